Context: an optimization exercise on an open-source flow, tuned for small area, a short achievable clock period and few clock cycles per item. The choices shown serve that exercise and are no tape-out recipe.
At most, simulation tests tie the RTL to the original design; equivalence was not proved.
Runs are listed by start time; runs that overlapped did not see each other's results, and the first one shown may already differ from the original design.
Not every run is shown, and edits may drop behaviour that the tests do not exercise.
Only the layout flow was run in runs 5 to 17, 20, 28, 30, 31, 37, 38, 43 and 45; the RTL was not checked for function there.

==> design.v <==
`timescale 1ns / 1ps
package oult_pkg;
  localparam int ValueW = 32;
  localparam int PosW   = 5;
  localparam int CountW = 5;
  typedef enum logic [1:0] {
    CMD_LOOKUP = 2'd0,
    CMD_INSERT = 2'd1,
    CMD_REMOVE = 2'd2,
    CMD_SPARE  = 2'd3
  } cmd_t;
  typedef enum logic [2:0] {
    STAT_OK       = 3'd0,
    STAT_RANGE    = 3'd1,
    STAT_DUP      = 3'd2,
    STAT_NOTFOUND = 3'd3,
    STAT_FULL     = 3'd4
  } status_t;
  typedef enum logic [1:0] {
    OP_HOLD       = 2'd0,
    OP_LOAD       = 2'd1,
    OP_TAKE_LOWER = 2'd2,
    OP_TAKE_UPPER = 2'd3
  } cell_op_t;
  typedef enum logic [1:0] {
    S_IDLE  = 2'd0,
    S_MATCH = 2'd1,
    S_APPLY = 2'd2
  } state_t;
endpackage
`timescale 1ns / 1ps
module oult_cell (
  input  logic                          clk,
  input  oult_pkg::cell_op_t            op,
  input  logic [oult_pkg::ValueW-1:0]   key,
  input  logic [oult_pkg::ValueW-1:0]   lower_val,
  input  logic [oult_pkg::ValueW-1:0]   upper_val,
  input  logic                          in_list,
  output logic [oult_pkg::ValueW-1:0]   entry,
  output logic                          match
);
  logic [oult_pkg::ValueW-1:0] entry_r;
  logic [oult_pkg::ValueW-1:0] entry_nxt;
  logic                        match_r;
  always_comb begin
    unique case (op)
      oult_pkg::OP_HOLD:       entry_nxt = entry_r;
      oult_pkg::OP_LOAD:       entry_nxt = key;
      oult_pkg::OP_TAKE_LOWER: entry_nxt = lower_val;
      oult_pkg::OP_TAKE_UPPER: entry_nxt = upper_val;
      default:                 entry_nxt = entry_r;
    endcase
  end
  always_ff @(posedge clk) begin
    entry_r <= entry_nxt;
    match_r <= in_list && (entry_r == key);
  end
  assign entry = entry_r;
  assign match = match_r;
endmodule
`timescale 1ns / 1ps
module ordered_unique_list_table #(
  parameter int CAPACITY = 16
) (
  input  logic        clk,
  input  logic        rst_n,
  input  logic        in_tvalid,
  output logic        in_tready,
  input  logic [39:0] in_tdata,    
  output logic        out_tvalid,
  input  logic        out_tready,
  output logic [15:0] out_tdata    
);
  localparam int IW = (CAPACITY > 1) ? $clog2(CAPACITY) : 1;
  localparam int CW = $clog2(CAPACITY + 1);
  localparam int PW = (CW > oult_pkg::PosW) ? CW : oult_pkg::PosW;
  localparam int EW = (CW > oult_pkg::CountW) ? CW : oult_pkg::CountW;
  oult_pkg::state_t state_r, state_nxt;
  logic [1:0]                  cmd_r;
  logic [oult_pkg::PosW-1:0]   pos_r;
  logic [oult_pkg::ValueW-1:0] val_r;
  logic [CW-1:0]               occ_r, occ_nxt;
  logic                        out_valid_r, out_valid_nxt;
  logic [15:0]                 out_tdata_r;
  logic in_acc;
  logic apply_go;
  logic [oult_pkg::ValueW-1:0] entry   [CAPACITY];
  logic [CAPACITY-1:0]         match;
  oult_pkg::cell_op_t          cell_op [CAPACITY];
  logic                 present;
  logic [IW-1:0]        slot;
  logic                 pos_bad;
  logic                 full;
  logic                 do_ins;
  logic                 do_rem;
  oult_pkg::status_t    status;
  logic [EW-1:0]        count_wide;
  assign in_acc = in_tvalid && in_tready;
  always_comb begin
    in_tready = 1'b0;
    apply_go  = 1'b0;
    unique case (state_r)
      oult_pkg::S_IDLE:  in_tready = 1'b1;
      oult_pkg::S_MATCH: in_tready = 1'b0;
      oult_pkg::S_APPLY: begin
        apply_go  = !out_valid_r || out_tready;
        in_tready = apply_go;
      end
      default: in_tready = 1'b0;
    endcase
  end
  always_comb begin
    state_nxt = state_r;
    unique case (state_r)
      oult_pkg::S_IDLE: begin
        if (in_acc) state_nxt = oult_pkg::S_MATCH;
      end
      oult_pkg::S_MATCH: state_nxt = oult_pkg::S_APPLY;
      oult_pkg::S_APPLY: begin
        if (apply_go) state_nxt = in_acc ? oult_pkg::S_MATCH : oult_pkg::S_IDLE;
      end
      default: state_nxt = oult_pkg::S_IDLE;
    endcase
  end
  always_comb begin
    slot = '0;
    for (int k = 0; k < CAPACITY; k++) begin
      if (match[k]) slot = slot | IW'(k);
    end
  end
  assign present = |match;
  assign pos_bad = PW'(pos_r) > PW'(occ_r);
  assign full    = occ_r == CW'(CAPACITY);
  always_comb begin
    do_ins = 1'b0;
    do_rem = 1'b0;
    status = present ? oult_pkg::STAT_OK : oult_pkg::STAT_NOTFOUND;
    if (cmd_r == oult_pkg::CMD_INSERT) begin
      priority if (pos_bad) begin
        status = oult_pkg::STAT_RANGE;
      end else if (present) begin
        status = oult_pkg::STAT_DUP;
      end else if (full) begin
        status = oult_pkg::STAT_FULL;
      end else begin
        status = oult_pkg::STAT_OK;
        do_ins = apply_go;
      end
    end else if (cmd_r == oult_pkg::CMD_REMOVE) begin
      do_rem = present && apply_go;
    end
  end
  always_comb begin
    occ_nxt = occ_r;
    if (do_ins) occ_nxt = occ_r + CW'(1);
    else if (do_rem) occ_nxt = occ_r - CW'(1);
  end
  assign count_wide = EW'(occ_nxt);
  for (genvar k = 0; k < CAPACITY; k++) begin : g_cell
    logic [oult_pkg::ValueW-1:0] lower_val;
    logic [oult_pkg::ValueW-1:0] upper_val;
    if (k == 0) begin : g_first
      assign lower_val = entry[k];
    end else begin : g_mid_lo
      assign lower_val = entry[k-1];
    end
    if (k == CAPACITY - 1) begin : g_last
      assign upper_val = entry[k];
    end else begin : g_mid_hi
      assign upper_val = entry[k+1];
    end
    always_comb begin
      cell_op[k] = oult_pkg::OP_HOLD;
      if (do_ins) begin
        priority if (PW'(k) == PW'(pos_r)) cell_op[k] = oult_pkg::OP_LOAD;
        else if (PW'(k) > PW'(pos_r))      cell_op[k] = oult_pkg::OP_TAKE_LOWER;
        else                               cell_op[k] = oult_pkg::OP_HOLD;
      end else if (do_rem) begin
        if (IW'(k) >= slot) cell_op[k] = oult_pkg::OP_TAKE_UPPER;
      end
    end
    oult_cell u_cell (
      .clk       (clk),
      .op        (cell_op[k]),
      .key       (val_r),
      .lower_val (lower_val),
      .upper_val (upper_val),
      .in_list   (CW'(k) < occ_r),
      .entry     (entry[k]),
      .match     (match[k])
    );
  end
  always_comb begin
    out_valid_nxt = out_valid_r;
    if (apply_go) out_valid_nxt = 1'b1;
    else if (out_tready) out_valid_nxt = 1'b0;
  end
  always_ff @(posedge clk) begin
    if (!rst_n) begin
      state_r     <= oult_pkg::S_IDLE;
      occ_r       <= '0;
      out_valid_r <= 1'b0;
    end else begin
      state_r     <= state_nxt;
      occ_r       <= occ_nxt;
      out_valid_r <= out_valid_nxt;
    end
  end
  always_ff @(posedge clk) begin
    if (in_acc) begin
      cmd_r <= in_tdata[1:0];
      pos_r <= in_tdata[6:2];
      val_r <= in_tdata[38:7];
    end
    if (apply_go) begin
      out_tdata_r <= {7'd0, count_wide[oult_pkg::CountW-1:0], present, status};
    end
  end
  assign out_tvalid = out_valid_r;
  assign out_tdata  = out_tdata_r;
endmodule
==> run.sh <==
#!/bin/bash
# synth_recipe.tcl (not shown) runs the flow's synth.tcl, then flattens the netlist and writes it again
# the make line also repeats each setting of config.mk as NAME=value (left out here)
make -C /OpenROAD-flow-scripts/flow DESIGN_CONFIG=/design/flow/config.mk WORK_HOME=/design/flow/orfs CLKGATE_MAP_FILE= SYNTH_SCRIPT=/design/flow/synth_recipe.tcl finish
==> config.mk <==
export PLATFORM = sky130hd
export DESIGN_NAME = ordered_unique_list_table
export DESIGN_NICKNAME = ordered_unique_list_table
export VERILOG_FILES = /design/flow/design.v
export SDC_FILE = /design/flow/constraint.sdc
export NUM_CORES = 4
export LEC_CHECK = 0
export CAP_MARGIN = 20
export CORE_MARGIN = 2
export CORE_UTILIZATION = 40
export SLEW_MARGIN = 20
==> constraint.sdc <==
create_clock -name core_clock -period 4.5 [get_ports {clk}]
set_input_delay 0.9000 -clock core_clock [delete_from_list [all_inputs] [get_ports {clk}]]
set_output_delay 0.9000 -clock core_clock [all_outputs]
set_load 0.01 [all_outputs]
==> results by group, run 1 <==
Status
  – Status: complete, no violations

Layout
  – Area grow syn2layout: 13.4%
  – Final #Nets: 2868
  – Share of cells above drive strength 1: 10.2%
  – Most frequent cells in the layout: edfxtp_1, xnor2_1, a221o_1
  – Finished Layout Cells: 3942
  – Final instance area: 37600 sq um
  – Most common cell after layout, fill and taps aside: edfxtp_1
  – Final Util: 45.8%

Yosys
  – Post-synthesis sequential area ratio: a little over half
  – Share of flip-flops with an asynchronous set or reset: 0%
  – Adder-cell share of the synthesized area: less than 1%
  – Area share of xor/xnor cells in the synthesized design: 13.6%
  – Synthesized area: 33200 sq um
  – Complex-gate fraction of the synthesized area: 19.2%
  – Main synth FF type: edfxtp_1
  – Largest family of logic cells by synthesized area: compound AO/OA/AOI/OAI gates
  – Top-area cell type share of the netlist area: 50.7%
  – Simple-gate share of the synthesized area: 10.9%
  – Synthesis-stage register bit count: 584
  – Post-Synthesis Cells: 2813
  – Post-synthesis mux area share: 0.0302%
  – Yosys top cell by area: edfxtp_1
  – Most area-consuming cells after synthesis: edfxtp_1, xnor2_1, a221o_1
  – Number of enable flip-flop cells after synthesis: 560
  – Yosys warns: 5
  – Syn Area/Cell: 11.8 sq um
  – Yosys cell types: 58

Worst setup path
  – Reg2Reg Capture Point: g_cell[10].u_cell.entry_r[13]$_DFFE_PP_
  – Register-to-Register Path Depth: 8
  – Slowest stage delay, CP: 0.68 ns
  – WP data required: roughly 4.8 ns
  – Cells along the critical path: nor4_2 > nand4_1 > buf_4 > or2_1 > buf_4 > a2111oi_0 > or2_2 > o21ai_0
  – Critical path capture point type: flip-flop
  – CP max stage cell: or2_2
  – Worst Setup Start Kind: flip-flop
  – Cell mode on critical path: buf_4
  – Crit path DAT: 4.33 ns
  – Max FO, Critical Path: 32
  – Worst flop-to-flop path startpoint: g_cell[1].u_cell.match_r$_DFF_P_
  – R2R Setup Slk: 0.49 ns
  – Critical path class: reg -> reg

Global route
  – First-pass GRT wire length: between 150 and 200 mm
  – Global route overflow: 0
  – Vias in the first global route: 25900
  – Initial antenna violation count: 9
  – Largest net degree at the start of global routing: slightly below 100
  – Gr usage total: 32.8%

Clock network
  – Post-cts sizing count: 0
  – Root Buffer: clkbuf_16
  – CTS tree: done
  – H-tree depth: 3
  – Clock buffer depth: 3
  – Cts hold-fix bufs: 0
  – Post-CTS Setup Bufs: 0
  – Later-pin clock latency in the skew report: 0.64 ns
  – Total CTS buffers: 70
  – Clock transition at path regs: 0.06 ns
  – Clock sinks: 584

STA
  – Slew Viols, Final: 0
  – Final setup violation count: 0
  – Peak Freq: 249 MHz
  – Slew @ Worst Pin: 1.27 ns
  – Total negative setup slack: 0 ns
  – RSZ-0062 raised after global routing: no
  – Hold Fails Final Rpt: 0
  – Worst clock skew: 0.0367 ns
  – Max-slew headroom: 15.2%
  – Final Critical Period: 4.01 ns
  – Final period utilization: 89.2%

Routing
  – WL/cell: roughly 37 um
  – Iter 0 DRT Violations: roughly 4200
  – DRT Pass-1 Iters: 8
  – Via count: approximately 27000
  – Detailed Route WL: 144 mm
  – DRC Markers: 0
  – Vias/cell: 6.83
  – Number of routed nets with antenna violations: 0

Placement
  – DP Area: 35400 sq um
  – Port Buf Inserts: 53
  – Dpl cells: 3812
  – DP HPWL: 99.2 mm
  – GP Congestion: 1.02

Hold path
  – Worst hold start: state_r[0]$_SDFFE_PN0P_
  – WHS Path Cells: 1
  – Worst hold path class: reg -> reg
  – WHS Endpoint: state_r[1]$_SDFFE_PN0P_

Floorplanning
  – Die Wd: 292 um
  – Die H: 292 um
  – Die ar.: 85200 sq um
  – Core Region: ~82000 sq um
  – Cell Rows: 105
  – IO Pins: between 60 and 70
  – Starting Density: between 40% and 50%

Job
  – Max-Cap Viols: 0
layout make-up:
type,instances,area [sq um]
clock buffers,101,2000
well taps,1070,1340
inverters,40,150
multi-input cells,1921,14900
flip-flops and latches,584,17300
clock inverters,27,198
repair buffers,198,1740
diodes,1,2.50
fillers,7401,44500
sequential cells by signal, summed over array words and instances (netlist names):
name / cells
g_cell.u_cell.entry_r: 512
cmd_r: 2
g_cell.u_cell.match_r: 16
pos_r: 5
val_r: 32
state_r: 2
occ_r: 5
out_valid_r: 1
out_tdata_r: 9
worst max-delay path by stage:
stage / slack, ns / startpoint / to
floorplan: 0.22 / occ_r[2]$_SDFF_PN0_ / g_cell[10].u_cell.entry_r[0]$_DFFE_PP_
global placement: 0.49 / out_tready / g_cell[10].u_cell.entry_r[28]$_DFFE_PP_
detailed placement: 0.34 / out_tready / g_cell[10].u_cell.entry_r[15]$_DFFE_PP_
CTS: 0.37 / g_cell[1].u_cell.match_r$_DFF_P_ / g_cell[10].u_cell.entry_r[13]$_DFFE_PP_
global route: 0.30 / g_cell[1].u_cell.match_r$_DFF_P_ / g_cell[10].u_cell.entry_r[13]$_DFFE_PP_
finish: 0.49 / g_cell[1].u_cell.match_r$_DFF_P_ / g_cell[10].u_cell.entry_r[13]$_DFFE_PP_
cell usage after synthesis, types with 67 or more instances:
master	instances
buf_1	67
and2_1	152
edfxtp_1	560
clkbuf_1	165
and3_1	86
nor4_1	71
nand4_1	89
a221o_1	256
xor2_1	191
a22o_1	160
nand2_1	77
xnor2_1	325
o21ai_0	105
a21o_1	167
layer usage:
metal / global-route usage (%) / vias up / part of all wire [%]
met5: 0.851 / - / 0.096
met4: 21.5 / 6 / 8.1
met3: 10.0 / 503 / 13
met2: 49.4 / 2151 / 43
met1: 40.7 / 13400 / 36
li1: - / 10800 / -
metrics by stage:
stage	worst slack (ns)	hold slack, ns
4_1_cts	0.366	0.494
2_1_floorplan	0.222	0.451
3_5_place_dp	0.341	0.480
6_report	0.487	0.494
3_3_place_gp	0.485	0.474
5_1_grt	0.297	0.514
worst max-delay path, delay by kind of cell, from the launching register on:
kind	cells	cell delay (ns)
AO/OA/AOI/OAI	2	0.88
buffers and inverters	2	0.50
flip-flops	1	0.40
AND/OR/NAND/NOR	4	1.93
cell families after synthesis:
family,after synthesis
simple gates,611
xor+xnor,516
compound gates,777
mux,1
buf+inv,314
other cells,1
fa+ha+maj,9
flops,584
Testbench counts, summed over its fixed seeds: cycles 24,016, items 12,000.
Power of run 1 is not shown: the default activity estimate is doubtful for this run.
==> run 2, diff against run 1 <==
==> design.v (replaced) <==
`timescale 1ns / 1ps
package oult_pkg;
  localparam int ValueW = 32;
  localparam int PosW   = 5;
  localparam int CountW = 5;
  typedef enum logic [1:0] {
    CMD_LOOKUP = 2'd0,
    CMD_INSERT = 2'd1,
    CMD_REMOVE = 2'd2,
    CMD_SPARE  = 2'd3
  } cmd_t;
  typedef enum logic [2:0] {
    STAT_OK       = 3'd0,
    STAT_RANGE    = 3'd1,
    STAT_DUP      = 3'd2,
    STAT_NOTFOUND = 3'd3,
    STAT_FULL     = 3'd4
  } status_t;
endpackage
`timescale 1ns / 1ps
module oult_cell (
  input  logic                          clk,
  input  logic                          load,
  input  logic [oult_pkg::ValueW-1:0]   wr_val,
  input  logic [oult_pkg::ValueW-1:0]   key,
  output logic                          eq
);
  logic [oult_pkg::ValueW-1:0] entry_r;
  always_ff @(posedge clk) begin
    if (load) entry_r <= wr_val;
  end
  assign eq = (entry_r == key);
endmodule
`timescale 1ns / 1ps
module ordered_unique_list_table #(
  parameter int CAPACITY = 16
) (
  input  logic        clk,
  input  logic        rst_n,
  input  logic        in_tvalid,
  output logic        in_tready,
  input  logic [39:0] in_tdata,    
  output logic        out_tvalid,
  input  logic        out_tready,
  output logic [15:0] out_tdata    
);
  localparam int CW   = $clog2(CAPACITY + 1);
  localparam int OUTQ = 4;
  localparam int RW   = 4 + oult_pkg::CountW;    
  logic [CAPACITY-1:0]         valid_r;
  logic [CW-1:0]               count_r;
  logic                        vld1_r;
  logic [1:0]                  cmd1_r;
  logic [oult_pkg::PosW-1:0]   pos1_r;
  logic [oult_pkg::ValueW-1:0] val1_r;
  logic                        vld2_r;
  logic                        ins2_r;      
  logic                        rem2_r;      
  logic                        bad2_r;      
  logic [oult_pkg::ValueW-1:0] val2_r;
  logic [CAPACITY-1:0]         hit2_r;
  logic [OUTQ-1:0]             qv_r;
  logic [RW-1:0]               qd_r [OUTQ];
  logic [2:0]                  outst_r;     
  logic                        rdy_r;
  logic in_acc;
  assign in_tready = rdy_r;
  assign in_acc    = in_tvalid && rdy_r;
  logic                present;
  logic                full;
  logic                ins_ok;
  logic                do_ins;
  logic                do_rem;
  logic [CAPACITY-1:0] free1h;      
  logic [CAPACITY-1:0] ins_k;
  logic [CAPACITY-1:0] rem_k;
  logic [CW-1:0]       count_nxt;
  logic [2:0]          status;
  assign present = |hit2_r;
  assign full    = count_r[CW-1];    
  assign ins_ok  = vld2_r && ins2_r && !bad2_r && !full;
  assign do_ins  = ins_ok && !present;
  assign do_rem  = vld2_r && rem2_r && present;
  always_comb begin
    logic seen;
    seen = 1'b0;
    for (int k = 0; k < CAPACITY; k++) begin
      free1h[k] = !valid_r[k] && !seen;
      seen      = seen || !valid_r[k];
    end
  end
  always_comb begin
    for (int k = 0; k < CAPACITY; k++) begin
      ins_k[k] = do_ins && free1h[k];
      rem_k[k] = vld2_r && rem2_r && hit2_r[k];
    end
  end
  always_comb begin
    count_nxt = count_r;
    if (do_ins)      count_nxt = count_r + CW'(1);
    else if (do_rem) count_nxt = count_r - CW'(1);
  end
  always_comb begin
    if (ins2_r) begin
      if (bad2_r)       status = oult_pkg::STAT_RANGE;
      else if (present) status = oult_pkg::STAT_DUP;
      else if (full)    status = oult_pkg::STAT_FULL;
      else              status = oult_pkg::STAT_OK;
    end else begin
      status = present ? oult_pkg::STAT_OK : oult_pkg::STAT_NOTFOUND;
    end
  end
  logic [CAPACITY-1:0] eq_k;
  for (genvar k = 0; k < CAPACITY; k++) begin : g_slot
    oult_cell u_cell (
      .clk    (clk),
      .load   (ins_k[k]),
      .wr_val (val2_r),
      .key    (val1_r),
      .eq     (eq_k[k])
    );
  end
  logic                same12;
  logic [CAPACITY-1:0] hit_nxt;
  logic                bad_nxt;
  assign same12 = (val1_r == val2_r);
  always_comb begin
    for (int k = 0; k < CAPACITY; k++) begin
      hit_nxt[k] = (eq_k[k] && valid_r[k] && !rem_k[k]) || (ins_k[k] && same12);
    end
  end
  assign bad_nxt = {1'b0, pos1_r} > {{(oult_pkg::PosW + 1 - CW){1'b0}}, count_nxt};
  logic          pop;
  logic          push;
  logic [RW-1:0] res;
  assign pop  = qv_r[0] && out_tready;
  assign push = vld2_r;
  assign res  = {count_nxt[oult_pkg::CountW-1:0], present, status};
  logic [OUTQ-1:0] qv_nxt;
  logic [RW-1:0]   qd_nxt [OUTQ];
  logic [OUTQ-1:0] tgt;
  always_comb begin
    for (int i = 0; i < OUTQ; i++) begin
      logic above, below;
      above = (i + 1 < OUTQ) ? qv_r[(i + 1) % OUTQ] : 1'b0;
      below = (i == 0) ? 1'b1 : qv_r[(i + OUTQ - 1) % OUTQ];
      tgt[i] = push && (pop ? (qv_r[i] && !above) : (!qv_r[i] && below));
      qv_nxt[i] = (pop ? above : qv_r[i]) || tgt[i];
      if (tgt[i])   qd_nxt[i] = res;
      else if (pop) qd_nxt[i] = (i + 1 < OUTQ) ? qd_r[(i + 1) % OUTQ] : qd_r[i];
      else          qd_nxt[i] = qd_r[i];
    end
  end
  logic [2:0] outst_nxt;
  always_comb begin
    outst_nxt = outst_r;
    if (in_acc && !pop)      outst_nxt = outst_r + 3'd1;
    else if (!in_acc && pop) outst_nxt = outst_r - 3'd1;
  end
  always_ff @(posedge clk) begin
    if (!rst_n) begin
      valid_r <= '0;
      count_r <= '0;
      vld1_r  <= 1'b0;
      vld2_r  <= 1'b0;
      qv_r    <= '0;
      outst_r <= '0;
      rdy_r   <= 1'b1;
    end else begin
      valid_r <= (valid_r & ~rem_k) | ins_k;
      count_r <= count_nxt;
      vld1_r  <= in_acc;
      vld2_r  <= vld1_r;
      qv_r    <= qv_nxt;
      outst_r <= outst_nxt;
      rdy_r   <= outst_nxt < 3'(OUTQ);
    end
  end
  always_ff @(posedge clk) begin
    cmd1_r <= in_tdata[1:0];
    pos1_r <= in_tdata[6:2];
    val1_r <= in_tdata[38:7];
    ins2_r <= cmd1_r == oult_pkg::CMD_INSERT;
    rem2_r <= cmd1_r == oult_pkg::CMD_REMOVE;
    bad2_r <= bad_nxt;
    val2_r <= val1_r;
    hit2_r <= hit_nxt;
    for (int i = 0; i < OUTQ; i++) qd_r[i] <= qd_nxt[i];
  end
  assign out_tvalid = qv_r[0];
  assign out_tdata  = {7'd0, qd_r[0]};
endmodule
==> results by group, run 2 <==
Routing
  – Met3 WL post-DR: 5.63 mm
  – Highest metal used: met5
  – Routed wl met2: 37.8 mm
  – WL/cell: 27.6 um
  – Number of routed nets with antenna violations: 0
  – Via count: 15200
  – Vias/cell: 5.37
  – Wl on met1: about 32 mm
  – Iter 0 DRT Violations: ~1800
  – DRC Markers: 0
  – DRT Pass-1 Iters: 5
  – Detailed Route WL: 78.2 mm

Yosys
  – Yosys warns: 4
  – Synthesized area: 26800 sq um
  – Post-synthesis sequential area ratio: 70.4%
  – Most area-consuming cells after synthesis: edfxtp_1, xnor2_1, dfxtp_1
  – Share of flip-flops with an asynchronous set or reset: 0%
  – Top-area cell type share of the netlist area: approximately three fifths
  – Number of enable flip-flop cells after synthesis: about 550
  – Synthesis-stage register bit count: about 670
  – Main synth FF type: edfxtp_1
  – Post-Synthesis Cells: around 1800
  – Yosys top cell by area: edfxtp_1
  – Syn Area/Cell: 15.3 sq um
  – Yosys cell types: 59
  – Most numerous cell in the Yosys netlist: edfxtp_1
  – Top post-synthesis cells by count: edfxtp_1, xnor2_1, xor2_1

Placement
  – Dpl cells: around 2700
  – Port Buf Inserts: 53
  – GP Congestion: 0.851
  – DP HPWL: about 48 mm
  – Setup WS pre-CTS: ~1.2 ns

Clock network
  – Clock sinks: approximately 670
  – Clock transition at path regs: 0.06 ns
  – Post-CTS Setup Bufs: 0
  – CTS tree: done
  – Total CTS buffers: around 70
  – H-tree depth: 3
  – Post-cts sizing count: 0
  – Root Buffer: clkbuf_16
  – Later-pin clock latency in the skew report: 0.63 ns
  – Cts hold-fix bufs: 0
  – Clock buffer depth: 3

Global route
  – First-pass GRT wire length: 109 mm
  – Vias in the first global route: between 10000 and 15000
  – Largest net degree at the start of global routing: 34
  – Initial antenna violation count: 5
  – Global route overflow: 0
  – Gr usage total: between 20% and 30%

Layout
  – Final Util: a little under half
  – Area grow syn2layout: 16.4%
  – Largest regs: g_slot.u_cell.entry_r: 512 flops, qd_r: 36 flops
  – Max reg flops: 512
  – Share of cells above drive strength 1: between 10% and 20%
  – Finished Layout Cells: 2828
  – Most common cell after layout, fill and taps aside: edfxtp_1
  – Top reg by flops: g_slot.u_cell.entry_r
  – Final #Nets: approximately 2000
  – Filler instances: 5735
  – Most frequent cells in the layout: edfxtp_1, xnor2_1, xor2_1

STA
  – Max-slew headroom: 26.9%
  – Final setup violation count: 0
  – Final Critical Period: 3.34 ns
  – Slew Viols, Final: 0
  – Slew @ Worst Pin: between 1 and 1.5 ns
  – Worst clock skew: about 0.033 ns
  – Setup slack after layout: 1.16 ns
  – RSZ-0062 raised after global routing: no
  – Peak Freq: 299 MHz
  – Total negative setup slack: 0 ns
  – Final period utilization: roughly 74%
  – Hold Fails Final Rpt: 0

Hold path
  – Worst hold path class: reg -> reg
  – WHS Path Cells: 1
  – WHS Endpoint: rem2_r$_DFF_P_
  – Worst hold start: cmd1_r[0]$_DFF_P_

Floorplanning
  – Die H: 263 um
  – Die Wd: 263 um
  – IO Pins: between 60 and 70
  – Cell Rows: 94
  – Core Region: 66100 sq um
  – Starting Density: 40.6%
  – Die ar.: 69200 sq um

Worst setup path
  – Family with the most delay on the worst path: simple AND/OR/NAND/NOR gates
  – Register-to-Register Path Depth: 6
  – Critical Path Source: hit2_r[10]$_DFF_P_
  – Worst flop-to-flop path startpoint: hit2_r[10]$_DFF_P_
  – WP data required: between 4 and 5 ns
  – CP bufs+invs: 2
  – R2R Setup Slk: 1.16 ns
  – CP max stage cell: and4_1
  – Slowest stage delay, CP: 0.74 ns
  – Reg2Reg Capture Point: g_slot[9].u_cell.entry_r[4]$_DFFE_PP_
  – Cells along the critical path: nor4_1 > and4_1 > nand3_2 > or2_2 > inv_1 > buf_4
  – Critical path capture point type: flip-flop
  – Worst Setup Start Kind: flip-flop
  – Crit path DAT: 3.62 ns
  – Max FO, Critical Path: 24
  – Critical path class: reg -> reg

Job
  – Max-Cap Viols: 0

Status
  – Status: complete, no violations
==> run 2: cell count changes in the layout (fill, tap and decap cells not counted), sizes merged, moves of 18 or more <==
cell / previous run / this run
xnor2: 325 / 361
dfxtp: 24 / 121
and3: 86 / 1
and2: 152 / 4
a221o: 256 / 0
nand4: 89 / 107
buf: 145 / 102
a21o: 167 / 1
a22oi: 35 / 1
a22o: 160 / 0
nor3: 42 / 2
o21ai: 106 / 32
==> run 2: worst register-to-register path, delay by kind of cell (launching register included) <==
kind / cells / cell delay (ns)
AND/OR/NAND/NOR: 4 / 1.75
buffers and inverters: 2 / 0.89
flip-flops: 1 / 0.32
==> run 2: cell type report <==
type	instances	area [sq um]	share of cell area, %
Tap cell	864	1080	3.46
Antenna cell	1	2.50	0.00801
Timing Repair Buffer	155	1300	4.15
Inverter	35	131	0.421
Multi-Input combinational cell	973	7430	23.8
Clock inverter	35	419	1.34
Clock buffer	96	2000	6.39
Sequential cell	669	18900	60.4
==> run 2: logic make-up (layout without fill, tap and decap cells) <==
kind of cell | count (synthesis) | count (layout) | share of synthesized area, %
compound gates | 85 | 85 | 1.98
simple gates | 315 | 315 | 6.84
fa+ha+maj | 11 | 11 | 0.513
flops | 669 | 669 | 70.4
buf+inv | 119 | 321 | 2.11
xor+xnor | 548 | 548 | 17.9
other cells | 1 | 8 | 0.0140
mux | 7 | 7 | 0.280
==> run 2: through the flow <==
stage,hold slack [ns],area [sq um]
after floorplan,0.326,26900
after global placement,0.400,28800
after detailed placement,0.400,28800
after CTS,0.408,31200
after global routing,0.434,31200
final,0.406,31200
==> run 2: worst max-delay path by stage <==
stage | end | slack [ns] | cells after the start
floorplan | g_slot[2].u_cell.entry_r[0]$_DFFE_PP_ | 1.56 | 6
global placement | qd_r[1][1]$_DFFE_PP_ | 1.06 | 3
detailed placement | g_slot[9].u_cell.entry_r[4]$_DFFE_PP_ | 1.19 | 6
CTS | bad2_r$_DFF_P_ | 1.18 | 11
global route | bad2_r$_DFF_P_ | 0.96 | 11
finish | g_slot[9].u_cell.entry_r[4]$_DFFE_PP_ | 1.16 | 6
==> run 2: routing by layer <==
layer | vias up | GRT usage, %
met3 | 151 | 4.00
met1 | 7742 | 29.6
li1 | 6641 | -
met2 | 640 | 37.2
met4 | 2 | 8.90
met5 | - | 0
Testbench counts for the RTL of run 2, summed over its fixed seeds: cycles 12,024, items 12,000.
Power of run 2 is not shown: the default activity estimate is doubtful for this run.
==> run 3, diff against run 2 <==
--- a/config.mk
+++ b/config.mk
@@ -7,2 +7,3 @@
 export LEC_CHECK = 0
+export ABC_CLOCK_PERIOD_IN_PS = 2000
 export CAP_MARGIN = 20
@@ -10,2 +11,3 @@
 export CORE_UTILIZATION = 40
+export SETUP_SLACK_MARGIN = 2.5
 export SLEW_MARGIN = 20
==> results by group, run 3 <==
Status
  – Status: complete, no violations

Layout
  – Max reg flops: ~510
  – Final Util: 54.6%
  – Most common cell after layout, fill and taps aside: edfxtp_1
  – Most frequent cells in the layout: edfxtp_1, xnor2_1, xor2_1
  – Share of cells above drive strength 1: a little under a third
  – Filler instances: 5152
  – Final #Nets: 2236
  – Register Area: 19000 sq um
  – Top reg by flops: g_slot.u_cell.entry_r
  – Area grow syn2layout: 34.5%
  – Multi-input logic area: 8350 sq um
  – Largest regs: g_slot.u_cell.entry_r: 512 flops, qd_r: 36 flops

Clock network
  – Clock transition at path regs: 0.06 ns
  – Later-pin clock latency in the skew report: ~0.62 ns
  – Clock buffer depth: 3
  – CTS tree: done
  – Root Buffer: clkbuf_16
  – H-tree depth: 3
  – Clock sinks: 669
  – Total CTS buffers: 71

Worst setup path
  – Worst Setup Start Kind: flip-flop
  – CP max stage cell: dfxtp_2
  – Register-to-Register Path Depth: 11
  – Cells along the critical path: nor4_4 > and4_4 > buf_12 > clkinvlp_4 > buf_6 > a311oi_2 > nor3_2 > inv_1 > ha_1 > and4_1 > a22oi_1
  – Slowest stage delay, CP: roughly 0.34 ns
  – R2R Setup Slk: 2.00 ns
  – Worst setup path end: bad2_r$_DFF_P_
  – Critical path capture point type: flip-flop
  – WP data required: about 5.0 ns
  – Critical Path Source: hit2_r[4]$_DFF_P_
  – Reg2Reg Capture Point: bad2_r$_DFF_P_
  – Worst flop-to-flop path startpoint: hit2_r[4]$_DFF_P_
  – Critical path class: reg -> reg
  – Max FO, Critical Path: 6
  – Crit path DAT: 3.02 ns

Yosys
  – Synthesized area: between 20000 and 30000 sq um
  – Yosys cell types: between 50 and 60
  – Top post-synthesis cells by count: edfxtp_1, xnor2_1, xor2_1
  – Syn Area/Cell: 15.3 sq um
  – Most area-consuming cells after synthesis: edfxtp_1, xnor2_1, dfxtp_1
  – Synthesis-stage register bit count: 669
  – Main synth FF type: edfxtp_1
  – Yosys top cell by area: edfxtp_1
  – Most numerous cell in the Yosys netlist: edfxtp_1
  – Post-synthesis sequential area ratio: 70.4%
  – Number of enable flip-flop cells after synthesis: approximately 550
  – Yosys warns: 4
  – Top-area cell type share of the netlist area: 61.3%
  – Post-Synthesis Cells: approximately 1800
  – Share of flip-flops with an asynchronous set or reset: 0%

Floorplanning
  – Die Wd: 263 um
  – Cell Rows: 94
  – Die ar.: 69200 sq um
  – Die H: 263 um
  – Core Region: 66100 sq um
  – Starting Density: 40.6%
  – IO Pins: 62

STA
  – Hold Fails Final Rpt: 0
  – Final Critical Period: 2.50 ns
  – Peak Freq: 400 MHz
  – Total negative setup slack: 0 ns
  – Worst clock skew: 0.0270 ns
  – Slew Viols, Final: 0
  – Final setup violation count: 0
  – Max-slew headroom: between 50% and 60%
  – RSZ-0062 raised after global routing: yes
  – Slew @ Worst Pin: ~0.74 ns
  – Final period utilization: 55.5%

Global route
  – Initial antenna violation count: 7
  – Gr usage total: 25.4%
  – Vias in the first global route: 16700
  – First-pass GRT wire length: 123 mm
  – Largest net degree at the start of global routing: 27
  – Global route overflow: 0

Routing
  – DRC Markers: 0
  – Number of routed nets with antenna violations: 0
  – Detailed Route WL: 90.1 mm
  – Iter 0 DRT Violations: 1927
  – Vias/cell: about 5.5
  – WL/cell: a little under 30 um
  – Via count: 17100
  – DRT Pass-1 Iters: 5

Hold path
  – Worst hold path class: reg -> reg
  – Worst hold start: cmd1_r[1]$_DFF_P_

Job
  – Max-Cap Viols: 0

Placement
  – DP HPWL: 46.4 mm
  – Port Buf Inserts: 53
  – GP Congestion: 0.838
-- run 3: stage by stage --
| step | hold WS (ns) | std cells | cell area (sq um) | setup slack, ns |
|---|---|---|---|---|
| detailed placement | 0.405 | 2678 | 28900 | 1.26 |
| CTS | 0.412 | 3051 | 35000 | 2.03 |
| global route | 0.421 | 3102 | 36100 | 1.91 |
| finish | 0.406 | 3103 | 36100 | 2.00 |
| floorplan | 0.326 | 1761 | 27000 | 2.22 |
| global placement | 0.398 | 2678 | 28900 | 1.28 |
-- run 3: critical path: cells and delay by family, from the launching register on --
| family | cells | cell delay [ns] |
|---|---|---|
| AOI/OAI and AO/OA | 2 | 0.42 |
| buffers and inverters | 4 | 0.52 |
| and+or+nand+nor | 4 | 0.87 |
| DFF | 1 | 0.34 |
| adders and majority gates | 1 | 0.24 |
-- run 3: logic make-up after synthesis --
| family | count (synthesis) | synth area share [%] |
|---|---|---|
| DFF | 669 | 70.4 |
| xor gates and xnor gates | 548 | 17.9 |
| and+or+nand+nor | 315 | 6.84 |
| buffers and inverters | 119 | 2.11 |
| AOI/OAI and AO/OA | 85 | 1.98 |
| adders and majority gates | 11 | 0.513 |
| muxes | 7 | 0.280 |
| other | 1 | 0.0140 |
-- run 3: timing repair --
action	4_1_cts	5_1_grt
pin swaps	55	46
cloned	28	5
resized for setup	314	116
hold buffers	0	0
setup endpoints to repair	626	592
setup buffers	215	46
-- run 3: worst min path at each step --
stage	to	cells after the start
after floorplan	val2_r[0]$_DFF_P_	0
after detailed placement	rem2_r$_DFF_P_	1
after global placement	rem2_r$_DFF_P_	1
final	ins2_r$_DFF_P_	1
after CTS	ins2_r$_DFF_P_	1
after global routing	rem2_r$_DFF_P_	1
-- run 3: per-layer routing --
metal	routed length (um)	vias up	GRT usage, %	share of wire (%)
met2	42500	882	40.9	47
li1	-	7204	-	-
met1	35000	8786	33.0	39
met3	7310	241	4.93	8.1
met4	5210	2	12.7	5.8
met5	15	-	0	0.017
-- run 3: cell type report --
type	instances	area share [%]
sequential	669	52.6
timing repair buffer	413	13.9
clock buffer	108	5.73
antenna	1	0.00693
multi-input combinational	976	23.1
tap	864	3.00
inverter	35	0.530
timing repair inverter	15	0.312
clock inverter	22	0.794
Power of run 3 is not shown: the default activity estimate is doubtful for this run.
==> run 4, diff against run 3 <==
--- a/config.mk
+++ b/config.mk
@@ -7,3 +7,3 @@
 export LEC_CHECK = 0
-export ABC_CLOCK_PERIOD_IN_PS = 2000
+export ABC_CLOCK_PERIOD_IN_PS = 3000
 export CAP_MARGIN = 20
@@ -11,3 +11,3 @@
 export CORE_UTILIZATION = 40
-export SETUP_SLACK_MARGIN = 2.5
+export SETUP_SLACK_MARGIN = 1.5
 export SLEW_MARGIN = 20
==> results by group, run 4 <==
Status
  – Status: complete, no violations

STA
  – Hold Fails Final Rpt: 0
  – Final period utilization: 65.4%
  – Worst clock skew: about 0.032 ns
  – Final setup violation count: 0
  – RSZ-0062 raised after global routing: yes
  – Slew Viols, Final: 0
  – Total negative setup slack: 0 ns
  – Slew @ Worst Pin: about 1.1 ns
  – Final Critical Period: 2.94 ns
  – Setup slack after layout: 1.56 ns
  – Max-slew headroom: 26.1%
  – Peak Freq: ~340 MHz

Global route
  – First-pass GRT wire length: 109 mm
  – Global route overflow: 0
  – Vias in the first global route: 14900
  – Largest net degree at the start of global routing: 34
  – Gr usage total: 22.6%
  – Initial antenna violation count: 5

Layout
  – Most common cell after layout, fill and taps aside: edfxtp_1
  – Filler instances: 5737
  – Share of cells above drive strength 1: 12.3%
  – Top reg by flops: g_slot.u_cell.entry_r
  – Area grow syn2layout: 16.5%
  – Antenna diode count: 0
  – Max reg flops: between 500 and 600
  – Finished Layout Cells: approximately 2800
  – Most frequent cells in the layout: edfxtp_1, xnor2_1, xor2_1
  – Final #Nets: 1961
  – Largest regs: g_slot.u_cell.entry_r: 512 flops, qd_r: 36 flops

Routing
  – DRT Pass-1 Iters: 5
  – Via count: 15200
  – Number of routed nets with antenna violations: 0
  – Detailed Route WL: 78.2 mm
  – WL/cell: 27.7 um
  – Iter 0 DRT Violations: 1905
  – Vias/cell: between 5 and 6
  – DRC Markers: 0

Floorplanning
  – Starting Density: 40.6%
  – Die H: 263 um
  – IO Pins: between 60 and 70
  – Cell Rows: 94
  – Die Wd: 263 um
  – Core Region: 66100 sq um
  – Die ar.: 69200 sq um

Worst setup path
  – R2R Setup Slk: 1.56 ns
  – Worst flop-to-flop path startpoint: val1_r[31]$_DFF_P_
  – WP data required: about 5 ns
  – Worst setup path end: hit2_r[2]$_DFF_P_
  – Register-to-Register Path Depth: 6
  – Critical path class: reg -> reg
  – Critical path capture point type: flip-flop
  – Max FO, Critical Path: 16
  – Worst Setup Start Kind: flip-flop
  – Reg2Reg Capture Point: hit2_r[2]$_DFF_P_
  – Crit path DAT: about 3.5 ns
  – Critical Path Source: val1_r[31]$_DFF_P_

Placement
  – Setup WS pre-CTS: around 1.2 ns
  – Dpl cells: ~2700
  – GP Congestion: 0.851
  – DP HPWL: 47.7 mm
  – Port Buf Inserts: 53

Clock network
  – Later-pin clock latency in the skew report: 0.63 ns
  – Root Buffer: clkbuf_16
  – H-tree depth: 3
  – Clock buffer depth: 3
  – CTS tree: done
  – Clock sinks: 669
  – Clock transition at path regs: ~0.060 ns
  – Total CTS buffers: 72
  – Cts hold-fix bufs: 0

Yosys
  – Top-area cell type share of the netlist area: 61.3%
  – Number of enable flip-flop cells after synthesis: 548
  – Syn Area/Cell: 15.3 sq um
  – Synthesized area: around 27000 sq um
  – Main synth FF type: edfxtp_1
  – Most area-consuming cells after synthesis: edfxtp_1, xnor2_1, dfxtp_1
  – Share of flip-flops with an asynchronous set or reset: 0%
  – Most numerous cell in the Yosys netlist: edfxtp_1
  – Yosys top cell by area: edfxtp_1
  – Synthesis-stage register bit count: 669
  – Post-Synthesis Cells: approximately 1800
  – Post-synthesis sequential area ratio: between 70% and 80%
  – Yosys warns: 4
  – Top post-synthesis cells by count: edfxtp_1, xnor2_1, xor2_1
  – Yosys cell types: 59

Job
  – Max-Cap Viols: 0

Hold path
  – Worst hold path class: reg -> reg
[run 4: cell types whose count changed in the layout (fill, tap and decap cells not counted), sizes merged, moves of 3 or more]
| cell | delta |
|---|---|
| clkbuf | -17 |
| bufinv | +3 |
| buf | -262 |
| inv | +14 |
| clkinv | +9 |
| clkinvlp | -28 |
| clkdlybuf4s50 | +12 |
[run 4: metal layers]
metal  vias to the layer above  wire length, um  part of all wire (%)  track usage, %
met5                         -               13                 0.017               0
met4                         2             3070                   3.9            8.90
met3                       166             6100                   7.8            4.00
met2                       692            37600                    48            37.2
met1                      7708            31400                    40            29.6
li1                       6639                -                     -               -
[run 4: worst min path at each step]
stage,endpoint,start,cells after the start
after floorplan,val2_r[0]$_DFF_P_,val1_r[0]$_DFF_P_,0
after global placement,rem2_r$_DFF_P_,cmd1_r[0]$_DFF_P_,1
after detailed placement,ins2_r$_DFF_P_,cmd1_r[1]$_DFF_P_,1
after CTS,ins2_r$_DFF_P_,cmd1_r[1]$_DFF_P_,1
after global routing,rem2_r$_DFF_P_,cmd1_r[0]$_DFF_P_,1
final,rem2_r$_DFF_P_,cmd1_r[0]$_DFF_P_,1
[run 4: critical path, cell delays in order, from the launching register on]
cell	delay, ns
dfxtp_1	0.70
buf_4	0.40
xnor2_1	0.24
nand4_1	0.17
nor4_1	0.53
nand2_2	0.42
o32ai_1	0.35
[run 4: cells by family (layout without fill, tap and decap cells)]
kind of cell	after synthesis	count (layout)	share of synthesized area [%]
buffers and inverters	119	321	2.11
multiplexers	7	7	0.280
AND/OR/NAND/NOR	315	315	6.84
other	1	7	0.0140
adder cells (fa/ha/maj)	11	11	0.513
AO/OA/AOI/OAI	85	85	1.98
flip-flops	669	669	70.4
XOR/XNOR	548	548	17.9
[run 4: final cells by class]
type | count | area (sq um) | share of cell area, %
sequential | 669 | 18900 | 60.4
multi-input combinational | 973 | 7440 | 23.8
clock buffer | 96 | 2000 | 6.38
timing repair buffer | 155 | 1300 | 4.17
tap | 864 | 1080 | 3.46
clock inverter | 35 | 419 | 1.34
inverter | 35 | 131 | 0.420
[run 4: timing repair]
item / 4_1_cts / 5_1_grt
setup endpoints to repair: 198 / 31
pin swaps: 0 / 1
gates resized for setup: 6 / 6
setup buffers: 0 / 0
[run 4: per-stage QoR]
stage	hold WS [ns]	area, sq um	utilization [%]
after floorplan	0.326	26900	-
after global placement	0.400	28800	43.6
after detailed placement	0.400	28800	43.6
after CTS	0.408	31200	47.3
after global routing	0.434	31300	47.3
final	0.406	31300	47.3
Power of run 4 is not shown: the default activity estimate is doubtful for this run.
==> run 5, diff against run 4 <==
==> design.v (replaced) <==
`timescale 1ns / 1ps
package oult_pkg;
  localparam int ValueW = 32;
  localparam int PosW   = 5;
  localparam int CountW = 5;
  typedef enum logic [1:0] {
    CMD_LOOKUP = 2'd0,
    CMD_INSERT = 2'd1,
    CMD_REMOVE = 2'd2,
    CMD_SPARE  = 2'd3
  } cmd_t;
  typedef enum logic [2:0] {
    STAT_OK       = 3'd0,
    STAT_RANGE    = 3'd1,
    STAT_DUP      = 3'd2,
    STAT_NOTFOUND = 3'd3,
    STAT_FULL     = 3'd4
  } status_t;
endpackage
`timescale 1ns / 1ps
module oult_cell (
  input  logic                          clk,
  input  logic                          load,
  input  logic [oult_pkg::ValueW-1:0]   wr_val,
  input  logic [oult_pkg::ValueW-1:0]   key,
  output logic                          eq
);
  logic [oult_pkg::ValueW-1:0] entry_r;
  always_ff @(posedge clk) begin
    if (load) entry_r <= wr_val;
  end
  assign eq = (entry_r == key);
endmodule
`timescale 1ns / 1ps
module ordered_unique_list_table #(
  parameter int CAPACITY = 16
) (
  input  logic        clk,
  input  logic        rst_n,
  input  logic        in_tvalid,
  output logic        in_tready,
  input  logic [39:0] in_tdata,    
  output logic        out_tvalid,
  input  logic        out_tready,
  output logic [15:0] out_tdata    
);
  localparam int CW   = $clog2(CAPACITY + 1);
  localparam int OUTQ = 3;
  localparam int OW   = $clog2(OUTQ + 1);
  localparam int RW   = 4 + oult_pkg::CountW;    
  logic [CAPACITY-1:0] valid_r;
  logic [CW-1:0]       count_r;
  logic                vld2_r;
  logic                ins2_r;      
  logic                rem2_r;      
  logic                bad2_r;      
  logic [CAPACITY-1:0] hit2_r;
  logic [CAPACITY-1:0] park2_r;     
  logic [OUTQ-1:0]     qv_r;
  logic [RW-1:0]       qd_r [OUTQ];
  logic [OW-1:0]       outst_r;     
  logic                rdy_r;
  logic                        in_acc;
  logic [1:0]                  in_cmd;
  logic [oult_pkg::PosW-1:0]   in_pos;
  logic [oult_pkg::ValueW-1:0] in_val;
  assign in_tready = rdy_r;
  assign in_acc    = in_tvalid && rdy_r;
  assign in_cmd    = in_tdata[1:0];
  assign in_pos    = in_tdata[6:2];
  assign in_val    = in_tdata[38:7];
  logic                present;
  logic                full;
  logic                do_ins;
  logic                do_rem;
  logic [CAPACITY-1:0] ins_k;
  logic [CAPACITY-1:0] rem_k;
  logic [CW-1:0]       count_nxt;
  logic [2:0]          status;
  assign present = |hit2_r;
  assign full    = count_r[CW-1];    
  assign do_ins  = vld2_r && ins2_r && !bad2_r && !full && !present;
  assign do_rem  = vld2_r && rem2_r && present;
  assign ins_k   = park2_r & {CAPACITY{do_ins}};
  assign rem_k   = hit2_r & {CAPACITY{vld2_r && rem2_r}};
  always_comb begin
    count_nxt = count_r;
    if (do_ins)      count_nxt = count_r + CW'(1);
    else if (do_rem) count_nxt = count_r - CW'(1);
  end
  always_comb begin
    if (ins2_r) begin
      if (bad2_r)       status = oult_pkg::STAT_RANGE;
      else if (present) status = oult_pkg::STAT_DUP;
      else if (full)    status = oult_pkg::STAT_FULL;
      else              status = oult_pkg::STAT_OK;
    end else begin
      status = present ? oult_pkg::STAT_OK : oult_pkg::STAT_NOTFOUND;
    end
  end
  logic [CAPACITY-1:0] valid_nxt;
  assign valid_nxt = (valid_r & ~rem_k) | ins_k;
  logic [CAPACITY-1:0] avail_all, avail_exc;
  logic [CAPACITY-1:0] first_all, first_exc;
  logic [CAPACITY-1:0] park_nxt;
  assign avail_all = ~valid_r | rem_k;
  assign avail_exc = avail_all & ~park2_r;
  always_comb begin
    logic seen_a, seen_e;
    seen_a = 1'b0;
    seen_e = 1'b0;
    for (int k = 0; k < CAPACITY; k++) begin
      first_all[k] = avail_all[k] && !seen_a;
      first_exc[k] = avail_exc[k] && !seen_e;
      seen_a       = seen_a || avail_all[k];
      seen_e       = seen_e || avail_exc[k];
    end
  end
  assign park_nxt = do_ins ? first_exc : first_all;
  logic [CAPACITY-1:0] eq_k;
  for (genvar k = 0; k < CAPACITY; k++) begin : g_slot
    oult_cell u_cell (
      .clk    (clk),
      .load   (park_nxt[k]),
      .wr_val (in_val),
      .key    (in_val),
      .eq     (eq_k[k])
    );
  end
  logic [CAPACITY-1:0] hit_nxt;
  logic                bad_nxt;
  assign hit_nxt = eq_k & valid_nxt;
  assign bad_nxt = {1'b0, in_pos} > {{(oult_pkg::PosW + 1 - CW){1'b0}}, count_nxt};
  logic          pop;
  logic          push;
  logic [RW-1:0] res;
  assign pop  = qv_r[0] && out_tready;
  assign push = vld2_r;
  assign res  = {count_nxt[oult_pkg::CountW-1:0], present, status};
  logic [OUTQ-1:0] qv_nxt;
  logic [RW-1:0]   qd_nxt [OUTQ];
  always_comb begin
    for (int i = 0; i < OUTQ; i++) begin
      logic above, below, tgt;
      above = (i + 1 < OUTQ) ? qv_r[(i + 1) % OUTQ] : 1'b0;
      below = (i == 0) ? 1'b1 : qv_r[(i + OUTQ - 1) % OUTQ];
      tgt = push && (pop ? (qv_r[i] && !above) : (!qv_r[i] && below));
      qv_nxt[i] = (pop ? above : qv_r[i]) || tgt;
      if (tgt)      qd_nxt[i] = res;
      else if (pop) qd_nxt[i] = (i + 1 < OUTQ) ? qd_r[(i + 1) % OUTQ] : qd_r[i];
      else          qd_nxt[i] = qd_r[i];
    end
  end
  logic [OW-1:0] outst_nxt;
  always_comb begin
    outst_nxt = outst_r;
    if (in_acc && !pop)      outst_nxt = outst_r + OW'(1);
    else if (!in_acc && pop) outst_nxt = outst_r - OW'(1);
  end
  always_ff @(posedge clk) begin
    if (!rst_n) begin
      valid_r <= '0;
      count_r <= '0;
      vld2_r  <= 1'b0;
      qv_r    <= '0;
      outst_r <= '0;
      rdy_r   <= 1'b1;
    end else begin
      valid_r <= valid_nxt;
      count_r <= count_nxt;
      vld2_r  <= in_acc;
      qv_r    <= qv_nxt;
      outst_r <= outst_nxt;
      rdy_r   <= outst_nxt < OW'(OUTQ);
    end
  end
  always_ff @(posedge clk) begin
    ins2_r  <= in_cmd == oult_pkg::CMD_INSERT;
    rem2_r  <= in_cmd == oult_pkg::CMD_REMOVE;
    bad2_r  <= bad_nxt;
    hit2_r  <= hit_nxt;
    park2_r <= park_nxt;
    for (int i = 0; i < OUTQ; i++) qd_r[i] <= qd_nxt[i];
  end
  assign out_tvalid = qv_r[0];
  assign out_tdata  = {7'd0, qd_r[0]};
endmodule
--- a/config.mk
+++ b/config.mk
@@ -7,3 +7,3 @@
 export LEC_CHECK = 0
-export ABC_CLOCK_PERIOD_IN_PS = 3000
+export ABC_CLOCK_PERIOD_IN_PS = 2500
 export CAP_MARGIN = 20
@@ -11,3 +11,3 @@
 export CORE_UTILIZATION = 40
-export SETUP_SLACK_MARGIN = 1.5
+export SETUP_SLACK_MARGIN = 2.0
 export SLEW_MARGIN = 20
==> results by group, run 5 <==
Routing
  – Vias/cell: a little over 5
  – Number of routed nets with antenna violations: 0
  – Detailed Route WL: 65.3 mm
  – Highest metal used: met4
  – Via count: about 14000
  – Routed wl met2: approximately 31 mm
  – DRC Markers: 0
  – Iter 0 DRT Violations: 1274
  – Met3 WL post-DR: around 3.1 mm
  – WL/cell: between 20 and 25 um
  – DRT Pass-1 Iters: 5
  – Wl on met1: ~30 mm

Status
  – Status: complete, no violations

Floorplanning
  – Die H: 254 um
  – IO Pins: 62
  – Starting Density: 40.4%
  – Cell Rows: 91
  – Die Wd: 254 um
  – Core Region: a little over 60000 sq um
  – Die ar.: 64300 sq um

Yosys
  – Main synth FF type: edfxtp_1
  – Top-area cell type share of the netlist area: 65.0%
  – Yosys cell types: 57
  – Number of enable flip-flop cells after synthesis: 539
  – Synthesis-stage register bit count: 602
  – Most numerous cell in the Yosys netlist: edfxtp_1
  – Yosys top cell by area: edfxtp_1
  – Yosys warns: 4
  – Syn Area/Cell: 15.1 sq um
  – Synthesized area: 24900 sq um
  – Post-Synthesis Cells: 1654
  – Most area-consuming cells after synthesis: edfxtp_1, xor2_1, dfxtp_1
  – Share of flip-flops with an asynchronous set or reset: 0%
  – Post-synthesis sequential area ratio: a little over two thirds
  – Top post-synthesis cells by count: edfxtp_1, xor2_1, nor4_1

Placement
  – DP HPWL: ~37 mm
  – GP Congestion: 0.872
  – Port Buf Inserts: 53

Global route
  – Global route overflow: 0
  – Largest net degree at the start of global routing: 37
  – Vias in the first global route: 14100
  – First-pass GRT wire length: 93.1 mm
  – Initial antenna violation count: 1
  – Gr usage total: 20.0%

STA
  – Worst clock skew: ~0.015 ns
  – Total negative setup slack: 0 ns
  – Final period utilization: 64.4%
  – Peak Freq: ~340 MHz
  – Slew @ Worst Pin: 1.02 ns
  – Final setup violation count: 0
  – Max-slew headroom: 32.3%
  – Hold Fails Final Rpt: 0
  – RSZ-0062 raised after global routing: yes
  – Final Critical Period: 2.90 ns
  – Slew Viols, Final: 0

Layout
  – Area grow syn2layout: 25.7%
  – Register Area: 17500 sq um
  – Final #Nets: 1951
  – Max reg flops: 512
  – Share of cells above drive strength 1: 20.6%
  – Largest regs: g_slot.u_cell.entry_r: 512 flops, qd_r: 27 flops
  – Most frequent cells in the layout: edfxtp_1, xor2_1, nor4_1
  – Most common cell after layout, fill and taps aside: edfxtp_1
  – Multi-input logic area: ~7600 sq um
  – Top reg by flops: g_slot.u_cell.entry_r
  – Filler instances: 5078

Worst setup path
  – Max FO, Critical Path: 8
  – Crit path DAT: 3.21 ns
  – WP data required: just under 5 ns
  – Critical path capture point type: flip-flop
  – Worst Setup Start Kind: flip-flop
  – Critical path class: reg -> reg

Clock network
  – Clock buffer depth: 3
  – Cts hold-fix bufs: 0
  – Clock sinks: roughly 600
  – CTS tree: done
  – Total CTS buffers: 66
  – Clock transition at path regs: 0.06 ns
  – H-tree depth: 3
  – Later-pin clock latency in the skew report: 0.60 ns
  – Root Buffer: clkbuf_16

Job
  – Max-Cap Viols: 0

Hold path
  – Worst hold path class: reg -> reg
[run 5: stage by stage]
step / setup slack (ns) / instance area (sq um) / util (%) / std cells / hold slack, ns
after floorplan: 1.56 / 25100 / - / 1660 / 0.476
after global placement: 1.04 / 26800 / 43.5 / 2546 / 0.499
after detailed placement: 0.987 / 26800 / 43.5 / 2546 / 0.509
after CTS: 1.68 / 30400 / 49.3 / 2739 / 0.523
after global routing: 1.57 / 31300 / 50.8 / 2788 / 0.541
final: 1.60 / 31300 / 50.8 / 2789 / 0.520
[run 5: timing repair]
| action | 4_1_cts | 5_1_grt |
|---|---|---|
| gates cloned | 21 | 17 |
| pin swaps | 16 | 16 |
| setup buffers | 53 | 32 |
| resized for setup | 118 | 60 |
| setup endpoints to repair | 537 | 480 |
[run 5: kinds of logic (layout without fill, tap and decap cells)]
group           count (synthesis)  count (layout)  share of synthesized area, %
other cells                     1               8                        0.0151
fa+ha+maj                       7               7                         0.352
flops                         602             602                          70.0
compound gates                 99             105                          2.44
buf+inv                        98             383                          1.68
xor+xnor                      516             516                          18.1
simple gates                  331             331                          7.31
[run 5: critical path, stage by stage, from the launching register on]
cell       delay, ns
dfxtp_2         0.33
buf_8           0.14
nand2_8         0.08
o211ai_1        0.16
a2111o_1        0.47
or2_4           0.27
or4_4           0.51
buf_6           0.14
o2bb2ai_4       0.20
buf_6           0.16
clkbuf_16       0.15
[run 5: layer usage]
metal	vias up	GRT usage, %
met5	-	0
met2	376	32.2
li1	6543	-
met4	0	5.71
met3	101	3.36
met1	7358	27.9
[run 5: cell type report]
class	count	area share (%)
Antenna cell	1	0.00800
Inverter	15	0.188
Timing Repair Buffer	249	9.47
Clock inverter	24	0.776
Sequential cell	602	55.8
Clock buffer	95	6.22
Tap cell	837	3.35
Multi-Input combinational cell	966	24.1
[run 5: path summary, 6_finish.rpt]
kind,endpoint,cells past startpoint,start,slack (ns)
min,qd_r[1][0]$_DFFE_PP_,2,qd_r[2][0]$_DFFE_PP_,0.52
min reg2reg,qd_r[1][0]$_DFFE_PP_,2,qd_r[2][0]$_DFFE_PP_,0.52
max reg2reg,g_slot[15].u_cell.entry_r[0]$_DFFE_PP_,10,vld2_r$_SDFF_PN0_,1.60
max,g_slot[15].u_cell.entry_r[0]$_DFFE_PP_,10,vld2_r$_SDFF_PN0_,1.60
Power of run 5 is not shown: the default activity estimate is doubtful for this run.
==> run 6, diff against run 5 <==
--- a/design.v
+++ b/design.v
@@ -56,2 +56,4 @@
   logic                bad2_r;      
+  logic                ok2_r;       
+  logic                pres2_r;     
   logic [CAPACITY-1:0] hit2_r;
@@ -79,5 +81,5 @@
   logic [2:0]          status;
-  assign present = |hit2_r;
+  assign present = pres2_r;
   assign full    = count_r[CW-1];    
-  assign do_ins  = vld2_r && ins2_r && !bad2_r && !full && !present;
+  assign do_ins  = vld2_r && ok2_r && !present;
   assign do_rem  = vld2_r && rem2_r && present;
@@ -131,4 +133,6 @@
   logic                bad_nxt;
+  logic                full_nxt;
   assign hit_nxt = eq_k & valid_nxt;
-  assign bad_nxt = {1'b0, in_pos} > {{(oult_pkg::PosW + 1 - CW){1'b0}}, count_nxt};
+  assign bad_nxt  = {1'b0, in_pos} > {{(oult_pkg::PosW + 1 - CW){1'b0}}, count_nxt};
+  assign full_nxt = count_nxt[CW-1];
   logic          pop;
@@ -180,2 +184,4 @@
     bad2_r  <= bad_nxt;
+    ok2_r   <= in_cmd == oult_pkg::CMD_INSERT && !bad_nxt && !full_nxt;
+    pres2_r <= |hit_nxt;
     hit2_r  <= hit_nxt;
==> results by group, run 6 <==
Yosys
  – Post-Synthesis Cells: 1645
  – Synthesized area: roughly 25000 sq um
  – Most numerous cell in the Yosys netlist: edfxtp_1
  – Most area-consuming cells after synthesis: edfxtp_1, xor2_1, dfxtp_1
  – Yosys cell types: 54
  – Yosys warns: 4
  – Top post-synthesis cells by count: edfxtp_1, xor2_1, nor4_1
  – Post-synthesis sequential area ratio: between 60% and 70%
  – Syn Area/Cell: 15.3 sq um
  – Main synth FF type: edfxtp_1
  – Top-area cell type share of the netlist area: 64.5%
  – Synthesis-stage register bit count: 604
  – Yosys top cell by area: edfxtp_1
  – Number of enable flip-flop cells after synthesis: 539
  – Share of flip-flops with an asynchronous set or reset: 0%

Layout
  – Top reg by flops: g_slot.u_cell.entry_r
  – Most frequent cells in the layout: edfxtp_1, xor2_1, nor4_1
  – Finished Layout Cells: 2703
  – Share of cells above drive strength 1: 17.5%
  – Final #Nets: 1865
  – Largest regs: g_slot.u_cell.entry_r: 512 flops, qd_r: 27 flops
  – Max reg flops: 512
  – Area grow syn2layout: 19.6%
  – Most common cell after layout, fill and taps aside: edfxtp_1
  – Antenna diode count: 0
  – Final Util: 48.5%

Worst setup path
  – Worst Setup Start Kind: flip-flop
  – Worst flop-to-flop path startpoint: vld2_r$_SDFF_PN0_
  – Critical Path Source: vld2_r$_SDFF_PN0_
  – Max FO, Critical Path: 33
  – Critical path capture point type: flip-flop
  – R2R Setup Slk: 1.98 ns
  – WP data required: 4.79 ns
  – Critical path class: reg -> reg
  – Crit path DAT: between 2 and 3 ns

STA
  – Slew Viols, Final: 0
  – Setup slack after layout: 1.98 ns
  – RSZ-0062 raised after global routing: yes
  – Final period utilization: between 50% and 60%
  – Total negative setup slack: 0 ns
  – Worst clock skew: 0.0326 ns
  – Max-slew headroom: 30.7%
  – Slew @ Worst Pin: 1.04 ns
  – Hold Fails Final Rpt: 0
  – Final setup violation count: 0
  – Final Critical Period: 2.52 ns
  – Peak Freq: 396 MHz

Routing
  – Iter 0 DRT Violations: 872
  – DRT Pass-1 Iters: 5
  – Detailed Route WL: 61.2 mm
  – Via count: 13700
  – WL/cell: 22.6 um
  – DRC Markers: 0
  – Number of routed nets with antenna violations: 0
  – Vias/cell: 5.07

Floorplanning
  – IO Pins: 62
  – Die H: 255 um
  – Starting Density: slightly above 40%
  – Cell Rows: 91
  – Core Region: 61900 sq um
  – Die Wd: 255 um
  – Die ar.: 64800 sq um

Hold path
  – Worst hold start: in_tdata[20]
  – Worst hold path class: in -> reg

Global route
  – Vias in the first global route: 14000
  – Initial antenna violation count: 2
  – Largest net degree at the start of global routing: 35
  – Gr usage total: 19.2%
  – First-pass GRT wire length: 90.2 mm
  – Global route overflow: 0

Clock network
  – Clock buffer depth: 3
  – H-tree depth: 3
  – Root Buffer: clkbuf_16
  – Clock transition at path regs: roughly 0.060 ns
  – CTS tree: done
  – Cts hold-fix bufs: 0
  – Clock sinks: slightly above 600
  – Later-pin clock latency in the skew report: 0.61 ns
  – Total CTS buffers: 66

Placement
  – Dpl cells: 2527
  – DP HPWL: 36.0 mm
  – Port Buf Inserts: 53
  – Setup WS pre-CTS: ~1.1 ns
  – GP Congestion: roughly 0.80

Status
  – Status: complete, no violations

Job
  – Max-Cap Viols: 0
==> run 6: cell types whose count changed in the layout (fill, tap and decap cells not counted), moves of 13 or more <==
cell,delta
buf_2,-14
dfxtp_1,+16
nor2_1,-28
o21ai_0,-13
buf_16,-14
buf_6,-21
xor2_1,+35
clkbuf_16,-17
xnor2_1,-34
nor2b_1,+18
dfxtp_2,-14
==> run 6: repair_timing <==
item | CTS | global route
pin swaps | 18 | 7
setup buffers | 34 | 12
gates resized for setup | 50 | 45
gates cloned | 7 | 3
endpoints found under the hold margin | 0 | 0
endpoints found under the setup margin | 543 | 446
==> run 6: final timing paths <==
check	depth (start not counted)	endpoint
max	7	g_slot[8].u_cell.entry_r[17]$_DFFE_PP_
min	1	g_slot[8].u_cell.entry_r[13]$_DFFE_PP_
max reg2reg	7	g_slot[8].u_cell.entry_r[17]$_DFFE_PP_
min reg2reg	1	vld2_r$_SDFF_PN0_
==> run 6: critical path: stages (launching register included) <==
cell     delay, ns
dfxtp_4       0.43
and3b_2       0.32
o21ai_4       0.10
nor3_4        0.25
nand2_1       0.15
or4b_4        0.55
a21oi_4       0.16
buf_12        0.21
==> run 6: kinds of logic (layout without fill, tap and decap cells) <==
group,count (synthesis),count (layout),synth area share [%]
compound gates,87,88,2.16
fa+ha+maj,7,7,0.349
buf+inv,98,306,2.00
other cells,1,7,0.0149
simple gates,322,328,7.40
flops,604,604,69.6
mux,9,9,0.404
xor+xnor,517,517,18.0
==> run 6: through the flow <==
stage / cell area [sq um] / hold WS, ns
after floorplan: 25300 / 0.431
after global placement: 26900 / 0.511
after detailed placement: 26900 / 0.511
after CTS: 29700 / 0.465
after global routing: 30000 / 0.476
final: 30000 / 0.491
==> run 6: final cells by class <==
cell class	instances	area (sq um)
fillers	5360	31900
clock buffers	96	1910
clock inverters	24	188
well taps	837	1050
repair buffers	171	1720
inverters	15	56.3
flip-flops and latches	604	17500
multi-input cells	956	7600
==> run 6: per-layer routing <==
metal | wire length (um) | global-route usage, % | vias to the layer above | part of all wire (%)
met2 | 30000 | 32.5 | 327 | 49
li1 | - | - | 6336 | -
met5 | 0 | 0 | - | 0
met1 | 26500 | 25.4 | 6922 | 43
met3 | 2950 | 3.28 | 108 | 4.8
met4 | 1740 | 5.68 | 0 | 2.8
Power of run 6 is not shown: the default activity estimate is doubtful for this run.
==> run 7, diff against run 6 <==
--- a/config.mk
+++ b/config.mk
@@ -7,3 +7,2 @@
 export LEC_CHECK = 0
-export ABC_CLOCK_PERIOD_IN_PS = 2500
 export CAP_MARGIN = 20
@@ -11,3 +10,3 @@
 export CORE_UTILIZATION = 40
-export SETUP_SLACK_MARGIN = 2.0
+export SETUP_SLACK_MARGIN = 2.5
 export SLEW_MARGIN = 20
==> results by group, run 7 <==
Status
  – Status: complete, no violations

Yosys
  – Syn Area/Cell: 15.3 sq um
  – Most numerous cell in the Yosys netlist: edfxtp_1
  – Most area-consuming cells after synthesis: edfxtp_1, xor2_1, dfxtp_1
  – Area share of xor/xnor cells in the synthesized design: 18.0%
  – Yosys top cell by area: edfxtp_1
  – Post-Synthesis Cells: between 1500 and 2000
  – Adder-cell share of the synthesized area: 0.349%
  – Synthesized area: approximately 25000 sq um
  – Main synth FF type: edfxtp_1
  – Post-synthesis mux area share: 0.404%
  – Yosys warns: 4
  – Simple-gate share of the synthesized area: 7.40%
  – Top post-synthesis cells by count: edfxtp_1, xor2_1, nor4_1
  – Complex-gate fraction of the synthesized area: 2.16%
  – Share of flip-flops with an asynchronous set or reset: 0%
  – Top-area cell type share of the netlist area: between 60% and 70%
  – Synthesis-stage register bit count: 604
  – Yosys cell types: 54
  – Largest family of logic cells by synthesized area: XOR/XNOR gates
  – Post-synthesis sequential area ratio: 69.6%
  – Number of enable flip-flop cells after synthesis: 539

Clock network
  – Clock sinks: between 600 and 700
  – Clock transition at path regs: 0.06 ns
  – CTS tree: done
  – Clock buffer depth: 3
  – Cts hold-fix bufs: 0
  – Total CTS buffers: 66
  – Later-pin clock latency in the skew report: 0.61 ns
  – H-tree depth: 3
  – Root Buffer: clkbuf_16

Layout
  – Max reg flops: 512
  – Antenna diode count: 0
  – Final #Nets: 1994
  – Top reg by flops: g_slot.u_cell.entry_r
  – Area grow syn2layout: 30.9%
  – Share of cells above drive strength 1: 27.7%
  – Most common cell after layout, fill and taps aside: edfxtp_1
  – Largest regs: g_slot.u_cell.entry_r: 512 flops, qd_r: 27 flops
  – Most frequent cells in the layout: edfxtp_1, xor2_1, nor4_1

Floorplanning
  – Cell Rows: 91
  – Starting Density: between 40% and 50%
  – Die ar.: 64800 sq um
  – IO Pins: 62
  – Die Wd: ~250 um
  – Die H: 255 um
  – Core Region: around 62000 sq um

STA
  – Worst clock skew: 0.0322 ns
  – Slew Viols, Final: 0
  – Max-slew headroom: 60.5%
  – Final setup violation count: 0
  – Final period utilization: around three fifths
  – Total negative setup slack: 0 ns
  – Peak Freq: 371 MHz
  – RSZ-0062 raised after global routing: yes
  – Slew @ Worst Pin: slightly below 0.6 ns
  – Hold Fails Final Rpt: 0
  – Final Critical Period: 2.69 ns

Worst setup path
  – Crit path DAT: 3.02 ns
  – Critical path class: reg -> reg
  – WP data required: 4.83 ns
  – Worst Setup Start Kind: flip-flop
  – Critical path capture point type: flip-flop
  – Max FO, Critical Path: 8

Routing
  – DRC Markers: 0
  – Iter 0 DRT Violations: between 900 and 1000
  – Number of routed nets with antenna violations: 0
  – WL/cell: 23.6 um
  – Via count: roughly 15000
  – Vias/cell: 5.18
  – DRT Pass-1 Iters: 4
  – Detailed Route WL: 66.7 mm

Global route
  – Vias in the first global route: 14900
  – Largest net degree at the start of global routing: 34
  – Gr usage total: just over 20%
  – M3 GR Usage: 2.98%
  – First-pass GRT wire length: 96.9 mm
  – M1 GR Usage: 27.5%
  – Most Used Layer, Global Route: met2
  – Initial antenna violation count: 0
  – Global route overflow: 0
  – GR met2 Demand/Resource: 34.5%

Placement
  – DP HPWL: around 36 mm
  – Port Buf Inserts: 53
  – GP Congestion: roughly 0.8

Job
  – Max-Cap Viols: 0

Hold path
  – Worst hold path class: reg -> reg
-- run 7: worst paths after layout --
check	startpoint	end	slack (ns)	cells past startpoint
setup / recovery	vld2_r$_SDFF_PN0_	g_slot[12].u_cell.entry_r[19]$_DFFE_PP_	1.81	12
hold / removal	qd_r[1][5]$_DFFE_PP_	qd_r[0][5]$_DFFE_PP_	0.52	2
setup reg to reg	vld2_r$_SDFF_PN0_	g_slot[12].u_cell.entry_r[19]$_DFFE_PP_	1.81	12
hold reg to reg	qd_r[1][5]$_DFFE_PP_	qd_r[0][5]$_DFFE_PP_	0.52	2
-- run 7: through the flow --
step	hold WS (ns)	util [%]	area (sq um)	std cells	setup slack, ns
detailed placement	0.511	43.6	27000	2527	1.26
global placement	0.507	43.6	27000	2526	1.27
floorplan	0.417	-	25700	1651	1.92
global route	0.519	53.1	32900	2830	1.73
finish	0.523	53.1	32900	2830	1.81
CTS	0.504	51.5	31900	2794	1.94
-- run 7: final cells by class --
type                    instances  area, sq um
clock buffers                  90         1880
clock inverters                28          364
fillers                      4974        29100
inverters                      15         56.3
multi-input cells             960         8330
flip-flops and latches        604        17500
well taps                     837         1050
repair buffers                296         3690
-- run 7: per-layer routing --
| metal | vias to the layer above | part of all wire [%] |
|---|---|---|
| met3 | 101 | 4.4 |
| met1 | 7543 | 43 |
| met4 | 0 | 2.7 |
| met2 | 403 | 50 |
| li1 | 6620 | - |
| met5 | - | 0 |
-- run 7: worst max-delay path: stages, from the launching register on --
cell	delay, ns
dfxtp_4	0.36
buf_12	0.14
buf_16	0.14
buf_6	0.11
o211ai_1	0.11
nand3_2	0.15
nor4_4	0.37
buf_4	0.18
nand3_4	0.08
buf_6	0.13
o22a_4	0.20
nor2_4	0.23
clkbuf_16	0.22
-- run 7: logic make-up (layout without fill, tap and decap cells) --
family / count (synthesis) / count (layout)
flops: 604 / 604
xor+xnor: 517 / 517
simple gates: 322 / 330
buf+inv: 98 / 429
compound gates: 87 / 90
mux: 9 / 9
fa+ha+maj: 7 / 7
other cells: 1 / 7
-- run 7: what timing repair did --
item | 4_1_cts | 5_1_grt
endpoints found under the setup margin | 587 | 549
setup buffers | 118 | 28
pin swaps | 44 | 41
gates resized for setup | 272 | 115
hold endpoints to repair | 0 | 0
gates cloned | 31 | 8
Power of run 7 is not shown: the default activity estimate is doubtful for this run.
==> run 8, diff against run 7 <==
--- a/design.v
+++ b/design.v
@@ -57,3 +57,2 @@
   logic                ok2_r;       
-  logic                pres2_r;     
   logic [CAPACITY-1:0] hit2_r;
@@ -81,3 +80,3 @@
   logic [2:0]          status;
-  assign present = pres2_r;
+  assign present = |hit2_r;
   assign full    = count_r[CW-1];    
@@ -104,19 +103,18 @@
   assign valid_nxt = (valid_r & ~rem_k) | ins_k;
-  logic [CAPACITY-1:0] avail_all, avail_exc;
-  logic [CAPACITY-1:0] first_all, first_exc;
+  logic [CAPACITY-1:0] avail;
+  logic [CAPACITY-1:0] first_av;
+  logic                none_av;
+  logic                rem_any;
   logic [CAPACITY-1:0] park_nxt;
-  assign avail_all = ~valid_r | rem_k;
-  assign avail_exc = avail_all & ~park2_r;
+  assign avail   = ~valid_r & ~park2_r;
+  assign none_av = ~|avail;
+  assign rem_any = vld2_r && rem2_r && present;
   always_comb begin
-    logic seen_a, seen_e;
-    seen_a = 1'b0;
-    seen_e = 1'b0;
     for (int k = 0; k < CAPACITY; k++) begin
-      first_all[k] = avail_all[k] && !seen_a;
-      first_exc[k] = avail_exc[k] && !seen_e;
-      seen_a       = seen_a || avail_all[k];
-      seen_e       = seen_e || avail_exc[k];
+      first_av[k] = avail[k] && !(|(avail & ((CAPACITY'(1) << k) - CAPACITY'(1))));
     end
   end
-  assign park_nxt = do_ins ? first_exc : first_all;
+  assign park_nxt = !none_av ? first_av :
+                    rem_any  ? rem_k :
+                    park2_r & {CAPACITY{!do_ins}};
   logic [CAPACITY-1:0] eq_k;
@@ -185,3 +183,2 @@
     ok2_r   <= in_cmd == oult_pkg::CMD_INSERT && !bad_nxt && !full_nxt;
-    pres2_r <= |hit_nxt;
     hit2_r  <= hit_nxt;
--- a/config.mk
+++ b/config.mk
@@ -9,4 +9,6 @@
 export CORE_MARGIN = 2
-export CORE_UTILIZATION = 40
-export SETUP_SLACK_MARGIN = 2.5
+export CORE_UTILIZATION = 60
+export CTS_CLUSTER_DIAMETER = 100
+export CTS_CLUSTER_SIZE = 30
+export SETUP_SLACK_MARGIN = 2.0
 export SLEW_MARGIN = 20
==> results by group, run 8 <==
Global route
  – Largest net degree at the start of global routing: 34
  – Global route overflow: 0
  – Vias in the first global route: around 13000
  – Initial antenna violation count: 0
  – Gr usage total: 27.1%
  – First-pass GRT wire length: between 80 and 90 mm

Routing
  – DRC Markers: 0
  – Via count: 13700
  – Number of routed nets with antenna violations: 0
  – Detailed Route WL: 58.2 mm
  – DRT Pass-1 Iters: 5
  – Iter 0 DRT Violations: 1354
  – WL/cell: 25.0 um
  – Vias/cell: 5.90

Worst setup path
  – Cell mode on critical path: buf_12
  – Critical path class: reg -> reg
  – Family with the most delay on the worst path: buffers and inverters
  – Critical Path Source: hit2_r[3]$_DFF_P_
  – Crit path DAT: approximately 3.0 ns
  – Critical path capture point type: flip-flop
  – Max FO, Critical Path: 33
  – Cells along the critical path: nor4_4 > and4_4 > buf_12 > inv_12 > a2111oi_4 > buf_6 > buf_4 > a221o_2 > buf_12
  – CP max stage cell: a2111oi_4
  – Slowest stage delay, CP: 0.41 ns
  – CP bufs+invs: 5
  – Worst Setup Start Kind: flip-flop
  – Worst flop-to-flop path startpoint: hit2_r[3]$_DFF_P_
  – WP data required: 4.79 ns

Yosys
  – Post-Synthesis Cells: 1631
  – Largest family of logic cells by synthesized area: XOR/XNOR gates
  – Most numerous cell in the Yosys netlist: edfxtp_1
  – Main synth FF type: edfxtp_1
  – Post-synthesis sequential area ratio: 69.9%
  – Complex-gate fraction of the synthesized area: 2.29%
  – Top-area cell type share of the netlist area: between 60% and 70%
  – Simple-gate share of the synthesized area: 7.12%
  – Synthesized area: around 25000 sq um
  – Adder-cell share of the synthesized area: 0.351%
  – Top post-synthesis cells by count: edfxtp_1, xor2_1, nor4_1
  – Synthesis-stage register bit count: approximately 600
  – Syn Area/Cell: 15.3 sq um
  – Share of flip-flops with an asynchronous set or reset: 0%
  – Yosys top cell by area: edfxtp_1
  – Number of enable flip-flop cells after synthesis: 539
  – Most area-consuming cells after synthesis: edfxtp_1, xor2_1, dfxtp_1
  – Yosys cell types: 52
  – Post-synthesis mux area share: less than 1%
  – Area share of xor/xnor cells in the synthesized design: a little under a fifth
  – Yosys warns: 4

Clock network
  – H-tree depth: 1
  – CTS tree: done
  – Clock transition at path regs: 0.12 ns
  – Clock buffer depth: 3
  – Clock sinks: 603
  – Total CTS buffers: 24
  – Later-pin clock latency in the skew report: 0.60 ns
  – Cts hold-fix bufs: 0
  – Root Buffer: clkbuf_16

Floorplanning
  – Die ar.: around 43000 sq um
  – Die Wd: 208 um
  – Die H: 208 um
  – IO Pins: 62
  – Core Region: about 40000 sq um
  – Cell Rows: 74
  – Starting Density: 61.0%

STA
  – Final setup violation count: 0
  – Max-slew headroom: 28.6%
  – Final Critical Period: 2.67 ns
  – Hold Fails Final Rpt: 0
  – RSZ-0062 raised after global routing: yes
  – Total negative setup slack: 0 ns
  – Peak Freq: about 370 MHz
  – Slew @ Worst Pin: between 1 and 1.5 ns
  – Slew Viols, Final: 0
  – Final period utilization: about three fifths
  – Worst clock skew: 0.0424 ns

Layout
  – Top reg by flops: g_slot.u_cell.entry_r
  – Share of cells above drive strength 1: 14.1%
  – Max reg flops: 512
  – Most common cell after layout, fill and taps aside: edfxtp_1
  – Antenna diode count: 0
  – Filler instances: between 2000 and 3000
  – Largest regs: g_slot.u_cell.entry_r: 512 flops, qd_r: 27 flops
  – Final #Nets: 1824
  – Most frequent cells in the layout: edfxtp_1, xor2_1, nor4_1
  – Area grow syn2layout: 14.1%

Job
  – Max-Cap Viols: 0

Placement
  – GP Congestion: 0.791
  – Port Buf Inserts: 53
  – DP HPWL: 35.0 mm

Hold path
  – Worst hold path class: reg -> reg
  – Worst hold start: qd_r[2][8]$_DFFE_PP_

Status
  – Status: complete, no violations
==> run 8: cell types whose count changed in the layout (fill, tap and decap cells not counted), sizes merged, moves of 14 or more <==
cell / delta
buf: -108
clkinv: -17
nor2b: -17
a22oi: +14
nor2: +18
clkbuf: -56
and2: -14
a21oi: -27
==> run 8: final timing paths <==
kind	endpoint	slack [ns]	cells past startpoint
worst min-delay path	qd_r[1][8]$_DFFE_PP_	0.54	2
worst max-delay path	g_slot[7].u_cell.entry_r[9]$_DFFE_PP_	1.83	9
worst min register to register	qd_r[1][8]$_DFFE_PP_	0.54	2
worst max register to register	g_slot[7].u_cell.entry_r[9]$_DFFE_PP_	1.83	9
==> run 8: worst reg2reg max path, stage by stage, from the launching register on <==
cell and delay, ns:
dfxtp_2 0.36, nor4_4 0.33, and4_4 0.28, buf_12 0.16, inv_12 0.06, a2111oi_4 0.42
buf_6 0.22, buf_4 0.13, a221o_2 0.17, buf_12 0.20
==> run 8: cell type report <==
cell class,instances,area (sq um),area share [%]
well taps,532,666,2.34
clock inverters,1,30.0,0.105
inverters,17,76.3,0.268
repair buffers,193,2260,7.95
multi-input cells,934,7280,25.6
clock buffers,43,693,2.43
flip-flops and latches,603,17500,61.3
==> run 8: cell families after synthesis <==
family                   Yosys count
flip-flops                       603
buffers and inverters            100
multiplexers                       7
AND/OR/NAND/NOR                  317
other                              1
AO/OA/AOI/OAI                     78
adder cells (fa/ha/maj)            7
XOR/XNOR                         518
==> run 8: repair_timing <==
item | in CTS | in global routing
gates resized for setup | 105 | 13
pin swaps | 20 | 7
setup buffers | 37 | 7
gates cloned | 20 | 2
setup endpoints to repair | 550 | 537
==> run 8: per-layer routing <==
metal	up-vias	global-route usage, %	share of wire (%)
met5	-	0	0
met4	0	5.04	2.0
met3	65	2.29	5.4
met2	418	43.0	47
met1	7007	41.7	46
li1	6226	-	-
==> run 8: through the flow <==
stage | worst slack (ns) | util (%) | hold WS, ns | cell area (sq um) | instances
after floorplan | 1.75 | - | 0.485 | 25100 | 1637
after global placement | 1.05 | 64.4 | 0.496 | 26300 | 2213
after detailed placement | 0.980 | 64.4 | 0.509 | 26300 | 2213
after CTS | 1.77 | 69.2 | 0.533 | 28300 | 2314
after global routing | 1.79 | 69.6 | 0.538 | 28500 | 2323
final | 1.83 | 69.6 | 0.535 | 28500 | 2323
Power of run 8 is not shown: the default activity estimate is doubtful for this run.
==> run 9, diff against run 8 <==
--- a/config.mk
+++ b/config.mk
@@ -9,5 +9,3 @@
 export CORE_MARGIN = 2
-export CORE_UTILIZATION = 60
-export CTS_CLUSTER_DIAMETER = 100
-export CTS_CLUSTER_SIZE = 30
+export CORE_UTILIZATION = 40
 export SETUP_SLACK_MARGIN = 2.0
==> results by group, run 9 <==
Routing
  – WL/cell: about 23 um
  – Iter 0 DRT Violations: 1141
  – DRC Markers: 0
  – DRT Pass-1 Iters: 7
  – Number of routed nets with antenna violations: 0
  – Via count: 13500
  – Vias/cell: ~5
  – Detailed Route WL: 59.5 mm

Worst setup path
  – Cells along the critical path: nor4_4 > and4_4 > buf_8 > nor4_4 > or3_4 > nand2_2 > ha_1 > mux2i_1 > a21oi_2 > a2111oi_2
  – WP data required: 4.99 ns
  – Worst Setup Start Kind: flip-flop
  – Max FO, Critical Path: 5
  – Critical path class: reg -> reg
  – Crit path DAT: 3.17 ns
  – Slowest stage delay, CP: 0.42 ns
  – Reg2Reg Capture Point: ok2_r$_DFF_P_
  – CP bufs+invs: 1
  – Worst flop-to-flop path startpoint: hit2_r[0]$_DFF_P_
  – Family with the most delay on the worst path: simple AND/OR/NAND/NOR gates
  – Cell mode on critical path: nor4_4
  – CP max stage cell: and4_4
  – Critical path capture point type: flip-flop
  – R2R Setup Slk: 1.81 ns
  – Register-to-Register Path Depth: 10

Yosys
  – Post-Synthesis Cells: 1631
  – Yosys warns: 4
  – Main synth FF type: edfxtp_1
  – Share of flip-flops with an asynchronous set or reset: 0%
  – Yosys top cell by area: edfxtp_1
  – Yosys cell types: between 50 and 60
  – Post-synthesis sequential area ratio: between 60% and 70%
  – Most numerous cell in the Yosys netlist: edfxtp_1
  – Syn Area/Cell: 15.3 sq um
  – Most area-consuming cells after synthesis: edfxtp_1, xor2_1, dfxtp_1
  – Synthesized area: 25000 sq um
  – Top post-synthesis cells by count: edfxtp_1, xor2_1, nor4_1
  – Top-area cell type share of the netlist area: 64.8%
  – Synthesis-stage register bit count: between 600 and 700
  – Number of enable flip-flop cells after synthesis: 539

STA
  – Final Critical Period: around 2.7 ns
  – Peak Freq: 372 MHz
  – Hold Fails Final Rpt: 0
  – Final period utilization: approximately three fifths
  – Final setup violation count: 0
  – RSZ-0062 raised after global routing: yes
  – Worst clock skew: 0.0294 ns
  – Slew Viols, Final: 0
  – Max-slew headroom: 25.4%
  – Total negative setup slack: 0 ns
  – Slew @ Worst Pin: 1.12 ns

Clock network
  – Clock sinks: 603
  – CTS tree: done
  – Later-pin clock latency in the skew report: about 0.6 ns
  – Clock transition at path regs: about 0.060 ns
  – Total CTS buffers: 66
  – Root Buffer: clkbuf_16
  – Clock buffer depth: 3
  – H-tree depth: 3
  – Cts hold-fix bufs: 0

Layout
  – Most common cell after layout, fill and taps aside: edfxtp_1
  – Max reg flops: 512
  – Final #Nets: 1809
  – Antenna diode count: 0
  – Top reg by flops: g_slot.u_cell.entry_r
  – Largest regs: g_slot.u_cell.entry_r: 512 flops, qd_r: 27 flops
  – Area grow syn2layout: 17.9%
  – Most frequent cells in the layout: edfxtp_1, xor2_1, nor4_1
  – Share of cells above drive strength 1: roughly 14%

Global route
  – Initial antenna violation count: 0
  – Gr usage total: 18.9%
  – First-pass GRT wire length: about 90 mm
  – Global route overflow: 0
  – Vias in the first global route: 13600
  – Largest net degree at the start of global routing: 34

Hold path
  – WHS Endpoint: qd_r[1][6]$_DFFE_PP_
  – Worst hold path class: reg -> reg
  – WHS Path Cells: 2
  – Worst hold start: qd_r[2][6]$_DFFE_PP_

Floorplanning
  – Die Wd: 254 um
  – Die H: 254 um
  – IO Pins: 62
  – Die ar.: 64500 sq um
  – Starting Density: 40.5%
  – Core Region: 61700 sq um
  – Cell Rows: 91

Placement
  – Port Buf Inserts: 53
  – DP HPWL: 34.9 mm
  – GP Congestion: between 0.7 and 0.8

Job
  – Max-Cap Viols: 0

Status
  – Status: complete, no violations
[run 9: cell counts after synthesis]
No cell type changed its count.
[run 9: cells by family after synthesis]
group,after synthesis,share of synthesized area [%]
AOI/OAI and AO/OA,78,2.29
xor gates and xnor gates,518,18.2
adders and majority gates,7,0.351
buffers and inverters,100,1.83
DFF,603,69.9
muxes,7,0.296
other,1,0.0150
and+or+nand+nor,317,7.12
[run 9: final cells by class]
| cell class | instances | area, sq um |
|---|---|---|
| Fill cell | 5359 | 32300 |
| Sequential cell | 603 | 17500 |
| Multi-Input combinational cell | 934 | 7370 |
| Clock buffer | 91 | 1830 |
| Timing Repair Buffer | 136 | 1440 |
| Tap cell | 837 | 1050 |
| Clock inverter | 21 | 221 |
| Inverter | 17 | 71.3 |
[run 9: repair_timing]
item,in CTS,in global routing
cloned,0,4
setup buffers,14,1
resized for setup,80,13
endpoints found under the setup margin,558,524
pin swaps,16,3
hold endpoints to repair,0,0
[run 9: worst max-delay path by stage]
stage / slack [ns] / from / cells past startpoint / end
global route: 1.72 / hit2_r[0]$_DFF_P_ / 10 / ok2_r$_DFF_P_
global placement: 1.09 / hit2_r[3]$_DFF_P_ / 10 / ok2_r$_DFF_P_
CTS: 1.86 / hit2_r[0]$_DFF_P_ / 10 / ok2_r$_DFF_P_
detailed placement: 1.04 / hit2_r[3]$_DFF_P_ / 10 / ok2_r$_DFF_P_
floorplan: 1.75 / hit2_r[10]$_DFF_P_ / 6 / g_slot[15].u_cell.entry_r[0]$_DFFE_PP_
finish: 1.81 / hit2_r[0]$_DFF_P_ / 10 / ok2_r$_DFF_P_
[run 9: routing by layer]
layer	vias up	share of wire, %	global-route usage, %
met1	6863	45	25.9
li1	6228	-	-
met5	-	0	0
met4	0	2.4	5.31
met2	318	48	31.3
met3	93	4.2	2.99
[run 9: metrics by stage]
step | setup slack, ns | util (%) | hold WS [ns] | cells | instance area [sq um]
2_1_floorplan | 1.75 | - | 0.485 | 1637 | 25100
6_report | 1.81 | 47.7 | 0.527 | 2639 | 29400
3_3_place_gp | 1.09 | 43.3 | 0.500 | 2508 | 26700
5_1_grt | 1.72 | 47.7 | 0.548 | 2639 | 29400
4_1_cts | 1.86 | 47.5 | 0.532 | 2634 | 29300
3_5_place_dp | 1.04 | 43.3 | 0.517 | 2508 | 26700
[run 9: worst register-to-register path: stages, from the launching register on]
cell and delay [ns]:
dfxtp_2 0.33, nor4_4 0.38, and4_4 0.42, buf_8 0.17, nor4_4 0.06, or3_4 0.39
nand2_2 0.08, ha_1 0.23, mux2i_1 0.19, a21oi_2 0.07, a2111oi_2 0.26
Power of run 9 is not shown: the default activity estimate is doubtful for this run.
==> run 10, diff against run 9 <==
--- a/design.v
+++ b/design.v
@@ -47,2 +47,3 @@
   localparam int CW   = $clog2(CAPACITY + 1);
+  localparam int PW   = oult_pkg::PosW + 1;
   localparam int OUTQ = 3;
@@ -57,2 +58,3 @@
   logic                ok2_r;       
+  logic                pres2_r;     
   logic [CAPACITY-1:0] hit2_r;
@@ -80,13 +82,12 @@
   logic [2:0]          status;
-  assign present = |hit2_r;
+  assign present = pres2_r;
   assign full    = count_r[CW-1];    
-  assign do_ins  = vld2_r && ok2_r && !present;
-  assign do_rem  = vld2_r && rem2_r && present;
+  assign do_ins  = vld2_r && ok2_r && !pres2_r;
+  assign do_rem  = vld2_r && rem2_r && pres2_r;
   assign ins_k   = park2_r & {CAPACITY{do_ins}};
   assign rem_k   = hit2_r & {CAPACITY{vld2_r && rem2_r}};
-  always_comb begin
-    count_nxt = count_r;
-    if (do_ins)      count_nxt = count_r + CW'(1);
-    else if (do_rem) count_nxt = count_r - CW'(1);
-  end
+  logic [CW-1:0] count_inc, count_dec;
+  assign count_inc = count_r + CW'(1);
+  assign count_dec = count_r - CW'(1);
+  assign count_nxt = do_ins ? count_inc : do_rem ? count_dec : count_r;
   always_comb begin
@@ -106,3 +107,3 @@
   logic                none_av;
-  logic                rem_any;
+  logic                parked2;
   logic [CAPACITY-1:0] park_nxt;
@@ -110,3 +111,3 @@
   assign none_av = ~|avail;
-  assign rem_any = vld2_r && rem2_r && present;
+  assign parked2 = |park2_r;
   always_comb begin
@@ -117,4 +118,4 @@
   assign park_nxt = !none_av ? first_av :
-                    rem_any  ? rem_k :
-                    park2_r & {CAPACITY{!do_ins}};
+                    parked2  ? park2_r & {CAPACITY{!do_ins}} :
+                               rem_k;
   logic [CAPACITY-1:0] eq_k;
@@ -130,33 +131,37 @@
   logic [CAPACITY-1:0] hit_nxt;
-  logic                bad_nxt;
-  logic                full_nxt;
   assign hit_nxt = eq_k & valid_nxt;
-  assign bad_nxt  = {1'b0, in_pos} > {{(oult_pkg::PosW + 1 - CW){1'b0}}, count_nxt};
-  assign full_nxt = count_nxt[CW-1];
-  logic          pop;
+  logic gt_inc, gt_same, gt_dec;
+  logic bad_nxt, full_nxt;
+  assign gt_inc  = PW'(in_pos) > PW'(count_inc);
+  assign gt_same = PW'(in_pos) > PW'(count_r);
+  assign gt_dec  = PW'(in_pos) > PW'(count_dec);
+  assign bad_nxt  = do_ins ? gt_inc : do_rem ? gt_dec : gt_same;
+  assign full_nxt = do_ins ? (count_r == CW'(CAPACITY - 1)) : do_rem ? 1'b0 : full;
   logic          push;
   logic [RW-1:0] res;
-  assign pop  = qv_r[0] && out_tready;
   assign push = vld2_r;
   assign res  = {count_nxt[oult_pkg::CountW-1:0], present, status};
-  logic [OUTQ-1:0] qv_nxt;
-  logic [RW-1:0]   qd_nxt [OUTQ];
+  logic [OUTQ-1:0] qv_pop, qv_hold;
+  logic [RW-1:0]   qd_pop [OUTQ];
+  logic [RW-1:0]   qd_hold [OUTQ];
   always_comb begin
     for (int i = 0; i < OUTQ; i++) begin
-      logic above, below, tgt;
+      logic above, below, tgt_p, tgt_h;
       above = (i + 1 < OUTQ) ? qv_r[(i + 1) % OUTQ] : 1'b0;
       below = (i == 0) ? 1'b1 : qv_r[(i + OUTQ - 1) % OUTQ];
-      tgt = push && (pop ? (qv_r[i] && !above) : (!qv_r[i] && below));
-      qv_nxt[i] = (pop ? above : qv_r[i]) || tgt;
-      if (tgt)      qd_nxt[i] = res;
-      else if (pop) qd_nxt[i] = (i + 1 < OUTQ) ? qd_r[(i + 1) % OUTQ] : qd_r[i];
-      else          qd_nxt[i] = qd_r[i];
+      tgt_h      = push && !qv_r[i] && below;
+      qv_hold[i] = qv_r[i] || tgt_h;
+      qd_hold[i] = tgt_h ? res : qd_r[i];
+      tgt_p     = push && qv_r[i] && !above;
+      qv_pop[i] = above || tgt_p;
+      if (tgt_p)          qd_pop[i] = res;
+      else if (i + 1 < OUTQ) qd_pop[i] = qd_r[(i + 1) % OUTQ];
+      else                qd_pop[i] = qd_r[i];
     end
   end
-  logic [OW-1:0] outst_nxt;
-  always_comb begin
-    outst_nxt = outst_r;
-    if (in_acc && !pop)      outst_nxt = outst_r + OW'(1);
-    else if (!in_acc && pop) outst_nxt = outst_r - OW'(1);
-  end
+  logic [OW-1:0] outst_pop, outst_hold;
+  assign outst_pop  = in_acc ? outst_r : outst_r - OW'(1);
+  assign outst_hold = in_acc ? outst_r + OW'(1) : outst_r;
+  logic pop_sel;
+  assign pop_sel = out_tready && qv_r[0];
   always_ff @(posedge clk) begin
@@ -173,5 +178,5 @@
       vld2_r  <= in_acc;
-      qv_r    <= qv_nxt;
-      outst_r <= outst_nxt;
-      rdy_r   <= outst_nxt < OW'(OUTQ);
+      qv_r    <= pop_sel ? qv_pop : qv_hold;
+      outst_r <= pop_sel ? outst_pop : outst_hold;
+      rdy_r   <= pop_sel ? (outst_pop < OW'(OUTQ)) : (outst_hold < OW'(OUTQ));
     end
@@ -183,5 +188,6 @@
     ok2_r   <= in_cmd == oult_pkg::CMD_INSERT && !bad_nxt && !full_nxt;
+    pres2_r <= |hit_nxt;
     hit2_r  <= hit_nxt;
     park2_r <= park_nxt;
-    for (int i = 0; i < OUTQ; i++) qd_r[i] <= qd_nxt[i];
+    for (int i = 0; i < OUTQ; i++) qd_r[i] <= pop_sel ? qd_pop[i] : qd_hold[i];
   end
--- a/config.mk
+++ b/config.mk
@@ -9,4 +9,6 @@
 export CORE_MARGIN = 2
-export CORE_UTILIZATION = 40
-export SETUP_SLACK_MARGIN = 2.0
+export CORE_UTILIZATION = 60
+export CTS_CLUSTER_DIAMETER = 100
+export CTS_CLUSTER_SIZE = 30
+export SETUP_SLACK_MARGIN = 2.3
 export SLEW_MARGIN = 20
==> results by group, run 10 <==
Routing
  – Number of routed nets with antenna violations: 0
  – DRT Pass-1 Iters: 5
  – Vias/cell: roughly 6
  – DRC Markers: 0
  – Detailed Route WL: 59.1 mm
  – WL/cell: about 25 um
  – Via count: approximately 14000
  – Iter 0 DRT Violations: 1149

Layout
  – Register Area: between 15000 and 20000 sq um
  – Share of cells above drive strength 1: 16.7%
  – Largest regs: g_slot.u_cell.entry_r: 512 flops, qd_r: 27 flops
  – Final #Nets: 1840
  – Antenna diode count: 0
  – Area grow syn2layout: 14.7%
  – Top reg by flops: g_slot.u_cell.entry_r
  – Filler instances: 2766
  – Most frequent cells in the layout: edfxtp_1, xor2_1, nor4_1
  – Max reg flops: 512
  – Most common cell after layout, fill and taps aside: edfxtp_1
  – Multi-input logic area: 7910 sq um

Clock network
  – Clock sinks: 604
  – Later-pin clock latency in the skew report: 0.60 ns
  – Clock buffer depth: 3
  – Root Buffer: clkbuf_16
  – Total CTS buffers: 24
  – Clock transition at path regs: 0.12 ns
  – CTS tree: done
  – H-tree depth: 1

Yosys
  – Top-area cell type share of the netlist area: 64.0%
  – Most numerous cell in the Yosys netlist: edfxtp_1
  – Share of flip-flops with an asynchronous set or reset: 0%
  – Number of enable flip-flop cells after synthesis: 539
  – Yosys cell types: 53
  – Synthesis-stage register bit count: 604
  – Main synth FF type: edfxtp_1
  – Most area-consuming cells after synthesis: edfxtp_1, xor2_1, dfxtp_1
  – Post-synthesis sequential area ratio: roughly 69%
  – Yosys warns: 5
  – Top post-synthesis cells by count: edfxtp_1, xor2_1, nor4_1
  – Syn Area/Cell: 15.4 sq um
  – Synthesized area: 25300 sq um
  – Post-Synthesis Cells: roughly 1600
  – Yosys top cell by area: edfxtp_1

Global route
  – Global route overflow: 0
  – Initial antenna violation count: 0
  – First-pass GRT wire length: 87.5 mm
  – Vias in the first global route: 13800
  – Largest net degree at the start of global routing: 36
  – Gr usage total: 27.0%

Worst setup path
  – Slowest stage delay, CP: 0.53 ns
  – Critical Path Source: valid_r[4]$_SDFF_PN0_
  – Crit path DAT: 3.21 ns
  – Worst Setup Start Kind: flip-flop
  – Critical path capture point type: flip-flop
  – Worst flop-to-flop path startpoint: valid_r[4]$_SDFF_PN0_
  – Critical path class: reg -> reg
  – CP max stage cell: or4_4
  – WP data required: 4.78 ns
  – Family with the most delay on the worst path: simple AND/OR/NAND/NOR gates
  – Max FO, Critical Path: 8
  – CP bufs+invs: 4
  – Cells along the critical path: nor2_2 > nor4_4 > nand4b_1 > nor2_2 > o21ai_4 > or4_4 > buf_12 > o22ai_4 > buf_6 > buf_6 > buf_12

Job
  – Max-Cap Viols: 0

STA
  – RSZ-0062 raised after global routing: yes
  – Total negative setup slack: 0 ns
  – Worst clock skew: 0.0369 ns
  – Fin Hold WS: 0.502 ns
  – Final Critical Period: 2.92 ns
  – Slew Viols, Final: 0
  – Final setup violation count: 0
  – Final period utilization: approximately two thirds
  – Peak Freq: 342 MHz
  – Max-slew headroom: 38.3%
  – Hold Fails Final Rpt: 0
  – Slew @ Worst Pin: 0.924 ns

Floorplanning
  – Die ar.: 43800 sq um
  – Core Region: 41800 sq um
  – IO Pins: between 60 and 70
  – Die Wd: between 200 and 250 um
  – Starting Density: 60.5%
  – Die H: approximately 210 um
  – Cell Rows: 75

Placement
  – GP Congestion: 0.829
  – DP HPWL: 36.3 mm
  – Port Buf Inserts: 53

Hold path
  – Worst hold path class: reg -> reg
  – Worst hold start: rdy_r$_SDFF_PN1_

Status
  – Status: complete, no violations
[run 10: cells by family after synthesis]
group / synth area share (%)
AOI/OAI and AO/OA: 2.58
xor gates and xnor gates: 18.1
adders and majority gates: 0.841
buffers and inverters: 1.68
DFF: 69.2
muxes: 0.881
other: 0.0148
and+or+nand+nor: 6.78
[run 10: layer usage]
| metal | routed length, um | vias to the layer above | GRT usage [%] | part of all wire [%] |
|---|---|---|---|---|
| met1 | 27300 | 7235 | 40.3 | 46 |
| met5 | 0 | - | 0 | 0 |
| met3 | 2570 | 75 | 2.44 | 4.4 |
| met4 | 1120 | 0 | 6.21 | 1.9 |
| met2 | 28100 | 350 | 44.0 | 48 |
| li1 | - | 6290 | - | - |
[run 10: area by class of cell]
type	count	share of cell area, %
sequential	604	60.5
multi-input combinational	950	27.3
timing repair buffer	189	7.29
clock buffer	43	2.39
tap	539	2.32
inverter	10	0.147
clock inverter	1	0.104
[run 10: what timing repair did]
action                                  CTS  global route
hold buffers                              0             0
gates resized for setup                 170            41
endpoints found under the setup margin  573           537
setup buffers                            31             5
pin swaps                                10             6
cloned                                    5             4
hold endpoints to repair                  0             0
[run 10: final timing paths]
path,end,slack (ns),cells after the start
setup / recovery,g_slot[14].u_cell.entry_r[2]$_DFFE_PP_,1.58,11
setup reg to reg,g_slot[14].u_cell.entry_r[2]$_DFFE_PP_,1.58,11
hold reg to reg,vld2_r$_SDFF_PN0_,0.50,1
hold / removal,vld2_r$_SDFF_PN0_,0.50,1
[run 10: stage by stage]
step	utilization, %	cell area (sq um)	instances	setup slack, ns
after floorplan	-	25700	1652	1.35
after global placement	64.7	27000	2247	1.18
after detailed placement	64.7	27000	2247	1.16
after CTS	68.8	28700	2327	1.80
after global routing	69.5	29000	2336	1.56
final	69.5	29000	2336	1.58
Power of run 10 is not shown: the default activity estimate is doubtful for this run.
==> run 11, diff against run 10 <==
--- a/config.mk
+++ b/config.mk
@@ -12,3 +12,3 @@
 export CTS_CLUSTER_SIZE = 30
-export SETUP_SLACK_MARGIN = 2.3
+export SETUP_SLACK_MARGIN = 2.0
 export SLEW_MARGIN = 20
==> results by group, run 11 <==
Yosys
  – Synthesis-stage register bit count: slightly above 600
  – Most numerous cell in the Yosys netlist: edfxtp_1
  – Main synth FF type: edfxtp_1
  – Number of enable flip-flop cells after synthesis: roughly 540
  – Syn Area/Cell: 15.4 sq um
  – Yosys cell types: 53
  – Post-Synthesis Cells: between 1500 and 2000
  – Share of flip-flops with an asynchronous set or reset: 0%
  – Post-synthesis sequential area ratio: 69.2%
  – Yosys warns: 5
  – Most area-consuming cells after synthesis: edfxtp_1, xor2_1, dfxtp_1
  – Yosys top cell by area: edfxtp_1
  – Top post-synthesis cells by count: edfxtp_1, xor2_1, nor4_1
  – Synthesized area: 25300 sq um
  – Top-area cell type share of the netlist area: 64.0%

Layout
  – Top reg by flops: g_slot.u_cell.entry_r
  – Antenna diode count: 0
  – Most frequent cells in the layout: edfxtp_1, xor2_1, nor4_1
  – Area grow syn2layout: 15.5%
  – Share of cells above drive strength 1: 15.4%
  – Filler instances: about 2800
  – Most common cell after layout, fill and taps aside: edfxtp_1
  – Largest regs: g_slot.u_cell.entry_r: 512 flops, qd_r: 27 flops
  – Max reg flops: slightly above 500
  – Final #Nets: about 1900

STA
  – Hold Fails Final Rpt: 0
  – Final setup violation count: 0
  – Total negative setup slack: 0 ns
  – Peak Freq: 364 MHz
  – Final period utilization: around 61%
  – Worst clock skew: 0.0309 ns
  – RSZ-0062 raised after global routing: yes
  – Slew @ Worst Pin: 0.948 ns
  – Final Critical Period: 2.75 ns
  – Max-slew headroom: between 30% and 40%
  – Slew Viols, Final: 0

Clock network
  – Total CTS buffers: 24
  – Clock transition at path regs: approximately 0.11 ns
  – Root Buffer: clkbuf_16
  – H-tree depth: 1
  – Clock sinks: 604
  – Clock buffer depth: 3
  – CTS tree: done
  – Cts hold-fix bufs: 0
  – Later-pin clock latency in the skew report: 0.60 ns

Worst setup path
  – Critical path class: reg -> reg
  – CP max stage cell: or4_4
  – Cell mode on critical path: nor2_2
  – Critical path capture point type: flip-flop
  – Cells along the critical path: nor2_2 > nor4_4 > nand4b_1 > nor2_2 > o21ai_4 > buf_4 > or4_4 > o22ai_4 > clkbuf_16
  – Family with the most delay on the worst path: simple AND/OR/NAND/NOR gates
  – Slowest stage delay, CP: 0.63 ns
  – CP bufs+invs: 2
  – Crit path DAT: 3.06 ns
  – Worst Setup Start Kind: flip-flop
  – Max FO, Critical Path: 16
  – WP data required: just under 5 ns

Routing
  – Vias/cell: 5.96
  – Number of routed nets with antenna violations: 0
  – WL/cell: roughly 26 um
  – Iter 0 DRT Violations: around 1100
  – DRC Markers: 0
  – Via count: 14000
  – Detailed Route WL: 60.1 mm
  – DRT Pass-1 Iters: 6

Global route
  – Global route overflow: 0
  – Vias in the first global route: 13400
  – First-pass GRT wire length: 84.9 mm
  – Largest net degree at the start of global routing: 34
  – Initial antenna violation count: 0
  – Gr usage total: 26.4%

Status
  – Status: complete, no violations

Floorplanning
  – Cell Rows: 75
  – Starting Density: 60.5%
  – Die Wd: 209 um
  – Die H: 209 um
  – Die ar.: 43800 sq um
  – IO Pins: 62
  – Core Region: about 42000 sq um

Placement
  – Port Buf Inserts: 53
  – DP HPWL: 35.6 mm
  – GP Congestion: 0.849

Job
  – Max-Cap Viols: 0

Hold path
  – Worst hold path class: reg -> reg
[run 11: cell families after synthesis]
group                      share of synthesized area, %
AOI/OAI and AO/OA                                  2.58
xor gates and xnor gates                           18.1
adders and majority gates                         0.841
buffers and inverters                              1.68
DFF                                                69.2
muxes                                             0.881
other                                            0.0148
and+or+nand+nor                                    6.78
[run 11: metrics by stage]
step | instances | hold WS (ns) | area, sq um | util (%) | setup WS (ns)
floorplan | 1652 | 0.421 | 25600 | - | 1.35
detailed placement | 2230 | 0.504 | 26900 | 64.5 | 0.769
global placement | 2230 | 0.494 | 26900 | 64.5 | 0.820
finish | 2347 | 0.521 | 29200 | 69.9 | 1.75
global route | 2347 | 0.532 | 29200 | 69.9 | 1.67
CTS | 2294 | 0.520 | 28100 | 67.4 | 1.79
[run 11: cell type report]
cell class	count	area, sq um	share of cell area (%)
multi-input combinational	951	7710	26.4
sequential	604	17500	60.0
timing repair buffer	199	2520	8.64
clock buffer	43	693	2.37
clock inverter	1	30.0	0.103
tap	539	674	2.31
inverter	10	37.5	0.129
[run 11: what timing repair did]
item	CTS	global route
gates cloned	3	33
endpoints found under the hold margin	0	0
endpoints found under the setup margin	534	539
pin swaps	6	5
gates resized for setup	90	31
setup buffers	17	20
[run 11: final timing paths]
| check | from | slack (ns) | cells after the start | to |
|---|---|---|---|---|
| max | valid_r[4]$_SDFF_PN0_ | 1.75 | 9 | g_slot[0].u_cell.entry_r[28]$_DFFE_PP_ |
| min | rdy_r$_SDFF_PN1_ | 0.52 | 1 | vld2_r$_SDFF_PN0_ |
| max reg2reg | valid_r[4]$_SDFF_PN0_ | 1.75 | 9 | g_slot[0].u_cell.entry_r[28]$_DFFE_PP_ |
| min reg2reg | rdy_r$_SDFF_PN1_ | 0.52 | 1 | vld2_r$_SDFF_PN0_ |
[run 11: routing by layer]
metal  global-route usage, %  vias to the layer above  wire (um)
li1                        -                     6320          -
met5                       0                        -          0
met3                    2.48                       81       3160
met1                    37.7                     7172      26500
met4                    7.71                        0       1850
met2                    43.8                      419      28600
Power of run 11 is not shown: the default activity estimate is doubtful for this run.
==> run 12, diff against run 11 <==
--- a/design.v
+++ b/design.v
@@ -58,5 +58,5 @@
   logic                ok2_r;       
-  logic                pres2_r;     
   logic [CAPACITY-1:0] hit2_r;
   logic [CAPACITY-1:0] park2_r;     
+  logic [CAPACITY-1:0] spare_r;
   logic [OUTQ-1:0]     qv_r;
@@ -82,6 +82,6 @@
   logic [2:0]          status;
-  assign present = pres2_r;
+  assign present = |hit2_r;
   assign full    = count_r[CW-1];    
-  assign do_ins  = vld2_r && ok2_r && !pres2_r;
-  assign do_rem  = vld2_r && rem2_r && pres2_r;
+  assign do_ins  = vld2_r && ok2_r && !present;
+  assign do_rem  = vld2_r && rem2_r && present;
   assign ins_k   = park2_r & {CAPACITY{do_ins}};
@@ -104,18 +104,22 @@
   assign valid_nxt = (valid_r & ~rem_k) | ins_k;
-  logic [CAPACITY-1:0] avail;
-  logic [CAPACITY-1:0] first_av;
-  logic                none_av;
+  logic                no_spare;
   logic                parked2;
   logic [CAPACITY-1:0] park_nxt;
-  assign avail   = ~valid_r & ~park2_r;
-  assign none_av = ~|avail;
-  assign parked2 = |park2_r;
+  assign no_spare = ~|spare_r;
+  assign parked2  = |park2_r;
+  assign park_nxt = spare_r |
+                    ({CAPACITY{no_spare}} & (parked2 ? park2_r & {CAPACITY{!do_ins}} : rem_k));
+  logic [CAPACITY-1:0] cand, cand_ins;
+  logic [CAPACITY-1:0] first_c, first_ci;
+  logic [CAPACITY-1:0] spare_nxt;
+  assign cand     = (~valid_r | rem_k) & ~spare_r;
+  assign cand_ins = cand & ~park2_r;
   always_comb begin
     for (int k = 0; k < CAPACITY; k++) begin
-      first_av[k] = avail[k] && !(|(avail & ((CAPACITY'(1) << k) - CAPACITY'(1))));
-    end
-  end
-  assign park_nxt = !none_av ? first_av :
-                    parked2  ? park2_r & {CAPACITY{!do_ins}} :
-                               rem_k;
+      first_c[k]  = cand[k] && !(|(cand & ((CAPACITY'(1) << k) - CAPACITY'(1))));
+      first_ci[k] = cand_ins[k] && !(|(cand_ins & ((CAPACITY'(1) << k) - CAPACITY'(1))));
+    end
+  end
+  assign spare_nxt = no_spare ? (parked2 ? rem_k : '0) :
+                     do_ins   ? first_ci : first_c;
   logic [CAPACITY-1:0] eq_k;
@@ -170,2 +174,3 @@
       count_r <= '0;
+      spare_r <= CAPACITY'(1);
       vld2_r  <= 1'b0;
@@ -177,2 +182,3 @@
       count_r <= count_nxt;
+      spare_r <= spare_nxt;
       vld2_r  <= in_acc;
@@ -188,3 +194,2 @@
     ok2_r   <= in_cmd == oult_pkg::CMD_INSERT && !bad_nxt && !full_nxt;
-    pres2_r <= |hit_nxt;
     hit2_r  <= hit_nxt;
--- a/config.mk
+++ b/config.mk
@@ -12,3 +12,3 @@
 export CTS_CLUSTER_SIZE = 30
-export SETUP_SLACK_MARGIN = 2.0
+export SETUP_SLACK_MARGIN = 2.5
 export SLEW_MARGIN = 20
==> results by group, run 12 <==
Global route
  – M3 GR Usage: 3.34%
  – Largest net degree at the start of global routing: 34
  – M1 GR Usage: ~43%
  – Initial antenna violation count: 2
  – First-pass GRT wire length: 100 mm
  – GR met2 Demand/Resource: 50.5%
  – Vias in the first global route: 15500
  – Global route overflow: 0
  – Gr usage total: between 30 and 40%
  – Most Used Layer, Global Route: met2

Worst setup path
  – Crit path DAT: ~2.8 ns
  – R2R Setup Slk: approximately 2.1 ns
  – Max FO, Critical Path: 8
  – CP max stage cell: dfxtp_4
  – Cells along the critical path: nor4_4 > nand4_1 > buf_6 > or2_4 > a32oi_4 > o21bai_4 > bufbuf_16
  – Slowest stage delay, CP: about 0.38 ns
  – WP data required: 4.86 ns
  – Worst Setup Start Kind: flip-flop
  – Critical path capture point type: flip-flop
  – Critical path class: reg -> reg

Yosys
  – Most area-consuming cells after synthesis: edfxtp_1, xor2_1, dfxtp_1
  – Top-area cell type share of the netlist area: 61.6%
  – Complex-gate fraction of the synthesized area: 4.08%
  – Synthesis-stage register bit count: 619
  – Top post-synthesis cells by count: edfxtp_1, xor2_1, nor4_1
  – Number of enable flip-flop cells after synthesis: 539
  – Post-synthesis sequential area ratio: 67.8%
  – Yosys warns: 5
  – Most numerous cell in the Yosys netlist: edfxtp_1
  – Simple-gate share of the synthesized area: 7.30%
  – Syn Area/Cell: 14.8 sq um
  – Adder-cell share of the synthesized area: 0.810%
  – Yosys top cell by area: edfxtp_1
  – Largest family of logic cells by synthesized area: XOR/XNOR gates
  – Synthesized area: between 20000 and 30000 sq um
  – Area share of xor/xnor cells in the synthesized design: 17.4%
  – Main synth FF type: edfxtp_1
  – Post-Synthesis Cells: 1772
  – Share of flip-flops with an asynchronous set or reset: 0%
  – Post-synthesis mux area share: 0.810%
  – Yosys cell types: 62

Layout
  – Final Util: 73.5%
  – Top reg by flops: g_slot.u_cell.entry_r
  – Max reg flops: between 500 and 600
  – Final #Nets: 2029
  – Filler instances: approximately 2700
  – Most common cell after layout, fill and taps aside: edfxtp_1
  – Largest regs: g_slot.u_cell.entry_r: 512 flops, qd_r: 27 flops
  – Area grow syn2layout: 20.9%
  – Share of cells above drive strength 1: a little under a quarter
  – Most frequent cells in the layout: edfxtp_1, xor2_1, nor4_1

Floorplanning
  – Die Wd: 213 um
  – Starting Density: between 60% and 70%
  – Cell Rows: 76
  – Die ar.: 45400 sq um
  – Core Region: 43200 sq um
  – IO Pins: 62
  – Die H: 213 um

Routing
  – WL/cell: 27.1 um
  – DRT Pass-1 Iters: 7
  – Number of routed nets with antenna violations: 0
  – Detailed Route WL: approximately 70 mm
  – Iter 0 DRT Violations: 1621
  – Via count: about 16000
  – DRC Markers: 0
  – Vias/cell: 6.24

Placement
  – DP HPWL: 37.7 mm
  – GP Congestion: 0.869
  – Setup WS pre-CTS: 1.39 ns
  – Port Buf Inserts: 53

Clock network
  – CTS tree: done
  – Total CTS buffers: 24
  – Later-pin clock latency in the skew report: 0.60 ns
  – H-tree depth: 1
  – Clock buffer depth: 3
  – Clock sinks: 619
  – Cts hold-fix bufs: 0
  – Clock transition at path regs: roughly 0.12 ns
  – Root Buffer: clkbuf_16

Job
  – Max-Cap Viols: 0

STA
  – Final Critical Period: 2.40 ns
  – Max-slew headroom: 46.6%
  – Final setup violation count: 0
  – Setup slack after layout: 2.10 ns
  – Peak Freq: 417 MHz
  – Hold Fails Final Rpt: 0
  – Total negative setup slack: 0 ns
  – Final period utilization: 53.3%
  – Slew Viols, Final: 0
  – Slew @ Worst Pin: a little under 0.8 ns
  – Worst clock skew: 0.0282 ns
  – RSZ-0062 raised after global routing: yes

Hold path
  – Worst hold path class: reg -> reg

Status
  – Status: complete, no violations
## run 12: cells by family after synthesis
logic type      count (synthesis)
mux                            19
simple gates                  329
flops                         619
fa+ha+maj                      17
compound gates                151
buf+inv                       115
xor+xnor                      521
other cells                     1
## run 12: worst paths after layout
| path | start | to | cells past startpoint |
|---|---|---|---|
| max | hit2_r[13]$_DFF_P_ | g_slot[1].u_cell.entry_r[26]$_DFFE_PP_ | 7 |
| min | hit2_r[3]$_DFF_P_ | spare_r[3]$_SDFF_PN0_ | 2 |
| max reg2reg | hit2_r[13]$_DFF_P_ | g_slot[1].u_cell.entry_r[26]$_DFFE_PP_ | 7 |
| min reg2reg | hit2_r[3]$_DFF_P_ | spare_r[3]$_SDFF_PN0_ | 2 |
## run 12: area by class of cell
cell class	instances	area, sq um	share of cell area [%]
Clock buffer	43	693	2.18
Timing Repair Buffer	231	2660	8.38
Tap cell	585	732	2.31
Clock inverter	1	16.3	0.0512
Timing Repair inverter	1	7.51	0.0236
Sequential cell	619	17800	56.2
Antenna cell	1	2.50	0.00788
Multi-Input combinational cell	1072	9730	30.7
Inverter	19	75.1	0.236
## run 12: routing by layer
metal | wire [um] | share of wire [%] | vias to the layer above
met3 | 3980 | 5.7 | 137
met4 | 2080 | 3.0 | 0
li1 | - | - | 7018
met5 | 0 | 0 | -
met1 | 29900 | 43 | 8281
met2 | 33800 | 48 | 603
## run 12: repair_timing
action / 4_1_cts / 5_1_grt
setup buffers: 74 / 30
setup endpoints to repair: 617 / 618
pin swaps: 74 / 66
gates cloned: 39 / 6
resized for setup: 253 / 98
## run 12: per-stage QoR
step	instances	cell area (sq um)	hold WS, ns
detailed placement	2378	27800	0.505
global placement	2378	27800	0.494
finish	2572	31700	0.561
global route	2571	31700	0.574
floorplan	1778	27000	0.473
CTS	2535	30900	0.544
## run 12: critical path: cells and delay by family (launching register included)
family,cells,cell delay [ns]
AND/OR/NAND/NOR,3,0.88
buffers and inverters,2,0.50
AO/OA/AOI/OAI,2,0.40
flip-flops,1,0.38
Power of run 12 is not shown: the default activity estimate is doubtful for this run.
==> run 13, diff against run 12 <==
--- a/config.mk
+++ b/config.mk
@@ -10,5 +10,3 @@
 export CORE_UTILIZATION = 60
-export CTS_CLUSTER_DIAMETER = 100
-export CTS_CLUSTER_SIZE = 30
-export SETUP_SLACK_MARGIN = 2.5
+export SETUP_SLACK_MARGIN = 2.2
 export SLEW_MARGIN = 20
==> results by group, run 13 <==
Routing
  – Number of routed nets with antenna violations: 0
  – Iter 0 DRT Violations: around 1500
  – Vias/cell: 6.10
  – Via count: 15700
  – DRC Markers: 0
  – Detailed Route WL: 67.2 mm
  – DRT Pass-1 Iters: 5
  – WL/cell: 26.1 um

STA
  – RSZ-0062 raised after global routing: yes
  – Slew @ Worst Pin: 0.964 ns
  – Peak Freq: 422 MHz
  – Final Critical Period: 2.37 ns
  – Hold Fails Final Rpt: 0
  – Worst clock skew: 0.0267 ns
  – Final period utilization: between 50% and 60%
  – Total negative setup slack: 0 ns
  – Final setup violation count: 0
  – Setup slack after layout: 2.13 ns
  – Max-slew headroom: 35.8%
  – Slew Viols, Final: 0

Yosys
  – Post-Synthesis Cells: 1772
  – Area share of xor/xnor cells in the synthesized design: around 17%
  – Synthesized area: about 26000 sq um
  – Yosys cell types: slightly above 60
  – Largest family of logic cells by synthesized area: XOR/XNOR gates
  – Main synth FF type: edfxtp_1
  – Most area-consuming cells after synthesis: edfxtp_1, xor2_1, dfxtp_1
  – Most numerous cell in the Yosys netlist: edfxtp_1
  – Synthesis-stage register bit count: 619
  – Syn Area/Cell: 14.8 sq um
  – Yosys warns: 5
  – Post-synthesis mux area share: 0.810%
  – Complex-gate fraction of the synthesized area: 4.08%
  – Top-area cell type share of the netlist area: 61.6%
  – Share of flip-flops with an asynchronous set or reset: 0%
  – Simple-gate share of the synthesized area: under 10%
  – Post-synthesis sequential area ratio: 67.8%
  – Number of enable flip-flop cells after synthesis: 539
  – Top post-synthesis cells by count: edfxtp_1, xor2_1, nor4_1
  – Yosys top cell by area: edfxtp_1
  – Adder-cell share of the synthesized area: less than 1%

Floorplanning
  – IO Pins: 62
  – Starting Density: 60.8%
  – Cell Rows: 76
  – Die Wd: 213 um
  – Core Region: 43200 sq um
  – Die H: 213 um
  – Die ar.: about 45000 sq um

Worst setup path
  – Critical path class: reg -> reg
  – Worst Setup Start Kind: flip-flop
  – CP max stage cell: or4b_1
  – WP data required: 5.00 ns
  – Family with the most delay on the worst path: simple AND/OR/NAND/NOR gates
  – Critical path capture point type: flip-flop
  – Slowest stage delay, CP: roughly 0.55 ns
  – Max FO, Critical Path: 9
  – CP bufs+invs: 1
  – R2R Setup Slk: 2.13 ns
  – Cells along the critical path: buf_6 > nand3_4 > a21oi_2 > a222oi_1 > nand4_2 > or4b_1 > a21oi_1
  – Crit path DAT: 2.87 ns

Placement
  – DP HPWL: 38.0 mm
  – GP Congestion: roughly 0.93
  – Port Buf Inserts: 53
  – DP Area: roughly 28000 sq um
  – Setup WS pre-CTS: 1.19 ns

Layout
  – Top reg by flops: g_slot.u_cell.entry_r
  – Max reg flops: 512
  – Share of cells above drive strength 1: 17.7%
  – Final instance area: 31300 sq um
  – Area grow syn2layout: 19.0%
  – Largest regs: g_slot.u_cell.entry_r: 512 flops, qd_r: 27 flops
  – Most common cell after layout, fill and taps aside: edfxtp_1
  – Antenna diode count: 0
  – Most frequent cells in the layout: edfxtp_1, xor2_1, nor4_1
  – Final #Nets: 2003

Clock network
  – Cts hold-fix bufs: 0
  – Clock sinks: 619
  – Later-pin clock latency in the skew report: 0.59 ns
  – CTS tree: done
  – H-tree depth: 3
  – Total CTS buffers: between 60 and 70
  – Clock buffer depth: 3
  – Clock transition at path regs: 0.06 ns
  – Root Buffer: clkbuf_16

Global route
  – Vias in the first global route: 15500
  – First-pass GRT wire length: about 98 mm
  – Largest net degree at the start of global routing: 34
  – Initial antenna violation count: 0
  – Global route overflow: 0
  – Gr usage total: 30.0%

Job
  – Max-Cap Viols: 0

Hold path
  – Worst hold path class: reg -> reg

Status
  – Status: complete, no violations
## run 13: cell counts after synthesis
Identical to the previous run, type by type.
## run 13: layout make-up
cell class / instances / area, sq um
fill: 2836 / 11900
timing repair buffer: 169 / 1600
sequential: 619 / 17800
multi-input combinational: 1067 / 9090
clock inverter: 27 / 183
clock buffer: 91 / 1790
inverter: 19 / 71.3
tap: 585 / 732
## run 13: final timing paths
check / start / to / depth (start not counted)
setup / recovery: rem2_r$_DFF_P_ / spare_r[10]$_SDFF_PN0_ / 7
hold reg to reg: rdy_r$_SDFF_PN1_ / vld2_r$_SDFF_PN0_ / 1
hold / removal: rdy_r$_SDFF_PN1_ / vld2_r$_SDFF_PN0_ / 1
setup reg to reg: rem2_r$_DFF_P_ / spare_r[10]$_SDFF_PN0_ / 7
## run 13: worst reg2reg max path: stages (launching register included)
cell	delay, ns
dfxtp_4	0.40
buf_6	0.18
nand3_4	0.12
a21oi_2	0.10
a222oi_1	0.54
nand4_2	0.26
or4b_1	0.55
a21oi_1	0.15
## run 13: timing repair
action                                  4_1_cts  5_1_grt
gates resized for setup                      78       65
pin swaps                                    32       18
hold endpoints to repair                      0        0
setup buffers                                42       18
cloned                                       20        4
endpoints found under the setup margin      585      544
## run 13: cell families (layout without fill, tap and decap cells)
kind of cell | count (synthesis) | in the layout
DFF | 619 | 619
xor gates and xnor gates | 521 | 521
and+or+nand+nor | 329 | 333
AOI/OAI and AO/OA | 151 | 170
buffers and inverters | 115 | 306
muxes | 19 | 19
adders and majority gates | 17 | 17
other | 1 | 7
## run 13: stage by stage
step                      hold WS, ns  utilization [%]  cells
after floorplan                 0.470                -   1778
after global placement          0.496             63.9   2375
after detailed placement        0.507             63.9   2375
after CTS                       0.513             71.1   2555
after global routing            0.526             72.4   2577
final                           0.511             72.4   2577
## run 13: routing by layer
metal,vias up,wire [um],part of all wire (%),GRT usage (%)
met1,8075,29300,44,42.9
met3,112,4050,6.0,4.46
li1,6978,-,-,-
met5,-,0,0,0
met4,0,1590,2.4,7.47
met2,554,32300,48,48.8
Power of run 13 is not shown: the default activity estimate is doubtful for this run.
==> run 14, diff against run 13 <==
--- a/config.mk
+++ b/config.mk
@@ -9,4 +9,6 @@
 export CORE_MARGIN = 2
-export CORE_UTILIZATION = 60
-export SETUP_SLACK_MARGIN = 2.2
+export CORE_UTILIZATION = 70
+export CTS_CLUSTER_DIAMETER = 60
+export CTS_CLUSTER_SIZE = 20
+export SETUP_SLACK_MARGIN = 2.3
 export SLEW_MARGIN = 20
==> results by group, run 14 <==
Status
  – Status: complete, no violations

Placement
  – GP Congestion: 0.959
  – Port Buf Inserts: between 50 and 60
  – DP HPWL: 35.2 mm

Yosys
  – Most numerous cell in the Yosys netlist: edfxtp_1
  – Main synth FF type: edfxtp_1
  – Most area-consuming cells after synthesis: edfxtp_1, xor2_1, dfxtp_1
  – Post-synthesis sequential area ratio: 67.8%
  – Yosys top cell by area: edfxtp_1
  – Number of enable flip-flop cells after synthesis: 539
  – Syn Area/Cell: ~15 sq um
  – Share of flip-flops with an asynchronous set or reset: 0%
  – Post-Synthesis Cells: roughly 1800
  – Top-area cell type share of the netlist area: 61.6%
  – Yosys cell types: 62
  – Synthesized area: 26300 sq um
  – Yosys warns: 5
  – Synthesis-stage register bit count: 619
  – Top post-synthesis cells by count: edfxtp_1, xor2_1, nor4_1

Clock network
  – Root Buffer: clkbuf_16
  – Clock sinks: 619
  – Clock buffer depth: 3
  – Cts hold-fix bufs: 0
  – H-tree depth: 2
  – Clock transition at path regs: roughly 0.080 ns
  – Total CTS buffers: 39
  – CTS tree: done
  – Later-pin clock latency in the skew report: 0.56 ns

Routing
  – Detailed Route WL: 69.7 mm
  – Vias/cell: 6.76
  – Iter 0 DRT Violations: 1978
  – DRC Markers: 0
  – WL/cell: between 20 and 30 um
  – Number of routed nets with antenna violations: 0
  – Via count: between 15000 and 20000
  – DRT Pass-1 Iters: 6

Layout
  – Most common cell after layout, fill and taps aside: edfxtp_1
  – Most frequent cells in the layout: edfxtp_1, xor2_1, nor4_1
  – Top reg by flops: g_slot.u_cell.entry_r
  – Area grow syn2layout: 19.4%
  – Antenna diode count: 0
  – Filler instances: 1690
  – Share of cells above drive strength 1: 19.8%
  – Final #Nets: just over 2000
  – Max reg flops: 512
  – Largest regs: g_slot.u_cell.entry_r: 512 flops, qd_r: 27 flops

STA
  – Peak Freq: 421 MHz
  – Total negative setup slack: 0 ns
  – Final period utilization: about 53%
  – Final setup violation count: 0
  – RSZ-0062 raised after global routing: yes
  – Slew @ Worst Pin: 0.898 ns
  – Slew Viols, Final: 0
  – Max-slew headroom: between 40% and 50%
  – Hold Fails Final Rpt: 0
  – Final Critical Period: 2.37 ns
  – Worst clock skew: 0.0217 ns

Global route
  – Global route overflow: 0
  – Largest net degree at the start of global routing: 38
  – Vias in the first global route: 15900
  – First-pass GRT wire length: 99.4 mm
  – Gr usage total: between 30% and 40%
  – Initial antenna violation count: 0

Floorplanning
  – Cell Rows: 70
  – Starting Density: 71.4%
  – Die Wd: 198 um
  – IO Pins: between 60 and 70
  – Core Region: 36800 sq um
  – Die ar.: 39100 sq um
  – Die H: 198 um

Worst setup path
  – Crit path DAT: 2.65 ns
  – Critical path class: reg -> reg
  – Max FO, Critical Path: 8
  – Critical path capture point type: flip-flop
  – WP data required: between 4 and 5 ns
  – Worst Setup Start Kind: flip-flop

Job
  – Max-Cap Viols: 0

Hold path
  – Worst hold path class: reg -> reg
-- run 14: cell counts after synthesis --
Identical to the previous run, type by type.
-- run 14: per-layer routing --
| metal | wire [um] | track usage (%) | part of all wire, % | vias to the layer above |
|---|---|---|---|---|
| met5 | 0 | 0 | 0 | - |
| met4 | 2830 | 10.5 | 4.1 | 0 |
| met1 | 26600 | 49.2 | 38 | 8298 |
| li1 | - | - | - | 6988 |
| met2 | 33600 | 58.0 | 48 | 1065 |
| met3 | 6630 | 4.00 | 9.5 | 199 |
-- run 14: cells by family after synthesis --
logic type | share of synthesized area, %
flip-flops | 67.8
AND/OR/NAND/NOR | 7.30
adder cells (fa/ha/maj) | 0.810
other | 0.0143
multiplexers | 0.810
XOR/XNOR | 17.4
buffers and inverters | 1.85
AO/OA/AOI/OAI | 4.08
-- run 14: worst paths after layout --
path                                         start                                     to  slack [ns]  cells past startpoint
worst min-delay path              rdy_r$_SDFF_PN1_                      vld2_r$_SDFF_PN0_        0.50                      1
worst min register to register    rdy_r$_SDFF_PN1_                      vld2_r$_SDFF_PN0_        0.50                      1
worst max-delay path            park2_r[5]$_DFF_P_  g_slot[5].u_cell.entry_r[7]$_DFFE_PP_        2.13                      7
worst max register to register  park2_r[5]$_DFF_P_  g_slot[5].u_cell.entry_r[7]$_DFFE_PP_        2.13                      7
-- run 14: worst max-delay path, cell delays in order (launching register included) --
cell and delay, ns:
dfxtp_1 0.42, nor4_2 0.35, and4_4 0.31, buf_4 0.22
a32oi_4 0.14, buf_12 0.16, o21bai_4 0.26, clkbuf_16 0.22
-- run 14: metrics by stage --
step / hold WS [ns] / utilization [%] / cells / instance area (sq um) / setup slack, ns
6_report: 0.502 / 85.2 / 2449 / 31400 / 2.13
3_3_place_gp: 0.501 / 74.5 / 2242 / 27400 / 1.48
3_5_place_dp: 0.503 / 74.5 / 2242 / 27400 / 1.43
2_1_floorplan: 0.481 / - / 1778 / 26700 / 2.28
4_1_cts: 0.504 / 82.6 / 2400 / 30400 / 2.17
5_1_grt: 0.513 / 85.2 / 2449 / 31400 / 2.15
-- run 14: cell type report --
class                   count  area [sq um]  area share [%]
flip-flops and latches    619         17800            56.8
clock buffers              60          1110            3.54
clock inverters            11           176           0.563
repair buffers            202          2160            6.90
well taps                 468           586            1.87
inverters                  19          71.3           0.227
multi-input cells        1070          9420            30.1
-- run 14: timing repair --
item	in CTS	in global routing
cloned	27	7
resized for setup	137	107
setup buffers	60	42
endpoints found under the setup margin	631	576
pin swaps	52	52
Power of run 14 is not shown: the default activity estimate is doubtful for this run.
==> run 15, diff against run 14 <==
--- a/config.mk
+++ b/config.mk
@@ -7,8 +7,7 @@
 export LEC_CHECK = 0
+export ABC_AREA = 1
 export CAP_MARGIN = 20
 export CORE_MARGIN = 2
-export CORE_UTILIZATION = 70
-export CTS_CLUSTER_DIAMETER = 60
-export CTS_CLUSTER_SIZE = 20
-export SETUP_SLACK_MARGIN = 2.3
+export CORE_UTILIZATION = 60
+export SETUP_SLACK_MARGIN = 2.2
 export SLEW_MARGIN = 20
==> results by group, run 15 <==
Hold path
  – Worst hold path class: reg -> reg
  – WHS Endpoint: qd_r[0][1]$_DFFE_PP_
  – WHS Path Cells: 2
  – Worst hold start: qd_r[1][1]$_DFFE_PP_

Global route
  – Largest net degree at the start of global routing: 34
  – First-pass GRT wire length: 108 mm
  – GR met2 Demand/Resource: 49.4%
  – Global route overflow: 0
  – Initial antenna violation count: 2
  – Gr usage total: 31.3%
  – Vias in the first global route: 17000
  – M1 GR Usage: ~45%
  – M3 GR Usage: under 10%
  – Most Used Layer, Global Route: met2

STA
  – Hold Fails Final Rpt: 0
  – Max-slew headroom: 48.3%
  – RSZ-0062 raised after global routing: yes
  – Slew Viols, Final: 0
  – Worst clock skew: between 0.02 and 0.025 ns
  – Final period utilization: 50.9%
  – Slew @ Worst Pin: 0.776 ns
  – Peak Freq: 437 MHz
  – Final setup violation count: 0
  – Total negative setup slack: 0 ns
  – Final Critical Period: 2.29 ns

Yosys
  – Largest family of logic cells by synthesized area: simple AND/OR/NAND/NOR gates
  – Yosys top cell by area: edfxtp_1
  – Post-Synthesis Cells: 2187
  – Main synth FF type: edfxtp_1
  – Adder-cell share of the synthesized area: less than 1%
  – Syn Area/Cell: 12.5 sq um
  – Synthesis-stage register bit count: 619
  – Simple-gate share of the synthesized area: 14.8%
  – Top post-synthesis cells by count: edfxtp_1, xnor2_1, nand2_1
  – Most area-consuming cells after synthesis: edfxtp_1, xnor2_1, dfxtp_1
  – Yosys cell types: 48
  – Yosys warns: 5
  – Post-synthesis mux area share: 0%
  – Post-synthesis sequential area ratio: 65.2%
  – Top-area cell type share of the netlist area: 59.3%
  – Complex-gate fraction of the synthesized area: 4.14%
  – Number of enable flip-flop cells after synthesis: between 500 and 600
  – Most numerous cell in the Yosys netlist: edfxtp_1
  – Synthesized area: ~27000 sq um
  – Share of flip-flops with an asynchronous set or reset: 0%
  – Area share of xor/xnor cells in the synthesized design: 11.5%

Layout
  – Largest regs: g_slot.u_cell.entry_r: 512 flops, qd_r: 27 flops
  – Share of cells above drive strength 1: 19.6%
  – Most frequent cells in the layout: edfxtp_1, xnor2_1, nand2_1
  – Final #Nets: 2413
  – Antenna diode count: 0
  – Max reg flops: 512
  – Area grow syn2layout: 16.5%
  – Most common cell after layout, fill and taps aside: edfxtp_1
  – Top reg by flops: g_slot.u_cell.entry_r

Routing
  – WL/cell: 24.1 um
  – Vias/cell: slightly below 6
  – DRT Pass-1 Iters: 5
  – Detailed Route WL: 72.3 mm
  – Via count: 17600
  – DRC Markers: 0
  – Number of routed nets with antenna violations: 0
  – Iter 0 DRT Violations: 1876

Clock network
  – Total CTS buffers: 61
  – H-tree depth: 2
  – Root Buffer: clkbuf_16
  – CTS tree: done
  – Clock transition at path regs: 0.07 ns
  – Later-pin clock latency in the skew report: 0.63 ns
  – Clock buffer depth: 3
  – Clock sinks: 619

Floorplanning
  – Die H: 217 um
  – Core Region: 45100 sq um
  – Cell Rows: 78
  – Die Wd: 217 um
  – Starting Density: 60.5%
  – Die ar.: 47200 sq um
  – IO Pins: 62

Worst setup path
  – Worst flop-to-flop path startpoint: hit2_r[4]$_DFF_P_
  – R2R Setup Slk: 2.21 ns
  – Register-to-Register Path Depth: 8
  – WP data required: 5.06 ns
  – Crit path DAT: 2.85 ns
  – Max FO, Critical Path: 9
  – Worst Setup Start Kind: input pin
  – Critical Path Source: in_tdata[35]
  – Reg2Reg Capture Point: g_slot[13].u_cell.entry_r[8]$_DFFE_PP_
  – Critical path capture point type: flip-flop
  – Critical path class: in -> reg

Placement
  – GP Congestion: around 0.84
  – Port Buf Inserts: 53
  – DP HPWL: 44.3 mm

Status
  – Status: complete, no violations

Job
  – Max-Cap Viols: 0
==> run 15: changes by cell type after synthesis, sizes merged, moves of 55 or more <==
cell / before / now
clkbuf: 76 / 21
inv: 18 / 120
nand2: 17 / 352
nand4: 36 / 122
nor2: 35 / 106
nor4: 146 / 34
or2: 2 / 112
xnor2: 9 / 338
xor2: 512 / 19
==> run 15: cell families (layout without fill, tap and decap cells) <==
logic type                 after synthesis  in the layout
AOI/OAI and AO/OA                      166            171
and+or+nand+nor                        810            813
buffers and inverters                  217            418
other                                    1              7
DFF                                    619            619
adders and majority gates               17             17
xor gates and xnor gates               357            357
==> run 15: critical path, stage by stage <==
cell             delay [ns]
clkdlybuf4s50_1        0.53
buf_8                  0.17
clkinvlp_4             0.22
nand2_1                0.11
nand4_1                0.12
nor4_2                 0.29
nand4_1                0.31
nor2_1                 0.18
==> run 15: final cells by class <==
class | count | area [sq um]
clock inverters | 33 | 231
fillers | 3203 | 13300
inverters | 122 | 537
flip-flops and latches | 619 | 17800
repair inverters | 5 | 35.0
clock buffers | 80 | 1680
multi-input cells | 1365 | 9000
repair buffers | 178 | 1750
well taps | 600 | 751
==> run 15: what timing repair did <==
action	CTS	global route
gates resized for setup	101	57
hold buffers	0	0
pin swaps	17	12
cloned	13	0
endpoints found under the setup margin	579	408
setup buffers	47	12
==> run 15: routing by layer <==
layer  share of wire, %  vias to the layer above
met5                  0                        -
met1                 42                     8752
met3                8.2                      122
li1                   -                     8032
met4                3.0                        0
met2                 46                      695
==> run 15: stage by stage <==
step	hold WS [ns]	worst slack, ns	std cells	util [%]	cell area (sq um)
6_report	0.518	2.21	3002	70.5	31800
3_3_place_gp	0.503	1.02	2817	63.6	28700
3_5_place_dp	0.506	0.987	2817	63.6	28700
4_1_cts	0.522	2.15	2990	69.9	31500
2_1_floorplan	0.494	1.62	2193	-	27400
5_1_grt	0.542	2.09	3002	70.5	31800
==> run 15: how the worst max path moves through the flow <==
stage | endpoint | slack (ns) | depth (start not counted)
6_report | hit2_r[8]$_DFF_P_ | 2.21 | 8
5_1_grt | ok2_r$_DFF_P_ | 2.09 | 14
3_3_place_gp | hit2_r[10]$_DFF_P_ | 1.02 | 7
3_5_place_dp | hit2_r[2]$_DFF_P_ | 0.99 | 7
4_1_cts | hit2_r[2]$_DFF_P_ | 2.15 | 7
2_1_floorplan | g_slot[1].u_cell.entry_r[0]$_DFFE_PP_ | 1.62 | 7
Power of run 15 is not shown: the default activity estimate is doubtful for this run.
==> run 16, diff against run 15 <==
--- a/design.v
+++ b/design.v
@@ -59,2 +59,3 @@
   logic [CAPACITY-1:0] hit2_r;
+  logic                pres2_r;     
   logic [CAPACITY-1:0] park2_r;     
@@ -82,3 +83,3 @@
   logic [2:0]          status;
-  assign present = |hit2_r;
+  assign present = pres2_r;
   assign full    = count_r[CW-1];    
@@ -195,2 +196,3 @@
     hit2_r  <= hit_nxt;
+    pres2_r <= |hit_nxt;
     park2_r <= park_nxt;
--- a/config.mk
+++ b/config.mk
@@ -7,3 +7,2 @@
 export LEC_CHECK = 0
-export ABC_AREA = 1
 export CAP_MARGIN = 20
==> results by group, run 16 <==
Routing
  – Iter 0 DRT Violations: 1329
  – DRC Markers: 0
  – WL/cell: roughly 24 um
  – Via count: approximately 15000
  – Detailed Route WL: 59.7 mm
  – Vias/cell: just under 6
  – DRT Pass-1 Iters: 5
  – Number of routed nets with antenna violations: 0

Floorplanning
  – IO Pins: 62
  – Core Region: ~43000 sq um
  – Cell Rows: 76
  – Starting Density: approximately three fifths
  – Die Wd: 213 um
  – Die H: ~210 um
  – Die ar.: 45600 sq um

STA
  – Final setup violation count: 0
  – Max-slew headroom: just over 40%
  – Worst clock skew: 0.0163 ns
  – Slew Viols, Final: 0
  – Slew @ Worst Pin: 0.875 ns
  – Hold Fails Final Rpt: 0
  – Total negative setup slack: 0 ns
  – Final period utilization: a little over half
  – Final Critical Period: 2.42 ns
  – RSZ-0062 raised after global routing: yes
  – Peak Freq: just over 400 MHz

Yosys
  – Top post-synthesis cells by count: edfxtp_1, xor2_1, nor4_1
  – Synthesis-stage register bit count: just over 600
  – Top-area cell type share of the netlist area: 61.5%
  – Most area-consuming cells after synthesis: edfxtp_1, xor2_1, dfxtp_1
  – Post-Synthesis Cells: 1764
  – Synthesized area: approximately 26000 sq um
  – Most numerous cell in the Yosys netlist: edfxtp_1
  – Post-synthesis sequential area ratio: 67.6%
  – Yosys top cell by area: edfxtp_1
  – Yosys warns: 5
  – Number of enable flip-flop cells after synthesis: approximately 540
  – Syn Area/Cell: 14.9 sq um
  – Main synth FF type: edfxtp_1
  – Yosys cell types: 62
  – Share of flip-flops with an asynchronous set or reset: 0%

Worst setup path
  – CP max stage cell: a21o_2
  – Crit path DAT: around 2.7 ns
  – Critical path capture point type: flip-flop
  – Worst Setup Start Kind: flip-flop
  – Slowest stage delay, CP: 0.69 ns
  – Max FO, Critical Path: 33
  – Critical path class: reg -> reg
  – Cells along the critical path: nor4_1 > and4_4 > a21o_2
  – Register-to-Register Path Depth: 3
  – WP data required: roughly 4.7 ns

Clock network
  – Later-pin clock latency in the skew report: 0.62 ns
  – Clock buffer depth: 3
  – CTS tree: done
  – Clock transition at path regs: 0.06 ns
  – Cts hold-fix bufs: 0
  – Clock sinks: between 600 and 700
  – H-tree depth: 2
  – Root Buffer: clkbuf_16
  – Total CTS buffers: 60

Layout
  – Max reg flops: 512
  – Filler instances: 3063
  – Share of cells above drive strength 1: 14.0%
  – Multi-input logic area: 8350 sq um
  – Register Area: 17800 sq um
  – Antenna diode count: 0
  – Top reg by flops: g_slot.u_cell.entry_r
  – Final #Nets: ~1900
  – Largest regs: g_slot.u_cell.entry_r: 512 flops, qd_r: 27 flops
  – Most common cell after layout, fill and taps aside: edfxtp_1
  – Most frequent cells in the layout: edfxtp_1, xor2_1, nor4_1
  – Area grow syn2layout: 13.6%

Hold path
  – WHS Path Cells: 1
  – Worst hold path class: reg -> reg

Global route
  – Vias in the first global route: 14300
  – Global route overflow: 0
  – Initial antenna violation count: 2
  – Gr usage total: 26.6%
  – Largest net degree at the start of global routing: 35
  – First-pass GRT wire length: ~89 mm

Placement
  – DP HPWL: 37.2 mm
  – GP Congestion: 0.903
  – Port Buf Inserts: 53

Status
  – Status: complete, no violations

Job
  – Max-Cap Viols: 0
run 16: cell count changes in the layout (fill, tap and decap cells not counted), sizes merged, moves of 29 or more:
| cell | change |
|---|---|
| xor2 | +494 |
| xnor2 | -330 |
| nand2 | -322 |
| or2 | -110 |
| nor4 | +109 |
| nor2 | -88 |
| inv | -87 |
| nand4 | -84 |
| buf | -49 |
| o2111ai | -41 |
| nand3 | -29 |
| o21ai | -29 |
run 16: worst paths after layout:
| kind | start | endpoint | slack (ns) |
|---|---|---|---|
| max reg2reg | spare_r[3]$_SDFF_PN0_ | g_slot[3].u_cell.entry_r[11]$_DFFE_PP_ | 2.08 |
| min | rdy_r$_SDFF_PN1_ | vld2_r$_SDFF_PN0_ | 0.50 |
| min reg2reg | rdy_r$_SDFF_PN1_ | vld2_r$_SDFF_PN0_ | 0.50 |
| max | spare_r[3]$_SDFF_PN0_ | g_slot[3].u_cell.entry_r[11]$_DFFE_PP_ | 2.08 |
run 16: worst max-delay path: cells and delay by family (launching register included):
family	cells	cell delay, ns
AO/OA/AOI/OAI	1	0.69
flip-flops	1	0.34
AND/OR/NAND/NOR	2	0.98
run 16: area by class of cell:
type | count | share of cell area (%)
clock buffers | 87 | 5.63
clock inverters | 25 | 0.460
well taps | 585 | 2.45
flip-flops and latches | 620 | 59.6
multi-input cells | 1041 | 27.9
inverters | 19 | 0.239
repair buffers | 115 | 3.66
run 16: cells by family (layout without fill, tap and decap cells):
kind of cell    count (synthesis)  count (layout)  share of synthesized area, %
buf+inv                       110             246                          2.09
compound gates                144             144                          3.81
mux                            19              19                         0.808
simple gates                  332             333                          7.49
other cells                     1               7                        0.0142
flops                         620             620                          67.6
fa+ha+maj                      17              17                         0.808
xor+xnor                      521             521                          17.3
run 16: routing by layer:
metal	share of wire [%]	wire length (um)	global-route usage, %	up-vias
met5	0	0	0	-
met4	2.0	1200	6.82	0
met3	5.6	3370	4.07	81
met2	47	28300	42.3	384
met1	45	26800	38.9	7612
li1	-	-	-	6694
run 16: per-stage QoR:
stage / setup WS (ns) / utilization, % / area [sq um] / cells / hold slack [ns]
3_5_place_dp: 1.12 / 63.9 / 27600 / 2374 / 0.488
6_report: 2.08 / 69.2 / 29900 / 2492 / 0.500
2_1_floorplan: 2.26 / - / 26400 / 1770 / 0.403
3_3_place_gp: 1.19 / 63.9 / 27600 / 2374 / 0.474
4_1_cts: 1.96 / 68.3 / 29500 / 2488 / 0.508
5_1_grt: 2.01 / 69.2 / 29900 / 2492 / 0.522
run 16: repair_timing:
| action | 4_1_cts | 5_1_grt |
|---|---|---|
| cloned | 0 | 1 |
| endpoints found under the setup margin | 588 | 551 |
| hold endpoints to repair | 0 | 0 |
| resized for setup | 36 | 87 |
| pin swaps | 1 | 7 |
| setup buffers | 2 | 3 |
Power of run 16 is not shown: the default activity estimate is doubtful for this run.
==> run 17, diff against run 16 <==
--- a/design.v
+++ b/design.v
@@ -48,3 +48,3 @@
   localparam int PW   = oult_pkg::PosW + 1;
-  localparam int OUTQ = 3;
+  localparam int OUTQ = 4;
   localparam int OW   = $clog2(OUTQ + 1);
@@ -67,2 +67,3 @@
   logic                        in_acc;
+  logic                        vld1_r;
   logic [1:0]                  in_cmd;
@@ -72,5 +73,2 @@
   assign in_acc    = in_tvalid && rdy_r;
-  assign in_cmd    = in_tdata[1:0];
-  assign in_pos    = in_tdata[6:2];
-  assign in_val    = in_tdata[38:7];
   logic                present;
@@ -114,5 +112,7 @@
   logic [CAPACITY-1:0] first_c, first_ci;
+  logic                none_c;
   logic [CAPACITY-1:0] spare_nxt;
-  assign cand     = (~valid_r | rem_k) & ~spare_r;
+  assign cand     = ~valid_r & ~spare_r;
   assign cand_ins = cand & ~park2_r;
+  assign none_c   = ~|cand;
   always_comb begin
@@ -124,3 +124,4 @@
   assign spare_nxt = no_spare ? (parked2 ? rem_k : '0) :
-                     do_ins   ? first_ci : first_c;
+                     do_ins   ? first_ci :
+                     none_c   ? rem_k : first_c;
   logic [CAPACITY-1:0] eq_k;
@@ -176,2 +177,3 @@
       spare_r <= CAPACITY'(1);
+      vld1_r  <= 1'b0;
       vld2_r  <= 1'b0;
@@ -184,3 +186,4 @@
       spare_r <= spare_nxt;
-      vld2_r  <= in_acc;
+      vld1_r  <= in_acc;
+      vld2_r  <= vld1_r;
       qv_r    <= pop_sel ? qv_pop : qv_hold;
@@ -191,2 +194,5 @@
   always_ff @(posedge clk) begin
+    in_cmd  <= in_tdata[1:0];
+    in_pos  <= in_tdata[6:2];
+    in_val  <= in_tdata[38:7];
     ins2_r  <= in_cmd == oult_pkg::CMD_INSERT;
--- a/config.mk
+++ b/config.mk
@@ -10,3 +10,3 @@
 export CORE_UTILIZATION = 60
-export SETUP_SLACK_MARGIN = 2.2
+export SETUP_SLACK_MARGIN = 2.45
 export SLEW_MARGIN = 20
==> results by group, run 17 <==
Status
  – Status: complete, no violations

STA
  – Max-slew headroom: 55.7%
  – Slew @ Worst Pin: 0.655 ns
  – RSZ-0062 raised after global routing: yes
  – Hold Fails Final Rpt: 0
  – Peak Freq: approximately 440 MHz
  – Final Critical Period: about 2.3 ns
  – Worst clock skew: 0.0235 ns
  – Final period utilization: about half
  – Slew Viols, Final: 0
  – Total negative setup slack: 0 ns
  – Final setup violation count: 0

Worst setup path
  – CP max stage cell: dfxtp_2
  – Family with the most delay on the worst path: simple AND/OR/NAND/NOR gates
  – Crit path DAT: around 2.8 ns
  – Cells along the critical path: nor4_4 > nand4_1 > clkbuf_16 > buf_8 > buf_4 > nor2_4 > a31oi_4 > nor2_1 > a31oi_1 > nor2_1
  – R2R Setup Slk: ~2.2 ns
  – Cell mode on critical path: nor2_1
  – Slowest stage delay, CP: ~0.38 ns
  – Critical path capture point type: flip-flop
  – Critical path class: reg -> reg
  – WP data required: 5.02 ns
  – CP bufs+invs: 3
  – Worst Setup Start Kind: flip-flop
  – Max FO, Critical Path: 5

Yosys
  – Yosys cell types: 63
  – Main synth FF type: edfxtp_1
  – Share of flip-flops with an asynchronous set or reset: 0%
  – Yosys top cell by area: edfxtp_1
  – Most numerous cell in the Yosys netlist: edfxtp_1
  – Synthesized area: 27600 sq um
  – Post-synthesis sequential area ratio: 68.5%
  – Post-Synthesis Cells: 1854
  – Number of enable flip-flop cells after synthesis: 548
  – Top post-synthesis cells by count: edfxtp_1, xor2_1, nor4_1
  – Synthesis-stage register bit count: 671
  – Most area-consuming cells after synthesis: edfxtp_1, xor2_1, dfxtp_1
  – Syn Area/Cell: 14.9 sq um
  – Top-area cell type share of the netlist area: 59.6%
  – Yosys warns: 5

Clock network
  – Cts hold-fix bufs: 0
  – Later-pin clock latency in the skew report: 0.61 ns
  – Root Buffer: clkbuf_16
  – Clock transition at path regs: 0.07 ns
  – H-tree depth: 3
  – Total CTS buffers: 68
  – CTS tree: done
  – Clock sinks: between 600 and 700
  – Clock buffer depth: 3

Routing
  – Detailed Route WL: 79.5 mm
  – WL/cell: between 20 and 30 um
  – Via count: 17700
  – Vias/cell: about 6.2
  – Number of routed nets with antenna violations: 0
  – Iter 0 DRT Violations: 2033
  – DRT Pass-1 Iters: 8
  – DRC Markers: 0

Layout
  – Most common cell after layout, fill and taps aside: edfxtp_1
  – Share of cells above drive strength 1: 29.2%
  – Top reg by flops: g_slot.u_cell.entry_r
  – Area grow syn2layout: 29.7%
  – Most frequent cells in the layout: edfxtp_1, xor2_1, buf_4
  – Largest regs: g_slot.u_cell.entry_r: 512 flops, qd_r: 36 flops, in_val: 32 flops
  – Final #Nets: ~2300
  – Register Area: about 19000 sq um
  – Max reg flops: 512
  – Multi-input logic area: 9620 sq um
  – Filler instances: between 2000 and 3000
  – Finished Layout Cells: 2877

Global route
  – Initial antenna violation count: 3
  – Gr usage total: approximately a third
  – First-pass GRT wire length: 111 mm
  – Largest net degree at the start of global routing: 24
  – Global route overflow: 0
  – Vias in the first global route: roughly 17000

Floorplanning
  – Die H: around 220 um
  – Die Wd: 219 um
  – Core Region: around 45000 sq um
  – Die ar.: 47800 sq um
  – Cell Rows: 78
  – Starting Density: 60.9%
  – IO Pins: 62

Placement
  – GP Congestion: 0.970
  – Port Buf Inserts: 53
  – DP HPWL: 40.7 mm
  – Dpl cells: 2484

Job
  – Max-Cap Viols: 0

Hold path
  – Worst hold path class: reg -> reg
-- run 17: changes by cell type after synthesis, moves of 14 or more --
cell,previous run,this run
nor2b_1,24,6
nand3_1,24,10
a32oi_1,0,17
o21bai_1,0,17
dfxtp_1,81,123
a21o_1,21,1
nor2_1,18,63
-- run 17: worst register-to-register path: stages (launching register included) --
cell	delay, ns
dfxtp_2	0.38
nor4_4	0.33
nand4_1	0.28
clkbuf_16	0.24
buf_8	0.13
buf_4	0.14
nor2_4	0.22
a31oi_4	0.10
nor2_1	0.15
a31oi_1	0.07
nor2_1	0.15
-- run 17: area by class of cell --
class	instances	area share [%]
repair buffers	365	11.3
repair inverters	1	0.0140
diodes	2	0.0140
clock inverters	29	0.650
multi-input cells	1096	26.9
clock buffers	96	5.45
inverters	17	0.196
well taps	600	2.10
flip-flops and latches	671	53.4
-- run 17: cell families (layout without fill, tap and decap cells) --
kind of cell | count (synthesis) | in the layout | share of synthesized area, %
compound gates | 139 | 156 | 3.55
xor+xnor | 522 | 522 | 16.6
fa+ha+maj | 19 | 19 | 0.861
buf+inv | 114 | 508 | 2.02
flops | 671 | 671 | 68.5
mux | 26 | 26 | 1.06
other cells | 1 | 9 | 0.0136
simple gates | 362 | 366 | 7.45
-- run 17: repair_timing --
| action | in CTS | in global routing |
|---|---|---|
| setup endpoints to repair | 641 | 565 |
| resized for setup | 236 | 121 |
| cloned | 23 | 8 |
| pin swaps | 62 | 50 |
| setup buffers | 175 | 60 |
-- run 17: per-layer routing --
layer | share of wire (%) | track usage, %
met1 | 40 | 46.0
met2 | 47 | 51.3
met3 | 9.4 | 6.33
met4 | 3.6 | 10.4
met5 | 0.031 | 0
-- run 17: metrics by stage --
step / utilization, % / area (sq um) / setup slack (ns) / hold WS (ns)
2_1_floorplan: - / 28000 / 2.33 / 0.384
3_3_place_gp: 64.5 / 29300 / 1.27 / 0.396
3_5_place_dp: 64.5 / 29300 / 1.28 / 0.408
4_1_cts: 76.2 / 34600 / 2.36 / 0.433
5_1_grt: 78.9 / 35800 / 2.19 / 0.443
6_report: 78.9 / 35800 / 2.22 / 0.433
-- run 17: final timing paths --
kind,cells past startpoint,startpoint,end
max,10,spare_r[8]$_SDFF_PN0_,spare_r[3]$_SDFF_PN0_
min,1,vld1_r$_SDFF_PN0_,vld2_r$_SDFF_PN0_
min reg2reg,1,vld1_r$_SDFF_PN0_,vld2_r$_SDFF_PN0_
max reg2reg,10,spare_r[8]$_SDFF_PN0_,spare_r[3]$_SDFF_PN0_
Power of run 17 is not shown: the default activity estimate is doubtful for this run.
==> run 18, diff against run 17 <==
--- a/design.v
+++ b/design.v
@@ -48,3 +48,3 @@
   localparam int PW   = oult_pkg::PosW + 1;
-  localparam int OUTQ = 4;
+  localparam int OUTQ = 3;
   localparam int OW   = $clog2(OUTQ + 1);
@@ -67,3 +67,2 @@
   logic                        in_acc;
-  logic                        vld1_r;
   logic [1:0]                  in_cmd;
@@ -73,2 +72,5 @@
   assign in_acc    = in_tvalid && rdy_r;
+  assign in_cmd    = in_tdata[1:0];
+  assign in_pos    = in_tdata[6:2];
+  assign in_val    = in_tdata[38:7];
   logic                present;
@@ -177,3 +179,2 @@
       spare_r <= CAPACITY'(1);
-      vld1_r  <= 1'b0;
       vld2_r  <= 1'b0;
@@ -186,4 +187,3 @@
       spare_r <= spare_nxt;
-      vld1_r  <= in_acc;
-      vld2_r  <= vld1_r;
+      vld2_r  <= in_acc;
       qv_r    <= pop_sel ? qv_pop : qv_hold;
@@ -194,5 +194,2 @@
   always_ff @(posedge clk) begin
-    in_cmd  <= in_tdata[1:0];
-    in_pos  <= in_tdata[6:2];
-    in_val  <= in_tdata[38:7];
     ins2_r  <= in_cmd == oult_pkg::CMD_INSERT;
==> results by group, run 18 <==
Global route
  – M3 GR Usage: 6.06%
  – First-pass GRT wire length: between 100 and 150 mm
  – Largest net degree at the start of global routing: 34
  – GR met2 Demand/Resource: 51.8%
  – M1 GR Usage: 44.5%
  – Gr usage total: 32.3%
  – Global route overflow: 0
  – Initial antenna violation count: 0
  – Most Used Layer, Global Route: met2
  – Vias in the first global route: 16000

Floorplanning
  – Starting Density: approximately 61%
  – Core Region: roughly 43000 sq um
  – IO Pins: 62
  – Die Wd: 213 um
  – Die H: 213 um
  – Cell Rows: 76
  – Die ar.: 45600 sq um

Routing
  – DRC Markers: 0
  – Iter 0 DRT Violations: 2202
  – Via count: 17100
  – Detailed Route WL: 78.4 mm
  – DRT Pass-1 Iters: 6
  – WL/cell: 28.7 um
  – Number of routed nets with antenna violations: 0
  – Vias/cell: about 6.2

Worst setup path
  – Register-to-Register Path Depth: 7
  – Family with the most delay on the worst path: simple AND/OR/NAND/NOR gates
  – WP data required: 5.02 ns
  – Worst Setup Start Kind: flip-flop
  – CP max stage cell: or4b_4
  – CP Depth: 7
  – CP bufs+invs: 0
  – Critical path class: reg -> reg
  – Crit path DAT: 2.86 ns
  – Critical path capture point type: flip-flop
  – Cells along the critical path: or3_1 > o31ai_1 > or4b_4 > nand4bb_4 > o41ai_2 > a31oi_1 > nor2b_1
  – Slowest stage delay, CP: 0.56 ns
  – Max FO, Critical Path: 4

Layout
  – Largest regs: g_slot.u_cell.entry_r: 512 flops, qd_r: 27 flops
  – Top reg by flops: g_slot.u_cell.entry_r
  – Most frequent cells in the layout: edfxtp_1, xor2_1, buf_4
  – Max reg flops: just over 500
  – Area grow syn2layout: 30.1%
  – Most common cell after layout, fill and taps aside: edfxtp_1
  – Share of cells above drive strength 1: 28.3%
  – Final #Nets: approximately 2200

Yosys
  – Yosys top cell by area: edfxtp_1
  – Top-area cell type share of the netlist area: 61.5%
  – Share of flip-flops with an asynchronous set or reset: 0%
  – Top post-synthesis cells by count: edfxtp_1, xor2_1, nor4_1
  – Synthesized area: approximately 26000 sq um
  – Main synth FF type: edfxtp_1
  – Most area-consuming cells after synthesis: edfxtp_1, xor2_1, dfxtp_1
  – Syn Area/Cell: 14.7 sq um
  – Number of enable flip-flop cells after synthesis: between 500 and 600
  – Yosys warns: 5
  – Post-Synthesis Cells: 1786
  – Synthesis-stage register bit count: 620
  – Most numerous cell in the Yosys netlist: edfxtp_1
  – Yosys cell types: slightly below 60
  – Post-synthesis sequential area ratio: 67.6%

Clock network
  – Later-pin clock latency in the skew report: about 0.61 ns
  – CTS tree: done
  – Root Buffer: clkbuf_16
  – Total CTS buffers: 66
  – Clock transition at path regs: 0.06 ns
  – H-tree depth: 3
  – Cts hold-fix bufs: 0
  – Clock sinks: 620
  – Clock buffer depth: 3

Status
  – Status: complete, no violations

STA
  – Final Critical Period: about 2.3 ns
  – Slew Viols, Final: 0
  – Final period utilization: around half
  – RSZ-0062 raised after global routing: yes
  – Final setup violation count: 0
  – Peak Freq: ~430 MHz
  – Total negative setup slack: 0 ns
  – Slew @ Worst Pin: around 1.1 ns
  – Worst clock skew: between 0.02 and 0.03 ns
  – Max-slew headroom: 25.9%
  – Hold Fails Final Rpt: 0

Placement
  – Port Buf Inserts: between 50 and 60
  – GP Congestion: ~0.92
  – DP HPWL: slightly below 40 mm

Hold path
  – Worst hold path class: reg -> reg
  – WHS Path Cells: 1

Job
  – Max-Cap Viols: 0
[run 18: cell count changes in the layout (fill, tap and decap cells not counted), sizes merged, moves of 9 or more]
cell	previous run	this run
buf	315	289
clkbuf	103	114
clkdlybuf4s50	41	5
dfxtp	123	81
edfxtp	548	539
inv	21	12
nor2	64	42
nor2b	6	23
[run 18: per-layer routing]
layer / vias to the layer above / wire length, um
met3: 223 / 7000
met2: 919 / 37100
met5: - / 0
met4: 0 / 3530
met1: 8664 / 30800
li1: 7262 / -
[run 18: cells by family after synthesis]
| logic type | after synthesis | share of synthesized area, % |
|---|---|---|
| buffers and inverters | 108 | 1.82 |
| flip-flops | 620 | 67.6 |
| AND/OR/NAND/NOR | 366 | 7.94 |
| XOR/XNOR | 521 | 17.3 |
| AO/OA/AOI/OAI | 134 | 3.62 |
| other | 1 | 0.0142 |
| adder cells (fa/ha/maj) | 17 | 0.808 |
| multiplexers | 19 | 0.808 |
[run 18: final cells by class]
type | instances | area (sq um)
timing repair buffer | 320 | 3970
clock buffer | 97 | 1860
tap | 585 | 732
inverter | 11 | 46.3
antenna | 1 | 2.50
fill | 2417 | 8930
clock inverter | 22 | 209
sequential | 620 | 17900
multi-input combinational | 1077 | 9550
[run 18: repair_timing]
item,4_1_cts,5_1_grt
endpoints found under the hold margin,0,0
cloned,22,19
setup buffers,99,53
resized for setup,288,149
setup endpoints to repair,613,495
pin swaps,62,56
[run 18: final timing paths]
path | end | slack, ns | from
worst max-delay path | spare_r[12]$_SDFF_PN0_ | 2.16 | park2_r[4]$_DFF_P_
worst min-delay path | vld2_r$_SDFF_PN0_ | 0.50 | rdy_r$_SDFF_PN1_
worst max register to register | spare_r[12]$_SDFF_PN0_ | 2.16 | park2_r[4]$_DFF_P_
worst min register to register | vld2_r$_SDFF_PN0_ | 0.50 | rdy_r$_SDFF_PN1_
[run 18: metrics by stage]
step	setup slack (ns)	util, %	instances	hold WS (ns)	cell area (sq um)
3_5_place_dp	1.17	65.3	2420	0.478	28200
5_1_grt	2.15	79.3	2732	0.523	34200
6_report	2.16	79.3	2733	0.498	34200
3_3_place_gp	1.19	65.3	2420	0.489	28200
2_1_floorplan	2.32	-	1792	0.422	27600
4_1_cts	2.31	75.7	2660	0.497	32700
Testbench counts for the RTL of run 18, summed over its fixed seeds: cycles 12,016, items 12,000.
Power of run 18 is not shown: the default activity estimate is doubtful for this run.
==> run 19, diff against run 18 <==
--- a/config.mk
+++ b/config.mk
@@ -10,3 +10,3 @@
 export CORE_UTILIZATION = 60
-export SETUP_SLACK_MARGIN = 2.45
+export SETUP_SLACK_MARGIN = 2.2
 export SLEW_MARGIN = 20
==> results by group, run 19 <==
Status
  – Status: complete, no violations

STA
  – Hold Fails Final Rpt: 0
  – Peak Freq: 446 MHz
  – RSZ-0062 raised after global routing: no
  – Final Critical Period: 2.24 ns
  – Slew @ Worst Pin: between 0.8 and 0.9 ns
  – Final period utilization: 49.8%
  – Slew Viols, Final: 0
  – Worst clock skew: 0.0121 ns
  – Final setup violation count: 0
  – Max-slew headroom: 41.0%
  – Total negative setup slack: 0 ns

Floorplanning
  – Die ar.: between 40000 and 50000 sq um
  – Die H: around 210 um
  – Core Region: 43200 sq um
  – IO Pins: 62
  – Cell Rows: between 70 and 80
  – Starting Density: 61.0%
  – Die Wd: 213 um

Global route
  – Vias in the first global route: 15100
  – Most Used Layer, Global Route: met2
  – Global route overflow: 0
  – GR met2 Demand/Resource: 47.2%
  – Initial antenna violation count: 1
  – M1 GR Usage: 43.0%
  – M3 GR Usage: 4.45%
  – Largest net degree at the start of global routing: 43
  – Gr usage total: 29.4%
  – First-pass GRT wire length: between 90 and 100 mm

Yosys
  – Adder-cell share of the synthesized area: 0.808%
  – Simple-gate share of the synthesized area: between 7 and 8%
  – Yosys warns: 5
  – Complex-gate fraction of the synthesized area: 3.62%
  – Top-area cell type share of the netlist area: about three fifths
  – Post-Synthesis Cells: 1786
  – Synthesis-stage register bit count: 620
  – Largest family of logic cells by synthesized area: XOR/XNOR gates
  – Top post-synthesis cells by count: edfxtp_1, xor2_1, nor4_1
  – Yosys top cell by area: edfxtp_1
  – Post-synthesis sequential area ratio: 67.6%
  – Share of flip-flops with an asynchronous set or reset: 0%
  – Yosys cell types: between 50 and 60
  – Synthesized area: about 26000 sq um
  – Most numerous cell in the Yosys netlist: edfxtp_1
  – Most area-consuming cells after synthesis: edfxtp_1, xor2_1, dfxtp_1
  – Number of enable flip-flop cells after synthesis: 539
  – Main synth FF type: edfxtp_1
  – Syn Area/Cell: 14.7 sq um
  – Post-synthesis mux area share: less than 1%
  – Area share of xor/xnor cells in the synthesized design: 17.3%

Routing
  – Iter 0 DRT Violations: 1604
  – WL/cell: 25.1 um
  – DRC Markers: 0
  – Via count: 15500
  – Vias/cell: about 6
  – DRT Pass-1 Iters: 5
  – Detailed Route WL: between 60 and 70 mm
  – Number of routed nets with antenna violations: 0

Clock network
  – Total CTS buffers: between 60 and 70
  – CTS tree: done
  – Clock sinks: 620
  – Cts hold-fix bufs: 0
  – Later-pin clock latency in the skew report: 0.62 ns
  – H-tree depth: 2
  – Clock transition at path regs: around 0.060 ns
  – Root Buffer: clkbuf_16
  – Clock buffer depth: 3

Layout
  – Area grow syn2layout: 18.9%
  – Final #Nets: 2020
  – Largest regs: g_slot.u_cell.entry_r: 512 flops, qd_r: 27 flops
  – Top reg by flops: g_slot.u_cell.entry_r
  – Filler instances: roughly 2800
  – Max reg flops: 512
  – Share of cells above drive strength 1: between 10% and 20%
  – Antenna diode count: 0
  – Most common cell after layout, fill and taps aside: edfxtp_1
  – Most frequent cells in the layout: edfxtp_1, xor2_1, nor4_1

Placement
  – GP Congestion: 0.892
  – DP HPWL: approximately 38 mm
  – Port Buf Inserts: between 50 and 60

Worst setup path
  – Crit path DAT: 2.62 ns
  – R2R Setup Slk: 2.26 ns
  – Worst Setup Start Kind: flip-flop
  – Critical path capture point type: flip-flop
  – WP data required: 4.88 ns
  – Critical path class: reg -> reg
  – Max FO, Critical Path: 24

Hold path
  – Worst hold path class: reg -> reg

Job
  – Max-Cap Viols: 0
-- run 19: cell counts after synthesis --
Identical to the previous run, type by type.
-- run 19: worst max-delay path: stages, from the launching register on --
cell and delay, ns:
dfxtp_4 0.39, nand3b_1 0.29, buf_4 0.33, a32oi_1 0.62, o21bai_4 0.15, buf_12 0.19
-- run 19: final timing paths --
kind | startpoint | to | cells past startpoint
hold / removal | hit2_r[8]$_DFF_P_ | spare_r[8]$_SDFF_PN0_ | 2
hold reg to reg | hit2_r[8]$_DFF_P_ | spare_r[8]$_SDFF_PN0_ | 2
setup / recovery | pres2_r$_DFF_P_ | g_slot[15].u_cell.entry_r[5]$_DFFE_PP_ | 5
setup reg to reg | pres2_r$_DFF_P_ | g_slot[15].u_cell.entry_r[5]$_DFFE_PP_ | 5
-- run 19: timing repair --
| item | CTS | global route |
|---|---|---|
| pin swaps | 32 | 7 |
| setup endpoints to repair | 588 | 414 |
| cloned | 16 | 0 |
| setup buffers | 60 | 8 |
| resized for setup | 94 | 43 |
-- run 19: layout make-up --
class / instances / area [sq um] / area share [%]
timing repair buffer: 185 / 1890 / 6.04
clock buffer: 86 / 1720 / 5.50
sequential: 620 / 17800 / 57.0
inverter: 11 / 41.3 / 0.132
multi-input combinational: 1080 / 8830 / 28.2
tap: 585 / 732 / 2.34
clock inverter: 29 / 241 / 0.772
-- run 19: cell families (layout without fill, tap and decap cells) --
| logic type | after synthesis | after routing |
|---|---|---|
| AO/OA/AOI/OAI | 134 | 150 |
| XOR/XNOR | 521 | 521 |
| adder cells (fa/ha/maj) | 17 | 17 |
| buffers and inverters | 108 | 311 |
| flip-flops | 620 | 620 |
| multiplexers | 19 | 19 |
| other | 1 | 7 |
| AND/OR/NAND/NOR | 366 | 366 |
-- run 19: metrics by stage --
step	hold slack [ns]	utilization (%)	cells	area, sq um	setup WS [ns]
2_1_floorplan	0.421	-	1792	26600	2.21
3_3_place_gp	0.476	64.4	2397	27800	1.14
3_5_place_dp	0.488	64.4	2397	27800	1.13
4_1_cts	0.506	71.9	2588	31000	2.14
5_1_grt	0.520	72.5	2596	31300	2.19
6_report	0.498	72.5	2596	31300	2.26
-- run 19: routing by layer --
metal	up-vias	share of wire, %	routed length [um]
li1	6990	-	-
met1	7848	44	29000
met2	546	47	30800
met3	76	6.7	4370
met4	0	1.6	1040
met5	-	0	0
Power of run 19 is not shown: the default activity estimate is doubtful for this run.
==> run 20, diff against run 19 <==
--- a/design.v
+++ b/design.v
@@ -112,18 +112,24 @@
                     ({CAPACITY{no_spare}} & (parked2 ? park2_r & {CAPACITY{!do_ins}} : rem_k));
-  logic [CAPACITY-1:0] cand, cand_ins;
-  logic [CAPACITY-1:0] first_c, first_ci;
+  logic [CAPACITY-1:0] cand;
+  logic [CAPACITY-1:0] first_c;
   logic                none_c;
   logic [CAPACITY-1:0] spare_nxt;
-  assign cand     = ~valid_r & ~spare_r;
-  assign cand_ins = cand & ~park2_r;
-  assign none_c   = ~|cand;
+  assign cand   = ~valid_r & ~spare_r & ~park2_r;
+  assign none_c = ~|cand;
+  localparam int NG = CAPACITY / 4;
+  logic [NG-1:0] grp_any;
   always_comb begin
+    for (int g = 0; g < NG; g++) grp_any[g] = |cand[4*g +: 4];
     for (int k = 0; k < CAPACITY; k++) begin
-      first_c[k]  = cand[k] && !(|(cand & ((CAPACITY'(1) << k) - CAPACITY'(1))));
-      first_ci[k] = cand_ins[k] && !(|(cand_ins & ((CAPACITY'(1) << k) - CAPACITY'(1))));
-    end
-  end
-  assign spare_nxt = no_spare ? (parked2 ? rem_k : '0) :
-                     do_ins   ? first_ci :
-                     none_c   ? rem_k : first_c;
+      logic lower_grp, lower_in;
+      lower_grp = 1'b0;
+      for (int g = 0; g < NG; g++) if (g < k / 4) lower_grp = lower_grp | grp_any[g];
+      lower_in = 1'b0;
+      for (int j = 0; j < 4; j++) if (4 * (k / 4) + j < k) lower_in = lower_in | cand[4 * (k / 4) + j];
+      first_c[k] = cand[k] && !lower_in && !lower_grp;
+    end
+  end
+  assign spare_nxt = no_spare            ? (parked2 ? rem_k : '0) :
+                     !none_c             ? first_c :
+                     (parked2 && !do_ins) ? park2_r : rem_k;
   logic [CAPACITY-1:0] eq_k;
==> results by group, run 20 <==
Status
  – Status: complete, no violations

Yosys
  – Adder-cell share of the synthesized area: 0.813%
  – Yosys cell types: 53
  – Number of enable flip-flop cells after synthesis: 539
  – Most numerous cell in the Yosys netlist: edfxtp_1
  – Syn Area/Cell: 14.8 sq um
  – Main synth FF type: edfxtp_1
  – Area share of xor/xnor cells in the synthesized design: 17.4%
  – Yosys top cell by area: edfxtp_1
  – Post-synthesis mux area share: 0.813%
  – Yosys warns: 5
  – Most area-consuming cells after synthesis: edfxtp_1, xor2_1, dfxtp_1
  – Post-synthesis sequential area ratio: 68.1%
  – Synthesized area: 26200 sq um
  – Simple-gate share of the synthesized area: between 7 and 8%
  – Complex-gate fraction of the synthesized area: under 10%
  – Largest family of logic cells by synthesized area: XOR/XNOR gates
  – Post-Synthesis Cells: 1768
  – Share of flip-flops with an asynchronous set or reset: 0%
  – Top-area cell type share of the netlist area: 61.9%
  – Synthesis-stage register bit count: 620
  – Top post-synthesis cells by count: edfxtp_1, xor2_1, nor4_1

Hold path
  – Worst hold start: rdy_r$_SDFF_PN1_
  – WHS Path Cells: 1
  – Worst hold path class: reg -> reg
  – WHS Endpoint: vld2_r$_SDFF_PN0_

Clock network
  – Later-pin clock latency in the skew report: 0.62 ns
  – H-tree depth: 2
  – Cts hold-fix bufs: 0
  – Total CTS buffers: 61
  – CTS tree: done
  – Clock sinks: 620
  – Clock buffer depth: 3
  – Clock transition at path regs: 0.06 ns
  – Root Buffer: clkbuf_16

Layout
  – Final instance area: just over 30000 sq um
  – Share of cells above drive strength 1: 16.6%
  – Area grow syn2layout: 15.9%
  – Antenna diode count: 0
  – Largest regs: g_slot.u_cell.entry_r: 512 flops, qd_r: 27 flops
  – Filler instances: approximately 2900
  – Most frequent cells in the layout: edfxtp_1, xor2_1, nor4_1
  – Max reg flops: 512
  – Top reg by flops: g_slot.u_cell.entry_r
  – Most common cell after layout, fill and taps aside: edfxtp_1
  – Final #Nets: 1957

Worst setup path
  – Crit path DAT: 2.84 ns
  – Register-to-Register Path Depth: 11
  – Worst flop-to-flop path startpoint: count_r[0]$_SDFF_PN0_
  – Max FO, Critical Path: 3
  – Worst Setup Start Kind: input pin
  – Critical path capture point type: flip-flop
  – Reg2Reg Capture Point: ok2_r$_DFF_P_
  – R2R Setup Slk: 2.16 ns
  – Critical path class: in -> reg
  – WP data required: 5.01 ns

Floorplanning
  – Cell Rows: 76
  – Core Region: about 43000 sq um
  – Die H: 213 um
  – Die ar.: 45300 sq um
  – Die Wd: about 210 um
  – Starting Density: around three fifths
  – IO Pins: 62

Job
  – Max-Cap Viols: 0

STA
  – Final Critical Period: 2.34 ns
  – Slew Viols, Final: 0
  – RSZ-0062 raised after global routing: yes
  – Worst clock skew: around 0.023 ns
  – Hold Fails Final Rpt: 0
  – Total negative setup slack: 0 ns
  – Slew @ Worst Pin: 0.986 ns
  – Peak Freq: 428 MHz
  – Final setup violation count: 0
  – Final period utilization: 52.0%
  – Max-slew headroom: 34.2%

Global route
  – First-pass GRT wire length: 94.1 mm
  – Gr usage total: 28.8%
  – Vias in the first global route: around 15000
  – Initial antenna violation count: 0
  – Largest net degree at the start of global routing: 45
  – Global route overflow: 0

Routing
  – DRT Pass-1 Iters: 5
  – Iter 0 DRT Violations: 1474
  – Vias/cell: 5.97
  – Detailed Route WL: 64.2 mm
  – Number of routed nets with antenna violations: 0
  – WL/cell: around 25 um
  – DRC Markers: 0
  – Via count: around 15000

Placement
  – DP Area: 27500 sq um
  – GP Congestion: 0.926
  – Port Buf Inserts: 53
  – DP HPWL: 37.5 mm
## run 20: cell types whose count changed in the layout (fill, tap and decap cells not counted), moves of 9 or more
cell	delta
nand3_1	-11
a21o_4	+29
nor2_1	-18
o21ai_0	+16
buf_4	-16
nor4_1	+9
a32oi_2	-9
o21bai_4	-32
buf_12	-26
nand2_1	+19
## run 20: cell type report
class	count	area, sq um	area share [%]
well taps	585	732	2.41
inverters	14	57.6	0.190
repair buffers	139	1260	4.15
clock inverters	28	243	0.800
clock buffers	84	1730	5.72
multi-input cells	1060	8460	27.9
flip-flops and latches	620	17800	58.8
## run 20: layer usage
layer	up-vias	part of all wire (%)	global-route usage (%)
met4	0	2.4	8.34
met2	585	47	46.4
li1	6762	-	-
met1	7666	43	40.8
met3	97	7.1	4.78
met5	-	0	0
## run 20: what timing repair did
item	in CTS	in global routing
endpoints found under the setup margin	579	539
gates resized for setup	122	61
hold endpoints to repair	0	0
setup buffers	11	11
pin swaps	24	14
gates cloned	10	3
## run 20: per-stage QoR
| stage | std cells | setup WS, ns | utilization (%) | hold WS (ns) |
|---|---|---|---|---|
| 2_1_floorplan | 1774 | 1.99 | - | 0.406 |
| 3_3_place_gp | 2383 | 1.17 | 63.7 | 0.470 |
| 3_5_place_dp | 2383 | 1.18 | 63.7 | 0.507 |
| 4_1_cts | 2516 | 2.14 | 69.6 | 0.513 |
| 5_1_grt | 2530 | 2.10 | 70.4 | 0.537 |
| 6_report | 2530 | 2.16 | 70.4 | 0.510 |
## run 20: worst max path at each step
stage                          start         endpoint  slack [ns]  cells past startpoint
3_5_place_dp            in_tdata[24]  pres2_r$_DFF_P_        1.18                      7
5_1_grt        count_r[0]$_SDFF_PN0_    ok2_r$_DFF_P_        2.10                     11
2_1_floorplan            in_tdata[3]    ok2_r$_DFF_P_        1.99                      8
6_report                 in_tdata[3]    ok2_r$_DFF_P_        2.16                      9
4_1_cts        count_r[1]$_SDFF_PN0_    ok2_r$_DFF_P_        2.14                     10
3_3_place_gp             in_tdata[3]    ok2_r$_DFF_P_        1.17                      9
## run 20: critical path, cell delays in order
cell and delay, ns:
clkdlybuf4s15_2 0.26, ha_4 0.27, nor2b_1 0.12, o21a_1 0.16, o21a_1 0.16, o21a_1 0.16
o22a_1 0.18, a221o_1 0.34, nor4bb_1 0.29
## run 20: logic make-up (layout without fill, tap and decap cells)
family / Yosys count / count (layout)
buffers and inverters: 107 / 265
XOR/XNOR: 521 / 521
flip-flops: 620 / 620
AND/OR/NAND/NOR: 350 / 350
AO/OA/AOI/OAI: 133 / 146
adder cells (fa/ha/maj): 17 / 17
other: 1 / 7
multiplexers: 19 / 19
Power of run 20 is not shown: the default activity estimate is doubtful for this run.
==> run 21, diff against run 20 <==
--- a/design.v
+++ b/design.v
@@ -89,6 +89,3 @@
   assign rem_k   = hit2_r & {CAPACITY{vld2_r && rem2_r}};
-  logic [CW-1:0] count_inc, count_dec;
-  assign count_inc = count_r + CW'(1);
-  assign count_dec = count_r - CW'(1);
-  assign count_nxt = do_ins ? count_inc : do_rem ? count_dec : count_r;
+  assign count_nxt = do_ins ? count_r + CW'(1) : do_rem ? count_r - CW'(1) : count_r;
   always_comb begin
@@ -146,7 +143,16 @@
   assign hit_nxt = eq_k & valid_nxt;
-  logic gt_inc, gt_same, gt_dec;
-  logic bad_nxt, full_nxt;
-  assign gt_inc  = PW'(in_pos) > PW'(count_inc);
-  assign gt_same = PW'(in_pos) > PW'(count_r);
-  assign gt_dec  = PW'(in_pos) > PW'(count_dec);
+  localparam int NC = CAPACITY + 2;    
+  logic [NC-1:0] pos_gt;                
+  logic [NC-1:0] cnt_is;                
+  logic          gt_inc, gt_same, gt_dec;
+  logic          bad_nxt, full_nxt;
+  always_comb begin
+    for (int c = 0; c < NC; c++) begin
+      pos_gt[c] = PW'(in_pos) > PW'(c);
+      cnt_is[c] = PW'(count_r) == PW'(c);
+    end
+  end
+  assign gt_same = |(pos_gt & cnt_is);
+  assign gt_inc  = |(pos_gt & {cnt_is[NC-2:0], 1'b0});    
+  assign gt_dec  = |(pos_gt & {1'b0, cnt_is[NC-1:1]});    
   assign bad_nxt  = do_ins ? gt_inc : do_rem ? gt_dec : gt_same;
==> results by group, run 21 <==
Status
  – Status: complete, no violations

Worst setup path
  – Worst flop-to-flop path startpoint: spare_r[1]$_SDFF_PN0_
  – Worst Setup Start Kind: flip-flop
  – Reg2Reg Capture Point: spare_r[0]$_SDFF_PN1_
  – Critical path class: reg -> reg
  – Slowest stage delay, CP: 0.54 ns
  – CP max stage cell: dfxtp_1
  – Crit path DAT: 2.88 ns
  – Cells along the critical path: nor3_1 > nor4_4 > nand3b_1 > nor4_4 > buf_12 > a21oi_1 > o221ai_1
  – Max FO, Critical Path: 11
  – WP data required: 5.06 ns
  – Critical path capture point type: flip-flop
  – Critical Path Source: spare_r[1]$_SDFF_PN0_
  – Cell mode on critical path: nor4_4
  – R2R Setup Slk: 2.17 ns
  – Register-to-Register Path Depth: 7

STA
  – Final period utilization: around half
  – Peak Freq: 430 MHz
  – Hold Fails Final Rpt: 0
  – Final Critical Period: 2.33 ns
  – Max-slew headroom: between 50% and 60%
  – Slew Viols, Final: 0
  – RSZ-0062 raised after global routing: yes
  – Slew @ Worst Pin: 0.732 ns
  – Worst clock skew: 0.0219 ns
  – Total negative setup slack: 0 ns
  – Final setup violation count: 0

Floorplanning
  – IO Pins: 62
  – Die ar.: 46200 sq um
  – Starting Density: 60.6%
  – Cell Rows: 77
  – Core Region: 44000 sq um
  – Die Wd: 215 um
  – Die H: 215 um

Clock network
  – Clock transition at path regs: 0.07 ns
  – H-tree depth: 2
  – Later-pin clock latency in the skew report: 0.64 ns
  – CTS tree: done
  – Root Buffer: clkbuf_16
  – Clock sinks: 620
  – Clock buffer depth: 3
  – Total CTS buffers: 60
  – Cts hold-fix bufs: 0

Routing
  – Number of routed nets with antenna violations: 0
  – Via count: approximately 16000
  – Detailed Route WL: approximately 67 mm
  – Iter 0 DRT Violations: between 1500 and 2000
  – DRT Pass-1 Iters: 5
  – DRC Markers: 0
  – Vias/cell: 6.11
  – WL/cell: 25.6 um

Yosys
  – Yosys cell types: 69
  – Syn Area/Cell: approximately 14 sq um
  – Post-synthesis sequential area ratio: 66.8%
  – Most numerous cell in the Yosys netlist: edfxtp_1
  – Post-Synthesis Cells: between 1500 and 2000
  – Top post-synthesis cells by count: edfxtp_1, xor2_1, nor4_1
  – Number of enable flip-flop cells after synthesis: 539
  – Synthesized area: 26700 sq um
  – Share of flip-flops with an asynchronous set or reset: 0%
  – Synthesis-stage register bit count: 620
  – Most area-consuming cells after synthesis: edfxtp_1, xor2_1, dfxtp_1
  – Yosys top cell by area: edfxtp_1
  – Top-area cell type share of the netlist area: 60.7%
  – Main synth FF type: edfxtp_1
  – Yosys warns: 5

Hold path
  – Worst hold start: hit2_r[12]$_DFF_P_
  – WHS Endpoint: spare_r[12]$_SDFF_PN0_
  – Worst hold path class: reg -> reg
  – WHS Path Cells: 2

Global route
  – Vias in the first global route: approximately 16000
  – Initial antenna violation count: 1
  – Largest net degree at the start of global routing: 45
  – Gr usage total: just under 30%
  – Global route overflow: 0
  – First-pass GRT wire length: 98.6 mm

Layout
  – Antenna diode count: 0
  – Most common cell after layout, fill and taps aside: edfxtp_1
  – Largest regs: g_slot.u_cell.entry_r: 512 flops, qd_r: 27 flops
  – Most frequent cells in the layout: edfxtp_1, xor2_1, nor4_1
  – Share of cells above drive strength 1: between 15 and 20%
  – Final #Nets: between 2000 and 2500
  – Area grow syn2layout: 15.2%
  – Top reg by flops: g_slot.u_cell.entry_r
  – Max reg flops: 512

Placement
  – DP HPWL: between 30 and 40 mm
  – Port Buf Inserts: 53
  – GP Congestion: 0.882

Job
  – Max-Cap Viols: 0
## run 21: cell types whose count changed after synthesis, moves of 6 or more
cell,delta
a21oi_1,+18
a31oi_1,+6
buf_2,+41
clkbuf_1,-24
ha_1,-11
nand2_1,+14
nor3_1,+9
o21a_1,-6
o21ai_0,+7
## run 21: cell type report
class / instances / area [sq um]
Clock buffer: 87 / 1730
Clock inverter: 26 / 235
Fill cell: 3015 / 13300
Inverter: 9 / 33.8
Multi-Input combinational cell: 1145 / 8870
Sequential cell: 620 / 17800
Tap cell: 592 / 741
Timing Repair Buffer: 142 / 1320
## run 21: worst max-delay path by stage
stage / end
after global placement: bad2_r$_DFF_P_
after floorplan: bad2_r$_DFF_P_
final: spare_r[0]$_SDFF_PN1_
after detailed placement: bad2_r$_DFF_P_
after CTS: g_slot[0].u_cell.entry_r[9]$_DFFE_PP_
after global routing: spare_r[0]$_SDFF_PN1_
## run 21: per-stage QoR
stage | worst slack [ns] | instances | utilization, % | hold WS [ns] | cell area [sq um]
floorplan | 2.06 | 1868 | - | 0.406 | 26700
global placement | 0.992 | 2480 | 63.6 | 0.469 | 28000
detailed placement | 1.05 | 2480 | 63.6 | 0.486 | 28000
CTS | 2.15 | 2611 | 69.2 | 0.492 | 30500
global route | 2.12 | 2621 | 69.8 | 0.531 | 30700
finish | 2.17 | 2621 | 69.8 | 0.490 | 30700
## run 21: repair_timing
action	CTS	global route
resized for setup	111	47
pin swaps	16	6
setup endpoints to repair	577	542
gates cloned	13	3
setup buffers	5	7
## run 21: kinds of logic (layout without fill, tap and decap cells)
family | Yosys count | count (layout) | share of synthesized area [%]
multiplexers | 20 | 20 | 0.835
XOR/XNOR | 517 | 517 | 17.0
buffers and inverters | 119 | 264 | 2.20
flip-flops | 620 | 620 | 66.8
adder cells (fa/ha/maj) | 7 | 7 | 0.319
AO/OA/AOI/OAI | 180 | 194 | 4.40
other | 1 | 7 | 0.0141
AND/OR/NAND/NOR | 398 | 400 | 8.50
## run 21: worst max-delay path: cells and delay by family (launching register included)
kind	cells	cell delay, ns
AOI/OAI and AO/OA	2	0.26
DFF	1	0.54
and+or+nand+nor	4	1.26
buffers and inverters	1	0.18
## run 21: layer usage
layer / routed length (um) / vias to the layer above / GRT usage [%]
met5: 0 / - / 0
met4: 1620 / 0 / 8.17
met3: 5010 / 107 / 3.50
met2: 32000 / 683 / 47.4
met1: 28300 / 8106 / 40.9
li1: - / 7124 / -
Testbench counts for the RTL of run 21, summed over its fixed seeds: cycles 12,016, items 12,000.
Power of run 21 is not shown: the default activity estimate is doubtful for this run.
==> run 22, diff against run 21 <==
--- a/config.mk
+++ b/config.mk
@@ -10,2 +10,4 @@
 export CORE_UTILIZATION = 60
+export CTS_CLUSTER_DIAMETER = 80
+export CTS_CLUSTER_SIZE = 25
 export SETUP_SLACK_MARGIN = 2.2
==> results by group, run 22 <==
Layout
  – Top reg by flops: g_slot.u_cell.entry_r
  – Final instance area: ~30000 sq um
  – Area grow syn2layout: 12.7%
  – Register Area: 17800 sq um
  – Share of cells above drive strength 1: 15.3%
  – Most common cell after layout, fill and taps aside: edfxtp_1
  – Antenna diode count: 0
  – Most frequent cells in the layout: edfxtp_1, xor2_1, nor4_1
  – Largest regs: g_slot.u_cell.entry_r: 512 flops, qd_r: 27 flops
  – Final #Nets: 2007
  – Final Util: about 68%
  – Max reg flops: 512
  – Filler instances: a little over 3000
  – Multi-input logic area: 9000 sq um

STA
  – RSZ-0062 raised after global routing: yes
  – Final Critical Period: 2.27 ns
  – Slew Viols, Final: 0
  – Slew @ Worst Pin: a little under 0.8 ns
  – Worst clock skew: 0.0184 ns
  – Final setup violation count: 0
  – Hold Fails Final Rpt: 0
  – Setup slack after layout: roughly 2.2 ns
  – Max-slew headroom: a little under half
  – Peak Freq: 441 MHz
  – Final period utilization: 50.3%
  – Total negative setup slack: 0 ns

Yosys
  – Share of flip-flops with an asynchronous set or reset: 0%
  – Synthesized area: 26700 sq um
  – Syn Area/Cell: ~14 sq um
  – Yosys cell types: 69
  – Most numerous cell in the Yosys netlist: edfxtp_1
  – Post-Synthesis Cells: 1862
  – Top post-synthesis cells by count: edfxtp_1, xor2_1, nor4_1
  – Most area-consuming cells after synthesis: edfxtp_1, xor2_1, dfxtp_1
  – Top-area cell type share of the netlist area: 60.7%
  – Number of enable flip-flop cells after synthesis: roughly 540
  – Yosys warns: 5
  – Post-synthesis sequential area ratio: 66.8%
  – Main synth FF type: edfxtp_1
  – Synthesis-stage register bit count: 620
  – Yosys top cell by area: edfxtp_1

Worst setup path
  – Cell mode on critical path: nand4_1
  – R2R Setup Slk: between 2 and 2.5 ns
  – Worst flop-to-flop path startpoint: park2_r[13]$_DFF_P_
  – CP bufs+invs: 2
  – Family with the most delay on the worst path: simple AND/OR/NAND/NOR gates
  – Reg2Reg Capture Point: g_slot[14].u_cell.entry_r[16]$_DFFE_PP_
  – Cells along the critical path: buf_6 > buf_4 > xor2_1 > nor4_1 > nand4_1 > nor3_1 > nor4_2 > nand4_1
  – Slowest stage delay, CP: 0.44 ns
  – Critical path class: in -> reg
  – Critical path capture point type: flip-flop
  – Max FO, Critical Path: 26
  – CP Depth: 8
  – WP data required: 4.99 ns
  – Register-to-Register Path Depth: 5
  – Worst Setup Start Kind: input pin
  – Critical Path Source: in_tdata[18]
  – CP max stage cell: nor4_1
  – Crit path DAT: about 2.8 ns

Global route
  – Largest net degree at the start of global routing: 45
  – First-pass GRT wire length: 97.4 mm
  – Initial antenna violation count: 1
  – Vias in the first global route: ~15000
  – Global route overflow: 0
  – Gr usage total: between 20% and 30%

Placement
  – Setup WS pre-CTS: 1.05 ns
  – GP Congestion: ~0.88
  – DP Area: 28000 sq um
  – DP HPWL: 39.1 mm
  – Port Buf Inserts: 53

Clock network
  – H-tree depth: 2
  – Clock transition at path regs: 0.09 ns
  – CTS tree: done
  – Root Buffer: clkbuf_16
  – Clock sinks: 620
  – Clock buffer depth: 3
  – Later-pin clock latency in the skew report: 0.57 ns
  – Total CTS buffers: 34

Hold path
  – WHS Endpoint: spare_r[12]$_SDFF_PN0_
  – Worst hold start: hit2_r[12]$_DFF_P_
  – WHS Path Cells: 2
  – Worst hold path class: reg -> reg

Routing
  – Iter 0 DRT Violations: 1874
  – DRT Pass-1 Iters: 5
  – Via count: around 16000
  – Vias/cell: 6.16
  – WL/cell: 26.2 um
  – DRC Markers: 0
  – Detailed Route WL: 67.4 mm
  – Number of routed nets with antenna violations: 0

Floorplanning
  – Starting Density: 60.6%
  – Cell Rows: 77
  – IO Pins: 62
  – Die ar.: 46200 sq um
  – Core Region: 44000 sq um
  – Die H: 215 um
  – Die Wd: 215 um

Status
  – Status: complete, no violations

Job
  – Max-Cap Viols: 0
## run 22: cells by family (layout without fill, tap and decap cells)
logic type,Yosys count,in the layout,synth area share (%)
AOI/OAI and AO/OA,180,196,4.40
xor gates and xnor gates,517,517,17.0
adders and majority gates,7,7,0.319
buffers and inverters,119,215,2.20
DFF,620,620,66.8
muxes,20,20,0.835
other,1,7,0.0141
and+or+nand+nor,398,400,8.50
## run 22: routing by layer
metal  routed length, um  part of all wire, %  global-route usage [%]
met5                   0                    0                       0
met4                1840                  2.7                    8.63
met3                5370                  8.0                    5.72
met2               32000                   47                    46.4
met1               28200                   42                    39.6
## run 22: tightest hold or removal path, delay by kind of cell, from the launching register on
family,cells,cell delay (ns)
flops,1,0.32
simple gates,1,0.06
compound gates,1,0.07
## run 22: timing repair
item	in CTS	in global routing
cloned	13	5
endpoints found under the setup margin	581	541
pin swaps	16	16
hold buffers	0	0
setup buffers	6	9
resized for setup	125	69
## run 22: metrics by stage
step | instances | hold WS, ns
final | 2574 | 0.498
after global routing | 2574 | 0.530
after CTS | 2560 | 0.500
after detailed placement | 2480 | 0.486
after global placement | 2480 | 0.469
after floorplan | 1868 | 0.406
## run 22: worst max path at each step
stage | to
finish | pres2_r$_DFF_P_
CTS | qd_r[2][6]$_DFFE_PP_
detailed placement | bad2_r$_DFF_P_
global route | g_slot[13].u_cell.entry_r[9]$_DFFE_PP_
global placement | bad2_r$_DFF_P_
floorplan | bad2_r$_DFF_P_
## run 22: area by class of cell
class	count	share of cell area [%]
sequential	620	59.3
clock inverter	13	0.391
clock buffer	48	3.32
tap	592	2.46
multi-input combinational	1147	29.9
timing repair buffer	145	4.50
inverter	9	0.112
Power of run 22 is not shown: the default activity estimate is doubtful for this run.
==> run 23, diff against run 22 <==
--- a/config.mk
+++ b/config.mk
@@ -12,3 +12,3 @@
 export CTS_CLUSTER_SIZE = 25
-export SETUP_SLACK_MARGIN = 2.2
+export SETUP_SLACK_MARGIN = 2.32
 export SLEW_MARGIN = 20
==> results by group, run 23 <==
Yosys
  – Synthesis-stage register bit count: 620
  – Syn Area/Cell: 14.3 sq um
  – Most area-consuming cells after synthesis: edfxtp_1, xor2_1, dfxtp_1
  – Top-area cell type share of the netlist area: 60.7%
  – Yosys warns: 5
  – Yosys cell types: 69
  – Yosys top cell by area: edfxtp_1
  – Top post-synthesis cells by count: edfxtp_1, xor2_1, nor4_1
  – Most numerous cell in the Yosys netlist: edfxtp_1
  – Post-Synthesis Cells: 1862
  – Number of enable flip-flop cells after synthesis: approximately 540
  – Share of flip-flops with an asynchronous set or reset: 0%
  – Post-synthesis sequential area ratio: around 67%
  – Main synth FF type: edfxtp_1
  – Synthesized area: ~27000 sq um

Clock network
  – CTS tree: done
  – Clock buffer depth: 3
  – Total CTS buffers: 31
  – Clock transition at path regs: about 0.10 ns
  – Root Buffer: clkbuf_16
  – Clock sinks: 620
  – H-tree depth: 1
  – Later-pin clock latency in the skew report: 0.62 ns

Routing
  – DRC Markers: 0
  – Iter 0 DRT Violations: 1833
  – Via count: approximately 16000
  – Number of routed nets with antenna violations: 0
  – DRT Pass-1 Iters: 6
  – Vias/cell: 6.25
  – WL/cell: 26.5 um
  – Detailed Route WL: 68.5 mm

Worst setup path
  – Worst flop-to-flop path startpoint: spare_r[8]$_SDFF_PN0_
  – WP data required: 4.77 ns
  – Max FO, Critical Path: 33
  – Register-to-Register Path Depth: 4
  – Worst Setup Start Kind: flip-flop
  – Critical path capture point type: flip-flop
  – Critical path class: reg -> reg
  – Crit path DAT: about 2.5 ns
  – Reg2Reg Capture Point: g_slot[12].u_cell.entry_r[24]$_DFFE_PP_
  – R2R Setup Slk: 2.24 ns

STA
  – Max-slew headroom: 51.3%
  – Slew Viols, Final: 0
  – Total negative setup slack: 0 ns
  – Peak Freq: ~440 MHz
  – Slew @ Worst Pin: 0.725 ns
  – Hold Fails Final Rpt: 0
  – Worst clock skew: 0.0187 ns
  – Final Critical Period: ~2.3 ns
  – Final setup violation count: 0
  – Final period utilization: 50.3%
  – RSZ-0062 raised after global routing: yes

Global route
  – Initial antenna violation count: 0
  – Vias in the first global route: 15500
  – First-pass GRT wire length: 99.4 mm
  – Gr usage total: 29.0%
  – Largest net degree at the start of global routing: between 40 and 50
  – Global route overflow: 0

Floorplanning
  – Die Wd: 215 um
  – Core Region: 44000 sq um
  – Die ar.: about 46000 sq um
  – Die H: 215 um
  – Starting Density: 60.6%
  – Cell Rows: 77
  – IO Pins: 62

Layout
  – Final Util: 68.9%
  – Max reg flops: 512
  – Antenna diode count: 0
  – Top reg by flops: g_slot.u_cell.entry_r
  – Share of cells above drive strength 1: 17.0%
  – Most frequent cells in the layout: edfxtp_1, xor2_1, nor4_1
  – Largest regs: g_slot.u_cell.entry_r: 512 flops, qd_r: 27 flops
  – Most common cell after layout, fill and taps aside: edfxtp_1
  – Final instance area: 30300 sq um
  – Area grow syn2layout: 13.7%
  – Final #Nets: 2020

Hold path
  – Worst hold path class: reg -> reg
  – WHS Endpoint: spare_r[12]$_SDFF_PN0_
  – Worst hold start: hit2_r[12]$_DFF_P_
  – WHS Path Cells: 2

Job
  – Max-Cap Viols: 0

Status
  – Status: complete, no violations

Placement
  – Port Buf Inserts: 53
  – DP HPWL: 39.6 mm
  – DP Area: 27900 sq um
  – GP Congestion: 0.923
-- run 23: cell counts after synthesis --
No cell type changed its count.
-- run 23: final cells by class --
| class | instances | area [sq um] |
|---|---|---|
| sequential | 620 | 17800 |
| multi-input combinational | 1152 | 9240 |
| fill | 3073 | 13700 |
| inverter | 9 | 37.5 |
| timing repair buffer | 156 | 1490 |
| clock inverter | 13 | 153 |
| clock buffer | 44 | 848 |
| tap | 592 | 741 |
-- run 23: per-stage QoR --
| step | hold WS (ns) | instances | worst slack (ns) |
|---|---|---|---|
| 2_1_floorplan | 0.406 | 1868 | 2.06 |
| 3_3_place_gp | 0.467 | 2471 | 1.08 |
| 3_5_place_dp | 0.477 | 2471 | 1.14 |
| 4_1_cts | 0.490 | 2565 | 2.31 |
| 5_1_grt | 0.518 | 2586 | 2.22 |
| 6_report | 0.491 | 2586 | 2.24 |
-- run 23: worst max path at each step --
| stage | startpoint | endpoint |
|---|---|---|
| finish | spare_r[8]$_SDFF_PN0_ | g_slot[12].u_cell.entry_r[24]$_DFFE_PP_ |
| global route | spare_r[8]$_SDFF_PN0_ | g_slot[12].u_cell.entry_r[3]$_DFFE_PP_ |
| CTS | vld2_r$_SDFF_PN0_ | bad2_r$_DFF_P_ |
| detailed placement | in_tdata[3] | bad2_r$_DFF_P_ |
| global placement | in_tdata[3] | bad2_r$_DFF_P_ |
| floorplan | in_tdata[4] | bad2_r$_DFF_P_ |
-- run 23: kinds of logic after synthesis --
| family | count (synthesis) | synth area share [%] |
|---|---|---|
| DFF | 620 | 66.8 |
| xor gates and xnor gates | 517 | 17.0 |
| and+or+nand+nor | 398 | 8.50 |
| AOI/OAI and AO/OA | 180 | 4.40 |
| buffers and inverters | 119 | 2.20 |
| muxes | 20 | 0.835 |
| adders and majority gates | 7 | 0.319 |
| other | 1 | 0.0141 |
-- run 23: critical path, stage by stage (launching register included) --
cell and delay [ns]:
dfxtp_1 0.43, nor4_2 0.41, and4_4 0.31, buf_4 0.31, a21o_4 0.44
-- run 23: repair_timing --
action / 4_1_cts / 5_1_grt
setup buffers: 22 / 13
cloned: 15 / 8
resized for setup: 194 / 75
pin swaps: 22 / 15
endpoints found under the setup margin: 597 / 523
hold buffers: 0 / 0
-- run 23: per-layer routing --
layer / GRT usage [%] / part of all wire (%) / vias up
met3: 2.99 / 7.2 / 92
met1: 41.8 / 42 / 8270
li1: - / - / 7106
met4: 6.39 / 2.1 / 0
met5: 0 / 0 / -
met2: 48.2 / 49 / 689
Power of run 23 is not shown: the default activity estimate is doubtful for this run.
==> run 24, diff against run 23 <==
--- a/design.v
+++ b/design.v
@@ -62,2 +62,4 @@
   logic [CAPACITY-1:0] spare_r;
+  logic                no_spare_r;   
+  logic                parked2_r;    
   logic [OUTQ-1:0]     qv_r;
@@ -105,4 +107,4 @@
   logic [CAPACITY-1:0] park_nxt;
-  assign no_spare = ~|spare_r;
-  assign parked2  = |park2_r;
+  assign no_spare = no_spare_r;
+  assign parked2  = parked2_r;
   assign park_nxt = spare_r |
@@ -131,2 +133,9 @@
                      (parked2 && !do_ins) ? park2_r : rem_k;
+  logic rem_any;
+  logic no_spare_nxt;
+  logic parked_nxt;
+  assign rem_any      = vld2_r && rem2_r && present;
+  assign no_spare_nxt = no_spare ? !(parked2 && rem_any) :
+                        none_c && !(parked2 && !do_ins) && !rem_any;
+  assign parked_nxt   = !no_spare || (parked2 ? !do_ins : rem_any);
   logic [CAPACITY-1:0] eq_k;
@@ -191,2 +200,4 @@
       spare_r <= CAPACITY'(1);
+      no_spare_r <= 1'b0;
+      parked2_r  <= 1'b0;
       vld2_r  <= 1'b0;
@@ -199,2 +210,4 @@
       spare_r <= spare_nxt;
+      no_spare_r <= no_spare_nxt;
+      parked2_r  <= parked_nxt;
       vld2_r  <= in_acc;
--- a/config.mk
+++ b/config.mk
@@ -12,3 +12,3 @@
 export CTS_CLUSTER_SIZE = 25
-export SETUP_SLACK_MARGIN = 2.32
+export SETUP_SLACK_MARGIN = 2.2
 export SLEW_MARGIN = 20
==> results by group, run 24 <==
Status
  – Status: complete, no violations

Worst setup path
  – Worst Setup Start Kind: input pin
  – Cell mode on critical path: a31oi_1
  – Worst flop-to-flop path startpoint: pres2_r$_DFF_P_
  – Crit path DAT: 2.75 ns
  – CP max stage cell: or4_4
  – Cells along the critical path: clkdlybuf4s15_2 > or4_4 > a221oi_2 > o21ai_1 > a31oi_1 > nand4_1 > a31oi_1
  – CP bufs+invs: 1
  – Slowest stage delay, CP: 0.62 ns
  – Critical Path Source: in_tdata[3]
  – Max FO, Critical Path: 16
  – R2R Setup Slk: between 2 and 2.5 ns
  – WP data required: 4.98 ns
  – Critical path capture point type: flip-flop
  – Family with the most delay on the worst path: compound AO/OA/AOI/OAI gates
  – Critical path class: in -> reg

Placement
  – DP HPWL: just over 40 mm
  – GP Congestion: ~0.91
  – Dpl cells: 2506
  – DP Area: 28100 sq um
  – Port Buf Inserts: 53

STA
  – Hold Fails Final Rpt: 0
  – Slew Viols, Final: 0
  – Final setup violation count: 0
  – Max-slew headroom: 50.0%
  – Slew @ Worst Pin: 0.739 ns
  – RSZ-0062 raised after global routing: yes
  – Worst clock skew: approximately 0.019 ns
  – Final period utilization: approximately half
  – Total negative setup slack: 0 ns
  – Final Critical Period: around 2.3 ns
  – Peak Freq: 441 MHz

Clock network
  – Clock transition at path regs: around 0.1 ns
  – CTS tree: done
  – Later-pin clock latency in the skew report: 0.57 ns
  – Cts hold-fix bufs: 0
  – Total CTS buffers: 34
  – Clock sinks: ~620
  – H-tree depth: 2
  – Clock buffer depth: 3
  – Root Buffer: clkbuf_16

Global route
  – First-pass GRT wire length: 95.5 mm
  – Vias in the first global route: 15100
  – Largest net degree at the start of global routing: 34
  – Gr usage total: 27.8%
  – Initial antenna violation count: 1
  – Global route overflow: 0

Yosys
  – Top post-synthesis cells by count: edfxtp_1, xor2_1, nor4_1
  – Top-area cell type share of the netlist area: about three fifths
  – Main synth FF type: edfxtp_1
  – Yosys warns: 5
  – Post-synthesis sequential area ratio: 66.6%
  – Yosys top cell by area: edfxtp_1
  – Most numerous cell in the Yosys netlist: edfxtp_1
  – Most area-consuming cells after synthesis: edfxtp_1, xor2_1, dfxtp_1
  – Post-Synthesis Cells: ~1900
  – Synthesized area: 26800 sq um
  – Share of flip-flops with an asynchronous set or reset: 0%
  – Yosys cell types: 70
  – Syn Area/Cell: 14.3 sq um
  – Number of enable flip-flop cells after synthesis: 539
  – Synthesis-stage register bit count: 622

Layout
  – Area grow syn2layout: 10.9%
  – Most common cell after layout, fill and taps aside: edfxtp_1
  – Most frequent cells in the layout: edfxtp_1, xor2_1, nor4_1
  – Max reg flops: 512
  – Antenna diode count: 0
  – Final instance area: 29700 sq um
  – Final Util: between 60% and 70%
  – Largest regs: g_slot.u_cell.entry_r: 512 flops, qd_r: 27 flops
  – Final #Nets: 2012
  – Top reg by flops: g_slot.u_cell.entry_r
  – Share of cells above drive strength 1: 13.7%
  – Finished Layout Cells: 2579

Floorplanning
  – Starting Density: between 60% and 70%
  – Cell Rows: 77
  – Core Region: 44100 sq um
  – IO Pins: 62
  – Die Wd: 215 um
  – Die H: 215 um
  – Die ar.: between 40000 and 50000 sq um

Routing
  – WL/cell: 24.8 um
  – DRT Pass-1 Iters: 5
  – Via count: 15500
  – Iter 0 DRT Violations: 1606
  – Vias/cell: 6.01
  – DRC Markers: 0
  – Number of routed nets with antenna violations: 0
  – Detailed Route WL: 63.9 mm

Hold path
  – Worst hold path class: reg -> reg
  – Worst hold start: hit2_r[15]$_DFF_P_

Job
  – Max-Cap Viols: 0
run 24: kinds of logic after synthesis:
| family | share of synthesized area [%] |
|---|---|
| mux | 0.831 |
| other cells | 0.0140 |
| flops | 66.6 |
| compound gates | 4.20 |
| simple gates | 8.81 |
| xor+xnor | 16.9 |
| buf+inv | 2.20 |
| fa+ha+maj | 0.360 |
run 24: through the flow:
| step | worst slack [ns] | hold slack [ns] |
|---|---|---|
| global placement | 1.01 | 0.460 |
| finish | 2.23 | 0.466 |
| CTS | 2.20 | 0.478 |
| detailed placement | 1.05 | 0.458 |
| global route | 2.18 | 0.506 |
| floorplan | 2.14 | 0.403 |
run 24: worst reg2reg max path: stages, from the launching register on:
cell and delay (ns):
dfxtp_2 0.45, and3b_2 0.42, nor2_1 0.36, nand4_1 0.20
nor4_4 0.32, nand4_1 0.18, and3_1 0.23
run 24: path summary, 6_finish.rpt:
check,end,depth (start not counted)
setup / recovery,ok2_r$_DFF_P_,7
hold / removal,spare_r[15]$_SDFF_PN0_,2
setup reg to reg,bad2_r$_DFF_P_,6
hold reg to reg,spare_r[15]$_SDFF_PN0_,2
run 24: final cells by class:
cell class	count	area (sq um)
Fill cell	3219	14400
Tap cell	592	741
Sequential cell	622	17900
Clock inverter	16	189
Inverter	12	45.0
Clock buffer	45	913
Timing Repair Buffer	156	1330
Multi-Input combinational cell	1136	8630
run 24: per-layer routing:
layer	up-vias	global-route usage, %	wire length (um)	part of all wire (%)
li1	7060	-	-	-
met1	7861	40.3	28300	44
met2	490	44.0	29800	47
met3	97	4.54	3880	6.1
met4	0	7.77	1870	2.9
met5	-	0	0	0
run 24: what timing repair did:
| action | CTS | global route |
|---|---|---|
| cloned | 2 | 0 |
| pin swaps | 8 | 1 |
| setup endpoints to repair | 595 | 19 |
| setup buffers | 6 | 4 |
| gates resized for setup | 101 | 30 |
Testbench counts for the RTL of run 24, summed over its fixed seeds: cycles 12,016, items 12,000.
Power of run 24 is not shown: the default activity estimate is doubtful for this run.
==> run 25, diff against run 24 <==
--- a/config.mk
+++ b/config.mk
@@ -12,3 +12,3 @@
 export CTS_CLUSTER_SIZE = 25
-export SETUP_SLACK_MARGIN = 2.2
+export SETUP_SLACK_MARGIN = 2.32
 export SLEW_MARGIN = 20
==> results by group, run 25 <==
STA
  – Max-slew headroom: 48.1%
  – Total negative setup slack: 0 ns
  – Slew @ Worst Pin: between 0.7 and 0.8 ns
  – Final period utilization: 48.6%
  – Hold Fails Final Rpt: 0
  – Final setup violation count: 0
  – Peak Freq: 457 MHz
  – RSZ-0062 raised after global routing: yes
  – Slew Viols, Final: 0
  – Worst clock skew: between 0.015 and 0.02 ns
  – Final Critical Period: 2.19 ns

Yosys
  – Number of enable flip-flop cells after synthesis: between 500 and 600
  – Area share of xor/xnor cells in the synthesized design: 16.9%
  – Yosys cell types: 70
  – Post-Synthesis Cells: 1871
  – Most numerous cell in the Yosys netlist: edfxtp_1
  – Syn Area/Cell: 14.3 sq um
  – Synthesized area: 26800 sq um
  – Top-area cell type share of the netlist area: 60.4%
  – Share of flip-flops with an asynchronous set or reset: 0%
  – Most area-consuming cells after synthesis: edfxtp_1, xor2_1, dfxtp_1
  – Top post-synthesis cells by count: edfxtp_1, xor2_1, nor4_1
  – Largest family of logic cells by synthesized area: XOR/XNOR gates
  – Main synth FF type: edfxtp_1
  – Complex-gate fraction of the synthesized area: approximately 4.2%
  – Adder-cell share of the synthesized area: 0.360%
  – Yosys top cell by area: edfxtp_1
  – Post-synthesis sequential area ratio: roughly 67%
  – Post-synthesis mux area share: 0.832%
  – Yosys warns: 5
  – Simple-gate share of the synthesized area: 8.81%
  – Synthesis-stage register bit count: 622

Global route
  – Initial antenna violation count: 2
  – Vias in the first global route: between 15000 and 20000
  – First-pass GRT wire length: 98.1 mm
  – Global route overflow: 0
  – Largest net degree at the start of global routing: 42
  – Gr usage total: 28.8%

Clock network
  – H-tree depth: 2
  – Clock transition at path regs: 0.09 ns
  – Later-pin clock latency in the skew report: 0.58 ns
  – Clock buffer depth: 3
  – Total CTS buffers: 34
  – CTS tree: done
  – Root Buffer: clkbuf_16
  – Cts hold-fix bufs: 0
  – Clock sinks: 622

Layout
  – Filler instances: between 3000 and 4000
  – Final #Nets: 2043
  – Area grow syn2layout: 15.1%
  – Max reg flops: 512
  – Most common cell after layout, fill and taps aside: edfxtp_1
  – Antenna diode count: 0
  – Top reg by flops: g_slot.u_cell.entry_r
  – Largest regs: g_slot.u_cell.entry_r: 512 flops, qd_r: 27 flops
  – Share of cells above drive strength 1: around 18%
  – Most frequent cells in the layout: edfxtp_1, xor2_1, nor4_1

Routing
  – WL/cell: between 20 and 30 um
  – Iter 0 DRT Violations: 1745
  – Number of routed nets with antenna violations: 0
  – DRC Markers: 0
  – Via count: 16100
  – Detailed Route WL: 69.4 mm
  – DRT Pass-1 Iters: 8
  – Vias/cell: 6.17

Placement
  – GP Congestion: 0.861
  – DP HPWL: 40.5 mm
  – Port Buf Inserts: 53

Hold path
  – Worst hold path class: reg -> reg

Worst setup path
  – Register-to-Register Path Depth: 7
  – Worst flop-to-flop path startpoint: count_r[1]$_SDFF_PN0_
  – CP Depth: 8
  – Critical path class: in -> reg
  – WP data required: 4.98 ns
  – Family with the most delay on the worst path: simple AND/OR/NAND/NOR gates
  – Max FO, Critical Path: 10
  – CP bufs+invs: 2
  – Slowest stage delay, CP: 0.34 ns
  – Critical path capture point type: flip-flop
  – Worst setup path end: pres2_r$_DFF_P_
  – Critical Path Source: in_tdata[18]
  – Cells along the critical path: buf_6 > buf_12 > xor2_1 > nor4_2 > nand4_1 > nor3_2 > nor4_1 > nand4_1
  – Reg2Reg Capture Point: bad2_r$_DFF_P_
  – Cell mode on critical path: nand4_1
  – CP max stage cell: nor4_2
  – Crit path DAT: 2.67 ns
  – Worst Setup Start Kind: input pin
  – R2R Setup Slk: 2.34 ns

Floorplanning
  – Cell Rows: between 70 and 80
  – Starting Density: 60.7%
  – Die ar.: 46300 sq um
  – IO Pins: 62
  – Core Region: 44100 sq um
  – Die H: about 220 um
  – Die Wd: between 200 and 250 um

Status
  – Status: complete, no violations

Job
  – Max-Cap Viols: 0
==> run 25: worst min path at each step <==
stage	from	end	slack (ns)	cells after the start
final	hit2_r[15]$_DFF_P_	spare_r[15]$_SDFF_PN0_	0.48	2
after global routing	hit2_r[15]$_DFF_P_	spare_r[15]$_SDFF_PN0_	0.51	2
after CTS	hit2_r[15]$_DFF_P_	spare_r[15]$_SDFF_PN0_	0.48	2
after detailed placement	hit2_r[15]$_DFF_P_	spare_r[15]$_SDFF_PN0_	0.47	2
after global placement	hit2_r[15]$_DFF_P_	spare_r[15]$_SDFF_PN0_	0.45	2
after floorplan	pres2_r$_DFF_P_	qd_r[2][3]$_DFFE_PP_	0.40	0
==> run 25: tightest hold or removal path: stages (launching register included) <==
cell and delay [ns]:
dfxtp_1 0.32, nand3_1 0.06, a21boi_1 0.06
==> run 25: final cells by class <==
type	count	area (sq um)	area share (%)
tap	592	741	2.40
clock inverter	14	176	0.572
inverter	12	48.8	0.158
clock buffer	48	967	3.14
multi-input combinational	1147	9140	29.6
sequential	622	17900	58.0
timing repair buffer	176	1880	6.10
==> run 25: cell families (layout without fill, tap and decap cells) <==
group,count (synthesis),in the layout
adders and majority gates,8,8
buffers and inverters,120,250
AOI/OAI and AO/OA,170,182
and+or+nand+nor,412,412
muxes,20,20
xor gates and xnor gates,518,518
DFF,622,622
other,1,7
==> run 25: metal layers <==
metal / vias to the layer above / wire length [um] / GRT usage (%)
met5: - / 0 / 0
met2: 623 / 32600 / 45.1
li1: 7143 / - / -
met3: 107 / 5510 / 4.85
met4: 0 / 1920 / 9.84
met1: 8224 / 29400 / 41.2
==> run 25: what timing repair did <==
item | 4_1_cts | 5_1_grt
setup endpoints to repair | 597 | 470
setup buffers | 10 | 29
resized for setup | 167 | 127
pin swaps | 18 | 37
cloned | 7 | 9
==> run 25: metrics by stage <==
step	instance area [sq um]	util [%]	instances	hold WS [ns]	worst slack (ns)
after CTS	30000	67.9	2573	0.478	2.18
after detailed placement	28100	63.8	2494	0.466	1.03
after global routing	30800	69.9	2611	0.509	2.28
final	30800	69.9	2611	0.475	2.31
after floorplan	26900	-	1877	0.403	2.14
after global placement	28100	63.8	2494	0.454	1.01
Power of run 25 is not shown: the default activity estimate is doubtful for this run.
==> run 26, diff against run 25 <==
--- a/config.mk
+++ b/config.mk
@@ -9,6 +9,6 @@
 export CORE_MARGIN = 2
-export CORE_UTILIZATION = 60
+export CORE_UTILIZATION = 70
 export CTS_CLUSTER_DIAMETER = 80
 export CTS_CLUSTER_SIZE = 25
-export SETUP_SLACK_MARGIN = 2.32
+export SETUP_SLACK_MARGIN = 2.2
 export SLEW_MARGIN = 20
==> results by group, run 26 <==
Layout
  – Antenna diode count: 0
  – Largest regs: g_slot.u_cell.entry_r: 512 flops, qd_r: 27 flops
  – Final Util: 77.6%
  – Most frequent cells in the layout: edfxtp_1, xor2_1, nor4_1
  – Most common cell after layout, fill and taps aside: edfxtp_1
  – Max reg flops: 512
  – Top reg by flops: g_slot.u_cell.entry_r
  – Final instance area: roughly 30000 sq um
  – Share of cells above drive strength 1: 11.5%
  – Filler instances: 2286
  – Final #Nets: around 2000
  – Area grow syn2layout: 9.11%

Yosys
  – Synthesized area: 26800 sq um
  – Yosys cell types: 70
  – Yosys warns: 5
  – Synthesis-stage register bit count: just over 600
  – Main synth FF type: edfxtp_1
  – Top-area cell type share of the netlist area: 60.4%
  – Most area-consuming cells after synthesis: edfxtp_1, xor2_1, dfxtp_1
  – Share of flip-flops with an asynchronous set or reset: 0%
  – Post-Synthesis Cells: 1871
  – Post-synthesis sequential area ratio: 66.6%
  – Top post-synthesis cells by count: edfxtp_1, xor2_1, nor4_1
  – Syn Area/Cell: 14.3 sq um
  – Number of enable flip-flop cells after synthesis: 539
  – Most numerous cell in the Yosys netlist: edfxtp_1
  – Yosys top cell by area: edfxtp_1

Routing
  – Detailed Route WL: 62.8 mm
  – Number of routed nets with antenna violations: 0
  – Iter 0 DRT Violations: between 1500 and 2000
  – Via count: 15800
  – DRT Pass-1 Iters: 5
  – DRC Markers: 0
  – WL/cell: 25.5 um
  – Vias/cell: 6.39

Worst setup path
  – Register-to-Register Path Depth: 5
  – Max FO, Critical Path: 13
  – R2R Setup Slk: 2.26 ns
  – Critical path class: in -> reg
  – Crit path DAT: between 2 and 3 ns
  – Slowest stage delay, CP: 0.40 ns
  – WP data required: 5.01 ns
  – Worst flop-to-flop path startpoint: vld2_r$_SDFF_PN0_
  – Worst Setup Start Kind: input pin
  – Cells along the critical path: dlygate4sd2_1 > buf_4 > or2_2 > a21oi_1 > o31ai_1 > a2111oi_0 > nand4_1 > and3_1
  – CP max stage cell: dlygate4sd2_1
  – Critical path capture point type: flip-flop
  – Reg2Reg Capture Point: g_slot[15].u_cell.entry_r[7]$_DFFE_PP_

Floorplanning
  – Core Region: between 30000 and 40000 sq um
  – Die H: ~200 um
  – IO Pins: 62
  – Cell Rows: 71
  – Die ar.: around 40000 sq um
  – Starting Density: 71.1%
  – Die Wd: 200 um

STA
  – Total negative setup slack: 0 ns
  – Final period utilization: 50.0%
  – Slew Viols, Final: 0
  – Peak Freq: 444 MHz
  – Fin Hold WS: around 0.5 ns
  – Hold Fails Final Rpt: 0
  – Final Critical Period: 2.25 ns
  – RSZ-0062 raised after global routing: yes
  – Max-slew headroom: 49.1%
  – Worst clock skew: 0.0283 ns
  – Final setup violation count: 0
  – Slew @ Worst Pin: 0.761 ns

Clock network
  – Cts hold-fix bufs: 0
  – Root Buffer: clkbuf_16
  – Total CTS buffers: 31
  – CTS tree: done
  – Later-pin clock latency in the skew report: ~0.64 ns
  – Clock sinks: 622
  – Clock buffer depth: 3
  – Clock transition at path regs: 0.09 ns
  – H-tree depth: 1

Global route
  – Vias in the first global route: roughly 15000
  – GR met2 Demand/Resource: 53.0%
  – M3 GR Usage: 3.56%
  – M1 GR Usage: ~46%
  – Largest net degree at the start of global routing: 42
  – Global route overflow: 0
  – Gr usage total: between 30% and 40%
  – Most Used Layer, Global Route: met2
  – Initial antenna violation count: 0
  – First-pass GRT wire length: 93.3 mm

Status
  – Status: complete, no violations

Placement
  – DP HPWL: 39.2 mm
  – GP Congestion: between 0.8 and 0.9
  – DP Area: 27900 sq um
  – Port Buf Inserts: 53

Hold path
  – WHS Endpoint: spare_r[15]$_SDFF_PN0_
  – Worst hold path class: reg -> reg
  – WHS Path Cells: 2
  – Worst hold start: hit2_r[15]$_DFF_P_

Job
  – Max-Cap Viols: 0
==> run 26: worst max-delay path: cells and delay by family <==
| family | cells | cell delay, ns |
|---|---|---|
| simple gates | 3 | 0.67 |
| buf+inv | 2 | 0.66 |
| compound gates | 3 | 0.53 |
==> run 26: per-layer routing <==
metal | wire length [um] | part of all wire [%]
met4 | 1850 | 2.9
met2 | 30700 | 49
met5 | 0 | 0
met1 | 25800 | 41
met3 | 4520 | 7.2
==> run 26: layout make-up <==
type | instances | area [sq um] | share of cell area (%)
Sequential cell | 622 | 17900 | 61.1
Multi-Input combinational cell | 1137 | 8590 | 29.4
Timing Repair Buffer | 129 | 1130 | 3.85
Clock buffer | 49 | 866 | 2.96
Tap cell | 511 | 639 | 2.19
Clock inverter | 9 | 97.6 | 0.334
Inverter | 12 | 45.0 | 0.154
==> run 26: kinds of logic (layout without fill, tap and decap cells) <==
| family | after synthesis | after routing | share of synthesized area, % |
|---|---|---|---|
| AOI/OAI and AO/OA | 170 | 172 | 4.20 |
| xor gates and xnor gates | 518 | 518 | 16.9 |
| other | 1 | 7 | 0.0140 |
| DFF | 622 | 622 | 66.6 |
| and+or+nand+nor | 412 | 412 | 8.81 |
| adders and majority gates | 8 | 8 | 0.360 |
| buffers and inverters | 120 | 199 | 2.20 |
| muxes | 20 | 20 | 0.831 |
==> run 26: worst max-delay path by stage <==
stage / slack [ns] / startpoint / endpoint / cells past startpoint
after floorplan: 2.14 / in_tdata[5] / bad2_r$_DFF_P_ / 7
after global placement: 1.08 / in_tdata[5] / bad2_r$_DFF_P_ / 7
after detailed placement: 1.16 / in_tdata[5] / bad2_r$_DFF_P_ / 7
after CTS: 2.20 / in_tdata[10] / pres2_r$_DFF_P_ / 8
after global routing: 2.18 / in_tdata[32] / pres2_r$_DFF_P_ / 8
final: 2.25 / in_tdata[6] / bad2_r$_DFF_P_ / 8
==> run 26: through the flow <==
stage               std cells  setup WS, ns
floorplan                1877          2.14
global placement         2407          1.08
detailed placement       2407          1.16
CTS                      2468          2.20
global route             2469          2.18
finish                   2469          2.25
==> run 26: what timing repair did <==
| action | CTS | global route |
|---|---|---|
| gates resized for setup | 76 | 34 |
| setup endpoints to repair | 511 | 225 |
| gates cloned | 1 | 1 |
| setup buffers | 2 | 0 |
Power of run 26 is not shown: the default activity estimate is doubtful for this run.
==> run 27, diff against run 26 <==
--- a/config.mk
+++ b/config.mk
@@ -9,6 +9,6 @@
 export CORE_MARGIN = 2
-export CORE_UTILIZATION = 70
+export CORE_UTILIZATION = 60
 export CTS_CLUSTER_DIAMETER = 80
 export CTS_CLUSTER_SIZE = 25
-export SETUP_SLACK_MARGIN = 2.2
+export SETUP_SLACK_MARGIN = 2.42
 export SLEW_MARGIN = 20
==> results by group, run 27 <==
Status
  – Status: complete, no violations

Yosys
  – Post-Synthesis Cells: 1871
  – Yosys top cell by area: edfxtp_1
  – Yosys cell types: 70
  – Number of enable flip-flop cells after synthesis: 539
  – Most numerous cell in the Yosys netlist: edfxtp_1
  – Post-synthesis sequential area ratio: 66.6%
  – Top post-synthesis cells by count: edfxtp_1, xor2_1, nor4_1
  – Share of flip-flops with an asynchronous set or reset: 0%
  – Top-area cell type share of the netlist area: 60.4%
  – Yosys warns: 5
  – Most area-consuming cells after synthesis: edfxtp_1, xor2_1, dfxtp_1
  – Syn Area/Cell: around 14 sq um
  – Synthesis-stage register bit count: 622
  – Main synth FF type: edfxtp_1
  – Synthesized area: 26800 sq um

STA
  – Hold Fails Final Rpt: 0
  – Max-slew headroom: 33.6%
  – Final period utilization: between 50 and 60%
  – Total negative setup slack: 0 ns
  – Final setup violation count: 0
  – Slew Viols, Final: 0
  – Slew @ Worst Pin: 0.982 ns
  – Peak Freq: between 400 and 500 MHz
  – RSZ-0062 raised after global routing: yes
  – Worst clock skew: roughly 0.038 ns
  – Final Critical Period: 2.32 ns

Routing
  – Via count: 16200
  – DRT Pass-1 Iters: 5
  – Iter 0 DRT Violations: 1740
  – Number of routed nets with antenna violations: 0
  – WL/cell: 26.5 um
  – Detailed Route WL: just under 70 mm
  – Vias/cell: 6.20
  – DRC Markers: 0

Clock network
  – Clock transition at path regs: 0.09 ns
  – Clock buffer depth: 3
  – CTS tree: done
  – Cts hold-fix bufs: 0
  – Clock sinks: 622
  – Root Buffer: clkbuf_16
  – Later-pin clock latency in the skew report: 0.58 ns
  – Total CTS buffers: 35
  – H-tree depth: 2

Global route
  – First-pass GRT wire length: 97.2 mm
  – Vias in the first global route: 15500
  – Largest net degree at the start of global routing: 41
  – Initial antenna violation count: 0
  – Global route overflow: 0
  – Gr usage total: 28.3%

Worst setup path
  – Slowest stage delay, CP: 0.42 ns
  – Register-to-Register Path Depth: 7
  – Max FO, Critical Path: 15
  – Worst flop-to-flop path startpoint: vld2_r$_SDFF_PN0_
  – Critical path capture point type: flip-flop
  – Reg2Reg Capture Point: pres2_r$_DFF_P_
  – Worst Setup Start Kind: input pin
  – Worst setup path end: pres2_r$_DFF_P_
  – Critical path class: in -> reg
  – R2R Setup Slk: 2.20 ns
  – WP data required: 4.85 ns
  – Crit path DAT: between 2 and 3 ns
  – Cell mode on critical path: nand4_1
  – Cells along the critical path: buf_4 > buf_6 > xor2_1 > nor4_1 > nand4_1 > nor3_2 > nor4_2 > nand4_1
  – CP max stage cell: nor4_2
  – Critical Path Source: in_tdata[30]

Layout
  – Max reg flops: 512
  – Most common cell after layout, fill and taps aside: edfxtp_1
  – Top reg by flops: g_slot.u_cell.entry_r
  – Area grow syn2layout: 14.5%
  – Share of cells above drive strength 1: 19.1%
  – Antenna diode count: 0
  – Largest regs: g_slot.u_cell.entry_r: 512 flops, qd_r: 27 flops
  – Most frequent cells in the layout: edfxtp_1, xor2_1, nor4_1
  – Final #Nets: 2051
  – Filler instances: 3087

Floorplanning
  – Cell Rows: 77
  – IO Pins: 62
  – Die Wd: 215 um
  – Die H: 215 um
  – Die ar.: 46300 sq um
  – Core Region: ~44000 sq um
  – Starting Density: 60.7%

Placement
  – Port Buf Inserts: 53
  – DP HPWL: 41.2 mm
  – GP Congestion: 0.848

Hold path
  – Worst hold path class: reg -> reg

Job
  – Max-Cap Viols: 0
run 27: cell counts after synthesis:
No cell type changed its count.
run 27: kinds of logic (layout without fill, tap and decap cells):
logic type	count (synthesis)	after routing	share of synthesized area, %
fa+ha+maj	8	8	0.360
mux	20	20	0.831
other cells	1	7	0.0140
flops	622	622	66.6
buf+inv	120	232	2.20
xor+xnor	518	518	16.9
compound gates	170	199	4.20
simple gates	412	417	8.81
run 27: through the flow:
| step | setup WS [ns] | area [sq um] | instances | utilization [%] | hold slack [ns] |
|---|---|---|---|---|---|
| global route | 2.21 | 30700 | 2615 | 69.5 | 0.509 |
| finish | 2.18 | 30700 | 2615 | 69.5 | 0.483 |
| detailed placement | 1.06 | 28200 | 2496 | 63.9 | 0.466 |
| global placement | 1.03 | 28200 | 2496 | 63.9 | 0.458 |
| CTS | 2.18 | 29800 | 2577 | 67.6 | 0.479 |
| floorplan | 2.15 | 27300 | 1877 | - | 0.403 |
run 27: cell type report:
type | instances | area, sq um | share of cell area, %
clock buffers | 38 | 908 | 2.96
repair inverters | 1 | 7.51 | 0.0245
clock inverters | 21 | 219 | 0.714
multi-input cells | 1169 | 9420 | 30.7
repair buffers | 160 | 1440 | 4.69
flip-flops and latches | 622 | 17900 | 58.3
inverters | 12 | 51.3 | 0.167
well taps | 592 | 741 | 2.42
run 27: how the worst min path moves through the flow:
stage	start	end	slack [ns]	cells after the start
after floorplan	pres2_r$_DFF_P_	qd_r[2][3]$_DFFE_PP_	0.40	0
final	hit2_r[15]$_DFF_P_	spare_r[15]$_SDFF_PN0_	0.48	2
after CTS	hit2_r[15]$_DFF_P_	spare_r[15]$_SDFF_PN0_	0.48	2
after global placement	hit2_r[15]$_DFF_P_	spare_r[15]$_SDFF_PN0_	0.46	2
after global routing	hit2_r[15]$_DFF_P_	spare_r[15]$_SDFF_PN0_	0.51	2
after detailed placement	hit2_r[15]$_DFF_P_	spare_r[15]$_SDFF_PN0_	0.47	2
run 27: timing repair:
action	CTS	global route
setup endpoints to repair	615	571
pin swaps	18	28
gates cloned	9	26
gates resized for setup	172	126
setup buffers	13	12
run 27: layer usage:
layer | track usage (%) | wire (um) | part of all wire (%) | up-vias
met2 | 47.3 | 33900 | 49 | 629
met4 | 10.6 | 2570 | 3.7 | 0
met1 | 38.6 | 28900 | 42 | 8262
met5 | 0 | 0 | 0 | -
met3 | 3.27 | 3940 | 5.7 | 136
li1 | - | - | - | 7196
run 27: critical path: cells and delay by family:
kind,cells,cell delay [ns]
buf+inv,2,0.56
xor+xnor,1,0.20
simple gates,5,0.99
Power of run 27 is not shown: the default activity estimate is doubtful for this run.
==> run 28, diff against run 27 <==
--- a/design.v
+++ b/design.v
@@ -55,6 +55,6 @@
   logic                ins2_r;      
-  logic                rem2_r;      
   logic                bad2_r;      
-  logic                ok2_r;       
-  logic [CAPACITY-1:0] hit2_r;
+  logic [CAPACITY-1:0] hit2_r;      
+  logic                okv2_r;      
+  logic                remv2_r;     
   logic                pres2_r;     
@@ -87,6 +87,6 @@
   assign full    = count_r[CW-1];    
-  assign do_ins  = vld2_r && ok2_r && !present;
-  assign do_rem  = vld2_r && rem2_r && present;
+  assign do_ins  = okv2_r && !present;
+  assign do_rem  = remv2_r && present;
   assign ins_k   = park2_r & {CAPACITY{do_ins}};
-  assign rem_k   = hit2_r & {CAPACITY{vld2_r && rem2_r}};
+  assign rem_k   = hit2_r;
   assign count_nxt = do_ins ? count_r + CW'(1) : do_rem ? count_r - CW'(1) : count_r;
@@ -136,3 +136,3 @@
   logic parked_nxt;
-  assign rem_any      = vld2_r && rem2_r && present;
+  assign rem_any      = do_rem;
   assign no_spare_nxt = no_spare ? !(parked2 && rem_any) :
@@ -203,2 +203,4 @@
       vld2_r  <= 1'b0;
+      okv2_r  <= 1'b0;
+      remv2_r <= 1'b0;
       qv_r    <= '0;
@@ -213,2 +215,4 @@
       vld2_r  <= in_acc;
+      okv2_r  <= in_acc && in_cmd == oult_pkg::CMD_INSERT && !bad_nxt && !full_nxt;
+      remv2_r <= in_acc && in_cmd == oult_pkg::CMD_REMOVE;
       qv_r    <= pop_sel ? qv_pop : qv_hold;
@@ -220,6 +224,4 @@
     ins2_r  <= in_cmd == oult_pkg::CMD_INSERT;
-    rem2_r  <= in_cmd == oult_pkg::CMD_REMOVE;
     bad2_r  <= bad_nxt;
-    ok2_r   <= in_cmd == oult_pkg::CMD_INSERT && !bad_nxt && !full_nxt;
-    hit2_r  <= hit_nxt;
+    hit2_r  <= hit_nxt & {CAPACITY{rst_n && in_acc && in_cmd == oult_pkg::CMD_REMOVE}};
     pres2_r <= |hit_nxt;
--- a/config.mk
+++ b/config.mk
@@ -9,6 +9,6 @@
 export CORE_MARGIN = 2
-export CORE_UTILIZATION = 60
+export CORE_UTILIZATION = 70
 export CTS_CLUSTER_DIAMETER = 80
 export CTS_CLUSTER_SIZE = 25
-export SETUP_SLACK_MARGIN = 2.42
+export SETUP_SLACK_MARGIN = 2.2
 export SLEW_MARGIN = 20
==> results by group, run 28 <==
STA
  – RSZ-0062 raised after global routing: yes
  – Final period utilization: about 54%
  – Total negative setup slack: 0 ns
  – Max-slew headroom: between 20% and 30%
  – Worst clock skew: 0.0173 ns
  – Slew @ Worst Pin: 1.09 ns
  – Final Critical Period: 2.43 ns
  – Peak Freq: 412 MHz
  – Final setup violation count: 0
  – Hold Fails Final Rpt: 0
  – Slew Viols, Final: 0

Clock network
  – Root Buffer: clkbuf_16
  – Total CTS buffers: 30
  – Clock transition at path regs: 0.10 ns
  – Clock sinks: 622
  – Later-pin clock latency in the skew report: 0.61 ns
  – H-tree depth: 1
  – Clock buffer depth: 3
  – CTS tree: done

Placement
  – DP Area: 28000 sq um
  – GP Congestion: 0.908
  – Port Buf Inserts: 53
  – DP HPWL: around 38 mm

Routing
  – Vias/cell: 6.21
  – DRC Markers: 0
  – WL/cell: between 20 and 25 um
  – Number of routed nets with antenna violations: 0
  – Via count: around 15000
  – Detailed Route WL: roughly 61 mm
  – Iter 0 DRT Violations: 1500
  – DRT Pass-1 Iters: 5

Yosys
  – Most area-consuming cells after synthesis: edfxtp_1, xnor2_1, dfxtp_1
  – Yosys warns: 5
  – Post-Synthesis Cells: 1863
  – Top-area cell type share of the netlist area: 60.6%
  – Synthesized area: 26700 sq um
  – Syn Area/Cell: 14.3 sq um
  – Post-synthesis sequential area ratio: 66.9%
  – Synthesis-stage register bit count: between 600 and 700
  – Number of enable flip-flop cells after synthesis: between 500 and 600
  – Most numerous cell in the Yosys netlist: edfxtp_1
  – Main synth FF type: edfxtp_1
  – Top post-synthesis cells by count: edfxtp_1, xnor2_1, nand4_1
  – Share of flip-flops with an asynchronous set or reset: 0%
  – Yosys top cell by area: edfxtp_1
  – Yosys cell types: 68

Floorplanning
  – Die Wd: 199 um
  – IO Pins: 62
  – Cell Rows: 71
  – Die H: 199 um
  – Starting Density: 71.0%
  – Die ar.: 39700 sq um
  – Core Region: 37600 sq um

Worst setup path
  – Worst Setup Start Kind: flip-flop
  – Reg2Reg Capture Point: spare_r[7]$_SDFF_PN0_
  – Critical path class: reg -> reg
  – R2R Setup Slk: 2.07 ns
  – Crit path DAT: just under 3 ns
  – Cells along the critical path: nor3_4 > nor4_4 > nand4b_4 > or4_4 > or3_4 > a21o_1 > a221oi_2
  – CP max stage cell: or4_4
  – Critical path capture point type: flip-flop
  – WP data required: 5.01 ns
  – Slowest stage delay, CP: 0.53 ns
  – Worst flop-to-flop path startpoint: park2_r[4]$_DFF_P_
  – Max FO, Critical Path: 5
  – Register-to-Register Path Depth: 7

Global route
  – First-pass GRT wire length: 91.4 mm
  – Gr usage total: about a third
  – Largest net degree at the start of global routing: 52
  – Vias in the first global route: 15200
  – Initial antenna violation count: 0
  – Global route overflow: 0

Hold path
  – Worst hold start: hit2_r[12]$_DFF_P_
  – WHS Endpoint: spare_r[12]$_SDFF_PN0_
  – Worst hold path class: reg -> reg
  – WHS Path Cells: 2

Layout
  – Max reg flops: between 500 and 600
  – Top reg by flops: g_slot.u_cell.entry_r
  – Most common cell after layout, fill and taps aside: edfxtp_1
  – Most frequent cells in the layout: edfxtp_1, xnor2_1, nand4_1
  – Antenna diode count: 0
  – Filler instances: ~2100
  – Share of cells above drive strength 1: 14.7%
  – Final #Nets: 2005
  – Final instance area: 29700 sq um
  – Largest regs: g_slot.u_cell.entry_r: 512 flops, qd_r: 27 flops
  – Area grow syn2layout: 11.1%

Job
  – Max-Cap Viols: 0

Status
  – Status: complete, no violations
==> run 28: cell types whose count changed in the layout (fill, tap and decap cells not counted), sizes merged, moves of 16 or more <==
cell   delta
a21o     -25
a22o     +16
a22oi    -18
nand2    +16
nand3    -25
nand4    +91
nor4    -101
xnor2   +448
xor2    -449
==> run 28: worst max path at each step <==
stage,startpoint,to,slack (ns),cells past startpoint
5_1_grt,park2_r[4]$_DFF_P_,spare_r[7]$_SDFF_PN0_,2.01,7
3_5_place_dp,in_tdata[4],okv2_r$_SDFF_PN0_,1.11,8
4_1_cts,park2_r[7]$_DFF_P_,spare_r[7]$_SDFF_PN0_,2.01,7
6_report,park2_r[4]$_DFF_P_,spare_r[7]$_SDFF_PN0_,2.07,7
3_3_place_gp,in_tdata[4],okv2_r$_SDFF_PN0_,1.12,8
2_1_floorplan,in_tdata[2],okv2_r$_SDFF_PN0_,2.16,8
==> run 28: kinds of logic after synthesis <==
| logic type | Yosys count | synth area share, % |
|---|---|---|
| xor+xnor | 517 | 17.0 |
| other cells | 1 | 0.0140 |
| fa+ha+maj | 10 | 0.431 |
| flops | 622 | 66.9 |
| buf+inv | 135 | 2.17 |
| compound gates | 176 | 4.73 |
| mux | 19 | 0.797 |
| simple gates | 383 | 8.04 |
==> run 28: worst max-delay path: cells and delay by family, from the launching register on <==
kind             cells  cell delay (ns)
AO/OA/AOI/OAI        2             0.42
AND/OR/NAND/NOR      5             1.51
flip-flops           1             0.38
==> run 28: metrics by stage <==
stage	util [%]	cells	setup WS, ns	hold WS [ns]
CTS	78.1	2483	2.01	0.476
floorplan	-	1869	2.16	0.442
global placement	74.6	2417	1.12	0.449
finish	78.9	2490	2.07	0.470
global route	78.9	2490	2.01	0.506
detailed placement	74.6	2417	1.11	0.461
==> run 28: timing repair <==
| item | 4_1_cts | 5_1_grt |
|---|---|---|
| gates resized for setup | 120 | 74 |
| endpoints found under the hold margin | 0 | 0 |
| gates cloned | 1 | 0 |
| hold buffers | 0 | 0 |
| pin swaps | 15 | 12 |
| endpoints found under the setup margin | 594 | 307 |
| setup buffers | 9 | 7 |
==> run 28: final cells by class <==
type	count	area [sq um]	share of cell area (%)
well taps	511	639	2.16
multi-input cells	1113	8660	29.2
clock buffers	49	863	2.91
flip-flops and latches	622	17900	60.3
inverters	27	101	0.342
repair buffers	161	1440	4.85
clock inverters	7	63.8	0.215
==> run 28: layer usage <==
layer / wire length (um) / up-vias / GRT usage (%)
li1: - / 6980 / -
met1: 24900 / 7728 / 44.0
met2: 28900 / 631 / 51.0
met3: 4560 / 134 / 4.22
met4: 2640 / 0 / 12.2
met5: 0 / - / 0
Power of run 28 is not shown: the default activity estimate is doubtful for this run.
==> run 29, diff against run 28 <==
--- a/design.v
+++ b/design.v
@@ -55,6 +55,6 @@
   logic                ins2_r;      
+  logic                rem2_r;      
   logic                bad2_r;      
-  logic [CAPACITY-1:0] hit2_r;      
-  logic                okv2_r;      
-  logic                remv2_r;     
+  logic                ok2_r;       
+  logic [CAPACITY-1:0] hit2_r;
   logic                pres2_r;     
@@ -87,6 +87,6 @@
   assign full    = count_r[CW-1];    
-  assign do_ins  = okv2_r && !present;
-  assign do_rem  = remv2_r && present;
+  assign do_ins  = vld2_r && ok2_r && !present;
+  assign do_rem  = vld2_r && rem2_r && present;
   assign ins_k   = park2_r & {CAPACITY{do_ins}};
-  assign rem_k   = hit2_r;
+  assign rem_k   = hit2_r & {CAPACITY{vld2_r && rem2_r}};
   assign count_nxt = do_ins ? count_r + CW'(1) : do_rem ? count_r - CW'(1) : count_r;
@@ -136,3 +136,3 @@
   logic parked_nxt;
-  assign rem_any      = do_rem;
+  assign rem_any      = vld2_r && rem2_r && present;
   assign no_spare_nxt = no_spare ? !(parked2 && rem_any) :
@@ -203,4 +203,2 @@
       vld2_r  <= 1'b0;
-      okv2_r  <= 1'b0;
-      remv2_r <= 1'b0;
       qv_r    <= '0;
@@ -215,4 +213,2 @@
       vld2_r  <= in_acc;
-      okv2_r  <= in_acc && in_cmd == oult_pkg::CMD_INSERT && !bad_nxt && !full_nxt;
-      remv2_r <= in_acc && in_cmd == oult_pkg::CMD_REMOVE;
       qv_r    <= pop_sel ? qv_pop : qv_hold;
@@ -224,4 +220,6 @@
     ins2_r  <= in_cmd == oult_pkg::CMD_INSERT;
+    rem2_r  <= in_cmd == oult_pkg::CMD_REMOVE;
     bad2_r  <= bad_nxt;
-    hit2_r  <= hit_nxt & {CAPACITY{rst_n && in_acc && in_cmd == oult_pkg::CMD_REMOVE}};
+    ok2_r   <= in_cmd == oult_pkg::CMD_INSERT && !bad_nxt && !full_nxt;
+    hit2_r  <= hit_nxt;
     pres2_r <= |hit_nxt;
--- a/config.mk
+++ b/config.mk
@@ -12,3 +12,3 @@
 export CTS_CLUSTER_SIZE = 25
-export SETUP_SLACK_MARGIN = 2.2
+export SETUP_SLACK_MARGIN = 2.32
 export SLEW_MARGIN = 20
==> results by group, run 29 <==
Status
  – Status: complete, no violations

Yosys
  – Number of enable flip-flop cells after synthesis: 539
  – Synthesized area: 26800 sq um
  – Yosys warns: 5
  – Top-area cell type share of the netlist area: between 60% and 70%
  – Top post-synthesis cells by count: edfxtp_1, xor2_1, nor4_1
  – Main synth FF type: edfxtp_1
  – Yosys cell types: 70
  – Most area-consuming cells after synthesis: edfxtp_1, xor2_1, dfxtp_1
  – Post-synthesis sequential area ratio: 66.6%
  – Most numerous cell in the Yosys netlist: edfxtp_1
  – Share of flip-flops with an asynchronous set or reset: 0%
  – Syn Area/Cell: ~14 sq um
  – Yosys top cell by area: edfxtp_1
  – Synthesis-stage register bit count: 622
  – Post-Synthesis Cells: 1871

STA
  – Setup slack after layout: about 2.3 ns
  – Final setup violation count: 0
  – Worst clock skew: 0.0199 ns
  – Slew Viols, Final: 0
  – Final period utilization: 48.9%
  – Final Critical Period: 2.20 ns
  – Peak Freq: 454 MHz
  – Hold Fails Final Rpt: 0
  – Slew @ Worst Pin: 0.887 ns
  – Total negative setup slack: 0 ns
  – Max-slew headroom: around two fifths
  – RSZ-0062 raised after global routing: yes

Layout
  – Final #Nets: 2002
  – Max reg flops: 512
  – Largest regs: g_slot.u_cell.entry_r: 512 flops, qd_r: 27 flops
  – Finished Layout Cells: 2487
  – Antenna diode count: 0
  – Most common cell after layout, fill and taps aside: edfxtp_1
  – Filler instances: about 2100
  – Share of cells above drive strength 1: approximately 15%
  – Final instance area: ~30000 sq um
  – Top reg by flops: g_slot.u_cell.entry_r
  – Most frequent cells in the layout: edfxtp_1, xor2_1, nor4_1
  – Area grow syn2layout: 11.5%

Global route
  – Initial antenna violation count: 0
  – Global route overflow: 0
  – First-pass GRT wire length: around 90 mm
  – Gr usage total: between 30% and 40%
  – Largest net degree at the start of global routing: 42
  – Vias in the first global route: 15000

Floorplanning
  – Starting Density: 71.1%
  – IO Pins: 62
  – Die H: 200 um
  – Cell Rows: 71
  – Core Region: 37700 sq um
  – Die Wd: 200 um
  – Die ar.: 39800 sq um

Worst setup path
  – Max FO, Critical Path: 22
  – Worst Setup Start Kind: input pin
  – Crit path DAT: approximately 2.7 ns
  – Slowest stage delay, CP: 0.34 ns
  – Critical path capture point type: flip-flop
  – Critical path class: in -> reg
  – WP data required: about 5.0 ns
  – Family with the most delay on the worst path: simple AND/OR/NAND/NOR gates
  – CP max stage cell: nor3_4
  – Cells along the critical path: buf_2 > buf_12 > xor2_1 > nor4_2 > nand4_1 > nor3_4 > nor4_4 > nand4_1
  – R2R Setup Slk: 2.33 ns
  – Cell mode on critical path: nand4_1
  – CP bufs+invs: 2

Routing
  – Vias/cell: 6.46
  – Detailed Route WL: 64.0 mm
  – WL/cell: 25.7 um
  – Via count: 16100
  – DRT Pass-1 Iters: 6
  – Number of routed nets with antenna violations: 0
  – DRC Markers: 0
  – Iter 0 DRT Violations: 2050

Clock network
  – Total CTS buffers: 30
  – Clock sinks: 622
  – Clock buffer depth: 3
  – CTS tree: done
  – Clock transition at path regs: around 0.1 ns
  – Root Buffer: clkbuf_16
  – Later-pin clock latency in the skew report: approximately 0.61 ns
  – H-tree depth: 1

Placement
  – GP Congestion: 0.894
  – Port Buf Inserts: 53
  – Dpl cells: 2402
  – Setup WS pre-CTS: 1.14 ns
  – DP Area: 27900 sq um
  – DP HPWL: 37.0 mm

Hold path
  – Worst hold path class: reg -> reg

Job
  – Max-Cap Viols: 0
-- run 29: changes by cell type in the layout (fill, tap and decap cells not counted), sizes merged, moves of 20 or more --
| cell | change |
|---|---|
| xnor2 | -448 |
| nand4 | -91 |
| buf | -20 |
| xor2 | +449 |
| nand3 | +25 |
| nor4 | +101 |
-- run 29: cell families after synthesis --
family | Yosys count | synth area share (%)
mux | 20 | 0.831
other cells | 1 | 0.0140
simple gates | 412 | 8.81
compound gates | 170 | 4.20
xor+xnor | 518 | 16.9
buf+inv | 120 | 2.20
flops | 622 | 66.6
fa+ha+maj | 8 | 0.360
-- run 29: repair_timing --
| action | in CTS | in global routing |
|---|---|---|
| gates resized for setup | 132 | 103 |
| pin swaps | 5 | 25 |
| hold buffers | 0 | 0 |
| setup buffers | 12 | 4 |
| setup endpoints to repair | 595 | 273 |
| gates cloned | 3 | 10 |
-- run 29: worst register-to-register path, delay by kind of cell, from the launching register on --
kind / cells / cell delay (ns)
buffers and inverters: 1 / 0.24
DFF: 1 / 0.43
and+or+nand+nor: 6 / 1.39
-- run 29: path summary, 6_finish.rpt --
| kind | end | cells past startpoint | start |
|---|---|---|---|
| worst min register to register | spare_r[15]$_SDFF_PN0_ | 2 | hit2_r[15]$_DFF_P_ |
| worst max register to register | bad2_r$_DFF_P_ | 7 | pres2_r$_DFF_P_ |
| worst max-delay path | pres2_r$_DFF_P_ | 8 | in_tdata[31] |
| worst min-delay path | spare_r[15]$_SDFF_PN0_ | 2 | hit2_r[15]$_DFF_P_ |
-- run 29: through the flow --
stage	utilization (%)	hold WS, ns
floorplan	-	0.403
global placement	74.1	0.455
detailed placement	74.1	0.463
CTS	78.0	0.471
global route	79.3	0.499
finish	79.3	0.473
-- run 29: cell type report --
type | instances | area, sq um | share of cell area (%)
inverters | 12 | 48.8 | 0.163
well taps | 511 | 639 | 2.14
multi-input cells | 1146 | 9050 | 30.3
repair buffers | 140 | 1320 | 4.43
flip-flops and latches | 622 | 17900 | 59.8
clock buffers | 48 | 840 | 2.81
clock inverters | 8 | 93.8 | 0.314
-- run 29: metal layers --
| layer | track usage [%] | vias up | routed length, um |
|---|---|---|---|
| met3 | 3.12 | 111 | 5160 |
| met1 | 45.8 | 8073 | 26600 |
| met2 | 51.5 | 838 | 30600 |
| met5 | 0 | - | 0 |
| met4 | 8.26 | 0 | 1700 |
| li1 | - | 7054 | - |
Testbench counts for the RTL of run 29, summed over its fixed seeds: cycles 12,016, items 12,000.
Power of run 29 is not shown: the default activity estimate is doubtful for this run.
==> run 30, diff against run 29 <==
--- a/design.v
+++ b/design.v
@@ -55,6 +55,6 @@
   logic                ins2_r;      
-  logic                rem2_r;      
   logic                bad2_r;      
-  logic                ok2_r;       
-  logic [CAPACITY-1:0] hit2_r;
+  logic [CAPACITY-1:0] hit2_r;      
+  logic                okv2_r;      
+  logic                remv2_r;     
   logic                pres2_r;     
@@ -87,6 +87,6 @@
   assign full    = count_r[CW-1];    
-  assign do_ins  = vld2_r && ok2_r && !present;
-  assign do_rem  = vld2_r && rem2_r && present;
+  assign do_ins  = okv2_r && !present;
+  assign do_rem  = remv2_r && present;
   assign ins_k   = park2_r & {CAPACITY{do_ins}};
-  assign rem_k   = hit2_r & {CAPACITY{vld2_r && rem2_r}};
+  assign rem_k   = hit2_r;
   assign count_nxt = do_ins ? count_r + CW'(1) : do_rem ? count_r - CW'(1) : count_r;
@@ -136,3 +136,3 @@
   logic parked_nxt;
-  assign rem_any      = vld2_r && rem2_r && present;
+  assign rem_any      = do_rem;
   assign no_spare_nxt = no_spare ? !(parked2 && rem_any) :
@@ -203,2 +203,4 @@
       vld2_r  <= 1'b0;
+      okv2_r  <= 1'b0;
+      remv2_r <= 1'b0;
       qv_r    <= '0;
@@ -213,2 +215,4 @@
       vld2_r  <= in_acc;
+      okv2_r  <= in_acc && in_cmd == oult_pkg::CMD_INSERT && !bad_nxt && !full_nxt;
+      remv2_r <= in_acc && in_cmd == oult_pkg::CMD_REMOVE;
       qv_r    <= pop_sel ? qv_pop : qv_hold;
@@ -220,6 +224,4 @@
     ins2_r  <= in_cmd == oult_pkg::CMD_INSERT;
-    rem2_r  <= in_cmd == oult_pkg::CMD_REMOVE;
     bad2_r  <= bad_nxt;
-    ok2_r   <= in_cmd == oult_pkg::CMD_INSERT && !bad_nxt && !full_nxt;
-    hit2_r  <= hit_nxt;
+    hit2_r  <= hit_nxt & {CAPACITY{rst_n && in_acc && in_cmd == oult_pkg::CMD_REMOVE}};
     pres2_r <= |hit_nxt;
--- a/config.mk
+++ b/config.mk
@@ -7,2 +7,3 @@
 export LEC_CHECK = 0
+export ABC_CLOCK_PERIOD_IN_PS = 1500
 export CAP_MARGIN = 20
@@ -12,3 +13,3 @@
 export CTS_CLUSTER_SIZE = 25
-export SETUP_SLACK_MARGIN = 2.32
+export SETUP_SLACK_MARGIN = 2.2
 export SLEW_MARGIN = 20
==> results by group, run 30 <==
Status
  – Status: complete, no violations

Yosys
  – Synthesis-stage register bit count: between 600 and 700
  – Top-area cell type share of the netlist area: 60.6%
  – Yosys cell types: 68
  – Syn Area/Cell: 14.3 sq um
  – Synthesized area: approximately 27000 sq um
  – Number of enable flip-flop cells after synthesis: 539
  – Most area-consuming cells after synthesis: edfxtp_1, xnor2_1, dfxtp_1
  – Yosys top cell by area: edfxtp_1
  – Post-synthesis sequential area ratio: 66.9%
  – Most numerous cell in the Yosys netlist: edfxtp_1
  – Yosys warns: 5
  – Main synth FF type: edfxtp_1
  – Post-Synthesis Cells: 1863
  – Share of flip-flops with an asynchronous set or reset: 0%
  – Top post-synthesis cells by count: edfxtp_1, xnor2_1, nand4_1

Routing
  – WL/cell: 24.5 um
  – DRC Markers: 0
  – DRT Pass-1 Iters: 5
  – Vias/cell: 6.21
  – Via count: 15500
  – Iter 0 DRT Violations: 1500
  – Number of routed nets with antenna violations: 0
  – Detailed Route WL: 61.0 mm

Worst setup path
  – Critical path capture point type: flip-flop
  – Register-to-Register Path Depth: 7
  – WP data required: 5.01 ns
  – Worst flop-to-flop path startpoint: park2_r[4]$_DFF_P_
  – R2R Setup Slk: 2.07 ns
  – Worst Setup Start Kind: flip-flop
  – Reg2Reg Capture Point: spare_r[7]$_SDFF_PN0_
  – Critical path class: reg -> reg
  – Max FO, Critical Path: 5
  – Crit path DAT: roughly 2.9 ns

STA
  – RSZ-0062 raised after global routing: yes
  – Peak Freq: roughly 410 MHz
  – Slew @ Worst Pin: 1.09 ns
  – Final Critical Period: 2.43 ns
  – Total negative setup slack: 0 ns
  – Final setup violation count: 0
  – Max-slew headroom: 27.3%
  – Final period utilization: 53.9%
  – Hold Fails Final Rpt: 0
  – Worst clock skew: about 0.017 ns
  – Setup slack after layout: 2.07 ns
  – Slew Viols, Final: 0

Layout
  – Antenna diode count: 0
  – Most frequent cells in the layout: edfxtp_1, xnor2_1, nand4_1
  – Max reg flops: 512
  – Filler instances: 2115
  – Most common cell after layout, fill and taps aside: edfxtp_1
  – Area grow syn2layout: 11.1%
  – Final #Nets: 2005
  – Final instance area: 29700 sq um
  – Largest regs: g_slot.u_cell.entry_r: 512 flops, qd_r: 27 flops
  – Top reg by flops: g_slot.u_cell.entry_r
  – Share of cells above drive strength 1: roughly 15%

Clock network
  – H-tree depth: 1
  – Total CTS buffers: 30
  – Clock sinks: a little over 600
  – Clock transition at path regs: 0.10 ns
  – Later-pin clock latency in the skew report: 0.61 ns
  – Root Buffer: clkbuf_16
  – Clock buffer depth: 3
  – CTS tree: done

Floorplanning
  – Starting Density: 71.0%
  – Core Region: 37600 sq um
  – Die H: 199 um
  – Die ar.: approximately 40000 sq um
  – Die Wd: 199 um
  – Cell Rows: 71
  – IO Pins: 62

Job
  – Max-Cap Viols: 0

Hold path
  – WHS Path Cells: 2
  – WHS Endpoint: spare_r[12]$_SDFF_PN0_
  – Worst hold path class: reg -> reg
  – Worst hold start: hit2_r[12]$_DFF_P_

Placement
  – Setup WS pre-CTS: 1.11 ns
  – DP HPWL: 38.3 mm
  – DP Area: 28000 sq um
  – Port Buf Inserts: 53
  – GP Congestion: 0.908

Global route
  – Initial antenna violation count: 0
  – Global route overflow: 0
  – Gr usage total: between 30% and 40%
  – Vias in the first global route: 15200
  – Largest net degree at the start of global routing: 52
  – First-pass GRT wire length: 91.4 mm
[run 30: cell count changes in the layout (fill, tap and decap cells not counted), sizes merged, moves of 16 or more]
| cell | change |
|---|---|
| xnor2 | +448 |
| a22oi | -18 |
| nand2 | +16 |
| nand4 | +91 |
| nor4 | -101 |
| nand3 | -25 |
| xor2 | -449 |
| buf | +20 |
| a22o | +16 |
[run 30: per-layer routing]
layer  vias to the layer above  routed length, um  GRT usage (%)
li1                       6980                  -              -
met2                       631              28900           51.0
met5                         -                  0              0
met4                         0               2640           12.2
met3                       134               4560           4.22
met1                      7728              24900           44.0
[run 30: kinds of logic after synthesis]
family / synth area share [%]
AO/OA/AOI/OAI: 4.73
AND/OR/NAND/NOR: 8.04
adder cells (fa/ha/maj): 0.431
other: 0.0140
buffers and inverters: 2.17
multiplexers: 0.797
XOR/XNOR: 17.0
flip-flops: 66.9
[run 30: area by class of cell]
type / count / area (sq um) / share of cell area (%)
tap: 511 / 639 / 2.16
clock inverter: 7 / 63.8 / 0.215
timing repair buffer: 161 / 1440 / 4.85
clock buffer: 49 / 863 / 2.91
sequential: 622 / 17900 / 60.3
multi-input combinational: 1113 / 8660 / 29.2
inverter: 27 / 101 / 0.342
[run 30: worst max-delay path by stage]
stage,startpoint,to,cells past startpoint
after global routing,park2_r[4]$_DFF_P_,spare_r[7]$_SDFF_PN0_,7
after detailed placement,in_tdata[4],okv2_r$_SDFF_PN0_,8
after CTS,park2_r[7]$_DFF_P_,spare_r[7]$_SDFF_PN0_,7
after floorplan,in_tdata[2],okv2_r$_SDFF_PN0_,8
final,park2_r[4]$_DFF_P_,spare_r[7]$_SDFF_PN0_,7
after global placement,in_tdata[4],okv2_r$_SDFF_PN0_,8
[run 30: through the flow]
| step | hold slack, ns | instances | utilization (%) |
|---|---|---|---|
| 3_5_place_dp | 0.461 | 2417 | 74.6 |
| 5_1_grt | 0.506 | 2490 | 78.9 |
| 4_1_cts | 0.476 | 2483 | 78.1 |
| 2_1_floorplan | 0.442 | 1869 | - |
| 3_3_place_gp | 0.449 | 2417 | 74.6 |
| 6_report | 0.470 | 2490 | 78.9 |
[run 30: worst max-delay path, stage by stage (launching register included)]
cell and delay, ns:
dfxtp_2 0.38, nor3_4 0.06, nor4_4 0.38, nand4b_4 0.14
or4_4 0.53, or3_4 0.40, a21o_1 0.18, a221oi_2 0.24
[run 30: what timing repair did]
item	in CTS	in global routing
resized for setup	120	74
setup buffers	9	7
setup endpoints to repair	594	307
gates cloned	1	0
hold buffers	0	0
pin swaps	15	12
Power of run 30 is not shown: the default activity estimate is doubtful for this run.
==> run 31, diff against run 30 <==
==> flow/run.sh (new file) <==
#!/bin/bash
# The standard layout, with plain buffers (not delay cells) on the ports so
# that the input and output paths start out fast. Everything else is the standard flow's
# own flow (standard.sh).
set -euo pipefail
bash standard.sh finish "BUFFER_PORTS_ARGS=-buffer_cell sky130_fd_sc_hd__buf_2" > make_finish.log 2>&1
==> standard.sh (new file) <==
#!/bin/bash
# synth_recipe.tcl (not shown) runs the flow's synth.tcl, then flattens the netlist and writes it again
# the make line also repeats each setting of config.mk as NAME=value (left out here)
make -C /OpenROAD-flow-scripts/flow DESIGN_CONFIG=/design/flow/config.mk WORK_HOME=/design/flow/orfs CLKGATE_MAP_FILE= SYNTH_SCRIPT=/design/flow/synth_recipe.tcl "${@:-finish}"
--- a/config.mk
+++ b/config.mk
@@ -7,3 +7,2 @@
 export LEC_CHECK = 0
-export ABC_CLOCK_PERIOD_IN_PS = 1500
 export CAP_MARGIN = 20
removed: run.sh
==> results by group, run 31 <==
Status
  – Status: complete, no violations

Floorplanning
  – Die H: roughly 200 um
  – IO Pins: 62
  – Cell Rows: just over 70
  – Die Wd: ~200 um
  – Die ar.: 39700 sq um
  – Starting Density: 71.0%
  – Core Region: between 30000 and 40000 sq um

Global route
  – Vias in the first global route: 15100
  – Initial antenna violation count: 0
  – First-pass GRT wire length: 91.6 mm
  – Global route overflow: 0
  – Gr usage total: 31.4%
  – Largest net degree at the start of global routing: 52

Yosys
  – Synthesis-stage register bit count: 622
  – Top-area cell type share of the netlist area: 60.6%
  – Yosys top cell by area: edfxtp_1
  – Share of flip-flops with an asynchronous set or reset: 0%
  – Most area-consuming cells after synthesis: edfxtp_1, xnor2_1, dfxtp_1
  – Post-Synthesis Cells: 1863
  – Main synth FF type: edfxtp_1
  – Post-synthesis sequential area ratio: 66.9%
  – Syn Area/Cell: ~14 sq um
  – Most numerous cell in the Yosys netlist: edfxtp_1
  – Top post-synthesis cells by count: edfxtp_1, xnor2_1, nand4_1
  – Synthesized area: 26700 sq um
  – Number of enable flip-flop cells after synthesis: 539
  – Yosys cell types: 68
  – Yosys warns: 5

Clock network
  – Cts hold-fix bufs: 0
  – Later-pin clock latency in the skew report: 0.62 ns
  – Root Buffer: clkbuf_16
  – Clock buffer depth: 3
  – CTS tree: done
  – Clock transition at path regs: 0.09 ns
  – H-tree depth: 1
  – Clock sinks: 622
  – Total CTS buffers: 31

Placement
  – Port Buf Inserts: between 50 and 60
  – DP HPWL: 38.6 mm
  – GP Congestion: 0.909
  – DP Area: 27900 sq um

Layout
  – Antenna diode count: 0
  – Area grow syn2layout: 10.3%
  – Most frequent cells in the layout: edfxtp_1, xnor2_1, nand4_1
  – Largest regs: g_slot.u_cell.entry_r: 512 flops, qd_r: 27 flops
  – Max reg flops: 512
  – Most common cell after layout, fill and taps aside: edfxtp_1
  – Share of cells above drive strength 1: 14.3%
  – Final #Nets: 1996
  – Top reg by flops: g_slot.u_cell.entry_r
  – Final instance area: 29400 sq um

Hold path
  – Worst hold path class: reg -> reg
  – Worst hold start: hit2_r[5]$_DFF_P_

Worst setup path
  – Worst setup path end: spare_r[6]$_SDFF_PN0_
  – Worst Setup Start Kind: flip-flop
  – Crit path DAT: roughly 3 ns
  – Critical path class: reg -> reg
  – Reg2Reg Capture Point: spare_r[6]$_SDFF_PN0_
  – Max FO, Critical Path: 5
  – Critical Path Source: park2_r[5]$_DFF_P_
  – Family with the most delay on the worst path: simple AND/OR/NAND/NOR gates
  – R2R Setup Slk: between 2 and 2.5 ns
  – Cells along the critical path: nor3_4 > nor4_4 > nand4b_4 > or4_4 > or3_4 > a21o_1 > a221oi_2
  – Register-to-Register Path Depth: 7
  – WP data required: a little over 5 ns
  – CP bufs+invs: 0
  – Slowest stage delay, CP: ~0.54 ns
  – Worst flop-to-flop path startpoint: park2_r[5]$_DFF_P_
  – CP max stage cell: or4_4
  – Critical path capture point type: flip-flop
  – CP Depth: 7

Routing
  – Vias/cell: just over 6
  – DRT Pass-1 Iters: 5
  – Detailed Route WL: slightly above 60 mm
  – Via count: 15400
  – Number of routed nets with antenna violations: 0
  – WL/cell: 24.5 um
  – Iter 0 DRT Violations: 1383
  – DRC Markers: 0

STA
  – RSZ-0062 raised after global routing: yes
  – Total negative setup slack: 0 ns
  – Max-slew headroom: 32.2%
  – Final setup violation count: 0
  – Slew @ Worst Pin: a little over 1 ns
  – Final period utilization: 55.0%
  – Worst clock skew: 0.0288 ns
  – Slew Viols, Final: 0
  – Final Critical Period: 2.47 ns
  – Peak Freq: 404 MHz
  – Hold Fails Final Rpt: 0

Job
  – Max-Cap Viols: 0
-- run 31: worst min-delay path: stages (launching register included) --
cell and delay [ns]:
dfxtp_1 0.32, nand2_1 0.05, a211oi_1 0.06
-- run 31: timing repair --
item,4_1_cts,5_1_grt
gates resized for setup,80,52
setup endpoints to repair,565,522
setup buffers,9,7
cloned,1,0
pin swaps,11,17
-- run 31: cell families (layout without fill, tap and decap cells) --
| group | after synthesis | count (layout) | synth area share, % |
|---|---|---|---|
| fa+ha+maj | 10 | 10 | 0.431 |
| xor+xnor | 517 | 517 | 17.0 |
| simple gates | 383 | 384 | 8.04 |
| compound gates | 176 | 176 | 4.73 |
| buf+inv | 135 | 236 | 2.17 |
| other cells | 1 | 7 | 0.0140 |
| flops | 622 | 622 | 66.9 |
| mux | 19 | 19 | 0.797 |
-- run 31: final cells by class --
| cell class | instances | area (sq um) |
|---|---|---|
| fillers | 2213 | 8140 |
| inverters | 27 | 104 |
| repair buffers | 151 | 1240 |
| flip-flops and latches | 622 | 17900 |
| clock inverters | 9 | 120 |
| clock buffers | 49 | 886 |
| multi-input cells | 1113 | 8570 |
| well taps | 511 | 639 |
-- run 31: worst min path at each step --
stage,endpoint,cells past startpoint,slack (ns)
CTS,spare_r[5]$_SDFF_PN0_,2,0.48
floorplan,qd_r[2][3]$_DFFE_PP_,0,0.44
global route,spare_r[5]$_SDFF_PN0_,2,0.50
global placement,spare_r[3]$_SDFF_PN0_,2,0.45
finish,spare_r[5]$_SDFF_PN0_,2,0.47
detailed placement,spare_r[5]$_SDFF_PN0_,2,0.46
-- run 31: stage by stage --
| stage | cells | util (%) | setup WS (ns) | hold WS [ns] |
|---|---|---|---|---|
| floorplan | 1869 | - | 2.16 | 0.442 |
| global placement | 2407 | 74.1 | 1.24 | 0.450 |
| detailed placement | 2407 | 74.1 | 1.23 | 0.465 |
| CTS | 2475 | 77.7 | 2.04 | 0.480 |
| global route | 2482 | 78.3 | 1.95 | 0.501 |
| finish | 2482 | 78.3 | 2.03 | 0.467 |
-- run 31: per-layer routing --
| metal | global-route usage (%) | vias to the layer above | wire (um) |
|---|---|---|---|
| met4 | 10.4 | 0 | 2030 |
| met3 | 3.21 | 104 | 3830 |
| met5 | 0 | - | 0 |
| met2 | 52.6 | 574 | 29700 |
| li1 | - | 6973 | - |
| met1 | 43.8 | 7798 | 25100 |
Power of run 31 is not shown: the default activity estimate is doubtful for this run.
==> run 32, diff against run 31 <==
--- a/design.v
+++ b/design.v
@@ -130,5 +130,6 @@
   end
-  assign spare_nxt = no_spare            ? (parked2 ? rem_k : '0) :
-                     !none_c             ? first_c :
+  logic [CAPACITY-1:0] fallback;
+  assign fallback  = no_spare            ? (parked2 ? rem_k : '0) :
                      (parked2 && !do_ins) ? park2_r : rem_k;
+  assign spare_nxt = first_c | (fallback & {CAPACITY{none_c}});
   logic rem_any;
@@ -200,2 +201,3 @@
       spare_r <= CAPACITY'(1);
+      park2_r <= '0;
       no_spare_r <= 1'b0;
@@ -212,2 +214,3 @@
       spare_r <= spare_nxt;
+      park2_r <= park_nxt;
       no_spare_r <= no_spare_nxt;
@@ -227,3 +230,2 @@
     pres2_r <= |hit_nxt;
-    park2_r <= park_nxt;
     for (int i = 0; i < OUTQ; i++) qd_r[i] <= pop_sel ? qd_pop[i] : qd_hold[i];
==> run.sh (new file) <==
#!/bin/bash
# synth_recipe.tcl (not shown) runs the flow's synth.tcl, then flattens the netlist and writes it again
# the make line also repeats each setting of config.mk as NAME=value (left out here)
make -C /OpenROAD-flow-scripts/flow DESIGN_CONFIG=/design/flow/config.mk WORK_HOME=/design/flow/orfs CLKGATE_MAP_FILE= SYNTH_SCRIPT=/design/flow/synth_recipe.tcl finish
--- a/config.mk
+++ b/config.mk
@@ -12,3 +12,3 @@
 export CTS_CLUSTER_SIZE = 25
-export SETUP_SLACK_MARGIN = 2.2
+export SETUP_SLACK_MARGIN = 2.32
 export SLEW_MARGIN = 20
removed: flow/run.sh
removed: standard.sh
==> results by group, run 32 <==
Layout
  – Antenna diode count: 0
  – Area grow syn2layout: 11.2%
  – Most frequent cells in the layout: edfxtp_1, xnor2_1, nand4_1
  – Final Util: 78.8%
  – Register Area: 17900 sq um
  – Share of cells above drive strength 1: 14.9%
  – Multi-input logic area: 8710 sq um
  – Most common cell after layout, fill and taps aside: edfxtp_1
  – Filler instances: approximately 2100
  – Top reg by flops: g_slot.u_cell.entry_r
  – Final #Nets: ~2000
  – Max reg flops: 512
  – Largest regs: g_slot.u_cell.entry_r: 512 flops, qd_r: 27 flops

Clock network
  – Total CTS buffers: 30
  – Cts hold-fix bufs: 0
  – Clock sinks: 622
  – H-tree depth: 1
  – CTS tree: done
  – Clock transition at path regs: 0.10 ns
  – Later-pin clock latency in the skew report: 0.61 ns
  – Clock buffer depth: 3
  – Root Buffer: clkbuf_16

STA
  – Slew @ Worst Pin: 0.774 ns
  – Final setup violation count: 0
  – Slew Viols, Final: 0
  – Worst clock skew: 0.0240 ns
  – RSZ-0062 raised after global routing: yes
  – Peak Freq: 421 MHz
  – Hold Fails Final Rpt: 0
  – Final period utilization: 52.8%
  – Max-slew headroom: 48.4%
  – Total negative setup slack: 0 ns
  – Setup slack after layout: roughly 2.1 ns
  – Final Critical Period: 2.37 ns

Placement
  – Port Buf Inserts: 53
  – GP Congestion: 0.872
  – Setup WS pre-CTS: 1.06 ns
  – DP HPWL: 38.2 mm

Yosys
  – Syn Area/Cell: 14.2 sq um
  – Post-synthesis sequential area ratio: 67.0%
  – Top post-synthesis cells by count: edfxtp_1, xnor2_1, nand4_1
  – Most numerous cell in the Yosys netlist: edfxtp_1
  – Synthesis-stage register bit count: between 600 and 700
  – Share of flip-flops with an asynchronous set or reset: 0%
  – Most area-consuming cells after synthesis: edfxtp_1, xnor2_1, dfxtp_1
  – Synthesized area: between 20000 and 30000 sq um
  – Top-area cell type share of the netlist area: 60.8%
  – Main synth FF type: edfxtp_1
  – Yosys cell types: between 60 and 70
  – Yosys warns: 5
  – Number of enable flip-flop cells after synthesis: 539
  – Yosys top cell by area: edfxtp_1
  – Post-Synthesis Cells: 1870

Hold path
  – Worst hold start: vld2_r$_SDFF_PN0_
  – Worst hold path class: reg -> reg
  – WHS Path Cells: 2
  – WHS Endpoint: qv_r[2]$_SDFF_PN0_

Global route
  – Vias in the first global route: 15300
  – First-pass GRT wire length: 91.8 mm
  – Gr usage total: 31.5%
  – Initial antenna violation count: 0
  – Global route overflow: 0
  – Largest net degree at the start of global routing: 46

Floorplanning
  – Die H: 199 um
  – Die ar.: about 40000 sq um
  – Starting Density: a little over 70%
  – IO Pins: 62
  – Die Wd: roughly 200 um
  – Core Region: between 30000 and 40000 sq um
  – Cell Rows: 71

Status
  – Status: complete, no violations

Routing
  – DRC Markers: 0
  – DRT Pass-1 Iters: 5
  – Iter 0 DRT Violations: ~1400
  – Vias/cell: 6.27
  – Number of routed nets with antenna violations: 0
  – Detailed Route WL: 61.2 mm
  – WL/cell: ~25 um
  – Via count: 15600

Worst setup path
  – Critical path capture point type: flip-flop
  – Worst Setup Start Kind: flip-flop
  – Crit path DAT: 2.90 ns
  – Critical path class: reg -> reg
  – Reg2Reg Capture Point: spare_r[7]$_SDFF_PN0_
  – Register-to-Register Path Depth: 7
  – Max FO, Critical Path: 6
  – Worst flop-to-flop path startpoint: park2_r[2]$_SDFF_PN0_
  – R2R Setup Slk: approximately 2.1 ns
  – WP data required: 5.03 ns

Job
  – Max-Cap Viols: 0
==> run 32: cell types whose count changed after synthesis, sizes merged, moves of 6 or more <==
cell     before  now
o2bb2ai       0   16
a22oi         1   16
and2         24   39
a22o         16    3
a221oi       10    2
a21o         22   16
==> run 32: worst max path at each step <==
stage	startpoint	endpoint	slack (ns)	cells after the start
finish	park2_r[2]$_SDFF_PN0_	spare_r[7]$_SDFF_PN0_	2.13	7
global route	park2_r[2]$_SDFF_PN0_	spare_r[7]$_SDFF_PN0_	2.07	7
CTS	park2_r[2]$_SDFF_PN0_	spare_r[7]$_SDFF_PN0_	2.19	7
detailed placement	in_tdata[5]	okv2_r$_SDFF_PN0_	1.06	9
global placement	in_tdata[3]	okv2_r$_SDFF_PN0_	1.05	8
floorplan	in_tdata[3]	okv2_r$_SDFF_PN0_	2.06	8
==> run 32: what timing repair did <==
action	CTS	global route
pin swaps	24	18
setup buffers	14	7
hold endpoints to repair	0	0
endpoints found under the setup margin	571	189
cloned	3	0
resized for setup	153	82
==> run 32: logic make-up (layout without fill, tap and decap cells) <==
family	count (synthesis)	after routing	synth area share (%)
buffers and inverters	134	228	2.14
muxes	18	18	0.761
and+or+nand+nor	408	409	8.63
adders and majority gates	6	6	0.282
other	1	7	0.0141
DFF	622	622	67.0
xor gates and xnor gates	517	517	17.0
AOI/OAI and AO/OA	164	165	4.18
==> run 32: layout make-up <==
type	count	share of cell area, %
clock buffers	51	2.92
clock inverters	5	0.182
inverters	28	0.355
multi-input cells	1122	29.4
flip-flops and latches	622	60.3
well taps	511	2.16
repair buffers	144	4.65
==> run 32: worst max-delay path, stage by stage, from the launching register on <==
cell and delay, ns:
dfxtp_4 0.38, nor3_2 0.04, or4_4 0.53, or4b_4 0.53, nor3b_4 0.20, buf_6 0.18, nand4_4 0.19, o22ai_2 0.25
==> run 32: per-stage QoR <==
| stage | instance area [sq um] | cells | hold WS (ns) |
|---|---|---|---|
| after floorplan | 27400 | 1876 | 0.406 |
| after global placement | 27800 | 2403 | 0.493 |
| after detailed placement | 27800 | 2403 | 0.506 |
| after CTS | 29300 | 2476 | 0.520 |
| after global routing | 29600 | 2483 | 0.566 |
| final | 29600 | 2483 | 0.519 |
==> run 32: metal layers <==
metal | up-vias | track usage [%] | share of wire [%]
met3 | 109 | 3.85 | 7.3
met4 | 0 | 9.98 | 3.0
met1 | 7875 | 44.6 | 41
met5 | - | 0 | 0
met2 | 646 | 51.7 | 48
li1 | 6945 | - | -
Testbench counts for the RTL of run 32, summed over its fixed seeds: cycles 12,016, items 12,000.
Power of run 32 is not shown: the default activity estimate is doubtful for this run.
==> run 33, diff against run 32 <==
--- a/config.mk
+++ b/config.mk
@@ -9,3 +9,3 @@
 export CORE_MARGIN = 2
-export CORE_UTILIZATION = 70
+export CORE_UTILIZATION = 60
 export CTS_CLUSTER_DIAMETER = 80
==> results by group, run 33 <==
Status
  – Status: complete, no violations

Floorplanning
  – Core Region: 44000 sq um
  – Die H: ~210 um
  – Starting Density: approximately three fifths
  – Die ar.: approximately 46000 sq um
  – IO Pins: 62
  – Cell Rows: 77
  – Die Wd: 215 um

Layout
  – Area grow syn2layout: 11.0%
  – Max reg flops: between 500 and 600
  – Antenna diode count: 0
  – Largest regs: g_slot.u_cell.entry_r: 512 flops, qd_r: 27 flops
  – Top reg by flops: g_slot.u_cell.entry_r
  – Final #Nets: around 2000
  – Most frequent cells in the layout: edfxtp_1, xnor2_1, nand4_1
  – Most common cell after layout, fill and taps aside: edfxtp_1
  – Share of cells above drive strength 1: around 14%

STA
  – Fin Hold WS: 0.482 ns
  – Final setup violation count: 0
  – Hold Fails Final Rpt: 0
  – RSZ-0062 raised after global routing: yes
  – Slew Viols, Final: 0
  – Peak Freq: 415 MHz
  – Worst clock skew: 0.0181 ns
  – Final period utilization: 53.6%
  – Max-slew headroom: 47.5%
  – Slew @ Worst Pin: 0.783 ns
  – Setup slack after layout: around 2.1 ns
  – Total negative setup slack: 0 ns
  – Final Critical Period: 2.41 ns

Clock network
  – H-tree depth: 1
  – Clock transition at path regs: 0.10 ns
  – CTS tree: done
  – Later-pin clock latency in the skew report: 0.63 ns
  – Clock buffer depth: 3
  – Total CTS buffers: 31
  – Clock sinks: 622
  – Root Buffer: clkbuf_16

Yosys
  – Main synth FF type: edfxtp_1
  – Most numerous cell in the Yosys netlist: edfxtp_1
  – Synthesized area: 26600 sq um
  – Top-area cell type share of the netlist area: between 60% and 70%
  – Share of flip-flops with an asynchronous set or reset: 0%
  – Number of enable flip-flop cells after synthesis: 539
  – Top post-synthesis cells by count: edfxtp_1, xnor2_1, nand4_1
  – Most area-consuming cells after synthesis: edfxtp_1, xnor2_1, dfxtp_1
  – Synthesis-stage register bit count: 622
  – Yosys cell types: 64
  – Post-Synthesis Cells: between 1500 and 2000
  – Post-synthesis sequential area ratio: 67.0%
  – Yosys warns: 5
  – Syn Area/Cell: 14.2 sq um
  – Yosys top cell by area: edfxtp_1

Placement
  – Port Buf Inserts: between 50 and 60
  – Setup WS pre-CTS: approximately 1.0 ns
  – DP HPWL: 39.9 mm
  – GP Congestion: 0.864

Routing
  – Via count: 15200
  – Iter 0 DRT Violations: 1477
  – DRT Pass-1 Iters: 5
  – WL/cell: approximately 25 um
  – Number of routed nets with antenna violations: 0
  – Wl on met1: ~29 mm
  – Met3 WL post-DR: between 2 and 3 mm
  – Highest metal used: met4
  – Vias/cell: slightly below 6
  – Detailed Route WL: roughly 63 mm
  – Routed wl met2: 29.9 mm
  – DRC Markers: 0

Worst setup path
  – Worst Setup Start Kind: input pin
  – Crit path DAT: 2.94 ns
  – Critical path class: in -> reg
  – Max FO, Critical Path: 17
  – WP data required: 5.03 ns
  – Critical path capture point type: flip-flop

Global route
  – Vias in the first global route: 14600
  – First-pass GRT wire length: 94.6 mm
  – Largest net degree at the start of global routing: 46
  – Global route overflow: 0
  – Gr usage total: 27.3%
  – Initial antenna violation count: 0

Hold path
  – Worst hold path class: in -> reg

Job
  – Max-Cap Viols: 0
## run 33: cell counts after synthesis
No cell type changed its count.
## run 33: worst paths after layout
kind	start	to	slack [ns]	depth (start not counted)
setup / recovery	in_tdata[6]	okv2_r$_SDFF_PN0_	2.09	8
hold / removal	in_tdata[29]	g_slot[9].u_cell.entry_r[22]$_DFFE_PP_	0.48	1
setup reg to reg	count_r[0]$_SDFF_PN0_	okv2_r$_SDFF_PN0_	2.15	9
hold reg to reg	qv_r[1]$_SDFF_PN0_	qv_r[2]$_SDFF_PN0_	0.53	2
## run 33: kinds of logic after synthesis
logic type | count (synthesis) | share of synthesized area (%)
flip-flops | 622 | 67.0
XOR/XNOR | 517 | 17.0
AND/OR/NAND/NOR | 408 | 8.63
AO/OA/AOI/OAI | 164 | 4.18
buffers and inverters | 134 | 2.14
multiplexers | 18 | 0.761
adder cells (fa/ha/maj) | 6 | 0.282
other | 1 | 0.0141
## run 33: cell type report
cell class	count	area (sq um)
inverters	28	108
clock inverters	11	114
fillers	3187	14400
well taps	592	741
clock buffers	47	877
multi-input cells	1122	8610
flip-flops and latches	622	17900
repair buffers	141	1260
## run 33: what timing repair did
item                                    CTS  global route
setup buffers                            10             2
cloned                                    2             0
endpoints found under the setup margin  595           296
pin swaps                                18            13
resized for setup                       120            63
hold buffers                              0             0
## run 33: layer usage
layer,vias up,track usage [%]
li1,6948,-
met3,83,2.94
met1,7791,40.4
met5,-,0
met2,391,44.0
met4,0,6.60
## run 33: worst max-delay path, stage by stage
cell	delay, ns
clkdlybuf4s15_2	0.36
nor2_1	0.32
nand2_1	0.13
a32o_1	0.23
a32o_1	0.21
o31ai_1	0.27
o211ai_1	0.23
a211oi_1	0.28
## run 33: stage by stage
stage,area (sq um),cells,util (%)
after floorplan,27400,1876,-
after global placement,28000,2491,63.6
after detailed placement,28000,2491,63.6
after CTS,29400,2561,66.7
after global routing,29600,2563,67.2
final,29600,2563,67.2
Power of run 33 is not shown: the default activity estimate is doubtful for this run.
==> run 34, diff against run 33 <==
--- a/config.mk
+++ b/config.mk
@@ -9,6 +9,6 @@
 export CORE_MARGIN = 2
-export CORE_UTILIZATION = 60
+export CORE_UTILIZATION = 70
 export CTS_CLUSTER_DIAMETER = 80
 export CTS_CLUSTER_SIZE = 25
-export SETUP_SLACK_MARGIN = 2.32
+export SETUP_SLACK_MARGIN = 2.2
 export SLEW_MARGIN = 20
==> results by group, run 34 <==
Worst setup path
  – Crit path DAT: approximately 2.9 ns
  – Cells along the critical path: nor3_2 > or4_1 > or4b_4 > nor3b_4 > buf_6 > nand4_4 > o22ai_1
  – CP max stage cell: or4b_4
  – Max FO, Critical Path: 6
  – WP data required: roughly 5.0 ns
  – Slowest stage delay, CP: 0.53 ns
  – Worst Setup Start Kind: flip-flop
  – Critical path capture point type: flip-flop
  – Critical path class: reg -> reg

Clock network
  – Later-pin clock latency in the skew report: 0.61 ns
  – CTS tree: done
  – H-tree depth: 1
  – Total CTS buffers: 30
  – Clock transition at path regs: 0.10 ns
  – Clock buffer depth: 3
  – Clock sinks: 622
  – Root Buffer: clkbuf_16

Global route
  – Initial antenna violation count: 1
  – Vias in the first global route: 15200
  – Global route overflow: 0
  – Largest net degree at the start of global routing: between 40 and 50
  – First-pass GRT wire length: 92.6 mm
  – Gr usage total: 31.8%

Yosys
  – Largest family of logic cells by synthesized area: XOR/XNOR gates
  – Synthesis-stage register bit count: 622
  – Syn Area/Cell: 14.2 sq um
  – Yosys warns: 5
  – Top post-synthesis cells by count: edfxtp_1, xnor2_1, nand4_1
  – Main synth FF type: edfxtp_1
  – Synthesized area: 26600 sq um
  – Complex-gate fraction of the synthesized area: 4.18%
  – Post-synthesis mux area share: 0.761%
  – Yosys cell types: 64
  – Share of flip-flops with an asynchronous set or reset: 0%
  – Post-synthesis sequential area ratio: 67.0%
  – Number of enable flip-flop cells after synthesis: 539
  – Most numerous cell in the Yosys netlist: edfxtp_1
  – Simple-gate share of the synthesized area: 8.63%
  – Most area-consuming cells after synthesis: edfxtp_1, xnor2_1, dfxtp_1
  – Adder-cell share of the synthesized area: 0.282%
  – Top-area cell type share of the netlist area: 60.8%
  – Post-Synthesis Cells: around 1900
  – Yosys top cell by area: edfxtp_1
  – Area share of xor/xnor cells in the synthesized design: between 15 and 20%

Floorplanning
  – Die Wd: 199 um
  – IO Pins: 62
  – Core Region: around 38000 sq um
  – Starting Density: 70.9%
  – Die H: between 150 and 200 um
  – Cell Rows: 71
  – Die ar.: 39600 sq um

Layout
  – Final Util: 77.4%
  – Final #Nets: slightly below 2000
  – Area grow syn2layout: 9.20%
  – Antenna diode count: 0
  – Filler instances: between 2000 and 2500
  – Share of cells above drive strength 1: between 10% and 20%
  – Most frequent cells in the layout: edfxtp_1, xnor2_1, nand4_1
  – Top reg by flops: g_slot.u_cell.entry_r
  – Most common cell after layout, fill and taps aside: edfxtp_1
  – Largest regs: g_slot.u_cell.entry_r: 512 flops, qd_r: 27 flops
  – Max reg flops: 512

Placement
  – GP Congestion: 0.859
  – Port Buf Inserts: 53
  – DP HPWL: 38.3 mm

STA
  – Peak Freq: between 400 and 500 MHz
  – Total negative setup slack: 0 ns
  – RSZ-0062 raised after global routing: yes
  – Final Critical Period: between 2 and 2.5 ns
  – Hold Fails Final Rpt: 0
  – Final period utilization: 51.6%
  – Slew Viols, Final: 0
  – Slew @ Worst Pin: 0.830 ns
  – Worst clock skew: 0.0203 ns
  – Final setup violation count: 0
  – Max-slew headroom: 44.3%

Routing
  – Detailed Route WL: 61.5 mm
  – Vias/cell: between 6 and 7
  – Via count: 15700
  – DRC Markers: 0
  – Iter 0 DRT Violations: 1585
  – Number of routed nets with antenna violations: 0
  – DRT Pass-1 Iters: 5
  – WL/cell: between 20 and 25 um

Job
  – Max-Cap Viols: 0

Hold path
  – Worst hold path class: in -> reg

Status
  – Status: complete, no violations
run 34: cell types whose count changed in the layout (fill, tap and decap cells not counted), sizes merged:
cell	previous run	this run
buf	125	103
bufinv	1	0
clkbuf	49	57
clkdlybuf4s15	9	0
clkinv	2	6
clkinvlp	1	0
dlygate4sd2	0	11
inv	35	29
run 34: repair_timing:
action,CTS,global route
pin swaps,7,8
setup buffers,8,1
gates cloned,2,0
resized for setup,58,49
hold buffers,0,0
endpoints found under the setup margin,404,43
run 34: area by class of cell:
class | count | area [sq um] | area share (%)
clock inverter | 7 | 83.8 | 0.288
sequential | 622 | 17900 | 61.4
inverter | 28 | 105 | 0.361
timing repair buffer | 127 | 1090 | 3.74
tap | 511 | 639 | 2.20
multi-input combinational | 1122 | 8460 | 29.1
clock buffer | 49 | 843 | 2.90
run 34: stage by stage:
| step | worst slack, ns | cells | hold slack, ns | cell area, sq um |
|---|---|---|---|---|
| floorplan | 2.06 | 1876 | 0.406 | 26900 |
| global placement | 1.07 | 2399 | 0.497 | 27800 |
| detailed placement | 1.12 | 2399 | 0.511 | 27800 |
| CTS | 2.07 | 2465 | 0.496 | 28900 |
| global route | 2.08 | 2466 | 0.495 | 29100 |
| finish | 2.18 | 2466 | 0.515 | 29100 |
run 34: metal layers:
layer	global-route usage [%]	wire, um	vias to the layer above	part of all wire (%)
met4	9.07	1840	0	3.0
li1	-	-	6912	-
met5	0	0	-	0
met3	3.75	4430	113	7.2
met1	45.4	25500	7914	42
met2	52.5	29700	722	48
run 34: kinds of logic (layout without fill, tap and decap cells):
family / Yosys count / count (layout)
flops: 622 / 622
mux: 18 / 18
simple gates: 408 / 409
compound gates: 164 / 165
xor+xnor: 517 / 517
other cells: 1 / 7
fa+ha+maj: 6 / 6
buf+inv: 134 / 211
run 34: final timing paths:
kind | from | endpoint | slack, ns | cells past startpoint
max reg2reg | park2_r[0]$_SDFF_PN0_ | spare_r[7]$_SDFF_PN0_ | 2.18 | 7
min reg2reg | vld2_r$_SDFF_PN0_ | qv_r[2]$_SDFF_PN0_ | 0.53 | 2
max | park2_r[0]$_SDFF_PN0_ | spare_r[7]$_SDFF_PN0_ | 2.18 | 7
min | in_tdata[16] | g_slot[12].u_cell.entry_r[9]$_DFFE_PP_ | 0.51 | 1
run 34: critical path, delay by kind of cell (launching register included):
| kind | cells | cell delay, ns |
|---|---|---|
| AO/OA/AOI/OAI | 1 | 0.22 |
| buffers and inverters | 1 | 0.18 |
| AND/OR/NAND/NOR | 5 | 1.49 |
| flip-flops | 1 | 0.36 |
Power of run 34 is not shown: the default activity estimate is doubtful for this run.
==> run 35, diff against run 34 <==
--- a/config.mk
+++ b/config.mk
@@ -9,6 +9,6 @@
 export CORE_MARGIN = 2
-export CORE_UTILIZATION = 70
+export CORE_UTILIZATION = 75
 export CTS_CLUSTER_DIAMETER = 80
 export CTS_CLUSTER_SIZE = 25
-export SETUP_SLACK_MARGIN = 2.2
+export SETUP_SLACK_MARGIN = 2.25
 export SLEW_MARGIN = 20
==> results by group, run 35 <==
Yosys
  – Top-area cell type share of the netlist area: 60.8%
  – Yosys top cell by area: edfxtp_1
  – Share of flip-flops with an asynchronous set or reset: 0%
  – Most area-consuming cells after synthesis: edfxtp_1, xnor2_1, dfxtp_1
  – Yosys warns: 5
  – Number of enable flip-flop cells after synthesis: between 500 and 600
  – Synthesis-stage register bit count: 622
  – Yosys cell types: 64
  – Main synth FF type: edfxtp_1
  – Syn Area/Cell: 14.2 sq um
  – Top post-synthesis cells by count: edfxtp_1, xnor2_1, nand4_1
  – Post-Synthesis Cells: 1870
  – Most numerous cell in the Yosys netlist: edfxtp_1
  – Synthesized area: 26600 sq um
  – Post-synthesis sequential area ratio: between 60% and 70%

STA
  – Worst clock skew: 0.0236 ns
  – RSZ-0062 raised after global routing: yes
  – Hold Fails Final Rpt: 0
  – Final Critical Period: 2.30 ns
  – Max-slew headroom: 47.0%
  – Slew @ Worst Pin: 0.795 ns
  – Total negative setup slack: 0 ns
  – Peak Freq: 434 MHz
  – Final period utilization: 51.2%
  – Final setup violation count: 0
  – Slew Viols, Final: 0

Worst setup path
  – Critical path capture point type: flip-flop
  – Crit path DAT: roughly 2.8 ns
  – Cells along the critical path: nor3_2 > or4_1 > or4b_4 > nor3b_4 > buf_6 > nand4_4 > o22ai_1
  – Slowest stage delay, CP: between 0.5 and 0.6 ns
  – Register-to-Register Path Depth: 7
  – Max FO, Critical Path: 6
  – Reg2Reg Capture Point: spare_r[7]$_SDFF_PN0_
  – Worst flop-to-flop path startpoint: spare_r[2]$_SDFF_PN0_
  – Worst Setup Start Kind: flip-flop
  – WP data required: 5.03 ns
  – R2R Setup Slk: ~2.2 ns
  – CP max stage cell: or4b_4
  – Critical path class: reg -> reg

Layout
  – Filler instances: 1808
  – Antenna diode count: 0
  – Area grow syn2layout: 10.2%
  – Most frequent cells in the layout: edfxtp_1, xnor2_1, nand4_1
  – Largest regs: g_slot.u_cell.entry_r: 512 flops, qd_r: 27 flops
  – Max reg flops: 512
  – Most common cell after layout, fill and taps aside: edfxtp_1
  – Top reg by flops: g_slot.u_cell.entry_r
  – Share of cells above drive strength 1: 13.6%
  – Final #Nets: 1987

Status
  – Status: complete, no violations

Floorplanning
  – Die ar.: about 37000 sq um
  – Die H: between 150 and 200 um
  – Core Region: approximately 35000 sq um
  – Cell Rows: 69
  – IO Pins: 62
  – Die Wd: approximately 190 um
  – Starting Density: 75.4%

Global route
  – Largest net degree at the start of global routing: 46
  – Vias in the first global route: between 15000 and 20000
  – Gr usage total: about a third
  – Global route overflow: 0
  – Initial antenna violation count: 0
  – First-pass GRT wire length: 95.9 mm

Clock network
  – Clock buffer depth: 3
  – H-tree depth: 1
  – Later-pin clock latency in the skew report: between 0.6 and 0.7 ns
  – Root Buffer: clkbuf_16
  – Total CTS buffers: 29
  – Clock sinks: 622
  – CTS tree: done
  – Clock transition at path regs: 0.10 ns

Routing
  – DRT Pass-1 Iters: 6
  – DRC Markers: 0
  – Via count: 16100
  – Iter 0 DRT Violations: about 1800
  – WL/cell: 26.9 um
  – Number of routed nets with antenna violations: 0
  – Detailed Route WL: roughly 65 mm
  – Vias/cell: 6.65

Hold path
  – WHS Path Cells: 2
  – Worst hold start: vld2_r$_SDFF_PN0_
  – Worst hold path class: reg -> reg
  – WHS Endpoint: qv_r[2]$_SDFF_PN0_

Placement
  – DP HPWL: 40.0 mm
  – Port Buf Inserts: 53
  – GP Congestion: 0.911

Job
  – Max-Cap Viols: 0
run 35: metal layers:
layer,share of wire [%],global-route usage (%),vias up,routed length [um]
met4,3.1,10.7,0,1990
met2,50,58.7,920,32300
met3,9.4,4.86,133,6120
met5,0,0,-,0
met1,38,49.2,8120,24700
li1,-,-,6927,-
run 35: how the worst max path moves through the flow:
stage,startpoint,to,slack (ns),cells after the start
after floorplan,in_tdata[3],okv2_r$_SDFF_PN0_,2.06,8
after global placement,in_tdata[4],okv2_r$_SDFF_PN0_,1.10,7
after detailed placement,in_tdata[4],okv2_r$_SDFF_PN0_,1.15,7
after CTS,in_tdata[6],okv2_r$_SDFF_PN0_,2.13,9
after global routing,in_tdata[5],okv2_r$_SDFF_PN0_,2.13,9
final,spare_r[2]$_SDFF_PN0_,spare_r[7]$_SDFF_PN0_,2.20,7
run 35: through the flow:
stage / hold slack, ns / instance area (sq um) / worst slack [ns] / util, % / std cells
3_3_place_gp: 0.497 / 27800 / 1.10 / 78.7 / 2348
6_report: 0.535 / 29400 / 2.20 / 83.1 / 2421
4_1_cts: 0.539 / 29100 / 2.13 / 82.3 / 2411
3_5_place_dp: 0.525 / 27800 / 1.15 / 78.7 / 2348
2_1_floorplan: 0.406 / 27300 / 2.06 / - / 1876
5_1_grt: 0.559 / 29400 / 2.13 / 83.1 / 2421
run 35: what timing repair did:
item | CTS | global route
pin swaps | 13 | 19
cloned | 2 | 1
hold buffers | 0 | 0
endpoints found under the setup margin | 215 | 46
gates resized for setup | 100 | 61
setup buffers | 7 | 9
run 35: area by class of cell:
| class | count | area (sq um) | share of cell area, % |
|---|---|---|---|
| Inverter | 28 | 105 | 0.358 |
| Multi-Input combinational cell | 1122 | 8590 | 29.3 |
| Clock buffer | 51 | 892 | 3.04 |
| Tap cell | 461 | 577 | 1.97 |
| Clock inverter | 3 | 25.0 | 0.0853 |
| Sequential cell | 622 | 17900 | 60.9 |
| Timing Repair Buffer | 134 | 1300 | 4.43 |
run 35: worst max-delay path: cells and delay by family, from the launching register on:
family	cells	cell delay [ns]
buffers and inverters	1	0.17
DFF	1	0.37
AOI/OAI and AO/OA	1	0.22
and+or+nand+nor	5	1.45
run 35: cell families (layout without fill, tap and decap cells):
family,count (synthesis),count (layout),synth area share (%)
fa+ha+maj,6,6,0.282
simple gates,408,409,8.63
mux,18,18,0.761
buf+inv,134,216,2.14
compound gates,164,165,4.18
other cells,1,7,0.0141
xor+xnor,517,517,17.0
flops,622,622,67.0
Power of run 35 is not shown: the default activity estimate is doubtful for this run.
==> run 36, diff against run 35 <==
--- a/config.mk
+++ b/config.mk
@@ -9,6 +9,7 @@
 export CORE_MARGIN = 2
-export CORE_UTILIZATION = 75
+export CORE_UTILIZATION = 70
 export CTS_CLUSTER_DIAMETER = 80
 export CTS_CLUSTER_SIZE = 25
-export SETUP_SLACK_MARGIN = 2.25
+export SETUP_SLACK_MARGIN = 2.2
 export SLEW_MARGIN = 20
+export SYNTH_HIERARCHICAL = 1
==> results by group, run 36 <==
Worst setup path
  – Crit path DAT: 2.90 ns
  – Critical path class: in -> reg
  – Cells along the critical path: clkbuf_4 > and2_4 > a21o_1 > a221o_1 > a311o_1 > o41ai_2 > o311ai_2 > nor3_1
  – CP Depth: 8
  – Slowest stage delay, CP: approximately 0.35 ns
  – R2R Setup Slk: 2.16 ns
  – CP max stage cell: a221o_1
  – CP bufs+invs: 1
  – Worst flop-to-flop path startpoint: count_r[4]$_SDFF_PN0_
  – Critical path capture point type: flip-flop
  – Family with the most delay on the worst path: compound AO/OA/AOI/OAI gates
  – Critical Path Source: in_tdata[4]
  – Register-to-Register Path Depth: 8
  – WP data required: 5.03 ns
  – Worst Setup Start Kind: input pin
  – Max FO, Critical Path: 17
  – Worst setup path end: okv2_r$_SDFF_PN0_
  – Reg2Reg Capture Point: okv2_r$_SDFF_PN0_

Global route
  – Initial antenna violation count: 0
  – Vias in the first global route: 14600
  – Largest net degree at the start of global routing: between 40 and 50
  – Gr usage total: 27.3%
  – Global route overflow: 0
  – First-pass GRT wire length: 81.3 mm

Routing
  – Vias/cell: 6.09
  – Detailed Route WL: between 50 and 60 mm
  – Number of routed nets with antenna violations: 0
  – Iter 0 DRT Violations: 1233
  – DRT Pass-1 Iters: 8
  – DRC Markers: 0
  – Via count: 15000
  – WL/cell: 21.9 um

Floorplanning
  – Die H: 198 um
  – Die Wd: 198 um
  – Starting Density: 70.7%
  – Die ar.: 39300 sq um
  – IO Pins: 62
  – Cell Rows: 71
  – Core Region: 37400 sq um

Layout
  – Most frequent cells in the layout: edfxtp_1, xor2_1, nor4_1
  – Final Util: 78.6%
  – Top reg by flops: g_slot.u_cell.entry_r
  – Final #Nets: 1977
  – Largest regs: g_slot.u_cell.entry_r: 512 flops, qd_r: 27 flops
  – Finished Layout Cells: between 2000 and 2500
  – Antenna diode count: 0
  – Most common cell after layout, fill and taps aside: edfxtp_1
  – Area grow syn2layout: 11.2%
  – Max reg flops: slightly above 500
  – Share of cells above drive strength 1: between 10% and 20%

Yosys
  – Most numerous cell in the Yosys netlist: edfxtp_1
  – Post-Synthesis Cells: roughly 1800
  – Yosys warns: 11
  – Yosys top cell by area: edfxtp_1
  – Syn Area/Cell: 14.6 sq um
  – Main synth FF type: edfxtp_1
  – Yosys cell types: 67
  – Number of enable flip-flop cells after synthesis: around 540
  – Top post-synthesis cells by count: edfxtp_1, xor2_1, nor4_1
  – Top-area cell type share of the netlist area: 61.2%
  – Post-synthesis sequential area ratio: 67.5%
  – Synthesized area: ~26000 sq um
  – Most area-consuming cells after synthesis: edfxtp_1, xor2_1, dfxtp_1
  – Share of flip-flops with an asynchronous set or reset: 0%
  – Synthesis-stage register bit count: 622

Placement
  – Port Buf Inserts: 53
  – GP Congestion: 0.910
  – DP HPWL: 30.7 mm
  – Dpl cells: 2370

Clock network
  – Clock buffer depth: 3
  – Root Buffer: clkbuf_16
  – Later-pin clock latency in the skew report: 0.60 ns
  – Clock sinks: just over 600
  – Clock transition at path regs: 0.10 ns
  – Total CTS buffers: 30
  – H-tree depth: 1
  – CTS tree: done
  – Cts hold-fix bufs: 0

STA
  – RSZ-0062 raised after global routing: yes
  – Final setup violation count: 0
  – Slew Viols, Final: 0
  – Slew @ Worst Pin: 0.837 ns
  – Final Critical Period: 2.37 ns
  – Final period utilization: 52.6%
  – Hold Fails Final Rpt: 0
  – Peak Freq: 422 MHz
  – Max-slew headroom: 44.1%
  – Fin Hold WS: 0.516 ns
  – Worst clock skew: approximately 0.012 ns
  – Total negative setup slack: 0 ns

Status
  – Status: complete, no violations

Job
  – Max-Cap Viols: 0

Hold path
  – Worst hold path class: reg -> reg
run 36: layout make-up:
class                      count  area [sq um]
tap                          511           639
clock buffer                  47           867
multi-input combinational   1120          8510
sequential                   622         17900
fill                        2097          8010
inverter                      27           109
clock inverter                 8           100
timing repair buffer         126          1290
run 36: worst min-delay path by stage:
stage,from,end,slack (ns),depth (start not counted)
detailed placement,vld2_r$_SDFF_PN0_,qv_r[2]$_SDFF_PN0_,0.50,2
global route,vld2_r$_SDFF_PN0_,qv_r[2]$_SDFF_PN0_,0.55,2
finish,vld2_r$_SDFF_PN0_,qv_r[2]$_SDFF_PN0_,0.52,2
global placement,vld2_r$_SDFF_PN0_,qv_r[2]$_SDFF_PN0_,0.50,2
CTS,vld2_r$_SDFF_PN0_,qv_r[2]$_SDFF_PN0_,0.52,2
floorplan,pres2_r$_DFF_P_,qd_r[2][3]$_DFFE_PP_,0.41,0
run 36: stage by stage:
step,setup WS (ns),area [sq um]
6_report,2.13,29400
5_1_grt,2.05,29400
3_3_place_gp,0.893,27600
3_5_place_dp,0.944,27600
4_1_cts,2.15,29100
2_1_floorplan,1.97,26500
run 36: logic make-up after synthesis:
logic type | after synthesis | share of synthesized area, %
mux | 18 | 0.767
flops | 622 | 67.5
xor+xnor | 517 | 17.1
fa+ha+maj | 9 | 0.398
compound gates | 164 | 4.38
buf+inv | 73 | 1.17
other cells | 1 | 0.0142
simple gates | 404 | 8.61
run 36: timing repair:
item / in CTS / in global routing
endpoints found under the setup margin: 148 / 28
setup buffers: 16 / 12
cloned: 5 / 3
gates resized for setup: 117 / 51
pin swaps: 6 / 14
run 36: worst reg2reg max path, cell delays in order, from the launching register on:
cell and delay, ns:
dfxtp_4 0.52, clkinvlp_4 0.18, buf_4 0.19, and4_1 0.18, o311a_1 0.11, or4b_1 0.52
o21ai_1 0.21, o311ai_2 0.16, nor3_1 0.20
run 36: layer usage:
layer	part of all wire [%]	up-vias	track usage (%)
met5	0	-	0
met4	2.2	0	7.46
met3	6.3	83	3.00
met2	50	522	46.7
met1	42	7467	37.8
li1	-	6908	-
run 36: modules after synthesis, one instance, submodules excluded:
module	copies in the design	cell area (sq um)
oult_cell	16	1310
ordered_unique_list_table	1	5510
Power of run 36 is not shown: the default activity estimate is doubtful for this run.
==> run 37, diff against run 36 <==
--- a/design.v
+++ b/design.v
@@ -32,2 +32,68 @@
   assign eq = (entry_r == key);
+endmodule
+module oult_first #(
+  parameter int N = 16
+) (
+  input  logic [N-1:0] x,
+  output logic [N-1:0] first
+);
+  localparam int L = $clog2(N);
+  logic [N-1:0] anyset [L+1];
+  always_comb begin
+    anyset[0] = x;
+    for (int l = 1; l <= L; l++) begin
+      anyset[l] = '0;
+      for (int i = 0; i < (N >> l); i++) anyset[l][i] = anyset[l-1][2*i] | anyset[l-1][2*i+1];
+    end
+    for (int k = 0; k < N; k++) begin
+      logic lower;
+      lower = 1'b0;
+      for (int l = 0; l < L; l++) begin
+        if ((k >> l) % 2 == 1) lower = lower | anyset[l][(k >> l) - 1];
+      end
+      first[k] = x[k] && !lower;
+    end
+  end
+endmodule
+module oult_hits #(
+  parameter int N = 16
+) (
+  input  logic [N-1:0] eq,
+  input  logic [N-1:0] valid,
+  output logic [N-1:0] hit,
+  output logic         present
+);
+  assign hit     = eq & valid;
+  assign present = |hit;
+endmodule
+module oult_poscheck #(
+  parameter int CAPACITY = 16
+) (
+  input  logic [oult_pkg::PosW-1:0]          pos,
+  input  logic [$clog2(CAPACITY + 1)-1:0]    count,
+  input  logic                               is_ins,
+  input  logic                               do_ins,
+  input  logic                               do_rem,
+  output logic                               bad,
+  output logic                               ins_ok
+);
+  localparam int CW = $clog2(CAPACITY + 1);
+  localparam int PW = oult_pkg::PosW + 1;
+  localparam int NC = CAPACITY + 2;    
+  logic [NC-1:0] pos_gt;                
+  logic [NC-1:0] cnt_is;                
+  logic          gt_inc, gt_same, gt_dec;
+  logic          full_nxt;
+  always_comb begin
+    for (int c = 0; c < NC; c++) begin
+      pos_gt[c] = PW'(pos) > PW'(c);
+      cnt_is[c] = PW'(count) == PW'(c);
+    end
+  end
+  assign gt_same  = |(pos_gt & cnt_is);
+  assign gt_inc   = |(pos_gt & {cnt_is[NC-2:0], 1'b0});    
+  assign gt_dec   = |(pos_gt & {1'b0, cnt_is[NC-1:1]});    
+  assign bad      = do_ins ? gt_inc : do_rem ? gt_dec : gt_same;
+  assign full_nxt = do_ins ? cnt_is[CAPACITY-1] : do_rem ? 1'b0 : cnt_is[CAPACITY];
+  assign ins_ok   = is_ins && !bad && !full_nxt;
 endmodule
@@ -117,15 +183,6 @@
   assign none_c = ~|cand;
-  localparam int NG = CAPACITY / 4;
-  logic [NG-1:0] grp_any;
-  always_comb begin
-    for (int g = 0; g < NG; g++) grp_any[g] = |cand[4*g +: 4];
-    for (int k = 0; k < CAPACITY; k++) begin
-      logic lower_grp, lower_in;
-      lower_grp = 1'b0;
-      for (int g = 0; g < NG; g++) if (g < k / 4) lower_grp = lower_grp | grp_any[g];
-      lower_in = 1'b0;
-      for (int j = 0; j < 4; j++) if (4 * (k / 4) + j < k) lower_in = lower_in | cand[4 * (k / 4) + j];
-      first_c[k] = cand[k] && !lower_in && !lower_grp;
-    end
-  end
+  oult_first #(.N(CAPACITY)) u_first (
+    .x     (cand),
+    .first (first_c)
+  );
   logic [CAPACITY-1:0] fallback;
@@ -152,19 +209,19 @@
   logic [CAPACITY-1:0] hit_nxt;
-  assign hit_nxt = eq_k & valid_nxt;
-  localparam int NC = CAPACITY + 2;    
-  logic [NC-1:0] pos_gt;                
-  logic [NC-1:0] cnt_is;                
-  logic          gt_inc, gt_same, gt_dec;
-  logic          bad_nxt, full_nxt;
-  always_comb begin
-    for (int c = 0; c < NC; c++) begin
-      pos_gt[c] = PW'(in_pos) > PW'(c);
-      cnt_is[c] = PW'(count_r) == PW'(c);
-    end
-  end
-  assign gt_same = |(pos_gt & cnt_is);
-  assign gt_inc  = |(pos_gt & {cnt_is[NC-2:0], 1'b0});    
-  assign gt_dec  = |(pos_gt & {1'b0, cnt_is[NC-1:1]});    
-  assign bad_nxt  = do_ins ? gt_inc : do_rem ? gt_dec : gt_same;
-  assign full_nxt = do_ins ? (count_r == CW'(CAPACITY - 1)) : do_rem ? 1'b0 : full;
+  logic                pres_nxt;
+  oult_hits #(.N(CAPACITY)) u_hits (
+    .eq      (eq_k),
+    .valid   (valid_nxt),
+    .hit     (hit_nxt),
+    .present (pres_nxt)
+  );
+  logic bad_nxt, okv_nxt;
+  oult_poscheck #(.CAPACITY(CAPACITY)) u_poscheck (
+    .pos     (in_pos),
+    .count   (count_r),
+    .is_ins  (in_acc && in_cmd == oult_pkg::CMD_INSERT),
+    .do_ins  (do_ins),
+    .do_rem  (do_rem),
+    .bad     (bad_nxt),
+    .ins_ok  (okv_nxt)
+  );
   logic          push;
@@ -218,3 +275,3 @@
       vld2_r  <= in_acc;
-      okv2_r  <= in_acc && in_cmd == oult_pkg::CMD_INSERT && !bad_nxt && !full_nxt;
+      okv2_r  <= okv_nxt;
       remv2_r <= in_acc && in_cmd == oult_pkg::CMD_REMOVE;
@@ -229,3 +286,3 @@
     hit2_r  <= hit_nxt & {CAPACITY{rst_n && in_acc && in_cmd == oult_pkg::CMD_REMOVE}};
-    pres2_r <= |hit_nxt;
+    pres2_r <= pres_nxt;
     for (int i = 0; i < OUTQ; i++) qd_r[i] <= pop_sel ? qd_pop[i] : qd_hold[i];
--- a/config.mk
+++ b/config.mk
@@ -12,3 +12,3 @@
 export CTS_CLUSTER_SIZE = 25
-export SETUP_SLACK_MARGIN = 2.2
+export SETUP_SLACK_MARGIN = 2.35
 export SLEW_MARGIN = 20
==> results by group, run 37 <==
Layout
  – Top reg by flops: g_slot.u_cell.entry_r
  – Final #Nets: 2038
  – Largest regs: g_slot.u_cell.entry_r: 512 flops, qd_r: 27 flops
  – Share of cells above drive strength 1: 15.5%
  – Filler instances: 2101
  – Antenna diode count: 0
  – Area grow syn2layout: 13.2%
  – Most frequent cells in the layout: edfxtp_1, xor2_1, nor4_1
  – Max reg flops: about 500
  – Final instance area: roughly 31000 sq um
  – Most common cell after layout, fill and taps aside: edfxtp_1

Worst setup path
  – Worst flop-to-flop path startpoint: g_slot[11].u_cell.entry_r[1]$_DFFE_PP_
  – Cells along the critical path: buf_12 > buf_8 > buf_8 > xor2_2 > nor4_2 > nand4_1 > nor2_1 > and2_1 > or4_4 > or4_1
  – Critical Path Source: in_tdata[32]
  – R2R Setup Slk: ~2.2 ns
  – Critical path capture point type: flip-flop
  – Cell mode on critical path: buf_8
  – Critical path class: in -> reg
  – Crit path DAT: just under 3 ns
  – Worst Setup Start Kind: input pin
  – WP data required: 4.98 ns
  – CP max stage cell: or4_4
  – Slowest stage delay, CP: 0.53 ns
  – Max FO, Critical Path: 14

STA
  – Worst clock skew: approximately 0.032 ns
  – Slew Viols, Final: 0
  – Final Critical Period: 2.49 ns
  – Peak Freq: 401 MHz
  – Final period utilization: around 55%
  – Total negative setup slack: 0 ns
  – Hold Fails Final Rpt: 0
  – Slew @ Worst Pin: around 0.84 ns
  – Max-slew headroom: 43.8%
  – RSZ-0062 raised after global routing: yes
  – Final setup violation count: 0

Global route
  – Global route overflow: 0
  – Gr usage total: 28.0%
  – Largest net degree at the start of global routing: 64
  – First-pass GRT wire length: 87.5 mm
  – Initial antenna violation count: 0
  – Vias in the first global route: 15700

Floorplanning
  – Die H: 200 um
  – Die Wd: 200 um
  – IO Pins: 62
  – Die ar.: 40100 sq um
  – Starting Density: 71.2%
  – Core Region: 37800 sq um
  – Cell Rows: around 70

Clock network
  – Total CTS buffers: 29
  – Root Buffer: clkbuf_16
  – Clock buffer depth: 3
  – Cts hold-fix bufs: 0
  – Clock sinks: between 600 and 700
  – Later-pin clock latency in the skew report: approximately 0.62 ns
  – CTS tree: done
  – H-tree depth: 1
  – Clock transition at path regs: 0.09 ns

Placement
  – DP HPWL: approximately 33 mm
  – GP Congestion: 0.896
  – DP Area: 28200 sq um
  – Port Buf Inserts: 53

Yosys
  – Most area-consuming cells after synthesis: edfxtp_1, xor2_1, dfxtp_1
  – Top-area cell type share of the netlist area: 60.0%
  – Synthesis-stage register bit count: 622
  – Post-synthesis sequential area ratio: 66.2%
  – Most numerous cell in the Yosys netlist: edfxtp_1
  – Post-Synthesis Cells: 1837
  – Synthesized area: 27000 sq um
  – Top post-synthesis cells by count: edfxtp_1, xor2_1, nor4_1
  – Share of flip-flops with an asynchronous set or reset: 0%
  – Yosys cell types: 84
  – Yosys top cell by area: edfxtp_1
  – Syn Area/Cell: 14.7 sq um
  – Main synth FF type: edfxtp_1
  – Number of enable flip-flop cells after synthesis: 539
  – Yosys warns: 14

Routing
  – Number of routed nets with antenna violations: 0
  – Vias/cell: 6.11
  – Via count: ~15000
  – DRT Pass-1 Iters: 5
  – Iter 0 DRT Violations: 1486
  – DRC Markers: 0
  – WL/cell: 22.4 um
  – Detailed Route WL: about 57 mm

Hold path
  – Worst hold start: in_tdata[35]
  – Worst hold path class: in -> reg

Job
  – Max-Cap Viols: 0

Status
  – Status: complete, no violations
[run 37: cell count changes in the layout (fill, tap and decap cells not counted), sizes merged, moves of 14 or more]
cell,previous run,this run
nor2,54,30
o221a,1,15
nand2,46,30
nand3,26,8
and2,41,73
o21ai,41,21
buf,97,153
a22oi,19,1
a21o,17,31
[run 37: path summary, 6_finish.rpt]
| kind | endpoint | depth (start not counted) |
|---|---|---|
| max reg2reg | pres2_r$_DFF_P_ | 7 |
| max | pres2_r$_DFF_P_ | 10 |
| min | g_slot[3].u_cell.entry_r[28]$_DFFE_PP_ | 1 |
| min reg2reg | vld2_r$_SDFF_PN0_ | 1 |
[run 37: cell type report]
| class | count | area, sq um | share of cell area [%] |
|---|---|---|---|
| clock buffers | 49 | 821 | 2.69 |
| clock inverters | 5 | 57.6 | 0.189 |
| inverters | 31 | 121 | 0.398 |
| multi-input cells | 1137 | 9050 | 29.7 |
| flip-flops and latches | 622 | 17900 | 58.6 |
| well taps | 511 | 639 | 2.10 |
| repair buffers | 171 | 1950 | 6.39 |
[run 37: stage by stage]
step	hold WS (ns)	utilization (%)	worst slack, ns	std cells
finish	0.518	80.6	2.01	2526
global route	0.506	80.6	2.00	2526
global placement	0.499	74.5	0.881	2421
CTS	0.510	79.7	2.08	2514
detailed placement	0.507	74.5	0.844	2421
floorplan	0.409	-	2.03	1843
[run 37: per-layer routing]
metal	part of all wire [%]	global-route usage [%]
met2	50	48.3
met5	0	0
met4	2.9	8.20
met3	5.5	2.67
met1	41	38.4
[run 37: logic make-up after synthesis]
kind of cell / share of synthesized area (%)
DFF: 66.2
buffers and inverters: 1.60
muxes: 0.826
other: 0.0139
xor gates and xnor gates: 16.9
AOI/OAI and AO/OA: 4.47
adders and majority gates: 0.172
and+or+nand+nor: 9.86
[run 37: Yosys stat by module, one instance, submodules excluded, a selection]
module | flip-flops and latches | area, sq um
ordered_unique_list_table | 110 | 4740
oult_cell | 32 | 1310
[run 37: repair_timing]
item                                    4_1_cts  5_1_grt
pin swaps                                    45       28
cloned                                        2        2
endpoints found under the setup margin      464       92
resized for setup                           257       54
setup buffers                                37       10
[run 37: critical path, delay by kind of cell]
| kind | cells | cell delay, ns |
|---|---|---|
| xor gates and xnor gates | 1 | 0.16 |
| buffers and inverters | 3 | 0.40 |
| and+or+nand+nor | 6 | 1.49 |
Power of run 37 is not shown: the default activity estimate is doubtful for this run.
==> run 38, diff against run 37 <==
--- a/config.mk
+++ b/config.mk
@@ -12,3 +12,3 @@
 export CTS_CLUSTER_SIZE = 25
-export SETUP_SLACK_MARGIN = 2.35
+export SETUP_SLACK_MARGIN = 2.2
 export SLEW_MARGIN = 20
==> results by group, run 38 <==
Placement
  – DP HPWL: 32.9 mm
  – Dpl cells: 2433
  – Port Buf Inserts: 53
  – GP Congestion: 0.878

Layout
  – Antenna diode count: 0
  – Finished Layout Cells: roughly 2500
  – Area grow syn2layout: 11.4%
  – Most frequent cells in the layout: edfxtp_1, xor2_1, nor4_1
  – Top reg by flops: g_slot.u_cell.entry_r
  – Most common cell after layout, fill and taps aside: edfxtp_1
  – Final #Nets: between 2000 and 2500
  – Max reg flops: 512
  – Share of cells above drive strength 1: roughly an eighth
  – Largest regs: g_slot.u_cell.entry_r: 512 flops, qd_r: 27 flops

Yosys
  – Main synth FF type: edfxtp_1
  – Yosys warns: 14
  – Top-area cell type share of the netlist area: 60.0%
  – Yosys top cell by area: edfxtp_1
  – Most area-consuming cells after synthesis: edfxtp_1, xor2_1, dfxtp_1
  – Number of enable flip-flop cells after synthesis: ~540
  – Synthesis-stage register bit count: 622
  – Most numerous cell in the Yosys netlist: edfxtp_1
  – Share of flip-flops with an asynchronous set or reset: 0%
  – Top post-synthesis cells by count: edfxtp_1, xor2_1, nor4_1
  – Post-synthesis sequential area ratio: 66.2%
  – Syn Area/Cell: 14.7 sq um
  – Synthesized area: 27000 sq um
  – Post-Synthesis Cells: 1837
  – Yosys cell types: 84

Routing
  – Number of routed nets with antenna violations: 0
  – Vias/cell: 6.11
  – WL/cell: between 20 and 25 um
  – Detailed Route WL: 54.8 mm
  – Iter 0 DRT Violations: 1151
  – DRC Markers: 0
  – DRT Pass-1 Iters: 7
  – Via count: 15300

Global route
  – Vias in the first global route: 15400
  – Gr usage total: 27.5%
  – Initial antenna violation count: 0
  – Global route overflow: 0
  – First-pass GRT wire length: 86.5 mm
  – Largest net degree at the start of global routing: 64

STA
  – Final period utilization: 58.0%
  – Slew @ Worst Pin: 0.831 ns
  – Peak Freq: approximately 380 MHz
  – RSZ-0062 raised after global routing: yes
  – Total negative setup slack: 0 ns
  – Slew Viols, Final: 0
  – Max-slew headroom: ~45%
  – Final Critical Period: 2.61 ns
  – Final setup violation count: 0
  – Hold Fails Final Rpt: 0
  – Worst clock skew: 0.0129 ns

Clock network
  – Clock buffer depth: 3
  – Clock transition at path regs: around 0.1 ns
  – Total CTS buffers: 30
  – Clock sinks: 622
  – Later-pin clock latency in the skew report: 0.61 ns
  – Cts hold-fix bufs: 0
  – CTS tree: done
  – H-tree depth: 1
  – Root Buffer: clkbuf_16

Worst setup path
  – Critical path class: in -> reg
  – WP data required: 4.97 ns
  – Worst Setup Start Kind: input pin
  – Max FO, Critical Path: 7
  – R2R Setup Slk: 2.01 ns
  – Crit path DAT: 3.08 ns
  – Critical path capture point type: flip-flop

Floorplanning
  – Die Wd: 200 um
  – Die ar.: 40100 sq um
  – Die H: 200 um
  – IO Pins: 62
  – Cell Rows: 71
  – Core Region: 37800 sq um
  – Starting Density: 71.2%

Status
  – Status: complete, no violations

Hold path
  – Worst hold path class: reg -> reg

Job
  – Max-Cap Viols: 0
==> run 38: changes by cell type in the layout (fill, tap and decap cells not counted), moves of 5 or more <==
cell | previous run | this run
dlygate4sd2_1 | 0 | 13
buf_4 | 71 | 55
xor2_2 | 16 | 5
dfxtp_2 | 0 | 7
nor3_1 | 20 | 25
clkbuf_2 | 8 | 0
buf_12 | 23 | 16
xor2_1 | 498 | 509
==> run 38: timing repair <==
item,in CTS,in global routing
endpoints found under the setup margin,273,28
pin swaps,17,5
setup buffers,12,0
cloned,1,0
resized for setup,192,18
endpoints found under the hold margin,0,0
==> run 38: per-module statistics from Yosys (local to each module, per instance), excerpt <==
module	area, sq um	cells inside	copies in the design
oult_cell	1310	75	16
ordered_unique_list_table	4740	444	1
==> run 38: per-stage QoR <==
step	cell area [sq um]	worst slack (ns)	utilization (%)	hold WS [ns]
after floorplan	27000	2.03	-	0.409
after CTS	30000	1.99	79.2	0.510
final	30000	1.89	79.4	0.505
after detailed placement	28300	0.853	74.7	0.511
after global placement	28300	0.930	74.7	0.502
after global routing	30000	1.90	79.4	0.533
==> run 38: path summary, 6_finish.rpt <==
path | startpoint | to | depth (start not counted)
worst max-delay path | in_tdata[20] | pres2_r$_DFF_P_ | 11
worst min-delay path | rdy_r$_SDFF_PN1_ | vld2_r$_SDFF_PN0_ | 1
worst max register to register | pres2_r$_DFF_P_ | pres2_r$_DFF_P_ | 6
worst min register to register | rdy_r$_SDFF_PN1_ | vld2_r$_SDFF_PN0_ | 1
==> run 38: cell families after synthesis <==
group / share of synthesized area, %
compound gates: 4.47
mux: 0.826
buf+inv: 1.60
fa+ha+maj: 0.172
other cells: 0.0139
simple gates: 9.86
xor+xnor: 16.9
flops: 66.2
==> run 38: cell type report <==
type / count / area (sq um)
sequential: 622 / 17900
multi-input combinational: 1137 / 8830
fill: 2164 / 7810
timing repair buffer: 145 / 1630
clock buffer: 50 / 888
tap: 511 / 639
inverter: 31 / 119
clock inverter: 6 / 56.3
==> run 38: layer usage <==
layer	wire (um)	vias up	track usage [%]
met1	22600	7585	38.0
li1	-	7077	-
met2	27500	528	46.8
met3	3160	97	3.04
met4	1630	0	8.04
met5	0	-	0
==> run 38: worst max-delay path, stage by stage <==
cell     delay [ns]
buf_8          0.10
buf_12         0.14
buf_12         0.15
buf_4          0.13
xor2_1         0.14
nor4_1         0.07
nand4_1        0.20
nor2_2         0.08
and2_1         0.17
or4_4          0.42
or4_4          0.57
Power of run 38 is not shown: the default activity estimate is doubtful for this run.
==> run 39, diff against run 38 <==
--- a/design.v
+++ b/design.v
@@ -56,44 +56,2 @@
   end
-endmodule
-module oult_hits #(
-  parameter int N = 16
-) (
-  input  logic [N-1:0] eq,
-  input  logic [N-1:0] valid,
-  output logic [N-1:0] hit,
-  output logic         present
-);
-  assign hit     = eq & valid;
-  assign present = |hit;
-endmodule
-module oult_poscheck #(
-  parameter int CAPACITY = 16
-) (
-  input  logic [oult_pkg::PosW-1:0]          pos,
-  input  logic [$clog2(CAPACITY + 1)-1:0]    count,
-  input  logic                               is_ins,
-  input  logic                               do_ins,
-  input  logic                               do_rem,
-  output logic                               bad,
-  output logic                               ins_ok
-);
-  localparam int CW = $clog2(CAPACITY + 1);
-  localparam int PW = oult_pkg::PosW + 1;
-  localparam int NC = CAPACITY + 2;    
-  logic [NC-1:0] pos_gt;                
-  logic [NC-1:0] cnt_is;                
-  logic          gt_inc, gt_same, gt_dec;
-  logic          full_nxt;
-  always_comb begin
-    for (int c = 0; c < NC; c++) begin
-      pos_gt[c] = PW'(pos) > PW'(c);
-      cnt_is[c] = PW'(count) == PW'(c);
-    end
-  end
-  assign gt_same  = |(pos_gt & cnt_is);
-  assign gt_inc   = |(pos_gt & {cnt_is[NC-2:0], 1'b0});    
-  assign gt_dec   = |(pos_gt & {1'b0, cnt_is[NC-1:1]});    
-  assign bad      = do_ins ? gt_inc : do_rem ? gt_dec : gt_same;
-  assign full_nxt = do_ins ? cnt_is[CAPACITY-1] : do_rem ? 1'b0 : cnt_is[CAPACITY];
-  assign ins_ok   = is_ins && !bad && !full_nxt;
 endmodule
@@ -209,19 +167,19 @@
   logic [CAPACITY-1:0] hit_nxt;
-  logic                pres_nxt;
-  oult_hits #(.N(CAPACITY)) u_hits (
-    .eq      (eq_k),
-    .valid   (valid_nxt),
-    .hit     (hit_nxt),
-    .present (pres_nxt)
-  );
-  logic bad_nxt, okv_nxt;
-  oult_poscheck #(.CAPACITY(CAPACITY)) u_poscheck (
-    .pos     (in_pos),
-    .count   (count_r),
-    .is_ins  (in_acc && in_cmd == oult_pkg::CMD_INSERT),
-    .do_ins  (do_ins),
-    .do_rem  (do_rem),
-    .bad     (bad_nxt),
-    .ins_ok  (okv_nxt)
-  );
+  assign hit_nxt = eq_k & valid_nxt;
+  localparam int NC = CAPACITY + 2;    
+  logic [NC-1:0] pos_gt;                
+  logic [NC-1:0] cnt_is;                
+  logic          gt_inc, gt_same, gt_dec;
+  logic          bad_nxt, full_nxt;
+  always_comb begin
+    for (int c = 0; c < NC; c++) begin
+      pos_gt[c] = PW'(in_pos) > PW'(c);
+      cnt_is[c] = PW'(count_r) == PW'(c);
+    end
+  end
+  assign gt_same = |(pos_gt & cnt_is);
+  assign gt_inc  = |(pos_gt & {cnt_is[NC-2:0], 1'b0});    
+  assign gt_dec  = |(pos_gt & {1'b0, cnt_is[NC-1:1]});    
+  assign bad_nxt  = do_ins ? gt_inc : do_rem ? gt_dec : gt_same;
+  assign full_nxt = do_ins ? (count_r == CW'(CAPACITY - 1)) : do_rem ? 1'b0 : full;
   logic          push;
@@ -275,3 +233,3 @@
       vld2_r  <= in_acc;
-      okv2_r  <= okv_nxt;
+      okv2_r  <= in_acc && in_cmd == oult_pkg::CMD_INSERT && !bad_nxt && !full_nxt;
       remv2_r <= in_acc && in_cmd == oult_pkg::CMD_REMOVE;
@@ -286,3 +244,3 @@
     hit2_r  <= hit_nxt & {CAPACITY{rst_n && in_acc && in_cmd == oult_pkg::CMD_REMOVE}};
-    pres2_r <= pres_nxt;
+    pres2_r <= |hit_nxt;
     for (int i = 0; i < OUTQ; i++) qd_r[i] <= pop_sel ? qd_pop[i] : qd_hold[i];
==> results by group, run 39 <==
Floorplanning
  – Starting Density: 70.8%
  – Die Wd: 199 um
  – Core Region: 37500 sq um
  – Die H: 199 um
  – Die ar.: 39500 sq um
  – IO Pins: 62
  – Cell Rows: 71

Routing
  – Vias/cell: between 6 and 7
  – DRT Pass-1 Iters: 5
  – DRC Markers: 0
  – WL/cell: 22.7 um
  – Via count: 15100
  – Detailed Route WL: 56.2 mm
  – Iter 0 DRT Violations: 1288
  – Number of routed nets with antenna violations: 0

Clock network
  – Cts hold-fix bufs: 0
  – Later-pin clock latency in the skew report: 0.60 ns
  – Root Buffer: clkbuf_16
  – Clock transition at path regs: 0.10 ns
  – Total CTS buffers: 29
  – Clock buffer depth: 3
  – Clock sinks: ~620
  – CTS tree: done
  – H-tree depth: 1

STA
  – Setup slack after layout: 2.24 ns
  – Hold Fails Final Rpt: 0
  – Max-slew headroom: 41.7%
  – Worst clock skew: 0.0205 ns
  – RSZ-0062 raised after global routing: yes
  – Final period utilization: 50.2%
  – Total negative setup slack: 0 ns
  – Final Critical Period: 2.26 ns
  – Slew Viols, Final: 0
  – Peak Freq: 442 MHz
  – Fin Hold WS: 0.522 ns
  – Slew @ Worst Pin: 0.873 ns
  – Final setup violation count: 0

Global route
  – Global route overflow: 0
  – Largest net degree at the start of global routing: 55
  – Gr usage total: 28.4%
  – First-pass GRT wire length: approximately 84 mm
  – Vias in the first global route: 14900
  – Initial antenna violation count: 0

Worst setup path
  – Crit path DAT: roughly 2.8 ns
  – Slowest stage delay, CP: 0.54 ns
  – Worst setup path end: okv2_r$_SDFF_PN0_
  – Register-to-Register Path Depth: 9
  – Worst flop-to-flop path startpoint: count_r[1]$_SDFF_PN0_
  – Critical path capture point type: flip-flop
  – Reg2Reg Capture Point: okv2_r$_SDFF_PN0_
  – WP data required: 5.02 ns
  – Critical Path Source: in_tdata[3]
  – CP max stage cell: or4_4
  – Worst Setup Start Kind: input pin
  – Max FO, Critical Path: 15
  – Critical path class: in -> reg
  – R2R Setup Slk: ~2.3 ns
  – Cells along the critical path: buf_4 > or4_4 > and3_1 > a31oi_1 > nand4_1 > nor4_2 > o221ai_2 > nor3_2

Yosys
  – Post-synthesis sequential area ratio: 67.2%
  – Top post-synthesis cells by count: edfxtp_1, xor2_1, nor4_1
  – Top-area cell type share of the netlist area: 61.0%
  – Yosys cell types: 68
  – Syn Area/Cell: 14.6 sq um
  – Synthesized area: 26600 sq um
  – Post-Synthesis Cells: 1820
  – Most area-consuming cells after synthesis: edfxtp_1, xor2_1, dfxtp_1
  – Yosys warns: 13
  – Synthesis-stage register bit count: 622
  – Main synth FF type: edfxtp_1
  – Yosys top cell by area: edfxtp_1
  – Number of enable flip-flop cells after synthesis: 539
  – Most numerous cell in the Yosys netlist: edfxtp_1
  – Share of flip-flops with an asynchronous set or reset: 0%

Placement
  – Dpl cells: 2381
  – Setup WS pre-CTS: 1.10 ns
  – Port Buf Inserts: 53
  – DP HPWL: roughly 31 mm
  – GP Congestion: 0.871

Layout
  – Final #Nets: between 1500 and 2000
  – Largest regs: g_slot.u_cell.entry_r: 512 flops, qd_r: 27 flops
  – Area grow syn2layout: 11.0%
  – Finished Layout Cells: 2475
  – Share of cells above drive strength 1: between 10% and 20%
  – Most frequent cells in the layout: edfxtp_1, xor2_1, nor4_1
  – Top reg by flops: g_slot.u_cell.entry_r
  – Most common cell after layout, fill and taps aside: edfxtp_1
  – Antenna diode count: 0
  – Max reg flops: 512

Status
  – Status: complete, no violations

Hold path
  – Worst hold path class: reg -> reg

Job
  – Max-Cap Viols: 0
## run 39: cell types whose count changed in the layout (fill, tap and decap cells not counted), moves of 16 or more
cell,before,now
nor2_1,27,67
o22ai_1,18,2
and3_1,17,1
a21o_1,25,4
and2_1,70,41
o21a_1,1,18
buf_8,21,1
a22oi_1,1,18
## run 39: critical path, delay by kind of cell
| family | cells | cell delay [ns] |
|---|---|---|
| AO/OA/AOI/OAI | 2 | 0.35 |
| buffers and inverters | 1 | 0.17 |
| AND/OR/NAND/NOR | 5 | 1.35 |
## run 39: final cells by class
cell class	count	area, sq um
Clock inverter	4	35.0
Tap cell	511	639
Clock buffer	49	801
Inverter	31	116
Fill cell	2187	8020
Timing Repair Buffer	129	1440
Multi-Input combinational cell	1129	8570
Sequential cell	622	17900
## run 39: what timing repair did
action / CTS / global route
pin swaps: 4 / 13
cloned: 8 / 3
endpoints found under the setup margin: 573 / 421
gates resized for setup: 122 / 68
setup buffers: 6 / 24
## run 39: per-layer routing
| layer | GRT usage, % | part of all wire, % | vias up | routed length [um] |
|---|---|---|---|---|
| met5 | 0 | 0 | - | 0 |
| met1 | 39.1 | 41 | 7548 | 23100 |
| met4 | 8.98 | 2.7 | 0 | 1540 |
| li1 | - | - | 6947 | - |
| met2 | 48.0 | 50 | 520 | 27900 |
| met3 | 3.46 | 6.5 | 83 | 3680 |
## run 39: worst min-delay path by stage
stage                      startpoint                   end  slack, ns  cells after the start
floorplan             pres2_r$_DFF_P_  qd_r[2][3]$_DFFE_PP_       0.41                      0
global placement    vld2_r$_SDFF_PN0_    qv_r[2]$_SDFF_PN0_       0.50                      2
CTS                 vld2_r$_SDFF_PN0_    qv_r[2]$_SDFF_PN0_       0.53                      2
finish              vld2_r$_SDFF_PN0_    qv_r[2]$_SDFF_PN0_       0.52                      2
global route        vld2_r$_SDFF_PN0_    qv_r[2]$_SDFF_PN0_       0.54                      2
detailed placement  vld2_r$_SDFF_PN0_    qv_r[2]$_SDFF_PN0_       0.51                      2
## run 39: logic make-up after synthesis
family | Yosys count | synth area share, %
buffers and inverters | 75 | 1.26
muxes | 20 | 0.844
and+or+nand+nor | 422 | 9.16
AOI/OAI and AO/OA | 153 | 4.01
other | 1 | 0.0141
adders and majority gates | 10 | 0.438
xor gates and xnor gates | 517 | 17.1
DFF | 622 | 67.2
## run 39: modules after synthesis (local to each module, per instance), a selection
module	times used	cells	flip-flops and latches	area, sq um
ordered_unique_list_table	1	589	110	5370
oult_cell	16	75	32	1310
## run 39: through the flow
| stage | utilization (%) | instance area [sq um] |
|---|---|---|
| after floorplan | - | 26600 |
| after detailed placement | 73.8 | 27700 |
| after global placement | 73.8 | 27700 |
| final | 78.6 | 29500 |
| after CTS | 77.6 | 29100 |
| after global routing | 78.6 | 29500 |
Testbench counts for the RTL of run 39, summed over its fixed seeds: cycles 12,016, items 12,000.
Power of run 39 is not shown: the default activity estimate is doubtful for this run.
==> run 40, diff against run 39 <==
--- a/config.mk
+++ b/config.mk
@@ -9,6 +9,6 @@
 export CORE_MARGIN = 2
-export CORE_UTILIZATION = 70
+export CORE_UTILIZATION = 75
 export CTS_CLUSTER_DIAMETER = 80
 export CTS_CLUSTER_SIZE = 25
-export SETUP_SLACK_MARGIN = 2.2
+export SETUP_SLACK_MARGIN = 2.25
 export SLEW_MARGIN = 20
==> results by group, run 40 <==
Status
  – Status: complete, no violations

Floorplanning
  – Starting Density: 76.5%
  – IO Pins: 62
  – Die H: between 150 and 200 um
  – Die ar.: about 37000 sq um
  – Cell Rows: 68
  – Core Region: 34700 sq um
  – Die Wd: 192 um

Routing
  – Iter 0 DRT Violations: about 1400
  – DRT Pass-1 Iters: 6
  – Detailed Route WL: 58.1 mm
  – Vias/cell: around 6.4
  – DRC Markers: 0
  – Number of routed nets with antenna violations: 0
  – WL/cell: 24.1 um
  – Via count: 15500

Yosys
  – Synthesized area: 26600 sq um
  – Yosys cell types: 68
  – Main synth FF type: edfxtp_1
  – Post-Synthesis Cells: 1820
  – Syn Area/Cell: 14.6 sq um
  – Synthesis-stage register bit count: 622
  – Yosys top cell by area: edfxtp_1
  – Most numerous cell in the Yosys netlist: edfxtp_1
  – Most area-consuming cells after synthesis: edfxtp_1, xor2_1, dfxtp_1
  – Post-synthesis sequential area ratio: 67.2%
  – Share of flip-flops with an asynchronous set or reset: 0%
  – Yosys warns: 13
  – Top post-synthesis cells by count: edfxtp_1, xor2_1, nor4_1
  – Top-area cell type share of the netlist area: 61.0%
  – Number of enable flip-flop cells after synthesis: 539

Clock network
  – Cts hold-fix bufs: 0
  – CTS tree: done
  – Clock sinks: 622
  – Total CTS buffers: 29
  – Root Buffer: clkbuf_16
  – Later-pin clock latency in the skew report: 0.61 ns
  – Clock buffer depth: 3
  – H-tree depth: 1
  – Clock transition at path regs: 0.10 ns

Global route
  – First-pass GRT wire length: 89.1 mm
  – Gr usage total: 32.2%
  – M1 GR Usage: about 45%
  – Initial antenna violation count: 0
  – Vias in the first global route: 15700
  – Global route overflow: 0
  – M3 GR Usage: 2.70%
  – Most Used Layer, Global Route: met2
  – Largest net degree at the start of global routing: 55
  – GR met2 Demand/Resource: between 50% and 60%

STA
  – Final setup violation count: 0
  – Slew @ Worst Pin: 0.929 ns
  – Worst clock skew: 0.0314 ns
  – Max-slew headroom: between 30% and 40%
  – Total negative setup slack: 0 ns
  – Fin Hold WS: 0.546 ns
  – Setup slack after layout: 2.18 ns
  – RSZ-0062 raised after global routing: yes
  – Hold Fails Final Rpt: 0
  – Final Critical Period: 2.32 ns
  – Slew Viols, Final: 0
  – Peak Freq: 431 MHz
  – Final period utilization: around half

Worst setup path
  – Crit path DAT: 2.79 ns
  – Cell mode on critical path: nand4_1
  – Cells along the critical path: dlygate4sd2_1 > buf_12 > xor2_1 > nor4_1 > nand4_1 > nor2_1 > nand2_1 > nand4_1 > or4_1
  – CP max stage cell: or4_1
  – Worst Setup Start Kind: input pin
  – CP bufs+invs: 2
  – Critical path class: in -> reg
  – Critical path capture point type: flip-flop
  – Max FO, Critical Path: 14
  – WP data required: 4.97 ns
  – Family with the most delay on the worst path: simple AND/OR/NAND/NOR gates
  – Slowest stage delay, CP: 0.54 ns

Placement
  – Setup WS pre-CTS: 0.994 ns
  – Dpl cells: roughly 2300
  – GP Congestion: 0.871
  – Port Buf Inserts: 53
  – DP HPWL: 31.5 mm

Layout
  – Final #Nets: between 1500 and 2000
  – Largest regs: g_slot.u_cell.entry_r: 512 flops, qd_r: 27 flops
  – Filler instances: 1717
  – Most frequent cells in the layout: edfxtp_1, xor2_1, nor4_1
  – Most common cell after layout, fill and taps aside: edfxtp_1
  – Antenna diode count: 0
  – Top reg by flops: g_slot.u_cell.entry_r
  – Area grow syn2layout: 10.5%
  – Max reg flops: 512
  – Share of cells above drive strength 1: 11.2%
  – Finished Layout Cells: 2413

Hold path
  – Worst hold path class: reg -> reg

Job
  – Max-Cap Viols: 0
[run 40: worst paths after layout]
kind                          from                 end  slack (ns)  cells after the start
max                   in_tdata[29]     pres2_r$_DFF_P_        2.18                      9
min             qv_r[1]$_SDFF_PN0_  qv_r[2]$_SDFF_PN0_        0.55                      2
max reg2reg  count_r[0]$_SDFF_PN0_   okv2_r$_SDFF_PN0_        2.33                      9
min reg2reg     qv_r[1]$_SDFF_PN0_  qv_r[2]$_SDFF_PN0_        0.55                      2
[run 40: layout make-up]
class                   count  area [sq um]  share of cell area (%)
inverters                  31           116                   0.397
flip-flops and latches    622         17900                    60.9
repair buffers            122          1380                    4.70
multi-input cells        1129          8540                    29.1
well taps                 455           569                    1.94
clock buffers              49           801                    2.73
clock inverters             5          61.3                   0.209
[run 40: metrics by stage]
stage / util, % / cell area, sq um
final: 84.5 / 29300
after floorplan: - / 26600
after global routing: 84.5 / 29300
after CTS: 84.4 / 29300
after detailed placement: 79.5 / 27600
after global placement: 79.5 / 27600
[run 40: modules after synthesis, one instance, submodules excluded, excerpt]
module | area, sq um | cells inside | flip-flops and latches | times used
ordered_unique_list_table | 5370 | 589 | 110 | 1
oult_cell | 1310 | 75 | 32 | 16
[run 40: worst register-to-register path: stages, from the launching register on]
cell	delay [ns]
dfxtp_4	0.39
inv_2	0.07
ha_4	0.18
nor2b_2	0.18
o311ai_0	0.12
a21oi_1	0.08
or4_4	0.55
o31ai_4	0.21
o221ai_2	0.15
nor3_2	0.17
[run 40: kinds of logic after synthesis]
family	count (synthesis)	synth area share [%]
XOR/XNOR	517	17.1
multiplexers	20	0.844
buffers and inverters	75	1.26
other	1	0.0141
adder cells (fa/ha/maj)	10	0.438
AND/OR/NAND/NOR	422	9.16
flip-flops	622	67.2
AO/OA/AOI/OAI	153	4.01
[run 40: what timing repair did]
action	4_1_cts	5_1_grt
endpoints found under the setup margin	561	57
pin swaps	15	8
gates cloned	11	0
setup buffers	27	0
resized for setup	147	17
[run 40: routing by layer]
layer / share of wire, % / wire length, um / vias to the layer above
met5: 0 / 0 / -
met4: 3.4 / 1950 / 0
met3: 7.1 / 4130 / 107
met2: 51 / 29600 / 722
met1: 39 / 22500 / 7749
li1: - / - / 6931
Power of run 40 is not shown: the default activity estimate is doubtful for this run.
==> run 41, diff against run 40 <==
--- a/config.mk
+++ b/config.mk
@@ -9,6 +9,6 @@
 export CORE_MARGIN = 2
-export CORE_UTILIZATION = 75
+export CORE_UTILIZATION = 70
 export CTS_CLUSTER_DIAMETER = 80
 export CTS_CLUSTER_SIZE = 25
-export SETUP_SLACK_MARGIN = 2.25
+export SETUP_SLACK_MARGIN = 2.32
 export SLEW_MARGIN = 20
==> results by group, run 41 <==
Worst setup path
  – Crit path DAT: 2.65 ns
  – Critical Path Source: in_tdata[10]
  – CP max stage cell: or4_1
  – R2R Setup Slk: approximately 2.3 ns
  – Critical path capture point type: flip-flop
  – WP data required: 4.98 ns
  – Worst Setup Start Kind: input pin
  – Cells along the critical path: buf_6 > xor2_1 > nor4_1 > nand4_1 > nor2_1 > nand2_1 > nand4_1 > or4_1
  – Max FO, Critical Path: 32
  – Worst flop-to-flop path startpoint: count_r[1]$_SDFF_PN0_
  – Critical path class: in -> reg
  – Cell mode on critical path: nand4_1
  – Slowest stage delay, CP: 0.59 ns

Floorplanning
  – Die Wd: 199 um
  – Die ar.: just under 40000 sq um
  – Die H: 199 um
  – IO Pins: 62
  – Cell Rows: 71
  – Starting Density: 70.8%
  – Core Region: between 30000 and 40000 sq um

Yosys
  – Post-synthesis sequential area ratio: 67.2%
  – Share of flip-flops with an asynchronous set or reset: 0%
  – Yosys cell types: 68
  – Yosys warns: 13
  – Most numerous cell in the Yosys netlist: edfxtp_1
  – Syn Area/Cell: approximately 15 sq um
  – Top-area cell type share of the netlist area: 61.0%
  – Number of enable flip-flop cells after synthesis: ~540
  – Synthesized area: 26600 sq um
  – Yosys top cell by area: edfxtp_1
  – Main synth FF type: edfxtp_1
  – Top post-synthesis cells by count: edfxtp_1, xor2_1, nor4_1
  – Synthesis-stage register bit count: between 600 and 700
  – Post-Synthesis Cells: around 1800
  – Most area-consuming cells after synthesis: edfxtp_1, xor2_1, dfxtp_1

Routing
  – Detailed Route WL: 52.0 mm
  – WL/cell: around 21 um
  – Via count: 14600
  – Number of routed nets with antenna violations: 0
  – Iter 0 DRT Violations: ~1200
  – Vias/cell: 6.03
  – DRC Markers: 0
  – DRT Pass-1 Iters: 5

STA
  – Final Critical Period: about 2.2 ns
  – Worst clock skew: 0.0261 ns
  – Total negative setup slack: 0 ns
  – Slew @ Worst Pin: about 0.92 ns
  – Slew Viols, Final: 0
  – RSZ-0062 raised after global routing: yes
  – Max-slew headroom: between 30 and 40%
  – Final setup violation count: 0
  – Peak Freq: 460 MHz
  – Final period utilization: 48.3%
  – Hold Fails Final Rpt: 0

Global route
  – Initial antenna violation count: 0
  – First-pass GRT wire length: 79.5 mm
  – Global route overflow: 0
  – Largest net degree at the start of global routing: 55
  – Gr usage total: 26.5%
  – Vias in the first global route: 14200

Clock network
  – Root Buffer: clkbuf_16
  – Later-pin clock latency in the skew report: 0.63 ns
  – Total CTS buffers: 29
  – H-tree depth: 1
  – CTS tree: done
  – Clock buffer depth: 3
  – Clock transition at path regs: about 0.1 ns
  – Clock sinks: 622

Layout
  – Max reg flops: between 500 and 600
  – Most common cell after layout, fill and taps aside: edfxtp_1
  – Area grow syn2layout: 9.04%
  – Share of cells above drive strength 1: around a tenth
  – Antenna diode count: 0
  – Register Area: 17900 sq um
  – Final #Nets: roughly 2000
  – Filler instances: 2196
  – Top reg by flops: g_slot.u_cell.entry_r
  – Multi-input logic area: between 8000 and 9000 sq um
  – Most frequent cells in the layout: edfxtp_1, xor2_1, nor4_1
  – Largest regs: g_slot.u_cell.entry_r: 512 flops, qd_r: 27 flops

Placement
  – DP HPWL: between 30 and 40 mm
  – Port Buf Inserts: 53
  – GP Congestion: roughly 0.87

Job
  – Max-Cap Viols: 0

Status
  – Status: complete, no violations

Hold path
  – Worst hold start: vld2_r$_SDFF_PN0_
  – Worst hold path class: reg -> reg
[run 41: changes by cell type in the layout (fill, tap and decap cells not counted), sizes merged]
cell / delta
nand2b: +1
clkdlybuf4s15: +5
bufbuf: -9
inv: +2
dlygate4sd2: -15
buf: -26
[run 41: critical path: cells and delay by family]
kind | cells | cell delay (ns)
and+or+nand+nor | 6 | 1.23
buffers and inverters | 1 | 0.31
xor gates and xnor gates | 1 | 0.19
[run 41: modules after synthesis (local to each module, per instance), excerpt]
module / times used / cells / cell area [sq um]
ordered_unique_list_table: 1 / 589 / 5370
oult_cell: 16 / 75 / 1310
[run 41: per-layer routing]
metal	share of wire, %	wire length [um]	vias to the layer above	global-route usage, %
li1	-	-	6846	-
met1	43	22600	7292	36.9
met2	49	25600	406	44.9
met3	4.6	2410	84	2.78
met4	2.7	1430	0	7.79
met5	0	0	-	0
[run 41: repair_timing]
item | CTS | global route
cloned | 0 | 1
pin swaps | 11 | 3
hold buffers | 0 | 0
gates resized for setup | 152 | 26
hold endpoints to repair | 0 | 0
setup buffers | 10 | 3
endpoints found under the setup margin | 566 | 470
[run 41: cell families after synthesis]
| group | share of synthesized area, % |
|---|---|
| buffers and inverters | 1.26 |
| and+or+nand+nor | 9.16 |
| other | 0.0141 |
| xor gates and xnor gates | 17.1 |
| muxes | 0.844 |
| DFF | 67.2 |
| adders and majority gates | 0.438 |
| AOI/OAI and AO/OA | 4.01 |
[run 41: final timing paths]
| path | to | cells past startpoint |
|---|---|---|
| min | qv_r[2]$_SDFF_PN0_ | 2 |
| max reg2reg | okv2_r$_SDFF_PN0_ | 9 |
| min reg2reg | qv_r[2]$_SDFF_PN0_ | 2 |
| max | pres2_r$_DFF_P_ | 8 |
[run 41: area by class of cell]
type	instances	share of cell area, %
sequential	622	61.7
multi-input combinational	1130	29.9
timing repair buffer	79	2.84
clock buffer	47	2.74
tap	511	2.21
inverter	31	0.411
clock inverter	7	0.212
[run 41: metrics by stage]
stage | util [%] | setup slack [ns] | cell area [sq um] | std cells | hold WS [ns]
global placement | 73.4 | 1.13 | 27500 | 2359 | 0.497
detailed placement | 73.4 | 1.08 | 27500 | 2359 | 0.518
floorplan | - | 2.13 | 26700 | 1826 | 0.406
CTS | 76.9 | 2.25 | 28800 | 2423 | 0.533
global route | 77.2 | 2.29 | 29000 | 2427 | 0.574
finish | 77.2 | 2.32 | 29000 | 2427 | 0.538
Power of run 41 is not shown: the default activity estimate is doubtful for this run.
==> run 42, diff against run 41 <==
--- a/config.mk
+++ b/config.mk
@@ -12,3 +12,3 @@
 export CTS_CLUSTER_SIZE = 25
-export SETUP_SLACK_MARGIN = 2.32
+export SETUP_SLACK_MARGIN = 2.42
 export SLEW_MARGIN = 20
==> results by group, run 42 <==
Yosys
  – Top-area cell type share of the netlist area: 61.0%
  – Synthesized area: 26600 sq um
  – Syn Area/Cell: 14.6 sq um
  – Post-Synthesis Cells: 1820
  – Yosys warns: 13
  – Post-synthesis sequential area ratio: slightly below 70%
  – Most area-consuming cells after synthesis: edfxtp_1, xor2_1, dfxtp_1
  – Yosys top cell by area: edfxtp_1
  – Synthesis-stage register bit count: just over 600
  – Main synth FF type: edfxtp_1
  – Number of enable flip-flop cells after synthesis: 539
  – Share of flip-flops with an asynchronous set or reset: 0%
  – Yosys cell types: 68
  – Most numerous cell in the Yosys netlist: edfxtp_1
  – Top post-synthesis cells by count: edfxtp_1, xor2_1, nor4_1

STA
  – Total negative setup slack: 0 ns
  – Slew @ Worst Pin: 0.847 ns
  – Peak Freq: 460 MHz
  – Slew Viols, Final: 0
  – Hold Fails Final Rpt: 0
  – Worst clock skew: roughly 0.031 ns
  – Final period utilization: approximately 48%
  – RSZ-0062 raised after global routing: yes
  – Final Critical Period: approximately 2.2 ns
  – Max-slew headroom: 43.1%
  – Final setup violation count: 0

Routing
  – Via count: between 10000 and 15000
  – Iter 0 DRT Violations: 1131
  – WL/cell: around 22 um
  – DRT Pass-1 Iters: 5
  – Vias/cell: 6.06
  – DRC Markers: 0
  – Number of routed nets with antenna violations: 0
  – Detailed Route WL: 54.5 mm

Layout
  – Max reg flops: around 510
  – Share of cells above drive strength 1: between 10 and 15%
  – Top reg by flops: g_slot.u_cell.entry_r
  – Most common cell after layout, fill and taps aside: edfxtp_1
  – Most frequent cells in the layout: edfxtp_1, xor2_1, nor4_1
  – Antenna diode count: 0
  – Largest regs: g_slot.u_cell.entry_r: 512 flops, qd_r: 27 flops
  – Area grow syn2layout: 11.1%
  – Final #Nets: 1967

Job
  – Max-Cap Viols: 0

Global route
  – Largest net degree at the start of global routing: 55
  – First-pass GRT wire length: 82.4 mm
  – Gr usage total: a little over a quarter
  – Vias in the first global route: 14800
  – Initial antenna violation count: 0
  – Global route overflow: 0

Clock network
  – Later-pin clock latency in the skew report: 0.64 ns
  – Clock sinks: roughly 620
  – CTS tree: done
  – Clock transition at path regs: 0.09 ns
  – Clock buffer depth: 3
  – Cts hold-fix bufs: 0
  – Total CTS buffers: 31
  – Root Buffer: clkbuf_16
  – H-tree depth: 1

Worst setup path
  – Crit path DAT: roughly 2.7 ns
  – Slowest stage delay, CP: 0.38 ns
  – Max FO, Critical Path: 4
  – Critical path capture point type: flip-flop
  – CP max stage cell: dfxtp_4
  – Worst Setup Start Kind: flip-flop
  – Family with the most delay on the worst path: simple AND/OR/NAND/NOR gates
  – Cells along the critical path: ha_4 > buf_6 > mux2_4 > a32o_1 > a32oi_1 > nand4_1 > nor4_2 > o221ai_2 > nor3_2
  – CP bufs+invs: 1
  – Critical path class: reg -> reg
  – WP data required: 5.04 ns

Hold path
  – Worst hold path class: reg -> reg

Placement
  – Port Buf Inserts: 53
  – DP HPWL: a little over 30 mm
  – GP Congestion: around 0.83

Floorplanning
  – Die H: roughly 200 um
  – Starting Density: a little over two thirds
  – Cell Rows: 71
  – Die ar.: 39500 sq um
  – Die Wd: 199 um
  – IO Pins: 62
  – Core Region: 37500 sq um

Status
  – Status: complete, no violations
[run 42: changes by cell type in the layout (fill, tap and decap cells not counted), moves of 6 or more]
cell,delta
buf_4,+13
buf_8,+6
clkdlybuf4s15_1,-8
buf_6,-15
buf_2,+11
buf_12,+17
[run 42: modules after synthesis (local to each module, per instance), excerpt]
module / flip-flops and latches / copies in the design / cells inside
oult_cell: 32 / 16 / 75
ordered_unique_list_table: 110 / 1 / 589
[run 42: cell families (layout without fill, tap and decap cells)]
logic type,Yosys count,count (layout),synth area share [%]
adder cells (fa/ha/maj),10,10,0.438
other,1,7,0.0141
buffers and inverters,75,190,1.26
AND/OR/NAND/NOR,422,422,9.16
multiplexers,20,20,0.844
XOR/XNOR,517,517,17.1
flip-flops,622,622,67.2
AO/OA/AOI/OAI,153,154,4.01
[run 42: area by class of cell]
type	count	area (sq um)
sequential	622	17900
multi-input combinational	1130	8710
fill	2151	7990
timing repair buffer	101	1190
clock buffer	48	841
tap	511	639
clock inverter	10	124
inverter	31	116
[run 42: worst paths after layout]
check | slack, ns | cells after the start | from | end
hold reg to reg | 0.53 | 2 | vld2_r$_SDFF_PN0_ | qv_r[2]$_SDFF_PN0_
hold / removal | 0.53 | 2 | vld2_r$_SDFF_PN0_ | qv_r[2]$_SDFF_PN0_
setup / recovery | 2.33 | 9 | count_r[1]$_SDFF_PN0_ | okv2_r$_SDFF_PN0_
setup reg to reg | 2.33 | 9 | count_r[1]$_SDFF_PN0_ | okv2_r$_SDFF_PN0_
[run 42: what timing repair did]
item                                    in CTS  in global routing
hold endpoints to repair                     0                  0
endpoints found under the setup margin     596                306
pin swaps                                   10                  8
gates cloned                                 2                  1
setup buffers                               16                 10
gates resized for setup                    204                 51
[run 42: per-layer routing]
metal  track usage, %  vias up  share of wire (%)
met1             37.2     7475                 43
met5                0        -                  0
met3             2.85       80                4.7
met4             9.59        0                2.6
met2             46.9      411                 50
li1                 -     6905                  -
[run 42: worst register-to-register path: cells and delay by family, from the launching register on]
| kind | cells | cell delay [ns] |
|---|---|---|
| simple gates | 3 | 0.59 |
| compound gates | 3 | 0.58 |
| flops | 1 | 0.38 |
| mux | 1 | 0.26 |
| fa+ha+maj | 1 | 0.16 |
| buf+inv | 1 | 0.12 |
[run 42: through the flow]
stage	hold WS (ns)	setup slack (ns)	cell area [sq um]	utilization, %	std cells
2_1_floorplan	0.406	2.13	26700	-	1826
3_3_place_gp	0.498	1.14	27600	73.6	2366
3_5_place_dp	0.505	1.12	27600	73.6	2366
4_1_cts	0.525	2.32	29100	77.8	2442
5_1_grt	0.522	2.21	29500	78.7	2453
6_report	0.527	2.33	29500	78.7	2453
Power of run 42 is not shown: the default activity estimate is doubtful for this run.
==> run 43, diff against run 42 <==
--- a/design.v
+++ b/design.v
@@ -56,2 +56,33 @@
   end
+endmodule
+module oult_poscheck #(
+  parameter int CAPACITY = 16
+) (
+  input  logic [oult_pkg::PosW-1:0]          pos,
+  input  logic [$clog2(CAPACITY + 1)-1:0]    count,
+  input  logic                               is_ins,
+  input  logic                               do_ins,
+  input  logic                               do_rem,
+  output logic                               bad,
+  output logic                               ins_ok
+);
+  localparam int CW = $clog2(CAPACITY + 1);
+  localparam int PW = oult_pkg::PosW + 1;
+  localparam int NC = CAPACITY + 2;    
+  logic [NC-1:0] pos_gt;                
+  logic [NC-1:0] cnt_is;                
+  logic          gt_inc, gt_same, gt_dec;
+  logic          full_nxt;
+  always_comb begin
+    for (int c = 0; c < NC; c++) begin
+      pos_gt[c] = PW'(pos) > PW'(c);
+      cnt_is[c] = PW'(count) == PW'(c);
+    end
+  end
+  assign gt_same  = |(pos_gt & cnt_is);
+  assign gt_inc   = |(pos_gt & {cnt_is[NC-2:0], 1'b0});    
+  assign gt_dec   = |(pos_gt & {1'b0, cnt_is[NC-1:1]});    
+  assign bad      = do_ins ? gt_inc : do_rem ? gt_dec : gt_same;
+  assign full_nxt = do_ins ? cnt_is[CAPACITY-1] : do_rem ? 1'b0 : cnt_is[CAPACITY];
+  assign ins_ok   = is_ins && !bad && !full_nxt;
 endmodule
@@ -168,18 +199,12 @@
   assign hit_nxt = eq_k & valid_nxt;
-  localparam int NC = CAPACITY + 2;    
-  logic [NC-1:0] pos_gt;                
-  logic [NC-1:0] cnt_is;                
-  logic          gt_inc, gt_same, gt_dec;
-  logic          bad_nxt, full_nxt;
-  always_comb begin
-    for (int c = 0; c < NC; c++) begin
-      pos_gt[c] = PW'(in_pos) > PW'(c);
-      cnt_is[c] = PW'(count_r) == PW'(c);
-    end
-  end
-  assign gt_same = |(pos_gt & cnt_is);
-  assign gt_inc  = |(pos_gt & {cnt_is[NC-2:0], 1'b0});    
-  assign gt_dec  = |(pos_gt & {1'b0, cnt_is[NC-1:1]});    
-  assign bad_nxt  = do_ins ? gt_inc : do_rem ? gt_dec : gt_same;
-  assign full_nxt = do_ins ? (count_r == CW'(CAPACITY - 1)) : do_rem ? 1'b0 : full;
+  logic bad_nxt, okv_nxt;
+  oult_poscheck #(.CAPACITY(CAPACITY)) u_poscheck (
+    .pos     (in_pos),
+    .count   (count_r),
+    .is_ins  (in_acc && in_cmd == oult_pkg::CMD_INSERT),
+    .do_ins  (do_ins),
+    .do_rem  (do_rem),
+    .bad     (bad_nxt),
+    .ins_ok  (okv_nxt)
+  );
   logic          push;
@@ -233,3 +258,3 @@
       vld2_r  <= in_acc;
-      okv2_r  <= in_acc && in_cmd == oult_pkg::CMD_INSERT && !bad_nxt && !full_nxt;
+      okv2_r  <= okv_nxt;
       remv2_r <= in_acc && in_cmd == oult_pkg::CMD_REMOVE;
--- a/config.mk
+++ b/config.mk
@@ -12,3 +12,3 @@
 export CTS_CLUSTER_SIZE = 25
-export SETUP_SLACK_MARGIN = 2.42
+export SETUP_SLACK_MARGIN = 2.32
 export SLEW_MARGIN = 20
==> results by group, run 43 <==
STA
  – Slew Viols, Final: 0
  – Peak Freq: 456 MHz
  – RSZ-0062 raised after global routing: yes
  – Final setup violation count: 0
  – Worst clock skew: 0.0250 ns
  – Fin Hold WS: 0.515 ns
  – Hold Fails Final Rpt: 0
  – Final period utilization: 48.7%
  – Max-slew headroom: 37.6%
  – Slew @ Worst Pin: just over 0.9 ns
  – Total negative setup slack: 0 ns
  – Final Critical Period: 2.19 ns

Yosys
  – Main synth FF type: edfxtp_1
  – Synthesis-stage register bit count: 622
  – Most area-consuming cells after synthesis: edfxtp_1, xor2_1, dfxtp_1
  – Yosys cell types: 82
  – Synthesized area: 27200 sq um
  – Yosys top cell by area: edfxtp_1
  – Post-synthesis mux area share: less than 1%
  – Top-area cell type share of the netlist area: 59.6%
  – Simple-gate share of the synthesized area: 9.96%
  – Largest family of logic cells by synthesized area: XOR/XNOR gates
  – Share of flip-flops with an asynchronous set or reset: 0%
  – Post-Synthesis Cells: approximately 1900
  – Adder-cell share of the synthesized area: 0.170%
  – Most numerous cell in the Yosys netlist: edfxtp_1
  – Top post-synthesis cells by count: edfxtp_1, xor2_1, nor4_1
  – Number of enable flip-flop cells after synthesis: approximately 540
  – Syn Area/Cell: 14.2 sq um
  – Area share of xor/xnor cells in the synthesized design: between 10% and 20%
  – Post-synthesis sequential area ratio: 65.7%
  – Yosys warns: 14
  – Complex-gate fraction of the synthesized area: 4.54%

Global route
  – Initial antenna violation count: 0
  – Largest net degree at the start of global routing: 52
  – Vias in the first global route: 15500
  – Global route overflow: 0
  – Gr usage total: approximately 28%
  – First-pass GRT wire length: around 87 mm

Layout
  – Multi-input logic area: around 9000 sq um
  – Largest regs: g_slot.u_cell.entry_r: 512 flops, qd_r: 27 flops
  – Share of cells above drive strength 1: about an eighth
  – Area grow syn2layout: 10.8%
  – Max reg flops: between 500 and 600
  – Top reg by flops: g_slot.u_cell.entry_r
  – Most frequent cells in the layout: edfxtp_1, xor2_1, nor4_1
  – Antenna diode count: 0
  – Finished Layout Cells: 2561
  – Final #Nets: 2065
  – Register Area: 17900 sq um
  – Filler instances: 2229
  – Most common cell after layout, fill and taps aside: edfxtp_1
  – Final Util: 78.2%

Clock network
  – Clock transition at path regs: 0.10 ns
  – Total CTS buffers: 30
  – Later-pin clock latency in the skew report: 0.61 ns
  – CTS tree: done
  – Clock buffer depth: 3
  – H-tree depth: 1
  – Root Buffer: clkbuf_16
  – Clock sinks: 622
  – Cts hold-fix bufs: 0

Placement
  – GP Congestion: 0.864
  – Dpl cells: 2489
  – DP HPWL: ~33 mm
  – Port Buf Inserts: 53

Worst setup path
  – Reg2Reg Capture Point: okv2_r$_SDFF_PN0_
  – Max FO, Critical Path: 13
  – Critical path class: reg -> reg
  – Register-to-Register Path Depth: 8
  – WP data required: 5.01 ns
  – Crit path DAT: 2.70 ns
  – Critical path capture point type: flip-flop
  – R2R Setup Slk: roughly 2.3 ns
  – Worst flop-to-flop path startpoint: count_r[0]$_SDFF_PN0_
  – Critical Path Source: count_r[0]$_SDFF_PN0_
  – Worst Setup Start Kind: flip-flop

Job
  – Max-Cap Viols: 0

Hold path
  – WHS Path Cells: 2
  – WHS Endpoint: qv_r[2]$_SDFF_PN0_
  – Worst hold path class: reg -> reg
  – Worst hold start: vld2_r$_SDFF_PN0_

Routing
  – Detailed Route WL: 56.8 mm
  – Highest metal used: met4
  – DRC Markers: 0
  – Via count: 15600
  – DRT Pass-1 Iters: 5
  – Routed wl met2: 28.0 mm
  – Number of routed nets with antenna violations: 0
  – WL/cell: 22.2 um
  – Vias/cell: 6.10
  – Met3 WL post-DR: approximately 3.2 mm
  – Wl on met1: 24.1 mm
  – Iter 0 DRT Violations: 1102

Floorplanning
  – Starting Density: 70.6%
  – Die H: 201 um
  – IO Pins: 62
  – Core Region: 38500 sq um
  – Cell Rows: slightly above 70
  – Die Wd: 201 um
  – Die ar.: 40400 sq um

Status
  – Status: complete, no violations
==> run 43: cell type report <==
class                      count  share of cell area [%]
sequential                   622                    59.4
multi-input combinational   1183                    29.8
timing repair buffer         119                    4.77
clock buffer                  49                    2.94
tap                          518                    2.15
inverter                      63                   0.802
clock inverter                 7                   0.195
==> run 43: metrics by stage <==
step / area [sq um] / setup WS [ns]
2_1_floorplan: 27200 / 2.03
5_1_grt: 30100 / 2.24
3_3_place_gp: 28300 / 0.921
6_report: 30100 / 2.31
4_1_cts: 29900 / 2.32
3_5_place_dp: 28300 / 0.970
==> run 43: cell families after synthesis <==
family	Yosys count
AO/OA/AOI/OAI	176
multiplexers	20
XOR/XNOR	519
AND/OR/NAND/NOR	457
flip-flops	622
adder cells (fa/ha/maj)	4
buffers and inverters	119
other	1
==> run 43: critical path, stage by stage, from the launching register on <==
cell	delay, ns
dfxtp_4	0.37
buf_12	0.14
nor3b_4	0.23
or3b_4	0.42
a221oi_4	0.31
nor4_2	0.09
o311a_1	0.15
o31a_1	0.24
and2_1	0.15
==> run 43: Yosys stat by module (local to each module, per instance), excerpt <==
module | cells | cell area (sq um) | flip-flops and latches | copies in the design
oult_cell | 75 | 1310 | 32 | 16
ordered_unique_list_table | 546 | 5070 | 110 | 1
==> run 43: per-layer routing <==
metal,vias to the layer above,global-route usage (%)
met2,507,47.0
li1,7265,-
met4,0,8.54
met5,-,0
met3,81,2.56
met1,7770,39.4
==> run 43: worst max-delay path by stage <==
stage	end	slack, ns	cells after the start
2_1_floorplan	okv2_r$_SDFF_PN0_	2.03	8
3_3_place_gp	okv2_r$_SDFF_PN0_	0.92	8
3_5_place_dp	okv2_r$_SDFF_PN0_	0.97	8
4_1_cts	out_tdata[3]	2.32	1
5_1_grt	okv2_r$_SDFF_PN0_	2.24	8
6_report	okv2_r$_SDFF_PN0_	2.31	8
==> run 43: repair_timing <==
item                       in CTS  in global routing
gates resized for setup       161                 63
cloned                          9                  1
setup endpoints to repair     592                 71
setup buffers                   4                  2
pin swaps                       8                  6
Power of run 43 is not shown: the default activity estimate is doubtful for this run.
==> run 44, diff against run 43 <==
==> design.v: back to that of run 39 <==
--- a/config.mk
+++ b/config.mk
@@ -9,3 +9,3 @@
 export CORE_MARGIN = 2
-export CORE_UTILIZATION = 70
+export CORE_UTILIZATION = 65
 export CTS_CLUSTER_DIAMETER = 80
==> results by group, run 44 <==
Status
  – Status: complete, no violations

Yosys
  – Yosys cell types: just under 70
  – Yosys warns: 13
  – Share of flip-flops with an asynchronous set or reset: 0%
  – Synthesized area: 26600 sq um
  – Most numerous cell in the Yosys netlist: edfxtp_1
  – Top post-synthesis cells by count: edfxtp_1, xor2_1, nor4_1
  – Synthesis-stage register bit count: 622
  – Main synth FF type: edfxtp_1
  – Top-area cell type share of the netlist area: 61.0%
  – Number of enable flip-flop cells after synthesis: 539
  – Syn Area/Cell: 14.6 sq um
  – Most area-consuming cells after synthesis: edfxtp_1, xor2_1, dfxtp_1
  – Post-Synthesis Cells: roughly 1800
  – Yosys top cell by area: edfxtp_1
  – Post-synthesis sequential area ratio: 67.2%

Clock network
  – Later-pin clock latency in the skew report: 0.61 ns
  – Clock buffer depth: 3
  – Clock sinks: 622
  – Total CTS buffers: 30
  – Clock transition at path regs: 0.09 ns
  – Root Buffer: clkbuf_16
  – H-tree depth: 1
  – CTS tree: done

STA
  – Final period utilization: 49.3%
  – Hold Fails Final Rpt: 0
  – Final Critical Period: 2.22 ns
  – Slew @ Worst Pin: 0.918 ns
  – Peak Freq: 451 MHz
  – Worst clock skew: 0.0207 ns
  – RSZ-0062 raised after global routing: yes
  – Slew Viols, Final: 0
  – Setup slack after layout: about 2.3 ns
  – Total negative setup slack: 0 ns
  – Max-slew headroom: 38.7%
  – Final setup violation count: 0

Placement
  – Setup WS pre-CTS: about 1.1 ns
  – DP HPWL: 31.8 mm
  – Port Buf Inserts: 53
  – GP Congestion: 0.819

Layout
  – Area grow syn2layout: 10.5%
  – Max reg flops: 512
  – Top reg by flops: g_slot.u_cell.entry_r
  – Final #Nets: 1976
  – Most common cell after layout, fill and taps aside: edfxtp_1
  – Most frequent cells in the layout: edfxtp_1, xor2_1, nor4_1
  – Antenna diode count: 0
  – Filler instances: 2627
  – Share of cells above drive strength 1: between 10% and 20%
  – Largest regs: g_slot.u_cell.entry_r: 512 flops, qd_r: 27 flops

Routing
  – Detailed Route WL: 53.7 mm
  – Iter 0 DRT Violations: 1132
  – Via count: about 15000
  – Vias/cell: 5.96
  – DRC Markers: 0
  – WL/cell: 21.6 um
  – DRT Pass-1 Iters: 5
  – Number of routed nets with antenna violations: 0

Global route
  – Global route overflow: 0
  – Most Used Layer, Global Route: met2
  – Largest net degree at the start of global routing: 55
  – First-pass GRT wire length: 82.0 mm
  – Vias in the first global route: 14700
  – M1 GR Usage: 35.8%
  – Initial antenna violation count: 0
  – M3 GR Usage: between 2 and 2.5%
  – Gr usage total: approximately a quarter
  – GR met2 Demand/Resource: a little over two fifths

Worst setup path
  – Critical path capture point type: flip-flop
  – Critical path class: in -> reg
  – Max FO, Critical Path: 7
  – Crit path DAT: 2.75 ns
  – Worst Setup Start Kind: input pin
  – WP data required: 5.03 ns

Floorplanning
  – Cell Rows: 74
  – Core Region: 40600 sq um
  – Die H: 206 um
  – Die ar.: 42500 sq um
  – Starting Density: approximately 65%
  – IO Pins: 62
  – Die Wd: 206 um

Hold path
  – Worst hold path class: reg -> reg

Job
  – Max-Cap Viols: 0
run 44: final timing paths:
| kind | start | to | slack, ns | cells after the start |
|---|---|---|---|---|
| max reg2reg | count_r[1]$_SDFF_PN0_ | okv2_r$_SDFF_PN0_ | 2.33 | 9 |
| min | vld2_r$_SDFF_PN0_ | qv_r[2]$_SDFF_PN0_ | 0.52 | 2 |
| min reg2reg | vld2_r$_SDFF_PN0_ | qv_r[2]$_SDFF_PN0_ | 0.52 | 2 |
| max | in_tdata[2] | okv2_r$_SDFF_PN0_ | 2.28 | 8 |
run 44: cells by family after synthesis:
group           after synthesis  share of synthesized area (%)
flops                       622                           67.2
xor+xnor                    517                           17.1
other cells                   1                         0.0141
buf+inv                      75                           1.26
mux                          20                          0.844
fa+ha+maj                    10                          0.438
compound gates              153                           4.01
simple gates                422                           9.16
run 44: what timing repair did:
item,4_1_cts,5_1_grt
setup buffers,18,1
pin swaps,6,3
setup endpoints to repair,593,227
cloned,2,2
resized for setup,152,37
hold buffers,0,0
run 44: critical path: stages:
cell and delay, ns:
clkdlybuf4s15_2 0.26, or4_4 0.59, maj3_2 0.31, nand3_1 0.08
nand4_1 0.11, nor3_2 0.23, o221ai_2 0.14, nor3_2 0.12
run 44: per-module statistics from Yosys (local to each module, per instance), a selection:
module	flops+latches	times used	cells
oult_cell	32	16	75
ordered_unique_list_table	110	1	589
run 44: stage by stage:
| step | utilization (%) | instances | area, sq um | hold slack [ns] |
|---|---|---|---|---|
| floorplan | - | 1826 | 26700 | 0.406 |
| global placement | 68.4 | 2403 | 27700 | 0.499 |
| detailed placement | 68.4 | 2403 | 27700 | 0.515 |
| CTS | 71.9 | 2478 | 29200 | 0.528 |
| global route | 72.3 | 2481 | 29300 | 0.561 |
| finish | 72.3 | 2481 | 29300 | 0.524 |
run 44: layer usage:
metal | up-vias | part of all wire (%)
met2 | 344 | 50
met1 | 7461 | 44
met3 | 62 | 4.0
li1 | 6927 | -
met5 | - | 0
met4 | 0 | 1.9
run 44: layout make-up:
| type | instances | area, sq um | share of cell area [%] |
|---|---|---|---|
| multi-input combinational | 1133 | 8700 | 29.7 |
| timing repair buffer | 108 | 1090 | 3.71 |
| sequential | 622 | 17900 | 60.9 |
| clock buffer | 45 | 807 | 2.75 |
| inverter | 31 | 116 | 0.397 |
| tap | 532 | 666 | 2.27 |
| clock inverter | 10 | 88.8 | 0.303 |
Testbench counts for the RTL of run 44, summed over its fixed seeds: cycles 12,016, items 12,000.
Power of run 44 is not shown: the default activity estimate is doubtful for this run.
==> run 45, diff against run 44 <==
--- a/design.v
+++ b/design.v
@@ -57,2 +57,62 @@
 endmodule
+module oult_outq #(
+  parameter int DEPTH = 3,
+  parameter int W     = 9
+) (
+  input  logic         clk,
+  input  logic         rst_n,
+  input  logic         acc,         
+  input  logic         push,        
+  input  logic [W-1:0] res,
+  output logic         ready,
+  output logic         out_valid,
+  input  logic         out_ready,
+  output logic [W-1:0] out_data
+);
+  localparam int OW = $clog2(DEPTH + 1);
+  logic [DEPTH-1:0] qv_r;
+  logic [W-1:0]     qd_r [DEPTH];
+  logic [OW-1:0]    outst_r;     
+  logic             rdy_r;
+  logic [DEPTH-1:0] qv_pop, qv_hold;
+  logic [W-1:0]     qd_pop [DEPTH];
+  logic [W-1:0]     qd_hold [DEPTH];
+  always_comb begin
+    for (int i = 0; i < DEPTH; i++) begin
+      logic above, below, tgt_p, tgt_h;
+      above = (i + 1 < DEPTH) ? qv_r[(i + 1) % DEPTH] : 1'b0;
+      below = (i == 0) ? 1'b1 : qv_r[(i + DEPTH - 1) % DEPTH];
+      tgt_h      = push && !qv_r[i] && below;
+      qv_hold[i] = qv_r[i] || tgt_h;
+      qd_hold[i] = tgt_h ? res : qd_r[i];
+      tgt_p     = push && qv_r[i] && !above;
+      qv_pop[i] = above || tgt_p;
+      if (tgt_p)              qd_pop[i] = res;
+      else if (i + 1 < DEPTH) qd_pop[i] = qd_r[(i + 1) % DEPTH];
+      else                    qd_pop[i] = qd_r[i];
+    end
+  end
+  logic [OW-1:0] outst_pop, outst_hold;
+  assign outst_pop  = acc ? outst_r : outst_r - OW'(1);
+  assign outst_hold = acc ? outst_r + OW'(1) : outst_r;
+  logic pop_sel;
+  assign pop_sel = out_ready && qv_r[0];
+  always_ff @(posedge clk) begin
+    if (!rst_n) begin
+      qv_r    <= '0;
+      outst_r <= '0;
+      rdy_r   <= 1'b1;
+    end else begin
+      qv_r    <= pop_sel ? qv_pop : qv_hold;
+      outst_r <= pop_sel ? outst_pop : outst_hold;
+      rdy_r   <= pop_sel ? (outst_pop < OW'(DEPTH)) : (outst_hold < OW'(DEPTH));
+    end
+  end
+  always_ff @(posedge clk) begin
+    for (int i = 0; i < DEPTH; i++) qd_r[i] <= pop_sel ? qd_pop[i] : qd_hold[i];
+  end
+  assign ready     = rdy_r;
+  assign out_valid = qv_r[0];
+  assign out_data  = qd_r[0];
+endmodule
 `timescale 1ns / 1ps
@@ -73,3 +133,2 @@
   localparam int OUTQ = 3;
-  localparam int OW   = $clog2(OUTQ + 1);
   localparam int RW   = 4 + oult_pkg::CountW;    
@@ -88,6 +147,4 @@
   logic                parked2_r;    
-  logic [OUTQ-1:0]     qv_r;
-  logic [RW-1:0]       qd_r [OUTQ];
-  logic [OW-1:0]       outst_r;     
   logic                rdy_r;
+  logic [RW-1:0]       out_res;
   logic                        in_acc;
@@ -184,29 +241,13 @@
   assign full_nxt = do_ins ? (count_r == CW'(CAPACITY - 1)) : do_rem ? 1'b0 : full;
-  logic          push;
-  logic [RW-1:0] res;
-  assign push = vld2_r;
-  assign res  = {count_nxt[oult_pkg::CountW-1:0], present, status};
-  logic [OUTQ-1:0] qv_pop, qv_hold;
-  logic [RW-1:0]   qd_pop [OUTQ];
-  logic [RW-1:0]   qd_hold [OUTQ];
-  always_comb begin
-    for (int i = 0; i < OUTQ; i++) begin
-      logic above, below, tgt_p, tgt_h;
-      above = (i + 1 < OUTQ) ? qv_r[(i + 1) % OUTQ] : 1'b0;
-      below = (i == 0) ? 1'b1 : qv_r[(i + OUTQ - 1) % OUTQ];
-      tgt_h      = push && !qv_r[i] && below;
-      qv_hold[i] = qv_r[i] || tgt_h;
-      qd_hold[i] = tgt_h ? res : qd_r[i];
-      tgt_p     = push && qv_r[i] && !above;
-      qv_pop[i] = above || tgt_p;
-      if (tgt_p)          qd_pop[i] = res;
-      else if (i + 1 < OUTQ) qd_pop[i] = qd_r[(i + 1) % OUTQ];
-      else                qd_pop[i] = qd_r[i];
-    end
-  end
-  logic [OW-1:0] outst_pop, outst_hold;
-  assign outst_pop  = in_acc ? outst_r : outst_r - OW'(1);
-  assign outst_hold = in_acc ? outst_r + OW'(1) : outst_r;
-  logic pop_sel;
-  assign pop_sel = out_tready && qv_r[0];
+  oult_outq #(.DEPTH(OUTQ), .W(RW)) u_outq (
+    .clk        (clk),
+    .rst_n      (rst_n),
+    .acc        (in_acc),
+    .push       (vld2_r),
+    .res        ({count_nxt[oult_pkg::CountW-1:0], present, status}),
+    .ready      (rdy_r),
+    .out_valid  (out_tvalid),
+    .out_ready  (out_tready),
+    .out_data   (out_res)
+  );
   always_ff @(posedge clk) begin
@@ -222,5 +263,2 @@
       remv2_r <= 1'b0;
-      qv_r    <= '0;
-      outst_r <= '0;
-      rdy_r   <= 1'b1;
     end else begin
@@ -235,5 +273,2 @@
       remv2_r <= in_acc && in_cmd == oult_pkg::CMD_REMOVE;
-      qv_r    <= pop_sel ? qv_pop : qv_hold;
-      outst_r <= pop_sel ? outst_pop : outst_hold;
-      rdy_r   <= pop_sel ? (outst_pop < OW'(OUTQ)) : (outst_hold < OW'(OUTQ));
     end
@@ -245,6 +280,4 @@
     pres2_r <= |hit_nxt;
-    for (int i = 0; i < OUTQ; i++) qd_r[i] <= pop_sel ? qd_pop[i] : qd_hold[i];
-  end
-  assign out_tvalid = qv_r[0];
-  assign out_tdata  = {7'd0, qd_r[0]};
-endmodule
+  end
+  assign out_tdata  = {7'd0, out_res};
+endmodule
--- a/config.mk
+++ b/config.mk
@@ -9,3 +9,3 @@
 export CORE_MARGIN = 2
-export CORE_UTILIZATION = 65
+export CORE_UTILIZATION = 70
 export CTS_CLUSTER_DIAMETER = 80
==> results by group, run 45 <==
STA
  – Final Critical Period: 2.24 ns
  – RSZ-0062 raised after global routing: yes
  – Final setup violation count: 0
  – Slew @ Worst Pin: 0.943 ns
  – Slew Viols, Final: 0
  – Total negative setup slack: 0 ns
  – Hold Fails Final Rpt: 0
  – Max-slew headroom: 37.0%
  – Worst clock skew: 0.0241 ns
  – Peak Freq: 446 MHz
  – Final period utilization: 49.9%

Clock network
  – Cts hold-fix bufs: 0
  – Later-pin clock latency in the skew report: 0.62 ns
  – H-tree depth: 1
  – CTS tree: done
  – Root Buffer: clkbuf_16
  – Clock buffer depth: 3
  – Clock transition at path regs: 0.09 ns
  – Total CTS buffers: 30
  – Clock sinks: between 600 and 700

Yosys
  – Number of enable flip-flop cells after synthesis: 539
  – Synthesized area: 26700 sq um
  – Synthesis-stage register bit count: a little over 600
  – Top post-synthesis cells by count: edfxtp_1, xor2_1, nor4_1
  – Syn Area/Cell: 14.5 sq um
  – Most numerous cell in the Yosys netlist: edfxtp_1
  – Main synth FF type: edfxtp_1
  – Yosys cell types: 81
  – Yosys top cell by area: edfxtp_1
  – Most area-consuming cells after synthesis: edfxtp_1, xor2_1, dfxtp_1
  – Post-Synthesis Cells: roughly 1800
  – Post-synthesis sequential area ratio: 66.7%
  – Share of flip-flops with an asynchronous set or reset: 0%
  – Top-area cell type share of the netlist area: 60.5%
  – Yosys warns: 14

Routing
  – Detailed Route WL: between 50 and 60 mm
  – Iter 0 DRT Violations: 1173
  – WL/cell: 21.9 um
  – Via count: 15200
  – Vias/cell: approximately 6.2
  – DRC Markers: 0
  – DRT Pass-1 Iters: 5
  – Number of routed nets with antenna violations: 0

Worst setup path
  – CP Depth: 10
  – CP max stage cell: dfxtp_4
  – Critical path capture point type: flip-flop
  – CP bufs+invs: 2
  – Cells along the critical path: buf_12 > inv_6 > ha_4 > o311a_4 > o21ai_1 > o22ai_1 > a2111oi_4 > a41oi_2 > a31oi_2 > and3_1
  – WP data required: 5.05 ns
  – R2R Setup Slk: between 2 and 2.5 ns
  – Worst flop-to-flop path startpoint: count_r[0]$_SDFF_PN0_
  – Crit path DAT: around 2.8 ns
  – Slowest stage delay, CP: 0.39 ns
  – Register-to-Register Path Depth: 10
  – Max FO, Critical Path: 8
  – Worst Setup Start Kind: flip-flop
  – Reg2Reg Capture Point: okv2_r$_SDFF_PN0_
  – Critical path class: reg -> reg
  – Family with the most delay on the worst path: compound AO/OA/AOI/OAI gates

Floorplanning
  – Cell Rows: 71
  – IO Pins: 62
  – Die H: 199 um
  – Die Wd: 199 um
  – Starting Density: 71.0%
  – Core Region: approximately 38000 sq um
  – Die ar.: approximately 40000 sq um

Layout
  – Max reg flops: 512
  – Most frequent cells in the layout: edfxtp_1, xor2_1, nor4_1
  – Most common cell after layout, fill and taps aside: edfxtp_1
  – Multi-input logic area: 8960 sq um
  – Filler instances: 2283
  – Final #Nets: 1971
  – Top reg by flops: g_slot.u_cell.entry_r
  – Area grow syn2layout: 9.78%
  – Share of cells above drive strength 1: 11.3%
  – Largest regs: g_slot.u_cell.entry_r: 512 flops, u_outq.qd_r: 27 flops
  – Antenna diode count: 0
  – Register Area: between 15000 and 20000 sq um

Placement
  – GP Congestion: 0.893
  – DP HPWL: between 30 and 40 mm
  – Port Buf Inserts: 53

Hold path
  – WHS Endpoint: u_outq.outst_r[1]$_SDFF_PN0_
  – Worst hold start: u_outq.outst_r[1]$_SDFF_PN0_
  – WHS Path Cells: 2
  – Worst hold path class: reg -> reg

Global route
  – Initial antenna violation count: 0
  – Global route overflow: 0
  – Vias in the first global route: 15000
  – First-pass GRT wire length: 82.1 mm
  – Gr usage total: about 27%
  – Largest net degree at the start of global routing: 61

Job
  – Max-Cap Viols: 0

Status
  – Status: complete, no violations
## run 45: cell types whose count changed in the layout (fill, tap and decap cells not counted), moves of 5 or more
cell      before  now
nor2_1        70   62
buf_8          7    0
buf_4         41   57
o21ai_1        7   19
clkbuf_4       1    6
buf_6         29    2
nand4_1       42   37
o21ai_0       28   20
## run 45: what timing repair did
item / in CTS / in global routing
resized for setup: 140 / 48
pin swaps: 9 / 14
gates cloned: 0 / 2
setup endpoints to repair: 557 / 182
setup buffers: 7 / 12
## run 45: worst max path at each step
stage / end / start / slack (ns)
after floorplan: okv2_r$_SDFF_PN0_ / in_tdata[5] / 2.02
final: okv2_r$_SDFF_PN0_ / count_r[0]$_SDFF_PN0_ / 2.26
after CTS: pres2_r$_DFF_P_ / in_tdata[9] / 2.04
after global placement: pres2_r$_DFF_P_ / in_tdata[22] / 0.87
after detailed placement: pres2_r$_DFF_P_ / in_tdata[22] / 0.81
after global routing: pres2_r$_DFF_P_ / in_tdata[25] / 2.16
## run 45: modules after synthesis (local to each module, per instance), a selection
module | cell area, sq um | times used | cells inside
oult_cell | 1310 | 16 | 75
ordered_unique_list_table | 4190 | 1 | 524
## run 45: metrics by stage
| step | instance area [sq um] | hold WS, ns | std cells | worst slack (ns) | utilization [%] |
|---|---|---|---|---|---|
| 3_5_place_dp | 27700 | 0.504 | 2379 | 0.815 | 73.5 |
| 5_1_grt | 29400 | 0.547 | 2456 | 2.16 | 77.9 |
| 4_1_cts | 29000 | 0.523 | 2442 | 2.04 | 77.0 |
| 2_1_floorplan | 26800 | 0.437 | 1848 | 2.02 | - |
| 6_report | 29400 | 0.516 | 2456 | 2.26 | 77.9 |
| 3_3_place_gp | 27700 | 0.474 | 2379 | 0.871 | 73.5 |
## run 45: kinds of logic after synthesis
family                     Yosys count  share of synthesized area [%]
DFF                                622                           66.7
AOI/OAI and AO/OA                  165                           4.33
buffers and inverters               83                           1.39
adders and majority gates            8                          0.356
and+or+nand+nor                    424                           9.32
xor gates and xnor gates           518                           17.0
other                                1                         0.0140
muxes                               21                          0.875
## run 45: metal layers
metal  up-vias  routed length, um  global-route usage, %
met1      7753              23200                   37.1
met4         0               1440                   8.04
met5         -                  0                      0
li1       6956                  -                      -
met3        80               2360                   2.82
met2       394              26900                   46.7
## run 45: cell type report
class	instances	share of cell area (%)
Clock inverter	8	0.294
Tap cell	511	2.18
Multi-Input combinational cell	1143	30.5
Timing Repair Buffer	92	2.74
Inverter	32	0.435
Sequential cell	622	60.9
Clock buffer	48	2.93
## run 45: worst register-to-register path: stages, from the launching register on
cell	delay, ns
dfxtp_4	0.39
buf_12	0.11
inv_6	0.04
ha_4	0.18
o311a_4	0.30
o21ai_1	0.15
o22ai_1	0.15
a2111oi_4	0.32
a41oi_2	0.16
a31oi_2	0.22
and3_1	0.17
Power of run 45 is not shown: the default activity estimate is doubtful for this run.
==> run 46, diff against run 45 <==
==> design.v: back to that of run 39 <==
--- a/config.mk
+++ b/config.mk
@@ -10,4 +10,5 @@
 export CORE_UTILIZATION = 70
-export CTS_CLUSTER_DIAMETER = 80
-export CTS_CLUSTER_SIZE = 25
+export CTS_BUF_LIST = sky130_fd_sc_hd__clkbuf_8
+export CTS_CLUSTER_DIAMETER = 60
+export CTS_CLUSTER_SIZE = 20
 export SETUP_SLACK_MARGIN = 2.32
==> results by group, run 46 <==
Status
  – Status: complete, no violations

STA
  – Final Critical Period: 2.22 ns
  – Final period utilization: 49.4%
  – RSZ-0062 raised after global routing: yes
  – Slew @ Worst Pin: ~0.9 ns
  – Peak Freq: 450 MHz
  – Setup slack after layout: ~2.3 ns
  – Total negative setup slack: 0 ns
  – Final setup violation count: 0
  – Hold Fails Final Rpt: 0
  – Worst clock skew: 0.0296 ns
  – Slew Viols, Final: 0
  – Max-slew headroom: about 38%

Clock network
  – Root Buffer: clkbuf_8
  – Total CTS buffers: 41
  – Later-pin clock latency in the skew report: 0.63 ns
  – Clock sinks: 622
  – Cts hold-fix bufs: 0
  – H-tree depth: 2
  – Clock buffer depth: 3
  – CTS tree: done
  – Clock transition at path regs: about 0.11 ns

Layout
  – Final Util: 77.1%
  – Top reg by flops: g_slot.u_cell.entry_r
  – Largest regs: g_slot.u_cell.entry_r: 512 flops, qd_r: 27 flops
  – Share of cells above drive strength 1: 11.1%
  – Filler instances: approximately 2200
  – Final instance area: 28900 sq um
  – Final #Nets: slightly below 2000
  – Area grow syn2layout: 8.91%
  – Most common cell after layout, fill and taps aside: edfxtp_1
  – Most frequent cells in the layout: edfxtp_1, xor2_1, nor4_1
  – Max reg flops: 512

Yosys
  – Most numerous cell in the Yosys netlist: edfxtp_1
  – Main synth FF type: edfxtp_1
  – Number of enable flip-flop cells after synthesis: 539
  – Synthesized area: 26600 sq um
  – Syn Area/Cell: 14.6 sq um
  – Synthesis-stage register bit count: just over 600
  – Post-synthesis sequential area ratio: 67.2%
  – Yosys top cell by area: edfxtp_1
  – Top post-synthesis cells by count: edfxtp_1, xor2_1, nor4_1
  – Post-Synthesis Cells: 1820
  – Share of flip-flops with an asynchronous set or reset: 0%
  – Yosys warns: 13
  – Yosys cell types: 68
  – Most area-consuming cells after synthesis: edfxtp_1, xor2_1, dfxtp_1
  – Top-area cell type share of the netlist area: 61.0%

Global route
  – Gr usage total: a little over a quarter
  – Global route overflow: 0
  – First-pass GRT wire length: 79.7 mm
  – Vias in the first global route: about 14000
  – Largest net degree at the start of global routing: 55
  – Initial antenna violation count: 0

Hold path
  – Worst hold path class: reg -> reg

Routing
  – Iter 0 DRT Violations: around 1200
  – Wl on met1: 22.6 mm
  – Detailed Route WL: between 50 and 60 mm
  – Met3 WL post-DR: 2.39 mm
  – Via count: ~15000
  – DRT Pass-1 Iters: 5
  – Vias/cell: about 6
  – WL/cell: 21.1 um
  – Routed wl met2: 25.5 mm
  – DRC Markers: 0
  – Number of routed nets with antenna violations: 0
  – Highest metal used: met4

Worst setup path
  – Critical path capture point type: flip-flop
  – Crit path DAT: 2.77 ns
  – Cells along the critical path: ha_4 > and3_1 > ha_2 > a21oi_1 > nor3_1 > or4_4 > o31ai_4 > o221ai_2 > nor3_2
  – Slowest stage delay, CP: ~0.53 ns
  – Critical path class: reg -> reg
  – Worst Setup Start Kind: flip-flop
  – Max FO, Critical Path: 6
  – WP data required: 5.05 ns
  – Family with the most delay on the worst path: simple AND/OR/NAND/NOR gates
  – CP max stage cell: or4_4
  – CP bufs+invs: 0

Floorplanning
  – Cell Rows: 71
  – Die Wd: between 150 and 200 um
  – Die H: approximately 200 um
  – Core Region: 37500 sq um
  – Starting Density: 70.8%
  – IO Pins: a little over 60
  – Die ar.: roughly 40000 sq um

Job
  – Max-Cap Viols: 0

Placement
  – DP HPWL: 30.1 mm
  – DP Area: approximately 28000 sq um
  – GP Congestion: 0.873
  – Setup WS pre-CTS: roughly 1.1 ns
  – Port Buf Inserts: 53
-- run 46: per-module statistics from Yosys (local to each module, per instance), a selection --
module,flip-flops and latches,copies in the design,area [sq um],cells
ordered_unique_list_table,110,1,5370,589
oult_cell,32,16,1310,75
-- run 46: kinds of logic after synthesis --
group | after synthesis | synth area share [%]
buffers and inverters | 75 | 1.26
other | 1 | 0.0141
AND/OR/NAND/NOR | 422 | 9.16
AO/OA/AOI/OAI | 153 | 4.01
flip-flops | 622 | 67.2
XOR/XNOR | 517 | 17.1
adder cells (fa/ha/maj) | 10 | 0.438
multiplexers | 20 | 0.844
-- run 46: worst register-to-register path, stage by stage (launching register included) --
cell      delay, ns
dfxtp_4        0.39
ha_4           0.19
and3_1         0.18
ha_2           0.20
a21oi_1        0.13
nor3_1         0.07
or4_4          0.53
o31ai_4        0.19
o221ai_2       0.14
nor3_2         0.14
-- run 46: metal layers --
| layer | track usage [%] | vias to the layer above |
|---|---|---|
| met5 | 0 | - |
| met4 | 9.07 | 0 |
| met3 | 2.88 | 78 |
| met2 | 44.8 | 369 |
| met1 | 37.0 | 7415 |
| li1 | - | 6872 |
-- run 46: worst paths after layout --
path | from | to | slack (ns) | depth (start not counted)
max | count_r[0]$_SDFF_PN0_ | okv2_r$_SDFF_PN0_ | 2.28 | 9
max reg2reg | count_r[0]$_SDFF_PN0_ | okv2_r$_SDFF_PN0_ | 2.28 | 9
min | vld2_r$_SDFF_PN0_ | qv_r[2]$_SDFF_PN0_ | 0.54 | 2
min reg2reg | vld2_r$_SDFF_PN0_ | qv_r[2]$_SDFF_PN0_ | 0.54 | 2
-- run 46: area by class of cell --
type / instances / area [sq um] / share of cell area, %
well taps: 511 / 639 / 2.21
inverters: 31 / 120 / 0.415
multi-input cells: 1129 / 8590 / 29.7
diodes: 1 / 2.50 / 0.00865
clock inverters: 29 / 304 / 1.05
clock buffers: 47 / 647 / 2.24
repair buffers: 81 / 742 / 2.57
flip-flops and latches: 622 / 17900 / 61.8
-- run 46: metrics by stage --
step           instances  hold WS, ns
2_1_floorplan       1826        0.406
3_5_place_dp        2359        0.518
3_3_place_gp        2359        0.497
4_1_cts             2443        0.536
6_report            2451        0.537
5_1_grt             2450        0.577
-- run 46: repair_timing --
item | in CTS | in global routing
setup endpoints to repair | 566 | 29
pin swaps | 1 | 2
gates resized for setup | 115 | 52
setup buffers | 8 | 7
Testbench counts for the RTL of run 46, summed over its fixed seeds: cycles 12,016, items 12,000.
Power of run 46 is not shown: the default activity estimate is doubtful for this run.

-- separate check: timing with driven ports --
No port has a modelled driver above. Below, the same layouts with a new extraction and two added sets of constraints. Step 1 assumes that a clkbuf_16 drives the clock port and a buf_2 every other input. Step 2 times the ports against the registers' clock, not the clock port: input delays grow and output delays shrink by t, the midpoint of the rising clock arrivals with the driver on. a / b / c = ideal / step 1 / step 2; a / b = the first two.
| run | t (ns) | slack for setup (ns) | cell pins on the clock port's net |
|---|---|---|---|
| run 1 | 0.692 | 0.487 / 0.487 / 0.246 | 1 |
| run 2 | 0.673 | 1.158 / 1.158 / 1.158 | 1 |
| run 3 | 0.671 | 2.002 / 2.002 / 1.960 | 1 |
| run 4 | 0.674 | 1.557 / 1.557 / 1.416 | 1 |
| run 5 | 0.653 | 1.601 / 1.601 / 1.538 | 1 |
| run 6 | 0.655 | 1.976 / 1.976 / 1.462 | 1 |
| run 7 | 0.657 | 1.807 / 1.807 / 1.664 | 1 |
| run 8 | 0.633 | 1.831 / 1.831 / 1.617 | 1 |
| run 9 | 0.637 | 1.814 / 1.814 / 1.566 | 1 |
| run 10 | 0.635 | 1.579 / 1.579 / 1.579 | 1 |
| run 11 | 0.644 | 1.753 / 1.753 / 1.220 | 1 |
| run 12 | 0.644 | 2.103 / 2.103 / 1.903 | 1 |
| run 13 | 0.641 | 2.131 / 2.131 / 1.662 | 1 |
| run 14 | 0.609 | 2.127 / 2.127 / 1.745 | 1 |
| run 15 | 0.680 | 2.211 / 2.212 / 1.570 | 1 |
| run 16 | 0.671 | 2.085 / 2.085 / 1.537 | 1 |
| run 17 | 0.661 | 2.223 / 2.223 / 1.930 | 1 |
| run 18 | 0.651 | 2.163 / 2.163 / 1.765 | 1 |
| run 19 | 0.673 | 2.258 / 2.233 / 1.625 | 1 |
| run 20 | 0.672 | 2.162 / 2.163 / 1.523 | 1 |
| run 21 | 0.690 | 2.174 / 2.174 / 1.572 | 1 |
| run 22 | 0.621 | 2.234 / 2.242 / 1.633 | 1 |
| run 23 | 0.667 | 2.237 / 2.237 / 1.668 | 1 |
| run 24 | 0.618 | 2.232 / 2.244 / 1.642 | 1 |
| run 25 | 0.636 | 2.314 / 2.303 / 1.705 | 1 |
| run 26 | 0.676 | 2.249 / 2.253 / 1.608 | 1 |
| run 27 | 0.623 | 2.182 / 2.201 / 1.587 | 1 |
| run 28 | 0.659 | 2.075 / 2.075 / 1.582 | 1 |
| run 29 | 0.657 | 2.297 / 2.312 / 1.655 | 1 |
| run 30 | 0.659 | 2.075 / 2.075 / 1.582 | 1 |
| run 31 | 0.660 | 2.026 / 2.026 / 1.612 | 1 |
| run 32 | 0.651 | 2.125 / 2.125 / 1.601 | 1 |
| run 33 | 0.672 | 2.089 / 2.128 / 1.456 | 1 |
| run 34 | 0.653 | 2.178 / 2.178 / 1.594 | 1 |
| run 35 | 0.651 | 2.197 / 2.197 / 1.556 | 1 |
| run 36 | 0.650 | 2.133 / 2.159 / 1.516 | 1 |
| run 37 | 0.662 | 2.007 / 2.008 / 1.346 | 1 |
| run 38 | 0.657 | 1.888 / 1.903 / 1.246 | 1 |
| run 39 | 0.643 | 2.239 / 2.246 / 1.626 | 1 |
| run 40 | 0.651 | 2.179 / 2.192 / 1.541 | 1 |
| run 41 | 0.667 | 2.325 / 2.307 / 1.675 | 1 |
| run 42 | 0.679 | 2.327 / 2.327 / 1.687 | 1 |
| run 43 | 0.653 | 2.309 / 2.309 / 1.700 | 1 |
| run 44 | 0.657 | 2.281 / 2.317 / 1.660 | 1 |
| run 45 | 0.659 | 2.256 / 2.256 / 1.636 | 1 |
| run 46 | 0.676 | 2.279 / 2.279 / 1.681 | 1 |
After both steps every run listed still meets setup and hold. The setup slack of run 37, which loses most, moves by +0.001 ns with the drivers and by -0.661 ns with both steps.
